Source: an optimization exercise on an open RTL-to-GDS flow (aim: small area and a short achievable clock period). Production flows keep margins and buffers that such runs may drop. At most, simulation tests tie the RTL to the original design; equivalence was not proved. Order is by start time. A run may have started before the one above it ended, and the first run may already hold edits. Not every run is shown, and edits may drop behaviour that the tests do not exercise. Function not checked in runs 6 to 10, 16 to 24 and 34: the RTL went through the layout flow alone. Power and IR drop assume default switching activity.

**design/flow/config.mk**
```make
export PLATFORM = sky130hd
export DESIGN_NAME = fp_mul_pipe
export DESIGN_NICKNAME = fp_mul_pipe
export VERILOG_FILES = /design/flow/design.v
export SDC_FILE = /design/flow/constraint.sdc
export NUM_CORES = 4
export LEC_CHECK = 0
export CAP_MARGIN = 20
export CORE_MARGIN = 2
export CORE_UTILIZATION = 40
export SLEW_MARGIN = 20
```
**design/flow/constraint.sdc**
```tcl
create_clock -name core_clock -period 8.5 [get_ports {clk}]
set_input_delay 1.7000 -clock core_clock [delete_from_list [all_inputs] [get_ports {clk}]]
set_output_delay 1.7000 -clock core_clock [all_outputs]
set_load 0.01 [all_outputs]
```
**design/flow/design.v**
```verilog
module fp_mul_pipe #(
  parameter int          LATENCY = 3,
  parameter logic [31:0] QNAN    = 32'h7FC0_0000
) (
  input  logic        clk,
  input  logic        rst_n,
  input  logic        in_valid,
  input  logic [3:0]  r_mode,
  input  logic [31:0] fp_X,
  input  logic [31:0] fp_Y,
  output logic        out_valid,
  output logic [31:0] fp_Z,
  output logic        ovrf,
  output logic        udrf
);
  localparam logic [3:0] RM_RTZ = 4'd1;
  localparam logic [3:0] RM_RDN = 4'd2;
  localparam logic [3:0] RM_RUP = 4'd3;
  localparam logic [3:0] RM_RMM = 4'd4;
  logic [LATENCY:0] vld_q;
  logic [31:0] x0_q, y0_q;
  logic [3:0]  rm0_q;
  logic        sign1_d, spec1_d;
  logic [31:0] specz1_d;
  logic [9:0]  exp1_d;
  logic        x_zero, y_zero, x_inf, y_inf, x_nan, y_nan;
  logic        sign1_q, spec1_q;
  logic [31:0] specz1_q;
  logic [9:0]  exp1_q;
  logic [23:0] mx1_q, my1_q;
  logic [3:0]  rm1_q;
  logic [47:0] prod2_d, prod2_q;
  logic        sign2_q, spec2_q;
  logic [31:0] specz2_q;
  logic [9:0]  exp2_q;
  logic [3:0]  rm2_q;
  logic [23:0] mant_n;
  logic        guard, sticky, inc;
  logic [9:0]  exp_n, exp_f;
  logic [24:0] mant_r;
  logic [22:0] frac;
  logic        ovf, udf;
  logic [30:0] ovf_mag;
  logic [31:0] z_d, z_q;
  logic        ovrf_d, udrf_d, ovrf_q, udrf_q;
  always_comb begin
    x_zero   = (x0_q[30:23] == 8'h00);
    y_zero   = (y0_q[30:23] == 8'h00);
    x_inf    = (x0_q[30:23] == 8'hFF) && (x0_q[22:0] == 23'd0);
    y_inf    = (y0_q[30:23] == 8'hFF) && (y0_q[22:0] == 23'd0);
    x_nan    = (x0_q[30:23] == 8'hFF) && (x0_q[22:0] != 23'd0);
    y_nan    = (y0_q[30:23] == 8'hFF) && (y0_q[22:0] != 23'd0);
    sign1_d  = x0_q[31] ^ y0_q[31];
    exp1_d   = {2'b00, x0_q[30:23]} + {2'b00, y0_q[30:23]} - 10'd127;
    spec1_d  = 1'b0;
    specz1_d = 32'd0;
    if (x_nan || y_nan || (x_inf && y_zero) || (y_inf && x_zero)) begin
      spec1_d  = 1'b1;
      specz1_d = QNAN;
    end else if (x_inf || y_inf) begin
      spec1_d  = 1'b1;
      specz1_d = {sign1_d, 8'hFF, 23'd0};
    end else if (x_zero || y_zero) begin
      spec1_d  = 1'b1;
      specz1_d = {sign1_d, 31'd0};
    end
  end
  assign prod2_d = {24'd0, mx1_q} * {24'd0, my1_q};
  always_comb begin
    if (prod2_q[47]) begin
      mant_n = prod2_q[47:24];
      guard  = prod2_q[23];
      sticky = |prod2_q[22:0];
      exp_n  = exp2_q + 10'd1;
    end else begin
      mant_n = prod2_q[46:23];
      guard  = prod2_q[22];
      sticky = |prod2_q[21:0];
      exp_n  = exp2_q;
    end
    case (rm2_q)
      RM_RTZ:  inc = 1'b0;
      RM_RDN:  inc = (guard | sticky) & sign2_q;
      RM_RUP:  inc = (guard | sticky) & ~sign2_q;
      RM_RMM:  inc = guard;
      default: inc = guard & (sticky | mant_n[0]);
    endcase
    mant_r = {1'b0, mant_n} + {24'd0, inc};
    frac   = mant_r[24] ? mant_r[23:1] : mant_r[22:0];
    exp_f  = exp_n + {9'd0, mant_r[24]};
    ovf    = !spec2_q && ($signed(exp_f) >= 10'sd255);
    udf    = !spec2_q && ($signed(exp_f) <= 10'sd0);
    case (rm2_q)
      RM_RTZ:  ovf_mag = 31'h7F7F_FFFF;
      RM_RUP:  ovf_mag = sign2_q ? 31'h7F7F_FFFF : 31'h7F80_0000;
      RM_RDN:  ovf_mag = sign2_q ? 31'h7F80_0000 : 31'h7F7F_FFFF;
      default: ovf_mag = 31'h7F80_0000;
    endcase
    ovrf_d = ovf;
    udrf_d = udf;
    if (spec2_q)  z_d = specz2_q;
    else if (ovf) z_d = {sign2_q, ovf_mag};
    else if (udf) z_d = {sign2_q, 31'd0};
    else          z_d = {sign2_q, exp_f[7:0], frac};
  end
  always_ff @(posedge clk or negedge rst_n) begin
    if (!rst_n) begin
      vld_q    <= '0;
      x0_q     <= '0;
      y0_q     <= '0;
      rm0_q    <= '0;
      sign1_q  <= 1'b0;
      spec1_q  <= 1'b0;
      specz1_q <= '0;
      exp1_q   <= '0;
      mx1_q    <= '0;
      my1_q    <= '0;
      rm1_q    <= '0;
      prod2_q  <= '0;
      sign2_q  <= 1'b0;
      spec2_q  <= 1'b0;
      specz2_q <= '0;
      exp2_q   <= '0;
      rm2_q    <= '0;
      z_q      <= '0;
      ovrf_q   <= 1'b0;
      udrf_q   <= 1'b0;
    end else begin
      vld_q <= {vld_q[LATENCY-1:0], in_valid};
      if (in_valid) begin
        x0_q  <= fp_X;
        y0_q  <= fp_Y;
        rm0_q <= r_mode;
      end
      if (vld_q[0]) begin
        sign1_q  <= sign1_d;
        spec1_q  <= spec1_d;
        specz1_q <= specz1_d;
        exp1_q   <= exp1_d;
        mx1_q    <= {1'b1, x0_q[22:0]};
        my1_q    <= {1'b1, y0_q[22:0]};
        rm1_q    <= rm0_q;
      end
      if (vld_q[1]) begin
        prod2_q  <= prod2_d;
        sign2_q  <= sign1_q;
        spec2_q  <= spec1_q;
        specz2_q <= specz1_q;
        exp2_q   <= exp1_q;
        rm2_q    <= rm1_q;
      end
      if (vld_q[2]) begin
        z_q    <= z_d;
        ovrf_q <= ovrf_d;
        udrf_q <= udrf_d;
      end
    end
  end
  assign out_valid = vld_q[LATENCY];
  assign fp_Z      = z_q;
  assign ovrf      = ovrf_q;
  assign udrf      = udrf_q;
endmodule
```
**design/flow/run.sh**
```bash
#!/bin/bash
# synth_recipe.tcl (not shown) runs the flow's synth.tcl, then flattens the netlist and writes it again
# the make line also repeats each setting of config.mk as NAME=value (left out here)
make -C /OpenROAD-flow-scripts/flow DESIGN_CONFIG=/design/flow/config.mk WORK_HOME=/design/flow/orfs CLKGATE_MAP_FILE= SYNTH_SCRIPT=/design/flow/synth_recipe.tcl finish
```
==> results of run 1 <==
==> worst max-delay path: cells and delay by family, from the launching register on <==
| family | cells | cell delay, ns |
|---|---|---|
| XOR/XNOR | 1 | 0.08 |
| flip-flops | 1 | 1.06 |
| multiplexers | 1 | 0.26 |
| AND/OR/NAND/NOR | 1 | 0.18 |
| AO/OA/AOI/OAI | 7 | 2.04 |
| buffers and inverters | 5 | 0.25 |
| adder cells (fa/ha/maj) | 8 | 3.97 |
==> sequential cells by signal, summed over array words and instances (netlist names), 3 cells and up <==
| name | count |
|---|---|
| vld_q | 4 |
| rm0_q | 4 |
| x0_q | 32 |
| rm2_q | 4 |
| exp1_q | 10 |
| exp2_q | 10 |
| rm1_q | 4 |
| specz2_q | 3 |
| z_q | 32 |
| specz1_q | 3 |
| mx1_q | 23 |
| my1_q | 24 |
| y0_q | 32 |
| prod2_q | 48 |
==> how the worst min path moves through the flow <==
stage	start	to	slack [ns]	depth (start not counted)
CTS	z_q[29]	z_q[29]	0.48	1
global placement	z_q[29]	z_q[29]	0.46	1
global route	z_q[29]	z_q[29]	0.49	1
floorplan	vld_q[0]	vld_q[1]	0.35	0
detailed placement	z_q[29]	z_q[29]	0.47	1
finish	z_q[29]	z_q[29]	0.48	1
==> area by class of cell <==
type	count	share of cell area [%]
sequential	239	17.9
tap	978	3.65
multi-input combinational	2158	64.7
clock inverter	14	0.679
inverter	583	6.53
clock buffer	37	2.43
timing repair buffer	152	4.20
==> layout by cell type (no fill, tap or decap), drive strengths merged, types with 35 or more instances in the layout <==
| master | n |
|---|---|
| a21oi | 91 |
| and2 | 306 |
| buf | 49 |
| clkbuf | 37 |
| clkdlybuf4s50 | 103 |
| dfrtp | 239 |
| fa | 483 |
| ha | 194 |
| inv | 585 |
| mux2 | 182 |
| nand2 | 369 |
| nand3 | 35 |
| nor2 | 76 |
| o21ai | 54 |
| xnor2 | 64 |
==> per-layer routing <==
metal / GRT usage (%) / up-vias
met5: 0 / -
met4: 6.57 / 2
met3: 2.32 / 141
met2: 36.9 / 495
met1: 27.6 / 11000
li1: - / 9838
==> metrics by stage <==
stage          setup slack, ns  util [%]  hold slack [ns]  instances  instance area [sq um]
3_3_place_gp             0.812      42.9            0.464       4110                  32500
5_1_grt                  0.138      44.3            0.494       4161                  33500
3_5_place_dp             0.678      42.9            0.468       4110                  32500
4_1_cts                  0.651      44.3            0.482       4161                  33500
2_1_floorplan             1.70         -            0.352       3141                  30500
6_report                 0.506      44.3            0.478       4161                  33500
==> logic make-up (layout without fill, tap and decap cells) <==
group | count (synthesis) | after routing | synth area share (%)
simple gates | 897 | 897 | 14.8
buf+inv | 744 | 786 | 9.27
fa+ha+maj | 677 | 677 | 39.7
compound gates | 289 | 289 | 6.54
flops | 239 | 239 | 19.6
mux | 200 | 200 | 7.32
xor+xnor | 95 | 95 | 2.76
==> notes.md, run 1 <==
Final Setup Violations 0; CP Max Fanout 25; FF-to-FF path depth 23; drt via density 5.16; count leader, synth inv_1; IO buf count 105; CP Data Arrival Time approximately 8.5 ns; largest net degree at the start of global routing 102; Synth Flop Type dfrtp_1; worst skew pair latency 0.60 ns; TritonCTS buffer count 29; Tightest Pin Transition 1.11 ns; Reg clk slew, reported paths 0.06 ns; Ports 106; dpl hpwl 62.2 mm; Die Wd 280 um; Distinct cells, synth between 70 and 80; residual DRC count 0; max_cap viols 0; synth top area cells fa_1 (32%), dfrtp_1 (20%), ha_1 (8.0%); clock tree buffer depth 3; clock sink count 239; EDFF count, synth 0; initial antenna violation count 8; reg-to-reg slack, setup between 0.5 and 0.6 ns; Initial DRT Pass Iterations 6; PostCTS Resize Cnt 0; # H-tree levels 1; final count of hold timing violations 0; post-synthesis register bit count 239; setup TNS 0 ns; Remaining Overflow, GRT 0; share of cells above drive strength 1 between 9 and 10%; core area 75700 sq um; highest metal used met5; Site Rows 101; Total GRT Usage 21.2%; outcome finished clean; cells after synthesis 3141; Iteration-0 DRC Markers 1177; crit end category register; Top cell by count, worst path fa_1; Slew headroom 25.8%; Post-CTS Hold Fix Bufs 0; DR WL/cell roughly 19 um; R2R Path End prod2_q[44]; Detail Route met3 WL 3.35 mm; Slew Limit Fails 0; register area 5980 sq um; slowest cell delay on critical path 1.06 ns; ANT cells 0; via count 21500; NumNets Final 3911; worst path required time 8.97 ns; register area share after synthesis 19.6%; clock root cell clkbuf_16; crit-path cells nand2_1, fa_1, inv_1, fa_1, inv_1, fa_1, inv_1, fa_1, fa_1, fa_1, inv_1, fa_1, inv_1, ha_1, a21oi_1, o21ai_0, a211oi_1, o32ai_1, a41oi_1, o31ai_1, a31oi_1, xnor2_1, mux2_2; part of the cycle the worst path needs 94.1%; clock skew between 0.02 and 0.03 ns; Synth top cells by count inv_1 (583), fa_1 (483), nand2_1 (369); slowest CP cell dfrtp_1; number of global-route vias before repair 23700; GP Congestion 0.882; WL met1 33.6 mm; first-pass GRT wire length 130 mm; drt total wl 78.6 mm; Synth area leader fa_1; multi-input logic area 21700 sq um; worst setup path class register to register; crit path capture prod2_q[44]; Initial Utilization 40.2%; asr flop ratio synth 100%; Setup Buffers After CTS 0; FMAX 125 MHz; Final min period approximately 8.0 ns; type of origin of the critical path register; clock tree from TritonCTS done; Fillers between 7000 and 8000; Layout area overhead 10.0%; Avg Inst Size Synth 9.70 sq um; DRT antenna net count 0; total die area 78400 sq um; Synthesis Warnings 1; Netlist Area Pre-Place 30500 sq um; Worst R2R Start my1_q[9]; Min-Delay Path Class register to register; met2 WL 39.0 mm; Die Y 280 um; CP startpoint my1_q[9]; area share of the largest cell type after synthesis 31.7%; RSZ-0062 raised after global routing no
Power of run 1 is left out: the tool's default activity adds up to more than one toggle a clock period on the data nets, which glitch-free logic cannot reach.
==> run 2, diff against run 1 <==
==> design/flow/design.v (replaced) <==
module fp_mul_pipe (
  input  logic        clk,
  input  logic        rst_n,
  input  logic        in_valid,
  input  logic [3:0]  r_mode,
  input  logic [31:0] fp_X,
  input  logic [31:0] fp_Y,
  output logic        out_valid,
  output logic [31:0] fp_Z,
  output logic        ovrf,
  output logic        udrf
);
  localparam logic [1:0] RT_RNE = 2'd0;   
  localparam logic [1:0] RT_TRN = 2'd1;   
  localparam logic [1:0] RT_UPX = 2'd2;   
  localparam logic [1:0] RT_RMM = 2'd3;   
  localparam logic [1:0] CL_NUM = 2'd0;
  localparam logic [1:0] CL_ZER = 2'd1;
  localparam logic [1:0] CL_INF = 2'd2;
  localparam logic [1:0] CL_NAN = 2'd3;
  logic [2:0] vld_q;
  logic        s0_d;
  logic [1:0]  cl0_d, rt0_d;
  logic [9:0]  e0_d;
  logic        xz, yz, xe, ye, xfz, yfz;
  always_comb begin
    xz  = (fp_X[30:23] == 8'h00);
    yz  = (fp_Y[30:23] == 8'h00);
    xe  = (fp_X[30:23] == 8'hFF);
    ye  = (fp_Y[30:23] == 8'hFF);
    xfz = (fp_X[22:0] == 23'd0);
    yfz = (fp_Y[22:0] == 23'd0);
    s0_d = fp_X[31] ^ fp_Y[31];
    if ((xe && !xfz) || (ye && !yfz) || (xe && yz) || (ye && xz)) cl0_d = CL_NAN;
    else if (xe || ye)                                           cl0_d = CL_INF;
    else if (xz || yz)                                           cl0_d = CL_ZER;
    else                                                         cl0_d = CL_NUM;
    e0_d = {2'b00, fp_X[30:23]} + {2'b00, fp_Y[30:23]} - 10'd127;
    case (r_mode)
      4'd1:    rt0_d = RT_TRN;
      4'd2:    rt0_d = s0_d ? RT_UPX : RT_TRN;
      4'd3:    rt0_d = s0_d ? RT_TRN : RT_UPX;
      4'd4:    rt0_d = RT_RMM;
      default: rt0_d = RT_RNE;
    endcase
  end
  logic        s0_q;
  logic [1:0]  cl0_q, rt0_q;
  logic [9:0]  e0_q;
  logic [22:0] fx0_q, fy0_q;
  logic [47:0] prod1_d;
  logic [5:0]  tz1_d;
  logic        st0_d, st1_d;
  function automatic logic [4:0] tz23(input logic [22:0] f);
    tz23 = 5'd23;
    for (int i = 22; i >= 0; i--) if (f[i]) tz23 = 5'(i);
  endfunction
  always_comb begin
    prod1_d = {24'd0, 1'b1, fx0_q} * {24'd0, 1'b1, fy0_q};
    tz1_d   = {1'b0, tz23(fx0_q)} + {1'b0, tz23(fy0_q)};
    st1_d   = (tz1_d < 6'd23);   
    st0_d   = (tz1_d < 6'd22);   
  end
  logic        s1_q, st0_q, st1_q;
  logic [1:0]  cl1_q, rt1_q;
  logic [9:0]  e1_q;
  logic [25:0] p1_q;
  logic        h, g, st, inc;
  logic [23:0] mant;
  logic [24:0] mant_r;
  logic [9:0]  ef;
  logic        ovf, udf;
  logic [31:0] z_d;
  logic        ovrf_d, udrf_d;
  always_comb begin
    h    = p1_q[25];
    mant = h ? p1_q[25:2] : p1_q[24:1];
    g    = h ? p1_q[1] : p1_q[0];
    st   = h ? st1_q : st0_q;
    case (rt1_q)
      RT_TRN:  inc = 1'b0;
      RT_UPX:  inc = g | st;
      RT_RMM:  inc = g;
      default: inc = g & (st | mant[0]);
    endcase
    mant_r = {1'b0, mant} + {24'd0, inc};
    ef     = e1_q + {9'd0, h} + {9'd0, mant_r[24]};
    ovf    = ($signed(ef) >= 10'sd255);
    udf    = ($signed(ef) <= 10'sd0);
    ovrf_d = 1'b0;
    udrf_d = 1'b0;
    case (cl1_q)
      CL_NAN: z_d = 32'h7FC0_0000;
      CL_INF: z_d = {s1_q, 8'hFF, 23'd0};
      CL_ZER: z_d = {s1_q, 31'd0};
      default: begin
        ovrf_d = ovf;
        udrf_d = udf;
        if (ovf)      z_d = {s1_q, (rt1_q == RT_TRN) ? 31'h7F7F_FFFF : 31'h7F80_0000};
        else if (udf) z_d = {s1_q, 31'd0};
        else          z_d = {s1_q, ef[7:0], mant_r[24] ? 23'd0 : mant_r[22:0]};
      end
    endcase
  end
  logic [31:0] z_q;
  logic        ovrf_q, udrf_q;
  always_ff @(posedge clk or negedge rst_n) begin
    if (!rst_n) vld_q <= '0;
    else        vld_q <= {vld_q[1:0], in_valid};
  end
  always_ff @(posedge clk) begin
    s0_q   <= s0_d;
    cl0_q  <= cl0_d;
    rt0_q  <= rt0_d;
    e0_q   <= e0_d;
    fx0_q  <= fp_X[22:0];
    fy0_q  <= fp_Y[22:0];
    s1_q   <= s0_q;
    cl1_q  <= cl0_q;
    rt1_q  <= rt0_q;
    e1_q   <= e0_q;
    p1_q   <= prod1_d[47:22];
    st0_q  <= st0_d;
    st1_q  <= st1_d;
    z_q    <= z_d;
    ovrf_q <= ovrf_d;
    udrf_q <= udrf_d;
  end
  assign out_valid = vld_q[2];
  assign fp_Z      = z_q;
  assign ovrf      = ovrf_q;
  assign udrf      = udrf_q;
endmodule
==> run 2 against run 1 <==
  * Still clean
  * Critical path depth shrank 1
  * Die area shrank 22%
  * Register-to-register slack gained 0.54 ns
  * Non-clock buffer count grew 24
  * Via count shrank 15%
  * Cell area shrank 21%
  * Utilization grew 0.59 points
  * Synthesized cell count shrank 16%
  * Clock skew grew 0.0030 ns
  * Critical endpoint is now p1_q[9]
==> notes.md, run 2 <==
outcome finished clean; worst skew pair latency 0.48 ns (-0.12 ns); EDFF count, synth 0 (unchanged); Layout area overhead 11.1%; max reg flops 32 (-33%); clock skew 0.0284 ns (+0.00299 ns); Post-CTS Hold Fix Bufs 0 (unchanged); NumNets Final 3458 (-12%); worst hold start cl0_q[1]; dpl hpwl 55.9 mm (-10%); Layout Cells excl Fill 3497 (-16%); Slew headroom 26.9% (+1.1 points); FMAX 134 MHz (+7.3%); first-pass GRT wire length 114 mm (-13%); Setup Buffers After CTS 0 (unchanged); Die Y 248 um (-11%); Synth Flop Type dfxtp_1; Tightest Pin Transition 1.09 ns (-0.0180 ns); core area 58900 sq um (-22%); total die area 61400 sq um (-22%); drt via density 5.23 (+1.3%); drt total wl 71.5 mm (-9.1%); Die Wd 248 um (-11%); Post-Place Cells 3465 (-16%); post-synthesis register bit count 141 (-41%); DR WL/cell 20.4 um (+8.1%); IO buf count 105 (unchanged); residual DRC count 0 (unchanged); Initial Utilization 40.4% (+0.14 points); area share of the largest cell type after synthesis 40.7% (+9.0 points); ANT cells 0 (unchanged); reg-to-reg slack, setup 1.05 ns (+0.54 ns); RSZ-0062 raised after global routing no; Iteration-0 DRC Markers 1543 (+31%); Remaining Overflow, GRT 0 (unchanged); Total GRT Usage 24.7% (+3.6 points); PostCTS Resize Cnt 0 (unchanged); final count of hold timing violations 0 (unchanged); Synthesis Warnings 1 (unchanged); TritonCTS buffer count 17 (-41%); worst setup path class register to register; FF-to-FF path depth 22 (-4.3%); clock sink count 141 (-41%); Initial DRT Pass Iterations 5 (-1); via count 18300 (-15%); share of cells above drive strength 1 4.99% (-5.0 points); clock tree buffer depth 2 (-1); number of global-route vias before repair 19700 (-17%); GP Congestion 0.913 (+3.6%); Netlist Area Pre-Place 23800 sq um (-22%); CP Data Arrival Time 7.84 ns (-0.62 ns); Reg clk slew, reported paths 0.07 ns (about the same); DRT antenna net count 0 (unchanged); largest net degree at the start of global routing 44 (-57%); worst path required time 8.90 ns (-0.07 ns); most flop-heavy register z_q; clock tree from TritonCTS done; count leader, synth inv_1; register area share after synthesis 11.9% (-7.7 points); asr flop ratio synth 2.13% (-98 points); Slew Limit Fails 0 (unchanged); Final Setup Violations 0 (unchanged); most common cell after layout, fill and taps aside inv_1; clock root cell clkbuf_16; Site Rows 89 (-12%); Min-Delay Path Class register to register; Fillers 5650 (-23%); Worst R2R Start fy0_q[2]; synth top area cells fa_1 (41%), dfxtp_1 (12%), ha_1 (10%); most frequent cells in the layout inv_1 (590), fa_1 (484), nand2_1 (320), and2_1 (197), ha_1 (192); type of origin of the critical path register; # H-tree levels 4 (+3); cells after synthesis 2639 (-16%); hold path depth 0 (-1); R2R Path End p1_q[9]; Distinct cells, synth 79 (+9.7%); Avg Inst Size Synth 9.02 sq um (-7.1%); Synth top cells by count inv_1 (590), fa_1 (484), nand2_1 (320); crit end category register; initial antenna violation count 3 (-5); Final min period 7.45 ns (-0.545 ns); CP Max Fanout 17 (-32%); Synth area leader fa_1; part of the cycle the worst path needs 87.6% (-6.4 points); Ports 106 (unchanged); setup TNS 0 ns (unchanged); max_cap viols 0 (unchanged); biggest regs z_q x32, p1_q x26; WHS Endpoint cl1_q[1]
## run 2: changes by cell type in the layout (fill, tap and decap cells not counted), sizes merged, moves of 22 or more
cell / previous run / this run
and2: 306 / 197
mux2: 182 / 5
nor2: 76 / 127
buf: 49 / 71
dfxtp: 0 / 138
dfrtp: 239 / 3
nand2: 369 / 322
## run 2: worst max-delay path by stage
stage,start,endpoint,cells after the start,slack (ns)
finish,fy0_q[2],p1_q[9],22,1.05
global route,fy0_q[2],p1_q[24],22,0.64
CTS,fy0_q[10],p1_q[17],23,1.05
detailed placement,fy0_q[2],p1_q[9],22,1.09
global placement,fy0_q[10],p1_q[19],23,1.25
floorplan,fx0_q[13],p1_q[13],26,1.98
## run 2: cells by family (layout without fill, tap and decap cells)
kind of cell | Yosys count | after routing | synth area share (%)
AND/OR/NAND/NOR | 780 | 780 | 15.9
buffers and inverters | 723 | 808 | 11.6
adder cells (fa/ha/maj) | 676 | 676 | 50.8
AO/OA/AOI/OAI | 220 | 220 | 6.01
flip-flops | 141 | 141 | 11.9
XOR/XNOR | 79 | 79 | 2.91
multiplexers | 20 | 20 | 0.868
## run 2: cell type report
cell class / count / area (sq um) / area share, %
tap: 773 / 967 / 3.66
inverter: 600 / 2250 / 8.52
timing repair buffer: 176 / 1580 / 5.99
sequential: 141 / 2840 / 10.7
clock buffer: 20 / 467 / 1.77
multi-input combinational: 1775 / 18200 / 68.8
clock inverter: 12 / 125 / 0.473
## run 2: worst max-delay path, stage by stage, from the launching register on
cell and delay [ns]:
dfxtp_1 0.74, inv_1 0.30, nor2_1 0.18, fa_1 0.46, fa_1 0.54, inv_1 0.05, fa_1 0.49, fa_1 0.52
inv_1 0.06, fa_1 0.49, fa_1 0.50, inv_1 0.05, fa_1 0.48, inv_1 0.05, ha_1 0.34, nand3_1 0.18
nor3_2 0.26, o211ai_1 0.15, o211ai_2 0.51, nand2_2 0.24, o311a_4 0.43, o21bai_2 0.15, xor2_1 0.18
## run 2: per-layer routing
layer / share of wire (%) / vias to the layer above / global-route usage [%]
li1: - / 8063 / -
met1: 42 / 9255 / 34.0
met2: 44 / 821 / 37.8
met3: 9.9 / 142 / 6.29
met4: 3.3 / 0 / 8.70
met5: 0 / - / 0
## run 2: stage by stage
stage | hold WS [ns] | utilization, % | area, sq um | setup slack, ns
floorplan | 0.310 | - | 23800 | 1.98
global placement | 0.311 | 43.9 | 25800 | 1.25
detailed placement | 0.312 | 43.9 | 25800 | 1.09
CTS | 0.323 | 44.9 | 26400 | 1.05
global route | 0.326 | 44.9 | 26400 | 0.640
finish | 0.322 | 44.9 | 26400 | 1.05
Power of run 2 is left out for the same reason.
==> run 3, diff against run 2 <==
==> design/flow/design.v (replaced) <==
module fp_mul_pipe (
  input  logic        clk,
  input  logic        rst_n,
  input  logic        in_valid,
  input  logic [3:0]  r_mode,
  input  logic [31:0] fp_X,
  input  logic [31:0] fp_Y,
  output logic        out_valid,
  output logic [31:0] fp_Z,
  output logic        ovrf,
  output logic        udrf
);
  localparam logic [1:0] RT_RNE = 2'd0;   
  localparam logic [1:0] RT_TRN = 2'd1;   
  localparam logic [1:0] RT_UPX = 2'd2;   
  localparam logic [1:0] RT_RMM = 2'd3;   
  localparam logic [1:0] CL_NUM = 2'd0;
  localparam logic [1:0] CL_ZER = 2'd1;
  localparam logic [1:0] CL_INF = 2'd2;
  localparam logic [1:0] CL_NAN = 2'd3;
  localparam int LAT = 2;
  logic [LAT:0] vld_q;
  logic        s0_d;
  logic [1:0]  cl0_d, rt0_d;
  logic [9:0]  e0_d;
  logic        xz, yz, xe, ye, xfz, yfz;
  always_comb begin
    xz  = (fp_X[30:23] == 8'h00);
    yz  = (fp_Y[30:23] == 8'h00);
    xe  = (fp_X[30:23] == 8'hFF);
    ye  = (fp_Y[30:23] == 8'hFF);
    xfz = (fp_X[22:0] == 23'd0);
    yfz = (fp_Y[22:0] == 23'd0);
    s0_d = fp_X[31] ^ fp_Y[31];
    if ((xe && !xfz) || (ye && !yfz) || (xe && yz) || (ye && xz)) cl0_d = CL_NAN;
    else if (xe || ye)                                           cl0_d = CL_INF;
    else if (xz || yz)                                           cl0_d = CL_ZER;
    else                                                         cl0_d = CL_NUM;
    e0_d = {2'b00, fp_X[30:23]} + {2'b00, fp_Y[30:23]} - 10'd127;
    case (r_mode)
      4'd1:    rt0_d = RT_TRN;
      4'd2:    rt0_d = s0_d ? RT_UPX : RT_TRN;
      4'd3:    rt0_d = s0_d ? RT_TRN : RT_UPX;
      4'd4:    rt0_d = RT_RMM;
      default: rt0_d = RT_RNE;
    endcase
  end
  logic        s0_q;
  logic [1:0]  cl0_q, rt0_q;
  logic [9:0]  e0_q;
  logic [22:0] fx0_q, fy0_q;
  logic [11:0] b_one, b_two, b_neg;
  always_comb begin
    for (int i = 0; i < 12; i++) begin
      logic y2, y1, y0;
      y2 = (2*i+1 == 23) ? 1'b1 : fy0_q[2*i+1];
      y1 = fy0_q[2*i];
      y0 = (i == 0) ? 1'b0 : fy0_q[2*i-1];
      b_one[i] = y1 ^ y0;
      b_two[i] = (y2 & ~y1 & ~y0) | (~y2 & y1 & y0);
      b_neg[i] = y2;
    end
  end
  wire pp0_0 = ((b_one[0] & fx0_q[0])) ^ b_neg[0];
  wire pp0_1 = ((b_one[0] & fx0_q[1]) | (b_two[0] & fx0_q[0])) ^ b_neg[0];
  wire pp0_2 = ((b_one[0] & fx0_q[2]) | (b_two[0] & fx0_q[1])) ^ b_neg[0];
  wire pp0_3 = ((b_one[0] & fx0_q[3]) | (b_two[0] & fx0_q[2])) ^ b_neg[0];
  wire pp0_4 = ((b_one[0] & fx0_q[4]) | (b_two[0] & fx0_q[3])) ^ b_neg[0];
  wire pp0_5 = ((b_one[0] & fx0_q[5]) | (b_two[0] & fx0_q[4])) ^ b_neg[0];
  wire pp0_6 = ((b_one[0] & fx0_q[6]) | (b_two[0] & fx0_q[5])) ^ b_neg[0];
  wire pp0_7 = ((b_one[0] & fx0_q[7]) | (b_two[0] & fx0_q[6])) ^ b_neg[0];
  wire pp0_8 = ((b_one[0] & fx0_q[8]) | (b_two[0] & fx0_q[7])) ^ b_neg[0];
  wire pp0_9 = ((b_one[0] & fx0_q[9]) | (b_two[0] & fx0_q[8])) ^ b_neg[0];
  wire pp0_10 = ((b_one[0] & fx0_q[10]) | (b_two[0] & fx0_q[9])) ^ b_neg[0];
  wire pp0_11 = ((b_one[0] & fx0_q[11]) | (b_two[0] & fx0_q[10])) ^ b_neg[0];
  wire pp0_12 = ((b_one[0] & fx0_q[12]) | (b_two[0] & fx0_q[11])) ^ b_neg[0];
  wire pp0_13 = ((b_one[0] & fx0_q[13]) | (b_two[0] & fx0_q[12])) ^ b_neg[0];
  wire pp0_14 = ((b_one[0] & fx0_q[14]) | (b_two[0] & fx0_q[13])) ^ b_neg[0];
  wire pp0_15 = ((b_one[0] & fx0_q[15]) | (b_two[0] & fx0_q[14])) ^ b_neg[0];
  wire pp0_16 = ((b_one[0] & fx0_q[16]) | (b_two[0] & fx0_q[15])) ^ b_neg[0];
  wire pp0_17 = ((b_one[0] & fx0_q[17]) | (b_two[0] & fx0_q[16])) ^ b_neg[0];
  wire pp0_18 = ((b_one[0] & fx0_q[18]) | (b_two[0] & fx0_q[17])) ^ b_neg[0];
  wire pp0_19 = ((b_one[0] & fx0_q[19]) | (b_two[0] & fx0_q[18])) ^ b_neg[0];
  wire pp0_20 = ((b_one[0] & fx0_q[20]) | (b_two[0] & fx0_q[19])) ^ b_neg[0];
  wire pp0_21 = ((b_one[0] & fx0_q[21]) | (b_two[0] & fx0_q[20])) ^ b_neg[0];
  wire pp0_22 = ((b_one[0] & fx0_q[22]) | (b_two[0] & fx0_q[21])) ^ b_neg[0];
  wire pp0_23 = (b_one[0] | (b_two[0] & fx0_q[22])) ^ b_neg[0];
  wire pp0_24 = (b_two[0]) ^ b_neg[0];
  wire pp1_0 = ((b_one[1] & fx0_q[0])) ^ b_neg[1];
  wire pp1_1 = ((b_one[1] & fx0_q[1]) | (b_two[1] & fx0_q[0])) ^ b_neg[1];
  wire pp1_2 = ((b_one[1] & fx0_q[2]) | (b_two[1] & fx0_q[1])) ^ b_neg[1];
  wire pp1_3 = ((b_one[1] & fx0_q[3]) | (b_two[1] & fx0_q[2])) ^ b_neg[1];
  wire pp1_4 = ((b_one[1] & fx0_q[4]) | (b_two[1] & fx0_q[3])) ^ b_neg[1];
  wire pp1_5 = ((b_one[1] & fx0_q[5]) | (b_two[1] & fx0_q[4])) ^ b_neg[1];
  wire pp1_6 = ((b_one[1] & fx0_q[6]) | (b_two[1] & fx0_q[5])) ^ b_neg[1];
  wire pp1_7 = ((b_one[1] & fx0_q[7]) | (b_two[1] & fx0_q[6])) ^ b_neg[1];
  wire pp1_8 = ((b_one[1] & fx0_q[8]) | (b_two[1] & fx0_q[7])) ^ b_neg[1];
  wire pp1_9 = ((b_one[1] & fx0_q[9]) | (b_two[1] & fx0_q[8])) ^ b_neg[1];
  wire pp1_10 = ((b_one[1] & fx0_q[10]) | (b_two[1] & fx0_q[9])) ^ b_neg[1];
  wire pp1_11 = ((b_one[1] & fx0_q[11]) | (b_two[1] & fx0_q[10])) ^ b_neg[1];
  wire pp1_12 = ((b_one[1] & fx0_q[12]) | (b_two[1] & fx0_q[11])) ^ b_neg[1];
  wire pp1_13 = ((b_one[1] & fx0_q[13]) | (b_two[1] & fx0_q[12])) ^ b_neg[1];
  wire pp1_14 = ((b_one[1] & fx0_q[14]) | (b_two[1] & fx0_q[13])) ^ b_neg[1];
  wire pp1_15 = ((b_one[1] & fx0_q[15]) | (b_two[1] & fx0_q[14])) ^ b_neg[1];
  wire pp1_16 = ((b_one[1] & fx0_q[16]) | (b_two[1] & fx0_q[15])) ^ b_neg[1];
  wire pp1_17 = ((b_one[1] & fx0_q[17]) | (b_two[1] & fx0_q[16])) ^ b_neg[1];
  wire pp1_18 = ((b_one[1] & fx0_q[18]) | (b_two[1] & fx0_q[17])) ^ b_neg[1];
  wire pp1_19 = ((b_one[1] & fx0_q[19]) | (b_two[1] & fx0_q[18])) ^ b_neg[1];
  wire pp1_20 = ((b_one[1] & fx0_q[20]) | (b_two[1] & fx0_q[19])) ^ b_neg[1];
  wire pp1_21 = ((b_one[1] & fx0_q[21]) | (b_two[1] & fx0_q[20])) ^ b_neg[1];
  wire pp1_22 = ((b_one[1] & fx0_q[22]) | (b_two[1] & fx0_q[21])) ^ b_neg[1];
  wire pp1_23 = (b_one[1] | (b_two[1] & fx0_q[22])) ^ b_neg[1];
  wire pp1_24 = (b_two[1]) ^ b_neg[1];
  wire pp2_0 = ((b_one[2] & fx0_q[0])) ^ b_neg[2];
  wire pp2_1 = ((b_one[2] & fx0_q[1]) | (b_two[2] & fx0_q[0])) ^ b_neg[2];
  wire pp2_2 = ((b_one[2] & fx0_q[2]) | (b_two[2] & fx0_q[1])) ^ b_neg[2];
  wire pp2_3 = ((b_one[2] & fx0_q[3]) | (b_two[2] & fx0_q[2])) ^ b_neg[2];
  wire pp2_4 = ((b_one[2] & fx0_q[4]) | (b_two[2] & fx0_q[3])) ^ b_neg[2];
  wire pp2_5 = ((b_one[2] & fx0_q[5]) | (b_two[2] & fx0_q[4])) ^ b_neg[2];
  wire pp2_6 = ((b_one[2] & fx0_q[6]) | (b_two[2] & fx0_q[5])) ^ b_neg[2];
  wire pp2_7 = ((b_one[2] & fx0_q[7]) | (b_two[2] & fx0_q[6])) ^ b_neg[2];
  wire pp2_8 = ((b_one[2] & fx0_q[8]) | (b_two[2] & fx0_q[7])) ^ b_neg[2];
  wire pp2_9 = ((b_one[2] & fx0_q[9]) | (b_two[2] & fx0_q[8])) ^ b_neg[2];
  wire pp2_10 = ((b_one[2] & fx0_q[10]) | (b_two[2] & fx0_q[9])) ^ b_neg[2];
  wire pp2_11 = ((b_one[2] & fx0_q[11]) | (b_two[2] & fx0_q[10])) ^ b_neg[2];
  wire pp2_12 = ((b_one[2] & fx0_q[12]) | (b_two[2] & fx0_q[11])) ^ b_neg[2];
  wire pp2_13 = ((b_one[2] & fx0_q[13]) | (b_two[2] & fx0_q[12])) ^ b_neg[2];
  wire pp2_14 = ((b_one[2] & fx0_q[14]) | (b_two[2] & fx0_q[13])) ^ b_neg[2];
  wire pp2_15 = ((b_one[2] & fx0_q[15]) | (b_two[2] & fx0_q[14])) ^ b_neg[2];
  wire pp2_16 = ((b_one[2] & fx0_q[16]) | (b_two[2] & fx0_q[15])) ^ b_neg[2];
  wire pp2_17 = ((b_one[2] & fx0_q[17]) | (b_two[2] & fx0_q[16])) ^ b_neg[2];
  wire pp2_18 = ((b_one[2] & fx0_q[18]) | (b_two[2] & fx0_q[17])) ^ b_neg[2];
  wire pp2_19 = ((b_one[2] & fx0_q[19]) | (b_two[2] & fx0_q[18])) ^ b_neg[2];
  wire pp2_20 = ((b_one[2] & fx0_q[20]) | (b_two[2] & fx0_q[19])) ^ b_neg[2];
  wire pp2_21 = ((b_one[2] & fx0_q[21]) | (b_two[2] & fx0_q[20])) ^ b_neg[2];
  wire pp2_22 = ((b_one[2] & fx0_q[22]) | (b_two[2] & fx0_q[21])) ^ b_neg[2];
  wire pp2_23 = (b_one[2] | (b_two[2] & fx0_q[22])) ^ b_neg[2];
  wire pp2_24 = (b_two[2]) ^ b_neg[2];
  wire pp3_0 = ((b_one[3] & fx0_q[0])) ^ b_neg[3];
  wire pp3_1 = ((b_one[3] & fx0_q[1]) | (b_two[3] & fx0_q[0])) ^ b_neg[3];
  wire pp3_2 = ((b_one[3] & fx0_q[2]) | (b_two[3] & fx0_q[1])) ^ b_neg[3];
  wire pp3_3 = ((b_one[3] & fx0_q[3]) | (b_two[3] & fx0_q[2])) ^ b_neg[3];
  wire pp3_4 = ((b_one[3] & fx0_q[4]) | (b_two[3] & fx0_q[3])) ^ b_neg[3];
  wire pp3_5 = ((b_one[3] & fx0_q[5]) | (b_two[3] & fx0_q[4])) ^ b_neg[3];
  wire pp3_6 = ((b_one[3] & fx0_q[6]) | (b_two[3] & fx0_q[5])) ^ b_neg[3];
  wire pp3_7 = ((b_one[3] & fx0_q[7]) | (b_two[3] & fx0_q[6])) ^ b_neg[3];
  wire pp3_8 = ((b_one[3] & fx0_q[8]) | (b_two[3] & fx0_q[7])) ^ b_neg[3];
  wire pp3_9 = ((b_one[3] & fx0_q[9]) | (b_two[3] & fx0_q[8])) ^ b_neg[3];
  wire pp3_10 = ((b_one[3] & fx0_q[10]) | (b_two[3] & fx0_q[9])) ^ b_neg[3];
  wire pp3_11 = ((b_one[3] & fx0_q[11]) | (b_two[3] & fx0_q[10])) ^ b_neg[3];
  wire pp3_12 = ((b_one[3] & fx0_q[12]) | (b_two[3] & fx0_q[11])) ^ b_neg[3];
  wire pp3_13 = ((b_one[3] & fx0_q[13]) | (b_two[3] & fx0_q[12])) ^ b_neg[3];
  wire pp3_14 = ((b_one[3] & fx0_q[14]) | (b_two[3] & fx0_q[13])) ^ b_neg[3];
  wire pp3_15 = ((b_one[3] & fx0_q[15]) | (b_two[3] & fx0_q[14])) ^ b_neg[3];
  wire pp3_16 = ((b_one[3] & fx0_q[16]) | (b_two[3] & fx0_q[15])) ^ b_neg[3];
  wire pp3_17 = ((b_one[3] & fx0_q[17]) | (b_two[3] & fx0_q[16])) ^ b_neg[3];
  wire pp3_18 = ((b_one[3] & fx0_q[18]) | (b_two[3] & fx0_q[17])) ^ b_neg[3];
  wire pp3_19 = ((b_one[3] & fx0_q[19]) | (b_two[3] & fx0_q[18])) ^ b_neg[3];
  wire pp3_20 = ((b_one[3] & fx0_q[20]) | (b_two[3] & fx0_q[19])) ^ b_neg[3];
  wire pp3_21 = ((b_one[3] & fx0_q[21]) | (b_two[3] & fx0_q[20])) ^ b_neg[3];
  wire pp3_22 = ((b_one[3] & fx0_q[22]) | (b_two[3] & fx0_q[21])) ^ b_neg[3];
  wire pp3_23 = (b_one[3] | (b_two[3] & fx0_q[22])) ^ b_neg[3];
  wire pp3_24 = (b_two[3]) ^ b_neg[3];
  wire pp4_0 = ((b_one[4] & fx0_q[0])) ^ b_neg[4];
  wire pp4_1 = ((b_one[4] & fx0_q[1]) | (b_two[4] & fx0_q[0])) ^ b_neg[4];
  wire pp4_2 = ((b_one[4] & fx0_q[2]) | (b_two[4] & fx0_q[1])) ^ b_neg[4];
  wire pp4_3 = ((b_one[4] & fx0_q[3]) | (b_two[4] & fx0_q[2])) ^ b_neg[4];
  wire pp4_4 = ((b_one[4] & fx0_q[4]) | (b_two[4] & fx0_q[3])) ^ b_neg[4];
  wire pp4_5 = ((b_one[4] & fx0_q[5]) | (b_two[4] & fx0_q[4])) ^ b_neg[4];
  wire pp4_6 = ((b_one[4] & fx0_q[6]) | (b_two[4] & fx0_q[5])) ^ b_neg[4];
  wire pp4_7 = ((b_one[4] & fx0_q[7]) | (b_two[4] & fx0_q[6])) ^ b_neg[4];
  wire pp4_8 = ((b_one[4] & fx0_q[8]) | (b_two[4] & fx0_q[7])) ^ b_neg[4];
  wire pp4_9 = ((b_one[4] & fx0_q[9]) | (b_two[4] & fx0_q[8])) ^ b_neg[4];
  wire pp4_10 = ((b_one[4] & fx0_q[10]) | (b_two[4] & fx0_q[9])) ^ b_neg[4];
  wire pp4_11 = ((b_one[4] & fx0_q[11]) | (b_two[4] & fx0_q[10])) ^ b_neg[4];
  wire pp4_12 = ((b_one[4] & fx0_q[12]) | (b_two[4] & fx0_q[11])) ^ b_neg[4];
  wire pp4_13 = ((b_one[4] & fx0_q[13]) | (b_two[4] & fx0_q[12])) ^ b_neg[4];
  wire pp4_14 = ((b_one[4] & fx0_q[14]) | (b_two[4] & fx0_q[13])) ^ b_neg[4];
  wire pp4_15 = ((b_one[4] & fx0_q[15]) | (b_two[4] & fx0_q[14])) ^ b_neg[4];
  wire pp4_16 = ((b_one[4] & fx0_q[16]) | (b_two[4] & fx0_q[15])) ^ b_neg[4];
  wire pp4_17 = ((b_one[4] & fx0_q[17]) | (b_two[4] & fx0_q[16])) ^ b_neg[4];
  wire pp4_18 = ((b_one[4] & fx0_q[18]) | (b_two[4] & fx0_q[17])) ^ b_neg[4];
  wire pp4_19 = ((b_one[4] & fx0_q[19]) | (b_two[4] & fx0_q[18])) ^ b_neg[4];
  wire pp4_20 = ((b_one[4] & fx0_q[20]) | (b_two[4] & fx0_q[19])) ^ b_neg[4];
  wire pp4_21 = ((b_one[4] & fx0_q[21]) | (b_two[4] & fx0_q[20])) ^ b_neg[4];
  wire pp4_22 = ((b_one[4] & fx0_q[22]) | (b_two[4] & fx0_q[21])) ^ b_neg[4];
  wire pp4_23 = (b_one[4] | (b_two[4] & fx0_q[22])) ^ b_neg[4];
  wire pp4_24 = (b_two[4]) ^ b_neg[4];
  wire pp5_0 = ((b_one[5] & fx0_q[0])) ^ b_neg[5];
  wire pp5_1 = ((b_one[5] & fx0_q[1]) | (b_two[5] & fx0_q[0])) ^ b_neg[5];
  wire pp5_2 = ((b_one[5] & fx0_q[2]) | (b_two[5] & fx0_q[1])) ^ b_neg[5];
  wire pp5_3 = ((b_one[5] & fx0_q[3]) | (b_two[5] & fx0_q[2])) ^ b_neg[5];
  wire pp5_4 = ((b_one[5] & fx0_q[4]) | (b_two[5] & fx0_q[3])) ^ b_neg[5];
  wire pp5_5 = ((b_one[5] & fx0_q[5]) | (b_two[5] & fx0_q[4])) ^ b_neg[5];
  wire pp5_6 = ((b_one[5] & fx0_q[6]) | (b_two[5] & fx0_q[5])) ^ b_neg[5];
  wire pp5_7 = ((b_one[5] & fx0_q[7]) | (b_two[5] & fx0_q[6])) ^ b_neg[5];
  wire pp5_8 = ((b_one[5] & fx0_q[8]) | (b_two[5] & fx0_q[7])) ^ b_neg[5];
  wire pp5_9 = ((b_one[5] & fx0_q[9]) | (b_two[5] & fx0_q[8])) ^ b_neg[5];
  wire pp5_10 = ((b_one[5] & fx0_q[10]) | (b_two[5] & fx0_q[9])) ^ b_neg[5];
  wire pp5_11 = ((b_one[5] & fx0_q[11]) | (b_two[5] & fx0_q[10])) ^ b_neg[5];
  wire pp5_12 = ((b_one[5] & fx0_q[12]) | (b_two[5] & fx0_q[11])) ^ b_neg[5];
  wire pp5_13 = ((b_one[5] & fx0_q[13]) | (b_two[5] & fx0_q[12])) ^ b_neg[5];
  wire pp5_14 = ((b_one[5] & fx0_q[14]) | (b_two[5] & fx0_q[13])) ^ b_neg[5];
  wire pp5_15 = ((b_one[5] & fx0_q[15]) | (b_two[5] & fx0_q[14])) ^ b_neg[5];
  wire pp5_16 = ((b_one[5] & fx0_q[16]) | (b_two[5] & fx0_q[15])) ^ b_neg[5];
  wire pp5_17 = ((b_one[5] & fx0_q[17]) | (b_two[5] & fx0_q[16])) ^ b_neg[5];
  wire pp5_18 = ((b_one[5] & fx0_q[18]) | (b_two[5] & fx0_q[17])) ^ b_neg[5];
  wire pp5_19 = ((b_one[5] & fx0_q[19]) | (b_two[5] & fx0_q[18])) ^ b_neg[5];
  wire pp5_20 = ((b_one[5] & fx0_q[20]) | (b_two[5] & fx0_q[19])) ^ b_neg[5];
  wire pp5_21 = ((b_one[5] & fx0_q[21]) | (b_two[5] & fx0_q[20])) ^ b_neg[5];
  wire pp5_22 = ((b_one[5] & fx0_q[22]) | (b_two[5] & fx0_q[21])) ^ b_neg[5];
  wire pp5_23 = (b_one[5] | (b_two[5] & fx0_q[22])) ^ b_neg[5];
  wire pp5_24 = (b_two[5]) ^ b_neg[5];
  wire pp6_0 = ((b_one[6] & fx0_q[0])) ^ b_neg[6];
  wire pp6_1 = ((b_one[6] & fx0_q[1]) | (b_two[6] & fx0_q[0])) ^ b_neg[6];
  wire pp6_2 = ((b_one[6] & fx0_q[2]) | (b_two[6] & fx0_q[1])) ^ b_neg[6];
  wire pp6_3 = ((b_one[6] & fx0_q[3]) | (b_two[6] & fx0_q[2])) ^ b_neg[6];
  wire pp6_4 = ((b_one[6] & fx0_q[4]) | (b_two[6] & fx0_q[3])) ^ b_neg[6];
  wire pp6_5 = ((b_one[6] & fx0_q[5]) | (b_two[6] & fx0_q[4])) ^ b_neg[6];
  wire pp6_6 = ((b_one[6] & fx0_q[6]) | (b_two[6] & fx0_q[5])) ^ b_neg[6];
  wire pp6_7 = ((b_one[6] & fx0_q[7]) | (b_two[6] & fx0_q[6])) ^ b_neg[6];
  wire pp6_8 = ((b_one[6] & fx0_q[8]) | (b_two[6] & fx0_q[7])) ^ b_neg[6];
  wire pp6_9 = ((b_one[6] & fx0_q[9]) | (b_two[6] & fx0_q[8])) ^ b_neg[6];
  wire pp6_10 = ((b_one[6] & fx0_q[10]) | (b_two[6] & fx0_q[9])) ^ b_neg[6];
  wire pp6_11 = ((b_one[6] & fx0_q[11]) | (b_two[6] & fx0_q[10])) ^ b_neg[6];
  wire pp6_12 = ((b_one[6] & fx0_q[12]) | (b_two[6] & fx0_q[11])) ^ b_neg[6];
  wire pp6_13 = ((b_one[6] & fx0_q[13]) | (b_two[6] & fx0_q[12])) ^ b_neg[6];
  wire pp6_14 = ((b_one[6] & fx0_q[14]) | (b_two[6] & fx0_q[13])) ^ b_neg[6];
  wire pp6_15 = ((b_one[6] & fx0_q[15]) | (b_two[6] & fx0_q[14])) ^ b_neg[6];
  wire pp6_16 = ((b_one[6] & fx0_q[16]) | (b_two[6] & fx0_q[15])) ^ b_neg[6];
  wire pp6_17 = ((b_one[6] & fx0_q[17]) | (b_two[6] & fx0_q[16])) ^ b_neg[6];
  wire pp6_18 = ((b_one[6] & fx0_q[18]) | (b_two[6] & fx0_q[17])) ^ b_neg[6];
  wire pp6_19 = ((b_one[6] & fx0_q[19]) | (b_two[6] & fx0_q[18])) ^ b_neg[6];
  wire pp6_20 = ((b_one[6] & fx0_q[20]) | (b_two[6] & fx0_q[19])) ^ b_neg[6];
  wire pp6_21 = ((b_one[6] & fx0_q[21]) | (b_two[6] & fx0_q[20])) ^ b_neg[6];
  wire pp6_22 = ((b_one[6] & fx0_q[22]) | (b_two[6] & fx0_q[21])) ^ b_neg[6];
  wire pp6_23 = (b_one[6] | (b_two[6] & fx0_q[22])) ^ b_neg[6];
  wire pp6_24 = (b_two[6]) ^ b_neg[6];
  wire pp7_0 = ((b_one[7] & fx0_q[0])) ^ b_neg[7];
  wire pp7_1 = ((b_one[7] & fx0_q[1]) | (b_two[7] & fx0_q[0])) ^ b_neg[7];
  wire pp7_2 = ((b_one[7] & fx0_q[2]) | (b_two[7] & fx0_q[1])) ^ b_neg[7];
  wire pp7_3 = ((b_one[7] & fx0_q[3]) | (b_two[7] & fx0_q[2])) ^ b_neg[7];
  wire pp7_4 = ((b_one[7] & fx0_q[4]) | (b_two[7] & fx0_q[3])) ^ b_neg[7];
  wire pp7_5 = ((b_one[7] & fx0_q[5]) | (b_two[7] & fx0_q[4])) ^ b_neg[7];
  wire pp7_6 = ((b_one[7] & fx0_q[6]) | (b_two[7] & fx0_q[5])) ^ b_neg[7];
  wire pp7_7 = ((b_one[7] & fx0_q[7]) | (b_two[7] & fx0_q[6])) ^ b_neg[7];
  wire pp7_8 = ((b_one[7] & fx0_q[8]) | (b_two[7] & fx0_q[7])) ^ b_neg[7];
  wire pp7_9 = ((b_one[7] & fx0_q[9]) | (b_two[7] & fx0_q[8])) ^ b_neg[7];
  wire pp7_10 = ((b_one[7] & fx0_q[10]) | (b_two[7] & fx0_q[9])) ^ b_neg[7];
  wire pp7_11 = ((b_one[7] & fx0_q[11]) | (b_two[7] & fx0_q[10])) ^ b_neg[7];
  wire pp7_12 = ((b_one[7] & fx0_q[12]) | (b_two[7] & fx0_q[11])) ^ b_neg[7];
  wire pp7_13 = ((b_one[7] & fx0_q[13]) | (b_two[7] & fx0_q[12])) ^ b_neg[7];
  wire pp7_14 = ((b_one[7] & fx0_q[14]) | (b_two[7] & fx0_q[13])) ^ b_neg[7];
  wire pp7_15 = ((b_one[7] & fx0_q[15]) | (b_two[7] & fx0_q[14])) ^ b_neg[7];
  wire pp7_16 = ((b_one[7] & fx0_q[16]) | (b_two[7] & fx0_q[15])) ^ b_neg[7];
  wire pp7_17 = ((b_one[7] & fx0_q[17]) | (b_two[7] & fx0_q[16])) ^ b_neg[7];
  wire pp7_18 = ((b_one[7] & fx0_q[18]) | (b_two[7] & fx0_q[17])) ^ b_neg[7];
  wire pp7_19 = ((b_one[7] & fx0_q[19]) | (b_two[7] & fx0_q[18])) ^ b_neg[7];
  wire pp7_20 = ((b_one[7] & fx0_q[20]) | (b_two[7] & fx0_q[19])) ^ b_neg[7];
  wire pp7_21 = ((b_one[7] & fx0_q[21]) | (b_two[7] & fx0_q[20])) ^ b_neg[7];
  wire pp7_22 = ((b_one[7] & fx0_q[22]) | (b_two[7] & fx0_q[21])) ^ b_neg[7];
  wire pp7_23 = (b_one[7] | (b_two[7] & fx0_q[22])) ^ b_neg[7];
  wire pp7_24 = (b_two[7]) ^ b_neg[7];
  wire pp8_0 = ((b_one[8] & fx0_q[0])) ^ b_neg[8];
  wire pp8_1 = ((b_one[8] & fx0_q[1]) | (b_two[8] & fx0_q[0])) ^ b_neg[8];
  wire pp8_2 = ((b_one[8] & fx0_q[2]) | (b_two[8] & fx0_q[1])) ^ b_neg[8];
  wire pp8_3 = ((b_one[8] & fx0_q[3]) | (b_two[8] & fx0_q[2])) ^ b_neg[8];
  wire pp8_4 = ((b_one[8] & fx0_q[4]) | (b_two[8] & fx0_q[3])) ^ b_neg[8];
  wire pp8_5 = ((b_one[8] & fx0_q[5]) | (b_two[8] & fx0_q[4])) ^ b_neg[8];
  wire pp8_6 = ((b_one[8] & fx0_q[6]) | (b_two[8] & fx0_q[5])) ^ b_neg[8];
  wire pp8_7 = ((b_one[8] & fx0_q[7]) | (b_two[8] & fx0_q[6])) ^ b_neg[8];
  wire pp8_8 = ((b_one[8] & fx0_q[8]) | (b_two[8] & fx0_q[7])) ^ b_neg[8];
  wire pp8_9 = ((b_one[8] & fx0_q[9]) | (b_two[8] & fx0_q[8])) ^ b_neg[8];
  wire pp8_10 = ((b_one[8] & fx0_q[10]) | (b_two[8] & fx0_q[9])) ^ b_neg[8];
  wire pp8_11 = ((b_one[8] & fx0_q[11]) | (b_two[8] & fx0_q[10])) ^ b_neg[8];
  wire pp8_12 = ((b_one[8] & fx0_q[12]) | (b_two[8] & fx0_q[11])) ^ b_neg[8];
  wire pp8_13 = ((b_one[8] & fx0_q[13]) | (b_two[8] & fx0_q[12])) ^ b_neg[8];
  wire pp8_14 = ((b_one[8] & fx0_q[14]) | (b_two[8] & fx0_q[13])) ^ b_neg[8];
  wire pp8_15 = ((b_one[8] & fx0_q[15]) | (b_two[8] & fx0_q[14])) ^ b_neg[8];
  wire pp8_16 = ((b_one[8] & fx0_q[16]) | (b_two[8] & fx0_q[15])) ^ b_neg[8];
  wire pp8_17 = ((b_one[8] & fx0_q[17]) | (b_two[8] & fx0_q[16])) ^ b_neg[8];
  wire pp8_18 = ((b_one[8] & fx0_q[18]) | (b_two[8] & fx0_q[17])) ^ b_neg[8];
  wire pp8_19 = ((b_one[8] & fx0_q[19]) | (b_two[8] & fx0_q[18])) ^ b_neg[8];
  wire pp8_20 = ((b_one[8] & fx0_q[20]) | (b_two[8] & fx0_q[19])) ^ b_neg[8];
  wire pp8_21 = ((b_one[8] & fx0_q[21]) | (b_two[8] & fx0_q[20])) ^ b_neg[8];
  wire pp8_22 = ((b_one[8] & fx0_q[22]) | (b_two[8] & fx0_q[21])) ^ b_neg[8];
  wire pp8_23 = (b_one[8] | (b_two[8] & fx0_q[22])) ^ b_neg[8];
  wire pp8_24 = (b_two[8]) ^ b_neg[8];
  wire pp9_0 = ((b_one[9] & fx0_q[0])) ^ b_neg[9];
  wire pp9_1 = ((b_one[9] & fx0_q[1]) | (b_two[9] & fx0_q[0])) ^ b_neg[9];
  wire pp9_2 = ((b_one[9] & fx0_q[2]) | (b_two[9] & fx0_q[1])) ^ b_neg[9];
  wire pp9_3 = ((b_one[9] & fx0_q[3]) | (b_two[9] & fx0_q[2])) ^ b_neg[9];
  wire pp9_4 = ((b_one[9] & fx0_q[4]) | (b_two[9] & fx0_q[3])) ^ b_neg[9];
  wire pp9_5 = ((b_one[9] & fx0_q[5]) | (b_two[9] & fx0_q[4])) ^ b_neg[9];
  wire pp9_6 = ((b_one[9] & fx0_q[6]) | (b_two[9] & fx0_q[5])) ^ b_neg[9];
  wire pp9_7 = ((b_one[9] & fx0_q[7]) | (b_two[9] & fx0_q[6])) ^ b_neg[9];
  wire pp9_8 = ((b_one[9] & fx0_q[8]) | (b_two[9] & fx0_q[7])) ^ b_neg[9];
  wire pp9_9 = ((b_one[9] & fx0_q[9]) | (b_two[9] & fx0_q[8])) ^ b_neg[9];
  wire pp9_10 = ((b_one[9] & fx0_q[10]) | (b_two[9] & fx0_q[9])) ^ b_neg[9];
  wire pp9_11 = ((b_one[9] & fx0_q[11]) | (b_two[9] & fx0_q[10])) ^ b_neg[9];
  wire pp9_12 = ((b_one[9] & fx0_q[12]) | (b_two[9] & fx0_q[11])) ^ b_neg[9];
  wire pp9_13 = ((b_one[9] & fx0_q[13]) | (b_two[9] & fx0_q[12])) ^ b_neg[9];
  wire pp9_14 = ((b_one[9] & fx0_q[14]) | (b_two[9] & fx0_q[13])) ^ b_neg[9];
  wire pp9_15 = ((b_one[9] & fx0_q[15]) | (b_two[9] & fx0_q[14])) ^ b_neg[9];
  wire pp9_16 = ((b_one[9] & fx0_q[16]) | (b_two[9] & fx0_q[15])) ^ b_neg[9];
  wire pp9_17 = ((b_one[9] & fx0_q[17]) | (b_two[9] & fx0_q[16])) ^ b_neg[9];
  wire pp9_18 = ((b_one[9] & fx0_q[18]) | (b_two[9] & fx0_q[17])) ^ b_neg[9];
  wire pp9_19 = ((b_one[9] & fx0_q[19]) | (b_two[9] & fx0_q[18])) ^ b_neg[9];
  wire pp9_20 = ((b_one[9] & fx0_q[20]) | (b_two[9] & fx0_q[19])) ^ b_neg[9];
  wire pp9_21 = ((b_one[9] & fx0_q[21]) | (b_two[9] & fx0_q[20])) ^ b_neg[9];
  wire pp9_22 = ((b_one[9] & fx0_q[22]) | (b_two[9] & fx0_q[21])) ^ b_neg[9];
  wire pp9_23 = (b_one[9] | (b_two[9] & fx0_q[22])) ^ b_neg[9];
  wire pp9_24 = (b_two[9]) ^ b_neg[9];
  wire pp10_0 = ((b_one[10] & fx0_q[0])) ^ b_neg[10];
  wire pp10_1 = ((b_one[10] & fx0_q[1]) | (b_two[10] & fx0_q[0])) ^ b_neg[10];
  wire pp10_2 = ((b_one[10] & fx0_q[2]) | (b_two[10] & fx0_q[1])) ^ b_neg[10];
  wire pp10_3 = ((b_one[10] & fx0_q[3]) | (b_two[10] & fx0_q[2])) ^ b_neg[10];
  wire pp10_4 = ((b_one[10] & fx0_q[4]) | (b_two[10] & fx0_q[3])) ^ b_neg[10];
  wire pp10_5 = ((b_one[10] & fx0_q[5]) | (b_two[10] & fx0_q[4])) ^ b_neg[10];
  wire pp10_6 = ((b_one[10] & fx0_q[6]) | (b_two[10] & fx0_q[5])) ^ b_neg[10];
  wire pp10_7 = ((b_one[10] & fx0_q[7]) | (b_two[10] & fx0_q[6])) ^ b_neg[10];
  wire pp10_8 = ((b_one[10] & fx0_q[8]) | (b_two[10] & fx0_q[7])) ^ b_neg[10];
  wire pp10_9 = ((b_one[10] & fx0_q[9]) | (b_two[10] & fx0_q[8])) ^ b_neg[10];
  wire pp10_10 = ((b_one[10] & fx0_q[10]) | (b_two[10] & fx0_q[9])) ^ b_neg[10];
  wire pp10_11 = ((b_one[10] & fx0_q[11]) | (b_two[10] & fx0_q[10])) ^ b_neg[10];
  wire pp10_12 = ((b_one[10] & fx0_q[12]) | (b_two[10] & fx0_q[11])) ^ b_neg[10];
  wire pp10_13 = ((b_one[10] & fx0_q[13]) | (b_two[10] & fx0_q[12])) ^ b_neg[10];
  wire pp10_14 = ((b_one[10] & fx0_q[14]) | (b_two[10] & fx0_q[13])) ^ b_neg[10];
  wire pp10_15 = ((b_one[10] & fx0_q[15]) | (b_two[10] & fx0_q[14])) ^ b_neg[10];
  wire pp10_16 = ((b_one[10] & fx0_q[16]) | (b_two[10] & fx0_q[15])) ^ b_neg[10];
  wire pp10_17 = ((b_one[10] & fx0_q[17]) | (b_two[10] & fx0_q[16])) ^ b_neg[10];
  wire pp10_18 = ((b_one[10] & fx0_q[18]) | (b_two[10] & fx0_q[17])) ^ b_neg[10];
  wire pp10_19 = ((b_one[10] & fx0_q[19]) | (b_two[10] & fx0_q[18])) ^ b_neg[10];
  wire pp10_20 = ((b_one[10] & fx0_q[20]) | (b_two[10] & fx0_q[19])) ^ b_neg[10];
  wire pp10_21 = ((b_one[10] & fx0_q[21]) | (b_two[10] & fx0_q[20])) ^ b_neg[10];
  wire pp10_22 = ((b_one[10] & fx0_q[22]) | (b_two[10] & fx0_q[21])) ^ b_neg[10];
  wire pp10_23 = (b_one[10] | (b_two[10] & fx0_q[22])) ^ b_neg[10];
  wire pp10_24 = (b_two[10]) ^ b_neg[10];
  wire pp11_0 = ((b_one[11] & fx0_q[0])) ^ 1;
  wire pp11_1 = ((b_one[11] & fx0_q[1]) | (b_two[11] & fx0_q[0])) ^ 1;
  wire pp11_2 = ((b_one[11] & fx0_q[2]) | (b_two[11] & fx0_q[1])) ^ 1;
  wire pp11_3 = ((b_one[11] & fx0_q[3]) | (b_two[11] & fx0_q[2])) ^ 1;
  wire pp11_4 = ((b_one[11] & fx0_q[4]) | (b_two[11] & fx0_q[3])) ^ 1;
  wire pp11_5 = ((b_one[11] & fx0_q[5]) | (b_two[11] & fx0_q[4])) ^ 1;
  wire pp11_6 = ((b_one[11] & fx0_q[6]) | (b_two[11] & fx0_q[5])) ^ 1;
  wire pp11_7 = ((b_one[11] & fx0_q[7]) | (b_two[11] & fx0_q[6])) ^ 1;
  wire pp11_8 = ((b_one[11] & fx0_q[8]) | (b_two[11] & fx0_q[7])) ^ 1;
  wire pp11_9 = ((b_one[11] & fx0_q[9]) | (b_two[11] & fx0_q[8])) ^ 1;
  wire pp11_10 = ((b_one[11] & fx0_q[10]) | (b_two[11] & fx0_q[9])) ^ 1;
  wire pp11_11 = ((b_one[11] & fx0_q[11]) | (b_two[11] & fx0_q[10])) ^ 1;
  wire pp11_12 = ((b_one[11] & fx0_q[12]) | (b_two[11] & fx0_q[11])) ^ 1;
  wire pp11_13 = ((b_one[11] & fx0_q[13]) | (b_two[11] & fx0_q[12])) ^ 1;
  wire pp11_14 = ((b_one[11] & fx0_q[14]) | (b_two[11] & fx0_q[13])) ^ 1;
  wire pp11_15 = ((b_one[11] & fx0_q[15]) | (b_two[11] & fx0_q[14])) ^ 1;
  wire pp11_16 = ((b_one[11] & fx0_q[16]) | (b_two[11] & fx0_q[15])) ^ 1;
  wire pp11_17 = ((b_one[11] & fx0_q[17]) | (b_two[11] & fx0_q[16])) ^ 1;
  wire pp11_18 = ((b_one[11] & fx0_q[18]) | (b_two[11] & fx0_q[17])) ^ 1;
  wire pp11_19 = ((b_one[11] & fx0_q[19]) | (b_two[11] & fx0_q[18])) ^ 1;
  wire pp11_20 = ((b_one[11] & fx0_q[20]) | (b_two[11] & fx0_q[19])) ^ 1;
  wire pp11_21 = ((b_one[11] & fx0_q[21]) | (b_two[11] & fx0_q[20])) ^ 1;
  wire pp11_22 = ((b_one[11] & fx0_q[22]) | (b_two[11] & fx0_q[21])) ^ 1;
  wire pp11_23 = (b_one[11] | (b_two[11] & fx0_q[22])) ^ 1;
  wire pp11_24 = (b_two[11]) ^ 1;
  wire hs1 = 1'b1 ^ fx0_q[1];
  wire hc2 = 1'b1 & fx0_q[1];
  wire hs3 = 1'b1 ^ fx0_q[2];
  wire hc4 = 1'b1 & fx0_q[2];
  wire hs5 = b_neg[8] ^ pp0_16;
  wire hc6 = b_neg[8] & pp0_16;
  wire hs7 = pp0_17 ^ pp1_15;
  wire hc8 = pp0_17 & pp1_15;
  wire fs9 = b_neg[9] ^ pp0_18 ^ pp1_16;
  wire fc10 = (b_neg[9] & pp0_18) | (b_neg[9] & pp1_16) | (pp0_18 & pp1_16);
  wire hs11 = pp2_14 ^ pp3_12;
  wire hc12 = pp2_14 & pp3_12;
  wire fs13 = pp0_19 ^ pp1_17 ^ pp2_15;
  wire fc14 = (pp0_19 & pp1_17) | (pp0_19 & pp2_15) | (pp1_17 & pp2_15);
  wire hs15 = pp3_13 ^ pp4_11;
  wire hc16 = pp3_13 & pp4_11;
  wire fs17 = b_neg[10] ^ pp0_20 ^ pp1_18;
  wire fc18 = (b_neg[10] & pp0_20) | (b_neg[10] & pp1_18) | (pp0_20 & pp1_18);
  wire fs19 = pp2_16 ^ pp3_14 ^ pp4_12;
  wire fc20 = (pp2_16 & pp3_14) | (pp2_16 & pp4_12) | (pp3_14 & pp4_12);
  wire hs21 = pp5_10 ^ pp6_8;
  wire hc22 = pp5_10 & pp6_8;
  wire fs23 = pp0_21 ^ pp1_19 ^ pp2_17;
  wire fc24 = (pp0_21 & pp1_19) | (pp0_21 & pp2_17) | (pp1_19 & pp2_17);
  wire fs25 = pp3_15 ^ pp4_13 ^ pp5_11;
  wire fc26 = (pp3_15 & pp4_13) | (pp3_15 & pp5_11) | (pp4_13 & pp5_11);
  wire hs27 = pp6_9 ^ pp7_7;
  wire hc28 = pp6_9 & pp7_7;
  wire fs29 = 1'b1 ^ pp0_22 ^ pp1_20;
  wire fc30 = (1'b1 & pp0_22) | (1'b1 & pp1_20) | (pp0_22 & pp1_20);
  wire fs31 = pp2_18 ^ pp3_16 ^ pp4_14;
  wire fc32 = (pp2_18 & pp3_16) | (pp2_18 & pp4_14) | (pp3_16 & pp4_14);
  wire fs33 = pp5_12 ^ pp6_10 ^ pp7_8;
  wire fc34 = (pp5_12 & pp6_10) | (pp5_12 & pp7_8) | (pp6_10 & pp7_8);
  wire hs35 = pp8_6 ^ pp9_4;
  wire hc36 = pp8_6 & pp9_4;
  wire fs37 = pp0_23 ^ pp1_21 ^ pp2_19;
  wire fc38 = (pp0_23 & pp1_21) | (pp0_23 & pp2_19) | (pp1_21 & pp2_19);
  wire fs39 = pp3_17 ^ pp4_15 ^ pp5_13;
  wire fc40 = (pp3_17 & pp4_15) | (pp3_17 & pp5_13) | (pp4_15 & pp5_13);
  wire fs41 = pp6_11 ^ pp7_9 ^ pp8_7;
  wire fc42 = (pp6_11 & pp7_9) | (pp6_11 & pp8_7) | (pp7_9 & pp8_7);
  wire hs43 = pp9_5 ^ pp10_3;
  wire hc44 = pp9_5 & pp10_3;
  wire fs45 = fx0_q[0] ^ pp0_24 ^ pp1_22;
  wire fc46 = (fx0_q[0] & pp0_24) | (fx0_q[0] & pp1_22) | (pp0_24 & pp1_22);
  wire fs47 = pp2_20 ^ pp3_18 ^ pp4_16;
  wire fc48 = (pp2_20 & pp3_18) | (pp2_20 & pp4_16) | (pp3_18 & pp4_16);
  wire fs49 = pp5_14 ^ pp6_12 ^ pp7_10;
  wire fc50 = (pp5_14 & pp6_12) | (pp5_14 & pp7_10) | (pp6_12 & pp7_10);
  wire fs51 = pp8_8 ^ pp9_6 ^ pp10_4;
  wire fc52 = (pp8_8 & pp9_6) | (pp8_8 & pp10_4) | (pp9_6 & pp10_4);
  wire fs53 = ~b_neg[0] ^ hs1 ^ pp1_23;
  wire fc54 = (~b_neg[0] & hs1) | (~b_neg[0] & pp1_23) | (hs1 & pp1_23);
  wire fs55 = pp2_21 ^ pp3_19 ^ pp4_17;
  wire fc56 = (pp2_21 & pp3_19) | (pp2_21 & pp4_17) | (pp3_19 & pp4_17);
  wire fs57 = pp5_15 ^ pp6_13 ^ pp7_11;
  wire fc58 = (pp5_15 & pp6_13) | (pp5_15 & pp7_11) | (pp6_13 & pp7_11);
  wire fs59 = pp8_9 ^ pp9_7 ^ pp10_5;
  wire fc60 = (pp8_9 & pp9_7) | (pp8_9 & pp10_5) | (pp9_7 & pp10_5);
  wire fs61 = hc2 ^ hs3 ^ pp1_24;
  wire fc62 = (hc2 & hs3) | (hc2 & pp1_24) | (hs3 & pp1_24);
  wire fs63 = pp2_22 ^ pp3_20 ^ pp4_18;
  wire fc64 = (pp2_22 & pp3_20) | (pp2_22 & pp4_18) | (pp3_20 & pp4_18);
  wire fs65 = pp5_16 ^ pp6_14 ^ pp7_12;
  wire fc66 = (pp5_16 & pp6_14) | (pp5_16 & pp7_12) | (pp6_14 & pp7_12);
  wire fs67 = pp8_10 ^ pp9_8 ^ pp10_6;
  wire fc68 = (pp8_10 & pp9_8) | (pp8_10 & pp10_6) | (pp9_8 & pp10_6);
  wire fs69 = fx0_q[3] ^ ~b_neg[1] ^ hc4;
  wire fc70 = (fx0_q[3] & ~b_neg[1]) | (fx0_q[3] & hc4) | (~b_neg[1] & hc4);
  wire fs71 = pp2_23 ^ pp3_21 ^ pp4_19;
  wire fc72 = (pp2_23 & pp3_21) | (pp2_23 & pp4_19) | (pp3_21 & pp4_19);
  wire fs73 = pp5_17 ^ pp6_15 ^ pp7_13;
  wire fc74 = (pp5_17 & pp6_15) | (pp5_17 & pp7_13) | (pp6_15 & pp7_13);
  wire fs75 = pp8_11 ^ pp9_9 ^ pp10_7;
  wire fc76 = (pp8_11 & pp9_9) | (pp8_11 & pp10_7) | (pp9_9 & pp10_7);
  wire fs77 = 1'b1 ^ fx0_q[4] ^ pp2_24;
  wire fc78 = (1'b1 & fx0_q[4]) | (1'b1 & pp2_24) | (fx0_q[4] & pp2_24);
  wire fs79 = pp3_22 ^ pp4_20 ^ pp5_18;
  wire fc80 = (pp3_22 & pp4_20) | (pp3_22 & pp5_18) | (pp4_20 & pp5_18);
  wire fs81 = pp6_16 ^ pp7_14 ^ pp8_12;
  wire fc82 = (pp6_16 & pp7_14) | (pp6_16 & pp8_12) | (pp7_14 & pp8_12);
  wire hs83 = pp9_10 ^ pp10_8;
  wire hc84 = pp9_10 & pp10_8;
  wire fs85 = fx0_q[5] ^ ~b_neg[2] ^ pp3_23;
  wire fc86 = (fx0_q[5] & ~b_neg[2]) | (fx0_q[5] & pp3_23) | (~b_neg[2] & pp3_23);
  wire fs87 = pp4_21 ^ pp5_19 ^ pp6_17;
  wire fc88 = (pp4_21 & pp5_19) | (pp4_21 & pp6_17) | (pp5_19 & pp6_17);
  wire fs89 = pp7_15 ^ pp8_13 ^ pp9_11;
  wire fc90 = (pp7_15 & pp8_13) | (pp7_15 & pp9_11) | (pp8_13 & pp9_11);
  wire fs91 = 1'b1 ^ fx0_q[6] ^ pp3_24;
  wire fc92 = (1'b1 & fx0_q[6]) | (1'b1 & pp3_24) | (fx0_q[6] & pp3_24);
  wire fs93 = pp4_22 ^ pp5_20 ^ pp6_18;
  wire fc94 = (pp4_22 & pp5_20) | (pp4_22 & pp6_18) | (pp5_20 & pp6_18);
  wire hs95 = pp7_16 ^ pp8_14;
  wire hc96 = pp7_16 & pp8_14;
  wire fs97 = fx0_q[7] ^ ~b_neg[3] ^ pp4_23;
  wire fc98 = (fx0_q[7] & ~b_neg[3]) | (fx0_q[7] & pp4_23) | (~b_neg[3] & pp4_23);
  wire fs99 = pp5_21 ^ pp6_19 ^ pp7_17;
  wire fc100 = (pp5_21 & pp6_19) | (pp5_21 & pp7_17) | (pp6_19 & pp7_17);
  wire fs101 = 1'b1 ^ fx0_q[8] ^ pp4_24;
  wire fc102 = (1'b1 & fx0_q[8]) | (1'b1 & pp4_24) | (fx0_q[8] & pp4_24);
  wire hs103 = pp5_22 ^ pp6_20;
  wire hc104 = pp5_22 & pp6_20;
  wire fs105 = fx0_q[9] ^ ~b_neg[4] ^ pp5_23;
  wire fc106 = (fx0_q[9] & ~b_neg[4]) | (fx0_q[9] & pp5_23) | (~b_neg[4] & pp5_23);
  wire hs107 = 1'b1 ^ fx0_q[10];
  wire hc108 = 1'b1 & fx0_q[10];
  wire hs109 = b_neg[5] ^ pp0_10;
  wire hc110 = b_neg[5] & pp0_10;
  wire hs111 = pp0_11 ^ pp1_9;
  wire hc112 = pp0_11 & pp1_9;
  wire fs113 = b_neg[6] ^ pp0_12 ^ pp1_10;
  wire fc114 = (b_neg[6] & pp0_12) | (b_neg[6] & pp1_10) | (pp0_12 & pp1_10);
  wire hs115 = pp2_8 ^ pp3_6;
  wire hc116 = pp2_8 & pp3_6;
  wire fs117 = pp0_13 ^ pp1_11 ^ pp2_9;
  wire fc118 = (pp0_13 & pp1_11) | (pp0_13 & pp2_9) | (pp1_11 & pp2_9);
  wire hs119 = pp3_7 ^ pp4_5;
  wire hc120 = pp3_7 & pp4_5;
  wire fs121 = b_neg[7] ^ pp0_14 ^ pp1_12;
  wire fc122 = (b_neg[7] & pp0_14) | (b_neg[7] & pp1_12) | (pp0_14 & pp1_12);
  wire fs123 = pp2_10 ^ pp3_8 ^ pp4_6;
  wire fc124 = (pp2_10 & pp3_8) | (pp2_10 & pp4_6) | (pp3_8 & pp4_6);
  wire hs125 = pp5_4 ^ pp6_2;
  wire hc126 = pp5_4 & pp6_2;
  wire fs127 = pp0_15 ^ pp1_13 ^ pp2_11;
  wire fc128 = (pp0_15 & pp1_13) | (pp0_15 & pp2_11) | (pp1_13 & pp2_11);
  wire fs129 = pp3_9 ^ pp4_7 ^ pp5_5;
  wire fc130 = (pp3_9 & pp4_7) | (pp3_9 & pp5_5) | (pp4_7 & pp5_5);
  wire hs131 = pp6_3 ^ pp7_1;
  wire hc132 = pp6_3 & pp7_1;
  wire fs133 = pp1_14 ^ pp2_12 ^ pp3_10;
  wire fc134 = (pp1_14 & pp2_12) | (pp1_14 & pp3_10) | (pp2_12 & pp3_10);
  wire fs135 = pp4_8 ^ pp5_6 ^ pp6_4;
  wire fc136 = (pp4_8 & pp5_6) | (pp4_8 & pp6_4) | (pp5_6 & pp6_4);
  wire fs137 = pp7_2 ^ pp8_0 ^ hs5;
  wire fc138 = (pp7_2 & pp8_0) | (pp7_2 & hs5) | (pp8_0 & hs5);
  wire fs139 = pp2_13 ^ pp3_11 ^ pp4_9;
  wire fc140 = (pp2_13 & pp3_11) | (pp2_13 & pp4_9) | (pp3_11 & pp4_9);
  wire fs141 = pp5_7 ^ pp6_5 ^ pp7_3;
  wire fc142 = (pp5_7 & pp6_5) | (pp5_7 & pp7_3) | (pp6_5 & pp7_3);
  wire fs143 = pp8_1 ^ hc6 ^ hs7;
  wire fc144 = (pp8_1 & hc6) | (pp8_1 & hs7) | (hc6 & hs7);
  wire fs145 = pp4_10 ^ pp5_8 ^ pp6_6;
  wire fc146 = (pp4_10 & pp5_8) | (pp4_10 & pp6_6) | (pp5_8 & pp6_6);
  wire fs147 = pp7_4 ^ pp8_2 ^ pp9_0;
  wire fc148 = (pp7_4 & pp8_2) | (pp7_4 & pp9_0) | (pp8_2 & pp9_0);
  wire fs149 = hc8 ^ hs11 ^ fs9;
  wire fc150 = (hc8 & hs11) | (hc8 & fs9) | (hs11 & fs9);
  wire fs151 = pp5_9 ^ pp6_7 ^ pp7_5;
  wire fc152 = (pp5_9 & pp6_7) | (pp5_9 & pp7_5) | (pp6_7 & pp7_5);
  wire fs153 = pp8_3 ^ pp9_1 ^ hc12;
  wire fc154 = (pp8_3 & pp9_1) | (pp8_3 & hc12) | (pp9_1 & hc12);
  wire fs155 = hs15 ^ fc10 ^ fs13;
  wire fc156 = (hs15 & fc10) | (hs15 & fs13) | (fc10 & fs13);
  wire fs157 = pp7_6 ^ pp8_4 ^ pp9_2;
  wire fc158 = (pp7_6 & pp8_4) | (pp7_6 & pp9_2) | (pp8_4 & pp9_2);
  wire fs159 = pp10_0 ^ hc16 ^ hs21;
  wire fc160 = (pp10_0 & hc16) | (pp10_0 & hs21) | (hc16 & hs21);
  wire fs161 = fc14 ^ fs17 ^ fs19;
  wire fc162 = (fc14 & fs17) | (fc14 & fs19) | (fs17 & fs19);
  wire fs163 = pp8_5 ^ pp9_3 ^ pp10_1;
  wire fc164 = (pp8_5 & pp9_3) | (pp8_5 & pp10_1) | (pp9_3 & pp10_1);
  wire fs165 = hc22 ^ hs27 ^ fc18;
  wire fc166 = (hc22 & hs27) | (hc22 & fc18) | (hs27 & fc18);
  wire fs167 = fc20 ^ fs23 ^ fs25;
  wire fc168 = (fc20 & fs23) | (fc20 & fs25) | (fs23 & fs25);
  wire fs169 = pp10_2 ^ pp11_0 ^ hc28;
  wire fc170 = (pp10_2 & pp11_0) | (pp10_2 & hc28) | (pp11_0 & hc28);
  wire fs171 = hs35 ^ fc24 ^ fc26;
  wire fc172 = (hs35 & fc24) | (hs35 & fc26) | (fc24 & fc26);
  wire fs173 = fs29 ^ fs31 ^ fs33;
  wire fc174 = (fs29 & fs31) | (fs29 & fs33) | (fs31 & fs33);
  wire fs175 = pp11_1 ^ hc36 ^ hs43;
  wire fc176 = (pp11_1 & hc36) | (pp11_1 & hs43) | (hc36 & hs43);
  wire fs177 = fc30 ^ fc32 ^ fc34;
  wire fc178 = (fc30 & fc32) | (fc30 & fc34) | (fc32 & fc34);
  wire fs179 = fs37 ^ fs39 ^ fs41;
  wire fc180 = (fs37 & fs39) | (fs37 & fs41) | (fs39 & fs41);
  wire fs181 = pp11_2 ^ hc44 ^ fc38;
  wire fc182 = (pp11_2 & hc44) | (pp11_2 & fc38) | (hc44 & fc38);
  wire fs183 = fc40 ^ fc42 ^ fs45;
  wire fc184 = (fc40 & fc42) | (fc40 & fs45) | (fc42 & fs45);
  wire fs185 = fs47 ^ fs49 ^ fs51;
  wire fc186 = (fs47 & fs49) | (fs47 & fs51) | (fs49 & fs51);
  wire fs187 = pp11_3 ^ fc46 ^ fc48;
  wire fc188 = (pp11_3 & fc46) | (pp11_3 & fc48) | (fc46 & fc48);
  wire fs189 = fc50 ^ fc52 ^ fs53;
  wire fc190 = (fc50 & fc52) | (fc50 & fs53) | (fc52 & fs53);
  wire fs191 = fs55 ^ fs57 ^ fs59;
  wire fc192 = (fs55 & fs57) | (fs55 & fs59) | (fs57 & fs59);
  wire fs193 = pp11_4 ^ fc54 ^ fc56;
  wire fc194 = (pp11_4 & fc54) | (pp11_4 & fc56) | (fc54 & fc56);
  wire fs195 = fc58 ^ fc60 ^ fs61;
  wire fc196 = (fc58 & fc60) | (fc58 & fs61) | (fc60 & fs61);
  wire fs197 = fs63 ^ fs65 ^ fs67;
  wire fc198 = (fs63 & fs65) | (fs63 & fs67) | (fs65 & fs67);
  wire fs199 = pp11_5 ^ fc62 ^ fc64;
  wire fc200 = (pp11_5 & fc62) | (pp11_5 & fc64) | (fc62 & fc64);
  wire fs201 = fc66 ^ fc68 ^ fs69;
  wire fc202 = (fc66 & fc68) | (fc66 & fs69) | (fc68 & fs69);
  wire fs203 = fs71 ^ fs73 ^ fs75;
  wire fc204 = (fs71 & fs73) | (fs71 & fs75) | (fs73 & fs75);
  wire fs205 = pp11_6 ^ hs83 ^ fc70;
  wire fc206 = (pp11_6 & hs83) | (pp11_6 & fc70) | (hs83 & fc70);
  wire fs207 = fc72 ^ fc74 ^ fc76;
  wire fc208 = (fc72 & fc74) | (fc72 & fc76) | (fc74 & fc76);
  wire fs209 = fs77 ^ fs79 ^ fs81;
  wire fc210 = (fs77 & fs79) | (fs77 & fs81) | (fs79 & fs81);
  wire fs211 = pp10_9 ^ pp11_7 ^ hc84;
  wire fc212 = (pp10_9 & pp11_7) | (pp10_9 & hc84) | (pp11_7 & hc84);
  wire fs213 = fc78 ^ fc80 ^ fc82;
  wire fc214 = (fc78 & fc80) | (fc78 & fc82) | (fc80 & fc82);
  wire fs215 = fs85 ^ fs87 ^ fs89;
  wire fc216 = (fs85 & fs87) | (fs85 & fs89) | (fs87 & fs89);
  wire fs217 = pp9_12 ^ pp10_10 ^ pp11_8;
  wire fc218 = (pp9_12 & pp10_10) | (pp9_12 & pp11_8) | (pp10_10 & pp11_8);
  wire fs219 = hs95 ^ fc86 ^ fc88;
  wire fc220 = (hs95 & fc86) | (hs95 & fc88) | (fc86 & fc88);
  wire fs221 = fc90 ^ fs91 ^ fs93;
  wire fc222 = (fc90 & fs91) | (fc90 & fs93) | (fs91 & fs93);
  wire fs223 = pp8_15 ^ pp9_13 ^ pp10_11;
  wire fc224 = (pp8_15 & pp9_13) | (pp8_15 & pp10_11) | (pp9_13 & pp10_11);
  wire fs225 = pp11_9 ^ hc96 ^ fc92;
  wire fc226 = (pp11_9 & hc96) | (pp11_9 & fc92) | (hc96 & fc92);
  wire fs227 = fc94 ^ fs97 ^ fs99;
  wire fc228 = (fc94 & fs97) | (fc94 & fs99) | (fs97 & fs99);
  wire fs229 = pp7_18 ^ pp8_16 ^ pp9_14;
  wire fc230 = (pp7_18 & pp8_16) | (pp7_18 & pp9_14) | (pp8_16 & pp9_14);
  wire fs231 = pp10_12 ^ pp11_10 ^ hs103;
  wire fc232 = (pp10_12 & pp11_10) | (pp10_12 & hs103) | (pp11_10 & hs103);
  wire fs233 = fc98 ^ fc100 ^ fs101;
  wire fc234 = (fc98 & fc100) | (fc98 & fs101) | (fc100 & fs101);
  wire fs235 = pp6_21 ^ pp7_19 ^ pp8_17;
  wire fc236 = (pp6_21 & pp7_19) | (pp6_21 & pp8_17) | (pp7_19 & pp8_17);
  wire fs237 = pp9_15 ^ pp10_13 ^ pp11_11;
  wire fc238 = (pp9_15 & pp10_13) | (pp9_15 & pp11_11) | (pp10_13 & pp11_11);
  wire fs239 = hc104 ^ fc102 ^ fs105;
  wire fc240 = (hc104 & fc102) | (hc104 & fs105) | (fc102 & fs105);
  wire fs241 = hs107 ^ pp5_24 ^ pp6_22;
  wire fc242 = (hs107 & pp5_24) | (hs107 & pp6_22) | (pp5_24 & pp6_22);
  wire fs243 = pp7_20 ^ pp8_18 ^ pp9_16;
  wire fc244 = (pp7_20 & pp8_18) | (pp7_20 & pp9_16) | (pp8_18 & pp9_16);
  wire fs245 = pp10_14 ^ pp11_12 ^ fc106;
  wire fc246 = (pp10_14 & pp11_12) | (pp10_14 & fc106) | (pp11_12 & fc106);
  wire fs247 = fx0_q[11] ^ ~b_neg[5] ^ hc108;
  wire fc248 = (fx0_q[11] & ~b_neg[5]) | (fx0_q[11] & hc108) | (~b_neg[5] & hc108);
  wire fs249 = pp6_23 ^ pp7_21 ^ pp8_19;
  wire fc250 = (pp6_23 & pp7_21) | (pp6_23 & pp8_19) | (pp7_21 & pp8_19);
  wire fs251 = pp9_17 ^ pp10_15 ^ pp11_13;
  wire fc252 = (pp9_17 & pp10_15) | (pp9_17 & pp11_13) | (pp10_15 & pp11_13);
  wire fs253 = 1'b1 ^ fx0_q[12] ^ pp6_24;
  wire fc254 = (1'b1 & fx0_q[12]) | (1'b1 & pp6_24) | (fx0_q[12] & pp6_24);
  wire fs255 = pp7_22 ^ pp8_20 ^ pp9_18;
  wire fc256 = (pp7_22 & pp8_20) | (pp7_22 & pp9_18) | (pp8_20 & pp9_18);
  wire hs257 = pp10_16 ^ pp11_14;
  wire hc258 = pp10_16 & pp11_14;
  wire fs259 = fx0_q[13] ^ ~b_neg[6] ^ pp7_23;
  wire fc260 = (fx0_q[13] & ~b_neg[6]) | (fx0_q[13] & pp7_23) | (~b_neg[6] & pp7_23);
  wire fs261 = pp8_21 ^ pp9_19 ^ pp10_17;
  wire fc262 = (pp8_21 & pp9_19) | (pp8_21 & pp10_17) | (pp9_19 & pp10_17);
  wire fs263 = 1'b1 ^ fx0_q[14] ^ pp7_24;
  wire fc264 = (1'b1 & fx0_q[14]) | (1'b1 & pp7_24) | (fx0_q[14] & pp7_24);
  wire hs265 = pp8_22 ^ pp9_20;
  wire hc266 = pp8_22 & pp9_20;
  wire fs267 = fx0_q[15] ^ ~b_neg[7] ^ pp8_23;
  wire fc268 = (fx0_q[15] & ~b_neg[7]) | (fx0_q[15] & pp8_23) | (~b_neg[7] & pp8_23);
  wire hs269 = 1'b1 ^ fx0_q[16];
  wire hc270 = 1'b1 & fx0_q[16];
  wire hs271 = b_neg[3] ^ pp0_6;
  wire hc272 = b_neg[3] & pp0_6;
  wire hs273 = pp0_7 ^ pp1_5;
  wire hc274 = pp0_7 & pp1_5;
  wire fs275 = b_neg[4] ^ pp0_8 ^ pp1_6;
  wire fc276 = (b_neg[4] & pp0_8) | (b_neg[4] & pp1_6) | (pp0_8 & pp1_6);
  wire hs277 = pp2_4 ^ pp3_2;
  wire hc278 = pp2_4 & pp3_2;
  wire fs279 = pp0_9 ^ pp1_7 ^ pp2_5;
  wire fc280 = (pp0_9 & pp1_7) | (pp0_9 & pp2_5) | (pp1_7 & pp2_5);
  wire hs281 = pp3_3 ^ pp4_1;
  wire hc282 = pp3_3 & pp4_1;
  wire fs283 = pp1_8 ^ pp2_6 ^ pp3_4;
  wire fc284 = (pp1_8 & pp2_6) | (pp1_8 & pp3_4) | (pp2_6 & pp3_4);
  wire fs285 = pp4_2 ^ pp5_0 ^ hs109;
  wire fc286 = (pp4_2 & pp5_0) | (pp4_2 & hs109) | (pp5_0 & hs109);
  wire fs287 = pp2_7 ^ pp3_5 ^ pp4_3;
  wire fc288 = (pp2_7 & pp3_5) | (pp2_7 & pp4_3) | (pp3_5 & pp4_3);
  wire fs289 = pp5_1 ^ hc110 ^ hs111;
  wire fc290 = (pp5_1 & hc110) | (pp5_1 & hs111) | (hc110 & hs111);
  wire fs291 = pp4_4 ^ pp5_2 ^ pp6_0;
  wire fc292 = (pp4_4 & pp5_2) | (pp4_4 & pp6_0) | (pp5_2 & pp6_0);
  wire fs293 = hc112 ^ hs115 ^ fs113;
  wire fc294 = (hc112 & hs115) | (hc112 & fs113) | (hs115 & fs113);
  wire fs295 = pp5_3 ^ pp6_1 ^ hc116;
  wire fc296 = (pp5_3 & pp6_1) | (pp5_3 & hc116) | (pp6_1 & hc116);
  wire fs297 = hs119 ^ fc114 ^ fs117;
  wire fc298 = (hs119 & fc114) | (hs119 & fs117) | (fc114 & fs117);
  wire fs299 = pp7_0 ^ hc120 ^ hs125;
  wire fc300 = (pp7_0 & hc120) | (pp7_0 & hs125) | (hc120 & hs125);
  wire fs301 = fc118 ^ fs121 ^ fs123;
  wire fc302 = (fc118 & fs121) | (fc118 & fs123) | (fs121 & fs123);
  wire fs303 = hc126 ^ hs131 ^ fc122;
  wire fc304 = (hc126 & hs131) | (hc126 & fc122) | (hs131 & fc122);
  wire fs305 = fc124 ^ fs127 ^ fs129;
  wire fc306 = (fc124 & fs127) | (fc124 & fs129) | (fs127 & fs129);
  wire fs307 = hc132 ^ fc128 ^ fc130;
  wire fc308 = (hc132 & fc128) | (hc132 & fc130) | (fc128 & fc130);
  wire fs309 = fs133 ^ fs135 ^ fs137;
  wire fc310 = (fs133 & fs135) | (fs133 & fs137) | (fs135 & fs137);
  wire fs311 = fc134 ^ fc136 ^ fs139;
  wire fc312 = (fc134 & fc136) | (fc134 & fs139) | (fc136 & fs139);
  wire fs313 = fs141 ^ fc138 ^ fs143;
  wire fc314 = (fs141 & fc138) | (fs141 & fs143) | (fc138 & fs143);
  wire fs315 = fc140 ^ fc142 ^ fs145;
  wire fc316 = (fc140 & fc142) | (fc140 & fs145) | (fc142 & fs145);
  wire fs317 = fs147 ^ fc144 ^ fs149;
  wire fc318 = (fs147 & fc144) | (fs147 & fs149) | (fc144 & fs149);
  wire fs319 = fc146 ^ fc148 ^ fs151;
  wire fc320 = (fc146 & fc148) | (fc146 & fs151) | (fc148 & fs151);
  wire fs321 = fs153 ^ fc150 ^ fs155;
  wire fc322 = (fs153 & fc150) | (fs153 & fs155) | (fc150 & fs155);
  wire fs323 = fc152 ^ fs157 ^ fc154;
  wire fc324 = (fc152 & fs157) | (fc152 & fc154) | (fs157 & fc154);
  wire fs325 = fs159 ^ fc156 ^ fs161;
  wire fc326 = (fs159 & fc156) | (fs159 & fs161) | (fc156 & fs161);
  wire fs327 = fc158 ^ fs163 ^ fc160;
  wire fc328 = (fc158 & fs163) | (fc158 & fc160) | (fs163 & fc160);
  wire fs329 = fc162 ^ fs165 ^ fs167;
  wire fc330 = (fc162 & fs165) | (fc162 & fs167) | (fs165 & fs167);
  wire fs331 = fc164 ^ fs169 ^ fc166;
  wire fc332 = (fc164 & fs169) | (fc164 & fc166) | (fs169 & fc166);
  wire fs333 = fc168 ^ fs171 ^ fs173;
  wire fc334 = (fc168 & fs171) | (fc168 & fs173) | (fs171 & fs173);
  wire fs335 = fc170 ^ fs175 ^ fc172;
  wire fc336 = (fc170 & fs175) | (fc170 & fc172) | (fs175 & fc172);
  wire fs337 = fc174 ^ fs177 ^ fs179;
  wire fc338 = (fc174 & fs177) | (fc174 & fs179) | (fs177 & fs179);
  wire fs339 = fc176 ^ fc178 ^ fc180;
  wire fc340 = (fc176 & fc178) | (fc176 & fc180) | (fc178 & fc180);
  wire fs341 = fs181 ^ fs183 ^ fs185;
  wire fc342 = (fs181 & fs183) | (fs181 & fs185) | (fs183 & fs185);
  wire fs343 = fc182 ^ fc184 ^ fc186;
  wire fc344 = (fc182 & fc184) | (fc182 & fc186) | (fc184 & fc186);
  wire fs345 = fs187 ^ fs189 ^ fs191;
  wire fc346 = (fs187 & fs189) | (fs187 & fs191) | (fs189 & fs191);
  wire fs347 = fc188 ^ fc190 ^ fc192;
  wire fc348 = (fc188 & fc190) | (fc188 & fc192) | (fc190 & fc192);
  wire fs349 = fs193 ^ fs195 ^ fs197;
  wire fc350 = (fs193 & fs195) | (fs193 & fs197) | (fs195 & fs197);
  wire fs351 = fc194 ^ fc196 ^ fc198;
  wire fc352 = (fc194 & fc196) | (fc194 & fc198) | (fc196 & fc198);
  wire fs353 = fs199 ^ fs201 ^ fs203;
  wire fc354 = (fs199 & fs201) | (fs199 & fs203) | (fs201 & fs203);
  wire fs355 = fc200 ^ fc202 ^ fs205;
  wire fc356 = (fc200 & fc202) | (fc200 & fs205) | (fc202 & fs205);
  wire fs357 = fc204 ^ fs207 ^ fs209;
  wire fc358 = (fc204 & fs207) | (fc204 & fs209) | (fs207 & fs209);
  wire fs359 = fs211 ^ fc206 ^ fc208;
  wire fc360 = (fs211 & fc206) | (fs211 & fc208) | (fc206 & fc208);
  wire fs361 = fc210 ^ fs213 ^ fs215;
  wire fc362 = (fc210 & fs213) | (fc210 & fs215) | (fs213 & fs215);
  wire fs363 = fs217 ^ fc212 ^ fc214;
  wire fc364 = (fs217 & fc212) | (fs217 & fc214) | (fc212 & fc214);
  wire fs365 = fc216 ^ fs219 ^ fs221;
  wire fc366 = (fc216 & fs219) | (fc216 & fs221) | (fs219 & fs221);
  wire fs367 = fc218 ^ fs223 ^ fc220;
  wire fc368 = (fc218 & fs223) | (fc218 & fc220) | (fs223 & fc220);
  wire fs369 = fc222 ^ fs225 ^ fs227;
  wire fc370 = (fc222 & fs225) | (fc222 & fs227) | (fs225 & fs227);
  wire fs371 = fc224 ^ fs229 ^ fs231;
  wire fc372 = (fc224 & fs229) | (fc224 & fs231) | (fs229 & fs231);
  wire fs373 = fc226 ^ fc228 ^ fs233;
  wire fc374 = (fc226 & fc228) | (fc226 & fs233) | (fc228 & fs233);
  wire fs375 = fc230 ^ fs235 ^ fs237;
  wire fc376 = (fc230 & fs235) | (fc230 & fs237) | (fs235 & fs237);
  wire fs377 = fc232 ^ fc234 ^ fs239;
  wire fc378 = (fc232 & fc234) | (fc232 & fs239) | (fc234 & fs239);
  wire fs379 = fc236 ^ fc238 ^ fs241;
  wire fc380 = (fc236 & fc238) | (fc236 & fs241) | (fc238 & fs241);
  wire fs381 = fs243 ^ fc240 ^ fs245;
  wire fc382 = (fs243 & fc240) | (fs243 & fs245) | (fc240 & fs245);
  wire fs383 = fc242 ^ fc244 ^ fs247;
  wire fc384 = (fc242 & fc244) | (fc242 & fs247) | (fc244 & fs247);
  wire fs385 = fs249 ^ fs251 ^ fc246;
  wire fc386 = (fs249 & fs251) | (fs249 & fc246) | (fs251 & fc246);
  wire fs387 = hs257 ^ fc248 ^ fc250;
  wire fc388 = (hs257 & fc248) | (hs257 & fc250) | (fc248 & fc250);
  wire fs389 = fc252 ^ fs253 ^ fs255;
  wire fc390 = (fc252 & fs253) | (fc252 & fs255) | (fs253 & fs255);
  wire fs391 = pp11_15 ^ hc258 ^ fc254;
  wire fc392 = (pp11_15 & hc258) | (pp11_15 & fc254) | (hc258 & fc254);
  wire fs393 = fc256 ^ fs259 ^ fs261;
  wire fc394 = (fc256 & fs259) | (fc256 & fs261) | (fs259 & fs261);
  wire fs395 = pp10_18 ^ pp11_16 ^ hs265;
  wire fc396 = (pp10_18 & pp11_16) | (pp10_18 & hs265) | (pp11_16 & hs265);
  wire fs397 = fc260 ^ fc262 ^ fs263;
  wire fc398 = (fc260 & fc262) | (fc260 & fs263) | (fc262 & fs263);
  wire fs399 = pp9_21 ^ pp10_19 ^ pp11_17;
  wire fc400 = (pp9_21 & pp10_19) | (pp9_21 & pp11_17) | (pp10_19 & pp11_17);
  wire fs401 = hc266 ^ fc264 ^ fs267;
  wire fc402 = (hc266 & fc264) | (hc266 & fs267) | (fc264 & fs267);
  wire fs403 = hs269 ^ pp8_24 ^ pp9_22;
  wire fc404 = (hs269 & pp8_24) | (hs269 & pp9_22) | (pp8_24 & pp9_22);
  wire fs405 = pp10_20 ^ pp11_18 ^ fc268;
  wire fc406 = (pp10_20 & pp11_18) | (pp10_20 & fc268) | (pp11_18 & fc268);
  wire fs407 = fx0_q[17] ^ ~b_neg[8] ^ hc270;
  wire fc408 = (fx0_q[17] & ~b_neg[8]) | (fx0_q[17] & hc270) | (~b_neg[8] & hc270);
  wire fs409 = pp9_23 ^ pp10_21 ^ pp11_19;
  wire fc410 = (pp9_23 & pp10_21) | (pp9_23 & pp11_19) | (pp10_21 & pp11_19);
  wire fs411 = 1'b1 ^ fx0_q[18] ^ pp9_24;
  wire fc412 = (1'b1 & fx0_q[18]) | (1'b1 & pp9_24) | (fx0_q[18] & pp9_24);
  wire hs413 = pp10_22 ^ pp11_20;
  wire hc414 = pp10_22 & pp11_20;
  wire fs415 = fx0_q[19] ^ ~b_neg[9] ^ pp10_23;
  wire fc416 = (fx0_q[19] & ~b_neg[9]) | (fx0_q[19] & pp10_23) | (~b_neg[9] & pp10_23);
  wire hs417 = 1'b1 ^ fx0_q[20];
  wire hc418 = 1'b1 & fx0_q[20];
  wire hs419 = b_neg[2] ^ pp0_4;
  wire hc420 = b_neg[2] & pp0_4;
  wire hs421 = pp0_5 ^ pp1_3;
  wire hc422 = pp0_5 & pp1_3;
  wire fs423 = pp1_4 ^ pp2_2 ^ pp3_0;
  wire fc424 = (pp1_4 & pp2_2) | (pp1_4 & pp3_0) | (pp2_2 & pp3_0);
  wire fs425 = pp2_3 ^ pp3_1 ^ hc272;
  wire fc426 = (pp2_3 & pp3_1) | (pp2_3 & hc272) | (pp3_1 & hc272);
  wire fs427 = pp4_0 ^ hc274 ^ hs277;
  wire fc428 = (pp4_0 & hc274) | (pp4_0 & hs277) | (hc274 & hs277);
  wire fs429 = hc278 ^ hs281 ^ fc276;
  wire fc430 = (hc278 & hs281) | (hc278 & fc276) | (hs281 & fc276);
  wire fs431 = hc282 ^ fc280 ^ fs283;
  wire fc432 = (hc282 & fc280) | (hc282 & fs283) | (fc280 & fs283);
  wire fs433 = fc284 ^ fs287 ^ fc286;
  wire fc434 = (fc284 & fs287) | (fc284 & fc286) | (fs287 & fc286);
  wire fs435 = fc288 ^ fs291 ^ fc290;
  wire fc436 = (fc288 & fs291) | (fc288 & fc290) | (fs291 & fc290);
  wire fs437 = fc292 ^ fs295 ^ fc294;
  wire fc438 = (fc292 & fs295) | (fc292 & fc294) | (fs295 & fc294);
  wire fs439 = fc296 ^ fs299 ^ fc298;
  wire fc440 = (fc296 & fs299) | (fc296 & fc298) | (fs299 & fc298);
  wire fs441 = fc300 ^ fc302 ^ fs303;
  wire fc442 = (fc300 & fc302) | (fc300 & fs303) | (fc302 & fs303);
  wire fs443 = fc304 ^ fc306 ^ fs307;
  wire fc444 = (fc304 & fc306) | (fc304 & fs307) | (fc306 & fs307);
  wire fs445 = fc308 ^ fs311 ^ fc310;
  wire fc446 = (fc308 & fs311) | (fc308 & fc310) | (fs311 & fc310);
  wire fs447 = fc312 ^ fs315 ^ fc314;
  wire fc448 = (fc312 & fs315) | (fc312 & fc314) | (fs315 & fc314);
  wire fs449 = fc316 ^ fs319 ^ fc318;
  wire fc450 = (fc316 & fs319) | (fc316 & fc318) | (fs319 & fc318);
  wire fs451 = fc320 ^ fs323 ^ fc322;
  wire fc452 = (fc320 & fs323) | (fc320 & fc322) | (fs323 & fc322);
  wire fs453 = fc324 ^ fs327 ^ fc326;
  wire fc454 = (fc324 & fs327) | (fc324 & fc326) | (fs327 & fc326);
  wire fs455 = fc328 ^ fs331 ^ fc330;
  wire fc456 = (fc328 & fs331) | (fc328 & fc330) | (fs331 & fc330);
  wire fs457 = fc332 ^ fs335 ^ fc334;
  wire fc458 = (fc332 & fs335) | (fc332 & fc334) | (fs335 & fc334);
  wire fs459 = fc336 ^ fc338 ^ fs339;
  wire fc460 = (fc336 & fc338) | (fc336 & fs339) | (fc338 & fs339);
  wire fs461 = fc340 ^ fc342 ^ fs343;
  wire fc462 = (fc340 & fc342) | (fc340 & fs343) | (fc342 & fs343);
  wire fs463 = fc344 ^ fc346 ^ fs347;
  wire fc464 = (fc344 & fc346) | (fc344 & fs347) | (fc346 & fs347);
  wire fs465 = fc348 ^ fc350 ^ fs351;
  wire fc466 = (fc348 & fc350) | (fc348 & fs351) | (fc350 & fs351);
  wire fs467 = fc352 ^ fs355 ^ fc354;
  wire fc468 = (fc352 & fs355) | (fc352 & fc354) | (fs355 & fc354);
  wire fs469 = fc356 ^ fs359 ^ fc358;
  wire fc470 = (fc356 & fs359) | (fc356 & fc358) | (fs359 & fc358);
  wire fs471 = fc360 ^ fs363 ^ fc362;
  wire fc472 = (fc360 & fs363) | (fc360 & fc362) | (fs363 & fc362);
  wire fs473 = fc364 ^ fs367 ^ fc366;
  wire fc474 = (fc364 & fs367) | (fc364 & fc366) | (fs367 & fc366);
  wire fs475 = fc368 ^ fs371 ^ fc370;
  wire fc476 = (fc368 & fs371) | (fc368 & fc370) | (fs371 & fc370);
  wire fs477 = fs375 ^ fc372 ^ fc374;
  wire fc478 = (fs375 & fc372) | (fs375 & fc374) | (fc372 & fc374);
  wire fs479 = fc376 ^ fs379 ^ fc378;
  wire fc480 = (fc376 & fs379) | (fc376 & fc378) | (fs379 & fc378);
  wire fs481 = fc380 ^ fs383 ^ fc382;
  wire fc482 = (fc380 & fs383) | (fc380 & fc382) | (fs383 & fc382);
  wire fs483 = fc384 ^ fs387 ^ fs389;
  wire fc484 = (fc384 & fs387) | (fc384 & fs389) | (fs387 & fs389);
  wire fs485 = fc388 ^ fc390 ^ fs391;
  wire fc486 = (fc388 & fc390) | (fc388 & fs391) | (fc390 & fs391);
  wire fs487 = fs395 ^ fc392 ^ fc394;
  wire fc488 = (fs395 & fc392) | (fs395 & fc394) | (fc392 & fc394);
  wire fs489 = fs399 ^ fc396 ^ fc398;
  wire fc490 = (fs399 & fc396) | (fs399 & fc398) | (fc396 & fc398);
  wire fs491 = fc400 ^ fs403 ^ fc402;
  wire fc492 = (fc400 & fs403) | (fc400 & fc402) | (fs403 & fc402);
  wire fs493 = fc404 ^ fs407 ^ fs409;
  wire fc494 = (fc404 & fs407) | (fc404 & fs409) | (fs407 & fs409);
  wire fs495 = hs413 ^ fc408 ^ fc410;
  wire fc496 = (hs413 & fc408) | (hs413 & fc410) | (fc408 & fc410);
  wire fs497 = pp11_21 ^ hc414 ^ fc412;
  wire fc498 = (pp11_21 & hc414) | (pp11_21 & fc412) | (hc414 & fc412);
  wire fs499 = hs417 ^ pp10_24 ^ pp11_22;
  wire fc500 = (hs417 & pp10_24) | (hs417 & pp11_22) | (pp10_24 & pp11_22);
  wire fs501 = fx0_q[21] ^ ~b_neg[10] ^ hc418;
  wire fc502 = (fx0_q[21] & ~b_neg[10]) | (fx0_q[21] & hc418) | (~b_neg[10] & hc418);
  wire hs503 = 1'b1 ^ fx0_q[22];
  wire hc504 = 1'b1 & fx0_q[22];
  wire hs505 = b_neg[1] ^ pp0_2;
  wire hc506 = b_neg[1] & pp0_2;
  wire hs507 = pp0_3 ^ pp1_1;
  wire hc508 = pp0_3 & pp1_1;
  wire fs509 = pp1_2 ^ pp2_0 ^ hs419;
  wire fc510 = (pp1_2 & pp2_0) | (pp1_2 & hs419) | (pp2_0 & hs419);
  wire fs511 = pp2_1 ^ hc420 ^ hs421;
  wire fc512 = (pp2_1 & hc420) | (pp2_1 & hs421) | (hc420 & hs421);
  wire fs513 = hc422 ^ hs271 ^ fs423;
  wire fc514 = (hc422 & hs271) | (hc422 & fs423) | (hs271 & fs423);
  wire fs515 = hs273 ^ fc424 ^ fs425;
  wire fc516 = (hs273 & fc424) | (hs273 & fs425) | (fc424 & fs425);
  wire fs517 = fs275 ^ fc426 ^ fs427;
  wire fc518 = (fs275 & fc426) | (fs275 & fs427) | (fc426 & fs427);
  wire fs519 = fs279 ^ fc428 ^ fs429;
  wire fc520 = (fs279 & fc428) | (fs279 & fs429) | (fc428 & fs429);
  wire fs521 = fs285 ^ fc430 ^ fs431;
  wire fc522 = (fs285 & fc430) | (fs285 & fs431) | (fc430 & fs431);
  wire fs523 = fs289 ^ fc432 ^ fs433;
  wire fc524 = (fs289 & fc432) | (fs289 & fs433) | (fc432 & fs433);
  wire fs525 = fs293 ^ fc434 ^ fs435;
  wire fc526 = (fs293 & fc434) | (fs293 & fs435) | (fc434 & fs435);
  wire fs527 = fs297 ^ fc436 ^ fs437;
  wire fc528 = (fs297 & fc436) | (fs297 & fs437) | (fc436 & fs437);
  wire fs529 = fs301 ^ fc438 ^ fs439;
  wire fc530 = (fs301 & fc438) | (fs301 & fs439) | (fc438 & fs439);
  wire fs531 = fs305 ^ fc440 ^ fs441;
  wire fc532 = (fs305 & fc440) | (fs305 & fs441) | (fc440 & fs441);
  wire fs533 = fs309 ^ fc442 ^ fs443;
  wire fc534 = (fs309 & fc442) | (fs309 & fs443) | (fc442 & fs443);
  wire fs535 = fs313 ^ fc444 ^ fs445;
  wire fc536 = (fs313 & fc444) | (fs313 & fs445) | (fc444 & fs445);
  wire fs537 = fs317 ^ fc446 ^ fs447;
  wire fc538 = (fs317 & fc446) | (fs317 & fs447) | (fc446 & fs447);
  wire fs539 = fs321 ^ fc448 ^ fs449;
  wire fc540 = (fs321 & fc448) | (fs321 & fs449) | (fc448 & fs449);
  wire fs541 = fs325 ^ fc450 ^ fs451;
  wire fc542 = (fs325 & fc450) | (fs325 & fs451) | (fc450 & fs451);
  wire fs543 = fs329 ^ fc452 ^ fs453;
  wire fc544 = (fs329 & fc452) | (fs329 & fs453) | (fc452 & fs453);
  wire fs545 = fs333 ^ fc454 ^ fs455;
  wire fc546 = (fs333 & fc454) | (fs333 & fs455) | (fc454 & fs455);
  wire fs547 = fs337 ^ fc456 ^ fs457;
  wire fc548 = (fs337 & fc456) | (fs337 & fs457) | (fc456 & fs457);
  wire fs549 = fs341 ^ fc458 ^ fs459;
  wire fc550 = (fs341 & fc458) | (fs341 & fs459) | (fc458 & fs459);
  wire fs551 = fs345 ^ fc460 ^ fs461;
  wire fc552 = (fs345 & fc460) | (fs345 & fs461) | (fc460 & fs461);
  wire fs553 = fs349 ^ fc462 ^ fs463;
  wire fc554 = (fs349 & fc462) | (fs349 & fs463) | (fc462 & fs463);
  wire fs555 = fs353 ^ fc464 ^ fs465;
  wire fc556 = (fs353 & fc464) | (fs353 & fs465) | (fc464 & fs465);
  wire fs557 = fs357 ^ fc466 ^ fs467;
  wire fc558 = (fs357 & fc466) | (fs357 & fs467) | (fc466 & fs467);
  wire fs559 = fs361 ^ fc468 ^ fs469;
  wire fc560 = (fs361 & fc468) | (fs361 & fs469) | (fc468 & fs469);
  wire fs561 = fs365 ^ fc470 ^ fs471;
  wire fc562 = (fs365 & fc470) | (fs365 & fs471) | (fc470 & fs471);
  wire fs563 = fs369 ^ fc472 ^ fs473;
  wire fc564 = (fs369 & fc472) | (fs369 & fs473) | (fc472 & fs473);
  wire fs565 = fs373 ^ fc474 ^ fs475;
  wire fc566 = (fs373 & fc474) | (fs373 & fs475) | (fc474 & fs475);
  wire fs567 = fs377 ^ fc476 ^ fs477;
  wire fc568 = (fs377 & fc476) | (fs377 & fs477) | (fc476 & fs477);
  wire fs569 = fs381 ^ fc478 ^ fs479;
  wire fc570 = (fs381 & fc478) | (fs381 & fs479) | (fc478 & fs479);
  wire fs571 = fs385 ^ fc480 ^ fs481;
  wire fc572 = (fs385 & fc480) | (fs385 & fs481) | (fc480 & fs481);
  wire fs573 = fc386 ^ fs483 ^ fc482;
  wire fc574 = (fc386 & fs483) | (fc386 & fc482) | (fs483 & fc482);
  wire fs575 = fs393 ^ fc484 ^ fs485;
  wire fc576 = (fs393 & fc484) | (fs393 & fs485) | (fc484 & fs485);
  wire fs577 = fs397 ^ fc486 ^ fs487;
  wire fc578 = (fs397 & fc486) | (fs397 & fs487) | (fc486 & fs487);
  wire fs579 = fs401 ^ fc488 ^ fs489;
  wire fc580 = (fs401 & fc488) | (fs401 & fs489) | (fc488 & fs489);
  wire fs581 = fs405 ^ fc490 ^ fs491;
  wire fc582 = (fs405 & fc490) | (fs405 & fs491) | (fc490 & fs491);
  wire fs583 = fc406 ^ fs493 ^ fc492;
  wire fc584 = (fc406 & fs493) | (fc406 & fc492) | (fs493 & fc492);
  wire fs585 = fs411 ^ fc494 ^ fs495;
  wire fc586 = (fs411 & fc494) | (fs411 & fs495) | (fc494 & fs495);
  wire fs587 = fs415 ^ fc496 ^ fs497;
  wire fc588 = (fs415 & fc496) | (fs415 & fs497) | (fc496 & fs497);
  wire fs589 = fc416 ^ fs499 ^ fc498;
  wire fc590 = (fc416 & fs499) | (fc416 & fc498) | (fs499 & fc498);
  wire fs591 = pp11_23 ^ fc500 ^ fs501;
  wire fc592 = (pp11_23 & fc500) | (pp11_23 & fs501) | (fc500 & fs501);
  wire fs593 = hs503 ^ pp11_24 ^ fc502;
  wire fc594 = (hs503 & pp11_24) | (hs503 & fc502) | (pp11_24 & fc502);
  wire hs595 = 1'b1 ^ hc504;
  wire hc596 = 1'b1 & hc504;
  function automatic logic [4:0] tz23(input logic [22:0] f);
    tz23 = 5'd23;
    for (int i = 22; i >= 0; i--) if (f[i]) tz23 = 5'(i);
  endfunction
  logic [5:0] tz1_d;
  logic       st0_d, st1_d;
  always_comb begin
    tz1_d = {1'b0, tz23(fx0_q)} + {1'b0, tz23(fy0_q)};
    st1_d = (tz1_d < 6'd23);   
    st0_d = (tz1_d < 6'd22);   
  end
  logic [47:0] csa1_r;
  logic [47:0] csa1_q;
  assign csa1_q[0] = csa1_r[0];
  assign csa1_q[1] = csa1_r[1];
  assign csa1_q[2] = csa1_r[2];
  assign csa1_q[3] = csa1_r[3];
  assign csa1_q[4] = csa1_r[4];
  assign csa1_q[5] = csa1_r[5];
  assign csa1_q[6] = csa1_r[6];
  assign csa1_q[7] = csa1_r[7];
  assign csa1_q[8] = csa1_r[8];
  assign csa1_q[9] = csa1_r[9];
  assign csa1_q[10] = csa1_r[10];
  assign csa1_q[11] = csa1_r[11];
  assign csa1_q[12] = csa1_r[12];
  assign csa1_q[13] = csa1_r[13];
  assign csa1_q[14] = csa1_r[14];
  assign csa1_q[15] = csa1_r[15];
  assign csa1_q[16] = csa1_r[16];
  assign csa1_q[17] = csa1_r[17];
  assign csa1_q[18] = csa1_r[18];
  assign csa1_q[19] = csa1_r[19];
  assign csa1_q[20] = csa1_r[20];
  assign csa1_q[21] = csa1_r[21];
  assign csa1_q[22] = csa1_r[22];
  assign csa1_q[23] = csa1_r[23];
  assign csa1_q[24] = csa1_r[24];
  assign csa1_q[25] = csa1_r[25];
  assign csa1_q[26] = csa1_r[26];
  assign csa1_q[27] = csa1_r[27];
  assign csa1_q[28] = csa1_r[28];
  assign csa1_q[29] = csa1_r[29];
  assign csa1_q[30] = csa1_r[30];
  assign csa1_q[31] = csa1_r[31];
  assign csa1_q[32] = csa1_r[32];
  assign csa1_q[33] = csa1_r[33];
  assign csa1_q[34] = csa1_r[34];
  assign csa1_q[35] = csa1_r[35];
  assign csa1_q[36] = csa1_r[36];
  assign csa1_q[37] = csa1_r[37];
  assign csa1_q[38] = csa1_r[38];
  assign csa1_q[39] = csa1_r[39];
  assign csa1_q[40] = csa1_r[40];
  assign csa1_q[41] = csa1_r[41];
  assign csa1_q[42] = csa1_r[42];
  assign csa1_q[43] = csa1_r[43];
  assign csa1_q[44] = csa1_r[44];
  assign csa1_q[45] = csa1_r[45];
  assign csa1_q[46] = csa1_r[46];
  assign csa1_q[47] = csa1_r[47];
  logic [46:0] csb1_r;
  logic [47:0] csb1_q;
  assign csb1_q[0] = csb1_r[0];
  assign csb1_q[1] = 1'b0;
  assign csb1_q[2] = csb1_r[1];
  assign csb1_q[3] = csb1_r[2];
  assign csb1_q[4] = csb1_r[3];
  assign csb1_q[5] = csb1_r[4];
  assign csb1_q[6] = csb1_r[5];
  assign csb1_q[7] = csb1_r[6];
  assign csb1_q[8] = csb1_r[7];
  assign csb1_q[9] = csb1_r[8];
  assign csb1_q[10] = csb1_r[9];
  assign csb1_q[11] = csb1_r[10];
  assign csb1_q[12] = csb1_r[11];
  assign csb1_q[13] = csb1_r[12];
  assign csb1_q[14] = csb1_r[13];
  assign csb1_q[15] = csb1_r[14];
  assign csb1_q[16] = csb1_r[15];
  assign csb1_q[17] = csb1_r[16];
  assign csb1_q[18] = csb1_r[17];
  assign csb1_q[19] = csb1_r[18];
  assign csb1_q[20] = csb1_r[19];
  assign csb1_q[21] = csb1_r[20];
  assign csb1_q[22] = csb1_r[21];
  assign csb1_q[23] = csb1_r[22];
  assign csb1_q[24] = csb1_r[23];
  assign csb1_q[25] = csb1_r[24];
  assign csb1_q[26] = csb1_r[25];
  assign csb1_q[27] = csb1_r[26];
  assign csb1_q[28] = csb1_r[27];
  assign csb1_q[29] = csb1_r[28];
  assign csb1_q[30] = csb1_r[29];
  assign csb1_q[31] = csb1_r[30];
  assign csb1_q[32] = csb1_r[31];
  assign csb1_q[33] = csb1_r[32];
  assign csb1_q[34] = csb1_r[33];
  assign csb1_q[35] = csb1_r[34];
  assign csb1_q[36] = csb1_r[35];
  assign csb1_q[37] = csb1_r[36];
  assign csb1_q[38] = csb1_r[37];
  assign csb1_q[39] = csb1_r[38];
  assign csb1_q[40] = csb1_r[39];
  assign csb1_q[41] = csb1_r[40];
  assign csb1_q[42] = csb1_r[41];
  assign csb1_q[43] = csb1_r[42];
  assign csb1_q[44] = csb1_r[43];
  assign csb1_q[45] = csb1_r[44];
  assign csb1_q[46] = csb1_r[45];
  assign csb1_q[47] = csb1_r[46];
  logic        s1_q, st0_q, st1_q;
  logic [1:0]  cl1_q, rt1_q;
  logic [9:0]  e1_q;
  logic [47:0] prod;
  assign prod = csa1_q + csb1_q;
  logic        sR, st0R, st1R;
  logic [1:0]  clR, rtR;
  logic [9:0]  eR;
  logic [25:0] pR;
  assign sR = s1_q; assign st0R = st0_q; assign st1R = st1_q;
  assign clR = cl1_q; assign rtR = rt1_q; assign eR = e1_q; assign pR = prod[47:22];
  logic        h, g, st, inc;
  logic [23:0] mant;
  logic [24:0] mant_r;
  logic [9:0]  ef;
  logic        ovf, udf;
  logic [31:0] z_d;
  logic        ovrf_d, udrf_d;
  always_comb begin
    h    = pR[25];
    mant = h ? pR[25:2] : pR[24:1];
    g    = h ? pR[1] : pR[0];
    st   = h ? st1R : st0R;
    case (rtR)
      RT_TRN:  inc = 1'b0;
      RT_UPX:  inc = g | st;
      RT_RMM:  inc = g;
      default: inc = g & (st | mant[0]);
    endcase
    mant_r = {1'b0, mant} + {24'd0, inc};
    ef     = eR + {9'd0, h} + {9'd0, mant_r[24]};
    ovf    = ($signed(ef) >= 10'sd255);
    udf    = ($signed(ef) <= 10'sd0);
    ovrf_d = 1'b0;
    udrf_d = 1'b0;
    case (clR)
      CL_NAN: z_d = 32'h7FC0_0000;
      CL_INF: z_d = {sR, 8'hFF, 23'd0};
      CL_ZER: z_d = {sR, 31'd0};
      default: begin
        ovrf_d = ovf;
        udrf_d = udf;
        if (ovf)      z_d = {sR, (rtR == RT_TRN) ? 31'h7F7F_FFFF : 31'h7F80_0000};
        else if (udf) z_d = {sR, 31'd0};
        else          z_d = {sR, ef[7:0], mant_r[24] ? 23'd0 : mant_r[22:0]};
      end
    endcase
  end
  logic [31:0] z_q;
  logic        ovrf_q, udrf_q;
  always_ff @(posedge clk or negedge rst_n) begin
    if (!rst_n) vld_q <= '0;
    else        vld_q <= {vld_q[LAT-1:0], in_valid};
  end
  always_ff @(posedge clk) begin
    s0_q   <= s0_d;
    cl0_q  <= cl0_d;
    rt0_q  <= rt0_d;
    e0_q   <= e0_d;
    fx0_q  <= fp_X[22:0];
    fy0_q  <= fp_Y[22:0];
    s1_q   <= s0_q;
    cl1_q  <= cl0_q;
    rt1_q  <= rt0_q;
    e1_q   <= e0_q;
    st0_q  <= st0_d;
    st1_q  <= st1_d;
    csa1_r[0] <= b_neg[0];
    csa1_r[1] <= pp0_1;
    csa1_r[2] <= pp1_0;
    csa1_r[3] <= hc506;
    csa1_r[4] <= hc508;
    csa1_r[5] <= fc510;
    csa1_r[6] <= fc512;
    csa1_r[7] <= fc514;
    csa1_r[8] <= fc516;
    csa1_r[9] <= fc518;
    csa1_r[10] <= fc520;
    csa1_r[11] <= fc522;
    csa1_r[12] <= fc524;
    csa1_r[13] <= fc526;
    csa1_r[14] <= fc528;
    csa1_r[15] <= fc530;
    csa1_r[16] <= fc532;
    csa1_r[17] <= fc534;
    csa1_r[18] <= fc536;
    csa1_r[19] <= fc538;
    csa1_r[20] <= fc540;
    csa1_r[21] <= fc542;
    csa1_r[22] <= fc544;
    csa1_r[23] <= fc546;
    csa1_r[24] <= fc548;
    csa1_r[25] <= fc550;
    csa1_r[26] <= fc552;
    csa1_r[27] <= fc554;
    csa1_r[28] <= fc556;
    csa1_r[29] <= fc558;
    csa1_r[30] <= fc560;
    csa1_r[31] <= fc562;
    csa1_r[32] <= fc564;
    csa1_r[33] <= fc566;
    csa1_r[34] <= fc568;
    csa1_r[35] <= fc570;
    csa1_r[36] <= fc572;
    csa1_r[37] <= fs575;
    csa1_r[38] <= fc576;
    csa1_r[39] <= fc578;
    csa1_r[40] <= fc580;
    csa1_r[41] <= fc582;
    csa1_r[42] <= fs585;
    csa1_r[43] <= fc586;
    csa1_r[44] <= fc588;
    csa1_r[45] <= fs591;
    csa1_r[46] <= fc592;
    csa1_r[47] <= hs595;
    csb1_r[0] <= pp0_0;
    csb1_r[1] <= hs505;
    csb1_r[2] <= hs507;
    csb1_r[3] <= fs509;
    csb1_r[4] <= fs511;
    csb1_r[5] <= fs513;
    csb1_r[6] <= fs515;
    csb1_r[7] <= fs517;
    csb1_r[8] <= fs519;
    csb1_r[9] <= fs521;
    csb1_r[10] <= fs523;
    csb1_r[11] <= fs525;
    csb1_r[12] <= fs527;
    csb1_r[13] <= fs529;
    csb1_r[14] <= fs531;
    csb1_r[15] <= fs533;
    csb1_r[16] <= fs535;
    csb1_r[17] <= fs537;
    csb1_r[18] <= fs539;
    csb1_r[19] <= fs541;
    csb1_r[20] <= fs543;
    csb1_r[21] <= fs545;
    csb1_r[22] <= fs547;
    csb1_r[23] <= fs549;
    csb1_r[24] <= fs551;
    csb1_r[25] <= fs553;
    csb1_r[26] <= fs555;
    csb1_r[27] <= fs557;
    csb1_r[28] <= fs559;
    csb1_r[29] <= fs561;
    csb1_r[30] <= fs563;
    csb1_r[31] <= fs565;
    csb1_r[32] <= fs567;
    csb1_r[33] <= fs569;
    csb1_r[34] <= fs571;
    csb1_r[35] <= fs573;
    csb1_r[36] <= fc574;
    csb1_r[37] <= fs577;
    csb1_r[38] <= fs579;
    csb1_r[39] <= fs581;
    csb1_r[40] <= fs583;
    csb1_r[41] <= fc584;
    csb1_r[42] <= fs587;
    csb1_r[43] <= fs589;
    csb1_r[44] <= fc590;
    csb1_r[45] <= fs593;
    csb1_r[46] <= fc594;
    z_q    <= z_d;
    ovrf_q <= ovrf_d;
    udrf_q <= udrf_d;
  end
  assign out_valid = vld_q[LAT];
  assign fp_Z      = z_q;
  assign ovrf      = ovrf_q;
  assign udrf      = udrf_q;
endmodule
==> run 3 against run 2 <==
  * Worst setup slack got worse by 0.34 ns
  * Largest cell class unchanged
  * Critical path type unchanged
  * Worst hold slack gained 0.0036 ns
  * Still clean on timing, DRC and antenna
  * Critical endpoint is now z_q[18]
  * Utilization is 0.77 points lower
  * Highest routed layer unchanged
  * Clock skew increased by 0.011 ns
  * Via count up 39%
  * Synthesized cell count is 26% higher
==> notes.md, run 3 <==
Synth area leader fa_1; Total GRT Usage 28.8% (+4.0 points); Adder-Cell Fraction of Synth Area 26.0% (-25 points); final setup margin 0.706 ns (-0.344 ns); Site Rows 92 (+3.4%); Pleak 11.2 nW; Synth Flop Type dfxtp_1; compound-gate portion of the synthesized area 30.5% (+25 points); Netlist Area Pre-Place 25500 sq um (+7.3%); hold slack 0.325 ns (+0.00358 ns); clock skew 0.0396 ns (+0.0112 ns); register area 4240 sq um (+49%); R2R Path End z_q[18]; core area 63100 sq um (+7.1%); Reg clk slew, reported paths 0.06 ns (about the same); max_cap viols 0 (unchanged); biggest regs csa1_r x48, csb1_r x47, z_q x32; clock root cell clkbuf_16; clock share of power a little under an eighth; residual DRC count 0 (unchanged); post-synthesis register bit count 210 (+49%); CP Data Arrival Time 8.27 ns (+0.43 ns); asr flop ratio synth 1.43% (-0.70 points); via count 25500 (+39%); simple logic cell fraction of the synthesized area 13.8% (-2.1 points); outcome finished clean; cells after synthesis 3317 (+26%); clock tree from TritonCTS done; P_sw just over 5 mW; max reg flops 48 (+50%); post-synthesis xor/xnor area fraction 2.61% (-0.30 points); Slew Limit Fails 0 (unchanged); Post-CTS Hold Fix Bufs 0 (unchanged); crit path capture z_q[18]; multi-input logic area 18800 sq um (+3.3%); largest net degree at the start of global routing 89 (+100%); DR WL/cell 24.2 um (+18%); Distinct cells, synth 99 (+25%); Switching Fraction 51.9%; Remaining Overflow, GRT 0 (unchanged); Place WS 0.449 ns (-0.643 ns); IO buf count 105 (unchanged); most common cell after layout, fill and taps aside a21oi_1; clock sink count 210 (+49%); first-pass GRT wire length 148 mm (+30%); Final Setup Violations 0 (unchanged); EDFF count, synth 0 (unchanged); Initial Utilization 40.5% (+0.083 points); Design Power 9.81 mW; Fillers 6389 (+13%); crit end category register; clock tree buffer depth 3 (+1); final count of hold timing violations 0 (unchanged); worst setup path class register to register; number of global-route vias before repair 24100 (+22%); drt total wl 97.9 mm (+37%); Post-Place Cells 4003 (+16%); FF-to-FF path depth 31 (+41%); CP startpoint csa1_r[18]; part of the cycle the worst path needs 91.7% (+4.0 points); dpl hpwl 68.9 mm (+23%); setup TNS 0 ns (unchanged); total die area 65900 sq um (+7.2%); register area share after synthesis 16.5% (+4.6 points); Tightest Pin Transition 1.15 ns (+0.0598 ns); Logic pwr share about three quarters; Synthesis Warnings 1 (unchanged); slowest cell delay on critical path 0.46 ns (-0.28 ns); Internal Power 4.72 mW; synth top area cells fa_1 (20%), dfxtp_1 (16%), a21oi_1 (6.7%); Die Wd 257 um (+3.5%); DRT antenna net count 0 (unchanged); most flop-heavy register csa1_r; most frequent cells in the layout a21oi_1 (340), inv_1 (312), nor2_1 (272), o21ai_0 (269), fa_1 (259); worst skew pair latency 0.60 ns (+0.12 ns); mux contribution to synthesized area 0.519% (-0.35 points); reg-to-reg slack, setup 0.71 ns (-0.34 ns); NumNets Final 3623 (+4.8%); Initial DRT Pass Iterations 6 (+1); Die Y 257 um (+3.5%); slowest CP cell a211oi_1; type of origin of the critical path register; Layout Cells excl Fill 4055 (+16%); largest family of logic cells by synthesized area compound AO/OA/AOI/OAI gates; Final min period 7.79 ns (+0.344 ns); share of cells above drive strength 1 6.08% (+1.1 points); worst path required time 8.97 ns (+0.07 ns); initial antenna violation count 0 (-3); GP Congestion 0.972 (+6.5%); # H-tree levels 1 (-3); FMAX 128 MHz (-4.4%); area share of the largest cell type after synthesis 20.3% (-20 points); TritonCTS buffer count 26 (+9); Iteration-0 DRC Markers 3210 (+110%); Synth top cells by count a21oi_1 (340), inv_1 (312), clkbuf_1 (279); hold path depth 0 (unchanged); Reg power frac 15.3%; count leader, synth a21oi_1; pwr/cell area about 350 nW/um^2; Worst R2R Start csa1_r[18]; Slew headroom 23.0% (-4.0 points); CP Max Fanout 17 (unchanged); Ports 106 (unchanged); worst vdd ir 0.000171 V; Min-Delay Path Class register to register; drt via density 6.29 (+20%); RSZ-0062 raised after global routing no; Layout area overhead 8.95%; Avg Inst Size Synth 7.70 sq um (-15%)
-- run 3: cell types whose count changed after synthesis, moves of 97 or more --
cell / change
clkbuf_1: +171
a21oi_1: +254
and2_1: -181
fa_1: -225
nor2_1: +152
a221oi_1: +97
a211oi_1: +97
o21ai_0: +239
inv_1: -278
a22oi_1: +112
-- run 3: cell type report --
| cell class | count | share of cell area [%] |
|---|---|---|
| repair buffers | 187 | 5.99 |
| inverters | 318 | 4.29 |
| diodes | 1 | 0.00900 |
| clock inverters | 17 | 0.616 |
| flip-flops and latches | 210 | 15.2 |
| well taps | 846 | 3.81 |
| clock buffers | 31 | 2.48 |
| multi-input cells | 2445 | 67.6 |
-- run 3: kinds of logic (layout without fill, tap and decap cells) --
group | count (synthesis) | in the layout
compound gates | 1213 | 1213
xor+xnor | 74 | 74
fa+ha+maj | 378 | 378
buf+inv | 662 | 553
flops | 210 | 210
mux | 13 | 13
other cells | 0 | 1
simple gates | 767 | 767
-- run 3: worst min path at each step --
stage | end | startpoint | slack (ns)
5_1_grt | e1_q[6] | e0_q[6] | 0.33
2_1_floorplan | cl1_q[0] | cl0_q[0] | 0.31
4_1_cts | e1_q[6] | e0_q[6] | 0.33
6_report | s1_q | s0_q | 0.33
3_3_place_gp | s1_q | s0_q | 0.31
3_5_place_dp | rt1_q[0] | rt0_q[0] | 0.31
-- run 3: stage by stage --
step | utilization (%) | cell area (sq um)
after floorplan | - | 25500
after global placement | 42.7 | 26900
after detailed placement | 42.7 | 26900
after CTS | 44.0 | 27800
after global routing | 44.1 | 27800
final | 44.1 | 27800
-- run 3: power by group through the flow --
stage	clock network, mW	logic, mW	registers (mW)
floorplan	0	4.81	1.52
global placement	0	7.08	1.51
detailed placement	0	7.10	1.53
CTS	1.16	7.13	1.51
global route	1.20	7.99	1.54
finish	1.12	7.19	1.50
-- run 3: worst max-delay path, delay by kind of cell (launching register included) --
kind,cells,cell delay [ns]
xor gates and xnor gates,1,0.18
buffers and inverters,2,0.34
and+or+nand+nor,10,2.58
DFF,1,0.31
AOI/OAI and AO/OA,14,3.09
adders and majority gates,4,1.21
-- run 3: metal layers --
| layer | track usage (%) | up-vias | wire length, um |
|---|---|---|---|
| met5 | 0 | - | 0 |
| met2 | 42.9 | 1636 | 41300 |
| met3 | 6.75 | 275 | 11500 |
| met1 | 39.7 | 12100 | 40200 |
| li1 | - | 11500 | - |
| met4 | 12.5 | 0 | 4970 |
-- run 3: repair_timing --
item                                   4_1_cts  5_1_grt
endpoints found under the hold margin        0        0
setup buffers                                0        3
resized for setup                            0        2
setup endpoints to repair                    0        1
==> run 4, diff against run 3 <==
--- a/design/flow/design.v
+++ b/design/flow/design.v
@@ -18,7 +18,7 @@
   localparam logic [1:0] CL_ZER = 2'd1;
   localparam logic [1:0] CL_INF = 2'd2;
   localparam logic [1:0] CL_NAN = 2'd3;
-  localparam int LAT = 2;
+  localparam int LAT = 3;
   logic [LAT:0] vld_q;
   logic        s0_d;
   logic [1:0]  cl0_d, rt0_d;
@@ -1073,12 +1073,16 @@
   logic [9:0]  e1_q;
   logic [47:0] prod;
   assign prod = csa1_q + csb1_q;
+  logic        s2_q, st0_2_q, st1_2_q;
+  logic [1:0]  cl2_q, rt2_q;
+  logic [9:0]  e2_q;
+  logic [25:0] p2_q;
   logic        sR, st0R, st1R;
   logic [1:0]  clR, rtR;
   logic [9:0]  eR;
   logic [25:0] pR;
-  assign sR = s1_q; assign st0R = st0_q; assign st1R = st1_q;
-  assign clR = cl1_q; assign rtR = rt1_q; assign eR = e1_q; assign pR = prod[47:22];
+  assign sR = s2_q; assign st0R = st0_2_q; assign st1R = st1_2_q;
+  assign clR = cl2_q; assign rtR = rt2_q; assign eR = e2_q; assign pR = p2_q;
   logic        h, g, st, inc;
   logic [23:0] mant;
   logic [24:0] mant_r;
@@ -1230,6 +1234,13 @@
     csb1_r[44] <= fc590;
     csb1_r[45] <= fs593;
     csb1_r[46] <= fc594;
+    s2_q    <= s1_q;
+    cl2_q   <= cl1_q;
+    rt2_q   <= rt1_q;
+    e2_q    <= e1_q;
+    st0_2_q <= st0_q;
+    st1_2_q <= st1_q;
+    p2_q    <= prod[47:22];
     z_q    <= z_d;
     ovrf_q <= ovrf_d;
     udrf_q <= udrf_d;
==> run 4 against run 3 <==
  * Largest cell class unchanged
  * Die area decreased by 0.29%
  * Flip-flop and latch count increased by 44
  * Non-clock buffer count is 11 lower
  * Worst setup slack improved by 2.2 ns
  * Still clean on timing, DRC and antenna
==> notes.md, run 4 <==
residual DRC count 0 (unchanged); Tightest Pin Transition 1.22 ns (+0.0668 ns); CP Max Fanout 63 (+46); clock skew 0.0224 ns (-0.0172 ns); via count 24300 (-4.7%); area share of the largest cell type after synthesis 20.4% (+0.060 points); number of global-route vias before repair 22900 (-4.9%); most common cell after layout, fill and taps aside a21oi_1; synth top area cells fa_1 (20%), dfxtp_1 (20%), a21oi_1 (6.4%); worst vdd ir 0.000188 V (+10%); drt via density 6.20 (-1.5%); Synth top cells by count a21oi_1 (328), inv_1 (310), nor2_1 (284); EDFF count, synth 0 (unchanged); Min-Delay Path Class register to register; first-pass GRT wire length 140 mm (-5.6%); Remaining Overflow, GRT 0 (unchanged); crit-path cells buf_4, mux2i_1, a211oi_1, a21o_1, ha_1, ha_1, nand3_1, nor2_1, o211ai_1, nor3_1, nand3_1, nor3_1, fa_1, ha_1, and3_4, and3_1, nor3_1, o211ai_2, nor3b_1, a221o_2, o21a_4, o311ai_0, a21oi_1; RSZ-0062 raised after global routing no; Die Wd 256 um (-0.14%); largest family of logic cells by synthesized area compound AO/OA/AOI/OAI gates; PostCTS Resize Cnt 0 (unchanged); dpl hpwl 63.5 mm (-7.9%); largest net degree at the start of global routing 91 (+2.2%); instance area at placement 26800 sq um (-0.28%); met1 usage 36.4% (-3.2 points); hold slack 0.325 ns (-0.000480 ns); Die Y 256 um (-0.14%); Synth area leader fa_1; DRT antenna net count 0 (unchanged); Pleak 11.4 nW (+1.8%); count leader, synth a21oi_1; part of the cycle the worst path needs 66.2% (-25 points); Layout area overhead 9.70%; worst path required time 9.03 ns (+0.06 ns); simple logic cell fraction of the synthesized area 11.8% (-2.0 points); Iteration-0 DRC Markers 3114 (-3.0%); Site Rows 92 (unchanged); Netlist Area Pre-Place 25500 sq um (-0.29%); clock root cell clkbuf_16; # H-tree levels 1 (unchanged); asr flop ratio synth 1.57% (+0.15 points); Final Setup Violations 0 (unchanged); GRT Max-Usage Layer met2; outcome finished clean; Avg Inst Size Synth 8.01 sq um (+4.0%); final count of hold timing violations 0 (unchanged); Reg clk slew, reported paths 0.06 ns (about the same); DR WL/cell 23.4 um (-3.0%); IO buf count 105 (unchanged); Adder-Cell Fraction of Synth Area 26.5% (+0.48 points); worst skew pair latency 0.60 ns (about the same); post-synthesis register bit count 254 (+21%); register area share after synthesis 20.1% (+3.5 points); Ports 106 (unchanged); drt total wl 91.9 mm (-6.1%); cells after synthesis 3179 (-4.2%); initial antenna violation count 2 (+2); Design Power 8.36 mW (-15%); reg-to-reg slack, setup 2.87 ns (+2.16 ns); clock tree buffer depth 3 (unchanged); met2 Use GR 40.9% (-2.0 points); Post-CTS Hold Fix Bufs 0 (unchanged); core area 63000 sq um (-0.18%); Slew headroom 17.8% (-5.1 points); most flop-heavy register csa1_r; type of origin of the critical path register; FMAX 178 MHz (+38%); share of cells above drive strength 1 5.46% (-0.62 points); Slew Limit Fails 0 (unchanged); Setup Buffers After CTS 0 (unchanged); pwr/cell area 300 nW/um^2 (-15%); post-route cell area 27900 sq um (+0.39%); slowest cell delay on critical path 0.49 ns (+0.03 ns); worst setup path class register to register; crit end category register; biggest regs csa1_r x48, csb1_r x47, z_q x32; post-synthesis xor/xnor area fraction 3.17% (+0.55 points); Total GRT Usage 27.2% (-1.6 points); setup TNS 0 ns (unchanged); Distinct cells, synth 79 (-20%); Synth Flop Type dfxtp_1; Final min period 5.63 ns (-2.16 ns); mux contribution to synthesized area 0.516% (-0.0034 points); most frequent cells in the layout a21oi_1 (328), inv_1 (310), nor2_1 (281), fa_1 (259), dfxtp_1 (233); Synthesis Warnings 1 (unchanged); clock tree from TritonCTS done; GP Congestion 0.952 (-2.1%); NumNets Final 3488 (-3.7%); total die area 65700 sq um (-0.29%); Initial DRT Pass Iterations 6 (unchanged); GR Util met3 7.41% (+0.66 points); TritonCTS buffer count 30 (+15%); Initial Utilization 40.4% (-0.045 points); max_cap viols 0 (unchanged); CP Data Arrival Time 6.15 ns (-2.12 ns); max reg flops 48 (unchanged); compound-gate portion of the synthesized area 28.2% (-2.3 points); slowest CP cell buf_4; clock sink count 254 (+21%)
-- run 4: cell count changes after synthesis, sizes merged, moves of 12 or more --
cell    previous run  this run
a221oi            97       151
nor3              54        40
xnor2             41        54
dfxtp            207       250
a22oi            112       100
nand2            249       179
a21oi            342       329
o21ai            283       207
a211oi           104        79
nand4             32        19
-- run 4: layout make-up --
type                            count  area (sq um)
Antenna cell                        2          5.00
Clock buffer                       38           831
Clock inverter                     18           235
Fill cell                        6209         35000
Inverter                          318          1190
Multi-Input combinational cell   2272         17900
Sequential cell                   254          5130
Tap cell                          846          1060
Timing Repair Buffer              176          1590
-- run 4: path summary, 6_finish.rpt --
path | startpoint | to | cells past startpoint
worst max-delay path | p2_q[25] | z_q[11] | 23
worst min-delay path | e1_q[7] | e2_q[7] | 0
worst max register to register | p2_q[25] | z_q[11] | 23
worst min register to register | e1_q[7] | e2_q[7] | 0
max in group asynchronous | rst_n | vld_q[1] | 1
min in group asynchronous | rst_n | vld_q[3] | 1
-- run 4: cells by family after synthesis --
| logic type | Yosys count |
|---|---|
| AOI/OAI and AO/OA | 1104 |
| xor gates and xnor gates | 92 |
| adders and majority gates | 388 |
| buffers and inverters | 653 |
| DFF | 254 |
| muxes | 13 |
| and+or+nand+nor | 675 |
-- run 4: worst max-delay path, delay by kind of cell, from the launching register on --
kind	cells	cell delay, ns
flops	1	0.31
buf+inv	1	0.49
compound gates	8	1.73
simple gates	9	1.79
mux	1	0.20
fa+ha+maj	4	1.03
-- run 4: stage by stage --
step	util (%)	setup slack [ns]	std cells
after floorplan	-	3.46	3179
after global placement	42.6	3.12	3865
after detailed placement	42.6	2.92	3865
after CTS	44.3	2.94	3921
after global routing	44.3	2.42	3922
final	44.3	2.87	3924
-- run 4: metal layers --
layer | up-vias | share of wire [%]
met2 | 1534 | 43
met4 | 0 | 4.8
li1 | 10900 | -
met1 | 11600 | 40
met3 | 239 | 13
met5 | - | 0
-- run 4: power breakdown --
part	internal [mW]	switching, mW	leakage, nW
logic	2.08	3.00	8.70
registers	1.69	0.237	2.15
clock network	0.818	0.540	0.517
total	4.59	3.78	11.4
==> run 5, diff against run 4 <==
--- a/design/flow/config.mk
+++ b/design/flow/config.mk
@@ -5,7 +5,9 @@
 export SDC_FILE = /design/flow/constraint.sdc
 export NUM_CORES = 4
 export LEC_CHECK = 0
+export ABC_AREA = 1
 export CAP_MARGIN = 20
 export CORE_MARGIN = 2
 export CORE_UTILIZATION = 40
+export SETUP_SLACK_MARGIN = 4.5
 export SLEW_MARGIN = 20
==> run 5 against run 4 <==
  * Still clean on timing, DRC and antenna
  * Non-clock buffer count up 84
  * Cell area down 2.2%
  * Critical endpoint is now z_q[4]
  * Sequential share of layout area up 0.47 points
  * Via count shrank 21%
  * Synthesized cell count is 21% lower
  * Sequential power down 2%
  * Routed wire length fell by 19%
  * Cell count fell by 13%
==> notes.md, run 5 <==
outcome finished clean; clock root cell clkbuf_16; Place WS 2.89 ns (-0.0322 ns); via count 19100 (-21%); dpl hpwl 48.5 mm (-24%); Avg Inst Size Synth 8.70 sq um (+8.6%); TritonCTS buffer count 28 (-6.7%); Iteration-0 DRC Markers 2064 (-34%); Adder-Cell Fraction of Synth Area 29.7% (+3.2 points); type of origin of the critical path register; Pleak 12.3 nW (+7.8%); Reg clk slew, reported paths 0.06 ns (about the same); most frequent cells in the layout inv_1 (375), xor2_1 (290), fa_1 (245), o22ai_1 (236), dfxtp_1 (231); RSZ-0062 raised after global routing yes; Slew Limit Fails 0 (unchanged); Site Rows 85 (-7.6%); Die Y 238 um (-7.0%); mux contribution to synthesized area 0.291% (-0.23 points); worst vdd ir 0.000153 V (-19%); final setup margin 4.21 ns (+1.34 ns); slowest cell delay on critical path 0.37 ns (-0.12 ns); IO buf count 105 (unchanged); crit end category register; drt via density 5.60 (-9.6%); clock tree buffer depth 3 (unchanged); Slew headroom 22.8% (+4.9 points); register area share after synthesis 23.3% (+3.2 points); Final min period 4.29 ns (-1.34 ns); area share of the largest cell type after synthesis 23.6% (+3.2 points); slowest CP cell dfxtp_4; most common cell after layout, fill and taps aside inv_1; number of global-route vias before repair 19400 (-15%); residual DRC count 0 (unchanged); Fillers 4930 (-21%); largest net degree at the start of global routing 29 (-68%); Synthesis Warnings 1 (unchanged); Die Wd 238 um (-7.0%); final count of hold timing violations 0 (unchanged); GP Congestion 0.924 (-2.9%); Initial Utilization 40.6% (+0.21 points); instance area at placement 23700 sq um (-12%); worst setup path class register to register; Synth area leader fa_1; largest family of logic cells by synthesized area adder cells; worst skew pair latency 0.60 ns (about the same); most flop-heavy register csa1_r; core area 54000 sq um (-14%); Tightest Pin Transition 1.15 ns (-0.0670 ns); share of cells above drive strength 1 17.9% (+12 points); NumNets Final 3135 (-10%); CP Buf/Inv Count 3 (+2); CP Data Arrival Time 4.82 ns (-1.33 ns); synth top area cells fa_1 (24%), dfxtp_1 (23%), xor2_1 (12%); asr flop ratio synth 1.57% (unchanged); Total GRT Usage 25.0% (-2.2 points); worst path required time 9.03 ns (about the same); drt total wl 74.3 mm (-19%); Ports 106 (unchanged); cells after synthesis 2525 (-21%); Final Setup Violations 0 (unchanged); max reg flops 48 (unchanged); post-synthesis register bit count 254 (unchanged); Layout area overhead 24.4%; biggest regs csa1_r x48, csb1_r x47, z_q x32; compound-gate portion of the synthesized area 13.6% (-15 points); total die area 56800 sq um (-14%); Synth Flop Type dfxtp_1; Initial DRT Pass Iterations 6 (unchanged); max_cap viols 0 (unchanged); Distinct cells, synth 59 (-25%); clock sink count 254 (unchanged); DRT antenna net count 0 (unchanged); pwr/cell area 335 nW/um^2 (+12%); CP delay by family, top simple AND/OR/NAND/NOR gates; initial antenna violation count 6 (+4); # H-tree levels 1 (unchanged); CP Max Fanout 7 (-89%); part of the cycle the worst path needs 50.5% (-16 points); first-pass GRT wire length 109 mm (-22%); Synth top cells by count inv_1 (401), xor2_1 (299), o22ai_1 (263); EDFF count, synth 0 (unchanged); Min-Delay Path Class register to register; post-route cell area 27300 sq um (-2.2%); setup TNS 0 ns (unchanged); count leader, synth inv_1; simple logic cell fraction of the synthesized area 10.6% (-1.2 points); clock tree from TritonCTS done; clock skew 0.0187 ns (-0.00372 ns); Netlist Area Pre-Place 22000 sq um (-14%); reg-to-reg slack, setup 4.21 ns (+1.34 ns); Remaining Overflow, GRT 0 (unchanged); post-synthesis xor/xnor area fraction 12.5% (+9.4 points); DR WL/cell 21.7 um (-7.3%); FMAX 233 MHz (+31%)
run 5: cell types whose count changed in the layout (fill, tap and decap cells not counted), sizes merged, moves of 66 or more:
cell / change
xor2: +261
a21oi: -245
o22ai: +184
a221oi: -150
nor2: -137
o21ai: -126
inv: +104
a22oi: -100
a211oi: -78
buf: +78
nand2: +66
run 5: final cells by class:
type | count | area, sq um | share of cell area (%)
Inverter | 439 | 1800 | 6.60
Timing Repair Buffer | 260 | 2670 | 9.78
Timing Repair inverter | 8 | 61.3 | 0.224
Clock buffer | 33 | 719 | 2.63
Antenna cell | 3 | 7.51 | 0.0275
Tap cell | 696 | 871 | 3.19
Multi-Input combinational cell | 1708 | 15800 | 57.8
Clock inverter | 17 | 236 | 0.865
Sequential cell | 254 | 5150 | 18.8
run 5: cells by family after synthesis:
kind of cell | after synthesis
AOI/OAI and AO/OA | 492
xor gates and xnor gates | 314
adders and majority gates | 365
buffers and inverters | 575
DFF | 254
muxes | 6
and+or+nand+nor | 519
run 5: report_power, final:
| part | internal (mW) | switching (mW) | leakage [nW] | total, mW |
|---|---|---|---|---|
| Clock | 0.733 | 0.529 | 0.458 | 1.26 |
| Sequential | 1.71 | 0.180 | 2.15 | 1.89 |
| Combinational | 2.43 | 3.58 | 9.64 | 6.01 |
| Total | 4.87 | 4.29 | 12.3 | 9.17 |
run 5: worst paths after layout:
path,cells past startpoint,from,to
max in group asynchronous,1,rst_n,vld_q[1]
hold reg to reg,0,e0_q[7],e1_q[7]
setup reg to reg,25,p2_q[25],z_q[4]
min in group asynchronous,1,rst_n,vld_q[2]
setup / recovery,25,p2_q[25],z_q[4]
hold / removal,0,e0_q[7],e1_q[7]
run 5: layer usage:
metal / routed length [um] / vias to the layer above / global-route usage [%]
met5: 78 / - / 0
met4: 4710 / 4 / 12.3
met3: 8600 / 344 / 7.23
met2: 31400 / 1199 / 38.6
met1: 29500 / 9072 / 31.9
li1: - / 8526 / -
run 5: what timing repair did:
item                                   CTS  global route
setup buffers                           45            59
setup endpoints to repair               97            65
endpoints found under the hold margin    0             0
hold buffers                             0             0
gates cloned                            18            12
resized for setup                      193           196
pin swaps                               18            82
run 5: metrics by stage:
step | utilization (%) | power, mW | hold slack [ns] | cells
floorplan | - | 5.75 | 0.310 | 2525
global placement | 43.8 | 7.38 | 0.310 | 3231
detailed placement | 43.8 | 7.49 | 0.312 | 3231
CTS | 48.0 | 8.94 | 0.319 | 3344
global route | 50.6 | 10.0 | 0.329 | 3415
finish | 50.6 | 9.17 | 0.319 | 3418
## Run 6: large edit since run 5, in outline
design/flow/design.v: 1252 -> 1251 lines; modules unchanged: 0
  fp_mul_pipe: edited, 1252 -> 1251 lines, shown in part
==> module fp_mul_pipe, changes in run 6, first 33 of 2199 lines <==
@@ -18,12 +18,12 @@
   localparam logic [1:0] CL_ZER = 2'd1;
   localparam logic [1:0] CL_INF = 2'd2;
   localparam logic [1:0] CL_NAN = 2'd3;
-  localparam int LAT = 3;
-  logic [LAT:0] vld_q;
-  logic        s0_d;
+  logic [3:0] vld_q;
+  logic        s0_d, st0_0_d, st1_0_d;
   logic [1:0]  cl0_d, rt0_d;
   logic [9:0]  e0_d;
   logic        xz, yz, xe, ye, xfz, yfz;
+  logic [22:0] ox, oy;
   always_comb begin
     xz  = (fp_X[30:23] == 8'h00);
     yz  = (fp_Y[30:23] == 8'h00);
@@ -44,930 +44,924 @@
       4'd4:    rt0_d = RT_RMM;
       default: rt0_d = RT_RNE;
     endcase
+    for (int a = 0; a < 23; a++) begin
+      ox[a] = |(fp_X[22:0] & ((23'd2 << a) - 23'd1));
+      oy[a] = |(fp_Y[22:0] & ((23'd2 << a) - 23'd1));
+    end
+    st1_0_d = 1'b0;   
+    st0_0_d = 1'b0;   
+    for (int a = 0; a <= 22; a++) st1_0_d = st1_0_d | (ox[a] & oy[22-a]);
+    for (int a = 0; a <= 21; a++) st0_0_d = st0_0_d | (ox[a] & oy[21-a]);
   end
-  logic        s0_q;
-  logic [1:0]  cl0_q, rt0_q;
-  logic [9:0]  e0_q;
-  logic [22:0] fx0_q, fy0_q;
==> run 6 against run 5 <==
  * Still clean on timing, DRC and antenna
  * Cell count up 9.8%
  * Register-to-register slack improved by 0.34 ns
  * Flip-flop and latch count rose by 11
  * Sequential power grew 6%
  * Worst hold slack gained 0.0059 ns
  * Synthesized cell count grew 13%
  * Cell area is 2.0% lower
  * Routed wire length rose by 7.6%
  * Clock power is 14% higher
  * Critical path depth shrank 15
  * Clock-buffer cell count grew 5
  * Critical endpoint is now csb1_r[28]
  * Largest power group unchanged
==> notes.md, run 6 <==
outcome finished clean; Distinct cells, synth 46 (-22%); Min-Delay Path Class register to register; Site Rows 88 (+3.5%); largest net degree at the start of global routing 28 (-3.4%); WHS Endpoint e2_q[0]; Tightest Pin Transition 0.956 ns (-0.198 ns); number of global-route vias before repair 20400 (+4.9%); TritonCTS buffer count 30 (+7.1%); FF-to-FF path depth 10 (-60%); post-synthesis xor/xnor area fraction 11.7% (-0.80 points); Slew headroom 36.2% (+13 points); Initial Utilization 40.3% (-0.30 points); share of cells above drive strength 1 9.80% (-8.1 points); mux contribution to synthesized area 0.194% (-0.097 points); Fillers 5638 (+14%); Final min period 3.95 ns (-0.344 ns); DRT antenna net count 0 (unchanged); Internal Power 5.04 mW (+3.3%); Post-CTS Hold Fix Bufs 0 (unchanged); Synth area leader dfxtp_1; Remaining Overflow, GRT 0 (unchanged); drt via density 5.41 (-3.5%); hold path depth 0 (unchanged); NumNets Final 3395 (+8.3%); pwr/cell area 368 nW/um^2 (+9.6%); Pleak 12.5 nW (+1.8%); worst hold start e1_q[0]; Final Util 46.5% (-4.1 points); CP Data Arrival Time 4.43 ns (-0.39 ns); Top cell by count, worst path fa_1; max reg flops 48 (unchanged); clock tree from TritonCTS done; crit end category register; cells after synthesis 2853 (+13%); register area share after synthesis 22.9% (-0.33 points); drt total wl 79.9 mm (+7.6%); Initial DRT Pass Iterations 9 (+3); compound-gate portion of the synthesized area 11.4% (-2.2 points); Design Power 9.84 mW (+7.4%); P_sw 4.81 mW (+12%); R2R Path End csb1_r[28]; Die Y 245 um (+2.8%); first-pass GRT wire length 119 mm (+9.2%); WL met1 30.6 mm (+4.0%); worst path required time 8.98 ns (-0.05 ns); part of the cycle the worst path needs 46.4% (-4.0 points); Logic pwr share 65.1% (-0.5 points); final setup margin 4.55 ns (+0.344 ns); EDFF count, synth 0 (unchanged); Layout area overhead 15.2%; synth top area cells dfxtp_1 (22%), fa_1 (22%), xor2_1 (11%); most common cell after layout, fill and taps aside inv_1; slowest cell delay on critical path 0.61 ns (+0.24 ns); Reg clk slew, reported paths 0.06 ns (about the same); core area 57600 sq um (+6.6%); simple logic cell fraction of the synthesized area 15.1% (+4.5 points); highest metal used met5; most flop-heavy register csa1_r; final count of hold timing violations 0 (unchanged); GP Congestion 0.997 (+8.0%); type of origin of the critical path register; met2 WL 36.4 mm (+16%); reg-to-reg slack, setup 4.55 ns (+0.34 ns); crit-path cells clkinvlp_2, o22ai_1, xor2_1, fa_1, inv_1, fa_1, inv_1, fa_1, inv_1, fa_1; Synth top cells by count inv_1 (499), nand2_1 (430), xor2_1 (294); post-synthesis register bit count 265 (+4.3%); clock sink count 265 (+4.3%); Ports 106 (unchanged); IO buf count 105 (unchanged); Worst R2R Start b_one0_q[10]; CP Max Fanout 11 (+4); Switching Fraction 48.8% (+2.0 points); FMAX 253 MHz (+8.7%); CP Buf/Inv Count 4 (+1); worst vdd ir 0.000172 V (+12%); max_cap viols 0 (unchanged); clock skew 0.0215 ns (+0.00279 ns); dpl hpwl 58.8 mm (+21%); total die area 60000 sq um (+5.7%); clock tree buffer depth 3 (unchanged); Die Wd 245 um (+2.8%); initial antenna violation count 0 (-6); clock root cell clkbuf_16; residual DRC count 0 (unchanged); area share of the largest cell type after synthesis 22.5% (-1.1 points); Adder-Cell Fraction of Synth Area 27.6% (-2.0 points); Slew Limit Fails 0 (unchanged); clock share of power 14.6% (+0.8 points); Netlist Area Pre-Place 23200 sq um (+5.8%); asr flop ratio synth 1.51% (-0.065 points); Total GRT Usage 26.0% (+1.0 points); DR WL/cell 21.3 um (-2.1%); Final Setup Violations 0 (unchanged); CP delay by family, top adder cells; ANT cells 0 (-3); Synthesis Warnings 1 (unchanged); largest family of logic cells by synthesized area adder cells; Detail Route met3 WL 7.75 mm (-9.8%); worst setup path class register to register; worst skew pair latency 0.62 ns (+0.02 ns); Avg Inst Size Synth 8.14 sq um (-6.4%); hold slack 0.325 ns (+0.00594 ns); most frequent cells in the layout inv_1 (468), nand2_1 (430), xor2_1 (294), o22ai_1 (264), fa_1 (257); count leader, synth inv_1; Place WS 3.70 ns (+0.813 ns); setup TNS 0 ns (unchanged); biggest regs csa1_r x48, csb1_r x47, z_q x32; slowest CP cell clkinvlp_2; RSZ-0062 raised after global routing yes; Iteration-0 DRC Markers 2259 (+9.4%); via count 20300 (+6.0%); Reg power frac 20.3% (-0.3 points); Synth Flop Type dfxtp_1; # H-tree levels 1 (unchanged)
[run 6: changes by cell type after synthesis, moves of 13 or more]
| cell | change |
|---|---|
| nand3_1 | +49 |
| o21ai_0 | -20 |
| nor2_1 | +45 |
| inv_1 | +98 |
| a21oi_2 | +13 |
| clkinv_1 | -17 |
| nand2_1 | +202 |
[run 6: per-stage QoR]
step           cells  cell area, sq um
2_1_floorplan   2853             23200
3_3_place_gp    3600             24700
3_5_place_dp    3600             24700
4_1_cts         3681             26100
5_1_grt         3754             26800
6_report        3754             26800
[run 6: cell families after synthesis]
kind of cell	after synthesis
buffers and inverters	659
xor gates and xnor gates	311
AOI/OAI and AO/OA	435
adders and majority gates	359
DFF	265
and+or+nand+nor	820
muxes	4
[run 6: worst max-delay path by stage]
| stage | from | to | slack (ns) | cells past startpoint |
|---|---|---|---|---|
| after CTS | b_one0_q[6] | csb1_r[25] | 4.43 | 12 |
| after detailed placement | fp_Y[0] | st1_0_q | 3.70 | 13 |
| final | b_one0_q[10] | csb1_r[28] | 4.55 | 10 |
| after global routing | b_one0_q[6] | csb1_r[29] | 4.47 | 12 |
| after global placement | fp_Y[0] | st1_0_q | 3.66 | 13 |
| after floorplan | b_neg0_q[10] | csb1_r[22] | 4.69 | 12 |
[run 6: area by class of cell]
| class | instances | area [sq um] | area share [%] |
|---|---|---|---|
| Clock inverter | 18 | 304 | 1.14 |
| Multi-Input combinational cell | 1929 | 15400 | 57.4 |
| Timing Repair Buffer | 180 | 1660 | 6.22 |
| Sequential cell | 265 | 5350 | 20.0 |
| Inverter | 528 | 2130 | 7.94 |
| Clock buffer | 38 | 811 | 3.03 |
| Tap cell | 765 | 957 | 3.58 |
| Timing Repair inverter | 31 | 188 | 0.701 |
[run 6: repair_timing]
item / 4_1_cts / 5_1_grt
gates resized for setup: 29 / 53
pin swaps: 0 / 1
setup endpoints to repair: 53 / 37
gates cloned: 13 / 18
setup buffers: 12 / 55
[run 6: power by group through the flow]
stage	Sequential (mW)	Combinational, mW	Clock, mW
floorplan	1.96	4.18	0
global placement	2.00	6.15	0
detailed placement	2.01	6.28	0
CTS	1.99	6.32	1.46
global route	2.04	7.27	1.52
finish	2.00	6.41	1.44
[run 6: worst register-to-register path: cells and delay by family, from the launching register on]
family / cells / cell delay (ns)
buffers and inverters: 4 / 0.78
AO/OA/AOI/OAI: 1 / 0.34
XOR/XNOR: 1 / 0.15
flip-flops: 1 / 0.60
adder cells (fa/ha/maj): 4 / 1.94
[run 6: per-layer routing]
layer | GRT usage [%] | up-vias
met5 | 0 | -
met4 | 13.1 | 2
met3 | 5.43 | 289
met2 | 42.9 | 1142
met1 | 32.0 | 9604
li1 | - | 9263
## Run 7: large edit since run 6, in outline
design/flow/design.v: 1251 -> 1658 lines; modules unchanged: 0
  fp_mul_pipe: edited, 1251 -> 1658 lines, shown in part
==> module fp_mul_pipe as of run 7, first 27 of 1658 lines <==
module fp_mul_pipe (
  input  logic        clk,
  input  logic        rst_n,
  input  logic        in_valid,
  input  logic [3:0]  r_mode,
  input  logic [31:0] fp_X,
  input  logic [31:0] fp_Y,
  output logic        out_valid,
  output logic [31:0] fp_Z,
  output logic        ovrf,
  output logic        udrf
);
  localparam logic [1:0] RT_RNE = 2'd0;   
  localparam logic [1:0] RT_TRN = 2'd1;   
  localparam logic [1:0] RT_UPX = 2'd2;   
  localparam logic [1:0] RT_RMM = 2'd3;   
  localparam logic [1:0] CL_NUM = 2'd0;
  localparam logic [1:0] CL_ZER = 2'd1;
  localparam logic [1:0] CL_INF = 2'd2;
  localparam logic [1:0] CL_NAN = 2'd3;
  logic [3:0] vld_q;
  logic        s0_d, st0_0_d, st1_0_d;
  logic [1:0]  cl0_d, rt0_d;
  logic [9:0]  e0_d;
  logic        xz, yz, xe, ye, xfz, yfz;
  logic [22:0] ox, oy;
  always_comb begin
--- a/design/flow/config.mk
+++ b/design/flow/config.mk
@@ -5,7 +5,6 @@
 export SDC_FILE = /design/flow/constraint.sdc
 export NUM_CORES = 4
 export LEC_CHECK = 0
-export ABC_AREA = 1
 export CAP_MARGIN = 20
 export CORE_MARGIN = 2
 export CORE_UTILIZATION = 40
==> run 7 against run 6 <==
  * Via count fell by 25%
  * Area after synthesis fell by 13%
  * Routed wire length fell by 27%
  * Critical path depth fell by 2
  * Synthesized cell count fell by 29%
  * Still clean
  * Utilization rose by 0.41 points
  * Critical path type is now primary input to register
  * Clock skew fell by 0.0063 ns
  * Critical endpoint is now st1_0_q
  * Die area fell by 12%
  * Register-to-register slack improved by 0.11 ns
  * Fmax fell by 4.9%
==> notes.md, run 7 <==
NumNets Final 2530 (-25%); Die Wd 229 um (-6.4%); # H-tree levels 1 (unchanged); Remaining Overflow, GRT 0 (unchanged); initial antenna violation count 0 (unchanged); clock root cell clkbuf_16; post-route cell area 23500 sq um (-12%); worst vdd ir 0.000214 V (+25%); outcome finished clean; via count 15200 (-25%); RSZ-0062 raised after global routing yes; Pleak 9.73 nW (-22%); reg-to-reg slack, setup 4.66 ns (+0.11 ns); worst hold start e0_q[3]; post-synthesis register bit count 241 (-9.1%); drt via density 5.46 (+1.1%); register area share after synthesis 23.9% (+0.94 points); IO buf count 105 (unchanged); drt total wl 58.6 mm (-27%); Total GRT Usage 22.3% (-3.7 points); setup TNS 0 ns (unchanged); dpl hpwl 40.0 mm (-32%); total die area 52600 sq um (-12%); largest net degree at the start of global routing 30 (+7.1%); part of the cycle the worst path needs 48.8% (+2.4 points); Iteration-0 DRC Markers 1223 (-46%); FMAX 241 MHz (-4.9%); Min-Delay Path Class register to register; Synth area leader fa_1; worst path required time 8.96 ns (-0.02 ns); WHS Endpoint e1_q[3]; share of cells above drive strength 1 9.38% (-0.42 points); Tightest Pin Transition 0.757 ns (-0.199 ns); Post-Place Cells 2703 (-25%); Place WS 2.93 ns (-0.770 ns); Synth top cells by count fa_1 (270), a22oi_1 (257), dfxtp_1 (237); CP Max Fanout 10 (-1); DR WL/cell 21.0 um (-1.1%); type of origin of the critical path primary input; hold path depth 0 (unchanged); count leader, synth fa_1; CP Data Arrival Time 4.61 ns (+0.18 ns); asr flop ratio synth 1.66% (+0.15 points); Layout Cells excl Fill 2783 (-26%); Initial Utilization 40.5% (+0.13 points); residual DRC count 0 (unchanged); Layout area overhead 15.9%; Slew headroom 49.0% (+13 points); first-pass GRT wire length 92.0 mm (-23%); synth top area cells fa_1 (27%), dfxtp_1 (23%), xnor2_1 (10%); slowest cell delay on critical path 0.53 ns (-0.08 ns); Synthesis Warnings 1 (unchanged); final setup margin 4.35 ns (-0.202 ns); max_cap viols 0 (unchanged); DRT antenna net count 0 (unchanged); EDFF count, synth 0 (unchanged); most common cell after layout, fill and taps aside fa_1; Top cell by count, worst path or3_4; Avg Inst Size Synth 9.96 sq um (+22%); clock tree buffer depth 3 (unchanged); clock sink count 241 (-9.1%); most frequent cells in the layout fa_1 (269), a22oi_1 (256), xnor2_1 (234), inv_1 (228), dfxtp_1 (217); worst skew pair latency 0.59 ns (-0.03 ns); pwr/cell area 361 nW/um^2 (-1.9%); R2R Path End csb1_r[17]; crit end category register; Synth Flop Type dfxtp_1; GP Congestion 0.890 (-11%); Distinct cells, synth 62 (+35%); instance area at placement 22000 sq um (-11%); Final Setup Violations 0 (unchanged); hold slack 0.323 ns (-0.00233 ns); area share of the largest cell type after synthesis 26.6% (+4.1 points); FF-to-FF path depth 8 (-2); number of global-route vias before repair 16200 (-20%); Netlist Area Pre-Place 20300 sq um (-13%); Reg clk slew, reported paths 0.07 ns (about the same); clock tree from TritonCTS done; Fillers 4648 (-18%); ANT cells 0 (unchanged); worst setup path class primary input to register; cells after synthesis 2038 (-29%); Initial DRT Pass Iterations 6 (-3); Ports 106 (unchanged); TritonCTS buffer count 29 (-3.3%); biggest regs csa1_r x35, csb1_r x35, z_q x32; final count of hold timing violations 0 (unchanged); core area 50200 sq um (-13%); Die Y 229 um (-6.4%); clock skew 0.0152 ns (-0.00632 ns); slowest CP cell or4_4; Final min period 4.15 ns (+0.202 ns); Site Rows 82 (-6.8%); Worst R2R Start b_one0_q[7]; Slew Limit Fails 0 (unchanged); crit-path cells buf_4, or3_4, or4_4, or3_4, or3_4, o21ai_1, or4bb_1, or4_1
[run 7: changes by cell type after synthesis, sizes merged, moves of 133 or more]
cell,change
nand2,-371
inv,-292
o22ai,-260
a22oi,+257
xnor2,+218
xor2,-195
nor2,-133
[run 7: cell type report]
class | count | area (sq um) | share of cell area, %
Inverter | 232 | 880 | 3.74
Multi-Input combinational cell | 1408 | 14200 | 60.3
Clock inverter | 23 | 240 | 1.02
Tap cell | 672 | 841 | 3.57
Clock buffer | 31 | 733 | 3.12
Timing Repair Buffer | 176 | 1760 | 7.48
Sequential cell | 241 | 4900 | 20.8
[run 7: cell families (layout without fill, tap and decap cells)]
kind of cell | count (synthesis) | count (layout) | synth area share, %
compound gates | 440 | 441 | 15.0
buf+inv | 390 | 462 | 7.29
fa+ha+maj | 371 | 371 | 32.8
xor+xnor | 334 | 334 | 14.4
flops | 241 | 241 | 23.9
simple gates | 259 | 259 | 6.49
mux | 3 | 3 | 0.154
[run 7: worst max path at each step]
stage	from	end	slack (ns)	depth (start not counted)
detailed placement	fp_Y[0]	st1_0_q	2.93	9
global placement	fp_Y[0]	st1_0_q	2.93	9
global route	fp_Y[5]	st1_0_q	4.29	9
CTS	fp_Y[3]	st1_0_q	4.33	9
finish	fp_Y[5]	st1_0_q	4.35	8
floorplan	fp_Y[1]	st1_0_q	3.66	10
[run 7: metal layers]
layer / vias to the layer above / GRT usage [%] / wire length (um)
met5: - / 0 / 0
met4: 0 / 8.62 / 2160
met3: 131 / 4.52 / 5250
met2: 702 / 36.2 / 26800
met1: 7529 / 29.1 / 24300
li1: 6847 / - / -
[run 7: per-stage QoR]
step / util [%] / total power, mW
floorplan: - / 5.51
global placement: 43.8 / 6.99
detailed placement: 43.8 / 7.10
CTS: 46.3 / 8.53
global route: 46.9 / 9.50
finish: 46.9 / 8.49
[run 7: where the power goes]
group          total, mW  internal, mW  switching [mW]
logic               5.40          2.50            2.90
registers           1.85          1.61           0.236
clock network       1.24         0.706           0.536
[run 7: what timing repair did]
item,4_1_cts,5_1_grt
endpoints found under the setup margin,65,41
cloned,2,2
resized for setup,85,51
setup buffers,12,10
hold buffers,0,0
pin swaps,16,11
[run 7: critical path: cells and delay by family]
family          cells  cell delay, ns
compound gates      1            0.14
buf+inv             1            0.15
simple gates        6            2.62
==> run 8, diff against run 7 <==
--- a/design/flow/config.mk
+++ b/design/flow/config.mk
@@ -5,6 +5,7 @@
 export SDC_FILE = /design/flow/constraint.sdc
 export NUM_CORES = 4
 export LEC_CHECK = 0
+export ABC_AREA = 1
 export CAP_MARGIN = 20
 export CORE_MARGIN = 2
 export CORE_UTILIZATION = 40
==> run 8 against run 7 <==
  * Largest cell class unchanged
  * Global-route usage increased by 1.6 points
  * Combinational power decreased by 4%
  * Non-clock buffer count increased by 11
  * Critical path type is now register to register
  * Flip-flop and latch count unchanged
  * Register-to-register slack got worse by 0.15 ns
==> notes.md, run 8 <==
worst skew pair latency 0.58 ns (about the same); worst vdd ir 0.000198 V (-7.4%); clock tree from TritonCTS done; register area 4880 sq um (-0.28%); Min-Delay Path Class register to register; dpl hpwl 43.7 mm (+9.2%); clock tree buffer depth 3 (unchanged); Distinct cells, synth 51 (-18%); Netlist Area Pre-Place 20700 sq um (+1.9%); biggest regs csa1_r x35, csb1_r x35, z_q x32; number of global-route vias before repair 17100 (+5.9%); Reg clk slew, reported paths 0.06 ns (about the same); area share of the largest cell type after synthesis 26.1% (-0.49 points); final count of hold timing violations 0 (unchanged); Die Wd 231 um (+0.92%); Synth top cells by count inv_1 (356), xor2_1 (288), fa_1 (270); R2R Path End csb1_r[9]; share of cells above drive strength 1 12.3% (+3.0 points); reg-to-reg slack, setup 4.51 ns (-0.15 ns); Fillers 4790 (+3.1%); synth top area cells fa_1 (26%), dfxtp_1 (23%), xor2_1 (12%); Initial Utilization 40.4% (-0.062 points); IO buf count 105 (unchanged); CP Data Arrival Time 4.47 ns (-0.14 ns); Worst R2R Start b_two0_q[6]; TritonCTS buffer count 28 (-3.4%); Switching Fraction 44.5% (+1.3 points); asr flop ratio synth 1.66% (unchanged); most common cell after layout, fill and taps aside inv_1; register area share after synthesis 23.4% (-0.44 points); first-pass GRT wire length 98.9 mm (+7.5%); Remaining Overflow, GRT 0 (unchanged); outcome finished clean; CP startpoint b_two0_q[6]; NumNets Final 2851 (+13%); Layout area overhead 16.6%; multi-input logic area 13900 sq um (-1.8%); EDFF count, synth 0 (unchanged); ANT cells 0 (unchanged); Post-Place Cells 2958 (+9.4%); total die area 53600 sq um (+1.9%); Final Setup Violations 0 (unchanged); cells after synthesis 2294 (+13%); Iteration-0 DRC Markers 1644 (+34%); Initial DRT Pass Iterations 5 (-1); Pleak 10.9 nW (+12%); clock root cell clkbuf_16; Post-CTS Hold Fix Bufs 0 (unchanged); clock skew 0.0117 ns (-0.00347 ns); Ports 106 (unchanged); RSZ-0062 raised after global routing yes; post-synthesis register bit count 241 (unchanged); hold path depth 0 (unchanged); clock sink count 241 (unchanged); Slew headroom 40.4% (-8.6 points); Avg Inst Size Synth 9.02 sq um (-9.5%); drt via density 5.47 (+0.14%); FF-to-FF path depth 10 (+2); DRT antenna net count 0 (unchanged); Design Power 8.30 mW (-2.3%); hold slack 0.326 ns (+0.00318 ns); part of the cycle the worst path needs 46.9% (-1.9 points); Reg power frac 22.4% (+0.6 points); Die Y 231 um (+0.92%); Tightest Pin Transition 0.894 ns (+0.136 ns); # H-tree levels 1 (unchanged); pwr/cell area 344 nW/um^2 (-4.7%); setup TNS 0 ns (unchanged); drt total wl 65.9 mm (+13%); worst setup path class register to register; DR WL/cell 21.2 um (+0.66%); Internal Power 4.60 mW (-4.5%); largest net degree at the start of global routing 29 (-3.3%); worst hold start e1_q[0]; Logic pwr share 62.7% (-0.9 points); worst path required time 8.98 ns (+0.02 ns); count leader, synth inv_1; Synth Flop Type dfxtp_1; residual DRC count 0 (unchanged); P_sw 3.70 mW (+0.69%); Synth area leader fa_1; via count 17000 (+12%); Synthesis Warnings 1 (unchanged); crit end category register; Slew Limit Fails 0 (unchanged); max_cap viols 0 (unchanged); FMAX 251 MHz (+3.9%); WHS Endpoint e2_q[0]; Final min period 3.99 ns (-0.158 ns); most frequent cells in the layout inv_1 (325), xor2_1 (288), fa_1 (270), o22ai_1 (264), nand2_1 (214); Layout Cells excl Fill 3111 (+12%); Site Rows 83 (+1.2%); clock share of power 14.9% (+0.3 points); Final Util 47.1% (+0.23 points); type of origin of the critical path register; core area 51200 sq um (+2.0%); Total GRT Usage 23.8% (+1.6 points); initial antenna violation count 0 (unchanged); CP Max Fanout 11 (+1); GP Congestion 0.896 (+0.65%)
-- run 8: per-stage QoR --
stage | worst slack, ns | area [sq um]
2_1_floorplan | 4.56 | 20700
3_3_place_gp | 3.91 | 22100
3_5_place_dp | 3.89 | 22100
4_1_cts | 4.43 | 23600
5_1_grt | 4.45 | 24100
6_report | 4.51 | 24100
-- run 8: worst max path at each step --
stage	endpoint	slack, ns	depth (start not counted)
finish	csb1_r[9]	4.51	10
global route	cin1_r	4.45	14
CTS	cin1_r	4.43	12
detailed placement	inc2_q	3.89	21
global placement	inc2_q	3.91	21
floorplan	cin1_r	4.56	14
-- run 8: worst max-delay path, stage by stage (launching register included) --
cell,delay (ns)
dfxtp_1,0.58
clkinvlp_4,0.48
o22ai_1,0.32
xor2_1,0.11
ha_1,0.23
fa_1,0.49
inv_1,0.06
fa_1,0.62
fa_1,0.47
fa_1,0.49
inv_1,0.04
-- run 8: layout make-up --
type / instances / area share (%)
Clock buffer: 36 / 3.28
Clock inverter: 16 / 0.773
Inverter: 384 / 6.53
Multi-Input combinational cell: 1540 / 57.7
Sequential cell: 241 / 20.2
Tap cell: 680 / 3.53
Timing Repair Buffer: 187 / 7.19
Timing Repair inverter: 27 / 0.767
-- run 8: what timing repair did --
item                       4_1_cts  5_1_grt
pin swaps                        0        1
cloned                          18       10
setup buffers                   31       42
setup endpoints to repair       47       49
resized for setup               53       53
-- run 8: logic make-up (layout without fill, tap and decap cells) --
family          Yosys count  in the layout  share of synthesized area [%]
compound gates          382            382                           11.2
mux                       8              8                          0.429
buf+inv                 513            650                           9.52
simple gates            475            475                           10.3
xor+xnor                304            304                           12.9
flops                   241            241                           23.4
fa+ha+maj               371            371                           32.2
-- run 8: layer usage --
layer,up-vias,GRT usage (%),share of wire (%)
met3,317,4.26,10
met5,-,0,0
met2,1095,37.9,44
li1,7594,-,-
met4,0,12.1,6.6
met1,8019,31.2,39
-- run 8: power by group through the flow --
stage | Sequential, mW | Combinational (mW) | Clock (mW)
2_1_floorplan | 1.83 | 3.59 | 0
3_3_place_gp | 1.86 | 4.98 | 0
3_5_place_dp | 1.87 | 5.10 | 0
4_1_cts | 1.85 | 5.18 | 1.28
5_1_grt | 1.90 | 6.02 | 1.32
6_report | 1.86 | 5.21 | 1.23
==> run 9, diff against run 8 <==
--- a/design/flow/design.v
+++ b/design/flow/design.v
@@ -19,24 +19,10 @@
   localparam logic [1:0] CL_INF = 2'd2;
   localparam logic [1:0] CL_NAN = 2'd3;
   logic [3:0] vld_q;
-  logic        s0_d, st0_0_d, st1_0_d;
-  logic [1:0]  cl0_d, rt0_d;
-  logic [9:0]  e0_d;
-  logic        xz, yz, xe, ye, xfz, yfz;
-  logic [22:0] ox, oy;
+  logic        s0_d;
+  logic [1:0]  rt0_d;
   always_comb begin
-    xz  = (fp_X[30:23] == 8'h00);
-    yz  = (fp_Y[30:23] == 8'h00);
-    xe  = (fp_X[30:23] == 8'hFF);
-    ye  = (fp_Y[30:23] == 8'hFF);
-    xfz = (fp_X[22:0] == 23'd0);
-    yfz = (fp_Y[22:0] == 23'd0);
     s0_d = fp_X[31] ^ fp_Y[31];
-    if ((xe && !xfz) || (ye && !yfz) || (xe && yz) || (ye && xz)) cl0_d = CL_NAN;
-    else if (xe || ye)                                           cl0_d = CL_INF;
-    else if (xz || yz)                                           cl0_d = CL_ZER;
-    else                                                         cl0_d = CL_NUM;
-    e0_d = {2'b00, fp_X[30:23]} + {2'b00, fp_Y[30:23]} - 10'd127;
     case (r_mode)
       4'd1:    rt0_d = RT_TRN;
       4'd2:    rt0_d = s0_d ? RT_UPX : RT_TRN;
@@ -44,14 +30,6 @@
       4'd4:    rt0_d = RT_RMM;
       default: rt0_d = RT_RNE;
     endcase
-    for (int a = 0; a < 23; a++) begin
-      ox[a] = |(fp_X[22:0] & ((23'd2 << a) - 23'd1));
-      oy[a] = |(fp_Y[22:0] & ((23'd2 << a) - 23'd1));
-    end
-    st1_0_d = 1'b0;   
-    st0_0_d = 1'b0;   
-    for (int a = 0; a <= 22; a++) st1_0_d = st1_0_d | (ox[a] & oy[22-a]);
-    for (int a = 0; a <= 21; a++) st0_0_d = st0_0_d | (ox[a] & oy[21-a]);
   end
   logic [11:0] b_one0_d, b_two0_d, b_neg0_d;
   always_comb begin
@@ -65,9 +43,9 @@
       b_neg0_d[i] = y2;
     end
   end
-  logic        s0_q, st0_0_q, st1_0_q;
-  logic [1:0]  cl0_q, rt0_q;
-  logic [9:0]  e0_q;
+  logic        s0_q;
+  logic [1:0]  rt0_q;
+  logic [7:0]  ex0_q, ey0_q;
   logic [22:0] fx0_q;
   logic [11:0] b_one0_q, b_two0_q, b_neg0_q;
   wire pp0_0 = ((b_one0_q[0] & fx0_q[0])) ^ b_neg0_q[0];
@@ -1329,6 +1307,36 @@
   assign csb1_q[45] = csb1_r[32];
   assign csb1_q[46] = csb1_r[33];
   assign csb1_q[47] = csb1_r[34];
+  logic [22:0] fy1;
+  logic [22:0] ox, oy;
+  logic        st0_1_d, st1_1_d, xfz, yfz, xz, yz, xe, ye;
+  logic [1:0]  cl1_d;
+  logic [9:0]  e1_d;
+  always_comb begin
+    xz   = (ex0_q == 8'h00);
+    yz   = (ey0_q == 8'h00);
+    xe   = (ex0_q == 8'hFF);
+    ye   = (ey0_q == 8'hFF);
+    e1_d = {2'b00, ex0_q} + {2'b00, ey0_q} - 10'd127;
+    for (int i = 0; i < 12; i++) begin
+      if (2*i+1 <= 22) fy1[2*i+1] = b_neg0_q[i];
+      fy1[2*i] = b_one0_q[i] ^ ((i == 0) ? 1'b0 : b_neg0_q[i-1]);
+    end
+    xfz = (fx0_q == 23'd0);
+    yfz = (fy1 == 23'd0);
+    if ((xe && !xfz) || (ye && !yfz) || (xe && yz) || (ye && xz)) cl1_d = CL_NAN;
+    else if (xe || ye)                                           cl1_d = CL_INF;
+    else if (xz || yz)                                           cl1_d = CL_ZER;
+    else                                                         cl1_d = CL_NUM;
+    for (int a = 0; a < 23; a++) begin
+      ox[a] = |(fx0_q & ((23'd2 << a) - 23'd1));
+      oy[a] = |(fy1 & ((23'd2 << a) - 23'd1));
+    end
+    st1_1_d = 1'b0;   
+    st0_1_d = 1'b0;   
+    for (int a = 0; a <= 22; a++) st1_1_d = st1_1_d | (ox[a] & oy[22-a]);
+    for (int a = 0; a <= 21; a++) st0_1_d = st0_1_d | (ox[a] & oy[21-a]);
+  end
   logic        s1_q, st0_1_q, st1_1_q;
   logic [1:0]  cl1_q, rt1_q;
   logic [9:0]  e1_q;
@@ -1554,21 +1562,19 @@
   end
   always_ff @(posedge clk) begin
     s0_q     <= s0_d;
-    cl0_q    <= cl0_d;
     rt0_q    <= rt0_d;
-    e0_q     <= e0_d;
-    st0_0_q  <= st0_0_d;
-    st1_0_q  <= st1_0_d;
+    ex0_q    <= fp_X[30:23];
+    ey0_q    <= fp_Y[30:23];
     fx0_q    <= fp_X[22:0];
     b_one0_q <= b_one0_d;
     b_two0_q <= b_two0_d;
     b_neg0_q <= b_neg0_d;
     s1_q     <= s0_q;
-    cl1_q    <= cl0_q;
+    cl1_q    <= cl1_d;
     rt1_q    <= rt0_q;
-    e1_q     <= e0_q;
-    st0_1_q  <= st0_0_q;
-    st1_1_q  <= st1_0_q;
+    e1_q     <= e1_d;
+    st0_1_q  <= st0_1_d;
+    st1_1_q  <= st1_1_d;
     csa1_r[0] <= fc750;
     csa1_r[1] <= fc753;
     csa1_r[2] <= fc756;
--- a/design/flow/config.mk
+++ b/design/flow/config.mk
@@ -5,7 +5,6 @@
 export SDC_FILE = /design/flow/constraint.sdc
 export NUM_CORES = 4
 export LEC_CHECK = 0
-export ABC_AREA = 1
 export CAP_MARGIN = 20
 export CORE_MARGIN = 2
 export CORE_UTILIZATION = 40
==> run 9 against run 8 <==
  * Still clean on timing, DRC and antenna
  * Area after synthesis fell by 1.5%
  * Non-clock buffer count decreased by 17
  * Global-route usage shrank 2.5 points
  * Cell count is 11% lower
  * Synthesized cell count is 11% lower
  * Total power is essentially flat
  * Clock power is essentially flat
  * Utilization down 0.91 points
  * Worst setup slack improved by 0.042 ns
  * Fmax is 1.1% higher
  * Register-to-register slack improved by 0.04 ns
  * Critical path depth grew 6
  * Critical path type unchanged
  * Highest routed layer unchanged
==> notes.md, run 9 <==
outcome finished clean; initial antenna violation count 1 (+1); clock tree buffer depth 3 (unchanged); GRT Max-Usage Layer met2; # H-tree levels 1 (unchanged); CP Max Fanout 7 (-4); DRT antenna net count 0 (unchanged); Pleak 9.55 nW (-12%); Place WS 3.97 ns (+0.0840 ns); Synth area leader fa_1; worst vdd ir 0.000181 V (-8.9%); Initial DRT Pass Iterations 5 (unchanged); via count 15000 (-12%); Distinct cells, synth 64 (+25%); first-pass GRT wire length 89.3 mm (-9.8%); max_cap viols 0 (unchanged); CP Data Arrival Time 4.41 ns (-0.06 ns); GR Util met3 4.18% (-0.078 points); synth top area cells fa_1 (27%), dfxtp_1 (23%), xnor2_1 (10%); count leader, synth fa_1; clock sink count 243 (+0.83%); Synth Flop Type dfxtp_1; Layout area overhead 14.0%; Reg clk slew, reported paths 0.06 ns (about the same); DR WL/cell 20.3 um (-4.0%); worst hold start e1_q[9]; core area 50300 sq um (-1.8%); post-synthesis register bit count 243 (+0.83%); Min-Delay Path Class register to register; residual DRC count 0 (unchanged); ANT cells 0 (unchanged); final count of hold timing violations 0 (unchanged); Synth top cells by count fa_1 (270), a22oi_1 (256), xnor2_1 (240); TritonCTS buffer count 28 (unchanged); worst path required time 8.96 ns (-0.02 ns); part of the cycle the worst path needs 46.5% (-0.49 points); EDFF count, synth 0 (unchanged); Total GRT Usage 21.3% (-2.5 points); Post-CTS Hold Fix Bufs 0 (unchanged); Initial Utilization 40.6% (+0.14 points); NumNets Final 2509 (-12%); number of global-route vias before repair 15900 (-7.5%); most common cell after layout, fill and taps aside fa_1; Site Rows 82 (-1.2%); setup TNS 0 ns (unchanged); total die area 52800 sq um (-1.4%); type of origin of the critical path register; Die Y 230 um (-0.72%); final setup margin 4.55 ns (+0.0420 ns); clock root cell clkbuf_16; cells after synthesis 2040 (-11%); instance area at placement 22100 sq um (-0.29%); crit end category register; clock tree from TritonCTS done; Final Setup Violations 0 (unchanged); Synthesis Warnings 1 (unchanged); clock skew 0.0287 ns (+0.0170 ns); Remaining Overflow, GRT 0 (unchanged); largest net degree at the start of global routing 32 (+10%); hold path depth 0 (unchanged); FMAX 253 MHz (+1.1%); Die Wd 230 um (-0.72%); dpl hpwl 37.8 mm (-13%); area share of the largest cell type after synthesis 26.5% (+0.39 points); worst skew pair latency 0.59 ns (about the same); asr flop ratio synth 1.65% (-0.014 points); met1 usage 29.0% (-2.1 points); most frequent cells in the layout fa_1 (269), a22oi_1 (256), xnor2_1 (239), dfxtp_1 (230), inv_1 (222); FF-to-FF path depth 16 (+6); drt total wl 56.1 mm (-15%); post-route cell area 23200 sq um (-3.7%); reg-to-reg slack, setup 4.55 ns (+0.04 ns); share of cells above drive strength 1 7.18% (-5.2 points); met2 Use GR 33.8% (-4.1 points); Slew Limit Fails 0 (unchanged); pwr/cell area 357 nW/um^2 (+3.8%); drt via density 5.45 (-0.39%); Ports 106 (unchanged); worst setup path class register to register; CP startpoint csa1_r[0]; Avg Inst Size Synth 9.99 sq um (+11%); Iteration-0 DRC Markers 1402 (-15%); RSZ-0062 raised after global routing yes; register area share after synthesis 24.0% (+0.54 points); IO buf count 105 (unchanged); Netlist Area Pre-Place 20400 sq um (-1.5%); Tightest Pin Transition 1.15 ns (+0.255 ns); Worst R2R Start csa1_r[0]; GP Congestion 0.863 (-3.7%); Final min period 3.95 ns (-0.0420 ns); biggest regs csa1_r x35, csb1_r x35, z_q x32; Slew headroom 23.4% (-17 points)
## run 9: cell count changes after synthesis, sizes merged, moves of 44 or more
cell    delta
nand2    -141
o22ai    -259
xor2     -192
clkbuf    +44
nor2      -87
a22oi    +256
inv      -152
xnor2    +224
## run 9: final cells by class
cell class / instances / area [sq um]
clock buffer: 38 / 778
clock inverter: 13 / 180
fill: 4756 / 27000
inverter: 228 / 866
multi-input combinational: 1396 / 14100
sequential: 243 / 4900
tap: 672 / 841
timing repair buffer: 170 / 1590
## run 9: per-layer routing
| layer | share of wire (%) | vias up |
|---|---|---|
| met1 | 43 | 7386 |
| met2 | 44 | 718 |
| li1 | - | 6806 |
| met5 | 0 | - |
| met4 | 3.6 | 0 |
| met3 | 9.0 | 135 |
## run 9: critical path, stage by stage (launching register included)
cell	delay (ns)
dfxtp_1	0.30
ha_1	0.30
a211oi_2	0.25
o21ai_2	0.14
a32o_2	0.32
a311o_1	0.41
nor3b_2	0.19
a21oi_2	0.21
o211a_1	0.17
nor3_1	0.07
fa_2	0.41
xnor2_4	0.21
xor2_4	0.21
buf_12	0.15
mux2i_4	0.22
o21ai_0	0.09
a21o_1	0.18
## run 9: cell families (layout without fill, tap and decap cells)
| logic type | after synthesis | count (layout) | share of synthesized area (%) |
|---|---|---|---|
| flops | 243 | 243 | 24.0 |
| compound gates | 442 | 442 | 14.9 |
| simple gates | 244 | 244 | 6.37 |
| buf+inv | 401 | 449 | 7.43 |
| fa+ha+maj | 371 | 371 | 32.7 |
| xor+xnor | 336 | 336 | 14.4 |
| mux | 3 | 3 | 0.147 |
## run 9: report_power, final
part	switching [mW]	leakage, nW	total (mW)	internal (mW)
Clock	0.500	0.460	1.24	0.737
Combinational	2.80	7.03	5.22	2.42
Sequential	0.218	2.06	1.84	1.62
Total	3.52	9.55	8.29	4.77
## run 9: path summary, 6_finish.rpt
check                           end
min                         e2_q[9]
max reg2reg                  inc2_q
max                          inc2_q
min in group asynchronous  vld_q[1]
max in group asynchronous  vld_q[2]
min reg2reg                 e2_q[9]
## run 9: per-stage QoR
step           total power [mW]  utilization, %  hold slack (ns)  std cells
2_1_floorplan              5.52               -            0.310       2040
3_3_place_gp               6.85            43.9            0.311       2699
3_5_place_dp               6.96            43.9            0.312       2699
4_1_cts                    8.32            46.0            0.326       2752
5_1_grt                    9.25            46.2            0.333       2760
6_report                   8.29            46.2            0.325       2760
## run 9: timing repair
item	in CTS	in global routing
cloned	1	1
gates resized for setup	18	14
endpoints found under the hold margin	0	0
endpoints found under the setup margin	50	28
pin swaps	2	9
setup buffers	1	7
==> run 10, diff against run 9 <==
--- a/design/flow/config.mk
+++ b/design/flow/config.mk
@@ -5,6 +5,7 @@
 export SDC_FILE = /design/flow/constraint.sdc
 export NUM_CORES = 4
 export LEC_CHECK = 0
+export ABC_AREA = 1
 export CAP_MARGIN = 20
 export CORE_MARGIN = 2
 export CORE_UTILIZATION = 40
==> run 10 against run 9 <==
  * Still clean on timing, DRC and antenna
  * Global-route usage up 2.5 points
  * Non-clock buffer count rose by 18
  * Combinational power down 4%
  * Area after synthesis grew 1.8%
  * Critical endpoint is now csb1_r[17]
  * Largest power group unchanged
==> notes.md, run 10 <==
post-synthesis register bit count 243 (unchanged); # H-tree levels 1 (unchanged); register area share after synthesis 23.5% (-0.41 points); pwr/cell area 338 nW/um^2 (-5.3%); Post-Place Cells 2966 (+9.9%); clock tree from TritonCTS done; FF-to-FF path depth 9 (-7); share of cells above drive strength 1 11.4% (+4.2 points); drt via density 5.51 (+1.2%); largest net degree at the start of global routing 30 (-6.3%); Fillers 4892 (+2.9%); Tightest Pin Transition 0.937 ns (-0.211 ns); Synthesis Warnings 1 (unchanged); GRT Max-Usage Layer met2; Min-Delay Path Class register to register; Iteration-0 DRC Markers 1674 (+19%); Netlist Area Pre-Place 20700 sq um (+1.8%); GP Congestion 0.918 (+6.3%); total die area 53700 sq um (+1.7%); Reg clk slew, reported paths 0.06 ns (about the same); most common cell after layout, fill and taps aside inv_1; hold path depth 0 (unchanged); count leader, synth inv_1; Initial Utilization 40.4% (-0.11 points); clock tree buffer depth 3 (unchanged); Layout area overhead 15.7%; biggest regs csa1_r x35, csb1_r x35, z_q x32; core area 51300 sq um (+2.0%); clock sink count 243 (unchanged); Design Power 8.12 mW (-2.1%); Initial DRT Pass Iterations 6 (+1); clock skew 0.0353 ns (+0.00666 ns); Final min period 3.95 ns (-0.00230 ns); Ports 106 (unchanged); register area 4920 sq um (+0.41%); type of origin of the critical path register; Remaining Overflow, GRT 0 (unchanged); Synth area leader fa_1; met1 usage 29.8% (+0.82 points); setup TNS 0 ns (unchanged); NumNets Final 2835 (+13%); EDFF count, synth 0 (unchanged); Synth top cells by count inv_1 (337), xor2_1 (289), fa_1 (270); most frequent cells in the layout inv_1 (316), xor2_1 (289), fa_1 (270), o22ai_1 (262), dfxtp_1 (218); Die Y 232 um (+0.86%); Avg Inst Size Synth 9.08 sq um (-9.1%); multi-input logic area 13900 sq um (-0.94%); hold slack 0.320 ns (-0.00508 ns); max_cap viols 0 (unchanged); IO buf count 105 (unchanged); DRT antenna net count 0 (unchanged); residual DRC count 0 (unchanged); clock root cell clkbuf_16; part of the cycle the worst path needs 46.4% (about the same); area share of the largest cell type after synthesis 26.1% (-0.46 points); synth top area cells fa_1 (26%), dfxtp_1 (23%), xor2_1 (12%); Slew Limit Fails 0 (unchanged); Site Rows 83 (+1.2%); CP Max Fanout 11 (+4); met2 Use GR 36.9% (+3.1 points); GR Util met3 6.48% (+2.3 points); Die Wd 232 um (+0.86%); RSZ-0062 raised after global routing yes; Total GRT Usage 23.8% (+2.5 points); via count 17100 (+13%); cells after synthesis 2285 (+12%); Pleak 10.8 nW (+13%); Slew headroom 37.5% (+14 points); final count of hold timing violations 0 (unchanged); asr flop ratio synth 1.65% (unchanged); worst setup path class register to register; first-pass GRT wire length 99.1 mm (+11%); Layout Cells excl Fill 3095 (+12%); number of global-route vias before repair 17600 (+11%); worst skew pair latency 0.62 ns (+0.03 ns); dpl hpwl 43.8 mm (+16%); Final Setup Violations 0 (unchanged); ANT cells 0 (unchanged); drt total wl 64.9 mm (+16%); initial antenna violation count 0 (-1); crit end category register; outcome finished clean; TritonCTS buffer count 30 (+7.1%); Synth Flop Type dfxtp_1; worst vdd ir 0.000178 V (-1.6%); FMAX 253 MHz (about the same); worst path required time 8.99 ns (+0.03 ns); Distinct cells, synth 49 (-23%); DR WL/cell 21.0 um (+3.0%); Post-CTS Hold Fix Bufs 0 (unchanged); CP Data Arrival Time 4.44 ns (+0.03 ns)
[run 10: cell types whose count changed after synthesis, sizes merged, moves of 15 or more]
cell    previous run  this run
o22ai              5       263
a22oi            256         0
xnor2            240        12
xor2              96       289
nand2             82       212
inv              228       357
nor2              39       115
clkbuf           142        95
nand3             18        48
nand4             11        29
nand2b            16         1
[run 10: repair_timing]
| action | 4_1_cts | 5_1_grt |
|---|---|---|
| setup buffers | 41 | 15 |
| endpoints found under the setup margin | 39 | 42 |
| cloned | 17 | 2 |
| resized for setup | 44 | 46 |
[run 10: path summary, 6_finish.rpt]
path                                  start    endpoint  slack [ns]
max in group asynchronous             rst_n    vld_q[1]        7.03
worst max register to register  b_two0_q[9]  csb1_r[17]        4.55
min in group asynchronous             rst_n    vld_q[3]        1.31
worst max-delay path            b_two0_q[9]  csb1_r[17]        4.55
worst min-delay path                e1_q[1]     e2_q[1]        0.32
worst min register to register      e1_q[1]     e2_q[1]        0.32
[run 10: cell families after synthesis]
family | Yosys count | synth area share [%]
AOI/OAI and AO/OA | 423 | 12.4
DFF | 243 | 23.5
muxes | 11 | 0.585
buffers and inverters | 502 | 9.32
adders and majority gates | 371 | 32.1
xor gates and xnor gates | 301 | 12.7
and+or+nand+nor | 434 | 9.28
[run 10: final cells by class]
cell class,instances,area share [%]
Clock buffer,40,3.45
Clock inverter,14,0.646
Inverter,371,6.26
Multi-Input combinational cell,1540,58.1
Sequential cell,243,20.5
Tap cell,680,3.54
Timing Repair Buffer,188,7.00
Timing Repair inverter,19,0.542
[run 10: power by group]
group	leakage, nW	switching (mW)	internal [mW]	total, mW
Sequential	2.06	0.220	1.62	1.84
Combinational	8.24	2.85	2.18	5.02
Clock	0.473	0.527	0.723	1.25
Total	10.8	3.59	4.52	8.12
[run 10: routing by layer]
metal / vias up / share of wire [%]
met5: - / 0
met4: 0 / 6.7
met3: 296 / 11
met2: 1079 / 43
met1: 8082 / 40
li1: 7611 / -
[run 10: worst max-delay path, cell delays in order, from the launching register on]
cell and delay [ns]:
dfxtp_1 0.51, clkinvlp_2 0.64, o22ai_1 0.42, xor2_1 0.13, fa_1 0.54, inv_1 0.06, fa_1 0.56, fa_1 0.43
fa_1 0.49, inv_1 0.04
[run 10: through the flow]
stage	worst slack, ns	area [sq um]	utilization (%)
floorplan	4.58	20700	-
global placement	3.97	22300	43.5
detailed placement	3.94	22300	43.5
CTS	4.47	23800	46.4
global route	4.48	24000	46.8
finish	4.55	24000	46.8
==> run 11, diff against run 10 <==
--- a/design/flow/design.v
+++ b/design/flow/design.v
@@ -1445,65 +1445,113 @@
   wire pp17x = ap45 & ap44;
   wire pg18 = ag47 | (ap47 & ag46);
   wire pp18x = ap47 & ap46;
-  wire pg19 = pg2 | (pp2x & pg1);
-  wire pg20 = pg4 | (pp4x & pg3);
-  wire pp20x = pp4x & pp3x;
-  wire pg21 = pg6 | (pp6x & pg5);
-  wire pp21x = pp6x & pp5x;
-  wire pg22 = pg8 | (pp8x & pg7);
-  wire pp22x = pp8x & pp7x;
-  wire pg23 = pg10 | (pp10x & pg9);
-  wire pp23x = pp10x & pp9x;
-  wire pg24 = pg12 | (pp12x & pg11);
-  wire pp24x = pp12x & pp11x;
-  wire pg25 = pg14 | (pp14x & pg13);
-  wire pp25x = pp14x & pp13x;
-  wire pg26 = pg16 | (pp16x & pg15);
-  wire pp26x = pp16x & pp15x;
-  wire pg27 = pg18 | (pp18x & pg17);
-  wire pp27x = pp18x & pp17x;
-  wire pg28 = pg20 | (pp20x & pg19);
-  wire pg29 = pg22 | (pp22x & pg21);
-  wire pp29x = pp22x & pp21x;
-  wire pg30 = pg24 | (pp24x & pg23);
-  wire pp30x = pp24x & pp23x;
-  wire pg31 = pg26 | (pp26x & pg25);
-  wire pp31x = pp26x & pp25x;
-  wire pg32 = pg29 | (pp29x & pg28);
-  wire pg33 = pg31 | (pp31x & pg30);
-  wire pp33x = pp31x & pp30x;
-  wire pg34 = pg33 | (pp33x & pg32);
-  wire pg35 = pg30 | (pp30x & pg32);
-  wire pg36 = pg21 | (pp21x & pg28);
-  wire pg37 = pg23 | (pp23x & pg32);
-  wire pg38 = pg25 | (pp25x & pg35);
-  wire pg39 = pg27 | (pp27x & pg34);
-  wire pg40 = pg3 | (pp3x & pg19);
-  wire pg41 = pg5 | (pp5x & pg28);
-  wire pg42 = pg7 | (pp7x & pg36);
-  wire pg43 = pg9 | (pp9x & pg32);
-  wire pg44 = pg11 | (pp11x & pg37);
-  wire pg45 = pg13 | (pp13x & pg35);
-  wire pg46 = pg15 | (pp15x & pg38);
-  wire pg47 = pg17 | (pp17x & pg34);
-  wire pg48 = ag14 | (ap14 & pg1);
-  wire pg49 = ag16 | (ap16 & pg19);
-  wire pg50 = ag18 | (ap18 & pg40);
-  wire pg51 = ag20 | (ap20 & pg28);
-  wire pg52 = ag22 | (ap22 & pg41);
-  wire pg53 = ag24 | (ap24 & pg36);
-  wire pg54 = ag26 | (ap26 & pg42);
-  wire pg55 = ag28 | (ap28 & pg32);
-  wire pg56 = ag30 | (ap30 & pg43);
-  wire pg57 = ag32 | (ap32 & pg37);
-  wire pg58 = ag34 | (ap34 & pg44);
-  wire pg59 = ag36 | (ap36 & pg35);
-  wire pg60 = ag38 | (ap38 & pg45);
-  wire pg61 = ag40 | (ap40 & pg38);
-  wire pg62 = ag42 | (ap42 & pg46);
-  wire pg63 = ag44 | (ap44 & pg34);
-  wire pg64 = ag46 | (ap46 & pg47);
-  wire [47:0] prod_w = {ap47 ^ pg64, ap46 ^ pg47, ap45 ^ pg63, ap44 ^ pg34, ap43 ^ pg62, ap42 ^ pg46, ap41 ^ pg61, ap40 ^ pg38, ap39 ^ pg60, ap38 ^ pg45, ap37 ^ pg59, ap36 ^ pg35, ap35 ^ pg58, ap34 ^ pg44, ap33 ^ pg57, ap32 ^ pg37, ap31 ^ pg56, ap30 ^ pg43, ap29 ^ pg55, ap28 ^ pg32, ap27 ^ pg54, ap26 ^ pg42, ap25 ^ pg53, ap24 ^ pg36, ap23 ^ pg52, ap22 ^ pg41, 1'b0, 1'b0, 1'b0, 1'b0, 1'b0, 1'b0, 1'b0, 1'b0, 1'b0, 1'b0, 1'b0, 1'b0, 1'b0, 1'b0, 1'b0, 1'b0, 1'b0, 1'b0, 1'b0, 1'b0, 1'b0, 1'b0};
+  wire pg19 = ag14 | (ap14 & pg1);
+  wire pg20 = pg2 | (pp2x & pg1);
+  wire pg21 = ag18 | (ap18 & pg3);
+  wire pp21x = ap18 & pp3x;
+  wire pg22 = pg4 | (pp4x & pg3);
+  wire pp22x = pp4x & pp3x;
+  wire pg23 = ag22 | (ap22 & pg5);
+  wire pp23x = ap22 & pp5x;
+  wire pg24 = pg6 | (pp6x & pg5);
+  wire pp24x = pp6x & pp5x;
+  wire pg25 = ag26 | (ap26 & pg7);
+  wire pp25x = ap26 & pp7x;
+  wire pg26 = pg8 | (pp8x & pg7);
+  wire pp26x = pp8x & pp7x;
+  wire pg27 = ag30 | (ap30 & pg9);
+  wire pp27x = ap30 & pp9x;
+  wire pg28 = pg10 | (pp10x & pg9);
+  wire pp28x = pp10x & pp9x;
+  wire pg29 = ag34 | (ap34 & pg11);
+  wire pp29x = ap34 & pp11x;
+  wire pg30 = pg12 | (pp12x & pg11);
+  wire pp30x = pp12x & pp11x;
+  wire pg31 = ag38 | (ap38 & pg13);
+  wire pp31x = ap38 & pp13x;
+  wire pg32 = pg14 | (pp14x & pg13);
+  wire pp32x = pp14x & pp13x;
+  wire pg33 = ag42 | (ap42 & pg15);
+  wire pp33x = ap42 & pp15x;
+  wire pg34 = pg16 | (pp16x & pg15);
+  wire pp34x = pp16x & pp15x;
+  wire pg35 = ag46 | (ap46 & pg17);
+  wire pp35x = ap46 & pp17x;
+  wire pg36 = pg18 | (pp18x & pg17);
+  wire pp36x = pp18x & pp17x;
+  wire pg37 = ag16 | (ap16 & pg20);
+  wire pg38 = pg3 | (pp3x & pg20);
+  wire pg39 = pg21 | (pp21x & pg20);
+  wire pg40 = pg22 | (pp22x & pg20);
+  wire pg41 = ag24 | (ap24 & pg24);
+  wire pp41x = ap24 & pp24x;
+  wire pg42 = pg7 | (pp7x & pg24);
+  wire pp42x = pp7x & pp24x;
+  wire pg43 = pg25 | (pp25x & pg24);
+  wire pp43x = pp25x & pp24x;
+  wire pg44 = pg26 | (pp26x & pg24);
+  wire pp44x = pp26x & pp24x;
+  wire pg45 = ag32 | (ap32 & pg28);
+  wire pp45x = ap32 & pp28x;
+  wire pg46 = pg11 | (pp11x & pg28);
+  wire pp46x = pp11x & pp28x;
+  wire pg47 = pg29 | (pp29x & pg28);
+  wire pp47x = pp29x & pp28x;
+  wire pg48 = pg30 | (pp30x & pg28);
+  wire pp48x = pp30x & pp28x;
+  wire pg49 = ag40 | (ap40 & pg32);
+  wire pp49x = ap40 & pp32x;
+  wire pg50 = pg15 | (pp15x & pg32);
+  wire pp50x = pp15x & pp32x;
+  wire pg51 = pg33 | (pp33x & pg32);
+  wire pp51x = pp33x & pp32x;
+  wire pg52 = pg34 | (pp34x & pg32);
+  wire pp52x = pp34x & pp32x;
+  wire pg53 = ag20 | (ap20 & pg40);
+  wire pg54 = pg5 | (pp5x & pg40);
+  wire pg55 = pg23 | (pp23x & pg40);
+  wire pg56 = pg24 | (pp24x & pg40);
+  wire pg57 = pg41 | (pp41x & pg40);
+  wire pg58 = pg42 | (pp42x & pg40);
+  wire pg59 = pg43 | (pp43x & pg40);
+  wire pg60 = pg44 | (pp44x & pg40);
+  wire pg61 = ag36 | (ap36 & pg48);
+  wire pp61x = ap36 & pp48x;
+  wire pg62 = pg13 | (pp13x & pg48);
+  wire pp62x = pp13x & pp48x;
+  wire pg63 = pg31 | (pp31x & pg48);
+  wire pp63x = pp31x & pp48x;
+  wire pg64 = pg32 | (pp32x & pg48);
+  wire pp64x = pp32x & pp48x;
+  wire pg65 = pg49 | (pp49x & pg48);
+  wire pp65x = pp49x & pp48x;
+  wire pg66 = pg50 | (pp50x & pg48);
+  wire pp66x = pp50x & pp48x;
+  wire pg67 = pg51 | (pp51x & pg48);
+  wire pp67x = pp51x & pp48x;
+  wire pg68 = pg52 | (pp52x & pg48);
+  wire pp68x = pp52x & pp48x;
+  wire pg69 = ag28 | (ap28 & pg60);
+  wire pg70 = pg9 | (pp9x & pg60);
+  wire pg71 = pg27 | (pp27x & pg60);
+  wire pg72 = pg28 | (pp28x & pg60);
+  wire pg73 = pg45 | (pp45x & pg60);
+  wire pg74 = pg46 | (pp46x & pg60);
+  wire pg75 = pg47 | (pp47x & pg60);
+  wire pg76 = pg48 | (pp48x & pg60);
+  wire pg77 = pg61 | (pp61x & pg60);
+  wire pg78 = pg62 | (pp62x & pg60);
+  wire pg79 = pg63 | (pp63x & pg60);
+  wire pg80 = pg64 | (pp64x & pg60);
+  wire pg81 = pg65 | (pp65x & pg60);
+  wire pg82 = pg66 | (pp66x & pg60);
+  wire pg83 = pg67 | (pp67x & pg60);
+  wire pg84 = pg68 | (pp68x & pg60);
+  wire pg85 = ag44 | (ap44 & pg84);
+  wire pg86 = pg17 | (pp17x & pg84);
+  wire pg87 = pg35 | (pp35x & pg84);
+  wire pg88 = pg36 | (pp36x & pg84);
+  wire [47:0] prod_w = {ap47 ^ pg87, ap46 ^ pg86, ap45 ^ pg85, ap44 ^ pg84, ap43 ^ pg83, ap42 ^ pg82, ap41 ^ pg81, ap40 ^ pg80, ap39 ^ pg79, ap38 ^ pg78, ap37 ^ pg77, ap36 ^ pg76, ap35 ^ pg75, ap34 ^ pg74, ap33 ^ pg73, ap32 ^ pg72, ap31 ^ pg71, ap30 ^ pg70, ap29 ^ pg69, ap28 ^ pg60, ap27 ^ pg59, ap26 ^ pg58, ap25 ^ pg57, ap24 ^ pg56, ap23 ^ pg55, ap22 ^ pg54, 1'b0, 1'b0, 1'b0, 1'b0, 1'b0, 1'b0, 1'b0, 1'b0, 1'b0, 1'b0, 1'b0, 1'b0, 1'b0, 1'b0, 1'b0, 1'b0, 1'b0, 1'b0, 1'b0, 1'b0, 1'b0, 1'b0};
   logic [47:0] prod;
   logic        h2_d, g, st, inc2_d;
   logic [23:0] m2_d;
--- a/design/flow/config.mk
+++ b/design/flow/config.mk
@@ -5,9 +5,8 @@
 export SDC_FILE = /design/flow/constraint.sdc
 export NUM_CORES = 4
 export LEC_CHECK = 0
-export ABC_AREA = 1
 export CAP_MARGIN = 20
 export CORE_MARGIN = 2
 export CORE_UTILIZATION = 40
-export SETUP_SLACK_MARGIN = 4.5
+export SETUP_SLACK_MARGIN = 5.0
 export SLEW_MARGIN = 20
==> run 11 against run 10 <==
  * First-iteration DRC count decreased by 14%
  * Fmax is 10% higher
  * Area after synthesis down 0.34%
  * Global-route usage about the same
  * Flip-flop and latch count is the same
  * Clock skew is 0.017 ns higher
  * Clock-buffer cell count shrank 2
  * Cell area increased by 4.9%
  * Largest cell class unchanged
  * Highest routed layer is now met5
==> notes.md, run 11 <==
met1 usage 30.9% (+1.1 points); ANT cells 0 (unchanged); NumNets Final 2613 (-7.8%); Netlist Area Pre-Place 20700 sq um (-0.34%); Iteration-0 DRC Markers 1443 (-14%); worst vdd ir 0.000196 V (+10%); Synthesis Warnings 1 (unchanged); area share of the largest cell type after synthesis 25.1% (-0.98 points); Die Wd 231 um (-0.17%); count leader, synth fa_1; residual DRC count 0 (unchanged); dpl hpwl 40.6 mm (-7.3%); most common cell after layout, fill and taps aside fa_1; Slew headroom 64.6% (+27 points); Die Y 231 um (-0.17%); Avg Inst Size Synth 9.83 sq um (+8.3%); Post-CTS Hold Fix Bufs 0 (unchanged); pwr/cell area 347 nW/um^2 (+2.6%); Synth Flop Type dfxtp_1; Post-Place Cells 2770 (-6.6%); Fillers 4649 (-5.0%); via count 16400 (-3.9%); FMAX 279 MHz (+10%); Total GRT Usage 23.8% (-0.045 points); Pleak 10.4 nW (-3.4%); clock tree buffer depth 3 (unchanged); Min-Delay Path Class register to register; CP Data Arrival Time 4.05 ns (-0.39 ns); final count of hold timing violations 0 (unchanged); Design Power 8.73 mW (+7.6%); Slew Limit Fails 0 (unchanged); asr flop ratio synth 1.65% (unchanged); clock skew 0.0521 ns (+0.0167 ns); multi-input logic area 14700 sq um (+5.3%); synth top area cells fa_1 (25%), dfxtp_1 (23%), xnor2_1 (9.8%); TritonCTS buffer count 29 (-3.3%); GRT Max-Usage Layer met2; part of the cycle the worst path needs 42.1% (-4.3 points); clock tree from TritonCTS done; RSZ-0062 raised after global routing yes; share of cells above drive strength 1 13.6% (+2.2 points); type of origin of the critical path register; drt via density 5.69 (+3.2%); worst path required time 8.97 ns (-0.02 ns); met2 Use GR 39.2% (+2.3 points); initial antenna violation count 1 (+1); Ports 106 (unchanged); Layout area overhead 21.8%; CP Max Fanout 14 (+3); Distinct cells, synth 73 (+49%); register area share after synthesis 23.6% (+0.081 points); first-pass GRT wire length 98.8 mm (-0.22%); EDFF count, synth 0 (unchanged); biggest regs csa1_r x35, csb1_r x35, z_q x32; Final Setup Violations 0 (unchanged); core area 51200 sq um (-0.20%); IO buf count 105 (unchanged); Final min period 3.58 ns (-0.365 ns); DR WL/cell 23.2 um (+11%); most frequent cells in the layout fa_1 (241), inv_1 (232), a22oi_1 (224), xnor2_1 (218), dfxtp_1 (210); DRT antenna net count 0 (unchanged); number of global-route vias before repair 17000 (-2.9%); Tightest Pin Transition 0.522 ns (-0.415 ns); Synth top cells by count fa_1 (259), a22oi_1 (256), dfxtp_1 (239); largest net degree at the start of global routing 31 (+3.3%); drt total wl 66.9 mm (+3.1%); worst skew pair latency 0.62 ns (about the same); Remaining Overflow, GRT 0 (unchanged); worst setup path class register to register; Layout Cells excl Fill 2883 (-6.8%); crit end category register; setup TNS 0 ns (unchanged); post-synthesis register bit count 243 (unchanged); GP Congestion 0.858 (-6.5%); Synth area leader fa_1; # H-tree levels 1 (unchanged); Site Rows 83 (unchanged); Initial DRT Pass Iterations 6 (unchanged); clock root cell clkbuf_16; register area 4980 sq um (+1.2%); GR Util met3 4.40% (-2.1 points); total die area 53500 sq um (-0.34%); cells after synthesis 2103 (-8.0%); outcome finished clean; Reg clk slew, reported paths 0.06 ns (about the same); max_cap viols 0 (unchanged); clock sink count 243 (unchanged); Initial Utilization 40.4% (-0.057 points)
## run 11: cell count changes after synthesis, sizes merged, moves of 19 or more
cell	previous run	this run
a22oi	0	256
clkbuf	95	142
inv	357	235
nand2	212	86
nand3	48	24
nand4	29	10
nor2	115	52
o22ai	263	2
xnor2	12	231
xor2	289	106
## run 11: worst max-delay path: stages, from the launching register on
cell and delay [ns]:
dfxtp_2 0.37, buf_12 0.17, a22oi_1 0.27, xnor2_1 0.13, fa_1 0.62, fa_2 0.47
fa_1 0.42, fa_1 0.47, fa_1 0.50, inv_1 0.04
## run 11: repair_timing
item | CTS | global route
setup endpoints to repair | 69 | 62
gates resized for setup | 107 | 155
pin swaps | 2 | 26
gates cloned | 2 | 15
setup buffers | 23 | 20
## run 11: worst paths after layout
kind	start	endpoint	slack, ns	cells after the start
setup / recovery	fx0_q[15]	csb1_r[9]	4.92	9
max in group asynchronous	rst_n	vld_q[3]	7.03	1
hold reg to reg	e1_q[6]	e2_q[6]	0.32	0
hold / removal	e1_q[6]	e2_q[6]	0.32	0
setup reg to reg	fx0_q[15]	csb1_r[9]	4.92	9
min in group asynchronous	rst_n	vld_q[2]	1.31	1
## run 11: metrics by stage
step                utilization (%)  hold slack (ns)  instance area (sq um)  worst slack (ns)
floorplan                         -            0.310                  20900              4.98
finish                         49.2            0.323                  25200              4.92
global placement               43.7            0.313                  22400              4.15
global route                   49.2            0.330                  25200              4.88
CTS                            46.9            0.324                  24000              4.95
detailed placement             43.7            0.312                  22400              4.22
## run 11: kinds of logic after synthesis
group | after synthesis | synth area share, %
AOI/OAI and AO/OA | 465 | 15.8
buffers and inverters | 408 | 7.44
adders and majority gates | 361 | 31.2
xor gates and xnor gates | 337 | 14.3
and+or+nand+nor | 273 | 6.83
DFF | 243 | 23.6
muxes | 16 | 0.805
## run 11: cell type report
| class | count | share of cell area, % |
|---|---|---|
| multi-input cells | 1453 | 58.3 |
| flip-flops and latches | 243 | 19.8 |
| repair buffers | 218 | 11.0 |
| inverters | 236 | 3.65 |
| well taps | 680 | 3.38 |
| clock buffers | 38 | 3.13 |
| clock inverters | 15 | 0.820 |
## run 11: power by group
group | internal [mW] | switching (mW) | leakage (nW) | total [mW]
combinational | 2.58 | 3.02 | 7.87 | 5.61
sequential | 1.62 | 0.212 | 2.07 | 1.83
clock | 0.778 | 0.521 | 0.473 | 1.30
total | 4.98 | 3.76 | 10.4 | 8.73
## run 11: routing by layer
metal	wire length, um	part of all wire [%]
met3	6970	10
met2	30700	46
met1	26200	39
met4	2970	4.4
met5	13	0.019
==> run 12, diff against run 11 <==
--- a/design/flow/config.mk
+++ b/design/flow/config.mk
@@ -7,6 +7,6 @@
 export LEC_CHECK = 0
 export CAP_MARGIN = 20
 export CORE_MARGIN = 2
-export CORE_UTILIZATION = 40
+export CORE_UTILIZATION = 60
 export SETUP_SLACK_MARGIN = 5.0
 export SLEW_MARGIN = 20
==> run 12 against run 11 <==
  * Still clean
  * Clock-buffer cell count is 9 higher
  * Total power is 0.23% higher
  * Global-route usage is 9.9 points higher
  * Cell area hardly changed
  * Register-to-register slack worse by 0.06 ns
  * Via count is 2.8% higher
  * Utilization is 26 points higher
  * Flip-flop and latch count stayed put
  * Critical endpoint is now csb1_r[11]
  * Largest power group unchanged
==> notes.md, run 12 <==
crit end category register; slowest CP cell fa_1; initial antenna violation count 1 (unchanged); met2 Use GR 55.8% (+17 points); Post-Place Cells 2538 (-8.4%); DR WL/cell 24.8 um (+7.1%); TritonCTS buffer count 29 (unchanged); Netlist Area Pre-Place 20700 sq um (unchanged); post-synthesis register bit count 243 (unchanged); Switching Fraction 43.3% (+0.30 points); Avg Inst Size Synth 9.83 sq um (unchanged); RSZ-0062 raised after global routing yes; Top cell by count, worst path fa_1; Final Setup Violations 0 (unchanged); clock skew 0.0450 ns (-0.00706 ns); Logic pwr share 64.6% (+0.4 points); Total GRT Usage 33.7% (+9.9 points); worst path required time 9.00 ns (+0.03 ns); Slew Limit Fails 0 (unchanged); cells after synthesis 2103 (unchanged); CP Data Arrival Time 4.15 ns (+0.10 ns); largest family of logic cells by synthesized area adder cells; largest net degree at the start of global routing 31 (unchanged); CP Buf/Inv Count 2 (unchanged); mux contribution to synthesized area 0.805% (unchanged); Die Y 190 um (-18%); Distinct cells, synth 73 (unchanged); Site Rows 67 (-19%); drt total wl 66.3 mm (-0.83%); worst setup path class register to register; P_sw 3.79 mW (+0.93%); Fillers 2434 (-48%); Final min period 3.64 ns (+0.0636 ns); simple logic cell fraction of the synthesized area 6.83% (unchanged); asr flop ratio synth 1.65% (unchanged); synth top area cells fa_1 (25%), dfxtp_1 (23%), xnor2_1 (9.8%); register area share after synthesis 23.6% (unchanged); clock tree from TritonCTS done; dpl hpwl 39.5 mm (-2.7%); Synth area leader fa_1; Ports 106 (unchanged); area share of the largest cell type after synthesis 25.1% (unchanged); core area 33700 sq um (-34%); type of origin of the critical path register; drt via density 6.32 (+11%); CP delay by family, top adder cells; number of global-route vias before repair 17100 (+0.38%); DRT antenna net count 0 (unchanged); EDFF count, synth 0 (unchanged); Remaining Overflow, GRT 0 (unchanged); Layout Cells excl Fill 2669 (-7.4%); clock root cell clkbuf_16; total die area 36000 sq um (-33%); Min-Delay Path Class register to register; GRT Max-Usage Layer met2; Slew headroom 60.5% (-4.1 points); Layout area overhead 21.8% (about the same); count leader, synth fa_1; Pleak 10.5 nW (+0.67%); Synth Flop Type dfxtp_1; Adder-Cell Fraction of Synth Area 31.2% (unchanged); Reg power frac 21.2% (+0.3 points); most frequent cells in the layout inv_1 (230), fa_1 (230), xnor2_1 (222), a22oi_1 (213), dfxtp_1 (206); Iteration-0 DRC Markers 1922 (+33%); part of the cycle the worst path needs 42.9% (+0.75 points); biggest regs csa1_r x35, csb1_r x35, z_q x32; share of cells above drive strength 1 15.5% (+1.9 points); clock tree buffer depth 3 (unchanged); max_cap viols 0 (unchanged); Synthesis Warnings 1 (unchanged); residual DRC count 0 (unchanged); GR Util met3 7.19% (+2.8 points); post-synthesis xor/xnor area fraction 14.3% (unchanged); IO buf count 105 (unchanged); via count 16900 (+2.8%); Initial Utilization 61.4% (+21 points); CP Max Fanout 14 (unchanged); Post-CTS Hold Fix Bufs 0 (unchanged); hold slack 0.325 ns (+0.00119 ns); slowest cell delay on critical path 0.57 ns (-0.05 ns); Internal Power 4.96 mW (-0.29%); Die Wd 190 um (-18%); compound-gate portion of the synthesized area 15.8% (unchanged); pwr/cell area 348 nW/um^2 (+0.25%); worst skew pair latency 0.61 ns (about the same); GP Congestion 0.922 (+7.5%); NumNets Final 2631 (+0.69%); Initial DRT Pass Iterations 8 (+2); Reg clk slew, reported paths 0.06 ns (about the same); clock share of power 14.3% (-0.6 points); Design Power 8.75 mW (+0.23%); Tightest Pin Transition 0.585 ns (+0.0626 ns); worst vdd ir 0.000239 V (+22%); clock sink count 243 (unchanged); setup TNS 0 ns (unchanged); # H-tree levels 1 (unchanged); final count of hold timing violations 0 (unchanged); crit-path cells buf_12, a22oi_1, xnor2_1, fa_1, fa_2, fa_1, fa_1, fa_1, inv_1; first-pass GRT wire length 93.8 mm (-5.1%); FMAX 274 MHz (-1.7%); outcome finished clean; met1 usage 42.7% (+12 points); Synth top cells by count fa_1 (259), a22oi_1 (256), dfxtp_1 (239)
[run 12: cells by family (layout without fill, tap and decap cells)]
family                     count (synthesis)  count (layout)
AOI/OAI and AO/OA                        465             465
buffers and inverters                    408             524
adders and majority gates                361             361
xor gates and xnor gates                 337             337
and+or+nand+nor                          273             274
DFF                                      243             243
muxes                                     16              16
other                                      0               1
[run 12: worst paths after layout]
kind                        startpoint          to  slack [ns]  cells past startpoint
min in group asynchronous        rst_n    vld_q[3]        1.32                      1
hold / removal                 e1_q[5]     e2_q[5]        0.32                      0
setup / recovery           b_one0_q[3]  csb1_r[11]        4.86                      9
setup reg to reg           b_one0_q[3]  csb1_r[11]        4.86                      9
max in group asynchronous        rst_n    vld_q[0]        7.02                      1
hold reg to reg                e1_q[5]     e2_q[5]        0.32                      0
[run 12: layout make-up]
cell class,instances,area (sq um),share of cell area (%)
inverters,236,915,3.63
well taps,448,561,2.23
diodes,1,2.50,0.00994
clock buffers,47,893,3.55
repair buffers,234,2970,11.8
flip-flops and latches,243,4990,19.8
clock inverters,5,71.3,0.283
repair inverters,2,12.5,0.0497
multi-input cells,1453,14800,58.7
[run 12: power groups by stage]
stage	registers [mW]	logic [mW]	clock network [mW]
finish	1.85	5.65	1.25
global route	1.87	6.44	1.32
CTS	1.83	5.38	1.27
detailed placement	1.86	5.26	0
global placement	1.86	5.11	0
floorplan	1.80	3.93	0
[run 12: metrics by stage]
step	utilization [%]	worst slack [ns]	instance area, sq um
3_3_place_gp	65.5	4.17	22100
5_1_grt	74.7	4.83	25200
2_1_floorplan	-	4.98	20900
4_1_cts	69.8	4.88	23500
3_5_place_dp	65.5	4.11	22100
6_report	74.7	4.86	25200
[run 12: what timing repair did]
item,4_1_cts,5_1_grt
endpoints found under the setup margin,98,63
setup buffers,17,35
gates cloned,2,24
resized for setup,92,209
hold endpoints to repair,0,0
pin swaps,2,57
[run 12: metal layers]
layer / up-vias / wire (um) / part of all wire [%]
li1: 7230 / - / -
met1: 8231 / 23600 / 36
met2: 1090 / 30400 / 46
met3: 308 / 7920 / 12
met4: 2 / 4320 / 6.5
met5: - / 17 / 0.026
==> run 13, diff against run 12 <==
--- a/design/flow/config.mk
+++ b/design/flow/config.mk
@@ -7,6 +7,8 @@
 export LEC_CHECK = 0
 export CAP_MARGIN = 20
 export CORE_MARGIN = 2
-export CORE_UTILIZATION = 60
+export CORE_UTILIZATION = 40
+export CTS_BUF_LIST = sky130_fd_sc_hd__clkbuf_8
+export CTS_CLUSTER_SIZE = 30
 export SETUP_SLACK_MARGIN = 5.0
 export SLEW_MARGIN = 20
==> run 13 against run 12 <==
  * Still clean
  * Cell area about the same
  * Combinational power is 1% lower
  * Flip-flop and latch count unchanged
  * Register-to-register slack better by 0.10 ns
  * Critical endpoint is now cl1_q[0]
==> notes.md, run 13 <==
outcome finished clean; Site Rows 83 (+24%); reg-to-reg slack, setup 4.96 ns (+0.10 ns); clock root cell clkbuf_8; CP Max Fanout 23 (+9); worst hold start e1_q[8]; clock share of power 15.8% (+1.5 points); dpl hpwl 40.6 mm (+2.7%); Tightest Pin Transition 0.516 ns (-0.0683 ns); Logic pwr share 63.4% (-1.2 points); cells after synthesis 2103 (unchanged); asr flop ratio synth 1.65% (unchanged); Final Setup Violations 0 (unchanged); Slew headroom 65.0% (+4.5 points); biggest regs csa1_r x35, csb1_r x35, z_q x32; Final Util 49.2% (-26 points); via count 16300 (-3.2%); hold slack 0.316 ns (-0.00894 ns); register area share after synthesis 23.6% (unchanged); part of the cycle the worst path needs 41.6% (-1.2 points); Internal Power 5.04 mW (+1.5%); RSZ-0062 raised after global routing yes; final count of hold timing violations 0 (unchanged); synth top area cells fa_1 (25%), dfxtp_1 (23%), xnor2_1 (9.8%); setup TNS 0 ns (unchanged); largest net degree at the start of global routing 31 (unchanged); Post-CTS Hold Fix Bufs 0 (unchanged); Pleak 10.5 nW (-0.19%); worst setup path class register to register; pwr/cell area 349 nW/um^2 (+0.42%); DR WL/cell 22.9 um (-8.0%); DRT antenna net count 0 (unchanged); Remaining Overflow, GRT 0 (unchanged); max_cap viols 0 (unchanged); post-synthesis register bit count 243 (unchanged); WHS Endpoint e2_q[8]; FF-to-FF path depth 9 (unchanged); Worst R2R Start b_neg0_q[0]; share of cells above drive strength 1 14.3% (-1.1 points); EDFF count, synth 0 (unchanged); FMAX 283 MHz (+3.0%); GP Congestion 0.858 (-7.0%); worst skew pair latency 0.62 ns (about the same); residual DRC count 0 (unchanged); post-route cell area 25200 sq um (about the same); drt total wl 66.3 mm (about the same); CP Data Arrival Time 4.03 ns (-0.12 ns); Layout area overhead 21.9% (about the same); initial antenna violation count 2 (+1); count leader, synth fa_1; crit end category register; Initial Utilization 40.4% (-21 points); most frequent cells in the layout fa_1 (242), inv_1 (236), a22oi_1 (221), xnor2_1 (218), dfxtp_1 (213); Switching Fraction 42.7% (-0.60 points); clock tree buffer depth 3 (unchanged); clock sink count 243 (unchanged); Reg power frac 20.8% (-0.4 points); worst path required time 8.99 ns (about the same); Synth Flop Type dfxtp_1; Die Wd 231 um (+22%); total die area 53500 sq um (+49%); clock tree from TritonCTS done; worst vdd ir 0.000152 V (-36%); Netlist Area Pre-Place 20700 sq um (unchanged); TritonCTS buffer count 44 (+52%); type of origin of the critical path register; Synth area leader fa_1; Reg clk slew, reported paths 0.07 ns (about the same); R2R Path End cl1_q[0]; Distinct cells, synth 73 (unchanged); Synthesis Warnings 1 (unchanged); drt via density 5.63 (-11%); most common cell after layout, fill and taps aside fa_1; Iteration-0 DRC Markers 1550 (-19%); P_sw 3.76 mW (-0.94%); IO buf count 105 (unchanged); clock skew 0.0294 ns (-0.0156 ns); Min-Delay Path Class register to register; Die Y 231 um (+22%); number of global-route vias before repair 17100 (-0.018%); Final min period 3.54 ns (-0.105 ns); core area 51200 sq um (+52%); Avg Inst Size Synth 9.83 sq um (unchanged); Total GRT Usage 23.8% (-9.8 points); Slew Limit Fails 0 (unchanged); Ports 106 (unchanged); NumNets Final 2618 (-0.49%); area share of the largest cell type after synthesis 25.1% (unchanged); instance area at placement 22400 sq um (+1.3%); # H-tree levels 2 (+1); first-pass GRT wire length 98.7 mm (+5.2%); Synth top cells by count fa_1 (259), a22oi_1 (256), dfxtp_1 (239); ANT cells 0 (-1); Initial DRT Pass Iterations 7 (-1); hold path depth 0 (unchanged)
[run 13: cell counts after synthesis]
No cell type changed its count.
[run 13: cell type report]
class	count	area, sq um
Clock inverter	24	328
Multi-Input combinational cell	1453	14700
Fill cell	4660	26000
Tap cell	680	851
Clock buffer	58	798
Inverter	236	906
Timing Repair Buffer	208	2640
Sequential cell	243	4980
[run 13: per-stage QoR]
step                      std cells  total power, mW  setup WS [ns]
final                          2902             8.79           4.96
after global placement         2770             7.07           4.15
after floorplan                2103             5.72           4.98
after detailed placement       2770             7.20           4.22
after CTS                      2869             8.68           4.97
after global routing           2902             9.78           4.91
[run 13: worst max-delay path by stage]
stage                      startpoint         end  slack (ns)  depth (start not counted)
after floorplan           b_neg0_q[6]  csb1_r[11]        4.98                         11
after global placement    b_neg0_q[2]  csb1_r[12]        4.15                          8
after detailed placement  b_neg0_q[7]  csb1_r[20]        4.22                          9
after CTS                 b_one0_q[7]  csb1_r[20]        4.97                          9
after global routing      b_one0_q[5]  csb1_r[11]        4.91                          9
final                     b_neg0_q[0]    cl1_q[0]        4.96                          9
[run 13: power by group through the flow]
stage | clock [mW] | combinational [mW] | sequential, mW
2_1_floorplan | 0 | 3.93 | 1.80
3_3_place_gp | 0 | 5.22 | 1.85
3_5_place_dp | 0 | 5.35 | 1.85
4_1_cts | 1.44 | 5.42 | 1.82
5_1_grt | 1.49 | 6.43 | 1.86
6_report | 1.39 | 5.58 | 1.83
[run 13: logic make-up (layout without fill, tap and decap cells)]
group / after synthesis / after routing / synth area share, %
AO/OA/AOI/OAI: 465 / 465 / 15.8
buffers and inverters: 408 / 526 / 7.44
adder cells (fa/ha/maj): 361 / 361 / 31.2
XOR/XNOR: 337 / 337 / 14.3
AND/OR/NAND/NOR: 273 / 274 / 6.83
flip-flops: 243 / 243 / 23.6
multiplexers: 16 / 16 / 0.805
[run 13: critical path: stages (launching register included)]
cell      delay (ns)
dfxtp_1         0.32
buf_12          0.18
or4_4           0.54
nor4_4          0.24
nand4b_4        0.16
or4_4           0.44
or4b_4          0.50
or3_4           0.39
or3b_1          0.36
a221o_1         0.29
[run 13: per-layer routing]
| metal | wire, um | vias to the layer above | global-route usage [%] |
|---|---|---|---|
| met5 | 13 | - | 0 |
| met4 | 2540 | 2 | 9.40 |
| met2 | 30600 | 915 | 39.3 |
| met1 | 26100 | 8043 | 30.7 |
| met3 | 7150 | 170 | 4.81 |
| li1 | - | 7198 | - |
[run 13: what timing repair did]
item | in CTS | in global routing
gates resized for setup | 117 | 142
pin swaps | 1 | 26
setup buffers | 16 | 18
endpoints found under the setup margin | 69 | 57
cloned | 1 | 15
==> run 14, diff against run 13 <==
==> design/flow/flow/run.sh (new file) <==
#!/bin/bash
set -euo pipefail
MARGIN=5.8
sed -E "s/SETUP_SLACK_MARGIN=[-0-9.]+/SETUP_SLACK_MARGIN=${MARGIN}/" standard.sh > standard_margin.sh
grep -q "SETUP_SLACK_MARGIN=${MARGIN}" standard_margin.sh
bash standard_margin.sh > standard.log 2>&1
==> design/flow/standard.sh (new file) <==
#!/bin/bash
# synth_recipe.tcl (not shown) runs the flow's synth.tcl, then flattens the netlist and writes it again
# the make line also repeats each setting of config.mk as NAME=value (left out here)
make -C /OpenROAD-flow-scripts/flow DESIGN_CONFIG=/design/flow/config.mk WORK_HOME=/design/flow/orfs CLKGATE_MAP_FILE= SYNTH_SCRIPT=/design/flow/synth_recipe.tcl "${@:-finish}"
removed: design/flow/run.sh
==> run 14 against run 13 <==
  * Still clean
  * Worst hold slack gained 0.010 ns
  * Flip-flop and latch count is the same
  * Cell count grew 4.7%
  * Critical endpoint is now csb1_r[12]
  * Largest cell class unchanged
==> notes.md, run 14 <==
slowest cell delay on critical path 0.54 ns (about the same); asr flop ratio synth 1.65% (unchanged); DRT antenna net count 0 (unchanged); crit end category register; CP Max Fanout 5 (-78%); final count of hold timing violations 0 (unchanged); Avg Inst Size Synth 9.83 sq um (unchanged); GP Congestion 0.895 (+4.3%); IO buf count 105 (unchanged); max_cap viols 0 (unchanged); worst path required time 9.00 ns (about the same); Fillers 4351 (-6.6%); part of the cycle the worst path needs 42.2% (+0.56 points); Site Rows 83 (unchanged); synth top area cells fa_1 (25%), dfxtp_1 (23%), xnor2_1 (9.8%); largest net degree at the start of global routing 31 (unchanged); clock sink count 243 (unchanged); count leader, synth fa_1; post-route cell area 28000 sq um (+11%); total die area 53500 sq um (unchanged); Distinct cells, synth 73 (unchanged); Ports 106 (unchanged); type of origin of the critical path register; hold slack 0.326 ns (+0.0102 ns); residual DRC count 0 (unchanged); Synth Flop Type dfxtp_1; Final min period 3.59 ns (+0.0473 ns); drt via density 5.70 (+1.4%); Layout area overhead 35.2%; worst vdd ir 0.000178 V (+17%); Top cell by count, worst path fa_2; post-synthesis register bit count 243 (unchanged); slowest CP cell fa_2; NumNets Final 2760 (+5.4%); Layout Cells excl Fill 3037 (+4.7%); CP Data Arrival Time 4.09 ns (+0.06 ns); cells after synthesis 2103 (unchanged); crit-path cells buf_12, buf_12, a22oi_2, xor2_2, fa_2, fa_2, fa_2, fa_2, fa_2, inv_1; DR WL/cell 23.1 um (+1.0%); Final Setup Violations 0 (unchanged); Post-Place Cells 2767 (-0.11%); biggest regs csa1_r x35, csb1_r x35, z_q x32; most common cell after layout, fill and taps aside inv_1; setup TNS 0 ns (unchanged); pwr/cell area 357 nW/um^2 (+2.3%); outcome finished clean; dpl hpwl 40.9 mm (+0.66%); first-pass GRT wire length 106 mm (+7.4%); Final Util 54.6% (+5.4 points); RSZ-0062 raised after global routing yes; clock skew 0.0375 ns (+0.00809 ns); Tightest Pin Transition 0.823 ns (+0.307 ns); Initial Utilization 40.4% (unchanged); clock tree from TritonCTS done; Die Wd 231 um (unchanged); share of cells above drive strength 1 33.6% (+19 points); Reg clk slew, reported paths 0.05 ns (-0.02 ns); Pleak 11.5 nW (+9.7%); Synth area leader fa_1; register area share after synthesis 23.6% (unchanged); Iteration-0 DRC Markers 2126 (+37%); TritonCTS buffer count 44 (unchanged); Remaining Overflow, GRT 0 (unchanged); Slew headroom 44.9% (-20 points); Synthesis Warnings 1 (unchanged); # H-tree levels 2 (unchanged); worst skew pair latency 0.64 ns (+0.02 ns); drt total wl 70.1 mm (+5.7%); via count 17300 (+6.1%); instance area at placement 23100 sq um (+3.2%); Total GRT Usage 25.9% (+2.1 points); Die Y 231 um (unchanged); Min-Delay Path Class register to register; core area 51200 sq um (unchanged); initial antenna violation count 3 (+1); Initial DRT Pass Iterations 8 (+1); Netlist Area Pre-Place 20700 sq um (unchanged); EDFF count, synth 0 (unchanged); number of global-route vias before repair 18000 (+5.1%); clock tree buffer depth 3 (unchanged); area share of the largest cell type after synthesis 25.1% (unchanged); Synth top cells by count fa_1 (259), a22oi_1 (256), dfxtp_1 (239); FMAX 279 MHz (-1.3%); most frequent cells in the layout inv_1 (221), dfxtp_1 (192), xnor2_1 (189), a22oi_1 (155), fa_1 (147); clock root cell clkbuf_8; worst setup path class register to register; Slew Limit Fails 0 (unchanged)
==> run 14: cell types whose count changed in the layout (fill, tap and decap cells not counted), moves of 23 or more <==
cell and delta:
fa_1 -95, fa_2 +95, buf_4 +88, a22oi_1 -66
a22oi_2 +66, clkdlybuf4s50_1 -35, buf_6 +31, xnor2_1 -29
xnor2_2 +28, buf_2 +23, dfxtp_2 +23
==> run 14: area by class of cell <==
| class | instances | area [sq um] | share of cell area [%] |
|---|---|---|---|
| clock buffer | 47 | 647 | 2.31 |
| antenna | 1 | 2.50 | 0.00895 |
| tap | 680 | 851 | 3.04 |
| multi-input combinational | 1456 | 16200 | 57.8 |
| clock inverter | 27 | 254 | 0.908 |
| timing repair inverter | 2 | 32.5 | 0.116 |
| sequential | 243 | 5000 | 17.9 |
| timing repair buffer | 345 | 4070 | 14.5 |
| inverter | 236 | 937 | 3.35 |
==> run 14: routing by layer <==
metal / share of wire [%] / vias to the layer above / GRT usage [%]
met5: 0.037 / - / 0
li1: - / 7495 / -
met2: 44 / 1061 / 40.6
met4: 6.7 / 4 / 14.6
met3: 11 / 308 / 6.46
met1: 39 / 8453 / 32.7
==> run 14: report_power, final <==
part	internal, mW	switching (mW)	total (mW)
Clock	0.639	0.512	1.15
Combinational	3.39	3.60	6.99
Sequential	1.63	0.212	1.84
==> run 14: worst paths after layout <==
kind	depth (start not counted)	end	from	slack, ns
worst max-delay path	10	csb1_r[12]	b_two0_q[5]	4.91
worst min-delay path	0	e2_q[6]	e1_q[6]	0.33
worst max register to register	10	csb1_r[12]	b_two0_q[5]	4.91
worst min register to register	0	e2_q[6]	e1_q[6]	0.33
max in group asynchronous	1	vld_q[0]	rst_n	7.05
min in group asynchronous	1	vld_q[3]	rst_n	1.29
==> run 14: stage by stage <==
step | power (mW) | setup WS, ns
floorplan | 6.09 | 5.09
global route | 11.0 | 4.84
CTS | 9.55 | 4.93
finish | 9.98 | 4.91
global placement | 7.47 | 4.22
detailed placement | 7.60 | 4.17
==> run 14: critical path, delay by kind of cell (launching register included) <==
family                     cells  cell delay, ns
xor gates and xnor gates       1            0.19
DFF                            1            0.35
AOI/OAI and AO/OA              1            0.20
buffers and inverters          3            0.31
adders and majority gates      5            2.39
==> run 14: kinds of logic after synthesis <==
group                    after synthesis  synth area share [%]
AO/OA/AOI/OAI                        465                  15.8
AND/OR/NAND/NOR                      273                  6.83
adder cells (fa/ha/maj)              361                  31.2
flip-flops                           243                  23.6
XOR/XNOR                             337                  14.3
multiplexers                          16                 0.805
buffers and inverters                408                  7.44
==> run 14: repair_timing <==
item                                    in CTS  in global routing
hold buffers                                 0                  0
gates resized for setup                    480                166
pin swaps                                   99                 90
gates cloned                                22                  5
setup buffers                              135                 33
endpoints found under the setup margin     150                148
==> run 15, diff against run 14 <==
==> design/flow/run.sh (new file) <==
#!/bin/bash
# synth_recipe.tcl (not shown) runs the flow's synth.tcl, then flattens the netlist and writes it again
# the make line also repeats each setting of config.mk as NAME=value (left out here)
make -C /OpenROAD-flow-scripts/flow DESIGN_CONFIG=/design/flow/config.mk WORK_HOME=/design/flow/orfs CLKGATE_MAP_FILE= SYNTH_SCRIPT=/design/flow/synth_recipe.tcl finish
--- a/design/flow/config.mk
+++ b/design/flow/config.mk
@@ -10,5 +10,6 @@
 export CORE_UTILIZATION = 40
 export CTS_BUF_LIST = sky130_fd_sc_hd__clkbuf_8
 export CTS_CLUSTER_SIZE = 30
+export PLACE_DENSITY = 0.75
 export SETUP_SLACK_MARGIN = 5.0
 export SLEW_MARGIN = 20
removed: design/flow/flow/run.sh
removed: design/flow/standard.sh
==> run 15 against run 14 <==
  * First-iteration DRC count decreased by 11%
  * Fmax decreased by 2.1%
  * Critical endpoint is now cin1_r
  * Flip-flop and latch count unchanged
  * Highest routed layer unchanged
  * Cell count down 3.9%
  * Worst hold slack is essentially flat
  * Critical path type unchanged
  * Register-to-register slack worse by 0.08 ns
  * Clock skew increased by 0.0033 ns
  * Combinational power down 14%
  * Total power fell by 10%
==> notes.md, run 15 <==
# H-tree levels 2 (unchanged); asr flop ratio synth 1.65% (unchanged); cells after synthesis 2103 (unchanged); Min-Delay Path Class register to register; GRT Max-Usage Layer met2; via count 17100 (-1.2%); drt total wl 66.8 mm (-4.8%); P_sw 3.98 mW (-8.0%); ANT cells 0 (-1); Synth area leader fa_1; dpl hpwl 40.8 mm (-0.16%); Netlist Area Pre-Place 20700 sq um (unchanged); Site Rows 83 (unchanged); area share of the largest cell type after synthesis 25.1% (unchanged); part of the cycle the worst path needs 43.1% (+0.92 points); total die area 53500 sq um (unchanged); drt via density 5.86 (+2.8%); worst skew pair latency 0.63 ns (about the same); Die Wd 231 um (unchanged); worst path required time 8.99 ns (about the same); Slew Limit Fails 0 (unchanged); count leader, synth fa_1; Switching Fraction 44.4% (+1.1 points); Ports 106 (unchanged); pwr/cell area 352 nW/um^2 (-1.4%); met1 usage 29.8% (-2.8 points); setup TNS 0 ns (unchanged); FMAX 273 MHz (-2.1%); Reg clk slew, reported paths 0.07 ns (+0.02 ns); crit end category register; core area 51200 sq um (unchanged); Total GRT Usage 23.6% (-2.3 points); initial antenna violation count 1 (-2); met2 Use GR 37.0% (-3.6 points); Initial Utilization 40.4% (unchanged); post-synthesis register bit count 243 (unchanged); Fillers 4428 (+1.8%); RSZ-0062 raised after global routing yes; EDFF count, synth 0 (unchanged); Tightest Pin Transition 0.597 ns (-0.226 ns); worst vdd ir 0.000190 V (+7.3%); clock tree buffer depth 3 (unchanged); GP Congestion 0.923 (+3.2%); DR WL/cell 22.9 um (-0.93%); biggest regs csa1_r x35, csb1_r x35, z_q x32; register area share after synthesis 23.6% (unchanged); largest net degree at the start of global routing 31 (unchanged); Design Power 8.96 mW (-10%); Post-CTS Hold Fix Bufs 0 (unchanged); residual DRC count 0 (unchanged); CP Data Arrival Time 4.16 ns (+0.07 ns); share of cells above drive strength 1 16.2% (-17 points); Final Setup Violations 0 (unchanged); max_cap viols 0 (unchanged); clock root cell clkbuf_8; Internal Power 4.98 mW (-12%); Logic pwr share 67.0% (-3.0 points); synth top area cells fa_1 (25%), dfxtp_1 (23%), xnor2_1 (9.8%); final setup margin 4.83 ns (-0.0784 ns); CP Max Fanout 14 (+9); Die Y 231 um (unchanged); Initial DRT Pass Iterations 8 (unchanged); multi-input logic area 14800 sq um (-8.5%); Pleak 10.6 nW (-7.7%); first-pass GRT wire length 97.9 mm (-7.7%); worst setup path class register to register; GR Util met3 6.99% (+0.53 points); Slew headroom 59.5% (+15 points); Iteration-0 DRC Markers 1898 (-11%); final count of hold timing violations 0 (unchanged); Remaining Overflow, GRT 0 (unchanged); clock share of power 12.8% (+1.3 points); hold slack 0.326 ns (+0.0000960 ns); FF-to-FF path depth 12 (+2); TritonCTS buffer count 41 (-6.8%); Layout area overhead 23.1%; instance area at placement 22400 sq um (-3.0%); Final min period 3.67 ns (+0.0784 ns); most common cell after layout, fill and taps aside inv_1; Reg power frac 20.3% (+1.9 points); IO buf count 105 (unchanged); Synth top cells by count fa_1 (259), a22oi_1 (256), dfxtp_1 (239); Distinct cells, synth 73 (unchanged); post-route cell area 25400 sq um (-9.0%); register area 4980 sq um (-0.40%); Synthesis Warnings 1 (unchanged); Avg Inst Size Synth 9.83 sq um (unchanged); hold path depth 0 (unchanged); clock sink count 243 (unchanged); clock skew 0.0408 ns (+0.00327 ns); type of origin of the critical path register; number of global-route vias before repair 17600 (-2.0%); DRT antenna net count 0 (unchanged); most frequent cells in the layout inv_1 (237), a22oi_1 (225), fa_1 (220), dfxtp_1 (210), xnor2_1 (209); Place WS 4.15 ns (-0.0164 ns); clock tree from TritonCTS done; Synth Flop Type dfxtp_1; NumNets Final 2640 (-4.3%); outcome finished clean
run 15: cell counts after synthesis:
Identical to the previous run, type by type.
run 15: path summary, 6_finish.rpt:
kind,start,to,slack (ns)
max,b_one0_q[2],cin1_r,4.83
min,cl1_q[1],cl2_q[1],0.33
max reg2reg,b_one0_q[2],cin1_r,4.83
min reg2reg,cl1_q[1],cl2_q[1],0.33
max in group asynchronous,rst_n,vld_q[0],7.03
min in group asynchronous,rst_n,vld_q[1],1.31
run 15: stage by stage:
step,utilization (%),std cells
finish,49.7,2918
CTS,47.4,2887
detailed placement,43.7,2770
global placement,43.6,2768
global route,49.7,2918
floorplan,-,2103
run 15: cell type report:
type                            count  area share [%]
Inverter                          236            3.58
Timing Repair Buffer              233            11.8
Clock inverter                     25           0.934
Sequential cell                   243            19.6
Clock buffer                       48            2.60
Multi-Input combinational cell   1453            58.2
Tap cell                          680            3.34
run 15: logic make-up after synthesis:
| kind of cell | share of synthesized area, % |
|---|---|
| AOI/OAI and AO/OA | 15.8 |
| buffers and inverters | 7.44 |
| adders and majority gates | 31.2 |
| xor gates and xnor gates | 14.3 |
| and+or+nand+nor | 6.83 |
| DFF | 23.6 |
| muxes | 0.805 |
run 15: critical path, stage by stage (launching register included):
cell and delay [ns]:
dfxtp_4 0.38, buf_12 0.16, a22oi_1 0.22, xnor2_1 0.14, fa_1 0.57, fa_1 0.45
fa_1 0.56, inv_1 0.05, ha_1 0.34, a21oi_1 0.20, nand2_1 0.10, a41oi_2 0.22
o21ai_2 0.12
run 15: power by group through the flow:
| stage | Sequential (mW) | Combinational (mW) | Clock, mW |
|---|---|---|---|
| global placement | 1.83 | 5.32 | 0 |
| global route | 1.85 | 6.70 | 1.23 |
| detailed placement | 1.84 | 5.56 | 0 |
| finish | 1.82 | 6.00 | 1.14 |
| CTS | 1.81 | 5.70 | 1.17 |
| floorplan | 1.80 | 3.93 | 0 |
run 15: timing repair:
item,in CTS,in global routing
gates cloned,5,15
pin swaps,6,33
endpoints found under the setup margin,97,65
gates resized for setup,137,169
setup buffers,39,16
run 15: layer usage:
| metal | part of all wire [%] | routed length [um] |
|---|---|---|
| met3 | 14 | 9570 |
| met5 | 0.012 | 8 |
| met4 | 5.7 | 3790 |
| met1 | 37 | 24600 |
| met2 | 43 | 28800 |
--- run 16: outline of the changes from run 15 ---
design/flow/design.v: 1712 -> 1837 lines; modules unchanged: 0
  fp_mul_pipe: edited, 1712 -> 1837 lines, shown in part
==> module fp_mul_pipe as of run 16, first 7 of 1837 lines <==
module fp_mul_pipe (
  input  logic        clk,
  input  logic        rst_n,
  input  logic        in_valid,
  input  logic [3:0]  r_mode,
  input  logic [31:0] fp_X,
  input  logic [31:0] fp_Y,
removed: design/flow/run.sh
==> design/flow/flow/run.sh (new file) <==
#!/bin/bash
set -euo pipefail
MARGIN=5.8
sed -E "s/SETUP_SLACK_MARGIN=[-0-9.]+/SETUP_SLACK_MARGIN=${MARGIN}/" standard.sh > standard_margin.sh
grep -q "SETUP_SLACK_MARGIN=${MARGIN}" standard_margin.sh
bash standard_margin.sh > standard.log 2>&1
==> design/flow/standard.sh (new file) <==
#!/bin/bash
# synth_recipe.tcl (not shown) runs the flow's synth.tcl, then flattens the netlist and writes it again
# the make line also repeats each setting of config.mk as NAME=value (left out here)
make -C /OpenROAD-flow-scripts/flow DESIGN_CONFIG=/design/flow/config.mk WORK_HOME=/design/flow/orfs CLKGATE_MAP_FILE= SYNTH_SCRIPT=/design/flow/synth_recipe.tcl "${@:-finish}"
--- a/design/flow/config.mk
+++ b/design/flow/config.mk
@@ -10,6 +10,5 @@
 export CORE_UTILIZATION = 40
 export CTS_BUF_LIST = sky130_fd_sc_hd__clkbuf_8
 export CTS_CLUSTER_SIZE = 30
-export PLACE_DENSITY = 0.75
 export SETUP_SLACK_MARGIN = 5.0
 export SLEW_MARGIN = 20
==> run 16 against run 15 <==
  * Still clean on timing, DRC and antenna
  * Utilization rose by 5.5 points
  * Highest routed layer unchanged
  * First-iteration DRC count fell by 6.7%
  * Non-clock buffer count rose by 123
  * Worst hold slack got worse by 0.0035 ns
  * Via count rose by 5.8%
==> notes.md, run 16 <==
Synthesis Warnings 1 (unchanged); drt total wl 77.0 mm (+15%); max_cap viols 0 (unchanged); post-route cell area 29700 sq um (+17%); Iteration-0 DRC Markers 1770 (-6.7%); EDFF count, synth 0 (unchanged); Distinct cells, synth 73 (unchanged); Final Util 55.2% (+5.5 points); FF-to-FF path depth 13 (+1); Avg Inst Size Synth 9.92 sq um (+0.92%); Site Rows 85 (+2.4%); instance area at placement 24100 sq um (+7.6%); most common cell after layout, fill and taps aside dfxtp_1; Ports 106 (unchanged); Initial Utilization 40.4% (about the same); CP Data Arrival Time 3.99 ns (-0.17 ns); Post-Place Cells 2864 (+3.4%); Reg clk slew, reported paths 0.07 ns (about the same); register area share after synthesis 26.6% (+3.0 points); biggest regs r1b_r x39, r1a_r x38, r1c_r x38; Tightest Pin Transition 1.22 ns (+0.626 ns); clock sink count 288 (+19%); Total GRT Usage 26.6% (+3.0 points); Remaining Overflow, GRT 0 (unchanged); cells after synthesis 2192 (+4.2%); type of origin of the critical path register; number of global-route vias before repair 19000 (+7.9%); crit end category register; Slew headroom 17.7% (-42 points); DRT antenna net count 0 (unchanged); worst setup path class register to register; crit path capture m2_q[16]; outcome finished clean; TritonCTS buffer count 50 (+22%); clock skew 0.0638 ns (+0.0230 ns); slowest CP cell or4b_4; residual DRC count 0 (unchanged); core area 53800 sq um (+5.1%); Pleak 12.2 nW (+15%); asr flop ratio synth 1.39% (-0.26 points); NumNets Final 2861 (+8.4%); RSZ-0062 raised after global routing yes; part of the cycle the worst path needs 40.7% (-2.4 points); ANT cells 0 (unchanged); largest net degree at the start of global routing 37 (+19%); dpl hpwl 42.1 mm (+3.2%); via count 18100 (+5.8%); # H-tree levels 2 (unchanged); Synth area leader dfxtp_1; area share of the largest cell type after synthesis 26.1% (+1.1 points); Die Wd 237 um (+2.5%); Synth top cells by count dfxtp_1 (284), fa_1 (259), a22oi_1 (257); drt via density 5.73 (-2.3%); pwr/cell area 394 nW/um^2 (+12%); post-synthesis register bit count 288 (+19%); worst path required time 9.03 ns (+0.04 ns); total die area 56300 sq um (+5.1%); worst vdd ir 0.000355 V (+86%); Layout Cells excl Fill 3162 (+8.4%); Fillers 4454 (+0.59%); clock tree from TritonCTS done; most flop-heavy register r1b_r; worst skew pair latency 0.70 ns (+0.07 ns); max reg flops 39; GP Congestion 0.857 (-7.2%); synth top area cells dfxtp_1 (26%), fa_1 (24%), xnor2_1 (10%); DR WL/cell 24.4 um (+6.4%); Worst R2R Start r1c_r[19]; share of cells above drive strength 1 34.2% (+18 points); IO buf count 105 (unchanged); multi-input logic area 16300 sq um (+10%); crit-path cells fa_1, ha_4, nand4_1, nor2_1, or4b_4, a21oi_4, o31ai_4, a211o_4, buf_4, buf_6, bufbuf_16, nand2_1, o22ai_1; clock root cell clkbuf_8; CP Max Fanout 7 (-7); register area 5940 sq um (+19%); most frequent cells in the layout dfxtp_1 (226), inv_1 (217), xnor2_1 (207), fa_1 (174), a22oi_1 (146); Final Setup Violations 0 (unchanged); Slew Limit Fails 0 (unchanged); final count of hold timing violations 0 (unchanged); Die Y 237 um (+2.5%); clock tree buffer depth 3 (unchanged); first-pass GRT wire length 113 mm (+15%); hold slack 0.323 ns (-0.00348 ns); slowest cell delay on critical path 0.49 ns (-0.08 ns); Netlist Area Pre-Place 21700 sq um (+5.2%); R2R Path End m2_q[16]; Post-CTS Hold Fix Bufs 0 (unchanged); Min-Delay Path Class register to register; FMAX 289 MHz (+5.9%); Synth Flop Type dfxtp_1; initial antenna violation count 1 (unchanged); Final min period 3.46 ns (-0.204 ns); count leader, synth dfxtp_1; setup TNS 0 ns (unchanged); Initial DRT Pass Iterations 6 (-2); Layout area overhead 36.5%; reg-to-reg slack, setup 5.04 ns (+0.20 ns); CP startpoint r1c_r[19]
-- run 16: cell type report --
| type | count | area share (%) |
|---|---|---|
| multi-input cells | 1473 | 55.0 |
| flip-flops and latches | 288 | 20.0 |
| repair buffers | 356 | 15.1 |
| inverters | 260 | 3.44 |
| well taps | 696 | 2.93 |
| clock buffers | 62 | 2.87 |
| clock inverters | 27 | 0.687 |
-- run 16: how the worst min path moves through the flow --
stage,endpoint,depth (start not counted),start
floorplan,cl2_q[0],0,cl1_q[0]
global placement,e2_q[0],0,e1_q[0]
detailed placement,s1_q,0,s0_q
CTS,e2_q[5],0,e1_q[5]
global route,e2_q[3],0,e1_q[3]
finish,e2_q[2],0,e1_q[2]
-- run 16: cells by family after synthesis --
| logic type | after synthesis | share of synthesized area (%) |
|---|---|---|
| buffers and inverters | 435 | 7.61 |
| AOI/OAI and AO/OA | 485 | 15.5 |
| and+or+nand+nor | 281 | 6.75 |
| xor gates and xnor gates | 332 | 13.4 |
| muxes | 10 | 0.466 |
| adders and majority gates | 361 | 29.7 |
| DFF | 288 | 26.6 |
-- run 16: metrics by stage --
| step | worst slack, ns | total power [mW] |
|---|---|---|
| final | 5.04 | 11.7 |
| after detailed placement | 4.70 | 8.44 |
| after floorplan | 5.30 | 6.74 |
| after global routing | 4.97 | 12.6 |
| after global placement | 4.78 | 8.27 |
| after CTS | 5.02 | 10.7 |
-- run 16: routing by layer --
layer | part of all wire (%) | global-route usage (%) | wire length [um]
met1 | 37 | 32.0 | 28600
met2 | 45 | 41.9 | 34600
met3 | 11 | 8.37 | 8320
met4 | 7.0 | 15.6 | 5430
met5 | 0.017 | 0 | 13
-- run 16: where the power goes --
group / switching (mW) / total, mW / internal, mW
combinational: 4.27 / 8.16 / 3.88
sequential: 0.288 / 2.19 / 1.91
clock: 0.614 / 1.34 / 0.724
total: 5.17 / 11.7 / 6.51
-- run 16: critical path, delay by kind of cell, from the launching register on --
| family | cells | cell delay [ns] |
|---|---|---|
| AOI/OAI and AO/OA | 4 | 0.76 |
| buffers and inverters | 3 | 0.54 |
| DFF | 1 | 0.38 |
| and+or+nand+nor | 4 | 0.81 |
| adders and majority gates | 2 | 0.80 |
-- run 16: timing repair --
item / CTS / global route
resized for setup: 522 / 182
pin swaps: 138 / 125
cloned: 29 / 7
setup buffers: 118 / 55
endpoints found under the hold margin: 0 / 0
setup endpoints to repair: 172 / 155
==> run 17, diff against run 16 <==
==> design/flow/run.sh (new file) <==
#!/bin/bash
# synth_recipe.tcl (not shown) runs the flow's synth.tcl, then flattens the netlist and writes it again
# the make line also repeats each setting of config.mk as NAME=value (left out here)
make -C /OpenROAD-flow-scripts/flow DESIGN_CONFIG=/design/flow/config.mk WORK_HOME=/design/flow/orfs CLKGATE_MAP_FILE= SYNTH_SCRIPT=/design/flow/synth_recipe.tcl finish
removed: design/flow/flow/run.sh
removed: design/flow/standard.sh
==> run 17 against run 16 <==
  * Still clean
  * Sequential share of layout area is 2.9 points higher
  * Global-route usage is 4.5 points lower
  * Synthesized cell count stayed put
  * Area after synthesis stayed put
  * Via count is 8.6% lower
  * Routed wire length is 19% lower
  * Combinational power is 14% lower
  * Critical path type unchanged
  * Largest cell class unchanged
  * Largest power group unchanged
==> notes.md, run 17 <==
outcome finished clean; count leader, synth dfxtp_1; slowest cell delay on critical path 0.58 ns (+0.09 ns); clock root cell clkbuf_8; Layout area overhead 16.4%; Slew headroom 51.2% (+33 points); Die Y 237 um (unchanged); clock sink count 288 (unchanged); final count of hold timing violations 0 (unchanged); register area 5800 sq um (-2.3%); most flop-heavy register r1b_r; mux contribution to synthesized area 0.466% (unchanged); core area 53800 sq um (unchanged); crit-path cells fa_1, ha_4, and3_1, o211ai_1, or4b_4, a21oi_4, o311a_1, a211o_4, buf_12, clkinv_16, clkbuf_4, a311o_1, o2bb2ai_1; Synthesis Warnings 1 (unchanged); compound-gate portion of the synthesized area 15.5% (unchanged); multi-input logic area 14800 sq um (-9.6%); Slew Limit Fails 0 (unchanged); final setup margin 4.99 ns (-0.0533 ns); TritonCTS buffer count 48 (-4.0%); Fillers 5027 (+13%); Site Rows 85 (unchanged); biggest regs r1b_r x39, r1a_r x38, r1c_r x38; Reg clk slew, reported paths 0.06 ns (about the same); drt total wl 62.1 mm (-19%); asr flop ratio synth 1.39% (unchanged); GP Congestion 0.865 (+0.96%); met2 WL 27.8 mm (-20%); cells after synthesis 2192 (unchanged); residual DRC count 0 (unchanged); DRT antenna net count 0 (unchanged); area share of the largest cell type after synthesis 26.1% (unchanged); clock tree from TritonCTS done; DR WL/cell 20.7 um (-15%); Total GRT Usage 22.0% (-4.5 points); clock tree buffer depth 3 (unchanged); dpl hpwl 41.1 mm (-2.5%); setup TNS 0 ns (unchanged); Final min period 3.51 ns (+0.0533 ns); worst path required time 9.07 ns (+0.04 ns); RSZ-0062 raised after global routing yes; CP Data Arrival Time 4.08 ns (+0.09 ns); Ports 106 (unchanged); via count 16600 (-8.6%); max_cap viols 0 (unchanged); Min-Delay Path Class register to register; Avg Inst Size Synth 9.92 sq um (unchanged); Post-Place Cells 2871 (+0.24%); Post-CTS Hold Fix Bufs 0 (unchanged); Synth Flop Type dfxtp_1; max reg flops 39 (unchanged); Iteration-0 DRC Markers 1356 (-23%); share of cells above drive strength 1 11.6% (-23 points); Die Wd 237 um (unchanged); pwr/cell area 415 nW/um^2 (+5.4%); largest family of logic cells by synthesized area adder cells; EDFF count, synth 0 (unchanged); crit end category register; NumNets Final 2699 (-5.7%); most common cell after layout, fill and taps aside dfxtp_1; number of global-route vias before repair 17500 (-7.8%); clock skew 0.0172 ns (-0.0466 ns); Place WS 3.85 ns (-0.856 ns); post-synthesis register bit count 288 (unchanged); simple logic cell fraction of the synthesized area 6.75% (unchanged); worst vdd ir 0.000271 V (-24%); initial antenna violation count 0 (-1); most frequent cells in the layout dfxtp_1 (272), inv_1 (265), fa_1 (259), a22oi_1 (256), xnor2_1 (251); Initial Utilization 40.4% (unchanged); Distinct cells, synth 73 (unchanged); ANT cells 0 (unchanged); FF-to-FF path depth 13 (unchanged); Remaining Overflow, GRT 0 (unchanged); Adder-Cell Fraction of Synth Area 29.7% (unchanged); FMAX 285 MHz (-1.5%); Pleak 10.4 nW (-14%); Final Util 47.0% (-8.1 points); largest net degree at the start of global routing 32 (-14%); drt via density 5.53 (-3.5%); CP Max Fanout 7 (unchanged); Final Setup Violations 0 (unchanged); highest metal used met4; Detail Route met3 WL 5.36 mm (-36%); Netlist Area Pre-Place 21700 sq um (unchanged); slowest CP cell or4b_4; first-pass GRT wire length 97.5 mm (-14%); WL met1 26.2 mm (-8.6%); Initial DRT Pass Iterations 6 (unchanged); worst skew pair latency 0.63 ns (-0.07 ns); # H-tree levels 2 (unchanged); IO buf count 105 (unchanged); synth top area cells dfxtp_1 (26%), fa_1 (24%), xnor2_1 (10%); type of origin of the critical path register; total die area 56300 sq um (unchanged); hold path depth 0 (unchanged); Tightest Pin Transition 0.733 ns (-0.491 ns); register area share after synthesis 26.6% (unchanged); post-route cell area 25300 sq um (-15%); worst setup path class register to register; Layout Cells excl Fill 2997 (-5.2%); Synth top cells by count dfxtp_1 (284), fa_1 (259), a22oi_1 (257); instance area at placement 23400 sq um (-2.8%); post-synthesis xor/xnor area fraction 13.4% (unchanged); Synth area leader dfxtp_1; part of the cycle the worst path needs 41.4% (+0.63 points)
## run 17: per-stage QoR
step / total power, mW / hold WS (ns)
6_report: 10.5 / 0.325
5_1_grt: 11.5 / 0.331
4_1_cts: 10.0 / 0.327
3_5_place_dp: 8.12 / 0.312
3_3_place_gp: 7.98 / 0.313
2_1_floorplan: 6.35 / 0.310
## run 17: logic make-up (layout without fill, tap and decap cells)
kind of cell | Yosys count | after routing
DFF | 288 | 288
buffers and inverters | 435 | 544
adders and majority gates | 361 | 361
AOI/OAI and AO/OA | 485 | 485
muxes | 10 | 10
xor gates and xnor gates | 332 | 332
and+or+nand+nor | 281 | 281
## run 17: worst max-delay path: cells and delay by family (launching register included)
kind            cells  cell delay (ns)
buf+inv             3             0.38
flops               1             0.32
compound gates      6             1.18
fa+ha+maj           2             0.82
simple gates        2             0.74
## run 17: repair_timing
item	4_1_cts	5_1_grt
pin swaps	22	27
cloned	2	1
setup buffers	8	31
setup endpoints to repair	82	68
gates resized for setup	57	59
## run 17: per-layer routing
metal	GRT usage [%]	up-vias
li1	-	7444
met1	28.8	8127
met2	35.0	800
met3	4.91	188
met4	10.1	0
met5	0	-
## run 17: worst paths after layout
path	startpoint	end	slack, ns
setup / recovery	r1c_r[18]	inc2_q	4.99
hold / removal	s0_q	s1_q	0.32
setup reg to reg	r1c_r[18]	inc2_q	4.99
hold reg to reg	s0_q	s1_q	0.32
max in group asynchronous	rst_n	vld_q[0]	7.08
min in group asynchronous	rst_n	vld_q[2]	1.26
## run 17: layout make-up
class | instances | area share (%)
multi-input combinational | 1469 | 58.3
tap | 696 | 3.44
clock inverter | 23 | 0.677
clock buffer | 61 | 3.32
timing repair buffer | 198 | 7.22
sequential | 288 | 22.9
timing repair inverter | 2 | 0.0890
inverter | 260 | 3.99
## run 17: power by group
| group | switching [mW] | internal [mW] |
|---|---|---|
| combinational | 3.79 | 3.25 |
| sequential | 0.273 | 1.90 |
| clock | 0.572 | 0.707 |
| total | 4.64 | 5.86 |
## Run 18: large edit since run 17, in outline
design/flow/design.v: 1837 -> 1719 lines; modules unchanged: 0
  fp_mul_pipe: edited, 1837 -> 1719 lines, not shown
==> run 18 against run 17 <==
  * Still clean
  * Cell count down 2.6%
  * Total power is 19% lower
  * Register-to-register slack lost 0.05 ns
  * Flip-flop and latch count down 43
  * Global-route usage grew 0.62 points
  * Critical path depth shrank 2
  * Clock-buffer cell count down 12
  * Worst setup slack worse by 0.054 ns
  * Routed wire length grew 2.1%
  * Non-clock buffer count up 6
  * Sequential power shrank 17%
  * Synthesized cell count decreased by 2.2%
==> notes.md, run 18 <==
dpl hpwl 40.5 mm (-1.3%); CP Max Fanout 14 (+7); final count of hold timing violations 0 (unchanged); mux contribution to synthesized area 0.390% (-0.076 points); Min-Delay Path Class register to register; Site Rows 83 (-2.4%); Final min period 3.57 ns (+0.0536 ns); NumNets Final 2643 (-2.1%); Worst R2R Start b_one0_q[0]; Layout Cells excl Fill 2919 (-2.6%); Ports 106 (unchanged); area share of the largest cell type after synthesis 24.8% (-1.3 points); first-pass GRT wire length 95.4 mm (-2.2%); type of origin of the critical path register; cells after synthesis 2144 (-2.2%); compound-gate portion of the synthesized area 16.1% (+0.65 points); Total GRT Usage 22.7% (+0.62 points); setup TNS 0 ns (unchanged); FMAX 280 MHz (-1.5%); Post-Place Cells 2799 (-2.5%); Remaining Overflow, GRT 0 (unchanged); synth top area cells fa_1 (25%), dfxtp_1 (23%), xnor2_1 (10%); post-synthesis xor/xnor area fraction 14.0% (+0.61 points); largest family of logic cells by synthesized area adder cells; part of the cycle the worst path needs 42.0% (+0.63 points); initial antenna violation count 1 (+1); Synth Flop Type dfxtp_1; asr flop ratio synth 1.63% (+0.24 points); Netlist Area Pre-Place 20900 sq um (-4.0%); clock root cell clkbuf_8; GP Congestion 0.886 (+2.4%); R2R Path End st0_1_q; core area 51400 sq um (-4.5%); DRT antenna net count 0 (unchanged); Synth top cells by count fa_1 (259), a22oi_1 (255), xnor2_1 (245); worst setup path class register to register; Synth area leader fa_1; Final Util 48.7% (+1.7 points); worst vdd ir 0.000191 V (-30%); instance area at placement 22500 sq um (-3.9%); largest net degree at the start of global routing 42 (+31%); Avg Inst Size Synth 9.73 sq um (-1.9%); drt via density 5.63 (+1.9%); Tightest Pin Transition 0.686 ns (-0.0469 ns); register area share after synthesis 23.6% (-3.0 points); # H-tree levels 2 (unchanged); Adder-Cell Fraction of Synth Area 31.0% (+1.3 points); Layout area overhead 20.0%; Initial Utilization 40.6% (+0.18 points); RSZ-0062 raised after global routing yes; Slew headroom 54.1% (+3.0 points); number of global-route vias before repair 17200 (-2.1%); post-route cell area 25000 sq um (-1.0%); share of cells above drive strength 1 13.7% (+2.1 points); Iteration-0 DRC Markers 1504 (+11%); DR WL/cell 21.7 um (+4.8%); EDFF count, synth 0 (unchanged); WHS Endpoint cl2_q[0]; worst skew pair latency 0.63 ns (about the same); TritonCTS buffer count 42 (-13%); outcome finished clean; Synthesis Warnings 1 (unchanged); Die Wd 232 um (-2.0%); CP Data Arrival Time 3.96 ns (-0.12 ns); clock tree buffer depth 3 (unchanged); Die Y 232 um (-2.0%); simple logic cell fraction of the synthesized area 7.49% (+0.74 points); reg-to-reg slack, setup 4.93 ns (-0.05 ns); Distinct cells, synth 74 (+1.4%); clock skew 0.0451 ns (+0.0279 ns); IO buf count 105 (unchanged); most frequent cells in the layout inv_1 (234), xnor2_1 (234), fa_1 (234), a22oi_1 (217), dfxtp_1 (210); max_cap viols 0 (unchanged); hold path depth 0 (unchanged); via count 16400 (-0.71%); worst hold start cl1_q[0]; worst path required time 8.89 ns (-0.18 ns); drt total wl 63.4 mm (+2.1%); crit end category register; pwr/cell area 342 nW/um^2 (-18%); total die area 54000 sq um (-4.0%); count leader, synth fa_1; Pleak 10.1 nW (-3.0%); Initial DRT Pass Iterations 5 (-1); post-synthesis register bit count 245 (-15%); Final Setup Violations 0 (unchanged); Slew Limit Fails 0 (unchanged); FF-to-FF path depth 11 (-2); residual DRC count 0 (unchanged); clock sink count 245 (-15%); clock tree from TritonCTS done; biggest regs r1a_r x35, r1b_r x35, z_q x32; Reg clk slew, reported paths 0.06 ns (about the same)
-- run 18: what timing repair did --
item,in CTS,in global routing
resized for setup,111,172
setup buffers,12,21
hold buffers,0,0
pin swaps,2,36
cloned,3,12
endpoints found under the hold margin,0,0
endpoints found under the setup margin,86,62
-- run 18: layout make-up --
cell class                 count  area, sq um
timing repair buffer         204         2640
tap                          680          851
fill                        4802        26400
inverter                     229          900
clock buffer                  49          674
antenna                        1         2.50
multi-input combinational   1489        14900
clock inverter                22          109
sequential                   245         5020
-- run 18: logic make-up after synthesis --
| kind of cell | count (synthesis) |
|---|---|
| xor+xnor | 333 |
| fa+ha+maj | 361 |
| simple gates | 304 |
| compound gates | 483 |
| flops | 245 |
| buf+inv | 410 |
| mux | 8 |
-- run 18: metrics by stage --
step / hold slack, ns / total power, mW / setup WS [ns]
after global routing: 0.330 / 9.52 / 4.84
final: 0.325 / 8.55 / 4.93
after CTS: 0.326 / 8.43 / 4.95
after detailed placement: 0.312 / 7.27 / 3.67
after global placement: 0.312 / 7.11 / 3.79
after floorplan: 0.310 / 5.76 / 4.99
-- run 18: per-layer routing --
layer  GRT usage (%)  vias up  routed length, um
li1                -     7332                  -
met1            29.5     8043              25600
met2            36.3      907              28600
met3            5.07      157               6710
met4            9.17        2               2410
met5               0        -                 12
-- run 18: how the worst max path moves through the flow --
stage | end | start | cells after the start | slack (ns)
finish | st0_1_q | b_one0_q[0] | 11 | 4.93
floorplan | r1b_r[11] | b_neg0_q[1] | 10 | 4.99
CTS | cin1_r | fx0_q[10] | 13 | 4.95
global route | cin1_r | fx0_q[0] | 11 | 4.84
global placement | r1b_r[11] | b_neg0_q[1] | 8 | 3.79
detailed placement | r1b_r[11] | b_neg0_q[1] | 8 | 3.67
-- run 18: where the power goes --
group	switching [mW]	internal (mW)	total, mW
sequential	0.184	1.62	1.81
clock	0.486	0.525	1.01
combinational	3.14	2.59	5.74
total	3.81	4.74	8.55
-- run 18: critical path, stage by stage, from the launching register on --
cell and delay, ns:
dfxtp_2 0.34, bufbuf_16 0.29, or4_4 0.57, nor4_4 0.19, nand2_2 0.12, or4_4 0.46, nor4_4 0.17, and2b_2 0.21
nand2_1 0.07, or3_4 0.35, o41ai_2 0.21, o211ai_1 0.34
==> run 19, diff against run 18 <==
--- a/design/flow/design.v
+++ b/design/flow/design.v
@@ -21,10 +21,22 @@
   logic [3:0] vld_q;
   logic        s0_d;
   logic [1:0]  rt0_d;
-  logic        xfz0_d, yfz0_d;
+  function automatic logic [4:0] tz24(input logic [22:0] f);
+    logic [22:0] o;
+    logic [4:0]  t;
+    o = f;
+    for (int d = 1; d < 23; d = d * 2)
+      for (int i = 22; i >= 0; i--)
+        if ((i / d) % 2 == 1) o[i] = o[i] | o[(i / d) * d - 1];
+    t = o[22] ? 5'd0 : 5'd23;
+    for (int i = 0; i < 23; i++)
+      if (f[i] && (i == 0 || !o[i-1])) t = t | 5'(i);
+    tz24 = t;
+  endfunction
+  logic [4:0]  tx0_d, ty0_d;
   always_comb begin
-    xfz0_d = (fp_X[22:0] == 23'd0);
-    yfz0_d = (fp_Y[22:0] == 23'd0);
+    tx0_d = tz24(fp_X[22:0]);
+    ty0_d = tz24(fp_Y[22:0]);
     s0_d = fp_X[31] ^ fp_Y[31];
     case (r_mode)
       4'd1:    rt0_d = RT_TRN;
@@ -46,7 +58,8 @@
       b_neg0_d[i] = y2;
     end
   end
-  logic        s0_q, xfz0_q, yfz0_q;
+  logic        s0_q;
+  logic [4:0]  tx0_q, ty0_q;
   logic [1:0]  rt0_q;
   logic [7:0]  ex0_q, ey0_q;
   logic [22:0] fx0_q;
@@ -1310,37 +1323,25 @@
   assign r1b_q[46] = r1b_r[33];
   assign r1b_q[47] = r1b_r[34];
   assign cin1_q[0] = cin1_r[0];
-  logic [22:0] fy1;
-  logic [22:0] ox, oy;
-  logic        st0_1_d, st1_1_d, xz, yz, xe, ye;
+  logic        st0_1_d, st1_1_d, xz, yz, xe, ye, xfz, yfz;
   logic [1:0]  cl1_d;
   logic [9:0]  e1_d;
+  logic [5:0]  tsum;
   always_comb begin
     xz   = (ex0_q == 8'h00);
     yz   = (ey0_q == 8'h00);
     xe   = (ex0_q == 8'hFF);
     ye   = (ey0_q == 8'hFF);
+    xfz  = (tx0_q == 5'd23);
+    yfz  = (ty0_q == 5'd23);
     e1_d = {2'b00, ex0_q} + {2'b00, ey0_q} - 10'd127;
-    for (int i = 0; i < 12; i++) begin
-      if (2*i+1 <= 22) fy1[2*i+1] = b_neg0_q[i];
-      fy1[2*i] = b_one0_q[i] ^ ((i == 0) ? 1'b0 : b_neg0_q[i-1]);
-    end
-    if ((xe && !xfz0_q) || (ye && !yfz0_q) || (xe && yz) || (ye && xz)) cl1_d = CL_NAN;
+    if ((xe && !xfz) || (ye && !yfz) || (xe && yz) || (ye && xz)) cl1_d = CL_NAN;
     else if (xe || ye)                                           cl1_d = CL_INF;
     else if (xz || yz)                                           cl1_d = CL_ZER;
     else                                                         cl1_d = CL_NUM;
-    ox = fx0_q;
-    oy = fy1;
-    for (int d = 1; d < 23; d = d * 2)
-      for (int i = 22; i >= 0; i--)
-        if ((i / d) % 2 == 1) begin
-          ox[i] = ox[i] | ox[(i / d) * d - 1];
-          oy[i] = oy[i] | oy[(i / d) * d - 1];
-        end
-    st1_1_d = 1'b0;   
-    st0_1_d = 1'b0;   
-    for (int a = 0; a <= 22; a++) st1_1_d = st1_1_d | (ox[a] & oy[22-a]);
-    for (int a = 0; a <= 21; a++) st0_1_d = st0_1_d | (ox[a] & oy[21-a]);
+    tsum    = {1'b0, tx0_q} + {1'b0, ty0_q};
+    st1_1_d = (tsum <= 6'd22);   
+    st0_1_d = (tsum <= 6'd21);   
   end
   logic        s1_q, st0_1_q, st1_1_q;
   logic [1:0]  cl1_q, rt1_q;
@@ -1616,8 +1617,8 @@
   always_ff @(posedge clk) begin
     s0_q     <= s0_d;
     rt0_q    <= rt0_d;
-    xfz0_q   <= xfz0_d;
-    yfz0_q   <= yfz0_d;
+    tx0_q    <= tx0_d;
+    ty0_q    <= ty0_d;
     ex0_q    <= fp_X[30:23];
     ey0_q    <= fp_Y[30:23];
     fx0_q    <= fp_X[22:0];
==> run 19 against run 18 <==
  * Synthesized cell count is 0.56% lower
  * Clock-buffer cell count is 4 higher
  * Routed wire length is 0.45% lower
  * Sequential share of layout area is 0.19 points higher
  * Cell area is 1.7% higher
==> notes.md, run 19 <==
DRT antenna net count 0 (unchanged); biggest regs r1a_r x35, r1b_r x35, z_q x32; met1 usage 27.6% (-1.9 points); Post-CTS Hold Fix Bufs 0 (unchanged); DR WL/cell 21.4 um (-1.3%); clock tree buffer depth 3 (unchanged); Distinct cells, synth 70 (-5.4%); setup TNS 0 ns (unchanged); TritonCTS buffer count 44 (+4.8%); synth top area cells fa_1 (25%), dfxtp_1 (24%), xnor2_1 (9.8%); cells after synthesis 2132 (-0.56%); crit end category register; worst vdd ir 0.000204 V (+7.1%); clock skew 0.0357 ns (-0.00944 ns); most frequent cells in the layout inv_1 (238), fa_1 (234), dfxtp_1 (227), a22oi_1 (222), xnor2_1 (212); clock tree from TritonCTS done; CP startpoint fx0_q[22]; CP delay by family, top adder cells; count leader, synth fa_1; part of the cycle the worst path needs 41.2% (-0.75 points); Top cell by count, worst path fa_1; Slew headroom 54.1% (about the same); worst skew pair latency 0.64 ns (about the same); Synthesis Warnings 3 (+2); drt via density 5.59 (-0.81%); CP Buf/Inv Count 3 (+2); Min-Delay Path Class register to register; Netlist Area Pre-Place 20900 sq um (+0.33%); largest net degree at the start of global routing 45 (+7.1%); CP Max Fanout 13 (-1); Reg clk slew, reported paths 0.06 ns (about the same); met2 Use GR 37.6% (+1.3 points); clock sink count 253 (+3.3%); GR Util met3 4.77% (-0.31 points); most common cell after layout, fill and taps aside inv_1; crit-path cells buf_12, a21oi_4, xnor2_2, fa_1, inv_1, fa_1, fa_2, fa_1, fa_1, inv_1; number of global-route vias before repair 16800 (-2.0%); worst path required time 9.01 ns (+0.12 ns); Fillers 4716 (-1.8%); core area 51500 sq um (+0.20%); slowest CP cell fa_1; type of origin of the critical path register; post-synthesis register bit count 253 (+3.3%); Site Rows 83 (unchanged); Final Setup Violations 0 (unchanged); CP Data Arrival Time 4.02 ns (+0.06 ns); Total GRT Usage 22.4% (-0.24 points); RSZ-0062 raised after global routing yes; asr flop ratio synth 1.58% (-0.052 points); via count 16400 (+0.036%); Die Y 233 um (+0.16%); total die area 54200 sq um (+0.33%); Initial DRT Pass Iterations 6 (+1); first-pass GRT wire length 93.9 mm (-1.6%); # H-tree levels 2 (unchanged); residual DRC count 0 (unchanged); Tightest Pin Transition 0.688 ns (+0.00230 ns); Avg Inst Size Synth 9.82 sq um (+0.89%); Slew Limit Fails 0 (unchanged); Pleak 10.5 nW (+3.9%); FMAX 285 MHz (+1.8%); share of cells above drive strength 1 14.8% (+1.0 points); register area share after synthesis 24.3% (+0.69 points); EDFF count, synth 0 (unchanged); slowest cell delay on critical path 0.59 ns (+0.02 ns); max_cap viols 0 (unchanged); register area 5150 sq um (+2.7%); Iteration-0 DRC Markers 1303 (-13%); pwr/cell area 356 nW/um^2 (+4.2%); worst setup path class register to register; clock root cell clkbuf_8; NumNets Final 2668 (+0.95%); drt total wl 63.1 mm (-0.45%); Remaining Overflow, GRT 0 (unchanged); Ports 106 (unchanged); final count of hold timing violations 0 (unchanged); Final min period 3.50 ns (-0.0640 ns); IO buf count 105 (unchanged); Die Wd 233 um (+0.16%); initial antenna violation count 1 (unchanged); Initial Utilization 40.6% (+0.052 points); Layout area overhead 21.7%; Design Power 9.06 mW (+5.9%); Worst R2R Start fx0_q[22]; Synth area leader fa_1; GP Congestion 0.926 (+4.6%); GRT Max-Usage Layer met2; hold slack 0.326 ns (+0.00109 ns); area share of the largest cell type after synthesis 24.9% (about the same); worst hold start e1_q[2]; outcome finished clean; ANT cells 0 (-1); dpl hpwl 40.8 mm (+0.69%); multi-input logic area 14900 sq um (+0.46%); Synth top cells by count fa_1 (260), a22oi_1 (257), dfxtp_1 (249); Synth Flop Type dfxtp_1
[run 19: changes by cell type after synthesis, sizes merged, moves of 9 or more]
cell    change
buf        -24
nor2       +21
xor2       +19
inv        +13
nand2b     -11
xnor2      -10
nor3        -9
[run 19: final cells by class]
type	instances	area share (%)
multi-input combinational	1485	58.6
sequential	253	20.2
timing repair buffer	205	10.2
inverter	241	3.68
tap	680	3.34
clock buffer	53	2.86
clock inverter	27	1.09
[run 19: what timing repair did]
action,CTS,global route
setup buffers,15,15
cloned,2,14
gates resized for setup,109,179
pin swaps,5,38
endpoints found under the setup margin,95,71
[run 19: metrics by stage]
stage / cell area (sq um) / util [%] / worst slack [ns] / std cells
floorplan: 21000 / - / 5.00 / 2132
global placement: 22700 / 44.0 / 4.37 / 2818
detailed placement: 22700 / 44.0 / 4.31 / 2818
CTS: 24200 / 47.0 / 5.00 / 2915
global route: 25500 / 49.5 / 4.96 / 2944
finish: 25500 / 49.5 / 5.00 / 2944
[run 19: layer usage]
layer	wire length (um)	vias up	part of all wire, %
met5	0	-	0
li1	-	7297	-
met1	24400	8025	39
met2	29600	887	47
met3	5710	238	9.0
met4	3340	0	5.3
[run 19: worst paths after layout]
kind                             endpoint  slack [ns]  cells past startpoint
worst max-delay path            r1b_r[21]        5.00                     10
worst max register to register  r1b_r[21]        5.00                     10
max in group asynchronous        vld_q[0]        7.06                      1
min in group asynchronous        vld_q[1]        1.28                      1
worst min-delay path              e2_q[2]        0.33                      0
worst min register to register    e2_q[2]        0.33                      0
[run 19: cell families after synthesis]
group,synth area share [%]
AO/OA/AOI/OAI,15.9
XOR/XNOR,14.4
adder cells (fa/ha/maj),31.3
buffers and inverters,7.23
flip-flops,24.3
multiplexers,0.245
AND/OR/NAND/NOR,6.68
[run 19: power breakdown]
part / total (mW) / internal [mW] / switching [mW]
clock network: 1.24 / 0.703 / 0.541
registers: 1.87 / 1.67 / 0.201
logic: 5.95 / 2.69 / 3.26
total: 9.06 / 5.06 / 4.00
## Run 20: large edit since run 19, in outline
design/flow/design.v: 1720 -> 1845 lines; modules unchanged: 0
  fp_mul_pipe: edited, 1720 -> 1845 lines, shown in part
==> module fp_mul_pipe as of run 20, first 32 of 1845 lines <==
module fp_mul_pipe (
  input  logic        clk,
  input  logic        rst_n,
  input  logic        in_valid,
  input  logic [3:0]  r_mode,
  input  logic [31:0] fp_X,
  input  logic [31:0] fp_Y,
  output logic        out_valid,
  output logic [31:0] fp_Z,
  output logic        ovrf,
  output logic        udrf
);
  localparam logic [1:0] RT_RNE = 2'd0;   
  localparam logic [1:0] RT_TRN = 2'd1;   
  localparam logic [1:0] RT_UPX = 2'd2;   
  localparam logic [1:0] RT_RMM = 2'd3;   
  localparam logic [1:0] CL_NUM = 2'd0;
  localparam logic [1:0] CL_ZER = 2'd1;
  localparam logic [1:0] CL_INF = 2'd2;
  localparam logic [1:0] CL_NAN = 2'd3;
  logic [3:0] vld_q;
  logic        s0_d;
  logic [1:0]  rt0_d;
  function automatic logic [4:0] tz24(input logic [22:0] f);
    logic [22:0] o;
    logic [4:0]  t;
    o = f;
    for (int d = 1; d < 23; d = d * 2)
      for (int i = 22; i >= 0; i--)
        if ((i / d) % 2 == 1) o[i] = o[i] | o[(i / d) * d - 1];
    t = o[22] ? 5'd0 : 5'd23;
    for (int i = 0; i < 23; i++)
==> run 20 against run 19 <==
  * Register-to-register slack lost 0.06 ns
  * Area after synthesis grew 6.3%
  * Highest routed layer unchanged
  * Total power grew 22%
  * Clock power grew 14%
  * Critical endpoint is now inc2_q
==> notes.md, run 20 <==
post-synthesis register bit count 298 (+18%); area share of the largest cell type after synthesis 26.5% (+1.6 points); Logic pwr share 67.5% (+1.9 points); Final Setup Violations 0 (unchanged); cells after synthesis 2270 (+6.5%); Avg Inst Size Synth 9.80 sq um (-0.20%); count leader, synth inv_1; max reg flops 39; most common cell after layout, fill and taps aside inv_1; Initial DRT Pass Iterations 6 (unchanged); clock tree from TritonCTS done; outcome finished clean; final count of hold timing violations 0 (unchanged); Slew Limit Fails 0 (unchanged); Slew headroom 41.4% (-13 points); share of cells above drive strength 1 10.3% (-4.4 points); Synth area leader dfxtp_1; initial antenna violation count 2 (+1); register area 6000 sq um (+17%); largest net degree at the start of global routing 28 (-38%); DRT antenna net count 0 (unchanged); GP Congestion 0.850 (-8.2%); CP Data Arrival Time 4.10 ns (+0.08 ns); post-route cell area 25900 sq um (+1.7%); dpl hpwl 44.2 mm (+8.3%); worst setup path class register to register; TritonCTS buffer count 50 (+14%); clock share of power 12.8% (-0.9 points); Reg power frac 19.7% (-0.9 points); worst path required time 9.03 ns (+0.02 ns); crit-path cells fa_1, ha_1, nand4_1, nor3_4, a211oi_4, a2111oi_4, a2111oi_4, xor2_4, buf_12, mux2i_4, nor2_1, a211o_1; Die Y 240 um (+3.0%); final setup margin 4.93 ns (-0.0645 ns); slowest cell delay on critical path 0.66 ns (+0.07 ns); worst skew pair latency 0.64 ns (about the same); FMAX 280 MHz (-1.8%); total die area 57500 sq um (+6.2%); Site Rows 86 (+3.6%); Post-CTS Hold Fix Bufs 0 (unchanged); synth top area cells dfxtp_1 (26%), fa_1 (23%), xnor2_1 (10%); Initial Utilization 40.4% (-0.26 points); Remaining Overflow, GRT 0 (unchanged); Pleak 10.9 nW (+3.8%); Iteration-0 DRC Markers 1388 (+6.5%); biggest regs r1b_r x39, r1a_r x38, r1c_r x38; most frequent cells in the layout inv_1 (315), dfxtp_1 (282), fa_1 (260), xnor2_1 (259), a22oi_1 (256); P_sw 4.89 mW (+22%); slowest CP cell fa_1; Switching Fraction 44.1% (about the same); instance area at placement 24100 sq um (+6.2%); Top cell by count, worst path a2111oi_4; Total GRT Usage 22.9% (+0.54 points); Tightest Pin Transition 0.872 ns (+0.184 ns); max_cap viols 0 (unchanged); CP Max Fanout 5 (-8); Final min period 3.57 ns (+0.0645 ns); setup TNS 0 ns (unchanged); part of the cycle the worst path needs 42.0% (+0.76 points); asr flop ratio synth 1.34% (-0.24 points); Fillers 5154 (+9.3%); crit end category register; Die Wd 240 um (+3.0%); Min-Delay Path Class register to register; RSZ-0062 raised after global routing yes; register area share after synthesis 26.9% (+2.6 points); residual DRC count 0 (unchanged); # H-tree levels 2 (unchanged); Netlist Area Pre-Place 22200 sq um (+6.3%); IO buf count 105 (unchanged); number of global-route vias before repair 17600 (+4.5%); drt via density 5.35 (-4.2%); DR WL/cell 20.6 um (-3.7%); clock skew 0.0297 ns (-0.00596 ns); clock sink count 298 (+18%); Layout area overhead 16.4%; pwr/cell area 427 nW/um^2 (+20%); EDFF count, synth 0 (unchanged); Distinct cells, synth 71 (+1.4%); Internal Power 6.18 mW (+22%); most flop-heavy register r1b_r; Synthesis Warnings 3 (unchanged); Synth Flop Type dfxtp_1; Reg clk slew, reported paths 0.07 ns (about the same); Design Power 11.1 mW (+22%); Ports 106 (unchanged); first-pass GRT wire length 101 mm (+7.6%); Place WS 4.33 ns (+0.0219 ns); via count 16800 (+2.3%); clock root cell clkbuf_8; Synth top cells by count inv_1 (315), dfxtp_1 (294), fa_1 (260); type of origin of the critical path register; multi-input logic area 14900 sq um (-0.49%); core area 55100 sq um (+7.0%); worst vdd ir 0.000281 V (+37%); NumNets Final 2795 (+4.8%); drt total wl 64.9 mm (+2.8%); clock tree buffer depth 3 (unchanged)
run 20: cell count changes in the layout (fill, tap and decap cells not counted), moves of 33 or more:
cell / previous run / this run
inv_1: 238 / 315
dfxtp_1: 227 / 282
buf_4: 29 / 76
xnor2_1: 212 / 259
a22oi_2: 35 / 0
a22oi_1: 222 / 256
buf_12: 35 / 2
run 20: cell type report:
cell class	instances	share of cell area (%)
tap	748	3.61
timing repair buffer	187	6.79
clock buffer	61	3.24
inverter	321	4.74
sequential	298	23.2
multi-input combinational	1499	57.3
clock inverter	28	1.12
antenna	1	0.00966
run 20: routing by layer:
| metal | part of all wire, % | routed length (um) | track usage [%] |
|---|---|---|---|
| met5 | 0 | 0 | 0 |
| met4 | 3.5 | 2270 | 8.81 |
| met3 | 9.5 | 6140 | 5.83 |
| met2 | 45 | 29200 | 37.1 |
| met1 | 42 | 27300 | 29.5 |
run 20: power by group through the flow:
stage / Clock (mW) / Sequential, mW / Combinational [mW]
finish: 1.41 / 2.18 / 7.47
CTS: 1.46 / 2.18 / 7.04
global placement: 0 / 2.20 / 6.20
global route: 1.52 / 2.23 / 8.28
floorplan: 0 / 2.19 / 4.54
detailed placement: 0 / 2.21 / 6.32
run 20: worst max-delay path: cells and delay by family, from the launching register on:
family                     cells  cell delay (ns)
DFF                            1             0.31
muxes                          1             0.23
AOI/OAI and AO/OA              4             1.15
adders and majority gates      2             0.97
xor gates and xnor gates       1             0.30
buffers and inverters          1             0.19
and+or+nand+nor                3             0.30
run 20: final timing paths:
kind / cells past startpoint / slack [ns] / from / endpoint
min reg2reg: 0 / 0.32 / e1_q[9] / e2_q[9]
min in group asynchronous: 1 / 1.26 / rst_n / vld_q[0]
min: 0 / 0.32 / e1_q[9] / e2_q[9]
max in group asynchronous: 1 / 7.08 / rst_n / vld_q[3]
max reg2reg: 12 / 4.93 / r1a_r[5] / inc2_q
max: 12 / 4.93 / r1a_r[5] / inc2_q
run 20: metrics by stage:
step	std cells	hold WS, ns	util (%)
floorplan	2270	0.310	-
global placement	3026	0.311	43.7
detailed placement	3026	0.312	43.7
CTS	3132	0.322	46.6
global route	3143	0.328	47.0
finish	3143	0.324	47.0
run 20: repair_timing:
action | 4_1_cts | 5_1_grt
cloned | 3 | 0
setup buffers | 14 | 10
pin swaps | 13 | 19
endpoints found under the setup margin | 53 | 36
resized for setup | 52 | 37
run 20: kinds of logic after synthesis:
group / after synthesis / synth area share (%)
multiplexers: 12 / 0.551
adder cells (fa/ha/maj): 367 / 29.4
buffers and inverters: 473 / 8.15
AO/OA/AOI/OAI: 480 / 15.1
XOR/XNOR: 341 / 13.5
AND/OR/NAND/NOR: 299 / 6.40
flip-flops: 298 / 26.9
==> run 21, diff against run 20 <==
--- a/design/flow/design.v
+++ b/design/flow/design.v
@@ -1654,10 +1654,27 @@
       default: inc2_d = g & (st | m2_d[0]);
     endcase
   end
-  logic        s2_q, h2_q, inc2_q, trn2_q;
+  logic        s2_q;
   logic [1:0]  cl2_q;
   logic [9:0]  e2_q;
-  logic [23:0] m2_q;
+  logic [25:0] p2_q;
+  logic        st0_2_q, st1_2_q;
+  logic [1:0]  rt2_q;
+  logic        h3, g3, st3, inc3, trn3;
+  logic [23:0] m3;
+  always_comb begin
+    h3   = p2_q[25];
+    m3   = h3 ? p2_q[25:2] : p2_q[24:1];
+    g3   = h3 ? p2_q[1] : p2_q[0];
+    st3  = h3 ? st1_2_q : st0_2_q;
+    trn3 = (rt2_q == RT_TRN);
+    case (rt2_q)
+      RT_TRN:  inc3 = 1'b0;
+      RT_UPX:  inc3 = g3 | st3;
+      RT_RMM:  inc3 = g3;
+      default: inc3 = g3 & (st3 | m3[0]);
+    endcase
+  end
   logic [24:0] mant_r;
   logic        c, t;
   logic [9:0]  ep1;
@@ -1666,9 +1683,9 @@
   logic [31:0] z_d;
   logic        ovrf_d, udrf_d;
   always_comb begin
-    mant_r = {1'b0, m2_q} + {24'd0, inc2_q};
+    mant_r = {1'b0, m3} + {24'd0, inc3};
     c      = mant_r[24];
-    t      = h2_q | c;
+    t      = h3 | c;
     ep1    = e2_q + 10'd1;
     ef     = t ? ep1[7:0] : e2_q[7:0];
     ovf    = t ? ($signed(e2_q) >= 10'sd254) : ($signed(e2_q) >= 10'sd255);
@@ -1682,7 +1699,7 @@
       default: begin
         ovrf_d = ovf;
         udrf_d = udf;
-        if (ovf)      z_d = {s2_q, trn2_q ? 31'h7F7F_FFFF : 31'h7F80_0000};
+        if (ovf)      z_d = {s2_q, trn3 ? 31'h7F7F_FFFF : 31'h7F80_0000};
         else if (udf) z_d = {s2_q, 31'd0};
         else          z_d = {s2_q, ef, mant_r[22:0]};
       end
@@ -1829,11 +1846,11 @@
     cin1_r[0] <= lowsum[9];
     s2_q     <= s1_q;
     cl2_q    <= cl1_q;
-    trn2_q   <= (rt1_q == RT_TRN);
     e2_q     <= e1_q;
-    h2_q     <= h2_d;
-    m2_q     <= m2_d;
-    inc2_q   <= inc2_d;
+    p2_q     <= prod[47:22];
+    st0_2_q  <= st0_1_q;
+    st1_2_q  <= st1_1_q;
+    rt2_q    <= rt1_q;
     z_q      <= z_d;
     ovrf_q   <= ovrf_d;
     udrf_q   <= udrf_d;
==> design/flow/flow/run.sh (new file) <==
#!/bin/bash
set -euo pipefail
MARGIN=5.6
sed -E "s/SETUP_SLACK_MARGIN=[-0-9.]+/SETUP_SLACK_MARGIN=${MARGIN}/" standard.sh > standard_margin.sh
grep -q "SETUP_SLACK_MARGIN=${MARGIN}" standard_margin.sh
bash standard_margin.sh > standard.log 2>&1
==> design/flow/standard.sh (new file) <==
#!/bin/bash
# synth_recipe.tcl (not shown) runs the flow's synth.tcl, then flattens the netlist and writes it again
# the make line also repeats each setting of config.mk as NAME=value (left out here)
make -C /OpenROAD-flow-scripts/flow DESIGN_CONFIG=/design/flow/config.mk WORK_HOME=/design/flow/orfs CLKGATE_MAP_FILE= SYNTH_SCRIPT=/design/flow/synth_recipe.tcl "${@:-finish}"
removed: design/flow/run.sh
==> run 21 against run 20 <==
  * Clock-buffer cell count is 2 higher
  * Global-route usage up 2.9 points
  * Largest cell class unchanged
  * Area after synthesis grew 0.98%
  * Synthesized cell count grew 0.31%
  * Register-to-register slack better by 0.44 ns
  * Largest power group unchanged
  * Non-clock buffer count grew 109
  * Cell area increased by 14%
==> notes.md, run 21 <==
outcome finished clean; DR WL/cell 24.1 um (+17%); total die area 58100 sq um (+0.96%); Design Power 10.8 mW (-2.0%); count leader, synth inv_1; max reg flops 39 (unchanged); Tightest Pin Transition 1.00 ns (+0.132 ns); pwr/cell area 368 nW/um^2 (-14%); drt via density 5.66 (+5.8%); area share of the largest cell type after synthesis 26.5% (about the same); Adder-Cell Fraction of Synth Area 29.1% (-0.29 points); Site Rows 86 (unchanged); Post-CTS Hold Fix Bufs 0 (unchanged); clock tree from TritonCTS done; first-pass GRT wire length 113 mm (+12%); register area share after synthesis 26.9% (about the same); largest family of logic cells by synthesized area adder cells; Post-Place Cells 3029 (+0.099%); final count of hold timing violations 0 (unchanged); clock sink count 301 (+1.0%); Slew headroom 32.6% (-8.9 points); cells after synthesis 2277 (+0.31%); # H-tree levels 2 (unchanged); Netlist Area Pre-Place 22500 sq um (+0.98%); FF-to-FF path depth 13 (+1); Final Setup Violations 0 (unchanged); asr flop ratio synth 1.33% (-0.013 points); Slew Limit Fails 0 (unchanged); Layout Cells excl Fill 3265 (+3.9%); post-route cell area 29400 sq um (+14%); most flop-heavy register r1b_r; Synth top cells by count inv_1 (329), dfxtp_1 (297), fa_1 (260); clock skew 0.0277 ns (-0.00197 ns); Worst R2R Start r1b_r[6]; Avg Inst Size Synth 9.87 sq um (+0.67%); clock tree buffer depth 3 (unchanged); dpl hpwl 44.6 mm (+1.1%); clock root cell clkbuf_8; max_cap viols 0 (unchanged); biggest regs r1b_r x39, r1a_r x38, r1c_r x38; worst path required time 9.04 ns (about the same); Remaining Overflow, GRT 0 (unchanged); Iteration-0 DRC Markers 2016 (+45%); synth top area cells dfxtp_1 (26%), fa_1 (23%), xnor2_1 (9.9%); Min-Delay Path Class register to register; NumNets Final 2915 (+4.3%); residual DRC count 0 (unchanged); worst setup path class register to register; CP Data Arrival Time 3.67 ns (-0.43 ns); worst vdd ir 0.000312 V (+11%); Initial DRT Pass Iterations 7 (+1); crit end category register; IO buf count 105 (unchanged); CP Max Fanout 3 (-2); Die Wd 241 um (+0.48%); most frequent cells in the layout inv_1 (320), dfxtp_1 (248), fa_1 (214), xnor2_1 (207), a22oi_1 (186); Ports 106 (unchanged); crit path capture p2_q[6]; initial antenna violation count 3 (+1); hold slack 0.324 ns (-0.0000900 ns); post-synthesis register bit count 301 (+1.0%); Distinct cells, synth 70 (-1.4%); R2R Path End p2_q[6]; Initial Utilization 40.6% (+0.24 points); type of origin of the critical path register; Synth area leader dfxtp_1; Die Y 241 um (+0.48%); EDFF count, synth 0 (unchanged); Reg clk slew, reported paths 0.05 ns (-0.02 ns); reg-to-reg slack, setup 5.37 ns (+0.44 ns); simple logic cell fraction of the synthesized area 6.21% (-0.19 points); number of global-route vias before repair 19100 (+8.4%); most common cell after layout, fill and taps aside inv_1; drt total wl 78.8 mm (+22%); GP Congestion 0.873 (+2.7%); core area 55300 sq um (+0.39%); setup TNS 0 ns (unchanged); instance area at placement 24500 sq um (+1.9%); worst skew pair latency 0.66 ns (+0.02 ns); FMAX 319 MHz (+14%); part of the cycle the worst path needs 36.8% (-5.2 points); Total GRT Usage 25.9% (+2.9 points); Layout area overhead 31.1%; mux contribution to synthesized area 0.724% (+0.17 points); Synth Flop Type dfxtp_1; CP startpoint r1b_r[6]; largest net degree at the start of global routing 31 (+11%); RSZ-0062 raised after global routing yes; Pleak 12.6 nW (+15%); share of cells above drive strength 1 26.7% (+16 points); DRT antenna net count 0 (unchanged); Synthesis Warnings 3 (unchanged); post-synthesis xor/xnor area fraction 12.8% (-0.67 points); Final min period 3.13 ns (-0.438 ns); compound-gate portion of the synthesized area 15.9% (+0.81 points); TritonCTS buffer count 53 (+6.0%); via count 18500 (+9.9%)
==> run 21: cell types whose count changed in the layout (fill, tap and decap cells not counted), moves of 43 or more <==
cell	delta
a22oi_1	-70
a22oi_2	+73
buf_12	+48
clkdlybuf4s50_1	-50
fa_1	-46
fa_2	+46
nor2_1	-48
xnor2_1	-52
xnor2_2	+43
==> run 21: cell families (layout without fill, tap and decap cells) <==
logic type / Yosys count / count (layout)
compound gates: 498 / 499
buf+inv: 489 / 723
fa+ha+maj: 367 / 367
xor+xnor: 328 / 328
flops: 301 / 301
simple gates: 278 / 281
mux: 16 / 16
other cells: 0 / 2
==> run 21: worst min path at each step <==
stage	start	end	slack (ns)	cells after the start
6_report	e1_q[0]	e2_q[0]	0.32	0
5_1_grt	st1_1_q	st1_2_q	0.33	0
4_1_cts	e1_q[0]	e2_q[0]	0.33	0
3_5_place_dp	cl1_q[0]	cl2_q[0]	0.31	0
3_3_place_gp	rt1_q[1]	rt2_q[1]	0.31	0
2_1_floorplan	cl1_q[0]	cl2_q[0]	0.31	0
==> run 21: metal layers <==
metal / vias up / share of wire (%) / track usage (%)
met4: 0 / 8.3 / 17.4
li1: 7940 / - / -
met5: - / 0 / 0.337
met3: 380 / 11 / 5.54
met1: 8972 / 37 / 31.2
met2: 1200 / 44 / 41.6
==> run 21: worst max-delay path, cell delays in order (launching register included) <==
cell,delay [ns]
dfxtp_2,0.35
inv_1,0.06
fa_1,0.54
inv_1,0.08
ha_4,0.24
and4_4,0.18
a211o_1,0.32
a211o_4,0.37
a211oi_4,0.27
buf_4,0.17
o31ai_4,0.06
buf_4,0.16
buf_6,0.10
xor2_1,0.13
==> run 21: power breakdown <==
| part | internal, mW | switching (mW) |
|---|---|---|
| clock | 0.700 | 0.615 |
| sequential | 1.98 | 0.317 |
| combinational | 3.40 | 3.83 |
| total | 6.08 | 4.76 |
==> run 21: area by class of cell <==
| cell class | count | area, sq um |
|---|---|---|
| antenna | 2 | 5.00 |
| clock buffer | 63 | 867 |
| clock inverter | 30 | 163 |
| fill | 4795 | 25900 |
| inverter | 334 | 1300 |
| multi-input combinational | 1491 | 16200 |
| sequential | 301 | 6190 |
| tap | 748 | 936 |
| timing repair buffer | 296 | 3800 |
==> run 21: stage by stage <==
stage	utilization, %	setup WS [ns]
global route	53.2	5.26
floorplan	-	5.29
CTS	50.4	5.39
global placement	44.3	4.64
finish	53.2	5.37
detailed placement	44.3	4.49
==> run 21: timing repair <==
action	in CTS	in global routing
cloned	24	15
setup buffers	55	47
resized for setup	478	221
endpoints found under the setup margin	166	95
pin swaps	97	125
==> run 22, diff against run 21 <==
==> design/flow/run.sh (new file) <==
#!/bin/bash
# synth_recipe.tcl (not shown) runs the flow's synth.tcl, then flattens the netlist and writes it again
# the make line also repeats each setting of config.mk as NAME=value (left out here)
make -C /OpenROAD-flow-scripts/flow DESIGN_CONFIG=/design/flow/config.mk WORK_HOME=/design/flow/orfs CLKGATE_MAP_FILE= SYNTH_SCRIPT=/design/flow/synth_recipe.tcl finish
removed: design/flow/flow/run.sh
removed: design/flow/standard.sh
==> run 22 against run 21 <==
  * Still clean on timing, DRC and antenna
  * Via count shrank 8.0%
  * Cell count shrank 4.2%
  * Global-route usage shrank 3.9 points
  * Utilization shrank 6.6 points
  * Critical path type unchanged
  * Largest cell class unchanged
  * Largest power group unchanged
==> notes.md, run 22 <==
outcome finished clean; most common cell after layout, fill and taps aside inv_1; Total GRT Usage 21.9% (-3.9 points); pwr/cell area 367 nW/um^2 (-0.42%); residual DRC count 0 (unchanged); crit-path cells inv_2, xnor2_1, fa_1, fa_1, inv_1, fa_1, fa_1; register area 6080 sq um (-1.9%); core area 55300 sq um (unchanged); Design Power 9.46 mW (-13%); NumNets Final 2774 (-4.8%); Synth top cells by count inv_1 (329), dfxtp_1 (297), fa_1 (260); largest net degree at the start of global routing 62 (+100%); dpl hpwl 42.5 mm (-4.7%); slowest cell delay on critical path 0.57 ns (+0.03 ns); DR WL/cell 20.1 um (-17%); Avg Inst Size Synth 9.87 sq um (unchanged); clock tree from TritonCTS done; Slew Limit Fails 0 (unchanged); Fillers 5259 (+9.7%); CP Buf/Inv Count 2 (-3); Place WS 4.20 ns (-0.290 ns); Iteration-0 DRC Markers 1302 (-35%); clock sink count 301 (unchanged); CP Max Fanout 19 (+16); Die Y 241 um (unchanged); most frequent cells in the layout inv_1 (340), dfxtp_1 (272), fa_1 (260), a22oi_1 (259), xnor2_1 (253); initial antenna violation count 1 (-2); Post-Place Cells 3013 (-0.53%); Top cell by count, worst path fa_1; Site Rows 86 (unchanged); drt via density 5.44 (-4.0%); slowest CP cell dfxtp_2; RSZ-0062 raised after global routing no; Post-CTS Hold Fix Bufs 0 (unchanged); # H-tree levels 2 (unchanged); post-synthesis register bit count 301 (unchanged); Synthesis Warnings 3 (unchanged); area share of the largest cell type after synthesis 26.5% (unchanged); IO buf count 105 (unchanged); Min-Delay Path Class register to register; worst setup path class register to register; max_cap viols 0 (unchanged); part of the cycle the worst path needs 39.8% (+3.0 points); final count of hold timing violations 0 (unchanged); Pleak 11.0 nW (-13%); Slew headroom 26.3% (-6.3 points); Distinct cells, synth 70 (unchanged); total die area 58100 sq um (unchanged); Layout Cells excl Fill 3129 (-4.2%); Netlist Area Pre-Place 22500 sq um (unchanged); Tightest Pin Transition 1.10 ns (+0.100 ns); most flop-heavy register r1b_r; Remaining Overflow, GRT 0 (unchanged); Reg clk slew, reported paths 0.06 ns (about the same); EDFF count, synth 0 (unchanged); clock root cell clkbuf_8; via count 17000 (-8.0%); share of cells above drive strength 1 9.33% (-17 points); Ports 106 (unchanged); FMAX 295 MHz (-7.5%); clock tree buffer depth 3 (unchanged); GP Congestion 0.894 (+2.3%); type of origin of the critical path register; worst vdd ir 0.000186 V (-40%); Initial Utilization 40.6% (unchanged); final setup margin 5.11 ns (-0.256 ns); CP Data Arrival Time 3.91 ns (+0.24 ns); max reg flops 39 (unchanged); Synth Flop Type dfxtp_1; register area share after synthesis 26.9% (unchanged); asr flop ratio synth 1.33% (unchanged); Synth area leader dfxtp_1; worst path required time 9.02 ns (-0.02 ns); first-pass GRT wire length 98.9 mm (-13%); crit end category register; cells after synthesis 2277 (unchanged); synth top area cells dfxtp_1 (26%), fa_1 (23%), xnor2_1 (9.9%); clock skew 0.0374 ns (+0.00971 ns); setup TNS 0 ns (unchanged); count leader, synth inv_1; biggest regs r1b_r x39, r1a_r x38, r1c_r x38; Die Wd 241 um (unchanged); Final min period 3.39 ns (+0.256 ns); Final Setup Violations 0 (unchanged); TritonCTS buffer count 52 (-1.9%); CP delay by family, top adder cells; Layout area overhead 14.8%; number of global-route vias before repair 17900 (-5.8%); worst skew pair latency 0.67 ns (about the same); multi-input logic area 14700 sq um (-9.1%); drt total wl 63.0 mm (-20%); DRT antenna net count 0 (unchanged); Initial DRT Pass Iterations 6 (-1)
==> run 22: cell counts after synthesis <==
No cell type changed its count.
==> run 22: metrics by stage <==
stage | hold slack, ns | util (%) | cell area, sq um
2_1_floorplan | 0.310 | - | 22500
3_3_place_gp | 0.311 | 43.6 | 24100
3_5_place_dp | 0.315 | 43.7 | 24200
4_1_cts | 0.323 | 46.2 | 25600
5_1_grt | 0.331 | 46.6 | 25800
6_report | 0.311 | 46.6 | 25800
==> run 22: cells by family (layout without fill, tap and decap cells) <==
family,Yosys count,count (layout),share of synthesized area [%]
compound gates,498,499,15.9
buf+inv,489,589,8.31
fa+ha+maj,367,367,29.1
xor+xnor,328,328,12.8
flops,301,301,26.9
simple gates,278,280,6.21
mux,16,16,0.724
other cells,0,1,0
==> run 22: cell type report <==
class	count	share of cell area (%)
Clock inverter	37	1.65
Inverter	334	4.90
Tap cell	748	3.63
Antenna cell	1	0.00970
Sequential cell	301	23.6
Multi-Input combinational cell	1490	57.0
Clock buffer	61	3.26
Timing Repair Buffer	157	5.97
==> run 22: path summary, 6_finish.rpt <==
check | from | end | slack [ns] | cells past startpoint
max in group asynchronous | rst_n | vld_q[0] | 7.08 | 1
min in group asynchronous | rst_n | vld_q[3] | 1.27 | 1
setup reg to reg | b_neg0_q[2] | r1c_r[18] | 5.11 | 7
hold / removal | cl1_q[0] | cl2_q[0] | 0.31 | 0
hold reg to reg | cl1_q[0] | cl2_q[0] | 0.31 | 0
setup / recovery | b_neg0_q[2] | r1c_r[18] | 5.11 | 7
==> run 22: power by group <==
group | internal (mW) | switching, mW | leakage (nW) | total [mW]
registers | 1.98 | 0.357 | 2.55 | 2.34
clock network | 0.938 | 0.631 | 0.687 | 1.57
logic | 2.49 | 3.07 | 7.77 | 5.56
total | 5.41 | 4.05 | 11.0 | 9.46
==> run 22: what timing repair did <==
| action | 4_1_cts | 5_1_grt |
|---|---|---|
| gates cloned | 3 | 3 |
| gates resized for setup | 28 | 20 |
| pin swaps | 2 | 6 |
| setup endpoints to repair | 63 | 62 |
| setup buffers | 1 | 10 |
==> run 22: per-layer routing <==
layer | part of all wire [%] | vias to the layer above | track usage (%)
li1 | - | 7647 | -
met1 | 40 | 8324 | 27.0
met2 | 46 | 842 | 36.2
met3 | 9.4 | 203 | 5.27
met4 | 4.4 | 0 | 10.4
met5 | 0 | - | 0
==> run 23, diff against run 22 <==
--- a/design/flow/config.mk
+++ b/design/flow/config.mk
@@ -10,5 +10,5 @@
 export CORE_UTILIZATION = 40
 export CTS_BUF_LIST = sky130_fd_sc_hd__clkbuf_8
 export CTS_CLUSTER_SIZE = 30
-export SETUP_SLACK_MARGIN = 5.0
+export SETUP_SLACK_MARGIN = 4.8
 export SLEW_MARGIN = 20
==> run 23 against run 22 <==
  * Flip-flop and latch count is the same
  * Utilization down 0.62 points
  * Combinational power decreased by 2%
  * Synthesized cell count unchanged
  * Die area is the same
  * Largest power group unchanged
  * Area after synthesis unchanged
  * Register-to-register slack lost 0.28 ns
==> notes.md, run 23 <==
outcome finished clean; RSZ-0062 raised after global routing no; ANT cells 0 (-1); Pleak 10.8 nW (-1.4%); final count of hold timing violations 0 (unchanged); asr flop ratio synth 1.33% (unchanged); worst setup path class register to register; via count 16900 (-0.56%); cells after synthesis 2277 (unchanged); clock tree buffer depth 3 (unchanged); Synth top cells by count inv_1 (329), dfxtp_1 (297), fa_1 (260); core area 55300 sq um (unchanged); max_cap viols 0 (unchanged); most common cell after layout, fill and taps aside inv_1; count leader, synth inv_1; Final Setup Violations 0 (unchanged); CP Buf/Inv Count 1 (-1); NumNets Final 2763 (-0.40%); largest net degree at the start of global routing 62 (unchanged); Site Rows 86 (unchanged); Die Wd 241 um (unchanged); share of cells above drive strength 1 8.21% (-1.1 points); Distinct cells, synth 70 (unchanged); R2R Path End r1c_r[15]; pwr/cell area 362 nW/um^2 (-1.5%); Slew Limit Fails 0 (unchanged); dpl hpwl 42.3 mm (-0.58%); max reg flops 39 (unchanged); Initial Utilization 40.6% (unchanged); Layout area overhead 13.3%; CP Max Fanout 24 (+5); drt total wl 62.1 mm (-1.5%); CP delay by family, top adder cells; Worst R2R Start b_one0_q[8]; post-synthesis register bit count 301 (unchanged); TritonCTS buffer count 52 (unchanged); Synthesis Warnings 3 (unchanged); instance area at placement 24100 sq um (-0.16%); reg-to-reg slack, setup 4.84 ns (-0.28 ns); Iteration-0 DRC Markers 1393 (+7.0%); IO buf count 105 (unchanged); Avg Inst Size Synth 9.87 sq um (unchanged); clock root cell clkbuf_8; Ports 106 (unchanged); Synth area leader dfxtp_1; most flop-heavy register r1b_r; first-pass GRT wire length 97.6 mm (-1.3%); clock sink count 301 (unchanged); Initial DRT Pass Iterations 7 (+1); type of origin of the critical path register; FF-to-FF path depth 7 (unchanged); DR WL/cell 20.0 um (-0.94%); clock tree from TritonCTS done; worst hold start cl1_q[0]; hold path depth 0 (unchanged); drt via density 5.44 (about the same); DRT antenna net count 0 (unchanged); Total GRT Usage 21.6% (-0.35 points); register area 6070 sq um (about the same); CP Data Arrival Time 4.17 ns (+0.26 ns); post-route cell area 25400 sq um (-1.3%); residual DRC count 0 (unchanged); clock skew 0.0443 ns (+0.00684 ns); total die area 58100 sq um (unchanged); FMAX 273 MHz (-7.5%); synth top area cells dfxtp_1 (26%), fa_1 (23%), xnor2_1 (9.9%); hold slack 0.308 ns (-0.00251 ns); multi-input logic area 14600 sq um (-0.63%); part of the cycle the worst path needs 43.1% (+3.2 points); slowest cell delay on critical path 1.13 ns (+0.56 ns); biggest regs r1b_r x39, r1a_r x38, r1c_r x38; EDFF count, synth 0 (unchanged); crit-path cells a22oi_1, xor2_1, fa_1, fa_1, inv_1, fa_1, fa_1; setup TNS 0 ns (unchanged); Top cell by count, worst path fa_1; Post-CTS Hold Fix Bufs 0 (unchanged); area share of the largest cell type after synthesis 26.5% (unchanged); slowest CP cell dfxtp_1; Reg clk slew, reported paths 0.06 ns (about the same); Remaining Overflow, GRT 0 (unchanged); Synth Flop Type dfxtp_1; Min-Delay Path Class register to register; Netlist Area Pre-Place 22500 sq um (unchanged); crit end category register; register area share after synthesis 26.9% (unchanged); Die Y 241 um (unchanged); Fillers 5296 (+0.70%); worst vdd ir 0.000172 V (-7.4%); # H-tree levels 2 (unchanged); Slew headroom 18.3% (-8.0 points); Tightest Pin Transition 1.22 ns (+0.121 ns); initial antenna violation count 1 (unchanged); WHS Endpoint cl2_q[0]; number of global-route vias before repair 17800 (-0.58%); GP Congestion 0.897 (+0.38%); Design Power 9.20 mW (-2.8%); worst skew pair latency 0.66 ns (about the same); worst path required time 9.01 ns (about the same); Final min period 3.66 ns (+0.276 ns); most frequent cells in the layout inv_1 (337), dfxtp_1 (276), fa_1 (260), a22oi_1 (259), xnor2_1 (253)
[run 23: cell types whose count changed in the layout (fill, tap and decap cells not counted), moves of 2 or more]
cell	previous run	this run
a221oi_1	1	3
a221oi_2	2	0
buf_4	46	38
inv_1	340	337
dfxtp_1	272	276
clkbuf_16	3	1
dfxtp_2	25	21
bufinv_16	9	5
clkbuf_8	61	63
[run 23: repair_timing]
action | 4_1_cts | 5_1_grt
endpoints found under the setup margin | 36 | 53
pin swaps | 2 | 1
gates resized for setup | 8 | 12
gates cloned | 2 | 1
setup buffers | 1 | 3
hold endpoints to repair | 0 | 0
[run 23: worst max-delay path by stage]
stage                     cells after the start         from  slack (ns)         to
final                                         7  b_one0_q[8]        4.84  r1c_r[15]
after global routing                          7  b_one0_q[8]        4.80  r1c_r[15]
after CTS                                     7    fx0_q[22]        4.81  r1c_r[23]
after detailed placement                     13     p2_q[25]        4.03    z_q[28]
after global placement                       13     p2_q[25]        4.23    z_q[30]
after floorplan                              18     p2_q[25]        4.81     z_q[0]
[run 23: cell type report]
class | count | share of cell area, %
sequential | 301 | 23.9
timing repair buffer | 147 | 5.57
multi-input combinational | 1489 | 57.4
tap | 748 | 3.68
clock inverter | 28 | 1.12
clock buffer | 63 | 3.41
inverter | 334 | 4.94
[run 23: cell families (layout without fill, tap and decap cells)]
kind of cell | Yosys count | in the layout | synth area share [%]
flops | 301 | 301 | 26.9
compound gates | 498 | 499 | 15.9
xor+xnor | 328 | 328 | 12.8
simple gates | 278 | 279 | 6.21
buf+inv | 489 | 572 | 8.31
fa+ha+maj | 367 | 367 | 29.1
mux | 16 | 16 | 0.724
[run 23: worst register-to-register path, stage by stage (launching register included)]
cell and delay, ns:
dfxtp_1 1.13, a22oi_1 0.28, xor2_1 0.21, fa_1 0.49, fa_1 0.49, inv_1 0.05, fa_1 0.43, fa_1 0.47
[run 23: report_power, final]
group | leakage [nW] | switching (mW) | internal [mW]
clock network | 0.620 | 0.611 | 0.828
logic | 7.68 | 2.99 | 2.44
registers | 2.55 | 0.351 | 1.98
total | 10.8 | 3.96 | 5.24
[run 23: metal layers]
layer / up-vias / routed length (um) / GRT usage (%)
met2: 859 / 28400 / 35.3
met5: - / 0 / 0
li1: 7613 / - / -
met1: 8239 / 25400 / 26.7
met3: 210 / 5820 / 5.96
met4: 0 / 2470 / 9.52
[run 23: per-stage QoR]
step	cells	util, %	setup slack (ns)
final	3110	46.0	4.84
after global routing	3110	46.0	4.80
after CTS	3106	45.8	4.81
after detailed placement	3012	43.6	4.03
after global placement	3012	43.6	4.23
after floorplan	2277	-	4.81
==> run 24, diff against run 23 <==
--- a/design/flow/config.mk
+++ b/design/flow/config.mk
@@ -9,6 +9,7 @@
 export CORE_MARGIN = 2
 export CORE_UTILIZATION = 40
 export CTS_BUF_LIST = sky130_fd_sc_hd__clkbuf_8
-export CTS_CLUSTER_SIZE = 30
-export SETUP_SLACK_MARGIN = 4.8
+export CTS_CLUSTER_DIAMETER = 60
+export CTS_CLUSTER_SIZE = 40
+export SETUP_SLACK_MARGIN = 5.0
 export SLEW_MARGIN = 20
==> run 24 against run 23 <==
  * Largest cell class unchanged
  * Cell area shrank 0.51%
  * Clock skew grew 0.014 ns
  * Total power shrank 1.9%
  * Combinational power rose by 4.2%
  * Non-clock buffer count up 11
  * Global-route usage about the same
  * Utilization is 0.24 points lower
  * Critical path depth is the same
  * Clock-buffer cell count down 34
  * Critical path type unchanged
  * Via count is 0.76% lower
  * Flip-flop and latch count stayed put
==> notes.md, run 24 <==
area share of the largest cell type after synthesis 26.5% (unchanged); FMAX 293 MHz (+7.3%); clock tree buffer depth 3 (unchanged); asr flop ratio synth 1.33% (unchanged); NumNets Final 2753 (-0.36%); CP Data Arrival Time 3.95 ns (-0.22 ns); RSZ-0062 raised after global routing no; drt via density 5.44 (about the same); outcome finished clean; slowest CP cell dfxtp_2; Final min period 3.41 ns (-0.249 ns); Worst R2R Start fx0_q[17]; count leader, synth inv_1; crit path capture r1c_r[16]; most flop-heavy register r1b_r; Top cell by count, worst path fa_1; Pleak 10.7 nW (-1.3%); Min-Delay Path Class register to register; Site Rows 86 (unchanged); clock root cell clkbuf_8; worst vdd ir 0.000173 V (+0.57%); Final Setup Violations 0 (unchanged); final setup margin 5.09 ns (+0.249 ns); post-route cell area 25300 sq um (-0.51%); Layout area overhead 12.7%; slowest cell delay on critical path 0.81 ns (-0.32 ns); largest net degree at the start of global routing 32 (-48%); instance area at placement 24200 sq um (+0.16%); part of the cycle the worst path needs 40.2% (-2.9 points); Synth Flop Type dfxtp_1; clock tree from TritonCTS done; Distinct cells, synth 70 (unchanged); Avg Inst Size Synth 9.87 sq um (unchanged); drt total wl 62.3 mm (+0.33%); worst skew pair latency 0.69 ns (+0.03 ns); dpl hpwl 42.5 mm (+0.58%); Die Wd 241 um (unchanged); share of cells above drive strength 1 8.30% (+0.084 points); Remaining Overflow, GRT 0 (unchanged); clock skew 0.0587 ns (+0.0145 ns); DR WL/cell 20.2 um (+1.1%); post-synthesis register bit count 301 (unchanged); IO buf count 105 (unchanged); CP Max Fanout 25 (+4.2%); crit-path cells a22oi_1, xnor2_1, fa_1, fa_1, inv_1, fa_1, fa_1; pwr/cell area 357 nW/um^2 (-1.4%); Post-Place Cells 3013 (+0.033%); Die Y 241 um (unchanged); core area 55300 sq um (unchanged); cells after synthesis 2277 (unchanged); EDFF count, synth 0 (unchanged); first-pass GRT wire length 97.8 mm (+0.23%); GP Congestion 0.894 (-0.38%); Synth top cells by count inv_1 (329), dfxtp_1 (297), fa_1 (260); worst setup path class register to register; register area share after synthesis 26.9% (unchanged); Total GRT Usage 21.6% (-0.034 points); Slew Limit Fails 0 (unchanged); clock sink count 301 (unchanged); most common cell after layout, fill and taps aside inv_1; Post-CTS Hold Fix Bufs 0 (unchanged); Initial DRT Pass Iterations 5 (-2); TritonCTS buffer count 29 (-44%); register area 6080 sq um (about the same); most frequent cells in the layout inv_1 (329), dfxtp_1 (272), fa_1 (260), a22oi_1 (259), xnor2_1 (253); synth top area cells dfxtp_1 (26%), fa_1 (23%), xnor2_1 (9.9%); multi-input logic area 14800 sq um (+1.0%); Final Util 45.8% (-0.24 points); number of global-route vias before repair 17700 (-0.93%); setup TNS 0 ns (unchanged); final count of hold timing violations 0 (unchanged); residual DRC count 0 (unchanged); Synthesis Warnings 3 (unchanged); Slew headroom 24.4% (+6.2 points); worst path required time 9.04 ns (+0.03 ns); DRT antenna net count 0 (unchanged); Ports 106 (unchanged); max reg flops 39 (unchanged); reg-to-reg slack, setup 5.09 ns (+0.25 ns); Netlist Area Pre-Place 22500 sq um (unchanged); Reg clk slew, reported paths 0.11 ns (+0.05 ns); Initial Utilization 40.6% (unchanged); FF-to-FF path depth 7 (unchanged); max_cap viols 0 (unchanged); initial antenna violation count 1 (unchanged); Iteration-0 DRC Markers 1364 (-2.1%); Place WS 4.20 ns (+0.170 ns); Tightest Pin Transition 1.13 ns (-0.0924 ns); type of origin of the critical path register; Synth area leader dfxtp_1; Layout Cells excl Fill 3087 (-0.74%); # H-tree levels 1 (-1); Fillers 5301 (+0.094%); via count 16800 (-0.76%); biggest regs r1b_r x39, r1a_r x38, r1c_r x38; R2R Path End r1c_r[16]; total die area 58100 sq um (unchanged); crit end category register; CP startpoint fx0_q[17]
-- run 24: power breakdown --
group | internal (mW) | switching [mW] | leakage, nW | total, mW
logic | 2.56 | 3.11 | 7.80 | 5.66
registers | 1.97 | 0.356 | 2.55 | 2.33
clock network | 0.414 | 0.616 | 0.363 | 1.03
total | 4.95 | 4.08 | 10.7 | 9.03
-- run 24: how the worst min path moves through the flow --
stage                   from       end  cells past startpoint
finish               e1_q[2]   e2_q[2]                      0
global route         e1_q[5]   e2_q[5]                      0
CTS                  e1_q[2]   e2_q[2]                      0
detailed placement   e1_q[2]   e2_q[2]                      0
global placement    rt0_q[0]  rt1_q[0]                      0
floorplan           cl1_q[0]  cl2_q[0]                      0
-- run 24: repair_timing --
action / CTS / global route
cloned: 5 / 2
resized for setup: 37 / 20
endpoints found under the setup margin: 67 / 53
pin swaps: 2 / 7
setup buffers: 1 / 11
hold endpoints to repair: 0 / 0
-- run 24: worst max-delay path: cells and delay by family, from the launching register on --
family	cells	cell delay, ns
DFF	1	0.81
AOI/OAI and AO/OA	1	0.24
buffers and inverters	1	0.05
xor gates and xnor gates	1	0.26
adders and majority gates	4	1.90
-- run 24: cell type report --
class	instances	share of cell area, %
Clock inverter	25	1.27
Sequential cell	301	24.0
Antenna cell	1	0.00988
Multi-Input combinational cell	1491	58.3
Inverter	334	5.00
Tap cell	748	3.70
Clock buffer	29	1.58
Timing Repair Buffer	158	6.14
-- run 24: cell families after synthesis --
group                    after synthesis  share of synthesized area [%]
AO/OA/AOI/OAI                        498                           15.9
buffers and inverters                489                           8.31
adder cells (fa/ha/maj)              367                           29.1
XOR/XNOR                             328                           12.8
flip-flops                           301                           26.9
AND/OR/NAND/NOR                      278                           6.21
multiplexers                          16                          0.724
-- run 24: through the flow --
step / total power, mW / hold WS (ns)
after detailed placement: 7.75 / 0.315
final: 9.03 / 0.333
after global placement: 7.62 / 0.311
after global routing: 10.0 / 0.343
after CTS: 8.93 / 0.336
after floorplan: 6.17 / 0.310
-- run 24: routing by layer --
metal / up-vias / wire length [um] / global-route usage (%)
met3: 173 / 5510 / 4.95
met2: 806 / 28800 / 36.0
met4: 0 / 2410 / 8.94
met5: - / 0 / 0
met1: 8220 / 25500 / 26.9
li1: 7594 / - / -
## Run 25: large edit since run 24, in outline
design/flow/design.v: 1862 -> 1609 lines; modules unchanged: 0
  fp_mul_pipe: edited, 1862 -> 1599 lines, shown in part
  fp_mul_fa: new, 6 lines
  fp_mul_ha: new, 4 lines
==> module fp_mul_pipe as of run 25, first 16 of 1599 lines <==
module fp_mul_pipe (
  input  logic        clk,
  input  logic        rst_n,
  input  logic        in_valid,
  input  logic [3:0]  r_mode,
  input  logic [31:0] fp_X,
  input  logic [31:0] fp_Y,
  output logic        out_valid,
  output logic [31:0] fp_Z,
  output logic        ovrf,
  output logic        udrf
);
  localparam logic [1:0] RT_RNE = 2'd0;   
  localparam logic [1:0] RT_TRN = 2'd1;   
  localparam logic [1:0] RT_UPX = 2'd2;   
  localparam logic [1:0] RT_RMM = 2'd3;   
==> module fp_mul_fa as of run 25 <==
module fp_mul_fa (input logic a, b, c, output logic s, co);
  logic p;
  assign p  = a ^ b;
  assign s  = p ^ c;
  assign co = (a & b) | (p & c);
endmodule
==> module fp_mul_ha as of run 25 <==
module fp_mul_ha (input logic a, b, output logic s, co);
  assign s  = a ^ b;
  assign co = a & b;
endmodule
--- a/design/flow/config.mk
+++ b/design/flow/config.mk
@@ -13,3 +13,5 @@
 export CTS_CLUSTER_SIZE = 40
 export SETUP_SLACK_MARGIN = 5.0
 export SLEW_MARGIN = 20
+export SYNTH_HIERARCHICAL = 1
+export SYNTH_MINIMUM_KEEP_SIZE = 0
==> run 25 against run 24 <==
  * Worst setup slack better by 0.075 ns
  * Cell count is 11% lower
  * Sequential share of layout area up 1.2 points
  * Critical path type unchanged
  * Highest routed layer unchanged
==> notes.md, run 25 <==
clock skew 0.0379 ns (-0.0209 ns); post-synthesis xor/xnor area fraction 14.4% (+1.6 points); drt via density 5.59 (+2.8%); Adder-Cell Fraction of Synth Area 31.2% (+2.1 points); largest family of logic cells by synthesized area adder cells; worst setup path class register to register; number of global-route vias before repair 16200 (-8.6%); setup TNS 0 ns (unchanged); DR WL/cell 21.3 um (+5.6%); type of origin of the critical path register; # H-tree levels 1 (unchanged); Distinct cells, synth 68 (-2.9%); max reg flops 39 (unchanged); post-route cell area 24000 sq um (-5.2%); crit end category register; Ports 106 (unchanged); Site Rows 84 (-2.3%); synth top area cells dfxtp_1 (28%), fa_1 (25%), xnor2_1 (12%); Slew Limit Fails 0 (unchanged); EDFF count, synth 0 (unchanged); CP Max Fanout 15 (-40%); part of the cycle the worst path needs 39.3% (-0.88 points); GP Congestion 0.839 (-6.1%); Initial Utilization 40.6% (-0.059 points); most common cell after layout, fill and taps aside xnor2_1; register area share after synthesis 28.3% (+1.4 points); clock root cell clkbuf_8; Die Wd 235 um (-2.5%); Post-Place Cells 2675 (-11%); Synthesis Warnings 9 (+6); Die Y 235 um (-2.5%); Slew headroom 22.4% (-2.1 points); total die area 55300 sq um (-4.9%); most flop-heavy register r1b_r; initial antenna violation count 1 (unchanged); NumNets Final 2470 (-10%); clock tree buffer depth 3 (unchanged); drt total wl 58.3 mm (-6.4%); area share of the largest cell type after synthesis 27.8% (+1.4 points); mux contribution to synthesized area 0.967% (+0.24 points); post-synthesis register bit count 301 (unchanged); IO buf count 105 (unchanged); Layout Cells excl Fill 2735 (-11%); Synth top cells by count xnor2_1 (304), dfxtp_1 (297), fa_1 (267); count leader, synth xnor2_1; asr flop ratio synth 1.33% (unchanged); worst skew pair latency 0.66 ns (-0.03 ns); most frequent cells in the layout xnor2_1 (304), dfxtp_1 (287), fa_1 (267), a22oi_1 (264); Iteration-0 DRC Markers 1051 (-23%); Final Setup Violations 0 (unchanged); Fillers 4850 (-8.5%); Final min period 3.34 ns (-0.0746 ns); residual DRC count 0 (unchanged); Final Util 45.6% (-0.18 points); simple logic cell fraction of the synthesized area 6.02% (-0.19 points); max_cap viols 0 (unchanged); final count of hold timing violations 0 (unchanged); compound-gate portion of the synthesized area 15.3% (-0.65 points); final setup margin 5.16 ns (+0.0746 ns); Post-CTS Hold Fix Bufs 0 (unchanged); first-pass GRT wire length 91.0 mm (-6.9%); Layout area overhead 12.4%; dpl hpwl 40.2 mm (-5.6%); Remaining Overflow, GRT 0 (unchanged); Avg Inst Size Synth 10.8 sq um (+9.8%); largest net degree at the start of global routing 54 (+69%); Initial DRT Pass Iterations 6 (+1); TritonCTS buffer count 25 (-14%); share of cells above drive strength 1 7.09% (-1.2 points); biggest regs r1b_r x39, r1a_r x38, r1c_r x38; CP Data Arrival Time 3.87 ns (-0.08 ns); Place WS 4.33 ns (+0.129 ns); hold slack 0.341 ns (+0.00800 ns); DRT antenna net count 0 (unchanged); instance area at placement 23100 sq um (-4.5%); via count 15300 (-8.9%); Design Power 8.61 mW (-4.6%); clock tree from TritonCTS done; Synth Flop Type dfxtp_1; worst vdd ir 0.000177 V (+2.2%); Netlist Area Pre-Place 21400 sq um (-4.9%); multi-input logic area 14700 sq um (-0.58%); clock sink count 301 (unchanged); Tightest Pin Transition 1.15 ns (+0.0165 ns); Pleak 9.07 nW (-15%); core area 52700 sq um (-4.8%); Reg clk slew, reported paths 0.12 ns (about the same); Synth area leader dfxtp_1; register area 6060 sq um (-0.27%); outcome finished clean; pwr/cell area 359 nW/um^2 (+0.57%); Total GRT Usage 20.6% (-1.0 points); RSZ-0062 raised after global routing no; Min-Delay Path Class register to register; FMAX 299 MHz (+2.2%); worst path required time 9.04 ns (about the same); cells after synthesis 1971 (-13%)
run 25: modules after synthesis (local to each module, per instance):
module,flops+latches,cell area (sq um)
fp_mul_ha,0,12.5
fp_mul_fa,0,20.0
fp_mul_pipe,301,15700
run 25: worst paths after layout:
check | cells after the start | end | slack, ns | start
max | 8 | cin1_r | 5.16 | b_neg0_q[3]
min | 0 | s1_q | 0.34 | s0_q
max reg2reg | 8 | cin1_r | 5.16 | b_neg0_q[3]
min reg2reg | 0 | s1_q | 0.34 | s0_q
max in group asynchronous | 1 | vld_q[2] | 7.07 | rst_n
min in group asynchronous | 1 | vld_q[3] | 1.27 | rst_n
run 25: worst max-delay path, cell delays in order (launching register included):
cell and delay, ns:
dfxtp_1 0.93, buf_4 0.39, xnor2_1 0.17, ha_1 0.27, fa_1 0.51, fa_1 0.42
ha_1 0.30, a21oi_1 0.13, o21ai_0 0.08
run 25: cell type report:
class	instances	area share, %
antenna	1	0.0104
timing repair buffer	167	6.55
sequential	301	25.2
clock buffer	25	1.43
multi-input combinational	1482	61.1
clock inverter	21	1.26
inverter	50	0.782
tap	688	3.59
run 25: routing by layer:
metal  track usage [%]  up-vias  share of wire [%]
li1                  -     6915                  -
met1              27.8     7620                 44
met2              32.9      636                 46
met3              4.05      129                7.4
met4              7.13        0                3.1
met5                 0        -                  0
run 25: report_power, final:
group,internal [mW],switching [mW]
combinational,2.44,2.87
sequential,1.98,0.344
clock,0.393,0.588
total,4.81,3.80
run 25: repair_timing:
item                                    4_1_cts  5_1_grt
pin swaps                                     3        4
endpoints found under the setup margin       65       49
cloned                                        2        2
endpoints found under the hold margin         0        0
resized for setup                            20       14
setup buffers                                 5        4
run 25: logic make-up (layout without fill, tap and decap cells):
group,count (synthesis),in the layout
other cells,1,13
xor+xnor,352,352
simple gates,254,254
flops,301,301
mux,20,20
buf+inv,202,263
compound gates,469,472
fa+ha+maj,372,372
==> run 26, diff against run 25 <==
--- a/design/flow/config.mk
+++ b/design/flow/config.mk
@@ -15,3 +15,4 @@
 export SLEW_MARGIN = 20
 export SYNTH_HIERARCHICAL = 1
 export SYNTH_MINIMUM_KEEP_SIZE = 0
+export TNS_END_PERCENT = 0
==> run 26 against run 25 <==
  * Still clean
  * Clock power about the same
  * Clock-buffer cell count unchanged
  * Worst setup slack got worse by 0.15 ns
  * Total power decreased by 1.1%
  * Clock skew increased by 0.0030 ns
  * Cell area decreased by 0.49%
  * Combinational power decreased by 2%
  * First-iteration DRC count decreased by 0.57%
==> notes.md, run 26 <==
via count 15300 (+0.18%); Die Y 235 um (unchanged); biggest regs r1b_r x39, r1a_r x38, r1c_r x38; drt via density 5.62 (+0.43%); worst path required time 9.03 ns (about the same); Synthesis Warnings 9 (unchanged); Synth area leader dfxtp_1; RSZ-0062 raised after global routing yes; post-synthesis register bit count 301 (unchanged); TritonCTS buffer count 25 (unchanged); Remaining Overflow, GRT 0 (unchanged); area share of the largest cell type after synthesis 27.8% (unchanged); Synth top cells by count xnor2_1 (304), dfxtp_1 (297), fa_1 (267); Final min period 3.49 ns (+0.151 ns); Tightest Pin Transition 1.17 ns (+0.0197 ns); hold path depth 0 (unchanged); worst skew pair latency 0.66 ns (about the same); part of the cycle the worst path needs 41.1% (+1.8 points); Min-Delay Path Class register to register; Slew Limit Fails 0 (unchanged); count leader, synth xnor2_1; register area 6060 sq um (about the same); Avg Inst Size Synth 10.8 sq um (unchanged); CP Max Fanout 5 (-10); pwr/cell area 356 nW/um^2 (-0.58%); FF-to-FF path depth 12 (+4); hold slack 0.341 ns (-0.000441 ns); clock skew 0.0409 ns (+0.00300 ns); dpl hpwl 40.2 mm (unchanged); GP Congestion 0.839 (unchanged); first-pass GRT wire length 90.9 mm (-0.11%); instance area at placement 23100 sq um (unchanged); final count of hold timing violations 0 (unchanged); Worst R2R Start r1a_r[11]; register area share after synthesis 28.3% (unchanged); initial antenna violation count 1 (unchanged); DR WL/cell 21.2 um (-0.30%); asr flop ratio synth 1.33% (unchanged); Site Rows 84 (unchanged); Netlist Area Pre-Place 21400 sq um (unchanged); share of cells above drive strength 1 6.72% (-0.37 points); post-route cell area 23900 sq um (-0.49%); drt total wl 57.9 mm (-0.55%); Final Setup Violations 0 (unchanged); core area 52700 sq um (unchanged); setup TNS 0 ns (unchanged); clock sink count 301 (unchanged); CP Data Arrival Time 4.02 ns (+0.15 ns); IO buf count 105 (unchanged); worst hold start e1_q[6]; FMAX 287 MHz (-4.3%); Synth Flop Type dfxtp_1; type of origin of the critical path register; Initial DRT Pass Iterations 6 (unchanged); largest net degree at the start of global routing 54 (unchanged); max reg flops 39 (unchanged); most common cell after layout, fill and taps aside xnor2_1; Distinct cells, synth 68 (unchanged); Layout area overhead 11.8%; clock root cell clkbuf_8; worst vdd ir 0.000179 V (+1.3%); CP startpoint r1a_r[11]; # H-tree levels 1 (unchanged); total die area 55300 sq um (unchanged); Initial Utilization 40.6% (unchanged); Die Wd 235 um (unchanged); clock tree from TritonCTS done; multi-input logic area 14600 sq um (-0.19%); most frequent cells in the layout xnor2_1 (304), dfxtp_1 (287), fa_1 (267), a22oi_1 (264); Place WS 4.33 ns (unchanged); final setup margin 5.01 ns (-0.151 ns); residual DRC count 0 (unchanged); most flop-heavy register r1b_r; cells after synthesis 1971 (unchanged); synth top area cells dfxtp_1 (28%), fa_1 (25%), xnor2_1 (12%); Iteration-0 DRC Markers 1045 (-0.57%); Ports 106 (unchanged); max_cap viols 0 (unchanged); Pleak 9.02 nW (-0.56%); outcome finished clean; Slew headroom 21.0% (-1.3 points); NumNets Final 2463 (-0.28%); crit end category register; Total GRT Usage 20.5% (about the same); number of global-route vias before repair 16100 (-0.099%); Fillers 4858 (+0.16%); worst setup path class register to register; Reg clk slew, reported paths 0.12 ns (about the same); DRT antenna net count 0 (unchanged); EDFF count, synth 0 (unchanged); clock tree buffer depth 3 (unchanged)
## run 26: cell counts after synthesis
No cell type changed its count.
## run 26: kinds of logic after synthesis
| logic type | Yosys count | synth area share (%) |
|---|---|---|
| compound gates | 469 | 15.3 |
| xor+xnor | 352 | 14.4 |
| fa+ha+maj | 372 | 31.2 |
| buf+inv | 202 | 3.79 |
| flops | 301 | 28.3 |
| mux | 20 | 0.967 |
| other cells | 1 | 0.0176 |
| simple gates | 254 | 6.02 |
## run 26: what timing repair did
item	CTS	global route
endpoints found under the setup margin	65	54
pin swaps	2	1
hold buffers	0	0
gates resized for setup	15	12
cloned	2	1
setup buffers	3	0
## run 26: cell type report
| class | count | area share (%) |
|---|---|---|
| inverters | 50 | 0.786 |
| multi-input cells | 1482 | 61.3 |
| clock inverters | 21 | 1.26 |
| flip-flops and latches | 301 | 25.4 |
| well taps | 688 | 3.60 |
| clock buffers | 25 | 1.44 |
| repair buffers | 160 | 6.21 |
| diodes | 1 | 0.0105 |
## run 26: metal layers
metal,share of wire (%),GRT usage (%)
met1,43,27.7
met2,46,32.9
met3,7.9,4.05
met4,2.9,7.13
met5,0,0
## run 26: where the power goes
group / internal, mW / switching (mW) / leakage [nW]
combinational: 2.39 / 2.82 / 6.15
sequential: 1.98 / 0.339 / 2.54
clock: 0.393 / 0.589 / 0.323
## run 26: final timing paths
check	endpoint	slack (ns)
min in group asynchronous	vld_q[3]	1.27
min reg2reg	e2_q[6]	0.34
max reg2reg	p2_q[19]	5.01
max	p2_q[19]	5.01
max in group asynchronous	vld_q[2]	7.07
min	e2_q[6]	0.34
## run 26: worst max-delay path, cell delays in order, from the launching register on
cell      delay [ns]
dfxtp_1         0.33
fa_1            0.47
ha_1            0.33
nand4_1         0.21
nor4_2          0.38
a221oi_1        0.12
buf_4           0.20
a211oi_2        0.27
o211ai_1        0.24
o21bai_2        0.24
inv_1           0.08
fa_1            0.39
xnor2_1         0.15
## run 26: through the flow
step                util (%)  total power, mW  instances
detailed placement      43.8             7.53       2675
CTS                     45.3             8.59       2726
global placement        43.8             7.44       2675
floorplan                  -             5.86       1982
finish                  45.4             8.52       2728
global route            45.4             9.34       2728
## run 26: per-module statistics from Yosys (local to each module, per instance)
module | copies in the design | cell area (sq um)
fp_mul_pipe | 1 | 15700
fp_mul_fa | 263 | 20.0
fp_mul_ha | 34 | 12.5
==> run 27, diff against run 26 <==
==> design/flow/config.mk (replaced) <==
export PLATFORM = sky130hd
export DESIGN_NAME = fp_mul_pipe
export DESIGN_NICKNAME = fp_mul_pipe
export VERILOG_FILES = /design/flow/design.v
export SDC_FILE = /design/flow/constraint.sdc
export NUM_CORES = 4
export LEC_CHECK = 0
export CAP_MARGIN = 0
export CORE_MARGIN = 2
export CORE_UTILIZATION = 40
export CTS_BUF_LIST = sky130_fd_sc_hd__clkbuf_8
export CTS_CLUSTER_DIAMETER = 60
export CTS_CLUSTER_SIZE = 40
export SETUP_SLACK_MARGIN = 5.0
export SLEW_MARGIN = 0
export SYNTH_HIERARCHICAL = 1
export SYNTH_MINIMUM_KEEP_SIZE = 0
==> run 27 against run 26 <==
  * Register-to-register slack better by 0.15 ns
  * Routed wire length is 0.56% higher
  * Combinational power is 2% higher
  * Non-clock buffer count is 7 higher
  * First-iteration DRC count is 0.57% higher
  * Synthesized cell count stayed put
  * Total power is 1.1% higher
  * Clock-buffer cell count stayed put
  * Die area stayed put
  * Worst setup slack better by 0.15 ns
==> notes.md, run 27 <==
Design Power 8.61 mW (+1.1%); biggest regs r1b_r x39, r1a_r x38, r1c_r x38; Final Setup Violations 0 (unchanged); TritonCTS buffer count 25 (unchanged); Remaining Overflow, GRT 0 (unchanged); residual DRC count 0 (unchanged); Synth Flop Type dfxtp_1; instance area at placement 23100 sq um (unchanged); hold slack 0.341 ns (+0.000441 ns); worst setup path class register to register; Die Wd 235 um (unchanged); Layout area overhead 12.4%; Reg clk slew, reported paths 0.12 ns (about the same); Final min period 3.34 ns (-0.151 ns); Ports 106 (unchanged); max reg flops 39 (unchanged); core area 52700 sq um (unchanged); Worst R2R Start b_neg0_q[3]; most common cell after layout, fill and taps aside xnor2_1; drt total wl 58.3 mm (+0.56%); Synth top cells by count xnor2_1 (304), dfxtp_1 (297), fa_1 (267); GP Congestion 0.839 (unchanged); WHS Endpoint s1_q; post-synthesis register bit count 301 (unchanged); hold path depth 0 (unchanged); Synth area leader dfxtp_1; post-route cell area 24000 sq um (+0.49%); worst hold start s0_q; RSZ-0062 raised after global routing no; Iteration-0 DRC Markers 1051 (+0.57%); CP Data Arrival Time 3.87 ns (-0.15 ns); IO buf count 105 (unchanged); worst skew pair latency 0.66 ns (about the same); Slew headroom 22.4% (+1.3 points); FMAX 299 MHz (+4.5%); initial antenna violation count 1 (unchanged); register area share after synthesis 28.3% (unchanged); max_cap viols 0 (unchanged); # H-tree levels 1 (unchanged); cells after synthesis 1971 (unchanged); clock skew 0.0379 ns (-0.00300 ns); Site Rows 84 (unchanged); first-pass GRT wire length 91.0 mm (+0.11%); area share of the largest cell type after synthesis 27.8% (unchanged); worst path required time 9.04 ns (about the same); count leader, synth xnor2_1; Distinct cells, synth 68 (unchanged); Total GRT Usage 20.6% (about the same); R2R Path End cin1_r; Netlist Area Pre-Place 21400 sq um (unchanged); total die area 55300 sq um (unchanged); clock root cell clkbuf_8; synth top area cells dfxtp_1 (28%), fa_1 (25%), xnor2_1 (12%); most frequent cells in the layout xnor2_1 (304), dfxtp_1 (287), fa_1 (267), a22oi_1 (264); via count 15300 (-0.18%); EDFF count, synth 0 (unchanged); Slew Limit Fails 0 (unchanged); CP Max Fanout 15 (+10); worst vdd ir 0.000177 V (-1.3%); setup TNS 0 ns (unchanged); largest net degree at the start of global routing 54 (unchanged); clock tree buffer depth 3 (unchanged); Tightest Pin Transition 1.15 ns (-0.0197 ns); Min-Delay Path Class register to register; drt via density 5.59 (-0.43%); Initial DRT Pass Iterations 6 (unchanged); dpl hpwl 40.2 mm (unchanged); Initial Utilization 40.6% (unchanged); most flop-heavy register r1b_r; Avg Inst Size Synth 10.8 sq um (unchanged); clock sink count 301 (unchanged); Synthesis Warnings 9 (unchanged); Pleak 9.07 nW (+0.56%); type of origin of the critical path register; Die Y 235 um (unchanged); crit end category register; Final Util 45.6% (+0.22 points); reg-to-reg slack, setup 5.16 ns (+0.15 ns); outcome finished clean; Fillers 4850 (-0.16%); DR WL/cell 21.3 um (+0.30%); DRT antenna net count 0 (unchanged); final count of hold timing violations 0 (unchanged); number of global-route vias before repair 16200 (+0.099%); clock tree from TritonCTS done; pwr/cell area 359 nW/um^2 (+0.59%); part of the cycle the worst path needs 39.3% (-1.8 points); share of cells above drive strength 1 7.09% (+0.37 points); NumNets Final 2470 (+0.28%); FF-to-FF path depth 8 (-4); asr flop ratio synth 1.33% (unchanged)
==> run 27: cell types whose count changed in the layout (fill, tap and decap cells not counted), moves of 2 or more <==
cell,previous run,this run
a211oi_2,2,0
o21ai_2,0,2
o21ai_1,3,1
buf_12,1,3
a211oi_4,0,2
buf_4,53,58
==> run 27: modules after synthesis (local to each module, per instance) <==
module | cell area (sq um) | copies in the design
fp_mul_pipe | 15700 | 1
fp_mul_ha | 12.5 | 34
fp_mul_fa | 20.0 | 263
==> run 27: final cells by class <==
| type | count | area (sq um) | share of cell area, % |
|---|---|---|---|
| Multi-Input combinational cell | 1482 | 14700 | 61.1 |
| Sequential cell | 301 | 6060 | 25.2 |
| Timing Repair Buffer | 167 | 1570 | 6.55 |
| Tap cell | 688 | 861 | 3.59 |
| Clock buffer | 25 | 344 | 1.43 |
| Clock inverter | 21 | 302 | 1.26 |
| Inverter | 50 | 188 | 0.782 |
| Antenna cell | 1 | 2.50 | 0.0104 |
==> run 27: layer usage <==
layer	share of wire [%]	up-vias	GRT usage, %	routed length (um)
li1	-	6915	-	-
met5	0	-	0	0
met2	46	636	32.9	26800
met3	7.4	129	4.05	4330
met4	3.1	0	7.13	1780
met1	44	7620	27.8	25400
==> run 27: stage by stage <==
| step | setup WS [ns] | instances |
|---|---|---|
| floorplan | 5.07 | 1982 |
| global placement | 4.46 | 2675 |
| detailed placement | 4.33 | 2675 |
| CTS | 4.99 | 2728 |
| global route | 5.02 | 2735 |
| finish | 5.16 | 2735 |
==> run 27: cells by family after synthesis <==
logic type                 count (synthesis)  share of synthesized area [%]
DFF                                      301                           28.3
and+or+nand+nor                          254                           6.02
xor gates and xnor gates                 352                           14.4
other                                      1                         0.0176
adders and majority gates                372                           31.2
muxes                                     20                          0.967
buffers and inverters                    202                           3.79
AOI/OAI and AO/OA                        469                           15.3
==> run 27: how the worst max path moves through the flow <==
stage           startpoint       end  slack [ns]  cells after the start
2_1_floorplan     p2_q[25]   z_q[12]        5.07                     18
3_3_place_gp      p2_q[25]   z_q[22]        4.46                     13
3_5_place_dp      p2_q[25]   z_q[22]        4.33                     13
4_1_cts           p2_q[25]   z_q[25]        4.99                     13
5_1_grt           r1a_r[4]  p2_q[19]        5.02                     12
6_report       b_neg0_q[3]    cin1_r        5.16                      8
==> run 27: critical path, stage by stage, from the launching register on <==
cell     delay, ns
dfxtp_1       0.93
buf_4         0.39
xnor2_1       0.17
ha_1          0.27
fa_1          0.51
fa_1          0.42
ha_1          0.30
a21oi_1       0.13
o21ai_0       0.08
==> run 27: report_power, final <==
| group | switching (mW) | internal, mW |
|---|---|---|
| Sequential | 0.344 | 1.98 |
| Combinational | 2.87 | 2.44 |
| Clock | 0.588 | 0.393 |
==> run 27: what timing repair did <==
item	in CTS	in global routing
pin swaps	3	4
endpoints found under the setup margin	65	49
setup buffers	5	4
gates cloned	2	2
hold buffers	0	0
gates resized for setup	20	14
hold endpoints to repair	0	0
==> run 28, diff against run 27 <==
==> design/flow/config.mk (replaced) <==
export PLATFORM = sky130hd
export DESIGN_NAME = fp_mul_pipe
export DESIGN_NICKNAME = fp_mul_pipe
export VERILOG_FILES = /design/flow/design.v
export SDC_FILE = /design/flow/constraint.sdc
export NUM_CORES = 4
export LEC_CHECK = 0
export CAP_MARGIN = 20
export CORE_MARGIN = 2
export CORE_UTILIZATION = 45
export CTS_BUF_LIST = sky130_fd_sc_hd__clkbuf_8
export CTS_CLUSTER_DIAMETER = 60
export CTS_CLUSTER_SIZE = 40
export SETUP_SLACK_MARGIN = 5.0
export SLEW_MARGIN = 20
export SYNTH_HIERARCHICAL = 1
export SYNTH_MINIMUM_KEEP_SIZE = 0
==> run 28 against run 27 <==
  * Non-clock buffer count up 5
  * Highest routed layer is now met5
  * Sequential share of layout area up 0.082 points
  * Worst hold slack worse by 0.0035 ns
  * Fmax down 1.7%
==> notes.md, run 28 <==
Remaining Overflow, GRT 0 (unchanged); post-synthesis register bit count 301 (unchanged); reg-to-reg slack, setup 5.10 ns (-0.06 ns); dpl hpwl 39.1 mm (-2.6%); Initial DRT Pass Iterations 6 (unchanged); CP Max Fanout 4 (-11); hold slack 0.337 ns (-0.00353 ns); Distinct cells, synth 68 (unchanged); slowest CP cell fa_2; IO buf count 105 (unchanged); clock root cell clkbuf_8; CP Data Arrival Time 3.93 ns (+0.06 ns); largest net degree at the start of global routing 54 (unchanged); FMAX 294 MHz (-1.7%); hold path depth 0 (unchanged); worst setup path class register to register; GP Congestion 0.846 (+0.76%); core area 46700 sq um (-11%); part of the cycle the worst path needs 40.0% (+0.69 points); Die Y 222 um (-5.6%); share of cells above drive strength 1 7.89% (+0.80 points); TritonCTS buffer count 26 (+4.0%); crit end category register; DR WL/cell 21.9 um (+2.9%); Total GRT Usage 23.7% (+3.1 points); Fillers 4278 (-12%); FF-to-FF path depth 13 (+5); final count of hold timing violations 0 (unchanged); EDFF count, synth 0 (unchanged); WHS Endpoint rt1_q[0]; residual DRC count 0 (unchanged); most flop-heavy register r1b_r; Initial Utilization 45.8% (+5.2 points); cells after synthesis 1971 (unchanged); initial antenna violation count 1 (unchanged); Die Wd 222 um (-5.6%); Tightest Pin Transition 1.15 ns (+0.00456 ns); setup TNS 0 ns (unchanged); first-pass GRT wire length 92.0 mm (+1.0%); Slew headroom 22.4% (+0.066 points); Worst R2R Start r1a_r[2]; Final Setup Violations 0 (unchanged); worst skew pair latency 0.67 ns (about the same); crit-path cells fa_1, ha_1, nand2_1, o21ai_1, a221oi_2, buf_4, a211oi_4, o211ai_1, buf_4, o21bai_1, inv_1, fa_2, inv_1; drt total wl 58.4 mm (+0.16%); Site Rows 79 (-6.0%); Design Power 8.57 mW (-0.38%); number of global-route vias before repair 16100 (-0.48%); worst hold start rt0_q[0]; via count 15300 (+0.0065%); area share of the largest cell type after synthesis 27.8% (unchanged); clock sink count 301 (unchanged); max_cap viols 0 (unchanged); ANT cells 0 (-1); Iteration-0 DRC Markers 1269 (+21%); Slew Limit Fails 0 (unchanged); slowest cell delay on critical path 0.52 ns (-0.41 ns); pwr/cell area 359 nW/um^2 (about the same); max reg flops 39 (unchanged); Synth area leader dfxtp_1; type of origin of the critical path register; DRT antenna net count 0 (unchanged); Synth top cells by count xnor2_1 (304), dfxtp_1 (297), fa_1 (267); Min-Delay Path Class register to register; synth top area cells dfxtp_1 (28%), fa_1 (25%), xnor2_1 (12%); post-route cell area 23900 sq um (-0.39%); register area share after synthesis 28.3% (unchanged); Avg Inst Size Synth 10.8 sq um (unchanged); Ports 106 (unchanged); worst path required time 9.03 ns (about the same); clock tree buffer depth 3 (unchanged); Layout Cells excl Fill 2661 (-2.7%); biggest regs r1b_r x39, r1a_r x38, r1c_r x38; instance area at placement 23000 sq um (-0.31%); # H-tree levels 1 (unchanged); clock tree from TritonCTS done; Final min period 3.40 ns (+0.0583 ns); total die area 49200 sq um (-11%); Layout area overhead 12.0%; worst vdd ir 0.000176 V (-0.34%); Pleak 9.06 nW (-0.13%); Synthesis Warnings 9 (unchanged); Netlist Area Pre-Place 21400 sq um (unchanged); drt via density 5.75 (+2.8%); clock skew 0.0672 ns (+0.0293 ns); Post-Place Cells 2598 (-2.9%); RSZ-0062 raised after global routing no; most common cell after layout, fill and taps aside xnor2_1; asr flop ratio synth 1.33% (unchanged); Synth Flop Type dfxtp_1; count leader, synth xnor2_1; most frequent cells in the layout xnor2_1 (304), dfxtp_1 (288), fa_1 (265), a22oi_1 (264), clkdlybuf4s50_1 (105); NumNets Final 2477 (+0.28%); Reg clk slew, reported paths 0.11 ns (about the same); outcome finished clean; R2R Path End p2_q[18]
run 28: cell types whose count changed in the layout (fill, tap and decap cells not counted), sizes merged:
cell      previous run  this run
bufinv               2         0
inv                 61        60
clkinvlp             1         4
buf                 61        67
diode                1         0
o21ai               41        42
clkinv               7         8
run 28: modules after synthesis, one instance, submodules excluded:
| module | flops+latches | cell area [sq um] | cells inside |
|---|---|---|---|
| fp_mul_ha | 0 | 12.5 | 1 |
| fp_mul_pipe | 301 | 15700 | 1674 |
| fp_mul_fa | 0 | 20.0 | 1 |
run 28: critical path: cells and delay by family (launching register included):
| family | cells | cell delay (ns) |
|---|---|---|
| AO/OA/AOI/OAI | 5 | 1.14 |
| adder cells (fa/ha/maj) | 3 | 1.29 |
| buffers and inverters | 4 | 0.47 |
| flip-flops | 1 | 0.33 |
| AND/OR/NAND/NOR | 1 | 0.05 |
run 28: cell families (layout without fill, tap and decap cells):
kind of cell / count (synthesis) / in the layout / synth area share [%]
and+or+nand+nor: 254 / 254 / 6.02
AOI/OAI and AO/OA: 469 / 473 / 15.3
xor gates and xnor gates: 352 / 352 / 14.4
muxes: 20 / 20 / 0.967
other: 1 / 12 / 0.0176
buffers and inverters: 202 / 270 / 3.79
DFF: 301 / 301 / 28.3
adders and majority gates: 372 / 372 / 31.2
run 28: report_power, final:
| group | switching [mW] | internal, mW |
|---|---|---|
| clock | 0.567 | 0.333 |
| combinational | 2.87 | 2.52 |
| sequential | 0.305 | 1.98 |
run 28: final cells by class:
type	instances	area, sq um	share of cell area, %
repair buffers	172	1590	6.66
inverters	50	188	0.785
multi-input cells	1483	14700	61.6
clock inverters	22	225	0.942
well taps	607	759	3.18
flip-flops and latches	301	6060	25.3
clock buffers	26	358	1.50
run 28: how the worst max path moves through the flow:
stage | startpoint | end | slack (ns) | cells after the start
finish | r1a_r[2] | p2_q[18] | 5.10 | 13
global route | r1a_r[10] | p2_q[18] | 4.97 | 14
CTS | r1a_r[11] | p2_q[19] | 5.00 | 12
detailed placement | p2_q[25] | z_q[22] | 4.32 | 13
global placement | p2_q[25] | z_q[22] | 4.46 | 13
floorplan | p2_q[25] | z_q[12] | 5.07 | 18
run 28: per-stage QoR:
| step | util, % | worst slack (ns) |
|---|---|---|
| 4_1_cts | 50.9 | 5.00 |
| 2_1_floorplan | - | 5.07 |
| 5_1_grt | 51.3 | 4.97 |
| 3_3_place_gp | 49.3 | 4.46 |
| 6_report | 51.3 | 5.10 |
| 3_5_place_dp | 49.3 | 4.32 |
run 28: routing by layer:
layer  routed length (um)  track usage [%]
met1                25000             31.6
met2                26500             38.2
met3                 5120             5.69
met4                 1700             6.95
met5                   78             1.17
run 28: what timing repair did:
action,in CTS,in global routing
endpoints found under the setup margin,60,58
cloned,2,2
setup buffers,3,8
hold buffers,0,0
hold endpoints to repair,0,0
gates resized for setup,15,25
pin swaps,3,12
==> run 29, diff against run 28 <==
==> design/flow/flow/run.sh (new file) <==
#!/bin/bash
set -euo pipefail
MARGIN=5.3
sed -E "s/SETUP_SLACK_MARGIN=[-0-9.]+/SETUP_SLACK_MARGIN=${MARGIN}/" standard.sh > standard_margin.sh
grep -q "SETUP_SLACK_MARGIN=${MARGIN}" standard_margin.sh
bash standard_margin.sh > standard.log 2>&1
==> design/flow/standard.sh (new file) <==
#!/bin/bash
# synth_recipe.tcl (not shown) runs the flow's synth.tcl, then flattens the netlist and writes it again
# the make line also repeats each setting of config.mk as NAME=value (left out here)
make -C /OpenROAD-flow-scripts/flow DESIGN_CONFIG=/design/flow/config.mk WORK_HOME=/design/flow/orfs CLKGATE_MAP_FILE= SYNTH_SCRIPT=/design/flow/synth_recipe.tcl "${@:-finish}"
--- a/design/flow/config.mk
+++ b/design/flow/config.mk
@@ -7,7 +7,7 @@
 export LEC_CHECK = 0
 export CAP_MARGIN = 20
 export CORE_MARGIN = 2
-export CORE_UTILIZATION = 45
+export CORE_UTILIZATION = 40
 export CTS_BUF_LIST = sky130_fd_sc_hd__clkbuf_8
 export CTS_CLUSTER_DIAMETER = 60
 export CTS_CLUSTER_SIZE = 40
removed: design/flow/run.sh
==> run 29 against run 28 <==
  * Worst setup slack better by 0.027 ns
  * Die area is 12% higher
  * Synthesized cell count stayed put
  * Sequential power hardly changed
  * Largest cell class unchanged
==> notes.md, run 29 <==
outcome finished clean; Ports 106 (unchanged); post-synthesis register bit count 301 (unchanged); worst skew pair latency 0.66 ns (about the same); part of the cycle the worst path needs 39.7% (-0.32 points); CP Max Fanout 4 (unchanged); Slew headroom 50.2% (+28 points); FMAX 297 MHz (+0.79%); Top cell by count, worst path inv_1; Total GRT Usage 20.9% (-2.8 points); first-pass GRT wire length 92.0 mm (about the same); Iteration-0 DRC Markers 1193 (-6.0%); drt total wl 58.6 mm (+0.45%); most frequent cells in the layout xnor2_1 (304), dfxtp_1 (283), fa_1 (266), a22oi_1 (264), ha_1 (101); Synthesis Warnings 9 (unchanged); CP Data Arrival Time 3.93 ns (about the same); max_cap viols 0 (unchanged); worst setup path class register to register; Reg clk slew, reported paths 0.12 ns (about the same); clock tree buffer depth 3 (unchanged); Final min period 3.37 ns (-0.0268 ns); count leader, synth xnor2_1; clock root cell clkbuf_8; post-route cell area 24200 sq um (+1.3%); GP Congestion 0.812 (-4.0%); Slew Limit Fails 0 (unchanged); most flop-heavy register r1b_r; Initial DRT Pass Iterations 6 (unchanged); Design Power 8.74 mW (+1.9%); Die Y 235 um (+6.0%); final count of hold timing violations 0 (unchanged); Layout area overhead 13.4%; core area 52700 sq um (+13%); initial antenna violation count 0 (-1); Remaining Overflow, GRT 0 (unchanged); clock sink count 301 (unchanged); Tightest Pin Transition 0.745 ns (-0.408 ns); Avg Inst Size Synth 10.8 sq um (unchanged); clock tree from TritonCTS done; Synth Flop Type dfxtp_1; worst path required time 9.06 ns (+0.03 ns); Pleak 9.20 nW (+1.6%); total die area 55300 sq um (+12%); IO buf count 105 (unchanged); Initial Utilization 40.6% (-5.2 points); EDFF count, synth 0 (unchanged); NumNets Final 2479 (+0.081%); max reg flops 39 (unchanged); Synth area leader dfxtp_1; Netlist Area Pre-Place 21400 sq um (unchanged); worst vdd ir 0.000205 V (+16%); via count 15300 (+0.11%); number of global-route vias before repair 15900 (-1.0%); Site Rows 84 (+6.3%); Synth top cells by count xnor2_1 (304), dfxtp_1 (297), fa_1 (267); register area share after synthesis 28.3% (unchanged); dpl hpwl 39.9 mm (+2.0%); hold slack 0.333 ns (-0.00414 ns); RSZ-0062 raised after global routing yes; ANT cells 0 (unchanged); crit-path cells fa_1, ha_4, nand4_1, nor4_4, a221oi_2, buf_4, a211oi_4, o211ai_1, o21bai_1, inv_1, fa_2, inv_1; Distinct cells, synth 68 (unchanged); biggest regs r1b_r x39, r1a_r x38, r1c_r x38; synth top area cells dfxtp_1 (28%), fa_1 (25%), xnor2_1 (12%); pwr/cell area 361 nW/um^2 (+0.63%); setup TNS 0 ns (unchanged); slowest CP cell fa_1; DRT antenna net count 0 (unchanged); CP Buf/Inv Count 3 (-1); type of origin of the critical path register; Die Wd 235 um (+6.0%); area share of the largest cell type after synthesis 27.8% (unchanged); cells after synthesis 1971 (unchanged); clock skew 0.0262 ns (-0.0410 ns); crit end category register; CP delay by family, top adder cells; # H-tree levels 1 (unchanged); residual DRC count 0 (unchanged); Final Setup Violations 0 (unchanged); instance area at placement 23100 sq um (+0.44%); DR WL/cell 21.4 um (-2.5%); share of cells above drive strength 1 8.42% (+0.53 points); TritonCTS buffer count 25 (-3.8%); drt via density 5.58 (-2.9%); most common cell after layout, fill and taps aside xnor2_1; Min-Delay Path Class register to register; slowest cell delay on critical path 0.52 ns (about the same); asr flop ratio synth 1.33% (unchanged); largest net degree at the start of global routing 28 (-48%)
-- run 29: modules after synthesis, one instance, submodules excluded --
module | times used | cell area (sq um) | cells inside
fp_mul_pipe | 1 | 15700 | 1674
fp_mul_fa | 263 | 20.0 | 1
fp_mul_ha | 34 | 12.5 | 1
-- run 29: final timing paths --
check / depth (start not counted) / end / from / slack, ns
min in group asynchronous: 1 / vld_q[2] / rst_n / 1.26
max: 12 / p2_q[18] / r1a_r[12] / 5.13
min: 0 / e2_q[9] / e1_q[9] / 0.33
min reg2reg: 0 / e2_q[9] / e1_q[9] / 0.33
max in group asynchronous: 1 / vld_q[3] / rst_n / 7.08
max reg2reg: 12 / p2_q[18] / r1a_r[12] / 5.13
-- run 29: cell families after synthesis --
family | share of synthesized area [%]
xor+xnor | 14.4
flops | 28.3
simple gates | 6.02
compound gates | 15.3
other cells | 0.0176
fa+ha+maj | 31.2
buf+inv | 3.79
mux | 0.967
-- run 29: final cells by class --
class                      count  area (sq um)
fill                        4847         28400
timing repair buffer         174          1630
sequential                   301          6080
inverter                      50           188
tap                          688           861
multi-input combinational   1484         14800
clock inverter                19           283
clock buffer                  27           372
-- run 29: timing repair --
action / CTS / global route
setup endpoints to repair: 128 / 59
pin swaps: 6 / 10
cloned: 4 / 3
hold buffers: 0 / 0
setup buffers: 4 / 10
gates resized for setup: 67 / 28
-- run 29: report_power, final --
group / switching [mW] / internal, mW
logic: 2.94 / 2.50
clock network: 0.574 / 0.408
registers: 0.330 / 1.98
-- run 29: per-layer routing --
metal / GRT usage [%] / part of all wire (%) / vias up
met2: 33.6 / 47 / 654
met4: 6.12 / 2.1 / 0
li1: - / - / 6939
met5: 0 / 0 / -
met3: 3.95 / 7.7 / 88
met1: 28.8 / 43 / 7637
-- run 29: per-stage QoR --
step           setup WS [ns]  instances  util [%]
4_1_cts                 5.20       2730      45.5
5_1_grt                 5.01       2743      46.0
6_report                5.13       2743      46.0
2_1_floorplan           5.30       1982         -
3_5_place_dp            4.46       2676      43.9
3_3_place_gp            4.58       2676      43.9
==> run 30, diff against run 29 <==
==> design/flow/run.sh (new file) <==
#!/bin/bash
# synth_recipe.tcl (not shown) runs the flow's synth.tcl, then flattens the netlist and writes it again
# the make line also repeats each setting of config.mk as NAME=value (left out here)
make -C /OpenROAD-flow-scripts/flow DESIGN_CONFIG=/design/flow/config.mk WORK_HOME=/design/flow/orfs CLKGATE_MAP_FILE= SYNTH_SCRIPT=/design/flow/synth_recipe.tcl finish
--- a/design/flow/config.mk
+++ b/design/flow/config.mk
@@ -9,8 +9,8 @@
 export CORE_MARGIN = 2
 export CORE_UTILIZATION = 40
 export CTS_BUF_LIST = sky130_fd_sc_hd__clkbuf_8
-export CTS_CLUSTER_DIAMETER = 60
-export CTS_CLUSTER_SIZE = 40
+export CTS_CLUSTER_DIAMETER = 50
+export CTS_CLUSTER_SIZE = 30
 export SETUP_SLACK_MARGIN = 5.0
 export SLEW_MARGIN = 20
 export SYNTH_HIERARCHICAL = 1
removed: design/flow/flow/run.sh
removed: design/flow/standard.sh
==> run 30 against run 29 <==
  * Fmax is 0.61% higher
  * Clock-buffer cell count grew 7
  * Non-clock buffer count down 12
  * Largest power group unchanged
  * Routed wire length down 0.65%
  * Cell count hardly changed
  * Register-to-register slack improved by 0.02 ns
  * Critical path type unchanged
  * Area after synthesis did not move
  * Synthesized cell count unchanged
  * Combinational power down 3%
  * Die area unchanged
  * Still clean
  * Clock power increased by 11%
==> notes.md, run 30 <==
Die Y 235 um (unchanged); RSZ-0062 raised after global routing yes; most flop-heavy register r1b_r; hold path depth 0 (unchanged); CP Max Fanout 5 (+1); clock tree buffer depth 3 (unchanged); Site Rows 84 (unchanged); clock sink count 301 (unchanged); Distinct cells, synth 68 (unchanged); clock tree from TritonCTS done; worst vdd ir 0.000192 V (-6.3%); pwr/cell area 361 nW/um^2 (about the same); Min-Delay Path Class register to register; Top cell by count, worst path fa_1; biggest regs r1b_r x39, r1a_r x38, r1c_r x38; count leader, synth xnor2_1; # H-tree levels 1 (unchanged); DR WL/cell 21.2 um (-0.58%); residual DRC count 0 (unchanged); dpl hpwl 40.2 mm (+0.60%); Tightest Pin Transition 1.18 ns (+0.437 ns); register area share after synthesis 28.3% (unchanged); Pleak 9.11 nW (-1.0%); Initial Utilization 40.6% (unchanged); share of cells above drive strength 1 7.41% (-1.0 points); most frequent cells in the layout xnor2_1 (304), dfxtp_1 (287), fa_1 (267), a22oi_1 (264); Reg clk slew, reported paths 0.11 ns (about the same); number of global-route vias before repair 16200 (+1.7%); Final Setup Violations 0 (unchanged); Synth area leader dfxtp_1; CP Data Arrival Time 3.90 ns (-0.03 ns); worst path required time 9.05 ns (about the same); Layout area overhead 12.8%; Ports 106 (unchanged); FF-to-FF path depth 12 (unchanged); initial antenna violation count 2 (+2); outcome finished clean; WHS Endpoint s1_q; FMAX 298 MHz (+0.61%); Synthesis Warnings 9 (unchanged); largest net degree at the start of global routing 54 (+93%); crit end category register; slowest CP cell fa_1; part of the cycle the worst path needs 39.4% (-0.24 points); asr flop ratio synth 1.33% (unchanged); Final min period 3.35 ns (-0.0203 ns); synth top area cells dfxtp_1 (28%), fa_1 (25%), xnor2_1 (12%); worst setup path class register to register; first-pass GRT wire length 91.0 mm (-1.1%); NumNets Final 2471 (-0.32%); area share of the largest cell type after synthesis 27.8% (unchanged); total die area 55300 sq um (unchanged); hold slack 0.338 ns (+0.00419 ns); setup TNS 0 ns (unchanged); Post-CTS Hold Fix Bufs 0 (unchanged); max_cap viols 0 (unchanged); via count 15400 (+0.50%); type of origin of the critical path register; reg-to-reg slack, setup 5.15 ns (+0.02 ns); TritonCTS buffer count 31 (+24%); drt total wl 58.2 mm (-0.65%); Slew headroom 20.1% (-30 points); Slew Limit Fails 0 (unchanged); max reg flops 39 (unchanged); IO buf count 105 (unchanged); post-synthesis register bit count 301 (unchanged); CP Buf/Inv Count 2 (-1); Total GRT Usage 20.6% (-0.33 points); final count of hold timing violations 0 (unchanged); most common cell after layout, fill and taps aside xnor2_1; Worst R2R Start r1a_r[11]; clock skew 0.0272 ns (+0.00108 ns); drt via density 5.62 (+0.58%); Die Wd 235 um (unchanged); Iteration-0 DRC Markers 1068 (-10%); core area 52700 sq um (unchanged); slowest cell delay on critical path 0.47 ns (-0.05 ns); Initial DRT Pass Iterations 8 (+2); Synth Flop Type dfxtp_1; worst hold start s0_q; clock root cell clkbuf_8; CP delay by family, top adder cells; cells after synthesis 1971 (unchanged); crit-path cells fa_1, ha_1, nand4_1, nor4_2, a221oi_1, buf_4, a211oi_2, o211ai_1, o21bai_1, inv_1, fa_1, xnor2_1; Design Power 8.70 mW (-0.47%); DRT antenna net count 0 (unchanged); Remaining Overflow, GRT 0 (unchanged); EDFF count, synth 0 (unchanged); Netlist Area Pre-Place 21400 sq um (unchanged); R2R Path End p2_q[19]; Avg Inst Size Synth 10.8 sq um (unchanged); GP Congestion 0.839 (+3.4%); worst skew pair latency 0.66 ns (about the same); Synth top cells by count xnor2_1 (304), dfxtp_1 (297), fa_1 (267)
[run 30: what timing repair did]
item                                    CTS  global route
endpoints found under the setup margin   58            43
pin swaps                                 4             1
setup buffers                             2             2
gates resized for setup                  19            13
hold endpoints to repair                  0             0
gates cloned                              2             2
[run 30: Yosys stat by module (local to each module, per instance)]
module       copies in the design  flip-flops and latches  cells inside  cell area [sq um]
fp_mul_ha                      34                       0             1               12.5
fp_mul_fa                     263                       0             1               20.0
fp_mul_pipe                     1                     301          1674              15700
[run 30: power breakdown]
part | internal [mW] | switching, mW
clock network | 0.485 | 0.608
logic | 2.43 | 2.85
registers | 1.98 | 0.344
total | 4.90 | 3.80
[run 30: cell type report]
cell class	instances	area, sq um
fillers	4830	28600
multi-input cells	1482	14700
flip-flops and latches	301	6060
repair buffers	162	1530
well taps	688	861
clock buffers	34	468
clock inverters	23	314
inverters	50	188
diodes	1	2.50
[run 30: kinds of logic (layout without fill, tap and decap cells)]
logic type	Yosys count	after routing	share of synthesized area (%)
compound gates	469	472	15.3
simple gates	254	254	6.02
other cells	1	13	0.0176
xor+xnor	352	352	14.4
mux	20	20	0.967
fa+ha+maj	372	372	31.2
buf+inv	202	269	3.79
flops	301	301	28.3
[run 30: worst reg2reg max path, cell delays in order, from the launching register on]
cell and delay [ns]:
dfxtp_1 0.33, fa_1 0.47, ha_1 0.33, nand4_1 0.20
nor4_2 0.25, a221oi_1 0.12, buf_4 0.19, a211oi_2 0.28
o211ai_1 0.23, o21bai_1 0.25, inv_1 0.07, fa_1 0.39
xnor2_1 0.15
[run 30: worst max-delay path by stage]
stage,from,endpoint,slack (ns),cells past startpoint
after floorplan,p2_q[25],z_q[12],5.07,18
after global placement,p2_q[25],z_q[22],4.46,13
after detailed placement,p2_q[25],z_q[22],4.33,13
after CTS,p2_q[25],z_q[22],4.98,13
after global routing,r1a_r[4],p2_q[19],4.96,11
final,r1a_r[11],p2_q[19],5.15,12
[run 30: metal layers]
| metal | share of wire (%) | GRT usage [%] | wire length [um] | vias up |
|---|---|---|---|---|
| li1 | - | - | - | 6937 |
| met1 | 43 | 27.5 | 25000 | 7612 |
| met2 | 46 | 32.7 | 26700 | 712 |
| met3 | 8.3 | 4.86 | 4850 | 132 |
| met4 | 2.9 | 7.10 | 1690 | 2 |
| met5 | 0.019 | 0 | 11 | - |
[run 30: metrics by stage]
step                      util [%]  setup WS, ns  std cells  cell area [sq um]
after floorplan                  -          5.07       1982              21400
after global placement        43.8          4.46       2675              23100
after detailed placement      43.8          4.33       2675              23100
after CTS                     45.5          4.98       2736              24000
after global routing          45.8          4.96       2741              24100
final                         45.8          5.15       2741              24100
==> run 31, diff against run 30 <==
--- a/design/flow/design.v
+++ b/design/flow/design.v
@@ -1374,7 +1374,59 @@
   wire pg98 = pg58 | (pq58 & pg92);
   wire pg99 = pg59 | (pq59 & pg92);
   wire pg100 = pg60 | (pq60 & pg92);
-  wire [47:0] prod_w = {ap47 ^ pg99, ap46 ^ pg98, ap45 ^ pg97, ap44 ^ pg96, ap43 ^ pg95, ap42 ^ pg94, ap41 ^ pg93, ap40 ^ pg92, ap39 ^ pg91, ap38 ^ pg90, ap37 ^ pg89, ap36 ^ pg88, ap35 ^ pg87, ap34 ^ pg86, ap33 ^ pg85, ap32 ^ pg84, ap31 ^ pg83, ap30 ^ pg82, ap29 ^ pg81, ap28 ^ pg80, ap27 ^ pg79, ap26 ^ pg78, ap25 ^ pg77, ap24 ^ pg68, ap23 ^ pg67, ap22 ^ pg66, 1'b0, 1'b0, 1'b0, 1'b0, 1'b0, 1'b0, 1'b0, 1'b0, 1'b0, 1'b0, 1'b0, 1'b0, 1'b0, 1'b0, 1'b0, 1'b0, 1'b0, 1'b0, 1'b0, 1'b0, 1'b0, 1'b0};
+  wire sum22;
+  fp_mul_xor u_sum22 (.a(ap22), .b(pg66), .y(sum22));
+  wire sum23;
+  fp_mul_xor u_sum23 (.a(ap23), .b(pg67), .y(sum23));
+  wire sum24;
+  fp_mul_xor u_sum24 (.a(ap24), .b(pg68), .y(sum24));
+  wire sum25;
+  fp_mul_xor u_sum25 (.a(ap25), .b(pg77), .y(sum25));
+  wire sum26;
+  fp_mul_xor u_sum26 (.a(ap26), .b(pg78), .y(sum26));
+  wire sum27;
+  fp_mul_xor u_sum27 (.a(ap27), .b(pg79), .y(sum27));
+  wire sum28;
+  fp_mul_xor u_sum28 (.a(ap28), .b(pg80), .y(sum28));
+  wire sum29;
+  fp_mul_xor u_sum29 (.a(ap29), .b(pg81), .y(sum29));
+  wire sum30;
+  fp_mul_xor u_sum30 (.a(ap30), .b(pg82), .y(sum30));
+  wire sum31;
+  fp_mul_xor u_sum31 (.a(ap31), .b(pg83), .y(sum31));
+  wire sum32;
+  fp_mul_xor u_sum32 (.a(ap32), .b(pg84), .y(sum32));
+  wire sum33;
+  fp_mul_xor u_sum33 (.a(ap33), .b(pg85), .y(sum33));
+  wire sum34;
+  fp_mul_xor u_sum34 (.a(ap34), .b(pg86), .y(sum34));
+  wire sum35;
+  fp_mul_xor u_sum35 (.a(ap35), .b(pg87), .y(sum35));
+  wire sum36;
+  fp_mul_xor u_sum36 (.a(ap36), .b(pg88), .y(sum36));
+  wire sum37;
+  fp_mul_xor u_sum37 (.a(ap37), .b(pg89), .y(sum37));
+  wire sum38;
+  fp_mul_xor u_sum38 (.a(ap38), .b(pg90), .y(sum38));
+  wire sum39;
+  fp_mul_xor u_sum39 (.a(ap39), .b(pg91), .y(sum39));
+  wire sum40;
+  fp_mul_xor u_sum40 (.a(ap40), .b(pg92), .y(sum40));
+  wire sum41;
+  fp_mul_xor u_sum41 (.a(ap41), .b(pg93), .y(sum41));
+  wire sum42;
+  fp_mul_xor u_sum42 (.a(ap42), .b(pg94), .y(sum42));
+  wire sum43;
+  fp_mul_xor u_sum43 (.a(ap43), .b(pg95), .y(sum43));
+  wire sum44;
+  fp_mul_xor u_sum44 (.a(ap44), .b(pg96), .y(sum44));
+  wire sum45;
+  fp_mul_xor u_sum45 (.a(ap45), .b(pg97), .y(sum45));
+  wire sum46;
+  fp_mul_xor u_sum46 (.a(ap46), .b(pg98), .y(sum46));
+  wire sum47;
+  fp_mul_xor u_sum47 (.a(ap47), .b(pg99), .y(sum47));
+  wire [47:0] prod_w = {sum47, sum46, sum45, sum44, sum43, sum42, sum41, sum40, sum39, sum38, sum37, sum36, sum35, sum34, sum33, sum32, sum31, sum30, sum29, sum28, sum27, sum26, sum25, sum24, sum23, sum22, 1'b0, 1'b0, 1'b0, 1'b0, 1'b0, 1'b0, 1'b0, 1'b0, 1'b0, 1'b0, 1'b0, 1'b0, 1'b0, 1'b0, 1'b0, 1'b0, 1'b0, 1'b0, 1'b0, 1'b0, 1'b0, 1'b0};
   logic [47:0] prod;
   logic        h2_d, g, st, inc2_d;
   logic [23:0] m2_d;
@@ -1607,3 +1659,6 @@
   assign s  = a ^ b;
   assign co = a & b;
 endmodule
+module fp_mul_xor (input logic a, b, output logic y);
+  assign y = a ^ b;
+endmodule
==> design/flow/flow/run.sh (new file) <==
#!/bin/bash
set -euo pipefail
MARGIN=5.5
sed -E "s/SETUP_SLACK_MARGIN=[-0-9.]+/SETUP_SLACK_MARGIN=${MARGIN}/" standard.sh > standard_margin.sh
grep -q "SETUP_SLACK_MARGIN=${MARGIN}" standard_margin.sh
bash standard_margin.sh > standard.log 2>&1
==> design/flow/standard.sh (new file) <==
#!/bin/bash
# synth_recipe.tcl (not shown) runs the flow's synth.tcl, then flattens the netlist and writes it again
# the make line also repeats each setting of config.mk as NAME=value (left out here)
make -C /OpenROAD-flow-scripts/flow DESIGN_CONFIG=/design/flow/config.mk WORK_HOME=/design/flow/orfs CLKGATE_MAP_FILE= SYNTH_SCRIPT=/design/flow/synth_recipe.tcl "${@:-finish}"
--- a/design/flow/config.mk
+++ b/design/flow/config.mk
@@ -9,8 +9,8 @@
 export CORE_MARGIN = 2
 export CORE_UTILIZATION = 40
 export CTS_BUF_LIST = sky130_fd_sc_hd__clkbuf_8
-export CTS_CLUSTER_DIAMETER = 50
-export CTS_CLUSTER_SIZE = 30
+export CTS_CLUSTER_DIAMETER = 40
+export CTS_CLUSTER_SIZE = 20
 export SETUP_SLACK_MARGIN = 5.0
 export SLEW_MARGIN = 20
 export SYNTH_HIERARCHICAL = 1
removed: design/flow/run.sh
==> run 31 against run 30 <==
  * Still clean on timing, DRC and antenna
  * Cell area rose by 10%
  * Cell count rose by 2.5%
  * Total power rose by 12%
  * Routed wire length rose by 11%
  * Critical path type unchanged
  * Via count rose by 4.0%
  * Clock skew rose by 0.023 ns
==> notes.md, run 31 <==
Initial Utilization 40.4% (-0.13 points); Initial DRT Pass Iterations 6 (-2); clock tree buffer depth 3 (unchanged); share of cells above drive strength 1 18.6% (+11 points); # H-tree levels 2 (+1); max_cap viols 0 (unchanged); multi-input logic area 15400 sq um (+4.8%); Synth area leader dfxtp_1; Layout Cells excl Fill 2810 (+2.5%); worst setup path class register to register; drt via density 5.70 (+1.5%); via count 16000 (+4.0%); Synth Flop Type dfxtp_1; DRT antenna net count 0 (unchanged); largest net degree at the start of global routing 28 (-48%); clock root cell clkbuf_8; NumNets Final 2528 (+2.3%); CP Data Arrival Time 3.65 ns (-0.25 ns); TritonCTS buffer count 45 (+45%); clock skew 0.0506 ns (+0.0234 ns); max reg flops 39 (unchanged); CP delay by family, top compound AO/OA/AOI/OAI gates; Remaining Overflow, GRT 0 (unchanged); area share of the largest cell type after synthesis 28.0% (+0.20 points); hold slack 0.331 ns (-0.00668 ns); final setup margin 5.44 ns (+0.286 ns); Site Rows 84 (unchanged); first-pass GRT wire length 95.1 mm (+4.5%); synth top area cells dfxtp_1 (28%), fa_1 (25%), xnor2_1 (12%); slowest CP cell o41a_4; Netlist Area Pre-Place 21200 sq um (-0.71%); worst skew pair latency 0.65 ns (about the same); Synth top cells by count xnor2_1 (298), dfxtp_1 (297), a22oi_1 (265), fa_1 (265), clkbuf_1 (123); Tightest Pin Transition 0.687 ns (-0.496 ns); most common cell after layout, fill and taps aside xnor2_1; clock tree from TritonCTS done; biggest regs r1b_r x39, r1a_r x38, r1c_r x38; most flop-heavy register r1b_r; Ports 106 (unchanged); FF-to-FF path depth 14 (+2); Crit path depth 14 (+2); Place WS 3.89 ns (-0.439 ns); Design Power 9.70 mW (+12%); most frequent cells in the layout xnor2_1 (290), dfxtp_1 (261), fa_1 (239), a22oi_1 (230), ha_1 (99); final count of hold timing violations 0 (unchanged); count leader, synth xnor2_1; Pleak 10.3 nW (+13%); reg-to-reg slack, setup 5.44 ns (+0.29 ns); crit-path cells mux2i_2, a211oi_2, a21o_1, ha_4, ha_4, and3_4, nand3_4, nor4_4, a41oi_4, mux2i_4, buf_6, buf_12, o41a_4, a21oi_2; crit path capture z_q[15]; instance area at placement 23100 sq um (about the same); R2R Path End z_q[15]; cells after synthesis 1947 (-1.2%); GP Congestion 0.852 (+1.5%); CP Max Fanout 6 (+1); Synthesis Warnings 9 (unchanged); Min-Delay Path Class register to register; Slew Limit Fails 0 (unchanged); Slew headroom 53.8% (+34 points); CP startpoint p2_q[25]; FMAX 326 MHz (+9.3%); Post-Place Cells 2651 (-0.90%); DR WL/cell 23.1 um (+8.6%); outcome finished clean; initial antenna violation count 1 (-1); EDFF count, synth 0 (unchanged); Total GRT Usage 22.5% (+1.9 points); core area 52400 sq um (-0.40%); Layout area overhead 25.2%; Iteration-0 DRC Markers 1581 (+48%); Distinct cells, synth 58 (-15%); Final Util 50.6% (+4.9 points); worst path required time 9.09 ns (+0.04 ns); total die area 54900 sq um (-0.71%); register area 6160 sq um (+1.7%); post-route cell area 26600 sq um (+10%); asr flop ratio synth 1.33% (unchanged); CP Buf/Inv Count 2 (unchanged); Die Wd 234 um (-0.35%); setup TNS 0 ns (unchanged); drt total wl 64.8 mm (+11%); crit end category register; type of origin of the critical path register; clock sink count 301 (unchanged); Avg Inst Size Synth 10.9 sq um (+0.51%); slowest cell delay on critical path 0.42 ns (-0.05 ns); IO buf count 105 (unchanged); residual DRC count 0 (unchanged); Fillers 4517 (-6.5%); Post-CTS Hold Fix Bufs 0 (unchanged); Top cell by count, worst path ha_4; Die Y 234 um (-0.35%); Reg clk slew, reported paths 0.09 ns (-0.02 ns); post-synthesis register bit count 301 (unchanged); Final Setup Violations 0 (unchanged); RSZ-0062 raised after global routing yes; dpl hpwl 39.4 mm (-2.0%); worst vdd ir 0.000184 V (-4.4%); number of global-route vias before repair 16900 (+4.5%); Worst R2R Start p2_q[25]; register area share after synthesis 28.5% (+0.20 points); part of the cycle the worst path needs 36.0% (-3.4 points); pwr/cell area 365 nW/um^2 (+1.3%); Final min period 3.06 ns (-0.286 ns)
[run 31: cell types whose count changed after synthesis, moves of 6 or more]
cell	before	now
nor2_1	55	42
xor2_1	48	59
nand4_1	16	7
a21o_1	14	30
a21oi_1	81	71
mux2i_1	15	22
xnor2_1	304	298
nor3_1	11	17
[run 31: routing by layer]
metal	up-vias	GRT usage (%)	share of wire (%)
met1	7998	29.2	40
met5	-	0	0
met4	0	8.90	3.8
met2	813	36.9	47
met3	156	4.24	8.7
li1	7046	-	-
[run 31: where the power goes]
part / internal [mW] / switching, mW / total [mW]
Sequential: 1.98 / 0.348 / 2.33
Combinational: 2.90 / 3.11 / 6.01
Clock: 0.645 / 0.723 / 1.37
[run 31: modules after synthesis, one instance, submodules excluded]
module,cells inside,times used
fp_mul_xor,1,26
fp_mul_ha,1,34
fp_mul_pipe,1624,1
fp_mul_fa,1,263
[run 31: cells by family (layout without fill, tap and decap cells)]
kind of cell             after synthesis  in the layout  synth area share, %
buffers and inverters                198            358                 3.54
AO/OA/AOI/OAI                        456            459                 15.1
adder cells (fa/ha/maj)              370            370                 31.2
AND/OR/NAND/NOR                      240            240                 5.75
XOR/XNOR                             357            357                 14.7
multiplexers                          24             24                 1.14
other                                  1             13               0.0177
flip-flops                           301            301                 28.5
[run 31: how the worst min path moves through the flow]
stage,from,endpoint,slack [ns],cells after the start
CTS,cl1_q[0],cl2_q[0],0.33,0
floorplan,cl1_q[0],cl2_q[0],0.31,0
detailed placement,cl1_q[0],cl2_q[0],0.31,0
global route,s0_q,s1_q,0.34,0
finish,s0_q,s1_q,0.33,0
global placement,cl1_q[0],cl2_q[0],0.31,0
[run 31: repair_timing]
item                                    in CTS  in global routing
pin swaps                                   39                 57
endpoints found under the setup margin     156                 79
setup buffers                               39                 15
hold endpoints to repair                     0                  0
resized for setup                          210                189
gates cloned                                 7                 16
[run 31: cell type report]
cell class              instances  share of cell area (%)
clock buffers                  46                    2.38
flip-flops and latches        301                    23.2
diodes                          1                 0.00942
repair buffers                228                    10.9
inverters                      49                   0.693
well taps                     688                    3.24
multi-input cells            1462                    57.9
clock inverters                35                    1.66
[run 31: worst reg2reg max path, delay by kind of cell (launching register included)]
family,cells,cell delay [ns]
buffers and inverters,2,0.27
AND/OR/NAND/NOR,3,0.55
AO/OA/AOI/OAI,5,1.11
flip-flops,1,0.39
multiplexers,2,0.40
adder cells (fa/ha/maj),2,0.28
==> run 32, diff against run 31 <==
==> design/flow/flow/run.sh (replaced) <==
#!/bin/bash
set -euo pipefail
MARGIN=5.3
sed -E "s/SETUP_SLACK_MARGIN=[-0-9.]+/SETUP_SLACK_MARGIN=${MARGIN}/" standard.sh > standard_margin.sh
grep -q "SETUP_SLACK_MARGIN=${MARGIN}" standard_margin.sh
bash standard_margin.sh > standard.log 2>&1
==> run 32 against run 31 <==
  * Non-clock buffer count fell by 61
  * Critical path type unchanged
  * Worst hold slack got worse by 0.0013 ns
  * Utilization fell by 3.8 points
  * Area after synthesis did not move
  * Clock skew fell by 0.0068 ns
  * Total power fell by 8.2%
  * First-iteration DRC count fell by 30%
  * Worst setup slack got worse by 0.079 ns
  * Register-to-register slack got worse by 0.08 ns
==> notes.md, run 32 <==
outcome finished clean; RSZ-0062 raised after global routing yes; clock tree buffer depth 3 (unchanged); Min-Delay Path Class register to register; part of the cycle the worst path needs 37.0% (+0.92 points); # H-tree levels 2 (unchanged); setup TNS 0 ns (unchanged); cells after synthesis 1947 (unchanged); clock root cell clkbuf_8; drt via density 5.59 (-1.9%); Synth area leader dfxtp_1; Site Rows 84 (unchanged); CP Buf/Inv Count 1 (-1); slowest CP cell fa_1; total die area 54900 sq um (unchanged); Synth Flop Type dfxtp_1; worst path required time 9.00 ns (-0.09 ns); largest net degree at the start of global routing 28 (unchanged); worst setup path class register to register; Remaining Overflow, GRT 0 (unchanged); dpl hpwl 39.3 mm (-0.26%); worst skew pair latency 0.66 ns (about the same); first-pass GRT wire length 92.1 mm (-3.2%); initial antenna violation count 4 (+3); IO buf count 105 (unchanged); Final Util 46.8% (-3.8 points); post-route cell area 24600 sq um (-7.5%); most frequent cells in the layout xnor2_1 (298), dfxtp_1 (282), a22oi_1 (264), fa_1 (264), ha_1 (99); max_cap viols 0 (unchanged); synth top area cells dfxtp_1 (28%), fa_1 (25%), xnor2_1 (12%); GP Congestion 0.853 (+0.14%); crit end category register; CP delay by family, top adder cells; register area share after synthesis 28.5% (unchanged); Initial Utilization 40.4% (unchanged); Die Y 234 um (unchanged); asr flop ratio synth 1.33% (unchanged); crit-path cells buf_4, a22oi_1, xnor2_1, fa_1, fa_1, fa_1, fa_1; Avg Inst Size Synth 10.9 sq um (unchanged); drt total wl 58.9 mm (-9.2%); post-synthesis register bit count 301 (unchanged); Slew headroom 52.9% (-0.97 points); number of global-route vias before repair 16200 (-4.1%); max reg flops 39 (unchanged); clock skew 0.0438 ns (-0.00684 ns); Design Power 8.91 mW (-8.2%); Netlist Area Pre-Place 21200 sq um (unchanged); Iteration-0 DRC Markers 1104 (-30%); worst vdd ir 0.000181 V (-1.3%); pwr/cell area 363 nW/um^2 (-0.78%); Top cell by count, worst path fa_1; Initial DRT Pass Iterations 6 (unchanged); most common cell after layout, fill and taps aside xnor2_1; Fillers 4785 (+5.9%); DR WL/cell 21.4 um (-7.1%); hold slack 0.330 ns (-0.00131 ns); Tightest Pin Transition 0.705 ns (+0.0185 ns); slowest cell delay on critical path 0.58 ns (+0.16 ns); Ports 106 (unchanged); Final Setup Violations 0 (unchanged); Slew Limit Fails 0 (unchanged); area share of the largest cell type after synthesis 28.0% (unchanged); TritonCTS buffer count 44 (-2.2%); final count of hold timing violations 0 (unchanged); most flop-heavy register r1b_r; Layout area overhead 15.8%; NumNets Final 2465 (-2.5%); core area 52400 sq um (unchanged); via count 15400 (-4.1%); CP Max Fanout 24 (+18); Synth top cells by count xnor2_1 (298), dfxtp_1 (297), a22oi_1 (265), fa_1 (265), clkbuf_1 (123); instance area at placement 23100 sq um (about the same); residual DRC count 0 (unchanged); DRT antenna net count 0 (unchanged); share of cells above drive strength 1 10.3% (-8.3 points); EDFF count, synth 0 (unchanged); Synthesis Warnings 9 (unchanged); clock sink count 301 (unchanged); Reg clk slew, reported paths 0.07 ns (-0.02 ns); FMAX 318 MHz (-2.5%); Total GRT Usage 21.7% (-0.80 points); biggest regs r1b_r x39, r1a_r x38, r1c_r x38; count leader, synth xnor2_1; type of origin of the critical path register; clock tree from TritonCTS done; Pleak 9.53 nW (-7.4%); Final min period 3.14 ns (+0.0785 ns); Die Wd 234 um (unchanged); Distinct cells, synth 58 (unchanged); CP Data Arrival Time 3.64 ns (about the same)
-- run 32: cell families (layout without fill, tap and decap cells) --
group | Yosys count | after routing | share of synthesized area, %
AOI/OAI and AO/OA | 456 | 458 | 15.1
xor gates and xnor gates | 357 | 357 | 14.7
adders and majority gates | 370 | 370 | 31.2
buffers and inverters | 198 | 296 | 3.54
DFF | 301 | 301 | 28.5
muxes | 24 | 24 | 1.14
other | 1 | 13 | 0.0177
and+or+nand+nor | 240 | 240 | 5.75
-- run 32: per-layer routing --
layer	vias up	part of all wire [%]	GRT usage, %
met3	118	7.9	4.20
met5	-	0.025	0
li1	6888	-	-
met1	7708	43	29.3
met2	640	46	34.7
met4	2	2.5	7.46
-- run 32: per-stage QoR --
step | setup slack [ns] | instances
6_report | 5.36 | 2747
5_1_grt | 5.25 | 2747
4_1_cts | 5.21 | 2741
3_3_place_gp | 3.88 | 2651
2_1_floorplan | 5.09 | 1958
3_5_place_dp | 3.85 | 2651
-- run 32: worst paths after layout --
kind,startpoint,to,slack [ns],cells after the start
max reg2reg,b_one0_q[7],r1c_r[19],5.36,7
min in group asynchronous,rst_n,vld_q[3],1.29,1
min,s0_q,s1_q,0.33,0
max in group asynchronous,rst_n,vld_q[1],7.05,1
max,b_one0_q[7],r1c_r[19],5.36,7
min reg2reg,s0_q,s1_q,0.33,0
-- run 32: report_power, final --
| part | internal [mW] | total [mW] | switching [mW] |
|---|---|---|---|
| Clock | 0.698 | 1.34 | 0.645 |
| Combinational | 2.43 | 5.23 | 2.81 |
| Sequential | 1.98 | 2.33 | 0.348 |
-- run 32: per-module statistics from Yosys, one instance, submodules excluded --
module | cell area [sq um] | cells | times used
fp_mul_ha | 12.5 | 1 | 34
fp_mul_fa | 20.0 | 1 | 263
fp_mul_xor | 8.76 | 1 | 26
fp_mul_pipe | 15300 | 1624 | 1
-- run 32: what timing repair did --
item,in CTS,in global routing
resized for setup,73,41
endpoints found under the setup margin,136,67
setup buffers,8,5
hold buffers,0,0
pin swaps,8,15
cloned,2,0
-- run 32: cell type report --
| class | instances | area (sq um) | share of cell area, % |
|---|---|---|---|
| multi-input combinational | 1461 | 14800 | 60.4 |
| sequential | 301 | 6090 | 24.8 |
| timing repair buffer | 167 | 1560 | 6.33 |
| tap | 688 | 861 | 3.50 |
| clock buffer | 49 | 674 | 2.75 |
| clock inverter | 31 | 367 | 1.49 |
| inverter | 49 | 184 | 0.749 |
| antenna | 1 | 2.50 | 0.0102 |
-- run 32: worst reg2reg max path, cell delays in order, from the launching register on --
cell	delay [ns]
dfxtp_1	0.31
buf_4	0.36
a22oi_1	0.19
xnor2_1	0.24
fa_1	0.47
fa_1	0.58
fa_1	0.42
fa_1	0.43
==> run 33, diff against run 32 <==
==> design/flow/flow/run.sh (replaced) <==
#!/bin/bash
set -euo pipefail
MARGIN=5.4
sed -E "s/SETUP_SLACK_MARGIN=[-0-9.]+/SETUP_SLACK_MARGIN=${MARGIN}/" standard.sh > standard_margin.sh
grep -q "SETUP_SLACK_MARGIN=${MARGIN}" standard_margin.sh
bash standard_margin.sh > standard.log 2>&1
==> run 33 against run 32 <==
  * Clock power about the same
  * Critical path type unchanged
  * Via count increased by 2.1%
  * Largest power group unchanged
  * Routed wire length increased by 3.7%
  * Cell area increased by 3.3%
  * Worst setup slack got worse by 0.015 ns
  * Largest cell class unchanged
  * Die area unchanged
  * Synthesized cell count unchanged
  * Worst hold slack about the same
  * Total power increased by 4.8%
  * First-iteration DRC count increased by 27%
==> notes.md, run 33 <==
Pleak 9.85 nW (+3.3%); WHS Endpoint s1_q; RSZ-0062 raised after global routing yes; clock sink count 301 (unchanged); clock tree from TritonCTS done; count leader, synth xnor2_1; CP delay by family, top simple AND/OR/NAND/NOR gates; Die Y 234 um (unchanged); most frequent cells in the layout xnor2_1 (298), dfxtp_1 (276), a22oi_1 (263), fa_1 (262), ha_1 (98); EDFF count, synth 0 (unchanged); Layout area overhead 19.7%; number of global-route vias before repair 16500 (+1.3%); biggest regs r1b_r x39, r1a_r x38, r1c_r x38; outcome finished clean; TritonCTS buffer count 49 (+11%); Adder-Cell Fraction of Synth Area 31.2% (unchanged); type of origin of the critical path register; worst path required time 9.03 ns (+0.03 ns); CP startpoint p2_q[25]; Reg clk slew, reported paths 0.07 ns (about the same); clock skew 0.0311 ns (-0.0126 ns); Post-CTS Hold Fix Bufs 0 (unchanged); # H-tree levels 2 (unchanged); crit end category register; worst setup path class register to register; Site Rows 84 (unchanged); IO buf count 105 (unchanged); Synth top cells by count xnor2_1 (298), dfxtp_1 (297), a22oi_1 (265), fa_1 (265), clkbuf_1 (123); via count 15700 (+2.1%); Avg Inst Size Synth 10.9 sq um (unchanged); hold slack 0.329 ns (-0.000423 ns); Synth Flop Type dfxtp_1; Worst R2R Start p2_q[25]; post-synthesis xor/xnor area fraction 14.7% (unchanged); Iteration-0 DRC Markers 1397 (+27%); Initial Utilization 40.4% (unchanged); Synth area leader dfxtp_1; Final min period 3.16 ns (+0.0145 ns); residual DRC count 0 (unchanged); total die area 54900 sq um (unchanged); mux contribution to synthesized area 1.14% (unchanged); FF-to-FF path depth 15 (+8); slowest CP cell dfxtp_4; NumNets Final 2498 (+1.3%); register area share after synthesis 28.5% (unchanged); Synthesis Warnings 9 (unchanged); largest net degree at the start of global routing 28 (unchanged); drt via density 5.63 (+0.63%); CP Max Fanout 5 (-79%); highest metal used met5; Top cell by count, worst path ha_4; max reg flops 39 (unchanged); Remaining Overflow, GRT 0 (unchanged); DR WL/cell 21.9 um (+2.3%); compound-gate portion of the synthesized area 15.1% (unchanged); share of cells above drive strength 1 13.4% (+3.1 points); simple logic cell fraction of the synthesized area 5.75% (unchanged); most common cell after layout, fill and taps aside xnor2_1; Detail Route met3 WL 4.86 mm (+4.5%); dpl hpwl 39.7 mm (+1.1%); first-pass GRT wire length 93.8 mm (+1.8%); FMAX 317 MHz (-0.46%); WL met1 25.9 mm (+1.5%); drt total wl 61.0 mm (+3.7%); Total GRT Usage 22.1% (+0.48 points); Slew headroom 20.3% (-33 points); clock tree buffer depth 3 (unchanged); final setup margin 5.34 ns (-0.0145 ns); worst skew pair latency 0.64 ns (-0.02 ns); largest family of logic cells by synthesized area adder cells; final count of hold timing violations 0 (unchanged); pwr/cell area 368 nW/um^2 (+1.4%); Ports 106 (unchanged); clock root cell clkbuf_8; setup TNS 0 ns (unchanged); post-synthesis register bit count 301 (unchanged); asr flop ratio synth 1.33% (unchanged); DRT antenna net count 0 (unchanged); met2 WL 28.2 mm (+3.8%); slowest cell delay on critical path 0.35 ns (-0.23 ns); worst hold start s0_q; CP Data Arrival Time 3.68 ns (+0.04 ns); reg-to-reg slack, setup 5.34 ns (about the same); Min-Delay Path Class register to register; Place WS 4.15 ns (+0.304 ns); Distinct cells, synth 58 (unchanged); GP Congestion 0.845 (-0.98%); Die Wd 234 um (unchanged); CP Buf/Inv Count 2 (+1); max_cap viols 0 (unchanged); part of the cycle the worst path needs 37.1% (+0.17 points); synth top area cells dfxtp_1 (28%), fa_1 (25%), xnor2_1 (12%); hold path depth 0 (unchanged); area share of the largest cell type after synthesis 28.0% (unchanged); core area 52400 sq um (unchanged); crit-path cells buf_12, mux2i_2, a211oi_2, a21o_1, ha_4, ha_4, and3_4, nand3_4, nor4_4, a41oi_4, mux2i_4, buf_6, o41ai_4, nor3_1, or3_1; worst vdd ir 0.000221 V (+22%); Initial DRT Pass Iterations 5 (-1); Netlist Area Pre-Place 21200 sq um (unchanged); Tightest Pin Transition 1.18 ns (+0.479 ns); most flop-heavy register r1b_r; R2R Path End z_q[23]; initial antenna violation count 1 (-3); Slew Limit Fails 0 (unchanged); cells after synthesis 1947 (unchanged); Final Setup Violations 0 (unchanged)
## run 33: layout make-up
cell class	count	area (sq um)
Sequential cell	301	6110
Fill cell	4650	27100
Timing Repair Buffer	195	2150
Inverter	49	184
Multi-Input combinational cell	1461	15000
Clock buffer	51	702
Antenna cell	1	2.50
Clock inverter	40	377
Tap cell	688	861
## run 33: cells by family (layout without fill, tap and decap cells)
group           Yosys count  after routing
mux                      24             24
buf+inv                 198            335
simple gates            240            240
compound gates          456            458
other cells               1             13
xor+xnor                357            357
flops                   301            301
fa+ha+maj               370            370
## run 33: per-stage QoR
stage / util (%) / cells / total power [mW] / cell area [sq um]
final: 48.4 / 2786 / 9.33 / 25400
after global placement: 44.0 / 2650 / 7.23 / 23100
after detailed placement: 44.0 / 2650 / 7.34 / 23100
after floorplan: - / 1958 / 5.80 / 21400
after global routing: 48.4 / 2786 / 10.2 / 25400
after CTS: 47.2 / 2768 / 9.14 / 24700
## run 33: worst reg2reg max path: cells and delay by family, from the launching register on
family	cells	cell delay (ns)
muxes	2	0.41
AOI/OAI and AO/OA	4	0.83
adders and majority gates	2	0.28
and+or+nand+nor	5	0.90
buffers and inverters	2	0.27
DFF	1	0.35
## run 33: timing repair
action	4_1_cts	5_1_grt
resized for setup	111	109
endpoints found under the setup margin	147	69
setup buffers	22	16
hold endpoints to repair	0	0
cloned	5	1
pin swaps	31	32
## run 33: modules after synthesis, one instance, submodules excluded
module / flip-flops and latches / cells inside
fp_mul_pipe: 301 / 1624
fp_mul_xor: 0 / 1
fp_mul_fa: 0 / 1
fp_mul_ha: 0 / 1
## run 33: routing by layer
metal	vias up	GRT usage, %
li1	6976	-
met1	7815	29.5
met2	741	35.8
met3	138	4.06
met4	2	8.48
met5	-	0
## run 33: power breakdown
group | switching, mW | leakage, nW | total, mW | internal [mW]
Combinational | 2.95 | 6.75 | 5.65 | 2.71
Sequential | 0.342 | 2.55 | 2.33 | 1.98
Clock | 0.719 | 0.547 | 1.35 | 0.633
Total | 4.01 | 9.85 | 9.33 | 5.32
## run 33: how the worst max path moves through the flow
| stage | to | slack [ns] | cells past startpoint |
|---|---|---|---|
| global placement | z_q[23] | 4.14 | 14 |
| CTS | z_q[23] | 5.16 | 15 |
| floorplan | z_q[23] | 5.09 | 16 |
| finish | z_q[23] | 5.34 | 15 |
| global route | z_q[27] | 5.20 | 16 |
| detailed placement | z_q[23] | 4.15 | 14 |
==> run 34, diff against run 33 <==
--- a/design/flow/design.v
+++ b/design/flow/design.v
@@ -21,22 +21,10 @@
   logic [3:0] vld_q;
   logic        s0_d;
   logic [1:0]  rt0_d;
-  function automatic logic [4:0] tz24(input logic [22:0] f);
-    logic [22:0] o;
-    logic [4:0]  t;
-    o = f;
-    for (int d = 1; d < 23; d = d * 2)
-      for (int i = 22; i >= 0; i--)
-        if ((i / d) % 2 == 1) o[i] = o[i] | o[(i / d) * d - 1];
-    t = o[22] ? 5'd0 : 5'd23;
-    for (int i = 0; i < 23; i++)
-      if (f[i] && (i == 0 || !o[i-1])) t = t | 5'(i);
-    tz24 = t;
-  endfunction
-  logic [4:0]  tx0_d, ty0_d;
+  logic        xfz0_d, yfz0_d;
   always_comb begin
-    tx0_d = tz24(fp_X[22:0]);
-    ty0_d = tz24(fp_Y[22:0]);
+    xfz0_d = (fp_X[22:0] == 23'd0);
+    yfz0_d = (fp_Y[22:0] == 23'd0);
     s0_d = fp_X[31] ^ fp_Y[31];
     case (r_mode)
       4'd1:    rt0_d = RT_TRN;
@@ -59,7 +47,7 @@
     end
   end
   logic        s0_q;
-  logic [4:0]  tx0_q, ty0_q;
+  logic        xfz0_q, yfz0_q;
   logic [1:0]  rt0_q;
   logic [7:0]  ex0_q, ey0_q;
   logic [22:0] fx0_q;
@@ -881,6 +869,7 @@
   wire hs741, hc742;
   fp_mul_ha u_hs741 (.a(1'b1), .b(fx0_q[22]), .s(hs741), .co(hc742));
   wire [9:0] lowsum = {1'b0, fc625, fc622, fc619, fc616, hc614, hc612, pp1_0, pp0_1, b_neg0_q[0]} + {1'b0, fs627, fs624, fs621, fs618, fs615, hs613, hs611, 1'b0, pp0_0};
+  wire lowor = (b_neg0_q[0] ^ pp0_0) | (pp0_1 ^ 1'b0 ^ (b_neg0_q[0] | pp0_0)) | (pp1_0 ^ hs611 ^ (pp0_1 | 1'b0)) | (hc612 ^ hs613 ^ (pp1_0 | hs611)) | (hc614 ^ fs615 ^ (hc612 | hs613)) | (fc616 ^ fs618 ^ (hc614 | fs615)) | (fc619 ^ fs621 ^ (fc616 | fs618)) | (fc622 ^ fs624 ^ (fc619 | fs621)) | (fc625 ^ fs627 ^ (fc622 | fs624));
   logic [37:0] r1a_r;
   logic [47:0] r1a_q;
   logic [38:0] r1b_r;
@@ -889,6 +878,8 @@
   logic [47:0] r1c_q;
   logic [0:0] cin1_r;
   logic [0:0] cin1_q;
+  logic [0:0] lor1_r;
+  logic [0:0] lor1_q;
   assign r1a_q[0] = 1'b0;
   assign r1a_q[1] = 1'b0;
   assign r1a_q[2] = 1'b0;
@@ -1034,6 +1025,7 @@
   assign r1c_q[46] = r1c_r[37];
   assign r1c_q[47] = 1'b0;
   assign cin1_q[0] = cin1_r[0];
+  assign lor1_q[0] = lor1_r[0];
   logic        st0_1_d, st1_1_d, xz, yz, xe, ye, xfz, yfz;
   logic [1:0]  cl1_d;
   logic [9:0]  e1_d;
@@ -1043,16 +1035,13 @@
     yz   = (ey0_q == 8'h00);
     xe   = (ex0_q == 8'hFF);
     ye   = (ey0_q == 8'hFF);
-    xfz  = (tx0_q == 5'd23);
-    yfz  = (ty0_q == 5'd23);
+    xfz  = xfz0_q;
+    yfz  = yfz0_q;
     e1_d = {2'b00, ex0_q} + {2'b00, ey0_q} - 10'd127;
     if ((xe && !xfz) || (ye && !yfz) || (xe && yz) || (ye && xz)) cl1_d = CL_NAN;
     else if (xe || ye)                                           cl1_d = CL_INF;
     else if (xz || yz)                                           cl1_d = CL_ZER;
     else                                                         cl1_d = CL_NUM;
-    tsum    = {1'b0, tx0_q} + {1'b0, ty0_q};
-    st1_1_d = (tsum <= 6'd22);   
-    st0_1_d = (tsum <= 6'd21);   
   end
   logic        s1_q, st0_1_q, st1_1_q;
   logic [1:0]  cl1_q, rt1_q;
@@ -1427,6 +1416,8 @@
   wire sum47;
   fp_mul_xor u_sum47 (.a(ap47), .b(pg99), .y(sum47));
   wire [47:0] prod_w = {sum47, sum46, sum45, sum44, sum43, sum42, sum41, sum40, sum39, sum38, sum37, sum36, sum35, sum34, sum33, sum32, sum31, sum30, sum29, sum28, sum27, sum26, sum25, sum24, sum23, sum22, 1'b0, 1'b0, 1'b0, 1'b0, 1'b0, 1'b0, 1'b0, 1'b0, 1'b0, 1'b0, 1'b0, 1'b0, 1'b0, 1'b0, 1'b0, 1'b0, 1'b0, 1'b0, 1'b0, 1'b0, 1'b0, 1'b0};
+  wire st0_w = lor1_q[0] | (ap9 ^ cin1_q[0]) | (ap10 ^ (hs743 | r1c_q[9])) | (ap11 ^ (hc744 | fs745)) | (ap12 ^ (fc746 | fs748)) | (ap13 ^ (fc749 | fs751)) | (ap14 ^ (fc752 | fs754)) | (ap15 ^ (fc755 | fs757)) | (ap16 ^ (fc758 | fs760)) | (ap17 ^ (fc761 | fs763)) | (ap18 ^ (fc764 | fs766)) | (ap19 ^ (fc767 | fs769)) | (ap20 ^ (fc770 | fs772)) | (ap21 ^ (fc773 | fs775));
+  wire st1_w = st0_w | (ap22 ^ (fc776 | fs778));
   logic [47:0] prod;
   logic        h2_d, g, st, inc2_d;
   logic [23:0] m2_d;
@@ -1503,8 +1494,8 @@
   always_ff @(posedge clk) begin
     s0_q     <= s0_d;
     rt0_q    <= rt0_d;
-    tx0_q    <= tx0_d;
-    ty0_q    <= ty0_d;
+    xfz0_q   <= xfz0_d;
+    yfz0_q   <= yfz0_d;
     ex0_q    <= fp_X[30:23];
     ey0_q    <= fp_Y[30:23];
     fx0_q    <= fp_X[22:0];
@@ -1515,8 +1506,6 @@
     cl1_q    <= cl1_d;
     rt1_q    <= rt0_q;
     e1_q     <= e1_d;
-    st0_1_q  <= st0_1_d;
-    st1_1_q  <= st1_1_d;
     r1a_r[0] <= fc402;
     r1a_r[1] <= fc631;
     r1a_r[2] <= fc634;
@@ -1633,12 +1622,13 @@
     r1c_r[36] <= fs738;
     r1c_r[37] <= fc739;
     cin1_r[0] <= lowsum[9];
+    lor1_r[0] <= lowor;
     s2_q     <= s1_q;
     cl2_q    <= cl1_q;
     e2_q     <= e1_q;
     p2_q     <= prod[47:22];
-    st0_2_q  <= st0_1_q;
-    st1_2_q  <= st1_1_q;
+    st0_2_q  <= st0_w;
+    st1_2_q  <= st1_w;
     rt2_q    <= rt1_q;
     z_q      <= z_d;
     ovrf_q   <= ovrf_d;
==> design/flow/flow/run.sh (replaced) <==
#!/bin/bash
set -euo pipefail
MARGIN=5.3
sed -E "s/SETUP_SLACK_MARGIN=[-0-9.]+/SETUP_SLACK_MARGIN=${MARGIN}/" standard.sh > standard_margin.sh
grep -q "SETUP_SLACK_MARGIN=${MARGIN}" standard_margin.sh
bash standard_margin.sh > standard.log 2>&1
==> run 34 against run 33 <==
  * Still clean on timing, DRC and antenna
  * Cell area shrank 2.3%
  * Synthesized cell count grew 0.72%
  * Sequential share of layout area shrank 0.25 points
  * Cell count shrank 0.57%
  * Flip-flop and latch count shrank 9
  * Die area grew 0.57%
  * Via count shrank 1.1%
  * Worst setup slack gained 0.0072 ns
  * Sequential power shrank 3%
==> notes.md, run 34 <==
outcome finished clean; worst path required time 9.03 ns (about the same); DRT antenna net count 0 (unchanged); Initial DRT Pass Iterations 6 (+1); register area share after synthesis 27.5% (-1.0 points); Reg clk slew, reported paths 0.09 ns (+0.02 ns); dpl hpwl 39.8 mm (+0.31%); # H-tree levels 2 (unchanged); Tightest Pin Transition 0.859 ns (-0.325 ns); Final min period 3.15 ns (-0.00720 ns); crit end category register; Fillers 4842 (+4.1%); hold path depth 0 (unchanged); count leader, synth xnor2_1; Distinct cells, synth 64 (+10%); part of the cycle the worst path needs 37.1% (-0.085 points); asr flop ratio synth 1.37% (+0.041 points); Synth area leader dfxtp_1; area share of the largest cell type after synthesis 27.0% (-1.0 points); synth top area cells dfxtp_1 (27%), fa_1 (25%), xnor2_1 (12%); drt total wl 59.9 mm (-1.8%); register area 5910 sq um (-3.3%); residual DRC count 0 (unchanged); Synth Flop Type dfxtp_1; most frequent cells in the layout xnor2_1 (299), dfxtp_1 (276), fa_1 (265), a22oi_1 (263), ha_1 (117); multi-input logic area 14900 sq um (-0.53%); Layout area overhead 16.3%; FF-to-FF path depth 7 (-8); instance area at placement 23100 sq um (about the same); Min-Delay Path Class register to register; final setup margin 5.35 ns (+0.00720 ns); CP Data Arrival Time 3.68 ns (about the same); Site Rows 84 (unchanged); most common cell after layout, fill and taps aside xnor2_1; clock sink count 292 (-3.0%); type of origin of the critical path register; worst skew pair latency 0.65 ns (about the same); RSZ-0062 raised after global routing no; Ports 106 (unchanged); clock tree buffer depth 3 (unchanged); EDFF count, synth 0 (unchanged); via count 15500 (-1.1%); Crit path depth 7 (-8); Netlist Area Pre-Place 21300 sq um (+0.58%); Die Wd 235 um (+0.29%); Remaining Overflow, GRT 0 (unchanged); post-synthesis register bit count 292 (-3.0%); setup TNS 0 ns (unchanged); clock tree from TritonCTS done; Slew Limit Fails 0 (unchanged); Top cell by count, worst path fa_1; max reg flops 39 (unchanged); FMAX 317 MHz (+0.23%); total die area 55200 sq um (+0.57%); CP Max Fanout 24 (+19); core area 52700 sq um (+0.40%); CP delay by family, top adder cells; Synth top cells by count xnor2_1 (299), dfxtp_1 (288), fa_1 (265); largest net degree at the start of global routing 30 (+7.1%); Iteration-0 DRC Markers 1309 (-6.3%); Final Util 47.1% (-1.3 points); Avg Inst Size Synth 10.9 sq um (-0.13%); most flop-heavy register r1b_r; max_cap viols 0 (unchanged); clock skew 0.0348 ns (+0.00364 ns); Pleak 9.67 nW (-1.8%); NumNets Final 2502 (+0.16%); cells after synthesis 1961 (+0.72%); Total GRT Usage 21.2% (-0.91 points); biggest regs r1b_r x39, r1a_r x38, r1c_r x38; DR WL/cell 21.6 um (-1.3%); Final Setup Violations 0 (unchanged); CP Buf/Inv Count 1 (-1); number of global-route vias before repair 16600 (+0.72%); worst setup path class register to register; Place WS 3.94 ns (-0.208 ns); Initial Utilization 40.5% (+0.074 points); pwr/cell area 388 nW/um^2 (+5.5%); clock root cell clkbuf_8; Die Y 235 um (+0.29%); Post-CTS Hold Fix Bufs 0 (unchanged); share of cells above drive strength 1 9.85% (-3.6 points); IO buf count 105 (unchanged); slowest CP cell fa_1; slowest cell delay on critical path 0.50 ns (+0.15 ns); initial antenna violation count 1 (unchanged); post-route cell area 24800 sq um (-2.3%); Slew headroom 42.2% (+22 points); worst vdd ir 0.000186 V (-16%); TritonCTS buffer count 44 (-10%); Synthesis Warnings 7 (-2); drt via density 5.59 (-0.58%); GP Congestion 0.849 (+0.51%); final count of hold timing violations 0 (unchanged); crit-path cells buf_4, a22oi_1, xnor2_1, fa_1, fa_1, fa_1, fa_1; first-pass GRT wire length 92.8 mm (-1.1%)
-- run 34: path summary, 6_finish.rpt --
check,start,end,slack (ns)
hold / removal,e1_q[9],e2_q[9],0.33
hold reg to reg,e1_q[9],e2_q[9],0.33
setup reg to reg,b_one0_q[4],r1c_r[15],5.35
setup / recovery,b_one0_q[4],r1c_r[15],5.35
max in group asynchronous,rst_n,vld_q[3],7.09
min in group asynchronous,rst_n,vld_q[1],1.25
-- run 34: power breakdown --
| group | total, mW | internal, mW | switching [mW] |
|---|---|---|---|
| logic | 5.95 | 2.69 | 3.26 |
| clock network | 1.40 | 0.683 | 0.718 |
| registers | 2.27 | 1.94 | 0.330 |
-- run 34: kinds of logic after synthesis --
kind of cell	count (synthesis)	synth area share, %
muxes	17	0.815
other	1	0.0176
adders and majority gates	386	32.0
DFF	292	27.5
and+or+nand+nor	240	6.00
xor gates and xnor gates	377	15.5
buffers and inverters	221	4.04
AOI/OAI and AO/OA	427	14.2
-- run 34: final cells by class --
class | instances | area share, %
tap | 688 | 3.47
antenna | 1 | 0.0101
sequential | 292 | 23.8
clock buffer | 46 | 2.55
timing repair buffer | 169 | 6.87
multi-input combinational | 1462 | 60.2
clock inverter | 36 | 1.97
inverter | 76 | 1.15
-- run 34: stage by stage --
step | hold WS, ns | power [mW] | cells
5_1_grt | 0.342 | 10.5 | 2770
3_3_place_gp | 0.315 | 7.81 | 2670
3_5_place_dp | 0.314 | 7.92 | 2670
6_report | 0.329 | 9.62 | 2770
2_1_floorplan | 0.310 | 6.22 | 1972
4_1_cts | 0.332 | 9.42 | 2760
-- run 34: timing repair --
| item | in CTS | in global routing |
|---|---|---|
| resized for setup | 74 | 59 |
| setup buffers | 7 | 5 |
| pin swaps | 6 | 12 |
| endpoints found under the setup margin | 136 | 51 |
| cloned | 1 | 4 |
-- run 34: per-module statistics from Yosys (local to each module, per instance) --
| module | flops+latches | times used | cells inside | area (sq um) |
|---|---|---|---|---|
| fp_mul_pipe | 292 | 1 | 1638 | 15400 |
| fp_mul_xor | 0 | 26 | 1 | 8.76 |
| fp_mul_fa | 0 | 263 | 1 | 20.0 |
| fp_mul_ha | 0 | 34 | 1 | 12.5 |
-- run 34: per-layer routing --
| metal | up-vias | wire length, um | track usage [%] |
|---|---|---|---|
| li1 | 6943 | - | - |
| met1 | 7587 | 24700 | 27.3 |
| met2 | 782 | 27400 | 33.7 |
| met3 | 180 | 5500 | 5.51 |
| met4 | 0 | 2360 | 9.32 |
| met5 | - | 0 | 0 |
==> run 35, diff against run 34 <==
==> design/flow/design.v: back to that of run 31 <==
==> design/flow/flow/run.sh (replaced) <==
#!/bin/bash
set -euo pipefail
MARGIN=5.2
sed -E "s/SETUP_SLACK_MARGIN=[-0-9.]+/SETUP_SLACK_MARGIN=${MARGIN}/" standard.sh > standard_margin.sh
grep -q "SETUP_SLACK_MARGIN=${MARGIN}" standard_margin.sh
bash standard_margin.sh > standard.log 2>&1
==> run 35 against run 34 <==
  * Cell area shrank 1.1%
  * Total power fell by 6.5%
  * Sequential share of layout area increased by 1.0 points
  * Highest routed layer unchanged
==> notes.md, run 35 <==
max reg flops 39 (unchanged); slowest CP cell fa_1; largest net degree at the start of global routing 28 (-6.7%); type of origin of the critical path register; synth top area cells dfxtp_1 (28%), fa_1 (25%), xnor2_1 (12%); biggest regs r1b_r x39, r1a_r x38, r1c_r x38; first-pass GRT wire length 93.1 mm (+0.40%); DR WL/cell 21.4 um (-1.2%); IO buf count 105 (unchanged); most flop-heavy register r1b_r; Die Y 234 um (-0.29%); Iteration-0 DRC Markers 1094 (-16%); Distinct cells, synth 58 (-9.4%); part of the cycle the worst path needs 38.2% (+1.1 points); Die Wd 234 um (-0.29%); CP Buf/Inv Count 1 (unchanged); most common cell after layout, fill and taps aside xnor2_1; asr flop ratio synth 1.33% (-0.041 points); clock tree from TritonCTS done; worst skew pair latency 0.65 ns (about the same); crit-path cells buf_4, a22oi_1, xnor2_1, fa_1, fa_1, fa_1, fa_1; CP delay by family, top adder cells; clock tree buffer depth 3 (unchanged); Pleak 9.42 nW (-2.6%); GP Congestion 0.854 (+0.54%); worst vdd ir 0.000152 V (-18%); worst setup path class register to register; worst path required time 9.00 ns (-0.03 ns); RSZ-0062 raised after global routing yes; DRT antenna net count 0 (unchanged); EDFF count, synth 0 (unchanged); Synth top cells by count xnor2_1 (298), dfxtp_1 (297), a22oi_1 (265), fa_1 (265), clkbuf_1 (123); clock sink count 301 (+3.1%); drt total wl 58.7 mm (-2.1%); Synth Flop Type dfxtp_1; core area 52400 sq um (-0.40%); cells after synthesis 1947 (-0.71%); register area share after synthesis 28.5% (+1.0 points); CP Max Fanout 25 (+4.2%); Layout area overhead 15.6%; drt via density 5.60 (+0.16%); max_cap viols 0 (unchanged); residual DRC count 0 (unchanged); Synthesis Warnings 9 (+2); Slew Limit Fails 0 (unchanged); TritonCTS buffer count 44 (unchanged); Reg clk slew, reported paths 0.09 ns (about the same); slowest cell delay on critical path 0.56 ns (+0.06 ns); Ports 106 (unchanged); Tightest Pin Transition 1.10 ns (+0.241 ns); post-synthesis register bit count 301 (+3.1%); count leader, synth xnor2_1; clock skew 0.0361 ns (+0.00135 ns); Layout Cells excl Fill 2745 (-0.90%); via count 15400 (-0.74%); Final Setup Violations 0 (unchanged); number of global-route vias before repair 16700 (+0.63%); Top cell by count, worst path fa_1; NumNets Final 2461 (-1.6%); Remaining Overflow, GRT 0 (unchanged); FMAX 308 MHz (-3.0%); most frequent cells in the layout xnor2_1 (298), dfxtp_1 (282), fa_1 (265), a22oi_1 (264), clkdlybuf4s50_1 (104); Initial DRT Pass Iterations 5 (-1); Synth area leader dfxtp_1; Final min period 3.25 ns (+0.0962 ns); outcome finished clean; Slew headroom 25.6% (-17 points); Min-Delay Path Class register to register; Initial Utilization 40.4% (-0.074 points); CP Data Arrival Time 3.75 ns (+0.07 ns); pwr/cell area 367 nW/um^2 (-5.4%); # H-tree levels 2 (unchanged); final count of hold timing violations 0 (unchanged); clock root cell clkbuf_8; Post-Place Cells 2650 (-0.75%); setup TNS 0 ns (unchanged); Avg Inst Size Synth 10.9 sq um (+0.13%); crit end category register; Site Rows 84 (unchanged); area share of the largest cell type after synthesis 28.0% (+1.0 points); Netlist Area Pre-Place 21200 sq um (-0.58%); share of cells above drive strength 1 9.98% (+0.12 points); dpl hpwl 39.7 mm (-0.24%); total die area 54900 sq um (-0.57%); Total GRT Usage 21.8% (+0.61 points); initial antenna violation count 2 (+1)
[run 35: changes by cell type in the layout (fill, tap and decap cells not counted), sizes merged, moves of 5 or more]
cell	change
nor2	+15
inv	-29
xor2	-19
dfxtp	+9
dlygate4sd2	-34
ha	-16
clkdlybuf4s50	+34
a21o	+13
nand3	+5
nand4	-23
mux2i	+8
[run 35: worst paths after layout]
| check | depth (start not counted) | from | endpoint | slack, ns |
|---|---|---|---|---|
| max | 7 | fx0_q[22] | r1c_r[18] | 5.25 |
| min | 0 | e1_q[7] | e2_q[7] | 0.32 |
| max reg2reg | 7 | fx0_q[22] | r1c_r[18] | 5.25 |
| min reg2reg | 0 | e1_q[7] | e2_q[7] | 0.32 |
| max in group asynchronous | 1 | rst_n | vld_q[0] | 7.06 |
| min in group asynchronous | 1 | rst_n | vld_q[2] | 1.28 |
[run 35: Yosys stat by module, one instance, submodules excluded]
| module | flip-flops and latches | cells inside | area, sq um |
|---|---|---|---|
| fp_mul_pipe | 301 | 1624 | 15300 |
| fp_mul_xor | 0 | 1 | 8.76 |
| fp_mul_fa | 0 | 1 | 20.0 |
| fp_mul_ha | 0 | 1 | 12.5 |
[run 35: per-layer routing]
layer | GRT usage [%] | wire [um] | part of all wire, % | vias to the layer above
met5 | 0 | 0 | 0 | -
met1 | 28.7 | 25000 | 43 | 7646
met3 | 5.24 | 5160 | 8.8 | 138
met4 | 9.12 | 1950 | 3.3 | 0
met2 | 34.5 | 26500 | 45 | 710
li1 | - | - | - | 6883
[run 35: cells by family (layout without fill, tap and decap cells)]
| group | after synthesis | in the layout | synth area share (%) |
|---|---|---|---|
| AO/OA/AOI/OAI | 456 | 458 | 15.1 |
| XOR/XNOR | 357 | 357 | 14.7 |
| adder cells (fa/ha/maj) | 370 | 370 | 31.2 |
| buffers and inverters | 198 | 293 | 3.54 |
| flip-flops | 301 | 301 | 28.5 |
| multiplexers | 24 | 24 | 1.14 |
| other | 1 | 14 | 0.0177 |
| AND/OR/NAND/NOR | 240 | 240 | 5.75 |
[run 35: area by class of cell]
class / count / area [sq um]
diodes: 2 / 5.00
clock inverters: 36 / 507
fillers: 4745 / 27900
clock buffers: 45 / 619
well taps: 688 / 861
repair buffers: 163 / 1500
multi-input cells: 1461 / 14800
inverters: 49 / 184
flip-flops and latches: 301 / 6080
[run 35: repair_timing]
item | CTS | global route
pin swaps | 6 | 7
setup buffers | 9 | 1
gates resized for setup | 25 | 23
hold buffers | 0 | 0
endpoints found under the setup margin | 92 | 60
gates cloned | 2 | 0
[run 35: stage by stage]
step | cell area [sq um] | power [mW] | hold WS, ns | utilization, % | setup WS (ns)
floorplan | 21400 | 5.80 | 0.310 | - | 5.09
global placement | 23100 | 7.24 | 0.315 | 44.0 | 3.90
detailed placement | 23100 | 7.35 | 0.313 | 44.0 | 3.89
CTS | 24400 | 8.96 | 0.326 | 46.5 | 5.15
global route | 24500 | 9.83 | 0.337 | 46.8 | 5.13
finish | 24500 | 9.00 | 0.323 | 46.8 | 5.25
[run 35: power by group]
| group | internal, mW | total (mW) | switching [mW] |
|---|---|---|---|
| Clock | 0.768 | 1.45 | 0.678 |
| Sequential | 1.98 | 2.33 | 0.348 |
| Combinational | 2.45 | 5.22 | 2.77 |
| Total | 5.20 | 9.00 | 3.80 |
==> run 36, diff against run 35 <==
==> design/flow/flow/run.sh (replaced) <==
#!/bin/bash
set -euo pipefail
MARGIN=5.3
sed -E "s/SETUP_SLACK_MARGIN=[-0-9.]+/SETUP_SLACK_MARGIN=${MARGIN}/" standard.sh > standard_margin.sh
grep -q "SETUP_SLACK_MARGIN=${MARGIN}" standard_margin.sh
bash standard_margin.sh > standard.log 2>&1
--- a/design/flow/config.mk
+++ b/design/flow/config.mk
@@ -11,6 +11,7 @@
 export CTS_BUF_LIST = sky130_fd_sc_hd__clkbuf_8
 export CTS_CLUSTER_DIAMETER = 40
 export CTS_CLUSTER_SIZE = 20
+export PLACE_DENSITY = 0.65
 export SETUP_SLACK_MARGIN = 5.0
 export SLEW_MARGIN = 20
 export SYNTH_HIERARCHICAL = 1
==> run 36 against run 35 <==
  * Worst hold slack improved by 0.0081 ns
  * Clock power decreased by 8%
  * Highest routed layer unchanged
  * Worst setup slack got worse by 0.023 ns
  * Sequential power about the same
  * Largest cell class unchanged
  * Clock-buffer cell count increased by 1
  * Flip-flop and latch count unchanged
  * Fmax decreased by 0.69%
  * Largest power group unchanged
  * Cell count increased by 0.51%
==> notes.md, run 36 <==
Initial DRT Pass Iterations 6 (+1); EDFF count, synth 0 (unchanged); Reg clk slew, reported paths 0.09 ns (about the same); CP Max Fanout 5 (-80%); residual DRC count 0 (unchanged); Post-CTS Hold Fix Bufs 0 (unchanged); Remaining Overflow, GRT 0 (unchanged); first-pass GRT wire length 91.3 mm (-2.0%); biggest regs r1b_r x39, r1a_r x38, r1c_r x38; WHS Endpoint s2_q; area share of the largest cell type after synthesis 28.0% (unchanged); clock skew 0.0499 ns (+0.0137 ns); Die Y 234 um (unchanged); Site Rows 84 (unchanged); worst path required time 9.07 ns (+0.07 ns); Synthesis Warnings 9 (unchanged); final count of hold timing violations 0 (unchanged); Total GRT Usage 21.3% (-0.51 points); via count 15600 (+1.3%); NumNets Final 2477 (+0.65%); reg-to-reg slack, setup 5.23 ns (-0.02 ns); setup TNS 0 ns (unchanged); initial antenna violation count 2 (unchanged); DR WL/cell 20.8 um (-2.6%); DRT antenna net count 0 (unchanged); largest net degree at the start of global routing 28 (unchanged); worst setup path class register to register; register area share after synthesis 28.5% (unchanged); CP Data Arrival Time 3.84 ns (+0.09 ns); Final Setup Violations 0 (unchanged); Ports 106 (unchanged); Worst R2R Start p2_q[25]; core area 52400 sq um (unchanged); most flop-heavy register r1b_r; Distinct cells, synth 58 (unchanged); Synth area leader dfxtp_1; Initial Utilization 40.4% (unchanged); worst hold start s1_q; dpl hpwl 38.7 mm (-2.5%); Iteration-0 DRC Markers 1396 (+28%); total die area 54900 sq um (unchanged); worst vdd ir 0.000190 V (+25%); hold path depth 0 (unchanged); crit end category register; Final min period 3.27 ns (+0.0226 ns); clock sink count 301 (unchanged); # H-tree levels 2 (unchanged); Tightest Pin Transition 1.09 ns (-0.00703 ns); clock tree from TritonCTS done; worst skew pair latency 0.66 ns (about the same); Die Wd 234 um (unchanged); part of the cycle the worst path needs 38.5% (+0.27 points); synth top area cells dfxtp_1 (28%), fa_1 (25%), xnor2_1 (12%); max_cap viols 0 (unchanged); Synth Flop Type dfxtp_1; drt total wl 57.5 mm (-2.1%); asr flop ratio synth 1.33% (unchanged); Netlist Area Pre-Place 21200 sq um (unchanged); post-synthesis register bit count 301 (unchanged); type of origin of the critical path register; Synth top cells by count xnor2_1 (298), dfxtp_1 (297), a22oi_1 (265), fa_1 (265), clkbuf_1 (123); clock tree buffer depth 3 (unchanged); RSZ-0062 raised after global routing yes; most common cell after layout, fill and taps aside xnor2_1; Layout area overhead 16.8%; Min-Delay Path Class register to register; drt via density 5.65 (+0.79%); share of cells above drive strength 1 11.3% (+1.3 points); Slew headroom 26.1% (+0.48 points); TritonCTS buffer count 42 (-4.5%); most frequent cells in the layout xnor2_1 (298), dfxtp_1 (281), fa_1 (265), a22oi_1 (264), ha_1 (102); GP Congestion 0.880 (+3.1%); outcome finished clean; hold slack 0.331 ns (+0.00814 ns); FF-to-FF path depth 16 (+9); count leader, synth xnor2_1; FMAX 306 MHz (-0.69%); Avg Inst Size Synth 10.9 sq um (unchanged); pwr/cell area 363 nW/um^2 (-0.93%); cells after synthesis 1947 (unchanged); R2R Path End z_q[22]; number of global-route vias before repair 16500 (-0.98%); IO buf count 105 (unchanged); max reg flops 39 (unchanged); Pleak 9.63 nW (+2.2%); Design Power 9.00 mW (about the same); Slew Limit Fails 0 (unchanged); clock root cell clkbuf_8
## run 36: cell counts after synthesis
Identical to the previous run, type by type.
## run 36: worst max-delay path by stage
| stage | cells past startpoint | start | end |
|---|---|---|---|
| after floorplan | 16 | p2_q[25] | z_q[23] |
| after global placement | 14 | p2_q[25] | z_q[23] |
| after detailed placement | 14 | p2_q[25] | z_q[23] |
| after CTS | 15 | p2_q[25] | z_q[23] |
| after global routing | 16 | p2_q[25] | z_q[22] |
| final | 16 | p2_q[25] | z_q[22] |
## run 36: kinds of logic (layout without fill, tap and decap cells)
group | Yosys count | after routing | synth area share, %
AO/OA/AOI/OAI | 456 | 459 | 15.1
other | 1 | 13 | 0.0177
buffers and inverters | 198 | 307 | 3.54
multiplexers | 24 | 24 | 1.14
adder cells (fa/ha/maj) | 370 | 370 | 31.2
XOR/XNOR | 357 | 357 | 14.7
AND/OR/NAND/NOR | 240 | 240 | 5.75
flip-flops | 301 | 301 | 28.5
## run 36: routing by layer
metal / part of all wire, % / vias to the layer above / track usage [%] / routed length, um
met4: 2.9 / 0 / 8.92 / 1670
li1: - / 6919 / - / -
met5: 0 / - / 0 / 0
met3: 8.3 / 128 / 4.69 / 4800
met2: 48 / 703 / 34.6 / 27400
met1: 41 / 7828 / 27.5 / 23600
## run 36: layout make-up
cell class / count / area [sq um]
Fill cell: 4775 / 27700
Multi-Input combinational cell: 1462 / 14900
Sequential cell: 301 / 6100
Timing Repair Buffer: 180 / 1710
Tap cell: 688 / 861
Clock buffer: 46 / 633
Clock inverter: 32 / 399
Inverter: 49 / 184
Antenna cell: 1 / 2.50
## run 36: Yosys stat by module, one instance, submodules excluded
module	cell area, sq um	cells inside	times used
fp_mul_pipe	15300	1624	1
fp_mul_fa	20.0	1	263
fp_mul_ha	12.5	1	34
fp_mul_xor	8.76	1	26
## run 36: critical path, cell delays in order (launching register included)
cell      delay [ns]
dfxtp_4         0.36
buf_12          0.13
mux2i_2         0.15
a211oi_2        0.22
a21o_1          0.14
ha_4            0.15
ha_4            0.12
and3_4          0.20
nand3_4         0.08
nor4_4          0.26
a41oi_4         0.19
mux2i_4         0.25
buf_6           0.15
o41ai_4         0.39
buf_4           0.20
a21oi_1         0.04
a22oi_1         0.16
## run 36: repair_timing
item	in CTS	in global routing
gates resized for setup	83	47
pin swaps	14	17
hold endpoints to repair	0	0
gates cloned	6	0
setup buffers	18	7
setup endpoints to repair	129	73
## run 36: stage by stage
| stage | instances | instance area, sq um | worst slack, ns | util, % |
|---|---|---|---|---|
| 6_report | 2759 | 24800 | 5.23 | 47.2 |
| 5_1_grt | 2759 | 24800 | 5.08 | 47.2 |
| 4_1_cts | 2751 | 24500 | 5.15 | 46.8 |
| 3_5_place_dp | 2649 | 23100 | 4.19 | 44.0 |
| 3_3_place_gp | 2649 | 23100 | 4.23 | 44.0 |
| 2_1_floorplan | 1958 | 21400 | 5.09 | - |
## run 36: report_power, final
group,switching (mW),internal [mW],leakage (nW)
clock,0.655,0.675,0.520
combinational,2.84,2.50,6.56
sequential,0.355,1.98,2.55
==> run 37, diff against run 36 <==
--- a/design/flow/config.mk
+++ b/design/flow/config.mk
@@ -8,10 +8,9 @@
 export CAP_MARGIN = 20
 export CORE_MARGIN = 2
 export CORE_UTILIZATION = 40
-export CTS_BUF_LIST = sky130_fd_sc_hd__clkbuf_8
+export CTS_BUF_LIST = sky130_fd_sc_hd__clkbuf_4 sky130_fd_sc_hd__clkbuf_8
 export CTS_CLUSTER_DIAMETER = 40
 export CTS_CLUSTER_SIZE = 20
-export PLACE_DENSITY = 0.65
 export SETUP_SLACK_MARGIN = 5.0
 export SLEW_MARGIN = 20
 export SYNTH_HIERARCHICAL = 1
==> run 37 against run 36 <==
  * Synthesized cell count did not move
  * Critical path depth fell by 9
  * Clock-buffer cell count rose by 8
  * Total power fell by 0.87%
  * Register-to-register slack improved by 0.15 ns
  * Clock skew fell by 0.0062 ns
  * Die area did not move
  * Worst setup slack improved by 0.15 ns
  * Critical path type unchanged
  * Critical endpoint is now r1c_r[20]
==> notes.md, run 37 <==
outcome finished clean; clock root cell clkbuf_8; Slew headroom 52.9% (+27 points); post-synthesis register bit count 301 (unchanged); EDFF count, synth 0 (unchanged); count leader, synth xnor2_1; drt via density 5.60 (-0.80%); Total GRT Usage 21.7% (+0.34 points); most flop-heavy register r1b_r; CP Data Arrival Time 3.62 ns (-0.22 ns); Site Rows 84 (unchanged); worst path required time 9.00 ns (-0.07 ns); R2R Path End r1c_r[20]; cells after synthesis 1947 (unchanged); number of global-route vias before repair 16200 (-1.7%); Layout Cells excl Fill 2747 (-0.43%); CP startpoint b_one0_q[7]; worst vdd ir 0.000181 V (-4.7%); Synth top cells by count xnor2_1 (298), dfxtp_1 (297), a22oi_1 (265), fa_1 (265), clkbuf_1 (123); NumNets Final 2465 (-0.48%); pwr/cell area 363 nW/um^2 (about the same); Post-Place Cells 2651 (+0.076%); Initial DRT Pass Iterations 6 (unchanged); dpl hpwl 39.3 mm (+1.4%); asr flop ratio synth 1.33% (unchanged); DRT antenna net count 0 (unchanged); worst setup path class register to register; CP Max Fanout 24 (+19); # H-tree levels 2 (unchanged); Final Setup Violations 0 (unchanged); TritonCTS buffer count 44 (+4.8%); part of the cycle the worst path needs 36.7% (-1.7 points); Final Util 46.9% (-0.37 points); share of cells above drive strength 1 10.5% (-0.76 points); Design Power 8.92 mW (-0.87%); crit path capture r1c_r[20]; register area share after synthesis 28.5% (unchanged); Initial Utilization 40.4% (unchanged); Slew Limit Fails 0 (unchanged); Synthesis Warnings 9 (unchanged); final count of hold timing violations 0 (unchanged); Final min period 3.12 ns (-0.146 ns); Layout area overhead 15.9%; Worst R2R Start b_one0_q[7]; DR WL/cell 21.4 um (+2.9%); reg-to-reg slack, setup 5.38 ns (+0.15 ns); Synth area leader dfxtp_1; max reg flops 39 (unchanged); FF-to-FF path depth 7 (-9); Die Y 234 um (unchanged); Distinct cells, synth 58 (unchanged); post-route cell area 24600 sq um (-0.78%); Netlist Area Pre-Place 21200 sq um (unchanged); crit end category register; Place WS 3.85 ns (-0.345 ns); RSZ-0062 raised after global routing yes; Iteration-0 DRC Markers 1094 (-22%); worst hold start s0_q; setup TNS 0 ns (unchanged); max_cap viols 0 (unchanged); via count 15400 (-1.2%); total die area 54900 sq um (unchanged); Min-Delay Path Class register to register; drt total wl 58.9 mm (+2.5%); clock tree from TritonCTS done; clock tree buffer depth 3 (unchanged); Ports 106 (unchanged); synth top area cells dfxtp_1 (28%), fa_1 (25%), xnor2_1 (12%); area share of the largest cell type after synthesis 28.0% (unchanged); most common cell after layout, fill and taps aside xnor2_1; GP Congestion 0.853 (-3.0%); Synth Flop Type dfxtp_1; Die Wd 234 um (unchanged); Reg clk slew, reported paths 0.07 ns (-0.02 ns); clock skew 0.0437 ns (-0.00617 ns); Tightest Pin Transition 0.705 ns (-0.388 ns); IO buf count 105 (unchanged); Pleak 9.53 nW (-1.0%); residual DRC count 0 (unchanged); FMAX 320 MHz (+4.7%); most frequent cells in the layout xnor2_1 (298), dfxtp_1 (282), a22oi_1 (264), fa_1 (264), ha_1 (99); largest net degree at the start of global routing 28 (unchanged); type of origin of the critical path register; biggest regs r1b_r x39, r1a_r x38, r1c_r x38; first-pass GRT wire length 92.1 mm (+0.90%); Avg Inst Size Synth 10.9 sq um (unchanged); core area 52400 sq um (unchanged); clock sink count 301 (unchanged); instance area at placement 23100 sq um (about the same); initial antenna violation count 4 (+2); Remaining Overflow, GRT 0 (unchanged); Post-CTS Hold Fix Bufs 0 (unchanged); final setup margin 5.38 ns (+0.146 ns); worst skew pair latency 0.65 ns (about the same); hold slack 0.330 ns (-0.00129 ns)
[run 37: cell counts after synthesis]
Identical to the previous run, type by type.
[run 37: how the worst min path moves through the flow]
stage                     slack [ns]  endpoint  cells past startpoint
final                           0.33      s1_q                      0
after global routing            0.33   e2_q[9]                      0
after CTS                       0.33   e2_q[9]                      0
after detailed placement        0.31  cl2_q[1]                      0
after global placement          0.31      s1_q                      0
after floorplan                 0.31  cl2_q[0]                      0
[run 37: per-module statistics from Yosys, one instance, submodules excluded]
module,flip-flops and latches,cells
fp_mul_pipe,301,1624
fp_mul_fa,0,1
fp_mul_ha,0,1
fp_mul_xor,0,1
[run 37: logic make-up (layout without fill, tap and decap cells)]
| logic type | after synthesis | after routing | share of synthesized area, % |
|---|---|---|---|
| flops | 301 | 301 | 28.5 |
| mux | 24 | 24 | 1.14 |
| fa+ha+maj | 370 | 370 | 31.2 |
| xor+xnor | 357 | 357 | 14.7 |
| buf+inv | 198 | 296 | 3.54 |
| other cells | 1 | 13 | 0.0177 |
| compound gates | 456 | 458 | 15.1 |
| simple gates | 240 | 240 | 5.75 |
[run 37: worst max-delay path: stages (launching register included)]
cell and delay [ns]:
dfxtp_1 0.31, buf_4 0.35, a22oi_1 0.19, xnor2_1 0.23, fa_1 0.47, fa_1 0.46, fa_1 0.53, fa_1 0.45
[run 37: metal layers]
layer,vias to the layer above,track usage [%],share of wire [%]
li1,6887,-,-
met1,7707,29.3,43
met2,665,34.7,46
met3,125,4.20,8.0
met4,2,7.46,2.7
met5,-,0,0.025
[run 37: power by group]
part	total (mW)	leakage, nW	switching, mW	internal, mW
registers	2.33	2.55	0.348	1.98
clock network	1.36	0.545	0.643	0.719
logic	5.23	6.44	2.81	2.43
total	8.92	9.53	3.80	5.13
[run 37: repair_timing]
action                     4_1_cts  5_1_grt
resized for setup               73       41
setup endpoints to repair      136       67
pin swaps                        8       15
setup buffers                    8        5
gates cloned                     2        0
[run 37: area by class of cell]
cell class	instances	area, sq um
repair buffers	167	1560
well taps	688	861
fillers	4785	27900
clock inverters	26	348
flip-flops and latches	301	6090
clock buffers	54	712
inverters	49	184
diodes	1	2.50
multi-input cells	1461	14800
==> run 38, diff against run 37 <==
==> design/flow/flow/run.sh (replaced) <==
#!/bin/bash
set -euo pipefail
MARGIN=5.35
sed -E "s/SETUP_SLACK_MARGIN=[-0-9.]+/SETUP_SLACK_MARGIN=${MARGIN}/" standard.sh > standard_margin.sh
grep -q "SETUP_SLACK_MARGIN=${MARGIN}" standard_margin.sh
bash standard_margin.sh > standard.log 2>&1
--- a/design/flow/config.mk
+++ b/design/flow/config.mk
@@ -8,7 +8,7 @@
 export CAP_MARGIN = 20
 export CORE_MARGIN = 2
 export CORE_UTILIZATION = 40
-export CTS_BUF_LIST = sky130_fd_sc_hd__clkbuf_4 sky130_fd_sc_hd__clkbuf_8
+export CTS_BUF_LIST = sky130_fd_sc_hd__clkbuf_8
 export CTS_CLUSTER_DIAMETER = 40
 export CTS_CLUSTER_SIZE = 20
 export SETUP_SLACK_MARGIN = 5.0
==> run 38 against run 37 <==
  * Worst setup slack got worse by 0.0056 ns
  * Die area is the same
  * Routed wire length rose by 0.69%
  * Cell area is 1.9% higher
  * Non-clock buffer count is 15 higher
  * Via count down 0.38%
  * Utilization grew 0.90 points
  * Register-to-register slack about the same
  * Total power rose by 3.6%
  * Largest cell class unchanged
==> notes.md, run 38 <==
outcome finished clean; synth top area cells dfxtp_1 (28%), fa_1 (25%), xnor2_1 (12%); Synthesis Warnings 9 (unchanged); Worst R2R Start b_one0_q[10]; Place WS 3.86 ns (+0.0165 ns); CP Data Arrival Time 3.63 ns (about the same); instance area at placement 23100 sq um (unchanged); NumNets Final 2483 (+0.73%); Netlist Area Pre-Place 21200 sq um (unchanged); Post-CTS Hold Fix Bufs 0 (unchanged); cells after synthesis 1947 (unchanged); clock sink count 301 (unchanged); share of cells above drive strength 1 12.0% (+1.5 points); most common cell after layout, fill and taps aside xnor2_1; drt total wl 59.3 mm (+0.69%); clock tree from TritonCTS done; via count 15300 (-0.38%); Post-Place Cells 2651 (unchanged); Avg Inst Size Synth 10.9 sq um (unchanged); biggest regs r1b_r x39, r1a_r x38, r1c_r x38; Final Util 47.8% (+0.90 points); hold path depth 0 (unchanged); residual DRC count 0 (unchanged); worst hold start cl1_q[1]; reg-to-reg slack, setup 5.37 ns (about the same); IO buf count 105 (unchanged); Design Power 9.25 mW (+3.6%); FF-to-FF path depth 7 (unchanged); register area 6100 sq um (+0.14%); first-pass GRT wire length 93.6 mm (+1.6%); Min-Delay Path Class register to register; Synth top cells by count xnor2_1 (298), dfxtp_1 (297), a22oi_1 (265), fa_1 (265), clkbuf_1 (123); Die Wd 234 um (unchanged); worst setup path class register to register; FMAX 320 MHz (-0.18%); multi-input logic area 14900 sq um (+0.68%); Final Setup Violations 0 (unchanged); setup TNS 0 ns (unchanged); worst skew pair latency 0.66 ns (about the same); Die Y 234 um (unchanged); Reg clk slew, reported paths 0.08 ns (about the same); Remaining Overflow, GRT 0 (unchanged); Iteration-0 DRC Markers 1288 (+18%); clock skew 0.0401 ns (-0.00360 ns); WHS Endpoint cl2_q[1]; worst path required time 9.00 ns (about the same); Synth Flop Type dfxtp_1; count leader, synth xnor2_1; final count of hold timing violations 0 (unchanged); dpl hpwl 39.4 mm (+0.45%); part of the cycle the worst path needs 36.8% (+0.066 points); max reg flops 39 (unchanged); clock root cell clkbuf_8; Site Rows 84 (unchanged); initial antenna violation count 1 (-3); drt via density 5.53 (-1.2%); total die area 54900 sq um (unchanged); type of origin of the critical path register; EDFF count, synth 0 (unchanged); RSZ-0062 raised after global routing yes; CP Max Fanout 24 (unchanged); pwr/cell area 369 nW/um^2 (+1.6%); Synth area leader dfxtp_1; Tightest Pin Transition 0.790 ns (+0.0854 ns); hold slack 0.327 ns (-0.00207 ns); most frequent cells in the layout xnor2_1 (298), dfxtp_1 (281), fa_1 (265), a22oi_1 (263), ha_1 (99); most flop-heavy register r1b_r; Slew Limit Fails 0 (unchanged); R2R Path End r1c_r[18]; Slew headroom 46.9% (-6.0 points); Pleak 9.73 nW (+2.1%); post-synthesis register bit count 301 (unchanged); Distinct cells, synth 58 (unchanged); Initial DRT Pass Iterations 6 (unchanged); # H-tree levels 2 (unchanged); DRT antenna net count 0 (unchanged); GP Congestion 0.862 (+1.0%); Fillers 4719 (-1.4%); post-route cell area 25100 sq um (+1.9%); number of global-route vias before repair 16500 (+1.6%); area share of the largest cell type after synthesis 28.0% (unchanged); Layout area overhead 18.1%; crit end category register; asr flop ratio synth 1.33% (unchanged); Layout Cells excl Fill 2770 (+0.84%); TritonCTS buffer count 47 (+6.8%); largest net degree at the start of global routing 28 (unchanged); core area 52400 sq um (unchanged); worst vdd ir 0.000203 V (+12%); register area share after synthesis 28.5% (unchanged); Total GRT Usage 22.0% (+0.30 points); Initial Utilization 40.4% (unchanged); clock tree buffer depth 3 (unchanged); final setup margin 5.37 ns (-0.00562 ns); Final min period 3.13 ns (+0.00562 ns); Ports 106 (unchanged); max_cap viols 0 (unchanged); DR WL/cell 21.4 um (-0.14%)
-- run 38: per-layer routing --
layer	share of wire, %	track usage, %	vias up
li1	-	-	6948
met5	0	0	-
met2	46	34.6	665
met1	43	29.7	7595
met3	8.0	4.57	120
met4	2.7	8.45	0
-- run 38: cell type report --
cell class                      count  area share [%]
Multi-Input combinational cell   1461            59.6
Tap cell                          688            3.44
Antenna cell                        1         0.00999
Sequential cell                   301            24.4
Clock inverter                     37            1.94
Timing Repair Buffer              182            7.14
Inverter                           49           0.734
Clock buffer                       51            2.80
-- run 38: cells by family (layout without fill, tap and decap cells) --
group / Yosys count / after routing / share of synthesized area [%]
adder cells (fa/ha/maj): 370 / 370 / 31.2
AND/OR/NAND/NOR: 240 / 240 / 5.75
XOR/XNOR: 357 / 357 / 14.7
other: 1 / 13 / 0.0177
multiplexers: 24 / 24 / 1.14
buffers and inverters: 198 / 319 / 3.54
AO/OA/AOI/OAI: 456 / 458 / 15.1
flip-flops: 301 / 301 / 28.5
-- run 38: modules after synthesis, one instance, submodules excluded --
module | flops+latches | cells | times used | area [sq um]
fp_mul_pipe | 301 | 1624 | 1 | 15300
fp_mul_fa | 0 | 1 | 263 | 20.0
fp_mul_ha | 0 | 1 | 34 | 12.5
fp_mul_xor | 0 | 1 | 26 | 8.76
-- run 38: report_power, final --
group | total (mW) | switching, mW | internal (mW)
logic | 5.44 | 2.87 | 2.57
registers | 2.33 | 0.347 | 1.98
clock network | 1.48 | 0.705 | 0.776
-- run 38: how the worst max path moves through the flow --
stage               depth (start not counted)  slack (ns)   endpoint         start
global placement                           13        3.88    z_q[23]      p2_q[25]
detailed placement                         13        3.86    z_q[23]      p2_q[25]
CTS                                        13        5.28    z_q[23]      p2_q[25]
floorplan                                  16        5.09    z_q[23]      p2_q[25]
global route                               12        5.28   p2_q[24]     r1a_r[12]
finish                                      7        5.37  r1c_r[18]  b_one0_q[10]
-- run 38: what timing repair did --
action                                 in CTS  in global routing
gates cloned                                3                  0
setup endpoints to repair                 145                 64
pin swaps                                  15                 22
setup buffers                              18                  9
endpoints found under the hold margin       0                  0
gates resized for setup                    84                 72
-- run 38: worst max-delay path: stages (launching register included) --
cell and delay, ns:
dfxtp_1 0.31, buf_4 0.35, a22oi_1 0.18, xnor2_1 0.23, fa_1 0.48, fa_1 0.52
fa_1 0.43, fa_1 0.47
==> run 39, diff against run 38 <==
==> design/flow/flow/run.sh (replaced) <==
#!/bin/bash
set -euo pipefail
MARGIN=5.3
sed -E "s/SETUP_SLACK_MARGIN=[-0-9.]+/SETUP_SLACK_MARGIN=${MARGIN}/" standard.sh > standard_margin.sh
grep -q "SETUP_SLACK_MARGIN=${MARGIN}" standard_margin.sh
bash standard_margin.sh > standard.log 2>&1
--- a/design/flow/config.mk
+++ b/design/flow/config.mk
@@ -11,6 +11,7 @@
 export CTS_BUF_LIST = sky130_fd_sc_hd__clkbuf_8
 export CTS_CLUSTER_DIAMETER = 40
 export CTS_CLUSTER_SIZE = 20
+export GPL_TIMING_DRIVEN = 0
 export SETUP_SLACK_MARGIN = 5.0
 export SLEW_MARGIN = 20
 export SYNTH_HIERARCHICAL = 1
==> run 39 against run 38 <==
  * Die area unchanged
  * Clock skew grew 0.0023 ns
  * Via count is 5.6% higher
  * Critical path depth increased by 11
  * Sequential power is essentially flat
  * Total power is 4.1% higher
  * Routed wire length grew 20%
  * Largest power group unchanged
==> notes.md, run 39 <==
biggest regs r1b_r x39, r1a_r x38, r1c_r x38; # H-tree levels 2 (unchanged); Internal Power 5.46 mW (+2.6%); instance area at placement 23300 sq um (+1.1%); Avg Inst Size Synth 10.9 sq um (unchanged); drt total wl 71.0 mm (+20%); IO buf count 104 (-0.95%); CP startpoint p2_q[25]; Final Setup Violations 0 (unchanged); CP Data Arrival Time 4.00 ns (+0.37 ns); clock sink count 301 (unchanged); DR WL/cell 24.6 um (+15%); Initial Utilization 40.4% (unchanged); asr flop ratio synth 1.33% (unchanged); multi-input logic area 15200 sq um (+1.9%); Fillers 4753 (+0.72%); Synth area leader dfxtp_1; first-pass GRT wire length 106 mm (+13%); Synth top cells by count xnor2_1 (298), dfxtp_1 (297), a22oi_1 (265), fa_1 (265), clkbuf_1 (123); Slew Limit Fails 0 (unchanged); residual DRC count 0 (unchanged); Synth Flop Type dfxtp_1; Netlist Area Pre-Place 21200 sq um (unchanged); outcome finished clean; core area 52400 sq um (unchanged); P_sw 4.17 mW (+6.2%); area share of the largest cell type after synthesis 28.0% (unchanged); share of cells above drive strength 1 19.1% (+7.1 points); RSZ-0062 raised after global routing yes; clock root cell clkbuf_8; CP Max Fanout 5 (-79%); drt via density 5.62 (+1.5%); total die area 54900 sq um (unchanged); R2R Path End z_q[23]; clock tree from TritonCTS done; Initial DRT Pass Iterations 5 (-1); number of global-route vias before repair 16600 (+0.31%); Die Wd 234 um (unchanged); clock share of power 14.7% (-1.3 points); post-synthesis register bit count 301 (unchanged); via count 16200 (+5.6%); TritonCTS buffer count 48 (+2.1%); Min-Delay Path Class register to register; final count of hold timing violations 0 (unchanged); Remaining Overflow, GRT 0 (unchanged); Ports 106 (unchanged); clock skew 0.0424 ns (+0.00230 ns); Pleak 10.4 nW (+6.5%); Tightest Pin Transition 0.780 ns (-0.0102 ns); reg-to-reg slack, setup 5.02 ns (-0.35 ns); Reg clk slew, reported paths 0.08 ns (about the same); final setup margin 5.02 ns (-0.353 ns); Total GRT Usage 26.2% (+4.2 points); DRT antenna net count 0 (unchanged); post-route cell area 26200 sq um (+4.7%); Die Y 234 um (unchanged); type of origin of the critical path register; Post-Place Cells 2750 (+3.7%); most frequent cells in the layout xnor2_1 (284), fa_1 (262), a22oi_1 (261), dfxtp_1 (247), ha_1 (99); initial antenna violation count 3 (+2); Place WS 4.00 ns (+0.138 ns); register area 6150 sq um (+0.82%); Distinct cells, synth 58 (unchanged); FMAX 287 MHz (-10%); Design Power 9.63 mW (+4.1%); crit path capture z_q[23]; Synthesis Warnings 9 (unchanged); EDFF count, synth 0 (unchanged); largest net degree at the start of global routing 16 (-43%); Slew headroom 48.0% (+1.1 points); NumNets Final 2598 (+4.6%); most common cell after layout, fill and taps aside xnor2_1; FF-to-FF path depth 18 (+11); max_cap viols 0 (unchanged); Layout Cells excl Fill 2883 (+4.1%); Worst R2R Start p2_q[25]; Final Util 50.0% (+2.2 points); register area share after synthesis 28.5% (unchanged); max reg flops 39 (unchanged); worst vdd ir 0.000219 V (+8.1%); Post-CTS Hold Fix Bufs 0 (unchanged); pwr/cell area 367 nW/um^2 (-0.50%); GP Congestion 1.00 (+17%); part of the cycle the worst path needs 41.0% (+4.2 points); hold slack 0.317 ns (-0.0105 ns); Site Rows 84 (unchanged); count leader, synth xnor2_1; setup TNS 0 ns (unchanged); worst setup path class register to register; Layout area overhead 23.6%; Switching Fraction 43.3% (+0.84 points); Iteration-0 DRC Markers 1693 (+31%); crit end category register; worst skew pair latency 0.65 ns (about the same); worst path required time 9.02 ns (+0.02 ns); synth top area cells dfxtp_1 (28%), fa_1 (25%), xnor2_1 (12%); cells after synthesis 1947 (unchanged); Logic pwr share 61.4% (+2.6 points); dpl hpwl 54.5 mm (+38%); Final min period 3.48 ns (+0.353 ns); Reg power frac 23.9% (-1.3 points); most flop-heavy register r1b_r; clock tree buffer depth 3 (unchanged)
-- run 39: cell counts after synthesis --
Identical to the previous run, type by type.
-- run 39: cells by family after synthesis --
family | Yosys count | share of synthesized area, %
xor gates and xnor gates | 357 | 14.7
adders and majority gates | 370 | 31.2
buffers and inverters | 198 | 3.54
DFF | 301 | 28.5
AOI/OAI and AO/OA | 456 | 15.1
and+or+nand+nor | 240 | 5.75
muxes | 24 | 1.14
other | 1 | 0.0177
-- run 39: repair_timing --
item                       in CTS  in global routing
gates cloned                    3                  2
setup buffers                  26                 14
resized for setup             350                218
pin swaps                      40                 37
setup endpoints to repair     170                 79
-- run 39: Yosys stat by module, one instance, submodules excluded --
| module | times used | flops+latches |
|---|---|---|
| fp_mul_xor | 26 | 0 |
| fp_mul_fa | 263 | 0 |
| fp_mul_pipe | 1 | 301 |
| fp_mul_ha | 34 | 0 |
-- run 39: worst min-delay path by stage --
stage | depth (start not counted) | slack (ns) | end | start
after floorplan | 0 | 0.31 | cl2_q[0] | cl1_q[0]
after global placement | 0 | 0.31 | s1_q | s0_q
after detailed placement | 0 | 0.31 | s2_q | s1_q
after CTS | 0 | 0.32 | e2_q[4] | e1_q[4]
after global routing | 0 | 0.31 | e2_q[4] | e1_q[4]
final | 0 | 0.32 | e2_q[4] | e1_q[4]
-- run 39: area by class of cell --
type,count,area share (%)
Timing Repair Buffer,149,5.51
Antenna cell,1,0.00954
Multi-Input combinational cell,1459,58.0
Tap cell,688,3.28
Clock buffer,49,2.57
Clock inverter,38,1.80
Buffer,149,4.64
Sequential cell,301,23.5
Inverter,49,0.702
-- run 39: worst max-delay path, stage by stage, from the launching register on --
cell and delay [ns]:
dfxtp_4 0.36, buf_12 0.12, buf_12 0.12, buf_12 0.14
mux2i_4 0.20, a211oi_2 0.23, a21o_1 0.14, ha_4 0.17
ha_4 0.13, and3_4 0.20, nand3_4 0.08, nor4_4 0.15
buf_4 0.18, a41oi_4 0.13, mux2i_4 0.25, buf_6 0.13
o41ai_4 0.24, nor3_1 0.08, or3_1 0.31
-- run 39: power by group through the flow --
stage	Clock (mW)	Sequential [mW]	Combinational [mW]
floorplan	0	2.27	3.53
global placement	0	2.32	5.00
detailed placement	0	2.34	5.08
CTS	1.45	2.31	5.65
global route	1.52	2.36	6.57
finish	1.41	2.30	5.91
-- run 39: metal layers --
metal | vias up | global-route usage (%) | wire, um
met5 | - | 0 | 0
met4 | 0 | 11.0 | 3110
met2 | 760 | 39.3 | 30700
met1 | 8100 | 37.1 | 31600
li1 | 7184 | - | -
met3 | 148 | 4.52 | 5570
==> run 40, diff against run 39 <==
--- a/design/flow/config.mk
+++ b/design/flow/config.mk
@@ -11,7 +11,7 @@
 export CTS_BUF_LIST = sky130_fd_sc_hd__clkbuf_8
 export CTS_CLUSTER_DIAMETER = 40
 export CTS_CLUSTER_SIZE = 20
-export GPL_TIMING_DRIVEN = 0
+export GPL_ROUTABILITY_DRIVEN = 0
 export SETUP_SLACK_MARGIN = 5.0
 export SLEW_MARGIN = 20
 export SYNTH_HIERARCHICAL = 1
==> run 40 against run 39 <==
  * Non-clock buffer count shrank 123
  * Worst setup slack gained 0.29 ns
  * Critical path type is now primary input to register
  * Sequential share of layout area grew 1.1 points
  * Synthesized cell count is the same
==> notes.md, run 40 <==
outcome finished clean; Internal Power 5.16 mW (-5.5%); max reg flops 39 (unchanged); worst vdd ir 0.000169 V (-23%); post-synthesis register bit count 301 (unchanged); final count of hold timing violations 0 (unchanged); Synth top cells by count xnor2_1 (298), dfxtp_1 (297), a22oi_1 (265), fa_1 (265), clkbuf_1 (123); synth top area cells dfxtp_1 (28%), fa_1 (25%), xnor2_1 (12%); Total GRT Usage 21.9% (-4.2 points); FMAX 313 MHz (+9.1%); worst setup path class primary input to register; slowest CP cell or4_1; Design Power 9.14 mW (-5.0%); post-route cell area 24900 sq um (-5.2%); asr flop ratio synth 1.33% (unchanged); largest net degree at the start of global routing 28 (+12); DR WL/cell 21.4 um (-13%); cells after synthesis 1947 (unchanged); Initial DRT Pass Iterations 6 (+1); register area 6090 sq um (-0.94%); TritonCTS buffer count 48 (unchanged); Remaining Overflow, GRT 0 (unchanged); NumNets Final 2477 (-4.7%); first-pass GRT wire length 93.2 mm (-12%); Iteration-0 DRC Markers 1219 (-28%); count leader, synth xnor2_1; dpl hpwl 39.7 mm (-27%); Final min period 3.19 ns (-0.291 ns); Reg clk slew, reported paths 0.08 ns (about the same); pwr/cell area 368 nW/um^2 (+0.19%); slowest cell delay on critical path 0.54 ns (+0.18 ns); crit-path cells clkdlybuf4s50_1, nor4_2, nand2_1, or4_1, nor2_1, o21ai_0, o211ai_1; Final Util 47.4% (-2.6 points); setup TNS 0 ns (unchanged); Final Setup Violations 0 (unchanged); clock root cell clkbuf_8; type of origin of the critical path primary input; Slew Limit Fails 0 (unchanged); Slew headroom 52.4% (+4.4 points); instance area at placement 23100 sq um (-1.1%); clock tree from TritonCTS done; Reg power frac 25.4% (+1.5 points); area share of the largest cell type after synthesis 28.0% (unchanged); clock sink count 301 (unchanged); IO buf count 105 (+0.96%); Distinct cells, synth 58 (unchanged); # H-tree levels 2 (unchanged); Switching Fraction 43.5% (+0.29 points); Synthesis Warnings 9 (unchanged); most common cell after layout, fill and taps aside xnor2_1; share of cells above drive strength 1 11.3% (-7.8 points); multi-input logic area 14900 sq um (-2.3%); total die area 54900 sq um (unchanged); part of the cycle the worst path needs 37.5% (-3.4 points); most flop-heavy register r1b_r; P_sw 3.98 mW (-4.4%); Die Y 234 um (unchanged); CP Data Arrival Time 3.77 ns (-0.23 ns); Pleak 9.62 nW (-7.1%); Layout Cells excl Fill 2764 (-4.1%); Synth Flop Type dfxtp_1; CP Max Fanout 4 (-1); Min-Delay Path Class register to register; most frequent cells in the layout xnor2_1 (298), dfxtp_1 (283), a22oi_1 (264), fa_1 (264), ha_1 (99); Die Wd 234 um (unchanged); Tightest Pin Transition 0.708 ns (-0.0726 ns); Logic pwr share 59.0% (-2.4 points); clock share of power 15.5% (+0.8 points); worst path required time 9.08 ns (+0.06 ns); DRT antenna net count 0 (unchanged); drt via density 5.57 (-0.78%); core area 52400 sq um (unchanged); Post-Place Cells 2651 (-3.6%); residual DRC count 0 (unchanged); Avg Inst Size Synth 10.9 sq um (unchanged); Layout area overhead 17.2%; crit end category register; Netlist Area Pre-Place 21200 sq um (unchanged); worst skew pair latency 0.66 ns (about the same); Post-CTS Hold Fix Bufs 0 (unchanged); initial antenna violation count 2 (-1); Synth area leader dfxtp_1; max_cap viols 0 (unchanged); number of global-route vias before repair 16600 (+0.44%); drt total wl 59.3 mm (-17%); EDFF count, synth 0 (unchanged); clock tree buffer depth 3 (unchanged); Fillers 4792 (+0.82%); clock skew 0.0513 ns (+0.00894 ns); RSZ-0062 raised after global routing yes; Ports 106 (unchanged); Site Rows 84 (unchanged); register area share after synthesis 28.5% (unchanged); biggest regs r1b_r x39, r1a_r x38, r1c_r x38; via count 15400 (-4.9%); Initial Utilization 40.4% (unchanged)
-- run 40: cell counts after synthesis --
Identical to the previous run, type by type.
-- run 40: kinds of logic (layout without fill, tap and decap cells) --
logic type                 after synthesis  count (layout)  share of synthesized area [%]
buffers and inverters                  198             313                           3.54
adders and majority gates              370             370                           31.2
muxes                                   24              24                           1.14
xor gates and xnor gates               357             357                           14.7
and+or+nand+nor                        240             240                           5.75
DFF                                    301             301                           28.5
other                                    1              13                         0.0177
AOI/OAI and AO/OA                      456             458                           15.1
-- run 40: cell type report --
type | instances | area share (%)
clock inverters | 40 | 1.87
well taps | 688 | 3.46
flip-flops and latches | 301 | 24.5
repair buffers | 175 | 6.86
multi-input cells | 1461 | 59.8
inverters | 49 | 0.740
clock buffers | 49 | 2.71
diodes | 1 | 0.0101
-- run 40: final timing paths --
kind,from,cells past startpoint,slack [ns],to
setup / recovery,fp_X[7],7,5.31,tx0_q[0]
hold / removal,cl1_q[1],0,0.33,cl2_q[1]
setup reg to reg,r1c_r[6],12,5.33,p2_q[22]
hold reg to reg,cl1_q[1],0,0.33,cl2_q[1]
max in group asynchronous,rst_n,1,7.06,vld_q[1]
min in group asynchronous,rst_n,1,1.29,vld_q[3]
-- run 40: modules after synthesis (local to each module, per instance) --
| module | cells | cell area (sq um) | flip-flops and latches | times used |
|---|---|---|---|---|
| fp_mul_fa | 1 | 20.0 | 0 | 263 |
| fp_mul_xor | 1 | 8.76 | 0 | 26 |
| fp_mul_pipe | 1624 | 15300 | 301 | 1 |
| fp_mul_ha | 1 | 12.5 | 0 | 34 |
-- run 40: per-layer routing --
metal | up-vias | share of wire (%) | wire length [um] | global-route usage, %
met1 | 7650 | 43 | 25200 | 29.2
met3 | 140 | 8.5 | 5050 | 4.68
li1 | 6915 | - | - | -
met4 | 0 | 3.0 | 1760 | 8.41
met5 | - | 0 | 0 | 0
met2 | 698 | 46 | 27200 | 34.9
-- run 40: worst max-delay path: cells and delay by family --
kind                   cells  cell delay (ns)
AND/OR/NAND/NOR            4             1.29
buffers and inverters      1             0.47
AO/OA/AOI/OAI              2             0.31
-- run 40: metrics by stage --
| step | hold slack [ns] | setup WS, ns |
|---|---|---|
| detailed placement | 0.312 | 3.82 |
| CTS | 0.332 | 5.29 |
| finish | 0.332 | 5.31 |
| global route | 0.342 | 5.22 |
| global placement | 0.312 | 3.87 |
| floorplan | 0.310 | 5.09 |
-- run 40: repair_timing --
item                                    4_1_cts  5_1_grt
resized for setup                            79       52
endpoints found under the setup margin      133       62
setup buffers                                17        3
pin swaps                                    14       12
cloned                                        3        0
-- run 40: power by group through the flow --
stage	logic, mW	clock network, mW	registers, mW
after floorplan	3.53	0	2.27
after global placement	4.86	0	2.38
after detailed placement	4.96	0	2.40
after CTS	5.26	1.46	2.33
after global routing	6.04	1.52	2.38
final	5.40	1.42	2.32

## static timing again, ports no longer ideal
Ports are ideal in the flow. The routed layouts listed here were re-timed in OpenROAD.
Step 1: set_driving_cell puts a clkbuf_16 on clk and a buf_2 on each other input, an assumption about the parent block.
Step 2 times the ports against the registers' clock, not the clock port: input delays grow and output delays shrink by t, the midpoint of the rising clock arrivals with the driver on.
a / b / c = ideal / step 1 / step 2; a / b = the first two.
run	t, ns	slack for setup (ns)	worst data-port slew with drivers (ns)
run 1	0.643	0.506 / 0.506 / 0.506	0.06
run 2	0.528	1.050 / 1.050 / 1.050	0.05
run 3	0.643	0.706 / 0.706 / 0.706	0.04
run 4	0.652	2.871 / 2.871 / 2.871	0.07
run 5	0.643	4.210 / 4.210 / 4.210	0.04
run 6	0.669	4.554 / 4.554 / 4.037	0.07
run 7	0.637	4.352 / 4.365 / 3.728	0.07
run 8	0.635	4.510 / 4.510 / 4.187	0.06
run 9	0.636	4.552 / 4.552 / 4.552	0.05
run 10	0.663	4.554 / 4.554 / 4.554	0.04
run 11	0.651	4.919 / 4.919 / 4.919	0.07
run 12	0.641	4.856 / 4.856 / 4.856	0.05
run 13	0.660	4.960 / 4.960 / 4.960	0.06
run 14	0.677	4.913 / 4.913 / 4.913	0.04
run 15	0.659	4.835 / 4.835 / 4.835	0.08
run 16	0.725	5.038 / 5.038 / 5.038	0.08
run 17	0.680	4.985 / 4.985 / 4.985	0.08
run 18	0.662	4.932 / 4.932 / 4.797	0.04
run 19	0.678	4.996 / 4.996 / 4.442	0.05
run 20	0.677	4.931 / 4.931 / 4.643	0.05
run 21	0.701	5.369 / 5.369 / 4.864	0.06
run 22	0.703	5.113 / 5.113 / 4.635	0.05
run 23	0.692	4.837 / 4.837 / 4.587	0.05
run 24	0.717	5.086 / 5.086 / 4.665	0.05
run 25	0.698	5.161 / 5.161 / 4.682	0.06
run 26	0.700	5.010 / 5.010 / 4.683	0.06
run 27	0.698	5.161 / 5.161 / 4.682	0.06
run 28	0.690	5.103 / 5.103 / 4.593	0.06
run 29	0.700	5.129 / 5.129 / 4.847	0.06
run 30	0.705	5.150 / 5.150 / 4.707	0.07
run 31	0.677	5.436 / 5.436 / 4.935	0.04
run 32	0.685	5.357 / 5.357 / 4.749	0.06
run 33	0.681	5.343 / 5.343 / 4.796	0.06
run 34	0.689	5.350 / 5.350 / 4.858	0.04
run 35	0.680	5.254 / 5.231 / 4.688	0.06
run 36	0.679	5.231 / 5.231 / 4.754	0.04
run 37	0.682	5.377 / 5.377 / 4.749	0.06
run 38	0.689	5.371 / 5.371 / 4.800	0.06
run 39	0.680	5.018 / 5.018 / 4.723	0.06
run 40	0.682	5.309 / 5.327 / 4.655	0.06
After both steps setup and hold are still met in every run listed. For run 40, which loses most, drivers alone change the setup slack by +0.018 ns; drivers and shift together by -0.654 ns.
